Context: an optimization exercise on an open-source flow, tuned for small area and a short achievable clock period. The choices shown serve that exercise and are no tape-out recipe.
RTL that was checked went through simulation tests only; none was proved equivalent to the original.
The runs stand in the order in which they began. Some may have run side by side, so a run need not build on the results above it, and the first need not be the original design.
The series may have gaps, and a smaller design here may also do less where the tests do not look.
The RTL of runs 1 to 6, 18, 19 and 22 to 25 was laid out without a check of its function.
The flow treats the clock pin as an ideal source, which a real chip does not have.
Power and IR drop assume default switching activity.

[run.sh]
#!/bin/bash
# synth_recipe.tcl (not shown) runs the flow's synth.tcl, then flattens the netlist and writes it again
# the make line also repeats each setting of config.mk as NAME=value (left out here)
make -C /OpenROAD-flow-scripts/flow DESIGN_CONFIG=/design/flow/config.mk WORK_HOME=/design/flow/orfs CLKGATE_MAP_FILE= SYNTH_SCRIPT=/design/flow/synth_recipe.tcl finish
[config.mk]
export PLATFORM = sky130hd
export DESIGN_NAME = conv_peak_detect
export DESIGN_NICKNAME = conv_peak_detect
export VERILOG_FILES = /design/flow/design.v
export SDC_FILE = /design/flow/constraint.sdc
export NUM_CORES = 4
export LEC_CHECK = 0
export ABC_CLOCK_PERIOD_IN_PS = 4000
export CAP_MARGIN = 20
export CORE_MARGIN = 2
export CORE_UTILIZATION = 40
export PLACE_DENSITY = 0.6
export SETUP_SLACK_MARGIN = 3.5
export SLEW_MARGIN = 20
export SYNTH_HIERARCHICAL = 1
export SYNTH_MINIMUM_KEEP_SIZE = 0
[constraint.sdc]
create_clock -name core_clock -period 7.5 [get_ports {clk}]
set_input_delay 1.5000 -clock core_clock [delete_from_list [all_inputs] [get_ports {clk}]]
set_output_delay 1.5000 -clock core_clock [all_outputs]
set_load 0.01 [all_outputs]
[design.v]
package conv_pkg;
  localparam int unsigned SAMPLE_W = 18;
  localparam int unsigned ENERGY_W = 36;
  typedef logic signed [SAMPLE_W-1:0] sample_t;
  typedef logic        [ENERGY_W-1:0] energy_t;
endpackage
module conv_energy_tree (
  input  logic [17:0] re,
  input  logic [17:0] im,
  output logic [7:0] lo,
  output logic lc,
  output logic [27:0] hs,
  output logic [27:0] hc
);
  logic p1;
  logic p2;
  logic p3;
  logic p4;
  logic p5;
  logic p6;
  logic p7;
  logic p8;
  logic p9;
  logic p10;
  logic p11;
  logic p12;
  logic p13;
  logic p14;
  logic p15;
  logic p16;
  logic p17;
  logic p18;
  logic p19;
  logic p20;
  logic p21;
  logic p22;
  logic p23;
  logic p24;
  logic p25;
  logic p26;
  logic p27;
  logic p28;
  logic p29;
  logic p30;
  logic p31;
  logic p32;
  logic p33;
  logic p34;
  logic p35;
  logic p36;
  logic p37;
  logic p38;
  logic p39;
  logic p40;
  logic p41;
  logic p42;
  logic p43;
  logic p44;
  logic p45;
  logic p46;
  logic p47;
  logic p48;
  logic p49;
  logic p50;
  logic p51;
  logic p52;
  logic p53;
  logic p54;
  logic p55;
  logic p56;
  logic p57;
  logic p58;
  logic p59;
  logic p60;
  logic p61;
  logic p62;
  logic p63;
  logic p64;
  logic p65;
  logic p66;
  logic p67;
  logic p68;
  logic p69;
  logic p70;
  logic p71;
  logic p72;
  logic p73;
  logic p74;
  logic p75;
  logic p76;
  logic p77;
  logic p78;
  logic p79;
  logic p80;
  logic p81;
  logic p82;
  logic p83;
  logic p84;
  logic p85;
  logic p86;
  logic p87;
  logic p88;
  logic p89;
  logic p90;
  logic p91;
  logic p92;
  logic p93;
  logic p94;
  logic p95;
  logic p96;
  logic p97;
  logic p98;
  logic p99;
  logic p100;
  logic p101;
  logic p102;
  logic p103;
  logic p104;
  logic p105;
  logic p106;
  logic p107;
  logic p108;
  logic p109;
  logic p110;
  logic p111;
  logic p112;
  logic p113;
  logic p114;
  logic p115;
  logic p116;
  logic p117;
  logic p118;
  logic p119;
  logic p120;
  logic p121;
  logic p122;
  logic p123;
  logic p124;
  logic p125;
  logic p126;
  logic p127;
  logic p128;
  logic p129;
  logic p130;
  logic p131;
  logic p132;
  logic p133;
  logic p134;
  logic p135;
  logic p136;
  logic p137;
  logic p138;
  logic p139;
  logic p140;
  logic p141;
  logic p142;
  logic p143;
  logic p144;
  logic p145;
  logic p146;
  logic p147;
  logic p148;
  logic p149;
  logic p150;
  logic p151;
  logic p152;
  logic p153;
  logic p154;
  logic p155;
  logic p156;
  logic p157;
  logic p158;
  logic p159;
  logic p160;
  logic p161;
  logic p162;
  logic p163;
  logic p164;
  logic p165;
  logic p166;
  logic p167;
  logic p168;
  logic p169;
  logic p170;
  logic p171;
  logic p172;
  logic p173;
  logic p174;
  logic p175;
  logic p176;
  logic p177;
  logic p178;
  logic p179;
  logic p180;
  logic p181;
  logic p182;
  logic p183;
  logic p184;
  logic p185;
  logic p186;
  logic p187;
  logic p188;
  logic p189;
  logic p190;
  logic p191;
  logic p192;
  logic p193;
  logic p194;
  logic p195;
  logic p196;
  logic p197;
  logic p198;
  logic p199;
  logic p200;
  logic p201;
  logic p202;
  logic p203;
  logic p204;
  logic p205;
  logic p206;
  logic p207;
  logic p208;
  logic p209;
  logic p210;
  logic p211;
  logic p212;
  logic p213;
  logic p214;
  logic p215;
  logic p216;
  logic p217;
  logic p218;
  logic p219;
  logic p220;
  logic p221;
  logic p222;
  logic p223;
  logic p224;
  logic p225;
  logic p226;
  logic p227;
  logic p228;
  logic p229;
  logic p230;
  logic p231;
  logic p232;
  logic p233;
  logic p234;
  logic p235;
  logic p236;
  logic p237;
  logic p238;
  logic p239;
  logic p240;
  logic p241;
  logic p242;
  logic p243;
  logic p244;
  logic p245;
  logic p246;
  logic p247;
  logic p248;
  logic p249;
  logic p250;
  logic p251;
  logic p252;
  logic p253;
  logic p254;
  logic p255;
  logic p256;
  logic p257;
  logic p258;
  logic p259;
  logic p260;
  logic p261;
  logic p262;
  logic p263;
  logic p264;
  logic p265;
  logic p266;
  logic p267;
  logic p268;
  logic p269;
  logic p270;
  logic p271;
  logic p272;
  logic p273;
  logic p274;
  logic p275;
  logic p276;
  logic p277;
  logic p278;
  logic p279;
  logic p280;
  logic p281;
  logic p282;
  logic p283;
  logic p284;
  logic p285;
  logic p286;
  logic p287;
  logic p288;
  logic p289;
  logic p290;
  logic p291;
  logic p292;
  logic p293;
  logic p294;
  logic p295;
  logic p296;
  logic p297;
  logic p298;
  logic p299;
  logic p300;
  logic p301;
  logic p302;
  logic p303;
  logic p304;
  logic p305;
  logic p306;
  logic s307;
  logic c308;
  logic s309;
  logic c310;
  logic s311;
  logic c312;
  logic s313;
  logic c314;
  logic s315;
  logic c316;
  logic s317;
  logic c318;
  logic s319;
  logic c320;
  logic s321;
  logic c322;
  logic s323;
  logic c324;
  logic s325;
  logic c326;
  logic s327;
  logic c328;
  logic s329;
  logic c330;
  logic s331;
  logic c332;
  logic s333;
  logic c334;
  logic s335;
  logic c336;
  logic s337;
  logic c338;
  logic s339;
  logic c340;
  logic s341;
  logic c342;
  logic s343;
  logic c344;
  logic s345;
  logic c346;
  logic s347;
  logic c348;
  logic s349;
  logic c350;
  logic s351;
  logic c352;
  logic s353;
  logic c354;
  logic s355;
  logic c356;
  logic s357;
  logic c358;
  logic s359;
  logic c360;
  logic s361;
  logic c362;
  logic s363;
  logic c364;
  logic s365;
  logic c366;
  logic s367;
  logic c368;
  logic s369;
  logic c370;
  logic s371;
  logic c372;
  logic s373;
  logic c374;
  logic s375;
  logic c376;
  logic s377;
  logic c378;
  logic s379;
  logic c380;
  logic s381;
  logic c382;
  logic s383;
  logic c384;
  logic s385;
  logic c386;
  logic s387;
  logic c388;
  logic s389;
  logic c390;
  logic s391;
  logic c392;
  logic s393;
  logic c394;
  logic s395;
  logic c396;
  logic s397;
  logic c398;
  logic s399;
  logic c400;
  logic s401;
  logic c402;
  logic s403;
  logic c404;
  logic s405;
  logic c406;
  logic s407;
  logic c408;
  logic s409;
  logic c410;
  logic s411;
  logic c412;
  logic s413;
  logic c414;
  logic s415;
  logic c416;
  logic s417;
  logic c418;
  logic s419;
  logic c420;
  logic s421;
  logic c422;
  logic s423;
  logic c424;
  logic s425;
  logic c426;
  logic s427;
  logic c428;
  logic s429;
  logic c430;
  logic s431;
  logic c432;
  logic s433;
  logic c434;
  logic s435;
  logic c436;
  logic s437;
  logic c438;
  logic s439;
  logic c440;
  logic s441;
  logic c442;
  logic s443;
  logic c444;
  logic s445;
  logic c446;
  logic s447;
  logic c448;
  logic s449;
  logic c450;
  logic s451;
  logic c452;
  logic s453;
  logic c454;
  logic s455;
  logic c456;
  logic s457;
  logic c458;
  logic s459;
  logic c460;
  logic s461;
  logic c462;
  logic s463;
  logic c464;
  logic s465;
  logic c466;
  logic s467;
  logic c468;
  logic s469;
  logic c470;
  logic s471;
  logic c472;
  logic s473;
  logic c474;
  logic s475;
  logic c476;
  logic s477;
  logic c478;
  logic s479;
  logic c480;
  logic s481;
  logic c482;
  logic s483;
  logic c484;
  logic s485;
  logic c486;
  logic s487;
  logic c488;
  logic s489;
  logic c490;
  logic s491;
  logic c492;
  logic s493;
  logic c494;
  logic s495;
  logic c496;
  logic s497;
  logic c498;
  logic s499;
  logic c500;
  logic s501;
  logic c502;
  logic s503;
  logic c504;
  logic s505;
  logic c506;
  logic s507;
  logic c508;
  logic s509;
  logic c510;
  logic s511;
  logic c512;
  logic s513;
  logic c514;
  logic s515;
  logic c516;
  logic s517;
  logic c518;
  logic s519;
  logic c520;
  logic s521;
  logic c522;
  logic s523;
  logic c524;
  logic s525;
  logic c526;
  logic s527;
  logic c528;
  logic s529;
  logic c530;
  logic s531;
  logic c532;
  logic s533;
  logic c534;
  logic s535;
  logic c536;
  logic s537;
  logic c538;
  logic s539;
  logic c540;
  logic s541;
  logic c542;
  logic s543;
  logic c544;
  logic s545;
  logic c546;
  logic s547;
  logic c548;
  logic s549;
  logic c550;
  logic s551;
  logic c552;
  logic s553;
  logic c554;
  logic s555;
  logic c556;
  logic s557;
  logic c558;
  logic s559;
  logic c560;
  logic s561;
  logic c562;
  logic s563;
  logic c564;
  logic s565;
  logic c566;
  logic s567;
  logic c568;
  logic s569;
  logic c570;
  logic s571;
  logic c572;
  logic s573;
  logic c574;
  logic s575;
  logic c576;
  logic s577;
  logic c578;
  logic s579;
  logic c580;
  logic s581;
  logic c582;
  logic s583;
  logic c584;
  logic s585;
  logic c586;
  logic s587;
  logic c588;
  logic s589;
  logic c590;
  logic s591;
  logic c592;
  logic s593;
  logic c594;
  logic s595;
  logic c596;
  logic s597;
  logic c598;
  logic s599;
  logic c600;
  logic s601;
  logic c602;
  logic s603;
  logic c604;
  logic s605;
  logic c606;
  logic s607;
  logic c608;
  logic s609;
  logic c610;
  logic s611;
  logic c612;
  logic s613;
  logic c614;
  logic s615;
  logic c616;
  logic s617;
  logic c618;
  logic s619;
  logic c620;
  logic s621;
  logic c622;
  logic s623;
  logic c624;
  logic s625;
  logic c626;
  logic s627;
  logic c628;
  logic s629;
  logic c630;
  logic s631;
  logic c632;
  logic s633;
  logic c634;
  logic s635;
  logic c636;
  logic s637;
  logic c638;
  logic s639;
  logic c640;
  logic s641;
  logic c642;
  logic s643;
  logic c644;
  logic s645;
  logic c646;
  logic s647;
  logic c648;
  logic s649;
  logic c650;
  logic s651;
  logic c652;
  logic s653;
  logic c654;
  logic s655;
  logic c656;
  logic s657;
  logic c658;
  logic s659;
  logic c660;
  logic s661;
  logic c662;
  logic s663;
  logic c664;
  logic s665;
  logic c666;
  logic s667;
  logic c668;
  logic s669;
  logic c670;
  logic s671;
  logic c672;
  logic s673;
  logic c674;
  logic s675;
  logic c676;
  logic s677;
  logic c678;
  logic s679;
  logic c680;
  logic s681;
  logic c682;
  logic s683;
  logic c684;
  logic s685;
  logic c686;
  logic s687;
  logic c688;
  logic s689;
  logic c690;
  logic s691;
  logic c692;
  logic s693;
  logic c694;
  logic s695;
  logic c696;
  logic s697;
  logic c698;
  logic s699;
  logic c700;
  logic s701;
  logic c702;
  logic s703;
  logic c704;
  logic s705;
  logic c706;
  logic s707;
  logic c708;
  logic s709;
  logic c710;
  logic s711;
  logic c712;
  logic s713;
  logic c714;
  logic s715;
  logic c716;
  logic s717;
  logic c718;
  logic s719;
  logic c720;
  logic s721;
  logic c722;
  logic s723;
  logic c724;
  logic s725;
  logic c726;
  logic s727;
  logic c728;
  logic s729;
  logic c730;
  logic s731;
  logic c732;
  logic s733;
  logic c734;
  logic s735;
  logic c736;
  logic s737;
  logic c738;
  logic s739;
  logic c740;
  logic s741;
  logic c742;
  logic s743;
  logic c744;
  logic s745;
  logic c746;
  logic s747;
  logic c748;
  logic s749;
  logic c750;
  logic s751;
  logic c752;
  logic s753;
  logic c754;
  logic s755;
  logic c756;
  logic s757;
  logic c758;
  logic s759;
  logic c760;
  logic s761;
  logic c762;
  logic s763;
  logic c764;
  logic s765;
  logic c766;
  logic s767;
  logic c768;
  logic s769;
  logic c770;
  logic s771;
  logic c772;
  logic s773;
  logic c774;
  logic s775;
  logic c776;
  logic s777;
  logic c778;
  logic s779;
  logic c780;
  logic s781;
  logic c782;
  logic s783;
  logic c784;
  logic s785;
  logic c786;
  logic s787;
  logic c788;
  logic s789;
  logic c790;
  logic s791;
  logic c792;
  logic s793;
  logic c794;
  logic s795;
  logic c796;
  logic s797;
  logic c798;
  logic s799;
  logic c800;
  logic s801;
  logic c802;
  logic s803;
  logic c804;
  logic s805;
  logic c806;
  logic s807;
  logic c808;
  logic s809;
  logic c810;
  logic s811;
  logic c812;
  logic s813;
  logic c814;
  logic s815;
  logic c816;
  logic s817;
  logic c818;
  logic s819;
  logic c820;
  logic s821;
  logic c822;
  logic s823;
  logic c824;
  logic s825;
  logic c826;
  logic s827;
  logic c828;
  logic s829;
  logic c830;
  logic s831;
  logic c832;
  logic s833;
  logic c834;
  logic s835;
  logic c836;
  logic s837;
  logic c838;
  logic s839;
  logic c840;
  logic s841;
  logic c842;
  logic s843;
  logic c844;
  logic s845;
  logic c846;
  logic s847;
  logic c848;
  logic s849;
  logic c850;
  logic s851;
  logic c852;
  logic s853;
  logic c854;
  logic s855;
  logic c856;
  logic s857;
  logic c858;
  logic s859;
  logic c860;
  logic s861;
  logic c862;
  logic s863;
  logic c864;
  logic s865;
  logic c866;
  logic s867;
  logic c868;
  logic s869;
  logic c870;
  logic s871;
  logic c872;
  logic s873;
  logic c874;
  logic s875;
  logic c876;
  logic s877;
  logic c878;
  logic s879;
  logic c880;
  logic s881;
  logic c882;
  logic s883;
  logic c884;
  logic s885;
  logic c886;
  logic s887;
  logic c888;
  logic s889;
  logic c890;
  logic s891;
  logic c892;
  logic s893;
  logic c894;
  logic s895;
  logic c896;
  logic s897;
  logic c898;
  logic s899;
  logic c900;
  assign p1 = re[0] & re[1];
  assign p2 = re[0] & re[2];
  assign p3 = re[0] & re[3];
  assign p4 = re[0] & re[4];
  assign p5 = re[0] & re[5];
  assign p6 = re[0] & re[6];
  assign p7 = re[0] & re[7];
  assign p8 = re[0] & re[8];
  assign p9 = re[0] & re[9];
  assign p10 = re[0] & re[10];
  assign p11 = re[0] & re[11];
  assign p12 = re[0] & re[12];
  assign p13 = re[0] & re[13];
  assign p14 = re[0] & re[14];
  assign p15 = re[0] & re[15];
  assign p16 = re[0] & re[16];
  assign p17 = ~(re[0] & re[17]);
  assign p18 = re[1] & re[2];
  assign p19 = re[1] & re[3];
  assign p20 = re[1] & re[4];
  assign p21 = re[1] & re[5];
  assign p22 = re[1] & re[6];
  assign p23 = re[1] & re[7];
  assign p24 = re[1] & re[8];
  assign p25 = re[1] & re[9];
  assign p26 = re[1] & re[10];
  assign p27 = re[1] & re[11];
  assign p28 = re[1] & re[12];
  assign p29 = re[1] & re[13];
  assign p30 = re[1] & re[14];
  assign p31 = re[1] & re[15];
  assign p32 = re[1] & re[16];
  assign p33 = ~(re[1] & re[17]);
  assign p34 = re[2] & re[3];
  assign p35 = re[2] & re[4];
  assign p36 = re[2] & re[5];
  assign p37 = re[2] & re[6];
  assign p38 = re[2] & re[7];
  assign p39 = re[2] & re[8];
  assign p40 = re[2] & re[9];
  assign p41 = re[2] & re[10];
  assign p42 = re[2] & re[11];
  assign p43 = re[2] & re[12];
  assign p44 = re[2] & re[13];
  assign p45 = re[2] & re[14];
  assign p46 = re[2] & re[15];
  assign p47 = re[2] & re[16];
  assign p48 = ~(re[2] & re[17]);
  assign p49 = re[3] & re[4];
  assign p50 = re[3] & re[5];
  assign p51 = re[3] & re[6];
  assign p52 = re[3] & re[7];
  assign p53 = re[3] & re[8];
  assign p54 = re[3] & re[9];
  assign p55 = re[3] & re[10];
  assign p56 = re[3] & re[11];
  assign p57 = re[3] & re[12];
  assign p58 = re[3] & re[13];
  assign p59 = re[3] & re[14];
  assign p60 = re[3] & re[15];
  assign p61 = re[3] & re[16];
  assign p62 = ~(re[3] & re[17]);
  assign p63 = re[4] & re[5];
  assign p64 = re[4] & re[6];
  assign p65 = re[4] & re[7];
  assign p66 = re[4] & re[8];
  assign p67 = re[4] & re[9];
  assign p68 = re[4] & re[10];
  assign p69 = re[4] & re[11];
  assign p70 = re[4] & re[12];
  assign p71 = re[4] & re[13];
  assign p72 = re[4] & re[14];
  assign p73 = re[4] & re[15];
  assign p74 = re[4] & re[16];
  assign p75 = ~(re[4] & re[17]);
  assign p76 = re[5] & re[6];
  assign p77 = re[5] & re[7];
  assign p78 = re[5] & re[8];
  assign p79 = re[5] & re[9];
  assign p80 = re[5] & re[10];
  assign p81 = re[5] & re[11];
  assign p82 = re[5] & re[12];
  assign p83 = re[5] & re[13];
  assign p84 = re[5] & re[14];
  assign p85 = re[5] & re[15];
  assign p86 = re[5] & re[16];
  assign p87 = ~(re[5] & re[17]);
  assign p88 = re[6] & re[7];
  assign p89 = re[6] & re[8];
  assign p90 = re[6] & re[9];
  assign p91 = re[6] & re[10];
  assign p92 = re[6] & re[11];
  assign p93 = re[6] & re[12];
  assign p94 = re[6] & re[13];
  assign p95 = re[6] & re[14];
  assign p96 = re[6] & re[15];
  assign p97 = re[6] & re[16];
  assign p98 = ~(re[6] & re[17]);
  assign p99 = re[7] & re[8];
  assign p100 = re[7] & re[9];
  assign p101 = re[7] & re[10];
  assign p102 = re[7] & re[11];
  assign p103 = re[7] & re[12];
  assign p104 = re[7] & re[13];
  assign p105 = re[7] & re[14];
  assign p106 = re[7] & re[15];
  assign p107 = re[7] & re[16];
  assign p108 = ~(re[7] & re[17]);
  assign p109 = re[8] & re[9];
  assign p110 = re[8] & re[10];
  assign p111 = re[8] & re[11];
  assign p112 = re[8] & re[12];
  assign p113 = re[8] & re[13];
  assign p114 = re[8] & re[14];
  assign p115 = re[8] & re[15];
  assign p116 = re[8] & re[16];
  assign p117 = ~(re[8] & re[17]);
  assign p118 = re[9] & re[10];
  assign p119 = re[9] & re[11];
  assign p120 = re[9] & re[12];
  assign p121 = re[9] & re[13];
  assign p122 = re[9] & re[14];
  assign p123 = re[9] & re[15];
  assign p124 = re[9] & re[16];
  assign p125 = ~(re[9] & re[17]);
  assign p126 = re[10] & re[11];
  assign p127 = re[10] & re[12];
  assign p128 = re[10] & re[13];
  assign p129 = re[10] & re[14];
  assign p130 = re[10] & re[15];
  assign p131 = re[10] & re[16];
  assign p132 = ~(re[10] & re[17]);
  assign p133 = re[11] & re[12];
  assign p134 = re[11] & re[13];
  assign p135 = re[11] & re[14];
  assign p136 = re[11] & re[15];
  assign p137 = re[11] & re[16];
  assign p138 = ~(re[11] & re[17]);
  assign p139 = re[12] & re[13];
  assign p140 = re[12] & re[14];
  assign p141 = re[12] & re[15];
  assign p142 = re[12] & re[16];
  assign p143 = ~(re[12] & re[17]);
  assign p144 = re[13] & re[14];
  assign p145 = re[13] & re[15];
  assign p146 = re[13] & re[16];
  assign p147 = ~(re[13] & re[17]);
  assign p148 = re[14] & re[15];
  assign p149 = re[14] & re[16];
  assign p150 = ~(re[14] & re[17]);
  assign p151 = re[15] & re[16];
  assign p152 = ~(re[15] & re[17]);
  assign p153 = ~(re[16] & re[17]);
  assign p154 = im[0] & im[1];
  assign p155 = im[0] & im[2];
  assign p156 = im[0] & im[3];
  assign p157 = im[0] & im[4];
  assign p158 = im[0] & im[5];
  assign p159 = im[0] & im[6];
  assign p160 = im[0] & im[7];
  assign p161 = im[0] & im[8];
  assign p162 = im[0] & im[9];
  assign p163 = im[0] & im[10];
  assign p164 = im[0] & im[11];
  assign p165 = im[0] & im[12];
  assign p166 = im[0] & im[13];
  assign p167 = im[0] & im[14];
  assign p168 = im[0] & im[15];
  assign p169 = im[0] & im[16];
  assign p170 = ~(im[0] & im[17]);
  assign p171 = im[1] & im[2];
  assign p172 = im[1] & im[3];
  assign p173 = im[1] & im[4];
  assign p174 = im[1] & im[5];
  assign p175 = im[1] & im[6];
  assign p176 = im[1] & im[7];
  assign p177 = im[1] & im[8];
  assign p178 = im[1] & im[9];
  assign p179 = im[1] & im[10];
  assign p180 = im[1] & im[11];
  assign p181 = im[1] & im[12];
  assign p182 = im[1] & im[13];
  assign p183 = im[1] & im[14];
  assign p184 = im[1] & im[15];
  assign p185 = im[1] & im[16];
  assign p186 = ~(im[1] & im[17]);
  assign p187 = im[2] & im[3];
  assign p188 = im[2] & im[4];
  assign p189 = im[2] & im[5];
  assign p190 = im[2] & im[6];
  assign p191 = im[2] & im[7];
  assign p192 = im[2] & im[8];
  assign p193 = im[2] & im[9];
  assign p194 = im[2] & im[10];
  assign p195 = im[2] & im[11];
  assign p196 = im[2] & im[12];
  assign p197 = im[2] & im[13];
  assign p198 = im[2] & im[14];
  assign p199 = im[2] & im[15];
  assign p200 = im[2] & im[16];
  assign p201 = ~(im[2] & im[17]);
  assign p202 = im[3] & im[4];
  assign p203 = im[3] & im[5];
  assign p204 = im[3] & im[6];
  assign p205 = im[3] & im[7];
  assign p206 = im[3] & im[8];
  assign p207 = im[3] & im[9];
  assign p208 = im[3] & im[10];
  assign p209 = im[3] & im[11];
  assign p210 = im[3] & im[12];
  assign p211 = im[3] & im[13];
  assign p212 = im[3] & im[14];
  assign p213 = im[3] & im[15];
  assign p214 = im[3] & im[16];
  assign p215 = ~(im[3] & im[17]);
  assign p216 = im[4] & im[5];
  assign p217 = im[4] & im[6];
  assign p218 = im[4] & im[7];
  assign p219 = im[4] & im[8];
  assign p220 = im[4] & im[9];
  assign p221 = im[4] & im[10];
  assign p222 = im[4] & im[11];
  assign p223 = im[4] & im[12];
  assign p224 = im[4] & im[13];
  assign p225 = im[4] & im[14];
  assign p226 = im[4] & im[15];
  assign p227 = im[4] & im[16];
  assign p228 = ~(im[4] & im[17]);
  assign p229 = im[5] & im[6];
  assign p230 = im[5] & im[7];
  assign p231 = im[5] & im[8];
  assign p232 = im[5] & im[9];
  assign p233 = im[5] & im[10];
  assign p234 = im[5] & im[11];
  assign p235 = im[5] & im[12];
  assign p236 = im[5] & im[13];
  assign p237 = im[5] & im[14];
  assign p238 = im[5] & im[15];
  assign p239 = im[5] & im[16];
  assign p240 = ~(im[5] & im[17]);
  assign p241 = im[6] & im[7];
  assign p242 = im[6] & im[8];
  assign p243 = im[6] & im[9];
  assign p244 = im[6] & im[10];
  assign p245 = im[6] & im[11];
  assign p246 = im[6] & im[12];
  assign p247 = im[6] & im[13];
  assign p248 = im[6] & im[14];
  assign p249 = im[6] & im[15];
  assign p250 = im[6] & im[16];
  assign p251 = ~(im[6] & im[17]);
  assign p252 = im[7] & im[8];
  assign p253 = im[7] & im[9];
  assign p254 = im[7] & im[10];
  assign p255 = im[7] & im[11];
  assign p256 = im[7] & im[12];
  assign p257 = im[7] & im[13];
  assign p258 = im[7] & im[14];
  assign p259 = im[7] & im[15];
  assign p260 = im[7] & im[16];
  assign p261 = ~(im[7] & im[17]);
  assign p262 = im[8] & im[9];
  assign p263 = im[8] & im[10];
  assign p264 = im[8] & im[11];
  assign p265 = im[8] & im[12];
  assign p266 = im[8] & im[13];
  assign p267 = im[8] & im[14];
  assign p268 = im[8] & im[15];
  assign p269 = im[8] & im[16];
  assign p270 = ~(im[8] & im[17]);
  assign p271 = im[9] & im[10];
  assign p272 = im[9] & im[11];
  assign p273 = im[9] & im[12];
  assign p274 = im[9] & im[13];
  assign p275 = im[9] & im[14];
  assign p276 = im[9] & im[15];
  assign p277 = im[9] & im[16];
  assign p278 = ~(im[9] & im[17]);
  assign p279 = im[10] & im[11];
  assign p280 = im[10] & im[12];
  assign p281 = im[10] & im[13];
  assign p282 = im[10] & im[14];
  assign p283 = im[10] & im[15];
  assign p284 = im[10] & im[16];
  assign p285 = ~(im[10] & im[17]);
  assign p286 = im[11] & im[12];
  assign p287 = im[11] & im[13];
  assign p288 = im[11] & im[14];
  assign p289 = im[11] & im[15];
  assign p290 = im[11] & im[16];
  assign p291 = ~(im[11] & im[17]);
  assign p292 = im[12] & im[13];
  assign p293 = im[12] & im[14];
  assign p294 = im[12] & im[15];
  assign p295 = im[12] & im[16];
  assign p296 = ~(im[12] & im[17]);
  assign p297 = im[13] & im[14];
  assign p298 = im[13] & im[15];
  assign p299 = im[13] & im[16];
  assign p300 = ~(im[13] & im[17]);
  assign p301 = im[14] & im[15];
  assign p302 = im[14] & im[16];
  assign p303 = ~(im[14] & im[17]);
  assign p304 = im[15] & im[16];
  assign p305 = ~(im[15] & im[17]);
  assign p306 = ~(im[16] & im[17]);
  conv_ha u_s307 (.a(im[9]), .b(re[9]), .s(s307), .co(c308));
  conv_ha u_s309 (.a(im[6]), .b(re[6]), .s(s309), .co(c310));
  conv_fa u_s311 (.a(im[7]), .b(re[7]), .c(p13), .s(s311), .co(c312));
  conv_ha u_s313 (.a(p166), .b(p181), .s(s313), .co(c314));
  conv_fa u_s315 (.a(p14), .b(p167), .c(p182), .s(s315), .co(c316));
  conv_ha u_s317 (.a(p196), .b(p209), .s(s317), .co(c318));
  conv_fa u_s319 (.a(im[8]), .b(re[8]), .c(p15), .s(s319), .co(c320));
  conv_fa u_s321 (.a(p168), .b(p183), .c(p197), .s(s321), .co(c322));
  conv_fa u_s323 (.a(p210), .b(p222), .c(p233), .s(s323), .co(c324));
  conv_ha u_s325 (.a(p243), .b(p252), .s(s325), .co(c326));
  conv_fa u_s327 (.a(p100), .b(p16), .c(p169), .s(s327), .co(c328));
  conv_fa u_s329 (.a(p184), .b(p198), .c(p211), .s(s329), .co(c330));
  conv_fa u_s331 (.a(p223), .b(p234), .c(p244), .s(s331), .co(c332));
  conv_ha u_s333 (.a(p253), .b(p31), .s(s333), .co(c334));
  conv_fa u_s335 (.a(p101), .b(p109), .c(p17), .s(s335), .co(c336));
  conv_fa u_s337 (.a(p170), .b(p185), .c(p199), .s(s337), .co(c338));
  conv_fa u_s339 (.a(p212), .b(p224), .c(p235), .s(s339), .co(c340));
  conv_fa u_s341 (.a(p245), .b(p254), .c(p262), .s(s341), .co(c342));
  conv_fa u_s343 (.a(p32), .b(p46), .c(p59), .s(s343), .co(c344));
  conv_fa u_s345 (.a(1'b1), .b(p102), .c(p110), .s(s345), .co(c346));
  conv_fa u_s347 (.a(p186), .b(p200), .c(p213), .s(s347), .co(c348));
  conv_fa u_s349 (.a(p225), .b(p236), .c(p246), .s(s349), .co(c350));
  conv_fa u_s351 (.a(p255), .b(p263), .c(p33), .s(s351), .co(c352));
  conv_fa u_s353 (.a(p47), .b(p60), .c(p72), .s(s353), .co(c354));
  conv_fa u_s355 (.a(im[10]), .b(re[10]), .c(p103), .s(s355), .co(c356));
  conv_fa u_s357 (.a(p111), .b(p118), .c(p201), .s(s357), .co(c358));
  conv_fa u_s359 (.a(p214), .b(p226), .c(p237), .s(s359), .co(c360));
  conv_fa u_s361 (.a(p247), .b(p256), .c(p264), .s(s361), .co(c362));
  conv_fa u_s363 (.a(p271), .b(p48), .c(p61), .s(s363), .co(c364));
  conv_fa u_s365 (.a(p104), .b(p112), .c(p119), .s(s365), .co(c366));
  conv_fa u_s367 (.a(p215), .b(p227), .c(p238), .s(s367), .co(c368));
  conv_fa u_s369 (.a(p248), .b(p257), .c(p265), .s(s369), .co(c370));
  conv_fa u_s371 (.a(im[11]), .b(re[11]), .c(p105), .s(s371), .co(c372));
  conv_fa u_s373 (.a(p113), .b(p120), .c(p126), .s(s373), .co(c374));
  conv_fa u_s375 (.a(p228), .b(p239), .c(p249), .s(s375), .co(c376));
  conv_fa u_s377 (.a(p106), .b(p114), .c(p121), .s(s377), .co(c378));
  conv_fa u_s379 (.a(im[12]), .b(re[12]), .c(p107), .s(s379), .co(c380));
  conv_ha u_s381 (.a(im[4]), .b(re[4]), .s(s381), .co(c382));
  conv_fa u_s383 (.a(im[5]), .b(re[5]), .c(p162), .s(s383), .co(c384));
  conv_ha u_s385 (.a(p177), .b(p191), .s(s385), .co(c386));
  conv_fa u_s387 (.a(p10), .b(p163), .c(p178), .s(s387), .co(c388));
  conv_ha u_s389 (.a(p192), .b(p205), .s(s389), .co(c390));
  conv_fa u_s391 (.a(p11), .b(p164), .c(p179), .s(s391), .co(c392));
  conv_fa u_s393 (.a(p193), .b(p206), .c(p218), .s(s393), .co(c394));
  conv_fa u_s395 (.a(p229), .b(p26), .c(p40), .s(s395), .co(c396));
  conv_fa u_s397 (.a(p12), .b(p165), .c(p180), .s(s397), .co(c398));
  conv_fa u_s399 (.a(p194), .b(p207), .c(p219), .s(s399), .co(c400));
  conv_fa u_s401 (.a(p230), .b(p27), .c(p41), .s(s401), .co(c402));
  conv_ha u_s403 (.a(p54), .b(p66), .s(s403), .co(c404));
  conv_fa u_s405 (.a(p195), .b(p208), .c(p220), .s(s405), .co(c406));
  conv_fa u_s407 (.a(p231), .b(p241), .c(p28), .s(s407), .co(c408));
  conv_fa u_s409 (.a(p42), .b(p55), .c(p67), .s(s409), .co(c410));
  conv_fa u_s411 (.a(p78), .b(p88), .c(s313), .s(s411), .co(c412));
  conv_fa u_s413 (.a(p221), .b(p232), .c(p242), .s(s413), .co(c414));
  conv_fa u_s415 (.a(p29), .b(p43), .c(p56), .s(s415), .co(c416));
  conv_fa u_s417 (.a(p68), .b(p79), .c(p89), .s(s417), .co(c418));
  conv_fa u_s419 (.a(c314), .b(s317), .c(c312), .s(s419), .co(c420));
  conv_fa u_s421 (.a(p30), .b(p44), .c(p57), .s(s421), .co(c422));
  conv_fa u_s423 (.a(p69), .b(p80), .c(p90), .s(s423), .co(c424));
  conv_fa u_s425 (.a(p99), .b(c318), .c(s325), .s(s425), .co(c426));
  conv_fa u_s427 (.a(c316), .b(s319), .c(s321), .s(s427), .co(c428));
  conv_fa u_s429 (.a(p45), .b(p58), .c(p70), .s(s429), .co(c430));
  conv_fa u_s431 (.a(p81), .b(p91), .c(c326), .s(s431), .co(c432));
  conv_fa u_s433 (.a(s333), .b(c320), .c(c322), .s(s433), .co(c434));
  conv_fa u_s435 (.a(c324), .b(s327), .c(s329), .s(s435), .co(c436));
  conv_fa u_s437 (.a(p71), .b(p82), .c(p92), .s(s437), .co(c438));
  conv_fa u_s439 (.a(s307), .b(c334), .c(c328), .s(s439), .co(c440));
  conv_fa u_s441 (.a(c330), .b(c332), .c(s335), .s(s441), .co(c442));
  conv_fa u_s443 (.a(s337), .b(s339), .c(s341), .s(s443), .co(c444));
  conv_fa u_s445 (.a(p83), .b(p93), .c(c308), .s(s445), .co(c446));
  conv_fa u_s447 (.a(c336), .b(c338), .c(c340), .s(s447), .co(c448));
  conv_fa u_s449 (.a(c342), .b(c344), .c(s345), .s(s449), .co(c450));
  conv_fa u_s451 (.a(s347), .b(s349), .c(s351), .s(s451), .co(c452));
  conv_fa u_s453 (.a(p73), .b(p84), .c(p94), .s(s453), .co(c454));
  conv_fa u_s455 (.a(c346), .b(c348), .c(c350), .s(s455), .co(c456));
  conv_fa u_s457 (.a(c352), .b(c354), .c(s355), .s(s457), .co(c458));
  conv_fa u_s459 (.a(s357), .b(s359), .c(s361), .s(s459), .co(c460));
  conv_fa u_s461 (.a(p272), .b(p62), .c(p74), .s(s461), .co(c462));
  conv_fa u_s463 (.a(p85), .b(p95), .c(c356), .s(s463), .co(c464));
  conv_fa u_s465 (.a(c358), .b(c360), .c(c362), .s(s465), .co(c466));
  conv_fa u_s467 (.a(c364), .b(s365), .c(s367), .s(s467), .co(c468));
  conv_fa u_s469 (.a(p258), .b(p266), .c(p273), .s(s469), .co(c470));
  conv_fa u_s471 (.a(p279), .b(p75), .c(p86), .s(s471), .co(c472));
  conv_fa u_s473 (.a(p96), .b(c366), .c(c368), .s(s473), .co(c474));
  conv_fa u_s475 (.a(c370), .b(s371), .c(s373), .s(s475), .co(c476));
  conv_fa u_s477 (.a(p127), .b(p240), .c(p250), .s(s477), .co(c478));
  conv_fa u_s479 (.a(p259), .b(p267), .c(p274), .s(s479), .co(c480));
  conv_fa u_s481 (.a(p280), .b(p87), .c(p97), .s(s481), .co(c482));
  conv_fa u_s483 (.a(c372), .b(c374), .c(c376), .s(s483), .co(c484));
  conv_fa u_s485 (.a(p115), .b(p122), .c(p128), .s(s485), .co(c486));
  conv_fa u_s487 (.a(p133), .b(p251), .c(p260), .s(s487), .co(c488));
  conv_fa u_s489 (.a(p268), .b(p275), .c(p281), .s(s489), .co(c490));
  conv_fa u_s491 (.a(p286), .b(p98), .c(c378), .s(s491), .co(c492));
  conv_fa u_s493 (.a(p108), .b(p116), .c(p123), .s(s493), .co(c494));
  conv_fa u_s495 (.a(p129), .b(p134), .c(p261), .s(s495), .co(c496));
  conv_fa u_s497 (.a(p269), .b(p276), .c(p282), .s(s497), .co(c498));
  conv_fa u_s499 (.a(im[13]), .b(re[13]), .c(p117), .s(s499), .co(c500));
  conv_fa u_s501 (.a(p124), .b(p130), .c(p135), .s(s501), .co(c502));
  conv_fa u_s503 (.a(p139), .b(p270), .c(p277), .s(s503), .co(c504));
  conv_fa u_s505 (.a(p125), .b(p131), .c(p136), .s(s505), .co(c506));
  conv_fa u_s507 (.a(im[14]), .b(re[14]), .c(p132), .s(s507), .co(c508));
  conv_fa u_s509 (.a(im[3]), .b(re[3]), .c(p158), .s(s509), .co(c510));
  conv_ha u_s511 (.a(p159), .b(p174), .s(s511), .co(c512));
  conv_fa u_s513 (.a(p160), .b(p175), .c(p189), .s(s513), .co(c514));
  conv_fa u_s515 (.a(p202), .b(p22), .c(p36), .s(s515), .co(c516));
  conv_fa u_s517 (.a(p161), .b(p176), .c(p190), .s(s517), .co(c518));
  conv_fa u_s519 (.a(p203), .b(p23), .c(p37), .s(s519), .co(c520));
  conv_ha u_s521 (.a(p50), .b(p8), .s(s521), .co(c522));
  conv_fa u_s523 (.a(p204), .b(p216), .c(p24), .s(s523), .co(c524));
  conv_fa u_s525 (.a(p38), .b(p51), .c(p63), .s(s525), .co(c526));
  conv_fa u_s527 (.a(p9), .b(s385), .c(s383), .s(s527), .co(c528));
  conv_fa u_s529 (.a(p217), .b(p25), .c(p39), .s(s529), .co(c530));
  conv_fa u_s531 (.a(p52), .b(p64), .c(c386), .s(s531), .co(c532));
  conv_fa u_s533 (.a(s389), .b(c384), .c(s387), .s(s533), .co(c534));
  conv_fa u_s535 (.a(p53), .b(p65), .c(p76), .s(s535), .co(c536));
  conv_fa u_s537 (.a(s309), .b(c390), .c(c388), .s(s537), .co(c538));
  conv_fa u_s539 (.a(s391), .b(s393), .c(s395), .s(s539), .co(c540));
  conv_fa u_s541 (.a(p77), .b(c310), .c(s403), .s(s541), .co(c542));
  conv_fa u_s543 (.a(c392), .b(c394), .c(c396), .s(s543), .co(c544));
  conv_fa u_s545 (.a(s397), .b(s399), .c(s401), .s(s545), .co(c546));
  conv_fa u_s547 (.a(c404), .b(c398), .c(c400), .s(s547), .co(c548));
  conv_fa u_s549 (.a(c402), .b(s311), .c(s405), .s(s549), .co(c550));
  conv_fa u_s551 (.a(s407), .b(s409), .c(s411), .s(s551), .co(c552));
  conv_fa u_s553 (.a(c406), .b(c408), .c(c410), .s(s553), .co(c554));
  conv_fa u_s555 (.a(s315), .b(s413), .c(s415), .s(s555), .co(c556));
  conv_fa u_s557 (.a(s417), .b(c412), .c(s419), .s(s557), .co(c558));
  conv_fa u_s559 (.a(c414), .b(c416), .c(c418), .s(s559), .co(c560));
  conv_fa u_s561 (.a(s323), .b(s421), .c(s423), .s(s561), .co(c562));
  conv_fa u_s563 (.a(s425), .b(c420), .c(s427), .s(s563), .co(c564));
  conv_fa u_s565 (.a(c422), .b(c424), .c(s331), .s(s565), .co(c566));
  conv_fa u_s567 (.a(s429), .b(c426), .c(s431), .s(s567), .co(c568));
  conv_fa u_s569 (.a(c428), .b(s433), .c(s435), .s(s569), .co(c570));
  conv_fa u_s571 (.a(c430), .b(s343), .c(s437), .s(s571), .co(c572));
  conv_fa u_s573 (.a(c432), .b(c434), .c(c436), .s(s573), .co(c574));
  conv_fa u_s575 (.a(s439), .b(s441), .c(s443), .s(s575), .co(c576));
  conv_fa u_s577 (.a(c438), .b(s353), .c(s445), .s(s577), .co(c578));
  conv_fa u_s579 (.a(c440), .b(c442), .c(c444), .s(s579), .co(c580));
  conv_fa u_s581 (.a(s447), .b(s449), .c(s451), .s(s581), .co(c582));
  conv_fa u_s583 (.a(s363), .b(s453), .c(c446), .s(s583), .co(c584));
  conv_fa u_s585 (.a(c448), .b(c450), .c(c452), .s(s585), .co(c586));
  conv_fa u_s587 (.a(s455), .b(s457), .c(s459), .s(s587), .co(c588));
  conv_fa u_s589 (.a(c454), .b(s369), .c(s461), .s(s589), .co(c590));
  conv_fa u_s591 (.a(c456), .b(c458), .c(c460), .s(s591), .co(c592));
  conv_fa u_s593 (.a(s463), .b(s465), .c(s467), .s(s593), .co(c594));
  conv_fa u_s595 (.a(c462), .b(s375), .c(s469), .s(s595), .co(c596));
  conv_fa u_s597 (.a(s471), .b(c464), .c(c466), .s(s597), .co(c598));
  conv_fa u_s599 (.a(c468), .b(s473), .c(s475), .s(s599), .co(c600));
  conv_fa u_s601 (.a(c470), .b(c472), .c(s377), .s(s601), .co(c602));
  conv_fa u_s603 (.a(s477), .b(s479), .c(s481), .s(s603), .co(c604));
  conv_fa u_s605 (.a(c474), .b(c476), .c(s483), .s(s605), .co(c606));
  conv_fa u_s607 (.a(c478), .b(c480), .c(c482), .s(s607), .co(c608));
  conv_fa u_s609 (.a(s379), .b(s485), .c(s487), .s(s609), .co(c610));
  conv_fa u_s611 (.a(s489), .b(c484), .c(s491), .s(s611), .co(c612));
  conv_fa u_s613 (.a(p287), .b(c380), .c(c486), .s(s613), .co(c614));
  conv_fa u_s615 (.a(c488), .b(c490), .c(s493), .s(s615), .co(c616));
  conv_fa u_s617 (.a(s495), .b(s497), .c(c492), .s(s617), .co(c618));
  conv_fa u_s619 (.a(p283), .b(p288), .c(p292), .s(s619), .co(c620));
  conv_fa u_s621 (.a(c494), .b(c496), .c(c498), .s(s621), .co(c622));
  conv_fa u_s623 (.a(s499), .b(s501), .c(s503), .s(s623), .co(c624));
  conv_fa u_s625 (.a(p140), .b(p278), .c(p284), .s(s625), .co(c626));
  conv_fa u_s627 (.a(p289), .b(p293), .c(c500), .s(s627), .co(c628));
  conv_fa u_s629 (.a(c502), .b(c504), .c(s505), .s(s629), .co(c630));
  conv_fa u_s631 (.a(p137), .b(p141), .c(p144), .s(s631), .co(c632));
  conv_fa u_s633 (.a(p285), .b(p290), .c(p294), .s(s633), .co(c634));
  conv_fa u_s635 (.a(p297), .b(c506), .c(s507), .s(s635), .co(c636));
  conv_fa u_s637 (.a(p138), .b(p142), .c(p145), .s(s637), .co(c638));
  conv_fa u_s639 (.a(p291), .b(p295), .c(p298), .s(s639), .co(c640));
  conv_fa u_s641 (.a(im[15]), .b(re[15]), .c(p143), .s(s641), .co(c642));
  conv_fa u_s643 (.a(p146), .b(p148), .c(p296), .s(s643), .co(c644));
  conv_fa u_s645 (.a(im[2]), .b(re[2]), .c(p156), .s(s645), .co(c646));
  conv_ha u_s647 (.a(p157), .b(p172), .s(s647), .co(c648));
  conv_fa u_s649 (.a(p173), .b(p187), .c(p20), .s(s649), .co(c650));
  conv_ha u_s651 (.a(p34), .b(p5), .s(s651), .co(c652));
  conv_fa u_s653 (.a(p188), .b(p21), .c(p35), .s(s653), .co(c654));
  conv_fa u_s655 (.a(p6), .b(s511), .c(c510), .s(s655), .co(c656));
  conv_fa u_s657 (.a(p49), .b(p7), .c(s381), .s(s657), .co(c658));
  conv_fa u_s659 (.a(c512), .b(s513), .c(s515), .s(s659), .co(c660));
  conv_fa u_s661 (.a(c382), .b(s521), .c(c514), .s(s661), .co(c662));
  conv_fa u_s663 (.a(c516), .b(s517), .c(s519), .s(s663), .co(c664));
  conv_fa u_s665 (.a(c522), .b(c518), .c(c520), .s(s665), .co(c666));
  conv_fa u_s667 (.a(s523), .b(s525), .c(s527), .s(s667), .co(c668));
  conv_fa u_s669 (.a(c524), .b(c526), .c(s529), .s(s669), .co(c670));
  conv_fa u_s671 (.a(s531), .b(c528), .c(s533), .s(s671), .co(c672));
  conv_fa u_s673 (.a(c530), .b(s535), .c(c532), .s(s673), .co(c674));
  conv_fa u_s675 (.a(c534), .b(s537), .c(s539), .s(s675), .co(c676));
  conv_fa u_s677 (.a(c536), .b(s541), .c(c538), .s(s677), .co(c678));
  conv_fa u_s679 (.a(c540), .b(s543), .c(s545), .s(s679), .co(c680));
  conv_fa u_s681 (.a(c542), .b(c544), .c(c546), .s(s681), .co(c682));
  conv_fa u_s683 (.a(s547), .b(s549), .c(s551), .s(s683), .co(c684));
  conv_fa u_s685 (.a(c548), .b(c550), .c(s553), .s(s685), .co(c686));
  conv_fa u_s687 (.a(s555), .b(c552), .c(s557), .s(s687), .co(c688));
  conv_fa u_s689 (.a(c554), .b(c556), .c(s559), .s(s689), .co(c690));
  conv_fa u_s691 (.a(s561), .b(c558), .c(s563), .s(s691), .co(c692));
  conv_fa u_s693 (.a(c560), .b(c562), .c(s565), .s(s693), .co(c694));
  conv_fa u_s695 (.a(s567), .b(c564), .c(s569), .s(s695), .co(c696));
  conv_fa u_s697 (.a(c566), .b(s571), .c(c568), .s(s697), .co(c698));
  conv_fa u_s699 (.a(c570), .b(s573), .c(s575), .s(s699), .co(c700));
  conv_fa u_s701 (.a(c572), .b(s577), .c(c574), .s(s701), .co(c702));
  conv_fa u_s703 (.a(c576), .b(s579), .c(s581), .s(s703), .co(c704));
  conv_fa u_s705 (.a(s583), .b(c578), .c(c580), .s(s705), .co(c706));
  conv_fa u_s707 (.a(c582), .b(s585), .c(s587), .s(s707), .co(c708));
  conv_fa u_s709 (.a(c584), .b(s589), .c(c586), .s(s709), .co(c710));
  conv_fa u_s711 (.a(c588), .b(s591), .c(s593), .s(s711), .co(c712));
  conv_fa u_s713 (.a(c590), .b(s595), .c(c592), .s(s713), .co(c714));
  conv_fa u_s715 (.a(s597), .b(c594), .c(s599), .s(s715), .co(c716));
  conv_fa u_s717 (.a(c596), .b(s601), .c(s603), .s(s717), .co(c718));
  conv_fa u_s719 (.a(c598), .b(c600), .c(s605), .s(s719), .co(c720));
  conv_fa u_s721 (.a(c602), .b(c604), .c(s607), .s(s721), .co(c722));
  conv_fa u_s723 (.a(s609), .b(c606), .c(s611), .s(s723), .co(c724));
  conv_fa u_s725 (.a(c608), .b(c610), .c(s613), .s(s725), .co(c726));
  conv_fa u_s727 (.a(s615), .b(c612), .c(s617), .s(s727), .co(c728));
  conv_fa u_s729 (.a(s619), .b(c614), .c(c616), .s(s729), .co(c730));
  conv_fa u_s731 (.a(s621), .b(s623), .c(c618), .s(s731), .co(c732));
  conv_fa u_s733 (.a(c620), .b(s625), .c(c622), .s(s733), .co(c734));
  conv_fa u_s735 (.a(c624), .b(s627), .c(s629), .s(s735), .co(c736));
  conv_fa u_s737 (.a(c626), .b(s631), .c(s633), .s(s737), .co(c738));
  conv_fa u_s739 (.a(c628), .b(c630), .c(s635), .s(s739), .co(c740));
  conv_fa u_s741 (.a(c508), .b(c632), .c(c634), .s(s741), .co(c742));
  conv_fa u_s743 (.a(s637), .b(s639), .c(c636), .s(s743), .co(c744));
  conv_fa u_s745 (.a(p299), .b(p301), .c(c638), .s(s745), .co(c746));
  conv_fa u_s747 (.a(c640), .b(s641), .c(s643), .s(s747), .co(c748));
  conv_fa u_s749 (.a(p147), .b(p149), .c(p300), .s(s749), .co(c750));
  conv_fa u_s751 (.a(p302), .b(c642), .c(c644), .s(s751), .co(c752));
  conv_fa u_s753 (.a(im[16]), .b(re[16]), .c(p150), .s(s753), .co(c754));
  conv_fa u_s755 (.a(p151), .b(p303), .c(p304), .s(s755), .co(c756));
  conv_ha u_s757 (.a(im[1]), .b(re[1]), .s(s757), .co(c758));
  conv_ha u_s759 (.a(p171), .b(p18), .s(s759), .co(c760));
  conv_fa u_s761 (.a(p19), .b(p4), .c(s647), .s(s761), .co(c762));
  conv_fa u_s763 (.a(c648), .b(s651), .c(s509), .s(s763), .co(c764));
  conv_fa u_s765 (.a(c652), .b(c650), .c(s653), .s(s765), .co(c766));
  conv_fa u_s767 (.a(c654), .b(s657), .c(c656), .s(s767), .co(c768));
  conv_fa u_s769 (.a(c658), .b(c660), .c(s661), .s(s769), .co(c770));
  conv_fa u_s771 (.a(c662), .b(c664), .c(s665), .s(s771), .co(c772));
  conv_fa u_s773 (.a(c666), .b(s669), .c(c668), .s(s773), .co(c774));
  conv_fa u_s775 (.a(c670), .b(s673), .c(c672), .s(s775), .co(c776));
  conv_fa u_s777 (.a(c674), .b(s677), .c(c676), .s(s777), .co(c778));
  conv_fa u_s779 (.a(c678), .b(c680), .c(s681), .s(s779), .co(c780));
  conv_fa u_s781 (.a(c682), .b(s685), .c(c684), .s(s781), .co(c782));
  conv_fa u_s783 (.a(c686), .b(s689), .c(c688), .s(s783), .co(c784));
  conv_fa u_s785 (.a(c690), .b(s693), .c(c692), .s(s785), .co(c786));
  conv_fa u_s787 (.a(c694), .b(s697), .c(c696), .s(s787), .co(c788));
  conv_fa u_s789 (.a(c698), .b(s701), .c(c700), .s(s789), .co(c790));
  conv_fa u_s791 (.a(c702), .b(s705), .c(c704), .s(s791), .co(c792));
  conv_fa u_s793 (.a(c706), .b(s709), .c(c708), .s(s793), .co(c794));
  conv_fa u_s795 (.a(c710), .b(s713), .c(c712), .s(s795), .co(c796));
  conv_fa u_s797 (.a(s717), .b(c714), .c(c716), .s(s797), .co(c798));
  conv_fa u_s799 (.a(c718), .b(s721), .c(c720), .s(s799), .co(c800));
  conv_fa u_s801 (.a(c722), .b(s725), .c(c724), .s(s801), .co(c802));
  conv_fa u_s803 (.a(c726), .b(s729), .c(c728), .s(s803), .co(c804));
  conv_fa u_s805 (.a(c730), .b(s733), .c(s735), .s(s805), .co(c806));
  conv_fa u_s807 (.a(s737), .b(c734), .c(c736), .s(s807), .co(c808));
  conv_fa u_s809 (.a(c738), .b(s741), .c(c740), .s(s809), .co(c810));
  conv_fa u_s811 (.a(c742), .b(s745), .c(s747), .s(s811), .co(c812));
  conv_fa u_s813 (.a(s749), .b(c746), .c(c748), .s(s813), .co(c814));
  conv_fa u_s815 (.a(c750), .b(s753), .c(s755), .s(s815), .co(c816));
  conv_fa u_s817 (.a(p152), .b(p305), .c(c754), .s(s817), .co(c818));
  conv_fa u_s819 (.a(im[17]), .b(re[17]), .c(p153), .s(s819), .co(c820));
  conv_ha u_s821 (.a(p1), .b(p154), .s(s821), .co(c822));
  conv_fa u_s823 (.a(p155), .b(p2), .c(c758), .s(s823), .co(c824));
  conv_fa u_s825 (.a(p3), .b(s759), .c(s645), .s(s825), .co(c826));
  conv_fa u_s827 (.a(c760), .b(c646), .c(s761), .s(s827), .co(c828));
  conv_fa u_s829 (.a(s649), .b(c762), .c(s763), .s(s829), .co(c830));
  conv_fa u_s831 (.a(c764), .b(s655), .c(s765), .s(s831), .co(c832));
  conv_fa u_s833 (.a(c766), .b(s659), .c(s767), .s(s833), .co(c834));
  conv_fa u_s835 (.a(s663), .b(c768), .c(s769), .s(s835), .co(c836));
  conv_fa u_s837 (.a(c770), .b(s771), .c(s667), .s(s837), .co(c838));
  conv_fa u_s839 (.a(c772), .b(s671), .c(s773), .s(s839), .co(c840));
  conv_fa u_s841 (.a(s675), .b(c774), .c(s775), .s(s841), .co(c842));
  conv_fa u_s843 (.a(s679), .b(c776), .c(s777), .s(s843), .co(c844));
  conv_fa u_s845 (.a(c778), .b(s683), .c(s779), .s(s845), .co(c846));
  conv_fa u_s847 (.a(c780), .b(s687), .c(s781), .s(s847), .co(c848));
  conv_fa u_s849 (.a(s691), .b(c782), .c(s783), .s(s849), .co(c850));
  conv_fa u_s851 (.a(s695), .b(c784), .c(s785), .s(s851), .co(c852));
  conv_fa u_s853 (.a(s699), .b(c786), .c(s787), .s(s853), .co(c854));
  conv_fa u_s855 (.a(s703), .b(c788), .c(s789), .s(s855), .co(c856));
  conv_fa u_s857 (.a(s707), .b(c790), .c(s791), .s(s857), .co(c858));
  conv_fa u_s859 (.a(s711), .b(c792), .c(s793), .s(s859), .co(c860));
  conv_fa u_s861 (.a(s715), .b(c794), .c(s795), .s(s861), .co(c862));
  conv_fa u_s863 (.a(s719), .b(c796), .c(s797), .s(s863), .co(c864));
  conv_fa u_s865 (.a(s723), .b(c798), .c(s799), .s(s865), .co(c866));
  conv_fa u_s867 (.a(s727), .b(c800), .c(s801), .s(s867), .co(c868));
  conv_fa u_s869 (.a(s731), .b(c802), .c(s803), .s(s869), .co(c870));
  conv_fa u_s871 (.a(c732), .b(s805), .c(c804), .s(s871), .co(c872));
  conv_fa u_s873 (.a(s739), .b(c806), .c(s807), .s(s873), .co(c874));
  conv_fa u_s875 (.a(s743), .b(c808), .c(s809), .s(s875), .co(c876));
  conv_fa u_s877 (.a(c744), .b(s811), .c(c810), .s(s877), .co(c878));
  conv_fa u_s879 (.a(s751), .b(c812), .c(s813), .s(s879), .co(c880));
  conv_fa u_s881 (.a(c752), .b(s815), .c(c814), .s(s881), .co(c882));
  conv_fa u_s883 (.a(c756), .b(c816), .c(s817), .s(s883), .co(c884));
  conv_fa u_s885 (.a(p306), .b(s819), .c(c818), .s(s885), .co(c886));
  conv_ha u_s887 (.a(im[0]), .b(re[0]), .s(s887), .co(c888));
  conv_ha u_s889 (.a(s757), .b(s821), .s(s889), .co(c890));
  conv_fa u_s891 (.a(c822), .b(c890), .c(s823), .s(s891), .co(c892));
  conv_fa u_s893 (.a(c824), .b(s825), .c(c892), .s(s893), .co(c894));
  conv_fa u_s895 (.a(c826), .b(s827), .c(c894), .s(s895), .co(c896));
  conv_fa u_s897 (.a(c828), .b(s829), .c(c896), .s(s897), .co(c898));
  conv_fa u_s899 (.a(c830), .b(s831), .c(c898), .s(s899), .co(c900));
  assign lo[0] = s887;
  assign lo[1] = c888;
  assign lo[2] = s889;
  assign lo[3] = s891;
  assign lo[4] = s893;
  assign lo[5] = s895;
  assign lo[6] = s897;
  assign lo[7] = s899;
  assign lc = c900;
  assign hs[0] = c832;
  assign hc[0] = s833;
  assign hs[1] = c834;
  assign hc[1] = s835;
  assign hs[2] = c836;
  assign hc[2] = s837;
  assign hs[3] = c838;
  assign hc[3] = s839;
  assign hs[4] = c840;
  assign hc[4] = s841;
  assign hs[5] = c842;
  assign hc[5] = s843;
  assign hs[6] = c844;
  assign hc[6] = s845;
  assign hs[7] = c846;
  assign hc[7] = s847;
  assign hs[8] = c848;
  assign hc[8] = s849;
  assign hs[9] = c850;
  assign hc[9] = s851;
  assign hs[10] = c852;
  assign hc[10] = s853;
  assign hs[11] = c854;
  assign hc[11] = s855;
  assign hs[12] = c856;
  assign hc[12] = s857;
  assign hs[13] = c858;
  assign hc[13] = s859;
  assign hs[14] = c860;
  assign hc[14] = s861;
  assign hs[15] = c862;
  assign hc[15] = s863;
  assign hs[16] = c864;
  assign hc[16] = s865;
  assign hs[17] = c866;
  assign hc[17] = s867;
  assign hs[18] = c868;
  assign hc[18] = s869;
  assign hs[19] = c870;
  assign hc[19] = s871;
  assign hs[20] = s873;
  assign hc[20] = c872;
  assign hs[21] = c874;
  assign hc[21] = s875;
  assign hs[22] = c876;
  assign hc[22] = s877;
  assign hs[23] = s879;
  assign hc[23] = c878;
  assign hs[24] = c880;
  assign hc[24] = s881;
  assign hs[25] = s883;
  assign hc[25] = c882;
  assign hs[26] = c884;
  assign hc[26] = s885;
  assign hs[27] = c820;
  assign hc[27] = c886;
endmodule
module conv_fa (
  input  logic a,
  input  logic b,
  input  logic c,
  output logic s,
  output logic co
);
  assign s  = a ^ b ^ c;
  assign co = (a & b) | (a & c) | (b & c);
endmodule
module conv_ha (
  input  logic a,
  input  logic b,
  output logic s,
  output logic co
);
  assign s  = a ^ b;
  assign co = a & b;
endmodule
module conv_peak_detect
#(
  parameter int unsigned MAX_LEN = 8,
  parameter int unsigned IDX_W   = 4
) (
  input  logic                  clk,
  input  logic                  rst,
  input  logic                  in_valid,
  input  logic [2*conv_pkg::SAMPLE_W-1:0] in_data,
  output logic                  out_valid,
  output conv_pkg::energy_t        out_peak,
  output logic [IDX_W-1:0]      out_idx,
  output logic [IDX_W-1:0]      out_len,
  output logic                  out_ovf,
  output logic                  out_err
);
  localparam int unsigned LO_W = 8;
  localparam int unsigned HI_W = conv_pkg::ENERGY_W - LO_W;
  logic             st_acc;
  logic             st_d1;
  logic             st_d2;
  logic             st_rep;
  logic             idle;
  logic [IDX_W-1:0] len;
  logic             ovf;
  logic             first;
  logic             accept;
  assign idle   = !(st_acc || st_d1 || st_d2 || st_rep);
  assign first  = idle && in_valid;
  assign accept = in_valid && (idle || (st_acc && len < IDX_W'(MAX_LEN)));
  logic                          v1, f1;
  logic [2*conv_pkg::SAMPLE_W-1:0] d1;
  logic            v2, f2;
  logic [LO_W-1:0] lo2, lo_t;
  logic            lc2, lc_t;
  logic [HI_W-1:0] hs2, hc2, hs_t, hc_t;
  conv_energy_tree u_tree (
    .re (d1[2*conv_pkg::SAMPLE_W-1:conv_pkg::SAMPLE_W]),
    .im (d1[conv_pkg::SAMPLE_W-1:0]),
    .lo (lo_t),
    .lc (lc_t),
    .hs (hs_t),
    .hc (hc_t)
  );
  conv_pkg::energy_t e2;
  conv_pkg::energy_t max_e;
  logic [2:0]        max_idx;
  logic [2:0]        cnt2;
  logic [2:0]        idx2;
  logic              upd;
  assign e2   = {hs2 + hc2 + HI_W'(lc2), lo2};
  assign idx2 = f2 ? 3'd0 : cnt2;
  assign upd  = v2 && (f2 || e2 > max_e);
  always_ff @(posedge clk) begin
    d1  <= in_data;
    f1  <= first;
    lo2 <= lo_t;
    lc2 <= lc_t;
    hs2 <= hs_t;
    hc2 <= hc_t;
    f2  <= f1;
    if (first) begin
      len <= IDX_W'(1);
      ovf <= 1'b0;
    end else if (st_acc && in_valid) begin
      if (accept) len <= len + 1'b1;
      else        ovf <= 1'b1;
    end
    if (v2) cnt2 <= idx2 + 3'd1;
    if (upd) begin
      max_e   <= e2;
      max_idx <= idx2;
    end
  end
  always_ff @(posedge clk) begin
    if (rst) begin
      st_acc    <= 1'b0;
      st_d1     <= 1'b0;
      st_d2     <= 1'b0;
      st_rep    <= 1'b0;
      v1        <= 1'b0;
      v2        <= 1'b0;
      out_valid <= 1'b0;
      out_peak  <= '0;
      out_idx   <= '0;
      out_len   <= '0;
      out_ovf   <= 1'b0;
      out_err   <= 1'b0;
    end else begin
      st_acc    <= in_valid && (idle || st_acc);
      st_d1     <= st_acc && !in_valid;
      st_d2     <= st_d1;
      st_rep    <= st_d2;
      v1        <= accept;
      v2        <= v1;
      out_valid <= st_d2;
      if (st_d2) begin
        out_peak <= max_e;
        out_idx  <= IDX_W'(max_idx);
        out_len  <= len;
        out_ovf  <= ovf;
      end
      if (in_valid && (st_d1 || st_d2 || st_rep)) out_err <= 1'b1;
    end
  end
endmodule
==> results_dict.tcl, run 1 <==
set metrics [dict create \
    status "timing/DRC/antenna clean" \
    ff2ff_path_depth 20 \
    io_buffers 84 \
    gp_congestion 0.845 \
    vias_per_cell 5.08 \
    slew_headroom_pct 37.2 \
    cp_max_fo 12 \
    final_antenna_net_count 0 \
    path_class "register to register" \
    synthTopCellsByArea "fa_1 35%, dfxtp_1 20%, and2_1 11%" \
    vias 9769 \
    io_pins 86 \
    core_area_sq_um 39800 \
    drv_slew 0 \
    crit_path_frequent_cell "o21ai_4" \
    leakagePower_nw 7.36 \
    rsz0062_at_grt "yes" \
    fin_crit_sh_pct 56.0 \
    yosysUniqueCellTypes 59 \
    path_cells "fa_2 -> inv_2 -> fa_2 -> nor2b_4 -> o31a_1 -> o211a_1 -> o21ai_4 -> o21ai_4 -> a31oi_1 -> xnor2_1 -> ha_1 -> and4_1 -> nand2_1 -> nor3_2 -> nand2_2 -> o21ai_2 -> nor3_2 -> o21ai_4 -> buf_12 -> buf_12" \
    reg2reg_to "max_e[7]" \
    die_y_um 205 \
    final_util_pct 45.1 \
    ys_ff_latch 201 \
    hold-path-endpoint "f2" \
    hold_viol 0 \
    yosysSeqAreaShare_pct 27.5 \
    stdcell_count 1924 \
    tritoncts "done" \
    yosysMostFrequentCell "fa_1" \
    cp_slowest_stage_delay_ns 0.41 \
    worst_hold_startpoint "f1" \
    cp-start-kind "register" \
    htreeDepth 1 \
    worstPathRequired_ns 7.74 \
    root_buffer "clkbuf_16" \
    synth_area_per_cell_sq_um 11.8 \
    worst_hold_path.num_cells 0 \
    placed_cell_area_sq_um 16800 \
    grt_overflow 0 \
    fmax_ghz 0.238 \
    layout_min_cycle_time_ns 4.20 \
    dp_cells 1870 \
    route.detailed.drc 0 \
    r2r-start "lc2" \
    place_ws_ns 2.75 \
    antenna_found_initial 0 \
    ff2ff_setup_slack_ns 3.30 \
    min_path_type "register to register" \
    grt_max_degree 51 \
    die_w_um 205 \
    drt_pass1_iterations 5 \
    drive_gt1_share_pct 8.15 \
    track_usage_pct 18.5 \
    area_delta_synth_final_pct 11.3 \
    antenna_cells 0 \
    synth_warnings 7 \
    synth_edf_count 42 \
    dp_hpwl_mm 26.4 \
    crit_arrival_ns 4.44 \
    finalSetupTns_ns 0 \
    fin_ws_ns 3.30 \
    p_total_mw 6.71 \
    drt_iter0_drc 595 \
    yosys.area.top_type "fa_1" \
    fin_hold_ws_ns 0.340 \
    nNetsFinal 1784 \
    powerDensity_nw_per_um2 373 \
    end_kind "register" \
    finalClockSkew_ns 0.0142 \
    die_area_sq_um 42000 \
    grt_pass1_wl_mm 60.0 \
    synth.cell_area_sq_um 16200 \
    wl_mm 37.5 \
    synth_top_area_share_pct 34.7 \
    insertion_delay_ns 0.54 \
    synth_common_cells "280 x fa_1, 272 x and2_1, 159 x dfxtp_1" \
    drv_cap 0 \
    cts_num_sinks 201 \
    async_reset_ff_share_pct 0 \
    setup_violations 0 \
    numCtsBuffers 24 \
    synth_flop_cell "dfxtp_1" \
    worst_pin_slew_ns 0.943 \
    ir_worst_vdd_uv 195 \
    initial_utilization_pct 40.6 \
    path_clk_slew_ns 0.06 \
    cp-startpoint "lc2" \
    clock_path_buffers 3 \
    rows 73 \
    hold_buffers 0 \
    fin_area_sq_um 18000 \
    slowest_stage "fa_2" \
    grt_pass1_vias 10800 \
    wl_per_cell_um 19.5 \
    syn_inst 1373 \
]
## area by class of cell
| cell class | instances | area, sq um |
|---|---|---|
| sequential | 201 | 4480 |
| timing repair buffer | 102 | 1050 |
| clock buffer | 34 | 773 |
| multi-input combinational | 1009 | 10700 |
| tap | 525 | 657 |
| inverter | 44 | 165 |
| fill | 3695 | 21800 |
| clock inverter | 9 | 116 |
## modules after synthesis (local to each module, per instance)
module            times used  flops+latches  area (sq um)  cells
conv_peak_detect           1            201          7680    667
conv_ha                   19              0          12.5      1
conv_fa                  278              0          20.0      1
conv_energy_tree           1              0          2680    409
## cell families (layout without fill, tap and decap cells)
group	after synthesis	after routing	share of synthesized area (%)
other	2	2	0.0465
DFF	201	201	27.5
buffers and inverters	163	189	6.67
muxes	45	45	2.80
adders and majority gates	363	363	41.1
xor gates and xnor gates	27	27	1.46
and+or+nand+nor	463	463	15.9
AOI/OAI and AO/OA	109	109	4.49
## worst max-delay path, delay by kind of cell (launching register included)
family                   cells  cell delay (ns)
flip-flops                   1             0.32
AND/OR/NAND/NOR              6             0.72
XOR/XNOR                     1             0.11
AO/OA/AOI/OAI                7             1.44
adder cells (fa/ha/maj)      3             0.96
buffers and inverters        3             0.36
## how the worst max path moves through the flow
stage | slack, ns | endpoint
finish | 3.30 | max_e[7]
global route | 3.10 | max_e[5]
CTS | 3.32 | max_e[5]
detailed placement | 2.75 | max_e[5]
global placement | 2.85 | max_e[5]
floorplan | 3.23 | max_e[0]
## metal layers
| layer | global-route usage (%) | up-vias | share of wire [%] |
|---|---|---|---|
| li1 | - | 4402 | - |
| met1 | 25.1 | 5049 | 45 |
| met2 | 30.6 | 267 | 47 |
| met3 | 3.31 | 51 | 5.3 |
| met4 | 4.91 | 0 | 2.5 |
| met5 | 0 | - | 0 |
## cells in the final DEF (no fill, tap or decap), types with 38 or more instances in the layout
cell,instances
fa_1,278
and2_1,272
dfxtp_1,129
ha_1,83
clkdlybuf4s50_1,83
nor2_1,65
nand2_1,63
mux2i_1,44
inv_1,43
edfxtp_1,42
a21oi_1,38
## repair_timing
item                                    4_1_cts  5_1_grt
cloned                                        0        3
endpoints found under the setup margin       55       53
pin swaps                                     2        5
setup buffers                                 3        5
resized for setup                            28       21
## state kept, by name, summed over array words and instances, names as in the netlist, 3 cells and up
| register | cells |
|---|---|
| cnt2 | 3 |
| d1 | 36 |
| hc2 | 28 |
| hs2 | 28 |
| len | 4 |
| lo2 | 8 |
| max_e | 36 |
| max_idx | 3 |
| out_idx | 3 |
| out_len | 4 |
| out_peak | 36 |
## power breakdown
group | total [mW] | leakage, nW | internal, mW | switching [mW]
sequential | 1.66 | 1.71 | 1.50 | 0.162
combinational | 3.79 | 5.22 | 1.70 | 2.09
clock | 1.26 | 0.434 | 0.789 | 0.466
total | 6.71 | 7.36 | 3.99 | 2.72
==> inputs of run 2 (changes only) <==
--- a/config.mk
+++ b/config.mk
@@ -5,12 +5,10 @@
 export SDC_FILE = /design/flow/constraint.sdc
 export NUM_CORES = 4
 export LEC_CHECK = 0
-export ABC_CLOCK_PERIOD_IN_PS = 4000
 export CAP_MARGIN = 20
 export CORE_MARGIN = 2
 export CORE_UTILIZATION = 40
 export PLACE_DENSITY = 0.6
-export SETUP_SLACK_MARGIN = 3.5
 export SLEW_MARGIN = 20
 export SYNTH_HIERARCHICAL = 1
 export SYNTH_MINIMUM_KEEP_SIZE = 0
==> results_dict.tcl, run 2 <==
set metrics [dict create \
    path_clk_slew_ns 0.06 \
    vias 9778 \
    initial_utilization_pct 40.6 \
    grt_overflow 0 \
    worstPathRequired_ns 7.67 \
    fill_cells 3748 \
    place_ws_ns 2.84 \
    drv_cap 0 \
    final_cell_mix "280 x fa_1, 272 x and2_1, 158 x dfxtp_1" \
    antenna_found_initial 0 \
    drv_slew 0 \
    io_buffers 84 \
    synth.cell_area_sq_um 16200 \
    ys_ff_latch 201 \
    fmax_ghz 0.216 \
    fin_crit_sh_pct 61.9 \
    fin_ws_ns 2.86 \
    rows 73 \
    stdcell_count 1916 \
    route.detailed.drc 0 \
    die_y_um 205 \
    htreeDepth 1 \
    cts_setup_buffers 0 \
    numCtsBuffers 25 \
    cp-start-kind "register" \
    track_usage_pct 18.4 \
    vias_per_cell 5.10 \
    die_w_um 205 \
    wl_per_cell_um 19.3 \
    wl_mm 37.0 \
    grt_pass1_wl_mm 59.7 \
    gp_congestion 0.832 \
    io_pins 86 \
    rsz0062_at_grt "no" \
    tritoncts "done" \
    cts_num_sinks 201 \
    min_path_type "register to register" \
    crit_arrival_ns 4.81 \
    slew_headroom_pct 33.1 \
    synth_edf_count 42 \
    final_antenna_net_count 0 \
    synth_warnings 7 \
    yosysSeqAreaShare_pct 27.5 \
    async_reset_ff_share_pct 0 \
    drt_pass1_iterations 6 \
    layout_min_cycle_time_ns 4.64 \
    finalSetupTns_ns 0 \
    core_area_sq_um 39800 \
    yosysUniqueCellTypes 59 \
    cts_resized 0 \
    yosys.area.top_type "fa_1" \
    grt_pass1_vias 10700 \
    top_regs "d1 x36, max_e x36, out_peak x36" \
    antenna_cells 0 \
    area_delta_synth_final_pct 9.44 \
    cp_max_fo 39 \
    setup_violations 0 \
    clock_path_buffers 3 \
    synth_flop_cell "dfxtp_1" \
    hold_buffers 0 \
    finalClockSkew_ns 0.0315 \
    synth_area_per_cell_sq_um 11.8 \
    powerDensity_nw_per_um2 368 \
    drive_gt1_share_pct 4.39 \
    synth_common_cells "280 x fa_1, 272 x and2_1, 159 x dfxtp_1" \
    nNetsFinal 1774 \
    yosysMostFrequentCell "fa_1" \
    leakagePower_nw 7.28 \
    drt_iter0_drc 483 \
    p_total_mw 6.51 \
    root_buffer "clkbuf_16" \
    dp_cells 1870 \
    hold_viol 0 \
    ir_worst_vdd_uv 200 \
    end_kind "register" \
    dp_hpwl_mm 26.2 \
    synth_top_area_share_pct 34.7 \
    die_area_sq_um 42000 \
    syn_inst 1373 \
    status "timing/DRC/antenna clean" \
    path_class "register to register" \
    grt_max_degree 51 \
    worst_pin_slew_ns 1.00 \
    layout_commonest_cell "fa_1" \
    insertion_delay_ns 0.56 \
    synthTopCellsByArea "fa_1 35%, dfxtp_1 20%, and2_1 11%" \
]
-- run 2: cell counts after synthesis --
No cell type changed its count.
-- run 2: area by class of cell --
type,instances,area [sq um],share of cell area (%)
multi-input combinational,1009,10600,60.2
sequential,201,4450,25.1
timing repair buffer,91,888,5.02
clock buffer,39,822,4.65
tap,525,657,3.71
inverter,44,165,0.934
clock inverter,7,57.6,0.326
-- run 2: cells by family (layout without fill, tap and decap cells) --
kind of cell / after synthesis / in the layout / synth area share (%)
and+or+nand+nor: 463 / 463 / 15.9
xor gates and xnor gates: 27 / 27 / 1.46
AOI/OAI and AO/OA: 109 / 109 / 4.49
other: 2 / 2 / 0.0465
adders and majority gates: 363 / 363 / 41.1
DFF: 201 / 201 / 27.5
muxes: 45 / 45 / 2.80
buffers and inverters: 163 / 181 / 6.67
-- run 2: worst paths after layout --
path / startpoint / to / slack (ns) / depth (start not counted)
setup reg to reg: lc2 / max_e[6] / 2.86 / 19
setup / recovery: lc2 / max_e[6] / 2.86 / 19
hold / removal: f1 / f2 / 0.34 / 0
hold reg to reg: f1 / f2 / 0.34 / 0
-- run 2: layer usage --
metal  routed length (um)  share of wire (%)  GRT usage [%]
met1                16900                 46           25.6
met2                17200                 47           29.9
met3                 2170                5.9           3.37
met4                  735                2.0           4.24
met5                    0                  0              0
-- run 2: Yosys stat by module, one instance, submodules excluded --
module | times used | cells inside | cell area, sq um
conv_energy_tree | 1 | 409 | 2680
conv_ha | 19 | 1 | 12.5
conv_fa | 278 | 1 | 20.0
conv_peak_detect | 1 | 667 | 7680
-- run 2: stage by stage --
| step | utilization, % | area [sq um] | hold slack, ns |
|---|---|---|---|
| after floorplan | - | 16200 | 0.310 |
| after global placement | 42.2 | 16800 | 0.321 |
| after detailed placement | 42.2 | 16800 | 0.318 |
| after CTS | 44.4 | 17700 | 0.339 |
| after global routing | 44.4 | 17700 | 0.352 |
| final | 44.4 | 17700 | 0.338 |
-- run 2: power by group --
part / internal [mW] / total [mW] / switching, mW
combinational: 1.60 / 3.61 / 2.01
sequential: 1.50 / 1.66 / 0.161
clock: 0.757 / 1.24 / 0.481
-- run 2: critical path, stage by stage (launching register included) --
cell     delay (ns)
dfxtp_1        0.31
fa_1           0.46
inv_1          0.09
fa_1           0.25
nor2b_4        0.06
o31a_1         0.28
o211a_1        0.25
o21ai_2        0.25
o21ai_1        0.20
a31oi_1        0.24
xnor2_1        0.11
ha_1           0.32
and4_1         0.22
nand2_1        0.06
nor3_1         0.19
nand2_1        0.12
o21ai_0        0.17
nor3_1         0.09
o21ai_4        0.14
buf_4          0.46
==> inputs of run 3 (changes only) <==
==> design.v (replaced) <==
package conv_pkg;
  localparam int unsigned SAMPLE_W = 18;
  localparam int unsigned ENERGY_W = 36;
  typedef logic signed [SAMPLE_W-1:0] sample_t;
  typedef logic        [ENERGY_W-1:0] energy_t;
endpackage
module conv_energy_tree (
  input  logic [17:0] re,
  input  logic [17:0] im,
  output logic [7:0] lo_n,
  output logic lc_n,
  output logic [29:0] hs_n,
  output logic [29:0] hc_n
);
  logic p1;
  logic p2;
  logic p3;
  logic p4;
  logic p5;
  logic p6;
  logic p7;
  logic p8;
  logic p9;
  logic p10;
  logic p11;
  logic p12;
  logic p13;
  logic p14;
  logic p15;
  logic p16;
  logic p17;
  logic p18;
  logic p19;
  logic p20;
  logic p21;
  logic p22;
  logic p23;
  logic p24;
  logic p25;
  logic p26;
  logic p27;
  logic p28;
  logic p29;
  logic p30;
  logic p31;
  logic p32;
  logic p33;
  logic p34;
  logic p35;
  logic p36;
  logic p37;
  logic p38;
  logic p39;
  logic p40;
  logic p41;
  logic p42;
  logic p43;
  logic p44;
  logic p45;
  logic p46;
  logic p47;
  logic p48;
  logic p49;
  logic p50;
  logic p51;
  logic p52;
  logic p53;
  logic p54;
  logic p55;
  logic p56;
  logic p57;
  logic p58;
  logic p59;
  logic p60;
  logic p61;
  logic p62;
  logic p63;
  logic p64;
  logic p65;
  logic p66;
  logic p67;
  logic p68;
  logic p69;
  logic p70;
  logic p71;
  logic p72;
  logic p73;
  logic p74;
  logic p75;
  logic p76;
  logic p77;
  logic p78;
  logic p79;
  logic p80;
  logic p81;
  logic p82;
  logic p83;
  logic p84;
  logic p85;
  logic p86;
  logic p87;
  logic p88;
  logic p89;
  logic p90;
  logic p91;
  logic p92;
  logic p93;
  logic p94;
  logic p95;
  logic p96;
  logic p97;
  logic p98;
  logic p99;
  logic p100;
  logic p101;
  logic p102;
  logic p103;
  logic p104;
  logic p105;
  logic p106;
  logic p107;
  logic p108;
  logic p109;
  logic p110;
  logic p111;
  logic p112;
  logic p113;
  logic p114;
  logic p115;
  logic p116;
  logic p117;
  logic p118;
  logic p119;
  logic p120;
  logic p121;
  logic p122;
  logic p123;
  logic p124;
  logic p125;
  logic p126;
  logic p127;
  logic p128;
  logic p129;
  logic p130;
  logic p131;
  logic p132;
  logic p133;
  logic p134;
  logic p135;
  logic p136;
  logic p137;
  logic p138;
  logic p139;
  logic p140;
  logic p141;
  logic p142;
  logic p143;
  logic p144;
  logic p145;
  logic p146;
  logic p147;
  logic p148;
  logic p149;
  logic p150;
  logic p151;
  logic p152;
  logic p153;
  logic p154;
  logic p155;
  logic p156;
  logic p157;
  logic p158;
  logic p159;
  logic p160;
  logic p161;
  logic p162;
  logic p163;
  logic p164;
  logic p165;
  logic p166;
  logic p167;
  logic p168;
  logic p169;
  logic p170;
  logic p171;
  logic p172;
  logic p173;
  logic p174;
  logic p175;
  logic p176;
  logic p177;
  logic p178;
  logic p179;
  logic p180;
  logic p181;
  logic p182;
  logic p183;
  logic p184;
  logic p185;
  logic p186;
  logic p187;
  logic p188;
  logic p189;
  logic p190;
  logic p191;
  logic p192;
  logic p193;
  logic p194;
  logic p195;
  logic p196;
  logic p197;
  logic p198;
  logic p199;
  logic p200;
  logic p201;
  logic p202;
  logic p203;
  logic p204;
  logic p205;
  logic p206;
  logic p207;
  logic p208;
  logic p209;
  logic p210;
  logic p211;
  logic p212;
  logic p213;
  logic p214;
  logic p215;
  logic p216;
  logic p217;
  logic p218;
  logic p219;
  logic p220;
  logic p221;
  logic p222;
  logic p223;
  logic p224;
  logic p225;
  logic p226;
  logic p227;
  logic p228;
  logic p229;
  logic p230;
  logic p231;
  logic p232;
  logic p233;
  logic p234;
  logic p235;
  logic p236;
  logic p237;
  logic p238;
  logic p239;
  logic p240;
  logic p241;
  logic p242;
  logic p243;
  logic p244;
  logic p245;
  logic p246;
  logic p247;
  logic p248;
  logic p249;
  logic p250;
  logic p251;
  logic p252;
  logic p253;
  logic p254;
  logic p255;
  logic p256;
  logic p257;
  logic p258;
  logic p259;
  logic p260;
  logic p261;
  logic p262;
  logic p263;
  logic p264;
  logic p265;
  logic p266;
  logic p267;
  logic p268;
  logic p269;
  logic p270;
  logic p271;
  logic p272;
  logic p273;
  logic p274;
  logic p275;
  logic p276;
  logic p277;
  logic p278;
  logic p279;
  logic p280;
  logic p281;
  logic p282;
  logic p283;
  logic p284;
  logic p285;
  logic p286;
  logic p287;
  logic p288;
  logic p289;
  logic p290;
  logic p291;
  logic p292;
  logic p293;
  logic p294;
  logic p295;
  logic p296;
  logic p297;
  logic p298;
  logic p299;
  logic p300;
  logic p301;
  logic p302;
  logic p303;
  logic p304;
  logic p305;
  logic p306;
  logic p307;
  logic p308;
  logic p309;
  logic p310;
  logic p311;
  logic p312;
  logic p313;
  logic p314;
  logic p315;
  logic p316;
  logic p317;
  logic p318;
  logic p319;
  logic p320;
  logic p321;
  logic p322;
  logic p323;
  logic p324;
  logic p325;
  logic p326;
  logic p327;
  logic p328;
  logic p329;
  logic p330;
  logic p331;
  logic p332;
  logic p333;
  logic p334;
  logic p335;
  logic p336;
  logic p337;
  logic p338;
  logic p339;
  logic p340;
  logic p341;
  logic p342;
  logic s343;
  logic c344;
  logic s345;
  logic c346;
  logic s347;
  logic c348;
  logic s349;
  logic c350;
  logic s351;
  logic c352;
  logic s353;
  logic c354;
  logic s355;
  logic c356;
  logic s357;
  logic c358;
  logic s359;
  logic c360;
  logic s361;
  logic c362;
  logic s363;
  logic c364;
  logic s365;
  logic c366;
  logic s367;
  logic c368;
  logic s369;
  logic c370;
  logic s371;
  logic c372;
  logic s373;
  logic c374;
  logic s375;
  logic c376;
  logic s377;
  logic c378;
  logic s379;
  logic c380;
  logic s381;
  logic c382;
  logic s383;
  logic c384;
  logic s385;
  logic c386;
  logic s387;
  logic c388;
  logic s389;
  logic c390;
  logic s391;
  logic c392;
  logic s393;
  logic c394;
  logic s395;
  logic c396;
  logic s397;
  logic c398;
  logic s399;
  logic c400;
  logic s401;
  logic c402;
  logic s403;
  logic c404;
  logic s405;
  logic c406;
  logic s407;
  logic c408;
  logic s409;
  logic c410;
  logic s411;
  logic c412;
  logic s413;
  logic c414;
  logic s415;
  logic c416;
  logic s417;
  logic c418;
  logic s419;
  logic c420;
  logic s421;
  logic c422;
  logic s423;
  logic c424;
  logic s425;
  logic c426;
  logic s427;
  logic c428;
  logic s429;
  logic c430;
  logic s431;
  logic c432;
  logic s433;
  logic c434;
  logic s435;
  logic c436;
  logic s437;
  logic c438;
  logic s439;
  logic c440;
  logic s441;
  logic c442;
  logic s443;
  logic c444;
  logic s445;
  logic c446;
  logic s447;
  logic c448;
  logic s449;
  logic c450;
  logic s451;
  logic c452;
  logic s453;
  logic c454;
  logic s455;
  logic c456;
  logic s457;
  logic c458;
  logic s459;
  logic c460;
  logic s461;
  logic c462;
  logic s463;
  logic c464;
  logic s465;
  logic c466;
  logic s467;
  logic c468;
  logic s469;
  logic c470;
  logic s471;
  logic c472;
  logic s473;
  logic c474;
  logic s475;
  logic c476;
  logic s477;
  logic c478;
  logic s479;
  logic c480;
  logic s481;
  logic c482;
  logic s483;
  logic c484;
  logic s485;
  logic c486;
  logic s487;
  logic c488;
  logic s489;
  logic c490;
  logic s491;
  logic c492;
  logic s493;
  logic c494;
  logic s495;
  logic c496;
  logic s497;
  logic c498;
  logic s499;
  logic c500;
  logic s501;
  logic c502;
  logic s503;
  logic c504;
  logic s505;
  logic c506;
  logic s507;
  logic c508;
  logic s509;
  logic c510;
  logic s511;
  logic c512;
  logic s513;
  logic c514;
  logic s515;
  logic c516;
  logic s517;
  logic c518;
  logic s519;
  logic c520;
  logic s521;
  logic c522;
  logic s523;
  logic c524;
  logic s525;
  logic c526;
  logic s527;
  logic c528;
  logic s529;
  logic c530;
  logic s531;
  logic c532;
  logic s533;
  logic c534;
  logic s535;
  logic c536;
  logic s537;
  logic c538;
  logic s539;
  logic c540;
  logic s541;
  logic c542;
  logic s543;
  logic c544;
  logic s545;
  logic c546;
  logic s547;
  logic c548;
  logic s549;
  logic c550;
  logic s551;
  logic c552;
  logic s553;
  logic c554;
  logic s555;
  logic c556;
  logic s557;
  logic c558;
  logic s559;
  logic c560;
  logic s561;
  logic c562;
  logic s563;
  logic c564;
  logic s565;
  logic c566;
  logic s567;
  logic c568;
  logic s569;
  logic c570;
  logic s571;
  logic c572;
  logic s573;
  logic c574;
  logic s575;
  logic c576;
  logic s577;
  logic c578;
  logic s579;
  logic c580;
  logic s581;
  logic c582;
  logic s583;
  logic c584;
  logic s585;
  logic c586;
  logic s587;
  logic c588;
  logic s589;
  logic c590;
  logic s591;
  logic c592;
  logic s593;
  logic c594;
  logic s595;
  logic c596;
  logic s597;
  logic c598;
  logic s599;
  logic c600;
  logic s601;
  logic c602;
  logic s603;
  logic c604;
  logic s605;
  logic c606;
  logic s607;
  logic c608;
  logic s609;
  logic c610;
  logic s611;
  logic c612;
  logic s613;
  logic c614;
  logic s615;
  logic c616;
  logic s617;
  logic c618;
  logic s619;
  logic c620;
  logic s621;
  logic c622;
  logic s623;
  logic c624;
  logic s625;
  logic c626;
  logic s627;
  logic c628;
  logic s629;
  logic c630;
  logic s631;
  logic c632;
  logic s633;
  logic c634;
  logic s635;
  logic c636;
  logic s637;
  logic c638;
  logic s639;
  logic c640;
  logic s641;
  logic c642;
  logic s643;
  logic c644;
  logic s645;
  logic c646;
  logic s647;
  logic c648;
  logic s649;
  logic c650;
  logic s651;
  logic c652;
  logic s653;
  logic c654;
  logic s655;
  logic c656;
  logic s657;
  logic c658;
  logic s659;
  logic c660;
  logic s661;
  logic c662;
  logic s663;
  logic c664;
  logic s665;
  logic c666;
  logic s667;
  logic c668;
  logic s669;
  logic c670;
  logic s671;
  logic c672;
  logic s673;
  logic c674;
  logic s675;
  logic c676;
  logic s677;
  logic c678;
  logic s679;
  logic c680;
  logic s681;
  logic c682;
  logic s683;
  logic c684;
  logic s685;
  logic c686;
  logic s687;
  logic c688;
  logic s689;
  logic c690;
  logic s691;
  logic c692;
  logic s693;
  logic c694;
  logic s695;
  logic c696;
  logic s697;
  logic c698;
  logic s699;
  logic c700;
  logic s701;
  logic c702;
  logic s703;
  logic c704;
  logic s705;
  logic c706;
  logic s707;
  logic c708;
  logic s709;
  logic c710;
  logic s711;
  logic c712;
  logic s713;
  logic c714;
  logic s715;
  logic c716;
  logic s717;
  logic c718;
  logic s719;
  logic c720;
  logic s721;
  logic c722;
  logic s723;
  logic c724;
  logic s725;
  logic c726;
  logic s727;
  logic c728;
  logic s729;
  logic c730;
  logic s731;
  logic c732;
  logic s733;
  logic c734;
  logic s735;
  logic c736;
  logic s737;
  logic c738;
  logic s739;
  logic c740;
  logic s741;
  logic c742;
  logic s743;
  logic c744;
  logic s745;
  logic c746;
  logic s747;
  logic c748;
  logic s749;
  logic c750;
  logic s751;
  logic c752;
  logic s753;
  logic c754;
  logic s755;
  logic c756;
  logic s757;
  logic c758;
  logic s759;
  logic c760;
  logic s761;
  logic c762;
  logic s763;
  logic c764;
  logic s765;
  logic c766;
  logic s767;
  logic c768;
  logic s769;
  logic c770;
  logic s771;
  logic c772;
  logic s773;
  logic c774;
  logic s775;
  logic c776;
  logic s777;
  logic c778;
  logic s779;
  logic c780;
  logic s781;
  logic c782;
  logic s783;
  logic c784;
  logic s785;
  logic c786;
  logic s787;
  logic c788;
  logic s789;
  logic c790;
  logic s791;
  logic c792;
  logic s793;
  logic c794;
  logic s795;
  logic c796;
  logic s797;
  logic c798;
  logic s799;
  logic c800;
  logic s801;
  logic c802;
  logic s803;
  logic c804;
  logic s805;
  logic c806;
  logic s807;
  logic c808;
  logic s809;
  logic c810;
  logic s811;
  logic c812;
  logic s813;
  logic c814;
  logic s815;
  logic c816;
  logic s817;
  logic c818;
  logic s819;
  logic c820;
  logic s821;
  logic c822;
  logic s823;
  logic c824;
  logic s825;
  logic c826;
  logic s827;
  logic c828;
  logic s829;
  logic c830;
  logic s831;
  logic c832;
  logic s833;
  logic c834;
  logic s835;
  logic c836;
  logic s837;
  logic c838;
  logic s839;
  logic c840;
  logic s841;
  logic c842;
  logic s843;
  logic c844;
  logic s845;
  logic c846;
  logic s847;
  logic c848;
  logic s849;
  logic c850;
  logic s851;
  logic c852;
  logic s853;
  logic c854;
  logic s855;
  logic c856;
  logic s857;
  logic c858;
  logic s859;
  logic c860;
  logic s861;
  logic c862;
  logic s863;
  logic c864;
  logic s865;
  logic c866;
  logic s867;
  logic c868;
  logic s869;
  logic c870;
  logic s871;
  logic c872;
  logic s873;
  logic c874;
  logic s875;
  logic c876;
  logic s877;
  logic c878;
  logic s879;
  logic c880;
  logic s881;
  logic c882;
  logic s883;
  logic c884;
  logic s885;
  logic c886;
  logic s887;
  logic c888;
  logic s889;
  logic c890;
  logic s891;
  logic c892;
  logic s893;
  logic c894;
  logic s895;
  logic c896;
  logic s897;
  logic c898;
  logic s899;
  logic c900;
  logic s901;
  logic c902;
  logic s903;
  logic c904;
  logic s905;
  logic c906;
  logic s907;
  logic c908;
  logic s909;
  logic c910;
  logic s911;
  logic c912;
  logic s913;
  logic c914;
  logic s915;
  logic c916;
  logic s917;
  logic c918;
  logic s919;
  logic c920;
  logic s921;
  logic c922;
  logic s923;
  logic c924;
  logic s925;
  logic c926;
  logic s927;
  logic c928;
  logic s929;
  logic c930;
  logic s931;
  logic c932;
  logic s933;
  logic c934;
  logic s935;
  logic c936;
  logic s937;
  logic c938;
  logic s939;
  logic c940;
  logic s941;
  logic c942;
  assign p1 = ~re[0];
  assign p2 = ~re[17];
  assign p3 = ~(re[1] & ~re[0]);
  assign p4 = ~(re[1] & re[0]);
  assign p5 = ~(re[2] & ~re[1]);
  assign p6 = ~(re[2] & re[1]);
  assign p7 = ~(re[3] & ~re[2]);
  assign p8 = ~(re[3] & re[2]);
  assign p9 = ~(re[4] & ~re[3]);
  assign p10 = ~(re[4] & re[3]);
  assign p11 = ~(re[5] & ~re[4]);
  assign p12 = ~(re[5] & re[4]);
  assign p13 = ~(re[6] & ~re[5]);
  assign p14 = ~(re[6] & re[5]);
  assign p15 = ~(re[7] & ~re[6]);
  assign p16 = ~(re[7] & re[6]);
  assign p17 = ~(re[8] & ~re[7]);
  assign p18 = ~(re[8] & re[7]);
  assign p19 = ~(re[9] & ~re[8]);
  assign p20 = ~(re[9] & re[8]);
  assign p21 = ~(re[10] & ~re[9]);
  assign p22 = ~(re[10] & re[9]);
  assign p23 = ~(re[11] & ~re[10]);
  assign p24 = ~(re[11] & re[10]);
  assign p25 = ~(re[12] & ~re[11]);
  assign p26 = ~(re[12] & re[11]);
  assign p27 = ~(re[13] & ~re[12]);
  assign p28 = ~(re[13] & re[12]);
  assign p29 = ~(re[14] & ~re[13]);
  assign p30 = ~(re[14] & re[13]);
  assign p31 = ~(re[15] & ~re[14]);
  assign p32 = ~(re[15] & re[14]);
  assign p33 = ~(re[16] & ~re[15]);
  assign p34 = ~(re[16] & re[15]);
  assign p35 = ~(re[0] & re[2]);
  assign p36 = ~(re[0] & re[3]);
  assign p37 = ~(re[0] & re[4]);
  assign p38 = ~(re[0] & re[5]);
  assign p39 = ~(re[0] & re[6]);
  assign p40 = ~(re[0] & re[7]);
  assign p41 = ~(re[0] & re[8]);
  assign p42 = ~(re[0] & re[9]);
  assign p43 = ~(re[0] & re[10]);
  assign p44 = ~(re[0] & re[11]);
  assign p45 = ~(re[0] & re[12]);
  assign p46 = ~(re[0] & re[13]);
  assign p47 = ~(re[0] & re[14]);
  assign p48 = ~(re[0] & re[15]);
  assign p49 = ~(re[0] & re[16]);
  assign p50 = ~(re[1] & re[3]);
  assign p51 = ~(re[1] & re[4]);
  assign p52 = ~(re[1] & re[5]);
  assign p53 = ~(re[1] & re[6]);
  assign p54 = ~(re[1] & re[7]);
  assign p55 = ~(re[1] & re[8]);
  assign p56 = ~(re[1] & re[9]);
  assign p57 = ~(re[1] & re[10]);
  assign p58 = ~(re[1] & re[11]);
  assign p59 = ~(re[1] & re[12]);
  assign p60 = ~(re[1] & re[13]);
  assign p61 = ~(re[1] & re[14]);
  assign p62 = ~(re[1] & re[15]);
  assign p63 = ~(re[1] & re[16]);
  assign p64 = ~(re[2] & re[4]);
  assign p65 = ~(re[2] & re[5]);
  assign p66 = ~(re[2] & re[6]);
  assign p67 = ~(re[2] & re[7]);
  assign p68 = ~(re[2] & re[8]);
  assign p69 = ~(re[2] & re[9]);
  assign p70 = ~(re[2] & re[10]);
  assign p71 = ~(re[2] & re[11]);
  assign p72 = ~(re[2] & re[12]);
  assign p73 = ~(re[2] & re[13]);
  assign p74 = ~(re[2] & re[14]);
  assign p75 = ~(re[2] & re[15]);
  assign p76 = ~(re[2] & re[16]);
  assign p77 = ~(re[3] & re[5]);
  assign p78 = ~(re[3] & re[6]);
  assign p79 = ~(re[3] & re[7]);
  assign p80 = ~(re[3] & re[8]);
  assign p81 = ~(re[3] & re[9]);
  assign p82 = ~(re[3] & re[10]);
  assign p83 = ~(re[3] & re[11]);
  assign p84 = ~(re[3] & re[12]);
  assign p85 = ~(re[3] & re[13]);
  assign p86 = ~(re[3] & re[14]);
  assign p87 = ~(re[3] & re[15]);
  assign p88 = ~(re[3] & re[16]);
  assign p89 = ~(re[4] & re[6]);
  assign p90 = ~(re[4] & re[7]);
  assign p91 = ~(re[4] & re[8]);
  assign p92 = ~(re[4] & re[9]);
  assign p93 = ~(re[4] & re[10]);
  assign p94 = ~(re[4] & re[11]);
  assign p95 = ~(re[4] & re[12]);
  assign p96 = ~(re[4] & re[13]);
  assign p97 = ~(re[4] & re[14]);
  assign p98 = ~(re[4] & re[15]);
  assign p99 = ~(re[4] & re[16]);
  assign p100 = ~(re[5] & re[7]);
  assign p101 = ~(re[5] & re[8]);
  assign p102 = ~(re[5] & re[9]);
  assign p103 = ~(re[5] & re[10]);
  assign p104 = ~(re[5] & re[11]);
  assign p105 = ~(re[5] & re[12]);
  assign p106 = ~(re[5] & re[13]);
  assign p107 = ~(re[5] & re[14]);
  assign p108 = ~(re[5] & re[15]);
  assign p109 = ~(re[5] & re[16]);
  assign p110 = ~(re[6] & re[8]);
  assign p111 = ~(re[6] & re[9]);
  assign p112 = ~(re[6] & re[10]);
  assign p113 = ~(re[6] & re[11]);
  assign p114 = ~(re[6] & re[12]);
  assign p115 = ~(re[6] & re[13]);
  assign p116 = ~(re[6] & re[14]);
  assign p117 = ~(re[6] & re[15]);
  assign p118 = ~(re[6] & re[16]);
  assign p119 = ~(re[7] & re[9]);
  assign p120 = ~(re[7] & re[10]);
  assign p121 = ~(re[7] & re[11]);
  assign p122 = ~(re[7] & re[12]);
  assign p123 = ~(re[7] & re[13]);
  assign p124 = ~(re[7] & re[14]);
  assign p125 = ~(re[7] & re[15]);
  assign p126 = ~(re[7] & re[16]);
  assign p127 = ~(re[8] & re[10]);
  assign p128 = ~(re[8] & re[11]);
  assign p129 = ~(re[8] & re[12]);
  assign p130 = ~(re[8] & re[13]);
  assign p131 = ~(re[8] & re[14]);
  assign p132 = ~(re[8] & re[15]);
  assign p133 = ~(re[8] & re[16]);
  assign p134 = ~(re[9] & re[11]);
  assign p135 = ~(re[9] & re[12]);
  assign p136 = ~(re[9] & re[13]);
  assign p137 = ~(re[9] & re[14]);
  assign p138 = ~(re[9] & re[15]);
  assign p139 = ~(re[9] & re[16]);
  assign p140 = ~(re[10] & re[12]);
  assign p141 = ~(re[10] & re[13]);
  assign p142 = ~(re[10] & re[14]);
  assign p143 = ~(re[10] & re[15]);
  assign p144 = ~(re[10] & re[16]);
  assign p145 = ~(re[11] & re[13]);
  assign p146 = ~(re[11] & re[14]);
  assign p147 = ~(re[11] & re[15]);
  assign p148 = ~(re[11] & re[16]);
  assign p149 = ~(re[12] & re[14]);
  assign p150 = ~(re[12] & re[15]);
  assign p151 = ~(re[12] & re[16]);
  assign p152 = ~(re[13] & re[15]);
  assign p153 = ~(re[13] & re[16]);
  assign p154 = ~(re[14] & re[16]);
  assign p155 = (re[0] & re[17]);
  assign p156 = (re[1] & re[17]);
  assign p157 = (re[2] & re[17]);
  assign p158 = (re[3] & re[17]);
  assign p159 = (re[4] & re[17]);
  assign p160 = (re[5] & re[17]);
  assign p161 = (re[6] & re[17]);
  assign p162 = (re[7] & re[17]);
  assign p163 = (re[8] & re[17]);
  assign p164 = (re[9] & re[17]);
  assign p165 = (re[10] & re[17]);
  assign p166 = (re[11] & re[17]);
  assign p167 = (re[12] & re[17]);
  assign p168 = (re[13] & re[17]);
  assign p169 = (re[14] & re[17]);
  assign p170 = (re[15] & re[17]);
  assign p171 = (re[16] & re[17]);
  assign p172 = ~im[0];
  assign p173 = ~im[17];
  assign p174 = ~(im[1] & ~im[0]);
  assign p175 = ~(im[1] & im[0]);
  assign p176 = ~(im[2] & ~im[1]);
  assign p177 = ~(im[2] & im[1]);
  assign p178 = ~(im[3] & ~im[2]);
  assign p179 = ~(im[3] & im[2]);
  assign p180 = ~(im[4] & ~im[3]);
  assign p181 = ~(im[4] & im[3]);
  assign p182 = ~(im[5] & ~im[4]);
  assign p183 = ~(im[5] & im[4]);
  assign p184 = ~(im[6] & ~im[5]);
  assign p185 = ~(im[6] & im[5]);
  assign p186 = ~(im[7] & ~im[6]);
  assign p187 = ~(im[7] & im[6]);
  assign p188 = ~(im[8] & ~im[7]);
  assign p189 = ~(im[8] & im[7]);
  assign p190 = ~(im[9] & ~im[8]);
  assign p191 = ~(im[9] & im[8]);
  assign p192 = ~(im[10] & ~im[9]);
  assign p193 = ~(im[10] & im[9]);
  assign p194 = ~(im[11] & ~im[10]);
  assign p195 = ~(im[11] & im[10]);
  assign p196 = ~(im[12] & ~im[11]);
  assign p197 = ~(im[12] & im[11]);
  assign p198 = ~(im[13] & ~im[12]);
  assign p199 = ~(im[13] & im[12]);
  assign p200 = ~(im[14] & ~im[13]);
  assign p201 = ~(im[14] & im[13]);
  assign p202 = ~(im[15] & ~im[14]);
  assign p203 = ~(im[15] & im[14]);
  assign p204 = ~(im[16] & ~im[15]);
  assign p205 = ~(im[16] & im[15]);
  assign p206 = ~(im[0] & im[2]);
  assign p207 = ~(im[0] & im[3]);
  assign p208 = ~(im[0] & im[4]);
  assign p209 = ~(im[0] & im[5]);
  assign p210 = ~(im[0] & im[6]);
  assign p211 = ~(im[0] & im[7]);
  assign p212 = ~(im[0] & im[8]);
  assign p213 = ~(im[0] & im[9]);
  assign p214 = ~(im[0] & im[10]);
  assign p215 = ~(im[0] & im[11]);
  assign p216 = ~(im[0] & im[12]);
  assign p217 = ~(im[0] & im[13]);
  assign p218 = ~(im[0] & im[14]);
  assign p219 = ~(im[0] & im[15]);
  assign p220 = ~(im[0] & im[16]);
  assign p221 = ~(im[1] & im[3]);
  assign p222 = ~(im[1] & im[4]);
  assign p223 = ~(im[1] & im[5]);
  assign p224 = ~(im[1] & im[6]);
  assign p225 = ~(im[1] & im[7]);
  assign p226 = ~(im[1] & im[8]);
  assign p227 = ~(im[1] & im[9]);
  assign p228 = ~(im[1] & im[10]);
  assign p229 = ~(im[1] & im[11]);
  assign p230 = ~(im[1] & im[12]);
  assign p231 = ~(im[1] & im[13]);
  assign p232 = ~(im[1] & im[14]);
  assign p233 = ~(im[1] & im[15]);
  assign p234 = ~(im[1] & im[16]);
  assign p235 = ~(im[2] & im[4]);
  assign p236 = ~(im[2] & im[5]);
  assign p237 = ~(im[2] & im[6]);
  assign p238 = ~(im[2] & im[7]);
  assign p239 = ~(im[2] & im[8]);
  assign p240 = ~(im[2] & im[9]);
  assign p241 = ~(im[2] & im[10]);
  assign p242 = ~(im[2] & im[11]);
  assign p243 = ~(im[2] & im[12]);
  assign p244 = ~(im[2] & im[13]);
  assign p245 = ~(im[2] & im[14]);
  assign p246 = ~(im[2] & im[15]);
  assign p247 = ~(im[2] & im[16]);
  assign p248 = ~(im[3] & im[5]);
  assign p249 = ~(im[3] & im[6]);
  assign p250 = ~(im[3] & im[7]);
  assign p251 = ~(im[3] & im[8]);
  assign p252 = ~(im[3] & im[9]);
  assign p253 = ~(im[3] & im[10]);
  assign p254 = ~(im[3] & im[11]);
  assign p255 = ~(im[3] & im[12]);
  assign p256 = ~(im[3] & im[13]);
  assign p257 = ~(im[3] & im[14]);
  assign p258 = ~(im[3] & im[15]);
  assign p259 = ~(im[3] & im[16]);
  assign p260 = ~(im[4] & im[6]);
  assign p261 = ~(im[4] & im[7]);
  assign p262 = ~(im[4] & im[8]);
  assign p263 = ~(im[4] & im[9]);
  assign p264 = ~(im[4] & im[10]);
  assign p265 = ~(im[4] & im[11]);
  assign p266 = ~(im[4] & im[12]);
  assign p267 = ~(im[4] & im[13]);
  assign p268 = ~(im[4] & im[14]);
  assign p269 = ~(im[4] & im[15]);
  assign p270 = ~(im[4] & im[16]);
  assign p271 = ~(im[5] & im[7]);
  assign p272 = ~(im[5] & im[8]);
  assign p273 = ~(im[5] & im[9]);
  assign p274 = ~(im[5] & im[10]);
  assign p275 = ~(im[5] & im[11]);
  assign p276 = ~(im[5] & im[12]);
  assign p277 = ~(im[5] & im[13]);
  assign p278 = ~(im[5] & im[14]);
  assign p279 = ~(im[5] & im[15]);
  assign p280 = ~(im[5] & im[16]);
  assign p281 = ~(im[6] & im[8]);
  assign p282 = ~(im[6] & im[9]);
  assign p283 = ~(im[6] & im[10]);
  assign p284 = ~(im[6] & im[11]);
  assign p285 = ~(im[6] & im[12]);
  assign p286 = ~(im[6] & im[13]);
  assign p287 = ~(im[6] & im[14]);
  assign p288 = ~(im[6] & im[15]);
  assign p289 = ~(im[6] & im[16]);
  assign p290 = ~(im[7] & im[9]);
  assign p291 = ~(im[7] & im[10]);
  assign p292 = ~(im[7] & im[11]);
  assign p293 = ~(im[7] & im[12]);
  assign p294 = ~(im[7] & im[13]);
  assign p295 = ~(im[7] & im[14]);
  assign p296 = ~(im[7] & im[15]);
  assign p297 = ~(im[7] & im[16]);
  assign p298 = ~(im[8] & im[10]);
  assign p299 = ~(im[8] & im[11]);
  assign p300 = ~(im[8] & im[12]);
  assign p301 = ~(im[8] & im[13]);
  assign p302 = ~(im[8] & im[14]);
  assign p303 = ~(im[8] & im[15]);
  assign p304 = ~(im[8] & im[16]);
  assign p305 = ~(im[9] & im[11]);
  assign p306 = ~(im[9] & im[12]);
  assign p307 = ~(im[9] & im[13]);
  assign p308 = ~(im[9] & im[14]);
  assign p309 = ~(im[9] & im[15]);
  assign p310 = ~(im[9] & im[16]);
  assign p311 = ~(im[10] & im[12]);
  assign p312 = ~(im[10] & im[13]);
  assign p313 = ~(im[10] & im[14]);
  assign p314 = ~(im[10] & im[15]);
  assign p315 = ~(im[10] & im[16]);
  assign p316 = ~(im[11] & im[13]);
  assign p317 = ~(im[11] & im[14]);
  assign p318 = ~(im[11] & im[15]);
  assign p319 = ~(im[11] & im[16]);
  assign p320 = ~(im[12] & im[14]);
  assign p321 = ~(im[12] & im[15]);
  assign p322 = ~(im[12] & im[16]);
  assign p323 = ~(im[13] & im[15]);
  assign p324 = ~(im[13] & im[16]);
  assign p325 = ~(im[14] & im[16]);
  assign p326 = (im[0] & im[17]);
  assign p327 = (im[1] & im[17]);
  assign p328 = (im[2] & im[17]);
  assign p329 = (im[3] & im[17]);
  assign p330 = (im[4] & im[17]);
  assign p331 = (im[5] & im[17]);
  assign p332 = (im[6] & im[17]);
  assign p333 = (im[7] & im[17]);
  assign p334 = (im[8] & im[17]);
  assign p335 = (im[9] & im[17]);
  assign p336 = (im[10] & im[17]);
  assign p337 = (im[11] & im[17]);
  assign p338 = (im[12] & im[17]);
  assign p339 = (im[13] & im[17]);
  assign p340 = (im[14] & im[17]);
  assign p341 = (im[15] & im[17]);
  assign p342 = (im[16] & im[17]);
  conv_hac u_s343 (.a_n(p100), .b_n(p14), .s_n(s343), .co_n(c344));
  conv_fa u_s345 (.a(p101), .b(p15), .c(p186), .s(s345), .co(c346));
  conv_fa u_s347 (.a(p102), .b(p110), .c(p16), .s(s347), .co(c348));
  conv_fa u_s349 (.a(p187), .b(p218), .c(p231), .s(s349), .co(c350));
  conv_fa u_s351 (.a(p103), .b(p111), .c(p17), .s(s351), .co(c352));
  conv_fa u_s353 (.a(p188), .b(p219), .c(p232), .s(s353), .co(c354));
  conv_hac u_s355 (.a_n(p244), .b_n(p255), .s_n(s355), .co_n(c356));
  conv_fa u_s357 (.a(p104), .b(p112), .c(p119), .s(s357), .co(c358));
  conv_fa u_s359 (.a(p18), .b(p189), .c(p220), .s(s359), .co(c360));
  conv_fa u_s361 (.a(p233), .b(p245), .c(p256), .s(s361), .co(c362));
  conv_fa u_s363 (.a(p266), .b(p275), .c(p283), .s(s363), .co(c364));
  conv_fa u_s365 (.a(p105), .b(p113), .c(p120), .s(s365), .co(c366));
  conv_fa u_s367 (.a(p155), .b(p19), .c(p190), .s(s367), .co(c368));
  conv_fa u_s369 (.a(p234), .b(p246), .c(p257), .s(s369), .co(c370));
  conv_fa u_s371 (.a(p267), .b(p276), .c(p284), .s(s371), .co(c372));
  conv_hac u_s373 (.a_n(p291), .b_n(p326), .s_n(s373), .co_n(c374));
  conv_fa u_s375 (.a(1'b0), .b(p106), .c(p114), .s(s375), .co(c376));
  conv_fa u_s377 (.a(p121), .b(p127), .c(p156), .s(s377), .co(c378));
  conv_fa u_s379 (.a(p191), .b(p20), .c(p247), .s(s379), .co(c380));
  conv_fa u_s381 (.a(p258), .b(p268), .c(p277), .s(s381), .co(c382));
  conv_fa u_s383 (.a(p285), .b(p292), .c(p298), .s(s383), .co(c384));
  conv_hac u_s385 (.a_n(p327), .b_n(p76), .s_n(s385), .co_n(c386));
  conv_fa u_s387 (.a(p107), .b(p115), .c(p122), .s(s387), .co(c388));
  conv_fa u_s389 (.a(p128), .b(p157), .c(p192), .s(s389), .co(c390));
  conv_fa u_s391 (.a(p21), .b(p259), .c(p269), .s(s391), .co(c392));
  conv_fa u_s393 (.a(p278), .b(p286), .c(p293), .s(s393), .co(c394));
  conv_hac u_s395 (.a_n(p299), .b_n(p328), .s_n(s395), .co_n(c396));
  conv_fa u_s397 (.a(p108), .b(p116), .c(p123), .s(s397), .co(c398));
  conv_fa u_s399 (.a(p129), .b(p134), .c(p158), .s(s399), .co(c400));
  conv_fa u_s401 (.a(p193), .b(p22), .c(p270), .s(s401), .co(c402));
  conv_fa u_s403 (.a(p279), .b(p287), .c(p294), .s(s403), .co(c404));
  conv_fa u_s405 (.a(p109), .b(p117), .c(p124), .s(s405), .co(c406));
  conv_fa u_s407 (.a(p130), .b(p135), .c(p159), .s(s407), .co(c408));
  conv_hac u_s409 (.a_n(p194), .b_n(p23), .s_n(s409), .co_n(c410));
  conv_fa u_s411 (.a(p118), .b(p125), .c(p131), .s(s411), .co(c412));
  conv_fa u_s413 (.a(p136), .b(p140), .c(p160), .s(s413), .co(c414));
  conv_hac u_s415 (.a_n(p126), .b_n(p132), .s_n(s415), .co_n(c416));
  conv_hac u_s417 (.a_n(p10), .b_n(p181), .s_n(s417), .co_n(c418));
  conv_fa u_s419 (.a(p11), .b(p182), .c(p213), .s(s419), .co(c420));
  conv_fa u_s421 (.a(p12), .b(p183), .c(p214), .s(s421), .co(c422));
  conv_fa u_s423 (.a(p227), .b(p239), .c(p250), .s(s423), .co(c424));
  conv_fa u_s425 (.a(p13), .b(p184), .c(p215), .s(s425), .co(c426));
  conv_fa u_s427 (.a(p228), .b(p240), .c(p251), .s(s427), .co(c428));
  conv_hac u_s429 (.a_n(p261), .b_n(p44), .s_n(s429), .co_n(c430));
  conv_fa u_s431 (.a(p185), .b(p216), .c(p229), .s(s431), .co(c432));
  conv_fa u_s433 (.a(p241), .b(p252), .c(p262), .s(s433), .co(c434));
  conv_fa u_s435 (.a(p271), .b(p45), .c(p58), .s(s435), .co(c436));
  conv_hac u_s437 (.a_n(p70), .b_n(p81), .s_n(s437), .co_n(c438));
  conv_fa u_s439 (.a(p217), .b(p230), .c(p242), .s(s439), .co(c440));
  conv_fa u_s441 (.a(p253), .b(p263), .c(p272), .s(s441), .co(c442));
  conv_fa u_s443 (.a(p46), .b(p59), .c(p71), .s(s443), .co(c444));
  conv_fa u_s445 (.a(p82), .b(p92), .c(c344), .s(s445), .co(c446));
  conv_fa u_s447 (.a(p243), .b(p254), .c(p264), .s(s447), .co(c448));
  conv_fa u_s449 (.a(p273), .b(p281), .c(p47), .s(s449), .co(c450));
  conv_fa u_s451 (.a(p60), .b(p72), .c(p83), .s(s451), .co(c452));
  conv_fa u_s453 (.a(p93), .b(c346), .c(s347), .s(s453), .co(c454));
  conv_fa u_s455 (.a(p265), .b(p274), .c(p282), .s(s455), .co(c456));
  conv_fa u_s457 (.a(p48), .b(p61), .c(p73), .s(s457), .co(c458));
  conv_fa u_s459 (.a(p84), .b(p94), .c(s355), .s(s459), .co(c460));
  conv_fa u_s461 (.a(c348), .b(c350), .c(s351), .s(s461), .co(c462));
  conv_fa u_s463 (.a(p290), .b(p49), .c(p62), .s(s463), .co(c464));
  conv_fa u_s465 (.a(p74), .b(p85), .c(p95), .s(s465), .co(c466));
  conv_fa u_s467 (.a(c356), .b(c352), .c(c354), .s(s467), .co(c468));
  conv_fa u_s469 (.a(s357), .b(s359), .c(s361), .s(s469), .co(c470));
  conv_fa u_s471 (.a(p63), .b(p75), .c(p86), .s(s471), .co(c472));
  conv_fa u_s473 (.a(p96), .b(s373), .c(c358), .s(s473), .co(c474));
  conv_fa u_s475 (.a(c360), .b(c362), .c(c364), .s(s475), .co(c476));
  conv_fa u_s477 (.a(s365), .b(s367), .c(s369), .s(s477), .co(c478));
  conv_fa u_s479 (.a(p87), .b(p97), .c(c374), .s(s479), .co(c480));
  conv_fa u_s481 (.a(s385), .b(c366), .c(c368), .s(s481), .co(c482));
  conv_fa u_s483 (.a(c370), .b(c372), .c(s375), .s(s483), .co(c484));
  conv_fa u_s485 (.a(s377), .b(s379), .c(s381), .s(s485), .co(c486));
  conv_fa u_s487 (.a(p88), .b(p98), .c(c386), .s(s487), .co(c488));
  conv_fa u_s489 (.a(s395), .b(c376), .c(c378), .s(s489), .co(c490));
  conv_fa u_s491 (.a(c380), .b(c382), .c(c384), .s(s491), .co(c492));
  conv_fa u_s493 (.a(s387), .b(s389), .c(s391), .s(s493), .co(c494));
  conv_fa u_s495 (.a(p300), .b(p305), .c(p329), .s(s495), .co(c496));
  conv_fa u_s497 (.a(p99), .b(c396), .c(c388), .s(s497), .co(c498));
  conv_fa u_s499 (.a(c390), .b(c392), .c(c394), .s(s499), .co(c500));
  conv_fa u_s501 (.a(s397), .b(s399), .c(s401), .s(s501), .co(c502));
  conv_fa u_s503 (.a(p280), .b(p288), .c(p295), .s(s503), .co(c504));
  conv_fa u_s505 (.a(p301), .b(p306), .c(p330), .s(s505), .co(c506));
  conv_fa u_s507 (.a(s409), .b(c398), .c(c400), .s(s507), .co(c508));
  conv_fa u_s509 (.a(c402), .b(c404), .c(s405), .s(s509), .co(c510));
  conv_fa u_s511 (.a(p195), .b(p24), .c(p289), .s(s511), .co(c512));
  conv_fa u_s513 (.a(p296), .b(p302), .c(p307), .s(s513), .co(c514));
  conv_fa u_s515 (.a(p311), .b(p331), .c(c410), .s(s515), .co(c516));
  conv_fa u_s517 (.a(c406), .b(c408), .c(s411), .s(s517), .co(c518));
  conv_fa u_s519 (.a(p137), .b(p141), .c(p161), .s(s519), .co(c520));
  conv_fa u_s521 (.a(p196), .b(p25), .c(p297), .s(s521), .co(c522));
  conv_fa u_s523 (.a(p303), .b(p308), .c(p312), .s(s523), .co(c524));
  conv_fa u_s525 (.a(p332), .b(s415), .c(c412), .s(s525), .co(c526));
  conv_fa u_s527 (.a(p133), .b(p138), .c(p142), .s(s527), .co(c528));
  conv_fa u_s529 (.a(p145), .b(p162), .c(p197), .s(s529), .co(c530));
  conv_fa u_s531 (.a(p26), .b(p304), .c(p309), .s(s531), .co(c532));
  conv_fa u_s533 (.a(p313), .b(p316), .c(p333), .s(s533), .co(c534));
  conv_fa u_s535 (.a(p139), .b(p143), .c(p146), .s(s535), .co(c536));
  conv_fa u_s537 (.a(p163), .b(p198), .c(p27), .s(s537), .co(c538));
  conv_hac u_s539 (.a_n(p310), .b_n(p314), .s_n(s539), .co_n(c540));
  conv_fa u_s541 (.a(p144), .b(p147), .c(p149), .s(s541), .co(c542));
  conv_fa u_s543 (.a(p164), .b(p199), .c(p28), .s(s543), .co(c544));
  conv_hac u_s545 (.a_n(p148), .b_n(p150), .s_n(s545), .co_n(c546));
  conv_fa u_s547 (.a(p179), .b(p210), .c(p223), .s(s547), .co(c548));
  conv_fa u_s549 (.a(p180), .b(p211), .c(p224), .s(s549), .co(c550));
  conv_hac u_s551 (.a_n(p236), .b_n(p40), .s_n(s551), .co_n(c552));
  conv_fa u_s553 (.a(p212), .b(p225), .c(p237), .s(s553), .co(c554));
  conv_fa u_s555 (.a(p248), .b(p41), .c(p54), .s(s555), .co(c556));
  conv_hac u_s557 (.a_n(p66), .b_n(p77), .s_n(s557), .co_n(c558));
  conv_fa u_s559 (.a(p226), .b(p238), .c(p249), .s(s559), .co(c560));
  conv_fa u_s561 (.a(p42), .b(p55), .c(p67), .s(s561), .co(c562));
  conv_fa u_s563 (.a(p78), .b(c418), .c(s419), .s(s563), .co(c564));
  conv_fa u_s565 (.a(p260), .b(p43), .c(p56), .s(s565), .co(c566));
  conv_fa u_s567 (.a(p68), .b(p79), .c(p89), .s(s567), .co(c568));
  conv_fa u_s569 (.a(c420), .b(s421), .c(s423), .s(s569), .co(c570));
  conv_fa u_s571 (.a(p57), .b(p69), .c(p80), .s(s571), .co(c572));
  conv_fa u_s573 (.a(p90), .b(s429), .c(c422), .s(s573), .co(c574));
  conv_fa u_s575 (.a(c424), .b(s425), .c(s427), .s(s575), .co(c576));
  conv_fa u_s577 (.a(p91), .b(c430), .c(s343), .s(s577), .co(c578));
  conv_fa u_s579 (.a(s437), .b(c426), .c(c428), .s(s579), .co(c580));
  conv_fa u_s581 (.a(s431), .b(s433), .c(s435), .s(s581), .co(c582));
  conv_fa u_s583 (.a(c438), .b(c432), .c(c434), .s(s583), .co(c584));
  conv_fa u_s585 (.a(c436), .b(s345), .c(s439), .s(s585), .co(c586));
  conv_fa u_s587 (.a(s441), .b(s443), .c(s445), .s(s587), .co(c588));
  conv_fa u_s589 (.a(c440), .b(c442), .c(c444), .s(s589), .co(c590));
  conv_fa u_s591 (.a(s349), .b(s447), .c(s449), .s(s591), .co(c592));
  conv_fa u_s593 (.a(s451), .b(c446), .c(s453), .s(s593), .co(c594));
  conv_fa u_s595 (.a(c448), .b(c450), .c(c452), .s(s595), .co(c596));
  conv_fa u_s597 (.a(s353), .b(s455), .c(s457), .s(s597), .co(c598));
  conv_fa u_s599 (.a(s459), .b(c454), .c(s461), .s(s599), .co(c600));
  conv_fa u_s601 (.a(c456), .b(c458), .c(s363), .s(s601), .co(c602));
  conv_fa u_s603 (.a(s463), .b(s465), .c(c460), .s(s603), .co(c604));
  conv_fa u_s605 (.a(c462), .b(s467), .c(s469), .s(s605), .co(c606));
  conv_fa u_s607 (.a(c464), .b(c466), .c(s371), .s(s607), .co(c608));
  conv_fa u_s609 (.a(s471), .b(c468), .c(c470), .s(s609), .co(c610));
  conv_fa u_s611 (.a(s473), .b(s475), .c(s477), .s(s611), .co(c612));
  conv_fa u_s613 (.a(c472), .b(s383), .c(s479), .s(s613), .co(c614));
  conv_fa u_s615 (.a(c474), .b(c476), .c(c478), .s(s615), .co(c616));
  conv_fa u_s617 (.a(s481), .b(s483), .c(s485), .s(s617), .co(c618));
  conv_fa u_s619 (.a(s393), .b(c480), .c(s487), .s(s619), .co(c620));
  conv_fa u_s621 (.a(c482), .b(c484), .c(c486), .s(s621), .co(c622));
  conv_fa u_s623 (.a(s489), .b(s491), .c(s493), .s(s623), .co(c624));
  conv_fa u_s625 (.a(s403), .b(s495), .c(c488), .s(s625), .co(c626));
  conv_fa u_s627 (.a(c490), .b(c492), .c(c494), .s(s627), .co(c628));
  conv_fa u_s629 (.a(s497), .b(s499), .c(s501), .s(s629), .co(c630));
  conv_fa u_s631 (.a(c496), .b(s407), .c(s503), .s(s631), .co(c632));
  conv_fa u_s633 (.a(s505), .b(c498), .c(c500), .s(s633), .co(c634));
  conv_fa u_s635 (.a(c502), .b(s507), .c(s509), .s(s635), .co(c636));
  conv_fa u_s637 (.a(c504), .b(c506), .c(s413), .s(s637), .co(c638));
  conv_fa u_s639 (.a(s511), .b(s513), .c(s515), .s(s639), .co(c640));
  conv_fa u_s641 (.a(c508), .b(c510), .c(s517), .s(s641), .co(c642));
  conv_fa u_s643 (.a(c414), .b(c512), .c(c514), .s(s643), .co(c644));
  conv_fa u_s645 (.a(s519), .b(s521), .c(s523), .s(s645), .co(c646));
  conv_fa u_s647 (.a(c516), .b(c518), .c(s525), .s(s647), .co(c648));
  conv_fa u_s649 (.a(c416), .b(c520), .c(c522), .s(s649), .co(c650));
  conv_fa u_s651 (.a(c524), .b(s527), .c(s529), .s(s651), .co(c652));
  conv_fa u_s653 (.a(s531), .b(s533), .c(c526), .s(s653), .co(c654));
  conv_fa u_s655 (.a(p317), .b(p334), .c(s539), .s(s655), .co(c656));
  conv_fa u_s657 (.a(c528), .b(c530), .c(c532), .s(s657), .co(c658));
  conv_fa u_s659 (.a(c534), .b(s535), .c(s537), .s(s659), .co(c660));
  conv_fa u_s661 (.a(p315), .b(p318), .c(p320), .s(s661), .co(c662));
  conv_fa u_s663 (.a(p335), .b(c540), .c(c536), .s(s663), .co(c664));
  conv_fa u_s665 (.a(c538), .b(s541), .c(s543), .s(s665), .co(c666));
  conv_fa u_s667 (.a(p165), .b(p200), .c(p29), .s(s667), .co(c668));
  conv_fa u_s669 (.a(p319), .b(p321), .c(p336), .s(s669), .co(c670));
  conv_fa u_s671 (.a(s545), .b(c542), .c(c544), .s(s671), .co(c672));
  conv_fa u_s673 (.a(p151), .b(p152), .c(p166), .s(s673), .co(c674));
  conv_fa u_s675 (.a(p201), .b(p30), .c(p322), .s(s675), .co(c676));
  conv_fa u_s677 (.a(p323), .b(p337), .c(c546), .s(s677), .co(c678));
  conv_fa u_s679 (.a(p153), .b(p167), .c(p202), .s(s679), .co(c680));
  conv_hac u_s681 (.a_n(p31), .b_n(p324), .s_n(s681), .co_n(c682));
  conv_fa u_s683 (.a(p154), .b(p168), .c(p203), .s(s683), .co(c684));
  conv_fa u_s685 (.a(p177), .b(p208), .c(p221), .s(s685), .co(c686));
  conv_fa u_s687 (.a(p178), .b(p209), .c(p222), .s(s687), .co(c688));
  conv_hac u_s689 (.a_n(p38), .b_n(p51), .s_n(s689), .co_n(c690));
  conv_fa u_s691 (.a(p235), .b(p39), .c(p52), .s(s691), .co(c692));
  conv_fa u_s693 (.a(p64), .b(p8), .c(s547), .s(s693), .co(c694));
  conv_fa u_s695 (.a(p53), .b(p65), .c(p9), .s(s695), .co(c696));
  conv_fa u_s697 (.a(s551), .b(c548), .c(s549), .s(s697), .co(c698));
  conv_fa u_s699 (.a(c552), .b(s417), .c(s557), .s(s699), .co(c700));
  conv_fa u_s701 (.a(c550), .b(s553), .c(s555), .s(s701), .co(c702));
  conv_fa u_s703 (.a(c558), .b(c554), .c(c556), .s(s703), .co(c704));
  conv_fa u_s705 (.a(s559), .b(s561), .c(s563), .s(s705), .co(c706));
  conv_fa u_s707 (.a(c560), .b(c562), .c(s565), .s(s707), .co(c708));
  conv_fa u_s709 (.a(s567), .b(c564), .c(s569), .s(s709), .co(c710));
  conv_fa u_s711 (.a(c566), .b(c568), .c(s571), .s(s711), .co(c712));
  conv_fa u_s713 (.a(c570), .b(s573), .c(s575), .s(s713), .co(c714));
  conv_fa u_s715 (.a(c572), .b(s577), .c(c574), .s(s715), .co(c716));
  conv_fa u_s717 (.a(c576), .b(s579), .c(s581), .s(s717), .co(c718));
  conv_fa u_s719 (.a(c578), .b(c580), .c(c582), .s(s719), .co(c720));
  conv_fa u_s721 (.a(s583), .b(s585), .c(s587), .s(s721), .co(c722));
  conv_fa u_s723 (.a(c584), .b(c586), .c(s589), .s(s723), .co(c724));
  conv_fa u_s725 (.a(s591), .b(c588), .c(s593), .s(s725), .co(c726));
  conv_fa u_s727 (.a(c590), .b(c592), .c(s595), .s(s727), .co(c728));
  conv_fa u_s729 (.a(s597), .b(c594), .c(s599), .s(s729), .co(c730));
  conv_fa u_s731 (.a(c596), .b(c598), .c(s601), .s(s731), .co(c732));
  conv_fa u_s733 (.a(s603), .b(c600), .c(s605), .s(s733), .co(c734));
  conv_fa u_s735 (.a(c602), .b(s607), .c(c604), .s(s735), .co(c736));
  conv_fa u_s737 (.a(c606), .b(s609), .c(s611), .s(s737), .co(c738));
  conv_fa u_s739 (.a(c608), .b(s613), .c(c610), .s(s739), .co(c740));
  conv_fa u_s741 (.a(c612), .b(s615), .c(s617), .s(s741), .co(c742));
  conv_fa u_s743 (.a(c614), .b(s619), .c(c616), .s(s743), .co(c744));
  conv_fa u_s745 (.a(c618), .b(s621), .c(s623), .s(s745), .co(c746));
  conv_fa u_s747 (.a(c620), .b(s625), .c(c622), .s(s747), .co(c748));
  conv_fa u_s749 (.a(c624), .b(s627), .c(s629), .s(s749), .co(c750));
  conv_fa u_s751 (.a(s631), .b(c626), .c(c628), .s(s751), .co(c752));
  conv_fa u_s753 (.a(s633), .b(c630), .c(s635), .s(s753), .co(c754));
  conv_fa u_s755 (.a(c632), .b(s637), .c(s639), .s(s755), .co(c756));
  conv_fa u_s757 (.a(c634), .b(c636), .c(s641), .s(s757), .co(c758));
  conv_fa u_s759 (.a(c638), .b(s643), .c(s645), .s(s759), .co(c760));
  conv_fa u_s761 (.a(c640), .b(c642), .c(s647), .s(s761), .co(c762));
  conv_fa u_s763 (.a(c644), .b(c646), .c(s649), .s(s763), .co(c764));
  conv_fa u_s765 (.a(s651), .b(c648), .c(s653), .s(s765), .co(c766));
  conv_fa u_s767 (.a(s655), .b(c650), .c(c652), .s(s767), .co(c768));
  conv_fa u_s769 (.a(s657), .b(s659), .c(c654), .s(s769), .co(c770));
  conv_fa u_s771 (.a(s661), .b(c656), .c(c658), .s(s771), .co(c772));
  conv_fa u_s773 (.a(c660), .b(s663), .c(s665), .s(s773), .co(c774));
  conv_fa u_s775 (.a(c662), .b(s667), .c(s669), .s(s775), .co(c776));
  conv_fa u_s777 (.a(c664), .b(c666), .c(s671), .s(s777), .co(c778));
  conv_fa u_s779 (.a(c668), .b(c670), .c(s673), .s(s779), .co(c780));
  conv_fa u_s781 (.a(s675), .b(s677), .c(c672), .s(s781), .co(c782));
  conv_fa u_s783 (.a(p338), .b(s681), .c(c674), .s(s783), .co(c784));
  conv_fa u_s785 (.a(c676), .b(s679), .c(c678), .s(s785), .co(c786));
  conv_fa u_s787 (.a(p32), .b(p325), .c(p339), .s(s787), .co(c788));
  conv_fa u_s789 (.a(c682), .b(c680), .c(s683), .s(s789), .co(c790));
  conv_fa u_s791 (.a(p169), .b(p204), .c(p33), .s(s791), .co(c792));
  conv_hac u_s793 (.a_n(p340), .b_n(c684), .s_n(s793), .co_n(c794));
  conv_fa u_s795 (.a(p170), .b(p205), .c(p34), .s(s795), .co(c796));
  conv_hac u_s797 (.a_n(p171), .b_n(p173), .s_n(s797), .co_n(c798));
  conv_hac u_s799 (.a_n(p175), .b_n(p206), .s_n(s799), .co_n(c800));
  conv_fa u_s801 (.a(p176), .b(p207), .c(p36), .s(s801), .co(c802));
  conv_fa u_s803 (.a(p37), .b(p50), .c(p6), .s(s803), .co(c804));
  conv_fa u_s805 (.a(p7), .b(s689), .c(c686), .s(s805), .co(c806));
  conv_fa u_s807 (.a(c690), .b(c688), .c(s691), .s(s807), .co(c808));
  conv_fa u_s809 (.a(c692), .b(s695), .c(c694), .s(s809), .co(c810));
  conv_fa u_s811 (.a(c696), .b(s699), .c(c698), .s(s811), .co(c812));
  conv_fa u_s813 (.a(c700), .b(c702), .c(s703), .s(s813), .co(c814));
  conv_fa u_s815 (.a(c704), .b(s707), .c(c706), .s(s815), .co(c816));
  conv_fa u_s817 (.a(c708), .b(s711), .c(c710), .s(s817), .co(c818));
  conv_fa u_s819 (.a(c712), .b(s715), .c(c714), .s(s819), .co(c820));
  conv_fa u_s821 (.a(c716), .b(c718), .c(s719), .s(s821), .co(c822));
  conv_fa u_s823 (.a(c720), .b(s723), .c(c722), .s(s823), .co(c824));
  conv_fa u_s825 (.a(c724), .b(s727), .c(c726), .s(s825), .co(c826));
  conv_fa u_s827 (.a(c728), .b(s731), .c(c730), .s(s827), .co(c828));
  conv_fa u_s829 (.a(c732), .b(s735), .c(c734), .s(s829), .co(c830));
  conv_fa u_s831 (.a(c736), .b(s739), .c(c738), .s(s831), .co(c832));
  conv_fa u_s833 (.a(c740), .b(s743), .c(c742), .s(s833), .co(c834));
  conv_fa u_s835 (.a(c744), .b(s747), .c(c746), .s(s835), .co(c836));
  conv_fa u_s837 (.a(c748), .b(s751), .c(c750), .s(s837), .co(c838));
  conv_fa u_s839 (.a(s755), .b(c752), .c(c754), .s(s839), .co(c840));
  conv_fa u_s841 (.a(s759), .b(c756), .c(c758), .s(s841), .co(c842));
  conv_fa u_s843 (.a(c760), .b(s763), .c(s765), .s(s843), .co(c844));
  conv_fa u_s845 (.a(c764), .b(s767), .c(c766), .s(s845), .co(c846));
  conv_fa u_s847 (.a(c768), .b(s771), .c(s773), .s(s847), .co(c848));
  conv_fa u_s849 (.a(s775), .b(c772), .c(c774), .s(s849), .co(c850));
  conv_fa u_s851 (.a(c776), .b(s779), .c(c778), .s(s851), .co(c852));
  conv_fa u_s853 (.a(c780), .b(s783), .c(s785), .s(s853), .co(c854));
  conv_fa u_s855 (.a(s787), .b(c784), .c(s789), .s(s855), .co(c856));
  conv_fa u_s857 (.a(c788), .b(s791), .c(s793), .s(s857), .co(c858));
  conv_fa u_s859 (.a(p341), .b(c792), .c(s795), .s(s859), .co(c860));
  conv_fa u_s861 (.a(p2), .b(p342), .c(s797), .s(s861), .co(c862));
  conv_hac u_s863 (.a_n(p35), .b_n(p4), .s_n(s863), .co_n(c864));
  conv_fa u_s865 (.a(p5), .b(c800), .c(s801), .s(s865), .co(c866));
  conv_fa u_s867 (.a(c802), .b(s685), .c(s803), .s(s867), .co(c868));
  conv_fa u_s869 (.a(c804), .b(s687), .c(s805), .s(s869), .co(c870));
  conv_fa u_s871 (.a(c806), .b(s693), .c(s807), .s(s871), .co(c872));
  conv_fa u_s873 (.a(c808), .b(s697), .c(s809), .s(s873), .co(c874));
  conv_fa u_s875 (.a(s701), .b(c810), .c(s811), .s(s875), .co(c876));
  conv_fa u_s877 (.a(c812), .b(s813), .c(s705), .s(s877), .co(c878));
  conv_fa u_s879 (.a(c814), .b(s709), .c(s815), .s(s879), .co(c880));
  conv_fa u_s881 (.a(s713), .b(c816), .c(s817), .s(s881), .co(c882));
  conv_fa u_s883 (.a(s717), .b(c818), .c(s819), .s(s883), .co(c884));
  conv_fa u_s885 (.a(s721), .b(c820), .c(s821), .s(s885), .co(c886));
  conv_fa u_s887 (.a(c822), .b(s725), .c(s823), .s(s887), .co(c888));
  conv_fa u_s889 (.a(s729), .b(c824), .c(s825), .s(s889), .co(c890));
  conv_fa u_s891 (.a(s733), .b(c826), .c(s827), .s(s891), .co(c892));
  conv_fa u_s893 (.a(s737), .b(c828), .c(s829), .s(s893), .co(c894));
  conv_fa u_s895 (.a(s741), .b(c830), .c(s831), .s(s895), .co(c896));
  conv_fa u_s897 (.a(s745), .b(c832), .c(s833), .s(s897), .co(c898));
  conv_fa u_s899 (.a(s749), .b(c834), .c(s835), .s(s899), .co(c900));
  conv_fa u_s901 (.a(s753), .b(c836), .c(s837), .s(s901), .co(c902));
  conv_fa u_s903 (.a(s757), .b(c838), .c(s839), .s(s903), .co(c904));
  conv_fa u_s905 (.a(s761), .b(c840), .c(s841), .s(s905), .co(c906));
  conv_fa u_s907 (.a(c762), .b(s843), .c(c842), .s(s907), .co(c908));
  conv_fa u_s909 (.a(s769), .b(c844), .c(s845), .s(s909), .co(c910));
  conv_fa u_s911 (.a(c770), .b(s847), .c(c846), .s(s911), .co(c912));
  conv_fa u_s913 (.a(s777), .b(s849), .c(c848), .s(s913), .co(c914));
  conv_fa u_s915 (.a(s781), .b(c850), .c(s851), .s(s915), .co(c916));
  conv_fa u_s917 (.a(c782), .b(s853), .c(c852), .s(s917), .co(c918));
  conv_fa u_s919 (.a(c786), .b(s855), .c(c854), .s(s919), .co(c920));
  conv_fa u_s921 (.a(c790), .b(s857), .c(c856), .s(s921), .co(c922));
  conv_fa u_s923 (.a(c794), .b(s859), .c(c858), .s(s923), .co(c924));
  conv_fa u_s925 (.a(c796), .b(s861), .c(c860), .s(s925), .co(c926));
  conv_hac u_s927 (.a_n(c798), .b_n(c862), .s_n(s927), .co_n(c928));
  conv_hac u_s929 (.a_n(p1), .b_n(p172), .s_n(s929), .co_n(c930));
  conv_hac u_s931 (.a_n(p174), .b_n(p3), .s_n(s931), .co_n(c932));
  conv_fa u_s933 (.a(c932), .b(s799), .c(s863), .s(s933), .co(c934));
  conv_fa u_s935 (.a(c864), .b(c934), .c(s865), .s(s935), .co(c936));
  conv_fa u_s937 (.a(c866), .b(s867), .c(c936), .s(s937), .co(c938));
  conv_fa u_s939 (.a(c868), .b(s869), .c(c938), .s(s939), .co(c940));
  conv_fa u_s941 (.a(c870), .b(s871), .c(c940), .s(s941), .co(c942));
  assign lo_n[0] = s929;
  assign lo_n[1] = c930;
  assign lo_n[2] = s931;
  assign lo_n[3] = s933;
  assign lo_n[4] = s935;
  assign lo_n[5] = s937;
  assign lo_n[6] = s939;
  assign lo_n[7] = s941;
  assign lc_n = c942;
  assign hs_n[0] = s873;
  assign hc_n[0] = c872;
  assign hs_n[1] = s875;
  assign hc_n[1] = c874;
  assign hs_n[2] = s877;
  assign hc_n[2] = c876;
  assign hs_n[3] = s879;
  assign hc_n[3] = c878;
  assign hs_n[4] = s881;
  assign hc_n[4] = c880;
  assign hs_n[5] = s883;
  assign hc_n[5] = c882;
  assign hs_n[6] = s885;
  assign hc_n[6] = c884;
  assign hs_n[7] = s887;
  assign hc_n[7] = c886;
  assign hs_n[8] = s889;
  assign hc_n[8] = c888;
  assign hs_n[9] = s891;
  assign hc_n[9] = c890;
  assign hs_n[10] = s893;
  assign hc_n[10] = c892;
  assign hs_n[11] = s895;
  assign hc_n[11] = c894;
  assign hs_n[12] = s897;
  assign hc_n[12] = c896;
  assign hs_n[13] = s899;
  assign hc_n[13] = c898;
  assign hs_n[14] = s901;
  assign hc_n[14] = c900;
  assign hs_n[15] = s903;
  assign hc_n[15] = c902;
  assign hs_n[16] = s905;
  assign hc_n[16] = c904;
  assign hs_n[17] = s907;
  assign hc_n[17] = c906;
  assign hs_n[18] = s909;
  assign hc_n[18] = c908;
  assign hs_n[19] = s911;
  assign hc_n[19] = c910;
  assign hs_n[20] = s913;
  assign hc_n[20] = c912;
  assign hs_n[21] = s915;
  assign hc_n[21] = c914;
  assign hs_n[22] = s917;
  assign hc_n[22] = c916;
  assign hs_n[23] = s919;
  assign hc_n[23] = c918;
  assign hs_n[24] = s921;
  assign hc_n[24] = c920;
  assign hs_n[25] = s923;
  assign hc_n[25] = c922;
  assign hs_n[26] = s925;
  assign hc_n[26] = c924;
  assign hs_n[27] = s927;
  assign hc_n[27] = c926;
  assign hs_n[28] = 1'b0;
  assign hc_n[28] = c928;
  assign hs_n[29] = 1'b0;
  assign hc_n[29] = 1'b1;
endmodule
module conv_fa (
  input  logic a,
  input  logic b,
  input  logic c,
  output logic s,
  output logic co
);
  assign s  = a ^ b ^ c;
  assign co = (a & b) | (a & c) | (b & c);
endmodule
module conv_hac (
  input  logic a_n,
  input  logic b_n,
  output logic s_n,
  output logic co_n
);
  assign s_n  = ~(a_n ^ b_n);
  assign co_n = a_n | b_n;
endmodule
module conv_peak_detect
#(
  parameter int unsigned MAX_LEN = 8,
  parameter int unsigned IDX_W   = 4
) (
  input  logic                  clk,
  input  logic                  rst,
  input  logic                  in_valid,
  input  logic [2*conv_pkg::SAMPLE_W-1:0] in_data,
  output logic                  out_valid,
  output conv_pkg::energy_t        out_peak,
  output logic [IDX_W-1:0]      out_idx,
  output logic [IDX_W-1:0]      out_len,
  output logic                  out_ovf,
  output logic                  out_err
);
  localparam int unsigned LO_W = 8;
  localparam int unsigned HI_W = 38 - LO_W;
  logic             st_acc;
  logic             st_d1;
  logic             st_d2;
  logic             st_rep;
  logic             idle;
  logic [IDX_W-1:0] len;
  logic             ovf;
  logic             first;
  logic             accept;
  assign idle   = !(st_acc || st_d1 || st_d2 || st_rep);
  assign first  = idle && in_valid;
  assign accept = in_valid && (idle || (st_acc && len < IDX_W'(MAX_LEN)));
  logic                            v1, f1;
  logic [2*conv_pkg::SAMPLE_W-1:0] d1;
  logic            v2, f2;
  logic [LO_W-1:0] lo2_n, lo_t;
  logic            lc2_n, lc_t;
  logic [HI_W-1:0] hs2_n, hc2_n, hs_t, hc_t;
  conv_energy_tree u_tree (
    .re   (d1[2*conv_pkg::SAMPLE_W-1:conv_pkg::SAMPLE_W]),
    .im   (d1[conv_pkg::SAMPLE_W-1:0]),
    .lo_n (lo_t),
    .lc_n (lc_t),
    .hs_n (hs_t),
    .hc_n (hc_t)
  );
  conv_pkg::energy_t e2;
  conv_pkg::energy_t max_e;
  logic [2:0]        max_idx;
  logic [2:0]        cnt2;
  logic [2:0]        idx2;
  logic              gt2;
  logic              upd;
  conv_energy_cmp u_cmp (
    .lo_n (lo2_n),
    .lc_n (lc2_n),
    .hs_n (hs2_n),
    .hc_n (hc2_n),
    .m    (max_e),
    .e    (e2),
    .gt   (gt2)
  );
  assign idx2 = f2 ? 3'd0 : cnt2;
  assign upd  = v2 && (f2 || gt2);
  always_ff @(posedge clk) begin
    d1    <= in_data;
    f1    <= first;
    lo2_n <= lo_t;
    lc2_n <= lc_t;
    hs2_n <= hs_t;
    hc2_n <= hc_t;
    f2    <= f1;
    if (first) begin
      len <= IDX_W'(1);
      ovf <= 1'b0;
    end else if (st_acc && in_valid) begin
      if (accept) len <= len + 1'b1;
      else        ovf <= 1'b1;
    end
    if (v2) cnt2 <= idx2 + 3'd1;
    if (upd) begin
      max_e   <= e2;
      max_idx <= idx2;
    end
  end
  always_ff @(posedge clk) begin
    if (rst) begin
      st_acc    <= 1'b0;
      st_d1     <= 1'b0;
      st_d2     <= 1'b0;
      st_rep    <= 1'b0;
      v1        <= 1'b0;
      v2        <= 1'b0;
      out_valid <= 1'b0;
      out_peak  <= '0;
      out_idx   <= '0;
      out_len   <= '0;
      out_ovf   <= 1'b0;
      out_err   <= 1'b0;
    end else begin
      st_acc    <= in_valid && (idle || st_acc);
      st_d1     <= st_acc && !in_valid;
      st_d2     <= st_d1;
      st_rep    <= st_d2;
      v1        <= accept;
      v2        <= v1;
      out_valid <= st_d2;
      if (st_d2) begin
        out_peak <= max_e;
        out_idx  <= IDX_W'(max_idx);
        out_len  <= len;
        out_ovf  <= ovf;
      end
      if (in_valid && (st_d1 || st_d2 || st_rep)) out_err <= 1'b1;
    end
  end
endmodule
module conv_energy_cmp (
  input  logic [7:0]              lo_n,
  input  logic                    lc_n,
  input  logic [29:0]             hs_n,
  input  logic [29:0]             hc_n,
  input  conv_pkg::energy_t       m,
  output conv_pkg::energy_t       e,
  output logic                    gt
);
  logic [29:0] mh;
  logic [29:0] sp_n, cp_n;
  logic [29:0] sp, cp, y;
  logic        cl;
  assign e[7:0]  = ~lo_n;
  assign e[35:8] = ~hs_n[27:0] + ~hc_n[27:0] + {27'd0, ~lc_n};
  assign cl = ~lo_n > m[7:0];
  assign mh = {2'b00, m[35:8]};
  genvar i;
  for (i = 0; i < 30; i++) begin : g_row
    conv_fa u_fa (.a(hs_n[i]), .b(hc_n[i]), .c(mh[i]), .s(sp_n[i]), .co(cp_n[i]));
  end
  assign sp = ~sp_n;
  assign cp = {~cp_n[28:0], ~lc_n};
  assign y  = sp + cp + {29'd0, cl};
  assign gt = !y[29];
endmodule
--- a/config.mk
+++ b/config.mk
@@ -5,10 +5,12 @@
 export SDC_FILE = /design/flow/constraint.sdc
 export NUM_CORES = 4
 export LEC_CHECK = 0
+export ABC_CLOCK_PERIOD_IN_PS = 4000
 export CAP_MARGIN = 20
 export CORE_MARGIN = 2
 export CORE_UTILIZATION = 40
 export PLACE_DENSITY = 0.6
+export SETUP_SLACK_MARGIN = 3.5
 export SLEW_MARGIN = 20
 export SYNTH_HIERARCHICAL = 1
 export SYNTH_MINIMUM_KEEP_SIZE = 0
==> results_dict.tcl, run 3 <==
set metrics [dict create \
    status "timing/DRC/antenna clean" \
    die_y_um 213 \
    powerDensity_nw_per_um2 349 \
    slew_headroom_pct 35.3 \
    track_usage_pct 18.8 \
    finalClockSkew_ns 0.0143 \
    cp_max_fo 19 \
    grt_overflow 0 \
    drt_pass1_iterations 4 \
    htreeDepth 1 \
    crit_arrival_ns 4.29 \
    cp-start-kind "register" \
    drv_slew 0 \
    area_delta_synth_final_pct 8.65 \
    final_cell_mix "309 x fa_1, 291 x nand2_1, 232 x inv_1" \
    die_w_um 213 \
    finalSetupTns_ns 0 \
    insertion_delay_ns 0.56 \
    root_buffer "clkbuf_16" \
    tritoncts "done" \
    core_area_sq_um 43100 \
    gp_congestion 0.896 \
    vias 11000 \
    cp_slowest_stage_delay_ns 0.67 \
    path_clk_slew_ns 0.06 \
    end_kind "register" \
    worstPathRequired_ns 7.92 \
    grt_max_degree 51 \
    area.sequential_sq_um 4550 \
    io_buffers 84 \
    io_pins 86 \
    numCtsBuffers 26 \
    yosys.area.top_type "fa_1" \
    slowest_stage "dfxtp_2" \
    multiInputGateArea_sq_um 11000 \
    synth_warnings 7 \
    nNetsFinal 2089 \
    cts_setup_buffers 0 \
    synth_area_per_cell_sq_um 10.4 \
    min_path_type "register to register" \
    layout_min_cycle_time_ns 3.86 \
    rsz0062_at_grt "no" \
    crit_path_frequent_cell "fa_1" \
    synth_top_area_share_pct 35.5 \
    grt_pass1_wl_mm 65.7 \
    grt_pass1_vias 12100 \
    fin_crit_sh_pct 51.5 \
    path_cells "nand2_1 -> fa_1 -> fa_1 -> fa_1 -> fa_1 -> fa_1 -> fa_1" \
    setup_violations 0 \
    fill_cells 4032 \
    synth_common_cells "309 x fa_1, 291 x nand2_1, 232 x inv_1" \
    wl_mm 40.8 \
    path_class "register to register" \
    layout_commonest_cell "fa_1" \
    drt_iter0_drc 636 \
    top_regs "d1 x36, max_e x36, out_peak x36" \
    cp-startpoint "d1[32]" \
    synth_flop_cell "dfxtp_1" \
    cts_num_sinks 205 \
    yosysSeqAreaShare_pct 25.9 \
    synthTopCellsByArea "fa_1 35%, dfxtp_1 19%, edfxtp_1 7.2%" \
    rows 76 \
    clock_path_buffers 3 \
    vias_per_cell 4.86 \
    synth_edf_count 42 \
    wl_per_cell_um 18.1 \
    final_util_pct 44.0 \
    initial_utilization_pct 40.5 \
    antenna_found_initial 0 \
    yosysUniqueCellTypes 53 \
    drive_gt1_share_pct 6.58 \
    crit_buf_inv 0 \
    fmax_ghz 0.259 \
    die_area_sq_um 45300 \
    worst_pin_slew_ns 0.969 \
    route.detailed.drc 0 \
    antenna_cells 0 \
    path_delay_family "adder cells" \
    drv_cap 0 \
    worst_hold_startpoint "f1" \
    ir_worst_vdd_uv 229 \
    leakagePower_nw 7.89 \
    p_total_mw 6.62 \
    syn_inst 1675 \
    synth.cell_area_sq_um 17400 \
    async_reset_ff_share_pct 0 \
    dp_hpwl_mm 30.4 \
    r2r-start "d1[32]" \
    yosysMostFrequentCell "fa_1" \
    ys_ff_latch 205 \
    final_antenna_net_count 0 \
    hold_viol 0 \
]
[run 3: changes by cell type in the layout (fill, tap and decap cells not counted), sizes merged, moves of 7 or more]
| cell | previous run | this run |
|---|---|---|
| fa | 280 | 309 |
| nor2 | 65 | 74 |
| nor3 | 12 | 5 |
| a21oi | 38 | 48 |
| inv | 45 | 234 |
| clkbuf | 39 | 32 |
| nand2 | 64 | 291 |
| buf | 8 | 15 |
| and2 | 272 | 37 |
| nand2b | 3 | 38 |
| o21ai | 17 | 24 |
[run 3: path summary, 6_finish.rpt]
check	slack, ns	endpoint	cells after the start
worst max-delay path	3.64	hs2_n[13]	7
worst min-delay path	0.33	f2	0
worst max register to register	3.64	hs2_n[13]	7
worst min register to register	0.33	f2	0
[run 3: worst register-to-register path, stage by stage (launching register included)]
cell	delay, ns
dfxtp_2	0.67
nand2_1	0.16
fa_1	0.54
fa_1	0.57
fa_1	0.43
fa_1	0.40
fa_1	0.54
fa_1	0.43
[run 3: metal layers]
layer  GRT usage (%)  routed length, um
met3            3.53               2300
met4            6.51               1120
met1            25.0              18500
met2            30.9              18900
met5               0                  0
[run 3: per-module statistics from Yosys (local to each module, per instance)]
module / flops+latches / cells / area, sq um / times used
conv_fa: 0 / 1 / 20.0 / 307
conv_peak_detect: 205 / 339 / 5430 / 1
conv_energy_tree: 0 / 482 / 2530 / 1
conv_energy_cmp: 0 / 432 / 2710 / 1
conv_hac: 0 / 5 / 27.5 / 23
[run 3: cell type report]
class / count / share of cell area [%]
Inverter: 232 / 4.59
Multi-Input combinational cell: 1090 / 57.8
Sequential cell: 205 / 24.0
Tap cell: 585 / 3.86
Clock inverter: 16 / 0.964
Timing Repair Buffer: 98 / 4.96
Clock buffer: 32 / 3.77
[run 3: repair_timing]
| item | in CTS | in global routing |
|---|---|---|
| endpoints found under the hold margin | 0 | 0 |
| pin swaps | 0 | 0 |
| hold buffers | 0 | 0 |
| gates resized for setup | 19 | 4 |
| setup endpoints to repair | 22 | 50 |
[run 3: kinds of logic (layout without fill, tap and decap cells)]
family	Yosys count	count (layout)	share of synthesized area (%)
and+or+nand+nor	495	495	12.7
adders and majority gates	397	397	41.8
buffers and inverters	383	378	11.3
DFF	205	205	25.9
AOI/OAI and AO/OA	116	116	4.07
muxes	47	47	2.70
xor gates and xnor gates	28	28	1.41
other	4	7	0.0860
[run 3: through the flow]
stage          cells  setup WS, ns  hold slack [ns]  area [sq um]
2_1_floorplan   1678          3.86            0.310         17500
3_5_place_dp    2210          3.29            0.315         18000
5_1_grt         2258          3.50            0.335         19000
6_report        2258          3.64            0.326         19000
4_1_cts         2258          3.50            0.330         18900
3_3_place_gp    2210          3.34            0.318         18000
[run 3: power by group]
part	switching, mW	total (mW)	internal (mW)
logic	1.98	3.57	1.59
registers	0.258	1.76	1.50
clock network	0.506	1.29	0.784
total	2.75	6.62	3.87
==> inputs of run 4 (changes only) <==
--- a/config.mk
+++ b/config.mk
@@ -5,12 +5,12 @@
 export SDC_FILE = /design/flow/constraint.sdc
 export NUM_CORES = 4
 export LEC_CHECK = 0
-export ABC_CLOCK_PERIOD_IN_PS = 4000
+export ABC_CLOCK_PERIOD_IN_PS = 3300
 export CAP_MARGIN = 20
 export CORE_MARGIN = 2
 export CORE_UTILIZATION = 40
 export PLACE_DENSITY = 0.6
-export SETUP_SLACK_MARGIN = 3.5
+export SETUP_SLACK_MARGIN = 4.2
 export SLEW_MARGIN = 20
 export SYNTH_HIERARCHICAL = 1
 export SYNTH_MINIMUM_KEEP_SIZE = 0
==> results_dict.tcl, run 4 <==
set metrics [dict create \
    status "timing/DRC/antenna clean" \
    wl_per_cell_um 18.9 \
    gp_congestion 0.899 \
    synth_edf_count 42 \
    initial_utilization_pct 40.5 \
    antenna_found_initial 1 \
    clock_path_buffers 3 \
    final_cell_mix "276 x nand2_1, 231 x fa_1, 227 x inv_1" \
    worst_pin_slew_ns 0.978 \
    tritoncts "done" \
    grt_max_degree 51 \
    drt_iter0_drc 1153 \
    vias 11700 \
    cp-start-kind "register" \
    min_path_type "register to register" \
    end_kind "register" \
    fmax_ghz 0.278 \
    hold_viol 0 \
    finalClockSkew_ns 0.0160 \
    placed_cell_area_sq_um 18100 \
    nNetsFinal 2218 \
    rsz0062_at_grt "yes" \
    synth_area_per_cell_sq_um 10.4 \
    syn_inst 1675 \
    drv_slew 0 \
    vias_per_cell 4.91 \
    ff2ff_path_depth 9 \
    die_y_um 213 \
    track_usage_pct 20.7 \
    synth_flop_cell "dfxtp_1" \
    io_pins 86 \
    synth_top_area_share_pct 35.5 \
    grtUsageMet2_pct 34.4 \
    layout_min_cycle_time_ns 3.60 \
    io_buffers 84 \
    drt_pass1_iterations 6 \
    setup_violations 0 \
    numCtsBuffers 25 \
    grt_pass1_wl_mm 70.8 \
    grt_use_met1_pct 27.3 \
    drive_gt1_share_pct 19.7 \
    drv_cap 0 \
    cts_num_sinks 205 \
    worstPathRequired_ns 7.92 \
    path_class "register to register" \
    powerDensity_nw_per_um2 332 \
    p_total_mw 6.85 \
    layout_commonest_cell "nand2_1" \
    wl_mm 45.2 \
    hold_buffers 0 \
    path_clk_slew_ns 0.06 \
    final_antenna_net_count 0 \
    die_w_um 213 \
    top_regs "d1 x36, max_e x36, out_peak x36" \
    dp_hpwl_mm 30.1 \
    ir_worst_vdd_uv 206 \
    final_util_pct 48.0 \
    synth.cell_area_sq_um 17400 \
    fill_cells 3921 \
    crit_arrival_ns 4.02 \
    grt_overflow 0 \
    grt.busiest_layer "met2" \
    use_met3_pct 3.32 \
    fin_area_sq_um 20700 \
    synthTopCellsByArea "fa_1 35%, dfxtp_1 19%, edfxtp_1 7.2%" \
    async_reset_ff_share_pct 0 \
    dp_cells 2209 \
    yosysUniqueCellTypes 53 \
    stdcell_count 2386 \
    worst_hold_path.num_cells 0 \
    synth_warnings 7 \
    insertion_delay_ns 0.54 \
    route.detailed.drc 0 \
    ys_ff_latch 205 \
    grt_pass1_vias 12700 \
    cp_max_fo 5 \
    yosysSeqAreaShare_pct 25.9 \
    core_area_sq_um 43100 \
    area_delta_synth_final_pct 18.4 \
    yosys.area.top_type "fa_1" \
    yosysMostFrequentCell "fa_1" \
    leakagePower_nw 8.64 \
    slew_headroom_pct 34.8 \
    finalSetupTns_ns 0 \
    die_area_sq_um 45300 \
    root_buffer "clkbuf_16" \
    rows 76 \
    htreeDepth 1 \
    synth_common_cells "309 x fa_1, 291 x nand2_1, 232 x inv_1" \
    fin_crit_sh_pct 48.0 \
    antenna_cells 0 \
]
==> run 4: cell counts after synthesis <==
Identical to the previous run, type by type.
==> run 4: timing repair <==
item	CTS	global route
setup buffers	113	15
pin swaps	37	37
gates cloned	2	1
setup endpoints to repair	81	61
gates resized for setup	159	50
==> run 4: logic make-up (layout without fill, tap and decap cells) <==
kind of cell	count (synthesis)	after routing	synth area share [%]
AOI/OAI and AO/OA	116	119	4.07
xor gates and xnor gates	28	28	1.41
other	4	7	0.0860
muxes	47	47	2.70
adders and majority gates	397	397	41.8
DFF	205	205	25.9
and+or+nand+nor	495	495	12.7
buffers and inverters	383	503	11.3
==> run 4: through the flow <==
stage                     hold WS [ns]  setup slack, ns
after CTS                        0.333             3.93
after global placement           0.319             3.41
after detailed placement         0.317             3.32
final                            0.329             3.90
after global routing             0.337             3.85
after floorplan                  0.310             3.92
==> run 4: final cells by class <==
type                       instances  area (sq um)  area share [%]
multi-input combinational       1093         11400            55.1
timing repair buffer             225          2240            10.8
clock buffer                      31           658            3.19
clock inverter                    15           159           0.769
tap                              585           732            3.54
sequential                       205          4630            22.4
inverter                         232           871            4.22
==> run 4: modules after synthesis (local to each module, per instance) <==
module	cell area [sq um]	copies in the design	cells inside	flip-flops and latches
conv_energy_cmp	2710	1	432	0
conv_energy_tree	2530	1	482	0
conv_fa	20.0	307	1	0
conv_hac	27.5	23	5	0
conv_peak_detect	5430	1	339	205
==> run 4: path summary, 6_finish.rpt <==
check / start / endpoint / slack (ns)
setup / recovery: d1[23] / hs2_n[8] / 3.90
hold / removal: f1 / f2 / 0.33
setup reg to reg: d1[23] / hs2_n[8] / 3.90
hold reg to reg: f1 / f2 / 0.33
==> run 4: critical path, cell delays in order, from the launching register on <==
cell     delay (ns)
dfxtp_4        0.36
buf_12         0.13
buf_12         0.10
nand2_4        0.04
fa_2           0.46
fa_2           0.57
fa_2           0.47
fa_2           0.37
fa_2           0.54
fa_2           0.42
==> run 4: where the power goes <==
part / total, mW / switching [mW] / internal, mW
clock: 1.21 / 0.485 / 0.727
sequential: 1.73 / 0.235 / 1.50
combinational: 3.91 / 2.13 / 1.78
total: 6.85 / 2.85 / 4.00
==> run 4: routing by layer <==
metal | up-vias | routed length (um)
met1 | 5841 | 19200
met3 | 97 | 3170
met5 | - | 0
met4 | 0 | 1610
li1 | 5292 | -
met2 | 476 | 21200
==> inputs of run 5 (changes only) <==
--- a/config.mk
+++ b/config.mk
@@ -5,12 +5,13 @@
 export SDC_FILE = /design/flow/constraint.sdc
 export NUM_CORES = 4
 export LEC_CHECK = 0
-export ABC_CLOCK_PERIOD_IN_PS = 3300
+export ABC_CLOCK_PERIOD_IN_PS = 4000
 export CAP_MARGIN = 20
 export CORE_MARGIN = 2
 export CORE_UTILIZATION = 40
+export CTS_BUF_LIST = sky130_fd_sc_hd__clkbuf_4 sky130_fd_sc_hd__clkbuf_8
 export PLACE_DENSITY = 0.6
-export SETUP_SLACK_MARGIN = 4.2
+export SETUP_SLACK_MARGIN = 3.5
 export SLEW_MARGIN = 20
 export SYNTH_HIERARCHICAL = 1
 export SYNTH_MINIMUM_KEEP_SIZE = 0
==> results_dict.tcl, run 5 <==
set metrics [dict create \
    worst_pin_slew_ns 0.982 \
    track_usage_pct 19.1 \
    synth_warnings 7 \
    final_cell_mix "309 x fa_1, 291 x nand2_1, 232 x inv_1" \
    synth_flop_cell "dfxtp_1" \
    grt_pass1_wl_mm 66.0 \
    synth_common_cells "309 x fa_1, 291 x nand2_1, 232 x inv_1" \
    r2r-start "d1[22]" \
    powerDensity_nw_per_um2 350 \
    drive_gt1_share_pct 8.24 \
    ys_ff_latch 205 \
    ff2ff_path_depth 7 \
    antenna_found_initial 1 \
    crit_path_frequent_cell "fa_1" \
    tritoncts "done" \
    drt_pass1_iterations 5 \
    htreeDepth 2 \
    core_area_sq_um 43100 \
    nNetsFinal 2103 \
    vias 11100 \
    die_y_um 213 \
    cp_slowest_stage_delay_ns 0.63 \
    layout_min_cycle_time_ns 3.89 \
    route.detailed.drc 0 \
    yosys.area.top_type "fa_1" \
    final_antenna_net_count 0 \
    drt_iter0_drc 610 \
    hold-path-endpoint "f2" \
    syn_inst 1675 \
    status "timing/DRC/antenna clean" \
    worst_hold_path.num_cells 0 \
    area_delta_synth_final_pct 8.88 \
    slowest_stage "dfxtp_1" \
    clock_path_buffers 3 \
    path_class "register to register" \
    area.sequential_sq_um 4550 \
    io_pins 86 \
    insertion_delay_ns 0.59 \
    crit_arrival_ns 4.34 \
    fmax_ghz 0.257 \
    dp_hpwl_mm 30.4 \
    rsz0062_at_grt "no" \
    slew_headroom_pct 34.5 \
    hold_viol 0 \
    grt_overflow 0 \
    vias_per_cell 4.87 \
    worst_hold_startpoint "f1" \
    multiInputGateArea_sq_um 11000 \
    end_kind "register" \
    initial_utilization_pct 40.5 \
    gp_congestion 0.896 \
    fin_crit_sh_pct 51.9 \
    ff2ff_setup_slack_ns 3.61 \
    cp-start-kind "register" \
    path_cells "and2_1 -> fa_1 -> fa_1 -> fa_1 -> fa_1 -> fa_1 -> fa_1" \
    die_w_um 213 \
    place_ws_ns 3.29 \
    fin_ws_ns 3.61 \
    drv_cap 0 \
    grt_max_degree 51 \
    finalClockSkew_ns 0.0265 \
    synth.cell_area_sq_um 17400 \
    hold_buffers 0 \
    ir_worst_vdd_uv 131 \
    reg2reg_to "hs2_n[16]" \
    synth_top_area_share_pct 35.5 \
    io_buffers 84 \
    rows 76 \
    path_delay_family "adder cells" \
    crit_buf_inv 0 \
    drv_slew 0 \
    min_path_type "register to register" \
    wl_mm 41.1 \
    top_regs "d1 x36, max_e x36, out_peak x36" \
    numCtsBuffers 40 \
    worstPathRequired_ns 7.95 \
    async_reset_ff_share_pct 0 \
    path_clk_slew_ns 0.06 \
    yosysMostFrequentCell "fa_1" \
    yosysSeqAreaShare_pct 25.9 \
    setup_violations 0 \
    root_buffer "clkbuf_8" \
    finalSetupTns_ns 0 \
    leakagePower_nw 7.96 \
    cp_max_fo 19 \
    yosysUniqueCellTypes 53 \
    layout_commonest_cell "fa_1" \
    synthTopCellsByArea "fa_1 35%, dfxtp_1 19%, edfxtp_1 7.2%" \
    fill_cells 4028 \
    wl_per_cell_um 18.0 \
    die_area_sq_um 45300 \
    grt_pass1_vias 12200 \
    synth_area_per_cell_sq_um 10.4 \
    synth_edf_count 42 \
    cts_num_sinks 205 \
]
[run 5: cell counts after synthesis]
No cell type changed its count.
[run 5: cell type report]
type | count | share of cell area, %
multi-input cells | 1090 | 57.7
flip-flops and latches | 205 | 24.0
repair buffers | 98 | 4.95
inverters | 232 | 4.58
well taps | 585 | 3.85
clock buffers | 58 | 3.84
clock inverters | 15 | 1.09
diodes | 1 | 0.0132
[run 5: timing repair]
item                                    CTS  global route
setup buffers                             0             0
endpoints found under the setup margin   23            50
gates resized for setup                  19             4
cloned                                    0             0
pin swaps                                 0             0
[run 5: Yosys stat by module (local to each module, per instance)]
module / cell area (sq um) / times used
conv_energy_cmp: 2710 / 1
conv_peak_detect: 5430 / 1
conv_hac: 27.5 / 23
conv_energy_tree: 2530 / 1
conv_fa: 20.0 / 307
[run 5: worst max path at each step]
| stage | start | end | slack, ns | cells after the start |
|---|---|---|---|---|
| finish | d1[22] | hs2_n[16] | 3.61 | 7 |
| global route | d1[32] | hs2_n[13] | 3.52 | 7 |
| CTS | d1[35] | hs2_n[13] | 3.50 | 7 |
| detailed placement | d1[32] | hs2_n[13] | 3.29 | 7 |
| global placement | d1[32] | hs2_n[13] | 3.34 | 7 |
| floorplan | d1[33] | hs2_n[14] | 3.86 | 10 |
[run 5: layer usage]
layer / part of all wire, % / vias to the layer above / track usage, %
li1: - / 5067 / -
met1: 45 / 5631 / 25.0
met2: 46 / 333 / 31.0
met3: 6.1 / 95 / 3.88
met4: 3.2 / 0 / 8.08
met5: 0 / - / 0
[run 5: metrics by stage]
stage	instance area, sq um	hold WS (ns)	instances	power, mW	utilization, %
after global routing	19000	0.335	2284	7.34	44.1
after floorplan	17500	0.310	1678	5.06	-
final	19000	0.326	2284	6.64	44.1
after global placement	18000	0.318	2210	5.23	41.8
after detailed placement	18000	0.315	2210	5.37	41.8
after CTS	19000	0.329	2283	6.73	44.1
[run 5: cells by family (layout without fill, tap and decap cells)]
logic type	count (synthesis)	in the layout	synth area share, %
flip-flops	205	205	25.9
AO/OA/AOI/OAI	116	116	4.07
adder cells (fa/ha/maj)	397	397	41.8
AND/OR/NAND/NOR	495	495	12.7
buffers and inverters	383	403	11.3
other	4	8	0.0860
multiplexers	47	47	2.70
XOR/XNOR	28	28	1.41
[run 5: power by group]
group          internal, mW  switching (mW)  total [mW]
Sequential             1.50           0.256        1.76
Combinational          1.59            1.98        3.57
Clock                 0.802           0.510        1.31
[run 5: worst reg2reg max path: cells and delay by family, from the launching register on]
family	cells	cell delay (ns)
AND/OR/NAND/NOR	1	0.36
adder cells (fa/ha/maj)	6	2.77
flip-flops	1	0.63
==> inputs of run 6 (changes only) <==
--- a/config.mk
+++ b/config.mk
@@ -5,11 +5,11 @@
 export SDC_FILE = /design/flow/constraint.sdc
 export NUM_CORES = 4
 export LEC_CHECK = 0
+export ABC_AREA = 1
 export ABC_CLOCK_PERIOD_IN_PS = 4000
 export CAP_MARGIN = 20
 export CORE_MARGIN = 2
 export CORE_UTILIZATION = 40
-export CTS_BUF_LIST = sky130_fd_sc_hd__clkbuf_4 sky130_fd_sc_hd__clkbuf_8
 export PLACE_DENSITY = 0.6
 export SETUP_SLACK_MARGIN = 3.5
 export SLEW_MARGIN = 20
==> results_dict.tcl, run 6 <==
set metrics [dict create \
    status "timing/DRC/antenna clean" \
    wl_mm 42.1 \
    powerDensity_nw_per_um2 346 \
    gp_congestion 0.889 \
    rsz0062_at_grt "no" \
    p_total_mw 6.61 \
    io_buffers 84 \
    setup_violations 0 \
    synth_fa_ha_area_share_pct 40.5 \
    synth_top_area_share_pct 34.4 \
    drv_slew 0 \
    grt_use_met1_pct 25.2 \
    antenna_found_initial 0 \
    fin_crit_sh_pct 51.5 \
    grt.busiest_layer "met2" \
    die_area_sq_um 46700 \
    initial_utilization_pct 40.6 \
    crit_arrival_ns 4.29 \
    grt_overflow 0 \
    netSwitchingFraction_pct 43.3 \
    worstPathRequired_ns 7.93 \
    synth_warnings 7 \
    yosysSeqAreaShare_pct 25.1 \
    io_pins 86 \
    drt_pass1_iterations 5 \
    synthSimpleGateAreaFrac_pct 13.2 \
    p_comb_share_pct 55.1 \
    grt_pass1_wl_mm 67.3 \
    final_antenna_net_count 0 \
    cp-start-kind "register" \
    path_clk_slew_ns 0.06 \
    grt_pass1_vias 12400 \
    slew_headroom_pct 31.7 \
    insertion_delay_ns 0.56 \
    power_frac_clock_pct 18.4 \
    min_path_type "register to register" \
    grtUsageMet2_pct 29.9 \
    drv_cap 0 \
    rows 77 \
    layout_min_cycle_time_ns 3.86 \
    syn_inst 1869 \
    p_int_mw 3.75 \
    root_buffer "clkbuf_16" \
    synth_xor_area_share_pct 1.36 \
    yosys.area.top_type "fa_1" \
    drt_iter0_drc 814 \
    ir_worst_vdd_uv 197 \
    synth_area_per_cell_sq_um 9.63 \
    clock_path_buffers 3 \
    hold_buffers 0 \
    ys_ff_latch 205 \
    finalClockSkew_ns 0.0243 \
    async_reset_ff_share_pct 0 \
    synth_edf_count 42 \
    synth.cell_area_sq_um 18000 \
    path_class "register to register" \
    die_y_um 216 \
    tritoncts "done" \
    top_regs "d1 x36, max_e x36, out_peak x36" \
    yosysMostFrequentCell "nand2_1" \
    hold_viol 0 \
    leakagePower_nw 8.50 \
    antenna_cells 0 \
    track_usage_pct 18.4 \
    nNetsFinal 2277 \
    end_kind "register" \
    yosysUniqueCellTypes 44 \
    die_w_um 216 \
    synth_comb_area_leader "adder cells" \
    use_met3_pct 3.83 \
    grt_max_degree 52 \
    finalSetupTns_ns 0 \
    drive_gt1_share_pct 6.29 \
    worst_pin_slew_ns 1.02 \
    cts_num_sinks 205 \
    fmax_ghz 0.259 \
    numCtsBuffers 25 \
    dp_hpwl_mm 31.5 \
    wl_per_cell_um 17.2 \
    vias 11600 \
    p_seq_share_pct 26.5 \
    core_area_sq_um 44300 \
    switchingPower_mw 2.86 \
    synth_mux_area_share_pct 0 \
    layout_commonest_cell "nand2_1" \
    synth_flop_cell "dfxtp_1" \
    area_delta_synth_final_pct 6.22 \
    htreeDepth 1 \
    synthTopCellsByArea "fa_1 34%, dfxtp_1 18%, nand2_1 11%" \
    synth_common_cells "512 x nand2_1, 330 x inv_1, 309 x fa_1" \
    route.detailed.drc 0 \
    cp_max_fo 19 \
    vias_per_cell 4.74 \
    synth_compound_area_share_pct 4.66 \
    final_cell_mix "512 x nand2_1, 330 x inv_1, 309 x fa_1" \
]
-- run 6: cell count changes in the layout (fill, tap and decap cells not counted), moves of 25 or more --
cell	previous run	this run
a21oi_1	48	81
clkbuf_16	0	25
clkbuf_8	47	4
inv_1	232	330
mux2i_1	46	0
nand2_1	291	512
nand2b_1	38	0
nor2_1	74	40
-- run 6: final timing paths --
kind,from,end,slack [ns],depth (start not counted)
setup reg to reg,d1[25],hs2_n[12],3.64,7
hold / removal,f1,f2,0.33,0
setup / recovery,d1[25],hs2_n[12],3.64,7
hold reg to reg,f1,f2,0.33,0
-- run 6: power groups by stage --
| stage | Combinational, mW | Clock [mW] | Sequential, mW |
|---|---|---|---|
| finish | 3.65 | 1.21 | 1.75 |
| global route | 4.21 | 1.30 | 1.79 |
| CTS | 3.65 | 1.25 | 1.75 |
| detailed placement | 3.64 | 0 | 1.78 |
| global placement | 3.52 | 0 | 1.77 |
| floorplan | 3.49 | 0 | 1.65 |
-- run 6: per-stage QoR --
step | std cells | hold slack (ns) | util (%) | worst slack [ns] | area (sq um)
floorplan | 1872 | 0.310 | - | 3.89 | 18000
detailed placement | 2406 | 0.325 | 41.2 | 3.32 | 18300
global route | 2452 | 0.346 | 43.1 | 3.54 | 19100
CTS | 2452 | 0.336 | 43.1 | 3.52 | 19100
global placement | 2406 | 0.320 | 41.2 | 3.35 | 18300
finish | 2452 | 0.330 | 43.1 | 3.64 | 19100
-- run 6: per-layer routing --
metal	vias to the layer above	wire length [um]
met5	-	0
met3	67	2810
li1	5431	-
met4	0	1150
met2	366	19300
met1	5761	18800
-- run 6: cell type report --
class,count,area (sq um)
clock buffers,33,696
well taps,592,741
fillers,4297,25200
repair buffers,99,948
clock inverters,13,143
inverters,338,1270
multi-input cells,1172,10800
flip-flops and latches,205,4550
-- run 6: critical path, stage by stage (launching register included) --
cell,delay [ns]
dfxtp_2,0.68
nand2_1,0.17
fa_1,0.53
fa_1,0.57
fa_1,0.44
fa_1,0.40
fa_1,0.52
fa_1,0.42
-- run 6: repair_timing --
action	4_1_cts	5_1_grt
setup buffers	0	0
hold endpoints to repair	0	0
resized for setup	19	4
endpoints found under the setup margin	22	17
-- run 6: cell families (layout without fill, tap and decap cells) --
group | count (synthesis) | in the layout
AO/OA/AOI/OAI | 140 | 140
XOR/XNOR | 28 | 28
adder cells (fa/ha/maj) | 397 | 397
buffers and inverters | 495 | 483
flip-flops | 205 | 205
other | 4 | 7
AND/OR/NAND/NOR | 600 | 600
-- run 6: Yosys stat by module, one instance, submodules excluded --
module / flip-flops and latches / cells inside
conv_fa: 0 / 1
conv_energy_cmp: 0 / 486
conv_energy_tree: 0 / 548
conv_peak_detect: 205 / 413
conv_hac: 0 / 5
==> inputs of run 7 (changes only) <==
--- a/design.v
+++ b/design.v
@@ -1296,13 +1296,15 @@
   assign p340 = (im[14] & im[17]);
   assign p341 = (im[15] & im[17]);
   assign p342 = (im[16] & im[17]);
-  conv_hac u_s343 (.a_n(p100), .b_n(p14), .s_n(s343), .co_n(c344));
+  conv_xnor u_s343 (.a(p100), .b(p14), .y(s343));
+  conv_or u_c344 (.a(p100), .b(p14), .y(c344));
   conv_fa u_s345 (.a(p101), .b(p15), .c(p186), .s(s345), .co(c346));
   conv_fa u_s347 (.a(p102), .b(p110), .c(p16), .s(s347), .co(c348));
   conv_fa u_s349 (.a(p187), .b(p218), .c(p231), .s(s349), .co(c350));
   conv_fa u_s351 (.a(p103), .b(p111), .c(p17), .s(s351), .co(c352));
   conv_fa u_s353 (.a(p188), .b(p219), .c(p232), .s(s353), .co(c354));
-  conv_hac u_s355 (.a_n(p244), .b_n(p255), .s_n(s355), .co_n(c356));
+  conv_xnor u_s355 (.a(p244), .b(p255), .y(s355));
+  conv_or u_c356 (.a(p244), .b(p255), .y(c356));
   conv_fa u_s357 (.a(p104), .b(p112), .c(p119), .s(s357), .co(c358));
   conv_fa u_s359 (.a(p18), .b(p189), .c(p220), .s(s359), .co(c360));
   conv_fa u_s361 (.a(p233), .b(p245), .c(p256), .s(s361), .co(c362));
@@ -1311,39 +1313,47 @@
   conv_fa u_s367 (.a(p155), .b(p19), .c(p190), .s(s367), .co(c368));
   conv_fa u_s369 (.a(p234), .b(p246), .c(p257), .s(s369), .co(c370));
   conv_fa u_s371 (.a(p267), .b(p276), .c(p284), .s(s371), .co(c372));
-  conv_hac u_s373 (.a_n(p291), .b_n(p326), .s_n(s373), .co_n(c374));
-  conv_fa u_s375 (.a(1'b0), .b(p106), .c(p114), .s(s375), .co(c376));
+  conv_xnor u_s373 (.a(p291), .b(p326), .y(s373));
+  conv_or u_c374 (.a(p291), .b(p326), .y(c374));
+  conv_ha u_s375 (.a(p106), .b(p114), .s(s375), .co(c376));
   conv_fa u_s377 (.a(p121), .b(p127), .c(p156), .s(s377), .co(c378));
   conv_fa u_s379 (.a(p191), .b(p20), .c(p247), .s(s379), .co(c380));
   conv_fa u_s381 (.a(p258), .b(p268), .c(p277), .s(s381), .co(c382));
   conv_fa u_s383 (.a(p285), .b(p292), .c(p298), .s(s383), .co(c384));
-  conv_hac u_s385 (.a_n(p327), .b_n(p76), .s_n(s385), .co_n(c386));
+  conv_xnor u_s385 (.a(p327), .b(p76), .y(s385));
+  conv_or u_c386 (.a(p327), .b(p76), .y(c386));
   conv_fa u_s387 (.a(p107), .b(p115), .c(p122), .s(s387), .co(c388));
   conv_fa u_s389 (.a(p128), .b(p157), .c(p192), .s(s389), .co(c390));
   conv_fa u_s391 (.a(p21), .b(p259), .c(p269), .s(s391), .co(c392));
   conv_fa u_s393 (.a(p278), .b(p286), .c(p293), .s(s393), .co(c394));
-  conv_hac u_s395 (.a_n(p299), .b_n(p328), .s_n(s395), .co_n(c396));
+  conv_xnor u_s395 (.a(p299), .b(p328), .y(s395));
+  conv_or u_c396 (.a(p299), .b(p328), .y(c396));
   conv_fa u_s397 (.a(p108), .b(p116), .c(p123), .s(s397), .co(c398));
   conv_fa u_s399 (.a(p129), .b(p134), .c(p158), .s(s399), .co(c400));
   conv_fa u_s401 (.a(p193), .b(p22), .c(p270), .s(s401), .co(c402));
   conv_fa u_s403 (.a(p279), .b(p287), .c(p294), .s(s403), .co(c404));
   conv_fa u_s405 (.a(p109), .b(p117), .c(p124), .s(s405), .co(c406));
   conv_fa u_s407 (.a(p130), .b(p135), .c(p159), .s(s407), .co(c408));
-  conv_hac u_s409 (.a_n(p194), .b_n(p23), .s_n(s409), .co_n(c410));
+  conv_xnor u_s409 (.a(p194), .b(p23), .y(s409));
+  conv_or u_c410 (.a(p194), .b(p23), .y(c410));
   conv_fa u_s411 (.a(p118), .b(p125), .c(p131), .s(s411), .co(c412));
   conv_fa u_s413 (.a(p136), .b(p140), .c(p160), .s(s413), .co(c414));
-  conv_hac u_s415 (.a_n(p126), .b_n(p132), .s_n(s415), .co_n(c416));
-  conv_hac u_s417 (.a_n(p10), .b_n(p181), .s_n(s417), .co_n(c418));
+  conv_xnor u_s415 (.a(p126), .b(p132), .y(s415));
+  conv_or u_c416 (.a(p126), .b(p132), .y(c416));
+  conv_xnor u_s417 (.a(p10), .b(p181), .y(s417));
+  conv_or u_c418 (.a(p10), .b(p181), .y(c418));
   conv_fa u_s419 (.a(p11), .b(p182), .c(p213), .s(s419), .co(c420));
   conv_fa u_s421 (.a(p12), .b(p183), .c(p214), .s(s421), .co(c422));
   conv_fa u_s423 (.a(p227), .b(p239), .c(p250), .s(s423), .co(c424));
   conv_fa u_s425 (.a(p13), .b(p184), .c(p215), .s(s425), .co(c426));
   conv_fa u_s427 (.a(p228), .b(p240), .c(p251), .s(s427), .co(c428));
-  conv_hac u_s429 (.a_n(p261), .b_n(p44), .s_n(s429), .co_n(c430));
+  conv_xnor u_s429 (.a(p261), .b(p44), .y(s429));
+  conv_or u_c430 (.a(p261), .b(p44), .y(c430));
   conv_fa u_s431 (.a(p185), .b(p216), .c(p229), .s(s431), .co(c432));
   conv_fa u_s433 (.a(p241), .b(p252), .c(p262), .s(s433), .co(c434));
   conv_fa u_s435 (.a(p271), .b(p45), .c(p58), .s(s435), .co(c436));
-  conv_hac u_s437 (.a_n(p70), .b_n(p81), .s_n(s437), .co_n(c438));
+  conv_xnor u_s437 (.a(p70), .b(p81), .y(s437));
+  conv_or u_c438 (.a(p70), .b(p81), .y(c438));
   conv_fa u_s439 (.a(p217), .b(p230), .c(p242), .s(s439), .co(c440));
   conv_fa u_s441 (.a(p253), .b(p263), .c(p272), .s(s441), .co(c442));
   conv_fa u_s443 (.a(p46), .b(p59), .c(p71), .s(s443), .co(c444));
@@ -1365,11 +1375,11 @@
   conv_fa u_s475 (.a(c360), .b(c362), .c(c364), .s(s475), .co(c476));
   conv_fa u_s477 (.a(s365), .b(s367), .c(s369), .s(s477), .co(c478));
   conv_fa u_s479 (.a(p87), .b(p97), .c(c374), .s(s479), .co(c480));
-  conv_fa u_s481 (.a(s385), .b(c366), .c(c368), .s(s481), .co(c482));
-  conv_fa u_s483 (.a(c370), .b(c372), .c(s375), .s(s483), .co(c484));
+  conv_fa u_s481 (.a(s375), .b(s385), .c(c366), .s(s481), .co(c482));
+  conv_fa u_s483 (.a(c368), .b(c370), .c(c372), .s(s483), .co(c484));
   conv_fa u_s485 (.a(s377), .b(s379), .c(s381), .s(s485), .co(c486));
-  conv_fa u_s487 (.a(p88), .b(p98), .c(c386), .s(s487), .co(c488));
-  conv_fa u_s489 (.a(s395), .b(c376), .c(c378), .s(s489), .co(c490));
+  conv_fa u_s487 (.a(p88), .b(p98), .c(c376), .s(s487), .co(c488));
+  conv_fa u_s489 (.a(c386), .b(s395), .c(c378), .s(s489), .co(c490));
   conv_fa u_s491 (.a(c380), .b(c382), .c(c384), .s(s491), .co(c492));
   conv_fa u_s493 (.a(s387), .b(s389), .c(s391), .s(s493), .co(c494));
   conv_fa u_s495 (.a(p300), .b(p305), .c(p329), .s(s495), .co(c496));
@@ -1394,16 +1404,20 @@
   conv_fa u_s533 (.a(p313), .b(p316), .c(p333), .s(s533), .co(c534));
   conv_fa u_s535 (.a(p139), .b(p143), .c(p146), .s(s535), .co(c536));
   conv_fa u_s537 (.a(p163), .b(p198), .c(p27), .s(s537), .co(c538));
-  conv_hac u_s539 (.a_n(p310), .b_n(p314), .s_n(s539), .co_n(c540));
+  conv_xnor u_s539 (.a(p310), .b(p314), .y(s539));
+  conv_or u_c540 (.a(p310), .b(p314), .y(c540));
   conv_fa u_s541 (.a(p144), .b(p147), .c(p149), .s(s541), .co(c542));
   conv_fa u_s543 (.a(p164), .b(p199), .c(p28), .s(s543), .co(c544));
-  conv_hac u_s545 (.a_n(p148), .b_n(p150), .s_n(s545), .co_n(c546));
+  conv_xnor u_s545 (.a(p148), .b(p150), .y(s545));
+  conv_or u_c546 (.a(p148), .b(p150), .y(c546));
   conv_fa u_s547 (.a(p179), .b(p210), .c(p223), .s(s547), .co(c548));
   conv_fa u_s549 (.a(p180), .b(p211), .c(p224), .s(s549), .co(c550));
-  conv_hac u_s551 (.a_n(p236), .b_n(p40), .s_n(s551), .co_n(c552));
+  conv_xnor u_s551 (.a(p236), .b(p40), .y(s551));
+  conv_or u_c552 (.a(p236), .b(p40), .y(c552));
   conv_fa u_s553 (.a(p212), .b(p225), .c(p237), .s(s553), .co(c554));
   conv_fa u_s555 (.a(p248), .b(p41), .c(p54), .s(s555), .co(c556));
-  conv_hac u_s557 (.a_n(p66), .b_n(p77), .s_n(s557), .co_n(c558));
+  conv_xnor u_s557 (.a(p66), .b(p77), .y(s557));
+  conv_or u_c558 (.a(p66), .b(p77), .y(c558));
   conv_fa u_s559 (.a(p226), .b(p238), .c(p249), .s(s559), .co(c560));
   conv_fa u_s561 (.a(p42), .b(p55), .c(p67), .s(s561), .co(c562));
   conv_fa u_s563 (.a(p78), .b(c418), .c(s419), .s(s563), .co(c564));
@@ -1465,11 +1479,13 @@
   conv_fa u_s675 (.a(p201), .b(p30), .c(p322), .s(s675), .co(c676));
   conv_fa u_s677 (.a(p323), .b(p337), .c(c546), .s(s677), .co(c678));
   conv_fa u_s679 (.a(p153), .b(p167), .c(p202), .s(s679), .co(c680));
-  conv_hac u_s681 (.a_n(p31), .b_n(p324), .s_n(s681), .co_n(c682));
+  conv_xnor u_s681 (.a(p31), .b(p324), .y(s681));
+  conv_or u_c682 (.a(p31), .b(p324), .y(c682));
   conv_fa u_s683 (.a(p154), .b(p168), .c(p203), .s(s683), .co(c684));
   conv_fa u_s685 (.a(p177), .b(p208), .c(p221), .s(s685), .co(c686));
   conv_fa u_s687 (.a(p178), .b(p209), .c(p222), .s(s687), .co(c688));
-  conv_hac u_s689 (.a_n(p38), .b_n(p51), .s_n(s689), .co_n(c690));
+  conv_xnor u_s689 (.a(p38), .b(p51), .y(s689));
+  conv_or u_c690 (.a(p38), .b(p51), .y(c690));
   conv_fa u_s691 (.a(p235), .b(p39), .c(p52), .s(s691), .co(c692));
   conv_fa u_s693 (.a(p64), .b(p8), .c(s547), .s(s693), .co(c694));
   conv_fa u_s695 (.a(p53), .b(p65), .c(p9), .s(s695), .co(c696));
@@ -1521,10 +1537,13 @@
   conv_fa u_s787 (.a(p32), .b(p325), .c(p339), .s(s787), .co(c788));
   conv_fa u_s789 (.a(c682), .b(c680), .c(s683), .s(s789), .co(c790));
   conv_fa u_s791 (.a(p169), .b(p204), .c(p33), .s(s791), .co(c792));
-  conv_hac u_s793 (.a_n(p340), .b_n(c684), .s_n(s793), .co_n(c794));
+  conv_xnor u_s793 (.a(p340), .b(c684), .y(s793));
+  conv_or u_c794 (.a(p340), .b(c684), .y(c794));
   conv_fa u_s795 (.a(p170), .b(p205), .c(p34), .s(s795), .co(c796));
-  conv_hac u_s797 (.a_n(p171), .b_n(p173), .s_n(s797), .co_n(c798));
-  conv_hac u_s799 (.a_n(p175), .b_n(p206), .s_n(s799), .co_n(c800));
+  conv_xnor u_s797 (.a(p171), .b(p173), .y(s797));
+  conv_or u_c798 (.a(p171), .b(p173), .y(c798));
+  conv_xnor u_s799 (.a(p175), .b(p206), .y(s799));
+  conv_or u_c800 (.a(p175), .b(p206), .y(c800));
   conv_fa u_s801 (.a(p176), .b(p207), .c(p36), .s(s801), .co(c802));
   conv_fa u_s803 (.a(p37), .b(p50), .c(p6), .s(s803), .co(c804));
   conv_fa u_s805 (.a(p7), .b(s689), .c(c686), .s(s805), .co(c806));
@@ -1556,7 +1575,8 @@
   conv_fa u_s857 (.a(c788), .b(s791), .c(s793), .s(s857), .co(c858));
   conv_fa u_s859 (.a(p341), .b(c792), .c(s795), .s(s859), .co(c860));
   conv_fa u_s861 (.a(p2), .b(p342), .c(s797), .s(s861), .co(c862));
-  conv_hac u_s863 (.a_n(p35), .b_n(p4), .s_n(s863), .co_n(c864));
+  conv_xnor u_s863 (.a(p35), .b(p4), .y(s863));
+  conv_or u_c864 (.a(p35), .b(p4), .y(c864));
   conv_fa u_s865 (.a(p5), .b(c800), .c(s801), .s(s865), .co(c866));
   conv_fa u_s867 (.a(c802), .b(s685), .c(s803), .s(s867), .co(c868));
   conv_fa u_s869 (.a(c804), .b(s687), .c(s805), .s(s869), .co(c870));
@@ -1588,9 +1608,12 @@
   conv_fa u_s921 (.a(c790), .b(s857), .c(c856), .s(s921), .co(c922));
   conv_fa u_s923 (.a(c794), .b(s859), .c(c858), .s(s923), .co(c924));
   conv_fa u_s925 (.a(c796), .b(s861), .c(c860), .s(s925), .co(c926));
-  conv_hac u_s927 (.a_n(c798), .b_n(c862), .s_n(s927), .co_n(c928));
-  conv_hac u_s929 (.a_n(p1), .b_n(p172), .s_n(s929), .co_n(c930));
-  conv_hac u_s931 (.a_n(p174), .b_n(p3), .s_n(s931), .co_n(c932));
+  conv_xnor u_s927 (.a(c798), .b(c862), .y(s927));
+  conv_or u_c928 (.a(c798), .b(c862), .y(c928));
+  conv_xnor u_s929 (.a(p1), .b(p172), .y(s929));
+  conv_or u_c930 (.a(p1), .b(p172), .y(c930));
+  conv_xnor u_s931 (.a(p174), .b(p3), .y(s931));
+  conv_or u_c932 (.a(p174), .b(p3), .y(c932));
   conv_fa u_s933 (.a(c932), .b(s799), .c(s863), .s(s933), .co(c934));
   conv_fa u_s935 (.a(c864), .b(c934), .c(s865), .s(s935), .co(c936));
   conv_fa u_s937 (.a(c866), .b(s867), .c(c936), .s(s937), .co(c938));
@@ -1676,14 +1699,660 @@
   assign s  = a ^ b ^ c;
   assign co = (a & b) | (a & c) | (b & c);
 endmodule
-module conv_hac (
-  input  logic a_n,
-  input  logic b_n,
-  output logic s_n,
-  output logic co_n
+module conv_xnor (
+  input  logic a,
+  input  logic b,
+  output logic y
+);
+  assign y = ~(a ^ b);
+endmodule
+module conv_ha (
+  input  logic a,
+  input  logic b,
+  output logic s,
+  output logic co
 );
-  assign s_n  = ~(a_n ^ b_n);
-  assign co_n = a_n | b_n;
+  assign s  = a ^ b;
+  assign co = a & b;
+endmodule
+module conv_or (
+  input  logic a,
+  input  logic b,
+  output logic y
+);
+  assign y = a | b;
+endmodule
+module conv_energy_cmp (
+  input  logic [7:0] lo_n,
+  input  logic lc_n,
+  input  logic [29:0] hs_n,
+  input  logic [29:0] hc_n,
+  input  logic [35:0] m,
+  output logic [35:0] e,
+  output logic gt
+);
+  logic ep1;
+  logic eg2;
+  logic ep3;
+  logic eg4;
+  logic ep5;
+  logic eg6;
+  logic ep7;
+  logic eg8;
+  logic ep9;
+  logic eg10;
+  logic ep11;
+  logic eg12;
+  logic ep13;
+  logic eg14;
+  logic ep15;
+  logic eg16;
+  logic ep17;
+  logic eg18;
+  logic ep19;
+  logic eg20;
+  logic ep21;
+  logic eg22;
+  logic ep23;
+  logic eg24;
+  logic ep25;
+  logic eg26;
+  logic ep27;
+  logic eg28;
+  logic ep29;
+  logic eg30;
+  logic ep31;
+  logic eg32;
+  logic ep33;
+  logic eg34;
+  logic ep35;
+  logic eg36;
+  logic ep37;
+  logic eg38;
+  logic ep39;
+  logic eg40;
+  logic ep41;
+  logic eg42;
+  logic ep43;
+  logic eg44;
+  logic ep45;
+  logic eg46;
+  logic ep47;
+  logic eg48;
+  logic ep49;
+  logic eg50;
+  logic ep51;
+  logic eg52;
+  logic ep53;
+  logic eg54;
+  logic ep55;
+  logic eg56;
+  logic lc;
+  logic G57;
+  logic G58;
+  logic G59;
+  logic P60;
+  logic G61;
+  logic P62;
+  logic G63;
+  logic P64;
+  logic G65;
+  logic P66;
+  logic G67;
+  logic P68;
+  logic G69;
+  logic P70;
+  logic G71;
+  logic P72;
+  logic G73;
+  logic P74;
+  logic G75;
+  logic P76;
+  logic G77;
+  logic P78;
+  logic G79;
+  logic P80;
+  logic G81;
+  logic P82;
+  logic G83;
+  logic P84;
+  logic G85;
+  logic G86;
+  logic P87;
+  logic G88;
+  logic P89;
+  logic G90;
+  logic P91;
+  logic G92;
+  logic P93;
+  logic G94;
+  logic P95;
+  logic G96;
+  logic P97;
+  logic G98;
+  logic G99;
+  logic P100;
+  logic G101;
+  logic P102;
+  logic G103;
+  logic G104;
+  logic G105;
+  logic G106;
+  logic G107;
+  logic G108;
+  logic G109;
+  logic G110;
+  logic G111;
+  logic G112;
+  logic G113;
+  logic G114;
+  logic G115;
+  logic G116;
+  logic G117;
+  logic G118;
+  logic G119;
+  logic G120;
+  logic G121;
+  logic G122;
+  logic G123;
+  logic G124;
+  logic G125;
+  logic G126;
+  logic ys127;
+  logic yc128;
+  logic ys129;
+  logic yc130;
+  logic ys131;
+  logic yc132;
+  logic ys133;
+  logic yc134;
+  logic ys135;
+  logic yc136;
+  logic ys137;
+  logic yc138;
+  logic ys139;
+  logic yc140;
+  logic ys141;
+  logic yc142;
+  logic ys143;
+  logic yc144;
+  logic ys145;
+  logic yc146;
+  logic ys147;
+  logic yc148;
+  logic ys149;
+  logic yc150;
+  logic ys151;
+  logic yc152;
+  logic ys153;
+  logic yc154;
+  logic ys155;
+  logic yc156;
+  logic ys157;
+  logic yc158;
+  logic ys159;
+  logic yc160;
+  logic ys161;
+  logic yc162;
+  logic ys163;
+  logic yc164;
+  logic ys165;
+  logic yc166;
+  logic ys167;
+  logic yc168;
+  logic ys169;
+  logic yc170;
+  logic ys171;
+  logic yc172;
+  logic ys173;
+  logic yc174;
+  logic ys175;
+  logic yc176;
+  logic ys177;
+  logic yc178;
+  logic ys179;
+  logic yc180;
+  logic ys181;
+  logic yc182;
+  logic ys183;
+  logic yc184;
+  logic ys185;
+  logic yc186;
+  logic yg187;
+  logic yp188;
+  logic yg189;
+  logic yp190;
+  logic yg191;
+  logic yp192;
+  logic yg193;
+  logic yp194;
+  logic yg195;
+  logic yp196;
+  logic yg197;
+  logic yp198;
+  logic yg199;
+  logic yp200;
+  logic yg201;
+  logic yp202;
+  logic yg203;
+  logic yp204;
+  logic yg205;
+  logic yp206;
+  logic yg207;
+  logic yp208;
+  logic yg209;
+  logic yp210;
+  logic yg211;
+  logic yp212;
+  logic yg213;
+  logic yp214;
+  logic yg215;
+  logic yp216;
+  logic yg217;
+  logic yp218;
+  logic yg219;
+  logic yp220;
+  logic yg221;
+  logic yp222;
+  logic yg223;
+  logic yp224;
+  logic yg225;
+  logic yp226;
+  logic yg227;
+  logic yp228;
+  logic yg229;
+  logic yp230;
+  logic yg231;
+  logic yp232;
+  logic yg233;
+  logic yp234;
+  logic yg235;
+  logic yp236;
+  logic yg237;
+  logic yp238;
+  logic yg239;
+  logic yp240;
+  logic yg241;
+  logic yp242;
+  logic yg243;
+  logic yp244;
+  logic cl;
+  logic G245;
+  logic P246;
+  logic G247;
+  logic P248;
+  logic G249;
+  logic P250;
+  logic G251;
+  logic P252;
+  logic G253;
+  logic P254;
+  logic G255;
+  logic P256;
+  logic G257;
+  logic P258;
+  logic G259;
+  logic P260;
+  logic G261;
+  logic P262;
+  logic G263;
+  logic P264;
+  logic G265;
+  logic P266;
+  logic G267;
+  logic P268;
+  logic G269;
+  logic P270;
+  logic G271;
+  logic P272;
+  logic G273;
+  logic P274;
+  logic G275;
+  logic P276;
+  logic G277;
+  logic P278;
+  logic G279;
+  logic P280;
+  logic G281;
+  logic P282;
+  logic G283;
+  logic P284;
+  logic G285;
+  logic P286;
+  logic G287;
+  logic P288;
+  logic G289;
+  logic P290;
+  logic G291;
+  logic P292;
+  logic G293;
+  logic P294;
+  logic G295;
+  logic P296;
+  logic G297;
+  logic P298;
+  logic G299;
+  logic P300;
+  logic c_top;
+  conv_xor u_ep1 (.a(hs_n[0]), .b(hc_n[0]), .y(ep1));
+  conv_nor u_eg2 (.a(hs_n[0]), .b(hc_n[0]), .y(eg2));
+  conv_xor u_ep3 (.a(hs_n[1]), .b(hc_n[1]), .y(ep3));
+  conv_nor u_eg4 (.a(hs_n[1]), .b(hc_n[1]), .y(eg4));
+  conv_xor u_ep5 (.a(hs_n[2]), .b(hc_n[2]), .y(ep5));
+  conv_nor u_eg6 (.a(hs_n[2]), .b(hc_n[2]), .y(eg6));
+  conv_xor u_ep7 (.a(hs_n[3]), .b(hc_n[3]), .y(ep7));
+  conv_nor u_eg8 (.a(hs_n[3]), .b(hc_n[3]), .y(eg8));
+  conv_xor u_ep9 (.a(hs_n[4]), .b(hc_n[4]), .y(ep9));
+  conv_nor u_eg10 (.a(hs_n[4]), .b(hc_n[4]), .y(eg10));
+  conv_xor u_ep11 (.a(hs_n[5]), .b(hc_n[5]), .y(ep11));
+  conv_nor u_eg12 (.a(hs_n[5]), .b(hc_n[5]), .y(eg12));
+  conv_xor u_ep13 (.a(hs_n[6]), .b(hc_n[6]), .y(ep13));
+  conv_nor u_eg14 (.a(hs_n[6]), .b(hc_n[6]), .y(eg14));
+  conv_xor u_ep15 (.a(hs_n[7]), .b(hc_n[7]), .y(ep15));
+  conv_nor u_eg16 (.a(hs_n[7]), .b(hc_n[7]), .y(eg16));
+  conv_xor u_ep17 (.a(hs_n[8]), .b(hc_n[8]), .y(ep17));
+  conv_nor u_eg18 (.a(hs_n[8]), .b(hc_n[8]), .y(eg18));
+  conv_xor u_ep19 (.a(hs_n[9]), .b(hc_n[9]), .y(ep19));
+  conv_nor u_eg20 (.a(hs_n[9]), .b(hc_n[9]), .y(eg20));
+  conv_xor u_ep21 (.a(hs_n[10]), .b(hc_n[10]), .y(ep21));
+  conv_nor u_eg22 (.a(hs_n[10]), .b(hc_n[10]), .y(eg22));
+  conv_xor u_ep23 (.a(hs_n[11]), .b(hc_n[11]), .y(ep23));
+  conv_nor u_eg24 (.a(hs_n[11]), .b(hc_n[11]), .y(eg24));
+  conv_xor u_ep25 (.a(hs_n[12]), .b(hc_n[12]), .y(ep25));
+  conv_nor u_eg26 (.a(hs_n[12]), .b(hc_n[12]), .y(eg26));
+  conv_xor u_ep27 (.a(hs_n[13]), .b(hc_n[13]), .y(ep27));
+  conv_nor u_eg28 (.a(hs_n[13]), .b(hc_n[13]), .y(eg28));
+  conv_xor u_ep29 (.a(hs_n[14]), .b(hc_n[14]), .y(ep29));
+  conv_nor u_eg30 (.a(hs_n[14]), .b(hc_n[14]), .y(eg30));
+  conv_xor u_ep31 (.a(hs_n[15]), .b(hc_n[15]), .y(ep31));
+  conv_nor u_eg32 (.a(hs_n[15]), .b(hc_n[15]), .y(eg32));
+  conv_xor u_ep33 (.a(hs_n[16]), .b(hc_n[16]), .y(ep33));
+  conv_nor u_eg34 (.a(hs_n[16]), .b(hc_n[16]), .y(eg34));
+  conv_xor u_ep35 (.a(hs_n[17]), .b(hc_n[17]), .y(ep35));
+  conv_nor u_eg36 (.a(hs_n[17]), .b(hc_n[17]), .y(eg36));
+  conv_xor u_ep37 (.a(hs_n[18]), .b(hc_n[18]), .y(ep37));
+  conv_nor u_eg38 (.a(hs_n[18]), .b(hc_n[18]), .y(eg38));
+  conv_xor u_ep39 (.a(hs_n[19]), .b(hc_n[19]), .y(ep39));
+  conv_nor u_eg40 (.a(hs_n[19]), .b(hc_n[19]), .y(eg40));
+  conv_xor u_ep41 (.a(hs_n[20]), .b(hc_n[20]), .y(ep41));
+  conv_nor u_eg42 (.a(hs_n[20]), .b(hc_n[20]), .y(eg42));
+  conv_xor u_ep43 (.a(hs_n[21]), .b(hc_n[21]), .y(ep43));
+  conv_nor u_eg44 (.a(hs_n[21]), .b(hc_n[21]), .y(eg44));
+  conv_xor u_ep45 (.a(hs_n[22]), .b(hc_n[22]), .y(ep45));
+  conv_nor u_eg46 (.a(hs_n[22]), .b(hc_n[22]), .y(eg46));
+  conv_xor u_ep47 (.a(hs_n[23]), .b(hc_n[23]), .y(ep47));
+  conv_nor u_eg48 (.a(hs_n[23]), .b(hc_n[23]), .y(eg48));
+  conv_xor u_ep49 (.a(hs_n[24]), .b(hc_n[24]), .y(ep49));
+  conv_nor u_eg50 (.a(hs_n[24]), .b(hc_n[24]), .y(eg50));
+  conv_xor u_ep51 (.a(hs_n[25]), .b(hc_n[25]), .y(ep51));
+  conv_nor u_eg52 (.a(hs_n[25]), .b(hc_n[25]), .y(eg52));
+  conv_xor u_ep53 (.a(hs_n[26]), .b(hc_n[26]), .y(ep53));
+  conv_nor u_eg54 (.a(hs_n[26]), .b(hc_n[26]), .y(eg54));
+  conv_xor u_ep55 (.a(hs_n[27]), .b(hc_n[27]), .y(ep55));
+  conv_nor u_eg56 (.a(hs_n[27]), .b(hc_n[27]), .y(eg56));
+  assign lc = ~lc_n;
+  assign G57 = eg2 | (ep1 & lc);
+  assign G58 = eg4 | (ep3 & G57);
+  assign G59 = eg8 | (ep7 & eg6);
+  assign P60 = ep7 & ep5;
+  assign G61 = eg12 | (ep11 & eg10);
+  assign P62 = ep11 & ep9;
+  assign G63 = eg16 | (ep15 & eg14);
+  assign P64 = ep15 & ep13;
+  assign G65 = eg20 | (ep19 & eg18);
+  assign P66 = ep19 & ep17;
+  assign G67 = eg24 | (ep23 & eg22);
+  assign P68 = ep23 & ep21;
+  assign G69 = eg28 | (ep27 & eg26);
+  assign P70 = ep27 & ep25;
+  assign G71 = eg32 | (ep31 & eg30);
+  assign P72 = ep31 & ep29;
+  assign G73 = eg36 | (ep35 & eg34);
+  assign P74 = ep35 & ep33;
+  assign G75 = eg40 | (ep39 & eg38);
+  assign P76 = ep39 & ep37;
+  assign G77 = eg44 | (ep43 & eg42);
+  assign P78 = ep43 & ep41;
+  assign G79 = eg48 | (ep47 & eg46);
+  assign P80 = ep47 & ep45;
+  assign G81 = eg52 | (ep51 & eg50);
+  assign P82 = ep51 & ep49;
+  assign G83 = eg56 | (ep55 & eg54);
+  assign P84 = ep55 & ep53;
+  assign G85 = G59 | (P60 & G58);
+  assign G86 = G63 | (P64 & G61);
+  assign P87 = P64 & P62;
+  assign G88 = G67 | (P68 & G65);
+  assign P89 = P68 & P66;
+  assign G90 = G71 | (P72 & G69);
+  assign P91 = P72 & P70;
+  assign G92 = G75 | (P76 & G73);
+  assign P93 = P76 & P74;
+  assign G94 = G79 | (P80 & G77);
+  assign P95 = P80 & P78;
+  assign G96 = G83 | (P84 & G81);
+  assign P97 = P84 & P82;
+  assign G98 = G86 | (P87 & G85);
+  assign G99 = G90 | (P91 & G88);
+  assign P100 = P91 & P89;
+  assign G101 = G94 | (P95 & G92);
+  assign P102 = P95 & P93;
+  assign G103 = G99 | (P100 & G98);
+  assign G104 = G101 | (P102 & G103);
+  assign G105 = G88 | (P89 & G98);
+  assign G106 = G92 | (P93 & G103);
+  assign G107 = G96 | (P97 & G104);
+  assign G108 = G61 | (P62 & G85);
+  assign G109 = G65 | (P66 & G98);
+  assign G110 = G69 | (P70 & G105);
+  assign G111 = G73 | (P74 & G103);
+  assign G112 = G77 | (P78 & G106);
+  assign G113 = G81 | (P82 & G104);
+  assign G114 = eg6 | (ep5 & G58);
+  assign G115 = eg10 | (ep9 & G85);
+  assign G116 = eg14 | (ep13 & G108);
+  assign G117 = eg18 | (ep17 & G98);
+  assign G118 = eg22 | (ep21 & G109);
+  assign G119 = eg26 | (ep25 & G105);
+  assign G120 = eg30 | (ep29 & G110);
+  assign G121 = eg34 | (ep33 & G103);
+  assign G122 = eg38 | (ep37 & G111);
+  assign G123 = eg42 | (ep41 & G106);
+  assign G124 = eg46 | (ep45 & G112);
+  assign G125 = eg50 | (ep49 & G104);
+  assign G126 = eg54 | (ep53 & G113);
+  conv_fa u_ys127 (.a(hs_n[0]), .b(hc_n[0]), .c(m[8]), .s(ys127), .co(yc128));
+  conv_fa u_ys129 (.a(hs_n[1]), .b(hc_n[1]), .c(m[9]), .s(ys129), .co(yc130));
+  conv_fa u_ys131 (.a(hs_n[2]), .b(hc_n[2]), .c(m[10]), .s(ys131), .co(yc132));
+  conv_fa u_ys133 (.a(hs_n[3]), .b(hc_n[3]), .c(m[11]), .s(ys133), .co(yc134));
+  conv_fa u_ys135 (.a(hs_n[4]), .b(hc_n[4]), .c(m[12]), .s(ys135), .co(yc136));
+  conv_fa u_ys137 (.a(hs_n[5]), .b(hc_n[5]), .c(m[13]), .s(ys137), .co(yc138));
+  conv_fa u_ys139 (.a(hs_n[6]), .b(hc_n[6]), .c(m[14]), .s(ys139), .co(yc140));
+  conv_fa u_ys141 (.a(hs_n[7]), .b(hc_n[7]), .c(m[15]), .s(ys141), .co(yc142));
+  conv_fa u_ys143 (.a(hs_n[8]), .b(hc_n[8]), .c(m[16]), .s(ys143), .co(yc144));
+  conv_fa u_ys145 (.a(hs_n[9]), .b(hc_n[9]), .c(m[17]), .s(ys145), .co(yc146));
+  conv_fa u_ys147 (.a(hs_n[10]), .b(hc_n[10]), .c(m[18]), .s(ys147), .co(yc148));
+  conv_fa u_ys149 (.a(hs_n[11]), .b(hc_n[11]), .c(m[19]), .s(ys149), .co(yc150));
+  conv_fa u_ys151 (.a(hs_n[12]), .b(hc_n[12]), .c(m[20]), .s(ys151), .co(yc152));
+  conv_fa u_ys153 (.a(hs_n[13]), .b(hc_n[13]), .c(m[21]), .s(ys153), .co(yc154));
+  conv_fa u_ys155 (.a(hs_n[14]), .b(hc_n[14]), .c(m[22]), .s(ys155), .co(yc156));
+  conv_fa u_ys157 (.a(hs_n[15]), .b(hc_n[15]), .c(m[23]), .s(ys157), .co(yc158));
+  conv_fa u_ys159 (.a(hs_n[16]), .b(hc_n[16]), .c(m[24]), .s(ys159), .co(yc160));
+  conv_fa u_ys161 (.a(hs_n[17]), .b(hc_n[17]), .c(m[25]), .s(ys161), .co(yc162));
+  conv_fa u_ys163 (.a(hs_n[18]), .b(hc_n[18]), .c(m[26]), .s(ys163), .co(yc164));
+  conv_fa u_ys165 (.a(hs_n[19]), .b(hc_n[19]), .c(m[27]), .s(ys165), .co(yc166));
+  conv_fa u_ys167 (.a(hs_n[20]), .b(hc_n[20]), .c(m[28]), .s(ys167), .co(yc168));
+  conv_fa u_ys169 (.a(hs_n[21]), .b(hc_n[21]), .c(m[29]), .s(ys169), .co(yc170));
+  conv_fa u_ys171 (.a(hs_n[22]), .b(hc_n[22]), .c(m[30]), .s(ys171), .co(yc172));
+  conv_fa u_ys173 (.a(hs_n[23]), .b(hc_n[23]), .c(m[31]), .s(ys173), .co(yc174));
+  conv_fa u_ys175 (.a(hs_n[24]), .b(hc_n[24]), .c(m[32]), .s(ys175), .co(yc176));
+  conv_fa u_ys177 (.a(hs_n[25]), .b(hc_n[25]), .c(m[33]), .s(ys177), .co(yc178));
+  conv_fa u_ys179 (.a(hs_n[26]), .b(hc_n[26]), .c(m[34]), .s(ys179), .co(yc180));
+  conv_fa u_ys181 (.a(hs_n[27]), .b(hc_n[27]), .c(m[35]), .s(ys181), .co(yc182));
+  assign ys183 = 1'b0 ^ hc_n[28] ^ 1'b0;
+  assign yc184 = (1'b0 & hc_n[28]) | (1'b0 & 1'b0) | (hc_n[28] & 1'b0);
+  assign ys185 = 1'b0 ^ 1'b1 ^ 1'b0;
+  assign yc186 = (1'b0 & 1'b1) | (1'b0 & 1'b0) | (1'b1 & 1'b0);
+  assign yg187 = ~(ys127 | lc_n);
+  assign yp188 = ~(ys127 & lc_n);
+  assign yg189 = ~(ys129 | yc128);
+  assign yp190 = ~(ys129 & yc128);
+  assign yg191 = ~(ys131 | yc130);
+  assign yp192 = ~(ys131 & yc130);
+  assign yg193 = ~(ys133 | yc132);
+  assign yp194 = ~(ys133 & yc132);
+  assign yg195 = ~(ys135 | yc134);
+  assign yp196 = ~(ys135 & yc134);
+  assign yg197 = ~(ys137 | yc136);
+  assign yp198 = ~(ys137 & yc136);
+  assign yg199 = ~(ys139 | yc138);
+  assign yp200 = ~(ys139 & yc138);
+  assign yg201 = ~(ys141 | yc140);
+  assign yp202 = ~(ys141 & yc140);
+  assign yg203 = ~(ys143 | yc142);
+  assign yp204 = ~(ys143 & yc142);
+  assign yg205 = ~(ys145 | yc144);
+  assign yp206 = ~(ys145 & yc144);
+  assign yg207 = ~(ys147 | yc146);
+  assign yp208 = ~(ys147 & yc146);
+  assign yg209 = ~(ys149 | yc148);
+  assign yp210 = ~(ys149 & yc148);
+  assign yg211 = ~(ys151 | yc150);
+  assign yp212 = ~(ys151 & yc150);
+  assign yg213 = ~(ys153 | yc152);
+  assign yp214 = ~(ys153 & yc152);
+  assign yg215 = ~(ys155 | yc154);
+  assign yp216 = ~(ys155 & yc154);
+  assign yg217 = ~(ys157 | yc156);
+  assign yp218 = ~(ys157 & yc156);
+  assign yg219 = ~(ys159 | yc158);
+  assign yp220 = ~(ys159 & yc158);
+  assign yg221 = ~(ys161 | yc160);
+  assign yp222 = ~(ys161 & yc160);
+  assign yg223 = ~(ys163 | yc162);
+  assign yp224 = ~(ys163 & yc162);
+  assign yg225 = ~(ys165 | yc164);
+  assign yp226 = ~(ys165 & yc164);
+  assign yg227 = ~(ys167 | yc166);
+  assign yp228 = ~(ys167 & yc166);
+  assign yg229 = ~(ys169 | yc168);
+  assign yp230 = ~(ys169 & yc168);
+  assign yg231 = ~(ys171 | yc170);
+  assign yp232 = ~(ys171 & yc170);
+  assign yg233 = ~(ys173 | yc172);
+  assign yp234 = ~(ys173 & yc172);
+  assign yg235 = ~(ys175 | yc174);
+  assign yp236 = ~(ys175 & yc174);
+  assign yg237 = ~(ys177 | yc176);
+  assign yp238 = ~(ys177 & yc176);
+  assign yg239 = ~(ys179 | yc178);
+  assign yp240 = ~(ys179 & yc178);
+  assign yg241 = ~(ys181 | yc180);
+  assign yp242 = ~(ys181 & yc180);
+  assign yg243 = ~(ys183 | yc182);
+  assign yp244 = ~(ys183 & yc182);
+  assign cl = ~lo_n > m[7:0];
+  assign G245 = yg243 | (yp244 & yg241);
+  assign P246 = yp244 & yp242;
+  assign G247 = yg239 | (yp240 & yg237);
+  assign P248 = yp240 & yp238;
+  assign G249 = G245 | (P246 & G247);
+  assign P250 = P246 & P248;
+  assign G251 = yg235 | (yp236 & yg233);
+  assign P252 = yp236 & yp234;
+  assign G253 = yg231 | (yp232 & yg229);
+  assign P254 = yp232 & yp230;
+  assign G255 = G251 | (P252 & G253);
+  assign P256 = P252 & P254;
+  assign G257 = G249 | (P250 & G255);
+  assign P258 = P250 & P256;
+  assign G259 = yg227 | (yp228 & yg225);
+  assign P260 = yp228 & yp226;
+  assign G261 = yg223 | (yp224 & yg221);
+  assign P262 = yp224 & yp222;
+  assign G263 = G259 | (P260 & G261);
+  assign P264 = P260 & P262;
+  assign G265 = yg219 | (yp220 & yg217);
+  assign P266 = yp220 & yp218;
+  assign G267 = G265 | (P266 & yg215);
+  assign P268 = P266 & yp216;
+  assign G269 = G263 | (P264 & G267);
+  assign P270 = P264 & P268;
+  assign G271 = G257 | (P258 & G269);
+  assign P272 = P258 & P270;
+  assign G273 = yg213 | (yp214 & yg211);
+  assign P274 = yp214 & yp212;
+  assign G275 = yg209 | (yp210 & yg207);
+  assign P276 = yp210 & yp208;
+  assign G277 = G273 | (P274 & G275);
+  assign P278 = P274 & P276;
+  assign G279 = yg205 | (yp206 & yg203);
+  assign P280 = yp206 & yp204;
+  assign G281 = G279 | (P280 & yg201);
+  assign P282 = P280 & yp202;
+  assign G283 = G277 | (P278 & G281);
+  assign P284 = P278 & P282;
+  assign G285 = yg199 | (yp200 & yg197);
+  assign P286 = yp200 & yp198;
+  assign G287 = yg195 | (yp196 & yg193);
+  assign P288 = yp196 & yp194;
+  assign G289 = G285 | (P286 & G287);
+  assign P290 = P286 & P288;
+  assign G291 = yg191 | (yp192 & yg189);
+  assign P292 = yp192 & yp190;
+  assign G293 = G291 | (P292 & yg187);
+  assign P294 = P292 & yp188;
+  assign G295 = G289 | (P290 & G293);
+  assign P296 = P290 & P294;
+  assign G297 = G283 | (P284 & G295);
+  assign P298 = P284 & P296;
+  assign G299 = G271 | (P272 & G297);
+  assign P300 = P272 & P298;
+  assign c_top = G299 | (P300 & cl);
+  assign gt = ~(~ys185 ^ ~yc184 ^ c_top);
+  assign e[7:0] = ~lo_n;
+  assign e[8] = ep1 ^ lc;
+  assign e[9] = ep3 ^ G57;
+  assign e[10] = ep5 ^ G58;
+  assign e[11] = ep7 ^ G114;
+  assign e[12] = ep9 ^ G85;
+  assign e[13] = ep11 ^ G115;
+  assign e[14] = ep13 ^ G108;
+  assign e[15] = ep15 ^ G116;
+  assign e[16] = ep17 ^ G98;
+  assign e[17] = ep19 ^ G117;
+  assign e[18] = ep21 ^ G109;
+  assign e[19] = ep23 ^ G118;
+  assign e[20] = ep25 ^ G105;
+  assign e[21] = ep27 ^ G119;
+  assign e[22] = ep29 ^ G110;
+  assign e[23] = ep31 ^ G120;
+  assign e[24] = ep33 ^ G103;
+  assign e[25] = ep35 ^ G121;
+  assign e[26] = ep37 ^ G111;
+  assign e[27] = ep39 ^ G122;
+  assign e[28] = ep41 ^ G106;
+  assign e[29] = ep43 ^ G123;
+  assign e[30] = ep45 ^ G112;
+  assign e[31] = ep47 ^ G124;
+  assign e[32] = ep49 ^ G104;
+  assign e[33] = ep51 ^ G125;
+  assign e[34] = ep53 ^ G113;
+  assign e[35] = ep55 ^ G126;
+endmodule
+module conv_xor (
+  input  logic a,
+  input  logic b,
+  output logic y
+);
+  assign y = a ^ b;
+endmodule
+module conv_nor (
+  input  logic a,
+  input  logic b,
+  output logic y
+);
+  assign y = ~(a | b);
 endmodule
 module conv_peak_detect
 #(
@@ -1747,6 +2416,10 @@
   );
   assign idx2 = f2 ? 3'd0 : cnt2;
   assign upd  = v2 && (f2 || gt2);
+  logic ld;
+  logic hold;
+  assign ld   = st_d2 && !rst;
+  assign hold = !st_d2 && !rst;
   always_ff @(posedge clk) begin
     d1    <= in_data;
     f1    <= first;
@@ -1767,6 +2440,10 @@
       max_e   <= e2;
       max_idx <= idx2;
     end
+    out_peak <= ({36{ld}} & max_e) | ({36{hold}} & out_peak);
+    out_idx  <= ({IDX_W{ld}} & IDX_W'(max_idx)) | ({IDX_W{hold}} & out_idx);
+    out_len  <= ({IDX_W{ld}} & len) | ({IDX_W{hold}} & out_len);
+    out_ovf  <= (ld & ovf) | (hold & out_ovf);
   end
   always_ff @(posedge clk) begin
     if (rst) begin
@@ -1777,10 +2454,6 @@
       v1        <= 1'b0;
       v2        <= 1'b0;
       out_valid <= 1'b0;
-      out_peak  <= '0;
-      out_idx   <= '0;
-      out_len   <= '0;
-      out_ovf   <= 1'b0;
       out_err   <= 1'b0;
     end else begin
       st_acc    <= in_valid && (idle || st_acc);
@@ -1790,39 +2463,7 @@
       v1        <= accept;
       v2        <= v1;
       out_valid <= st_d2;
-      if (st_d2) begin
-        out_peak <= max_e;
-        out_idx  <= IDX_W'(max_idx);
-        out_len  <= len;
-        out_ovf  <= ovf;
-      end
       if (in_valid && (st_d1 || st_d2 || st_rep)) out_err <= 1'b1;
     end
   end
 endmodule
-module conv_energy_cmp (
-  input  logic [7:0]              lo_n,
-  input  logic                    lc_n,
-  input  logic [29:0]             hs_n,
-  input  logic [29:0]             hc_n,
-  input  conv_pkg::energy_t       m,
-  output conv_pkg::energy_t       e,
-  output logic                    gt
-);
-  logic [29:0] mh;
-  logic [29:0] sp_n, cp_n;
-  logic [29:0] sp, cp, y;
-  logic        cl;
-  assign e[7:0]  = ~lo_n;
-  assign e[35:8] = ~hs_n[27:0] + ~hc_n[27:0] + {27'd0, ~lc_n};
-  assign cl = ~lo_n > m[7:0];
-  assign mh = {2'b00, m[35:8]};
-  genvar i;
-  for (i = 0; i < 30; i++) begin : g_row
-    conv_fa u_fa (.a(hs_n[i]), .b(hc_n[i]), .c(mh[i]), .s(sp_n[i]), .co(cp_n[i]));
-  end
-  assign sp = ~sp_n;
-  assign cp = {~cp_n[28:0], ~lc_n};
-  assign y  = sp + cp + {29'd0, cl};
-  assign gt = !y[29];
-endmodule
--- a/config.mk
+++ b/config.mk
@@ -5,13 +5,12 @@
 export SDC_FILE = /design/flow/constraint.sdc
 export NUM_CORES = 4
 export LEC_CHECK = 0
-export ABC_AREA = 1
 export ABC_CLOCK_PERIOD_IN_PS = 4000
 export CAP_MARGIN = 20
 export CORE_MARGIN = 2
 export CORE_UTILIZATION = 40
 export PLACE_DENSITY = 0.6
-export SETUP_SLACK_MARGIN = 3.5
+export SETUP_SLACK_MARGIN = 3.0
 export SLEW_MARGIN = 20
 export SYNTH_HIERARCHICAL = 1
 export SYNTH_MINIMUM_KEEP_SIZE = 0
==> results_dict.tcl, run 7 <==
set metrics [dict create \
    status "timing/DRC/antenna clean" \
    p_int_mw 3.53 \
    cts_resized 0 \
    cp_slowest_stage_delay_ns 0.98 \
    finalClockSkew_ns 0.0337 \
    tritoncts "done" \
    synth.cell_area_sq_um 16000 \
    rows 73 \
    drv_slew 0 \
    die_y_um 204 \
    grt_max_degree 52 \
    power_frac_clock_pct 19.4 \
    clock_path_buffers 3 \
    io_pins 86 \
    core_area_sq_um 39600 \
    track_usage_pct 18.5 \
    hold_buffers 0 \
    insertion_delay_ns 0.55 \
    vias 9696 \
    drt_iter0_drc 544 \
    vias_per_cell 5.01 \
    crit_path_frequent_cell "fa_1" \
    io_buffers 85 \
    leakagePower_nw 6.25 \
    finalSetupTns_ns 0 \
    die_w_um 204 \
    area_delta_synth_final_pct 8.12 \
    dp_hpwl_mm 26.9 \
    crit_arrival_ns 4.68 \
    rsz0062_at_grt "no" \
    drv_cap 0 \
    powerDensity_nw_per_um2 337 \
    grt_overflow 0 \
    gp_congestion 0.864 \
    wl_per_cell_um 19.5 \
    crit_buf_inv 0 \
    slew_headroom_pct 29.8 \
    path_clk_slew_ns 0.06 \
    min_path_type "register to register" \
    die_area_sq_um 41700 \
    ff2ff_setup_slack_ns 3.24 \
    layout_commonest_cell "fa_1" \
    path_class "register to register" \
    worst_pin_slew_ns 1.05 \
    cp_max_fo 19 \
    wl_met3_mm 2.66 \
    top_regs "d1 x36, max_e x36, out_peak x36" \
    nNetsFinal 1760 \
    syn_inst 1412 \
    final_cell_mix "304 x fa_1, 284 x nand2_1, 160 x dfxtp_1" \
    end_kind "register" \
    ir_worst_vdd_uv 212 \
    drt_pass1_iterations 5 \
    numCtsBuffers 24 \
    grt_pass1_wl_mm 59.8 \
    drive_gt1_share_pct 6.60 \
    p_comb_share_pct 50.0 \
    cts_setup_buffers 0 \
    fin_crit_sh_pct 56.8 \
    worstPathRequired_ns 7.91 \
    cp-start-kind "register" \
    hold_viol 0 \
    antenna_cells 0 \
    synth_area_per_cell_sq_um 11.4 \
    path_cells "nand2_1 -> fa_1 -> fa_1 -> fa_1 -> fa_1 -> fa_1 -> fa_1" \
    wl_met2_mm 17.4 \
    setup_violations 0 \
    cts_num_sinks 203 \
    root_buffer "clkbuf_16" \
    initial_utilization_pct 40.4 \
    antenna_found_initial 0 \
    netSwitchingFraction_pct 39.6 \
    path_delay_family "adder cells" \
    wl_mm 37.6 \
    synth_warnings 7 \
    highest_layer "met4" \
    layout_min_cycle_time_ns 4.26 \
    p_total_mw 5.84 \
    grt_pass1_vias 10800 \
    p_seq_share_pct 30.6 \
    final_antenna_net_count 0 \
    switchingPower_mw 2.31 \
    htreeDepth 1 \
    slowest_stage "dfxtp_1" \
    fmax_ghz 0.235 \
    route.detailed.drc 0 \
    met1Wirelength_mm 16.8 \
]
-- run 7: cell count changes in the layout (fill, tap and decap cells not counted), moves of 22 or more --
cell,previous run,this run
a21oi_1,81,11
and2_2,0,24
dfxtp_2,23,1
ha_1,88,26
inv_1,330,24
mux2i_1,0,45
nand2_1,512,284
nand2b_1,0,35
nor2_1,40,99
or2_1,0,23
xnor2_1,9,36
-- run 7: final timing paths --
kind | startpoint | to | depth (start not counted)
worst max register to register | d1[33] | hs2_n[14] | 7
worst min-delay path | f1 | f2 | 0
worst min register to register | f1 | f2 | 0
worst max-delay path | d1[33] | hs2_n[14] | 7
-- run 7: area by class of cell --
type | count | area, sq um
well taps | 525 | 657
fillers | 3711 | 22300
multi-input cells | 1038 | 10400
flip-flops and latches | 203 | 4490
repair buffers | 99 | 951
clock buffers | 36 | 686
inverters | 25 | 93.8
clock inverters | 8 | 83.8
-- run 7: power by group through the flow --
stage | clock (mW) | sequential (mW) | combinational [mW]
finish | 1.13 | 1.79 | 2.92
global route | 1.21 | 1.82 | 3.33
CTS | 1.17 | 1.79 | 2.93
detailed placement | 0 | 1.81 | 2.91
global placement | 0 | 1.81 | 2.79
floorplan | 0 | 1.70 | 2.91
-- run 7: stage by stage --
step	hold WS, ns	cell area, sq um	util [%]	cells	worst slack, ns
floorplan	0.310	16000	-	1412	3.86
finish	0.325	17300	43.7	1934	3.24
global route	0.336	17300	43.7	1934	3.12
global placement	0.315	16600	41.8	1890	3.35
detailed placement	0.312	16600	41.8	1890	3.27
CTS	0.326	17300	43.7	1934	3.28
-- run 7: metal layers --
layer	vias to the layer above	global-route usage [%]
met5	-	0
met4	0	4.61
met3	54	3.94
met2	334	30.6
met1	4947	25.0
li1	4361	-
==> inputs of run 8 (changes only) <==
--- a/config.mk
+++ b/config.mk
@@ -10,7 +10,7 @@
 export CORE_MARGIN = 2
 export CORE_UTILIZATION = 40
 export PLACE_DENSITY = 0.6
-export SETUP_SLACK_MARGIN = 3.0
+export SETUP_SLACK_MARGIN = 3.5
 export SLEW_MARGIN = 20
 export SYNTH_HIERARCHICAL = 1
 export SYNTH_MINIMUM_KEEP_SIZE = 0
==> results_dict.tcl, run 8 <==
set metrics [dict create \
    gp_congestion 0.864 \
    cp_max_fo 19 \
    layout_commonest_cell "fa_1" \
    drt_pass1_iterations 5 \
    p_total_mw 5.84 \
    numCtsBuffers 24 \
    route.detailed.drc 0 \
    core_area_sq_um 39600 \
    final_antenna_net_count 0 \
    rows 73 \
    leakagePower_nw 6.25 \
    syn_inst 1412 \
    setup_violations 0 \
    antenna_cells 0 \
    track_usage_pct 18.5 \
    grt_pass1_wl_mm 59.8 \
    initial_utilization_pct 40.4 \
    final_cell_mix "304 x fa_1, 284 x nand2_1, 139 x dfxtp_1" \
    grt_pass1_vias 10800 \
    grt_overflow 0 \
    drv_slew 0 \
    top_regs "d1 x36, max_e x36, out_peak x36" \
    fin_area_sq_um 17400 \
    io_pins 86 \
    dp_hpwl_mm 26.9 \
    die_area_sq_um 41700 \
    wl_per_cell_um 19.5 \
    layout_min_cycle_time_ns 3.90 \
    tritoncts "done" \
    ir_worst_vdd_uv 210 \
    area_delta_synth_final_pct 8.32 \
    grt_max_degree 52 \
    placed_cell_area_sq_um 16600 \
    crit_path_frequent_cell "fa_1" \
    finalClockSkew_ns 0.0322 \
    antenna_found_initial 0 \
    die_w_um 204 \
    path_class "register to register" \
    io_buffers 85 \
    hold_viol 0 \
    htreeDepth 1 \
    cts_num_sinks 203 \
    end_kind "register" \
    clock_path_buffers 3 \
    cp_slowest_stage_delay_ns 0.67 \
    insertion_delay_ns 0.55 \
    vias_per_cell 5.03 \
    fin_crit_sh_pct 52.0 \
    synth.cell_area_sq_um 16000 \
    min_path_type "register to register" \
    die_y_um 204 \
    cp-start-kind "register" \
    path_clk_slew_ns 0.06 \
    final_util_pct 43.8 \
    crit_arrival_ns 4.31 \
    fmax_ghz 0.257 \
    worst_pin_slew_ns 0.936 \
    drv_cap 0 \
    synth_area_per_cell_sq_um 11.4 \
    status "timing/DRC/antenna clean" \
    drive_gt1_share_pct 8.09 \
    finalSetupTns_ns 0 \
    nNetsFinal 1760 \
    rsz0062_at_grt "no" \
    slew_headroom_pct 37.6 \
    wl_mm 37.7 \
    drt_iter0_drc 539 \
    root_buffer "clkbuf_16" \
    synth_warnings 7 \
    slowest_stage "dfxtp_2" \
    path_cells "nand2_1 -> fa_1 -> fa_1 -> fa_1 -> fa_1 -> fa_1 -> fa_1" \
    powerDensity_nw_per_um2 336 \
    worstPathRequired_ns 7.91 \
    vias 9731 \
    hold_buffers 0 \
]
run 8: layout make-up:
| cell class | count | area (sq um) |
|---|---|---|
| Tap cell | 525 | 657 |
| Inverter | 25 | 93.8 |
| Sequential cell | 203 | 4510 |
| Timing Repair Buffer | 99 | 951 |
| Clock inverter | 8 | 83.8 |
| Multi-Input combinational cell | 1038 | 10400 |
| Fill cell | 3700 | 22300 |
| Clock buffer | 36 | 686 |
run 8: final timing paths:
check	slack, ns	end	depth (start not counted)	from
worst min register to register	0.32	f2	0	f1
worst max register to register	3.60	hs2_n[14]	7	d1[33]
worst min-delay path	0.32	f2	0	f1
worst max-delay path	3.60	hs2_n[14]	7	d1[33]
run 8: routing by layer:
metal  track usage [%]  routed length [um]
met5                 0                   0
met4              4.58                 627
met3              3.94                2660
met2              30.6               17600
met1              24.9               16800
run 8: critical path, delay by kind of cell (launching register included):
kind          cells  cell delay [ns]
simple gates      1             0.16
flops             1             0.67
fa+ha+maj         6             2.93
run 8: metrics by stage:
stage	hold slack, ns	worst slack [ns]	cells
final	0.325	3.60	1934
after CTS	0.326	3.52	1934
after global placement	0.315	3.35	1890
after floorplan	0.310	3.86	1412
after global routing	0.336	3.52	1934
after detailed placement	0.312	3.27	1890
run 8: power breakdown:
group	total, mW	switching, mW	internal (mW)
clock network	1.13	0.464	0.668
registers	1.79	0.298	1.49
logic	2.92	1.55	1.37
run 8: repair_timing:
item,4_1_cts,5_1_grt
setup endpoints to repair,23,51
gates resized for setup,16,6
setup buffers,0,0
==> inputs of run 9 (changes only) <==
--- a/config.mk
+++ b/config.mk
@@ -10,7 +10,7 @@
 export CORE_MARGIN = 2
 export CORE_UTILIZATION = 40
 export PLACE_DENSITY = 0.6
-export SETUP_SLACK_MARGIN = 3.5
+export SETUP_SLACK_MARGIN = 3.8
 export SLEW_MARGIN = 20
 export SYNTH_HIERARCHICAL = 1
 export SYNTH_MINIMUM_KEEP_SIZE = 0
==> results_dict.tcl, run 9 <==
set metrics [dict create \
    status "timing/DRC/antenna clean" \
    synth.cell_area_sq_um 16000 \
    powerDensity_nw_per_um2 331 \
    drv_slew 0 \
    ir_worst_vdd_uv 210 \
    grtUsageMet2_pct 30.5 \
    final_antenna_net_count 0 \
    wl_per_cell_um 19.2 \
    slowest_stage "fa_1" \
    die_w_um 204 \
    finalSetupTns_ns 0 \
    slew_headroom_pct 37.5 \
    insertion_delay_ns 0.55 \
    reg2reg_to "hs2_n[14]" \
    ff2ff_path_depth 7 \
    grt_max_degree 52 \
    path_cells "nand2_1 -> fa_1 -> fa_1 -> fa_1 -> fa_1 -> fa_1 -> fa_1" \
    wl_mm 37.6 \
    fmax_ghz 0.273 \
    worst_hold_startpoint "f1" \
    finalClockSkew_ns 0.0324 \
    io_buffers 85 \
    hold_buffers 0 \
    antenna_cells 0 \
    track_usage_pct 18.5 \
    cp_slowest_stage_delay_ns 0.58 \
    drive_gt1_share_pct 9.64 \
    final_cell_mix "304 x fa_1, 284 x nand2_1, 137 x dfxtp_1" \
    drv_cap 0 \
    worst_pin_slew_ns 0.938 \
    dp_hpwl_mm 26.9 \
    die_area_sq_um 41700 \
    min_path_type "register to register" \
    worstPathRequired_ns 7.91 \
    grt_use_met1_pct 24.8 \
    cp-startpoint "d1[24]" \
    antenna_found_initial 0 \
    nNetsFinal 1782 \
    numCtsBuffers 24 \
    crit_path_frequent_cell "fa_1" \
    end_kind "register" \
    grt_pass1_wl_mm 59.7 \
    die_y_um 204 \
    hold_viol 0 \
    layout_commonest_cell "fa_1" \
    setup_violations 0 \
    fin_hold_ws_ns 0.325 \
    layout_min_cycle_time_ns 3.66 \
    cp-start-kind "register" \
    endpoint "hs2_n[14]" \
    clock_path_buffers 3 \
    synth_warnings 7 \
    grt_pass1_vias 10800 \
    path_clk_slew_ns 0.06 \
    grt.busiest_layer "met2" \
    use_met3_pct 4.03 \
    syn_inst 1412 \
    tritoncts "done" \
    grt_overflow 0 \
    top_regs "d1 x36, max_e x36, out_peak x36" \
    cp_max_fo 19 \
    p_total_mw 5.85 \
    root_buffer "clkbuf_16" \
    vias 9818 \
    cts_num_sinks 203 \
    fin_crit_sh_pct 48.8 \
    route.detailed.drc 0 \
    leakagePower_nw 6.38 \
    io_pins 86 \
    r2r-start "d1[24]" \
    rsz0062_at_grt "yes" \
    vias_per_cell 5.02 \
    synth_area_per_cell_sq_um 11.4 \
    ff2ff_setup_slack_ns 3.84 \
    htreeDepth 1 \
    gp_congestion 0.864 \
    drt_iter0_drc 599 \
    rows 73 \
    core_area_sq_um 39600 \
    crit_arrival_ns 4.08 \
    path_class "register to register" \
    area_delta_synth_final_pct 10.2 \
    initial_utilization_pct 40.4 \
    drt_pass1_iterations 5 \
]
run 9: routing by layer:
| layer | share of wire, % | vias up | wire (um) |
|---|---|---|---|
| met5 | 0 | - | 0 |
| met4 | 1.8 | 0 | 659 |
| met3 | 7.9 | 47 | 2960 |
| met2 | 47 | 354 | 17600 |
| met1 | 44 | 5007 | 16400 |
| li1 | - | 4410 | - |
run 9: what timing repair did:
item                       in CTS  in global routing
resized for setup              40                 23
setup endpoints to repair      68                 52
setup buffers                   0                 21
cloned                          0                  1
run 9: worst min path at each step:
| stage | to | slack, ns | depth (start not counted) |
|---|---|---|---|
| floorplan | f2 | 0.31 | 0 |
| global placement | f2 | 0.31 | 0 |
| detailed placement | f2 | 0.31 | 0 |
| CTS | f2 | 0.33 | 0 |
| global route | f2 | 0.34 | 0 |
| finish | f2 | 0.33 | 0 |
run 9: final cells by class:
| type | instances | area [sq um] |
|---|---|---|
| clock buffers | 36 | 686 |
| flip-flops and latches | 203 | 4570 |
| repair buffers | 120 | 1170 |
| multi-input cells | 1039 | 10400 |
| well taps | 525 | 657 |
| clock inverters | 8 | 83.8 |
| inverters | 25 | 93.8 |
| fillers | 3690 | 22000 |
run 9: report_power, final:
group | internal, mW | leakage (nW) | switching, mW | total (mW)
logic | 1.39 | 4.27 | 1.56 | 2.95
registers | 1.48 | 1.73 | 0.291 | 1.78
clock network | 0.668 | 0.379 | 0.463 | 1.13
run 9: critical path: cells and delay by family, from the launching register on:
| family | cells | cell delay (ns) |
|---|---|---|
| fa+ha+maj | 6 | 2.91 |
| flops | 1 | 0.52 |
| simple gates | 1 | 0.12 |
run 9: metrics by stage:
stage / setup slack, ns / utilization [%] / area [sq um] / std cells
floorplan: 3.86 / - / 16000 / 1412
global placement: 3.35 / 41.8 / 16600 / 1890
detailed placement: 3.27 / 41.8 / 16600 / 1890
CTS: 3.77 / 43.9 / 17400 / 1934
global route: 3.77 / 44.6 / 17700 / 1956
finish: 3.84 / 44.6 / 17700 / 1956
==> inputs of run 10 (changes only) <==
--- a/config.mk
+++ b/config.mk
@@ -10,7 +10,7 @@
 export CORE_MARGIN = 2
 export CORE_UTILIZATION = 40
 export PLACE_DENSITY = 0.6
-export SETUP_SLACK_MARGIN = 3.8
+export SETUP_SLACK_MARGIN = 4.1
 export SLEW_MARGIN = 20
 export SYNTH_HIERARCHICAL = 1
 export SYNTH_MINIMUM_KEEP_SIZE = 0
==> results_dict.tcl, run 10 <==
set metrics [dict create \
    end_kind "register" \
    vias_per_cell 5.07 \
    fmax_ghz 0.282 \
    drt_iter0_drc 755 \
    worstPathRequired_ns 7.91 \
    wl_per_cell_um 19.9 \
    cp_max_fo 6 \
    nNetsFinal 1881 \
    hold_viol 0 \
    fin_area_sq_um 19100 \
    io_buffers 85 \
    track_usage_pct 19.7 \
    final_util_pct 48.3 \
    dp_cells 1895 \
    vias 10400 \
    path_delay_family "adder cells" \
    drv_slew 0 \
    rsz0062_at_grt "yes" \
    htreeDepth 1 \
    placed_cell_area_sq_um 16700 \
    reg2reg_to "hs2_n[14]" \
    ir_worst_vdd_uv 193 \
    slew_headroom_pct 36.6 \
    worst_hold_startpoint "f1" \
    crit_buf_inv 1 \
    path_depth 8 \
    die_y_um 204 \
    die_area_sq_um 41700 \
    initial_utilization_pct 40.4 \
    clock_path_buffers 3 \
    worst_pin_slew_ns 0.951 \
    antenna_found_initial 0 \
    hold_buffers 0 \
    ff2ff_path_depth 8 \
    r2r-start "d1[27]" \
    finalClockSkew_ns 0.0192 \
    slowest_stage "fa_2" \
    drv_cap 0 \
    hold-path-endpoint "f2" \
    io_pins 86 \
    root_buffer "clkbuf_16" \
    wl_mm 40.8 \
    crit_arrival_ns 3.95 \
    tritoncts "done" \
    finalSetupTns_ns 0 \
    synth_warnings 7 \
    gp_congestion 0.867 \
    final_antenna_net_count 0 \
    cts_num_sinks 203 \
    route.detailed.drc 0 \
    final_cell_mix "269 x nand2_1, 243 x fa_1, 129 x dfxtp_1" \
    setup_violations 0 \
    drt_pass1_iterations 7 \
    top_regs "d1 x36, max_e x36, out_peak x36" \
    path_class "register to register" \
    drive_gt1_share_pct 21.6 \
    powerDensity_nw_per_um2 321 \
    grt_overflow 0 \
    grt_pass1_wl_mm 62.9 \
    fin_crit_sh_pct 47.2 \
    leakagePower_nw 7.07 \
    synth_area_per_cell_sq_um 11.4 \
    min_path_type "register to register" \
    dp_hpwl_mm 26.6 \
    syn_inst 1412 \
    path_cells "buf_4 -> nand2_1 -> fa_2 -> fa_2 -> fa_1 -> fa_2 -> fa_1 -> fa_1" \
    area_delta_synth_final_pct 19.3 \
    antenna_cells 0 \
    layout_commonest_cell "nand2_1" \
    ff2ff_setup_slack_ns 3.96 \
    grt_max_degree 52 \
    stdcell_count 2056 \
    rows 73 \
    core_area_sq_um 39600 \
    path_clk_slew_ns 0.06 \
    p_total_mw 6.15 \
    grt_pass1_vias 11100 \
    die_w_um 204 \
    cp_slowest_stage_delay_ns 0.55 \
    insertion_delay_ns 0.54 \
    worst_hold_path.num_cells 0 \
    status "timing/DRC/antenna clean" \
    numCtsBuffers 25 \
    synth.cell_area_sq_um 16000 \
    layout_min_cycle_time_ns 3.54 \
    cp-start-kind "register" \
]
run 10: cell count changes in the layout (fill, tap and decap cells not counted), sizes merged, moves of 2 or more:
cell,delta
bufinv,+2
inv,+2
buf,+93
clkinv,-2
o21a,+2
run 10: how the worst max path moves through the flow:
| stage | start | endpoint | slack (ns) |
|---|---|---|---|
| after detailed placement | d1[32] | hs2_n[15] | 3.29 |
| final | d1[27] | hs2_n[14] | 3.96 |
| after floorplan | d1[25] | hs2_n[15] | 3.92 |
| after global routing | d1[21] | hs2_n[14] | 3.90 |
| after global placement | d1[32] | hs2_n[15] | 3.30 |
| after CTS | d1[26] | hs2_n[11] | 3.99 |
run 10: routing by layer:
layer,wire length [um],track usage [%],up-vias
li1,-,-,4623
met1,17400,26.3,5308
met2,19300,32.3,416
met5,0,0,-
met4,1200,6.31,0
met3,2890,3.78,76
run 10: report_power, final:
| group | internal (mW) | total (mW) | switching, mW |
|---|---|---|---|
| logic | 1.50 | 3.15 | 1.65 |
| registers | 1.49 | 1.76 | 0.273 |
| clock network | 0.769 | 1.24 | 0.470 |
| total | 3.76 | 6.15 | 2.39 |
run 10: timing repair:
action | in CTS | in global routing
cloned | 3 | 3
setup buffers | 81 | 28
gates resized for setup | 117 | 84
pin swaps | 18 | 35
endpoints found under the setup margin | 80 | 71
run 10: cell type report:
class | instances | area [sq um]
clock inverters | 11 | 148
inverters | 25 | 93.8
flip-flops and latches | 203 | 4580
well taps | 525 | 657
multi-input cells | 1041 | 10700
repair buffers | 216 | 2260
fillers | 3522 | 20500
clock buffers | 35 | 713
run 10: stage by stage:
step	worst slack, ns	hold slack (ns)
6_report	3.96	0.325
5_1_grt	3.90	0.327
4_1_cts	3.99	0.324
3_5_place_dp	3.29	0.316
3_3_place_gp	3.30	0.316
2_1_floorplan	3.92	0.310
==> inputs of run 11 (changes only) <==
==> flow/run.sh (new file) <==
#!/bin/bash
set -euo pipefail
export BUFFER_PORTS_ARGS="-buffer_cell sky130_fd_sc_hd__buf_1"
bash standard.sh > standard.log 2>&1
==> standard.sh (new file) <==
#!/bin/bash
# synth_recipe.tcl (not shown) runs the flow's synth.tcl, then flattens the netlist and writes it again
# the make line also repeats each setting of config.mk as NAME=value (left out here)
make -C /OpenROAD-flow-scripts/flow DESIGN_CONFIG=/design/flow/config.mk WORK_HOME=/design/flow/orfs CLKGATE_MAP_FILE= SYNTH_SCRIPT=/design/flow/synth_recipe.tcl "${@:-finish}"
--- a/config.mk
+++ b/config.mk
@@ -10,7 +10,7 @@
 export CORE_MARGIN = 2
 export CORE_UTILIZATION = 40
 export PLACE_DENSITY = 0.6
-export SETUP_SLACK_MARGIN = 4.1
+export SETUP_SLACK_MARGIN = 3.8
 export SLEW_MARGIN = 20
 export SYNTH_HIERARCHICAL = 1
 export SYNTH_MINIMUM_KEEP_SIZE = 0
removed: run.sh
==> results_dict.tcl, run 11 <==
set metrics [dict create \
    final_cell_mix "304 x fa_1, 284 x nand2_1, 137 x dfxtp_1" \
    cp-start-kind "register" \
    area_delta_synth_final_pct 6.33 \
    fmax_ghz 0.275 \
    final_antenna_net_count 0 \
    drt_pass1_iterations 6 \
    die_area_sq_um 41700 \
    crit_arrival_ns 4.03 \
    layout_min_cycle_time_ns 3.63 \
    drive_gt1_share_pct 9.26 \
    slew_headroom_pct 48.1 \
    setup_violations 0 \
    rows 73 \
    vias 9827 \
    wl_mm 37.3 \
    finalClockSkew_ns 0.0323 \
    root_buffer "clkbuf_16" \
    gp_congestion 0.880 \
    fin_hold_ws_ns 0.325 \
    p_total_mw 5.76 \
    synth.cell_area_sq_um 16000 \
    cts_num_sinks 203 \
    finalSetupTns_ns 0 \
    drt_iter0_drc 546 \
    nNetsFinal 1778 \
    grt_overflow 0 \
    io_pins 86 \
    cp_max_fo 19 \
    clock_path_buffers 3 \
    path_clk_slew_ns 0.06 \
    insertion_delay_ns 0.54 \
    grt_pass1_vias 10800 \
    dp_cells 1890 \
    path_class "register to register" \
    initial_utilization_pct 40.4 \
    synth_warnings 7 \
    numCtsBuffers 23 \
    powerDensity_nw_per_um2 338 \
    end_kind "register" \
    fin_crit_sh_pct 48.4 \
    io_buffers 85 \
    min_path_type "register to register" \
    grt_max_degree 52 \
    drv_cap 0 \
    antenna_cells 0 \
    die_w_um 204 \
    worstPathRequired_ns 7.89 \
    leakagePower_nw 6.13 \
    route.detailed.drc 0 \
    syn_inst 1412 \
    tritoncts "done" \
    core_area_sq_um 39600 \
    track_usage_pct 18.3 \
    stdcell_count 1951 \
    layout_commonest_cell "fa_1" \
    status "timing/DRC/antenna clean" \
    top_regs "d1 x36, max_e x36, out_peak x36" \
    die_y_um 204 \
    rsz0062_at_grt "yes" \
    antenna_found_initial 0 \
    hold_viol 0 \
    drv_slew 0 \
    vias_per_cell 5.04 \
    ir_worst_vdd_uv 228 \
    grt_pass1_wl_mm 59.4 \
    dp_hpwl_mm 27.1 \
    htreeDepth 1 \
    wl_per_cell_um 19.1 \
    worst_pin_slew_ns 0.778 \
    synth_area_per_cell_sq_um 11.4 \
]
## run 11: worst paths after layout
check | slack (ns) | endpoint | startpoint | cells past startpoint
max reg2reg | 3.87 | hs2_n[17] | d1[25] | 7
max | 3.87 | hs2_n[17] | d1[25] | 7
min | 0.33 | f2 | f1 | 0
min reg2reg | 0.33 | f2 | f1 | 0
## run 11: routing by layer
layer	routed length [um]	GRT usage, %	part of all wire, %
met4	619	4.74	1.7
met2	17500	30.4	47
met3	2640	3.91	7.1
met1	16600	24.5	44
met5	0	0	0
## run 11: metrics by stage
stage	instance area, sq um	setup slack [ns]	util, %
2_1_floorplan	16000	3.86	-
3_3_place_gp	16000	3.34	40.5
3_5_place_dp	16000	3.34	40.5
4_1_cts	16800	3.82	42.4
5_1_grt	17000	3.79	43.0
6_report	17000	3.87	43.0
## run 11: cell type report
type | instances | area, sq um
flip-flops and latches | 203 | 4570
well taps | 525 | 657
fillers | 3712 | 22600
repair buffers | 117 | 623
clock buffers | 36 | 664
inverters | 25 | 93.8
clock inverters | 6 | 43.8
multi-input cells | 1039 | 10400
## run 11: repair_timing
action,in CTS,in global routing
gates cloned,0,1
hold buffers,0,0
endpoints found under the setup margin,68,52
setup buffers,0,17
pin swaps,0,1
gates resized for setup,40,20
## run 11: critical path: stages, from the launching register on
cell     delay [ns]
dfxtp_4        0.53
nand2_1        0.13
fa_1           0.50
fa_1           0.41
fa_1           0.45
fa_1           0.54
fa_1           0.44
fa_1           0.51
## run 11: power by group
| group | internal (mW) | switching (mW) |
|---|---|---|
| Combinational | 1.37 | 1.57 |
| Sequential | 1.48 | 0.281 |
| Clock | 0.610 | 0.445 |
| Total | 3.46 | 2.30 |
==> inputs of run 12 (changes only) <==
--- a/config.mk
+++ b/config.mk
@@ -9,6 +9,8 @@
 export CAP_MARGIN = 20
 export CORE_MARGIN = 2
 export CORE_UTILIZATION = 40
+export CTS_CLUSTER_DIAMETER = 100
+export CTS_CLUSTER_SIZE = 30
 export PLACE_DENSITY = 0.6
 export SETUP_SLACK_MARGIN = 3.8
 export SLEW_MARGIN = 20
==> results_dict.tcl, run 12 <==
set metrics [dict create \
    hold_buffers 0 \
    grt_overflow 0 \
    clock_path_buffers 3 \
    area_delta_synth_final_pct 4.36 \
    dp_hpwl_mm 27.1 \
    root_buffer "clkbuf_16" \
    final_cell_mix "303 x fa_1, 284 x nand2_1, 137 x dfxtp_1" \
    gp_congestion 0.880 \
    placed_cell_area_sq_um 16000 \
    core_area_sq_um 39600 \
    finalSetupTns_ns 0 \
    cts_num_sinks 203 \
    dp_cells 1890 \
    numCtsBuffers 12 \
    crit_arrival_ns 3.99 \
    rows 73 \
    drt_iter0_drc 642 \
    fin_area_sq_um 16700 \
    worst_hold_path.num_cells 0 \
    end_kind "register" \
    ff2ff_path_depth 7 \
    leakagePower_nw 5.96 \
    min_path_type "register to register" \
    hold_viol 0 \
    synth_warnings 7 \
    syn_inst 1412 \
    antenna_cells 0 \
    ir_worst_vdd_uv 147 \
    tritoncts "done" \
    slew_headroom_pct 29.7 \
    grt_pass1_wl_mm 59.0 \
    worst_pin_slew_ns 1.05 \
    power_frac_clock_pct 13.7 \
    htreeDepth 1 \
    initial_utilization_pct 40.4 \
    drive_gt1_share_pct 8.35 \
    vias 9791 \
    p_seq_share_pct 32.3 \
    cp_max_fo 19 \
    cp-start-kind "register" \
    fmax_ghz 0.276 \
    grt_max_degree 52 \
    finalClockSkew_ns 0.0340 \
    p_total_mw 5.46 \
    fin_crit_sh_pct 48.3 \
    stdcell_count 1927 \
    synth.cell_area_sq_um 16000 \
    fill_cells 3736 \
    antenna_found_initial 0 \
    switchingPower_mw 2.27 \
    insertion_delay_ns 0.51 \
    die_area_sq_um 41700 \
    rsz0062_at_grt "no" \
    status "timing/DRC/antenna clean" \
    final_antenna_net_count 0 \
    drv_slew 0 \
    setup_violations 0 \
    die_w_um 204 \
    io_pins 86 \
    drt_pass1_iterations 5 \
    grt_pass1_vias 10700 \
    io_buffers 85 \
    route.detailed.drc 0 \
    powerDensity_nw_per_um2 326 \
    synth_area_per_cell_sq_um 11.4 \
    layout_min_cycle_time_ns 3.62 \
    wl_mm 37.5 \
    p_comb_share_pct 54.0 \
    die_y_um 204 \
    track_usage_pct 18.3 \
    layout_commonest_cell "fa_1" \
    netSwitchingFraction_pct 41.6 \
    path_class "register to register" \
    nNetsFinal 1765 \
    vias_per_cell 5.08 \
    p_int_mw 3.19 \
    worstPathRequired_ns 7.87 \
    path_clk_slew_ns 0.12 \
    top_regs "d1 x36, max_e x36, out_peak x36" \
    drv_cap 0 \
    wl_per_cell_um 19.5 \
]
run 12: critical path, stage by stage, from the launching register on:
cell,delay (ns)
dfxtp_4,0.52
nand2_1,0.12
fa_1,0.50
fa_1,0.42
fa_1,0.45
fa_1,0.54
fa_1,0.43
fa_1,0.50
run 12: layout make-up:
type / count / area (sq um) / share of cell area, %
inverter: 25 / 93.8 / 0.561
timing repair buffer: 114 / 576 / 3.44
sequential: 203 / 4570 / 27.3
tap: 525 / 657 / 3.93
clock inverter: 5 / 92.6 / 0.553
clock buffer: 15 / 333 / 1.99
multi-input combinational: 1040 / 10400 / 62.2
run 12: what timing repair did:
action / CTS / global route
setup buffers: 0 / 15
pin swaps: 0 / 2
setup endpoints to repair: 67 / 56
gates cloned: 0 / 2
resized for setup: 37 / 21
run 12: power groups by stage:
stage               Sequential (mW)  Combinational (mW)  Clock, mW
global route                   1.80                3.39      0.828
floorplan                      1.70                2.91          0
global placement               1.80                2.80          0
CTS                            1.77                2.92      0.788
detailed placement             1.80                2.91          0
finish                         1.76                2.95      0.749
run 12: routing by layer:
| layer | vias to the layer above | wire length (um) | track usage (%) |
|---|---|---|---|
| li1 | 4360 | - | - |
| met1 | 5081 | 16600 | 24.4 |
| met2 | 302 | 17600 | 30.2 |
| met3 | 48 | 2430 | 3.67 |
| met4 | 0 | 890 | 5.41 |
| met5 | - | 0 | 0 |
run 12: metrics by stage:
| step | worst slack, ns | util (%) | hold slack (ns) |
|---|---|---|---|
| 2_1_floorplan | 3.86 | - | 0.310 |
| 3_3_place_gp | 3.34 | 40.5 | 0.315 |
| 3_5_place_dp | 3.34 | 40.5 | 0.318 |
| 4_1_cts | 3.78 | 41.7 | 0.337 |
| 5_1_grt | 3.80 | 42.2 | 0.335 |
| 6_report | 3.88 | 42.2 | 0.325 |
run 12: final timing paths:
check / from / endpoint / slack, ns
max: d1[25] / hs2_n[17] / 3.88
min: f1 / f2 / 0.32
max reg2reg: d1[25] / hs2_n[17] / 3.88
min reg2reg: f1 / f2 / 0.32
==> inputs of run 13 (changes only) <==
--- a/config.mk
+++ b/config.mk
@@ -9,8 +9,9 @@
 export CAP_MARGIN = 20
 export CORE_MARGIN = 2
 export CORE_UTILIZATION = 40
-export CTS_CLUSTER_DIAMETER = 100
-export CTS_CLUSTER_SIZE = 30
+export CTS_BUF_LIST = sky130_fd_sc_hd__clkbuf_8
+export CTS_CLUSTER_DIAMETER = 60
+export CTS_CLUSTER_SIZE = 14
 export PLACE_DENSITY = 0.6
 export SETUP_SLACK_MARGIN = 3.8
 export SLEW_MARGIN = 20
==> results_dict.tcl, run 13 <==
set metrics [dict create \
    drt_pass1_iterations 5 \
    initial_utilization_pct 40.4 \
    netSwitchingFraction_pct 41.0 \
    fin_crit_sh_pct 48.1 \
    hold_viol 0 \
    cp-start-kind "register" \
    grt_max_degree 52 \
    path_clk_slew_ns 0.10 \
    endpoint "hs2_n[9]" \
    worst_hold_path.num_cells 0 \
    crit_path_frequent_cell "fa_1" \
    setup_violations 0 \
    track_usage_pct 18.4 \
    gp_congestion 0.880 \
    finalClockSkew_ns 0.0558 \
    vias 9731 \
    synth.cell_area_sq_um 16000 \
    rows 73 \
    path_cells "nand2_1 -> fa_1 -> fa_1 -> fa_1 -> fa_1 -> fa_1 -> fa_1" \
    p_seq_share_pct 32.0 \
    synth_area_per_cell_sq_um 11.4 \
    root_buffer "clkbuf_8" \
    final_antenna_net_count 0 \
    worst_pin_slew_ns 1.04 \
    route.detailed.drc 0 \
    drt_iter0_drc 497 \
    path_class "register to register" \
    io_pins 86 \
    placed_cell_area_sq_um 16000 \
    stdcell_count 1942 \
    place_ws_ns 3.34 \
    antenna_cells 0 \
    area_delta_synth_final_pct 4.64 \
    grt_pass1_vias 10900 \
    cp_max_fo 19 \
    end_kind "register" \
    layout_min_cycle_time_ns 3.61 \
    layout_commonest_cell "fa_1" \
    insertion_delay_ns 0.58 \
    fmax_ghz 0.277 \
    reg2reg_to "hs2_n[9]" \
    die_w_um 204 \
    min_path_type "register to register" \
    top_regs "d1 x36, max_e x36, out_peak x36" \
    syn_inst 1412 \
    antenna_found_initial 0 \
    die_y_um 204 \
    hold_buffers 0 \
    final_cell_mix "303 x fa_1, 284 x nand2_1, 137 x dfxtp_1" \
    ir_worst_vdd_uv 184 \
    die_area_sq_um 41700 \
    drv_slew 0 \
    slew_headroom_pct 30.7 \
    crit_arrival_ns 4.03 \
    switchingPower_mw 2.26 \
    fill_cells 3743 \
    p_comb_share_pct 53.1 \
    dp_cells 1890 \
    htreeDepth 1 \
    drv_cap 0 \
    cts_num_sinks 203 \
    ff2ff_setup_slack_ns 3.89 \
    grt_pass1_wl_mm 59.5 \
    tritoncts "done" \
    io_buffers 85 \
    numCtsBuffers 22 \
    p_int_mw 3.26 \
    vias_per_cell 5.01 \
    wl_mm 37.1 \
    cp-startpoint "d1[28]" \
    clock_path_buffers 3 \
    fin_ws_ns 3.89 \
    status "timing/DRC/antenna clean" \
    worstPathRequired_ns 7.92 \
    drive_gt1_share_pct 9.17 \
    powerDensity_nw_per_um2 329 \
    synth_warnings 7 \
    wl_per_cell_um 19.1 \
    grt_overflow 0 \
    nNetsFinal 1770 \
    rsz0062_at_grt "no" \
    fin_area_sq_um 16800 \
    slowest_stage "fa_1" \
    r2r-start "d1[28]" \
    core_area_sq_um 39600 \
    finalSetupTns_ns 0 \
    leakagePower_nw 6.00 \
    power_frac_clock_pct 14.9 \
    cp_slowest_stage_delay_ns 0.59 \
    ff2ff_path_depth 7 \
    fin_hold_ws_ns 0.330 \
    dp_hpwl_mm 27.1 \
]
==> run 13: what timing repair did <==
item	4_1_cts	5_1_grt
pin swaps	0	1
gates cloned	0	1
setup endpoints to repair	70	51
setup buffers	0	11
gates resized for setup	40	20
==> run 13: cell type report <==
type | instances | area [sq um] | area share, %
sequential | 203 | 4570 | 27.2
clock inverter | 13 | 134 | 0.798
inverter | 25 | 93.8 | 0.559
timing repair buffer | 110 | 553 | 3.30
multi-input combinational | 1039 | 10400 | 62.0
clock buffer | 27 | 372 | 2.21
tap | 525 | 657 | 3.91
==> run 13: per-stage QoR <==
step	power [mW]	util (%)
after global routing	6.08	42.3
after CTS	5.56	41.9
after detailed placement	4.72	40.5
after global placement	4.60	40.5
final	5.52	42.3
after floorplan	4.60	-
==> run 13: layer usage <==
| metal | GRT usage [%] | up-vias | part of all wire [%] |
|---|---|---|---|
| met2 | 30.4 | 313 | 47 |
| met5 | 0 | - | 0 |
| met1 | 24.5 | 4993 | 44 |
| met3 | 3.94 | 46 | 7.2 |
| met4 | 4.84 | 0 | 1.8 |
| li1 | - | 4379 | - |
==> run 13: power groups by stage <==
stage / combinational, mW / sequential, mW / clock (mW)
3_5_place_dp: 2.91 / 1.80 / 0
3_3_place_gp: 2.80 / 1.80 / 0
5_1_grt: 3.37 / 1.80 / 0.912
4_1_cts: 2.92 / 1.77 / 0.867
2_1_floorplan: 2.91 / 1.70 / 0
6_report: 2.93 / 1.76 / 0.823
==> run 13: how the worst min path moves through the flow <==
| stage | endpoint | from |
|---|---|---|
| floorplan | f2 | f1 |
| global placement | f2 | f1 |
| CTS | f2 | f1 |
| finish | f2 | f1 |
| detailed placement | f2 | f1 |
| global route | f2 | f1 |
==> run 13: critical path: cells and delay by family (launching register included) <==
kind | cells | cell delay, ns
adder cells (fa/ha/maj) | 6 | 2.80
AND/OR/NAND/NOR | 1 | 0.13
flip-flops | 1 | 0.53
==> inputs of run 14 (changes only) <==
--- a/config.mk
+++ b/config.mk
@@ -9,9 +9,8 @@
 export CAP_MARGIN = 20
 export CORE_MARGIN = 2
 export CORE_UTILIZATION = 40
-export CTS_BUF_LIST = sky130_fd_sc_hd__clkbuf_8
-export CTS_CLUSTER_DIAMETER = 60
-export CTS_CLUSTER_SIZE = 14
+export CTS_CLUSTER_DIAMETER = 80
+export CTS_CLUSTER_SIZE = 22
 export PLACE_DENSITY = 0.6
 export SETUP_SLACK_MARGIN = 3.8
 export SLEW_MARGIN = 20
==> results_dict.tcl, run 14 <==
set metrics [dict create \
    status "timing/DRC/antenna clean" \
    path_class "register to register" \
    crit_buf_inv 0 \
    insertion_delay_ns 0.51 \
    path_delay_family "adder cells" \
    syn_inst 1412 \
    end_kind "register" \
    stdcell_count 1924 \
    cp-start-kind "register" \
    antenna_found_initial 0 \
    crit_arrival_ns 4.01 \
    grt_max_degree 52 \
    core_area_sq_um 39600 \
    rows 73 \
    min_path_type "register to register" \
    drv_slew 0 \
    slowest_stage "fa_1" \
    synth.cell_area_sq_um 16000 \
    fin_ws_ns 3.87 \
    gp_congestion 0.880 \
    final_antenna_net_count 0 \
    fmax_ghz 0.275 \
    track_usage_pct 18.4 \
    grt_pass1_wl_mm 59.4 \
    cts_num_sinks 203 \
    grt_overflow 0 \
    io_buffers 85 \
    root_buffer "clkbuf_16" \
    initial_utilization_pct 40.4 \
    leakagePower_nw 5.95 \
    tritoncts "done" \
    vias_per_cell 5.07 \
    die_w_um 204 \
    nNetsFinal 1761 \
    place_ws_ns 3.34 \
    path_cells "nand2_1 -> fa_1 -> fa_1 -> fa_1 -> fa_1 -> fa_1 -> fa_1" \
    finalClockSkew_ns 0.0236 \
    wl_per_cell_um 19.3 \
    placed_cell_area_sq_um 16000 \
    slew_headroom_pct 30.2 \
    drv_cap 0 \
    drt_pass1_iterations 5 \
    htreeDepth 1 \
    ff2ff_setup_slack_ns 3.87 \
    path_clk_slew_ns 0.09 \
    numCtsBuffers 15 \
    worst_pin_slew_ns 1.05 \
    setup_violations 0 \
    clock_path_buffers 3 \
    dp_hpwl_mm 27.1 \
    finalSetupTns_ns 0 \
    die_y_um 204 \
    vias 9752 \
    final_util_pct 42.1 \
    io_pins 86 \
    dp_cells 1890 \
    layout_min_cycle_time_ns 3.63 \
    grt_pass1_vias 10800 \
    hold_viol 0 \
    drive_gt1_share_pct 7.86 \
    synth_warnings 7 \
    fin_hold_ws_ns 0.336 \
    die_area_sq_um 41700 \
    final_cell_mix "304 x fa_1, 284 x nand2_1, 137 x dfxtp_1" \
    fin_area_sq_um 16700 \
    ir_worst_vdd_uv 161 \
    p_total_mw 5.51 \
    area_delta_synth_final_pct 4.20 \
    cp_max_fo 19 \
    drt_iter0_drc 514 \
    top_regs "d1 x36, max_e x36, out_peak x36" \
    powerDensity_nw_per_um2 330 \
    fin_crit_sh_pct 48.4 \
    wl_mm 37.2 \
    rsz0062_at_grt "yes" \
    route.detailed.drc 0 \
    cp_slowest_stage_delay_ns 0.54 \
    worstPathRequired_ns 7.88 \
    synth_area_per_cell_sq_um 11.4 \
    antenna_cells 0 \
    layout_commonest_cell "fa_1" \
    crit_path_frequent_cell "fa_1" \
]
-- run 14: repair_timing --
item	in CTS	in global routing
gates cloned	0	1
pin swaps	0	1
setup buffers	0	9
endpoints found under the setup margin	68	56
hold buffers	0	0
resized for setup	36	20
endpoints found under the hold margin	0	0
-- run 14: layer usage --
layer / global-route usage (%) / part of all wire [%] / vias up
met5: 0 / 0 / -
met4: 4.71 / 1.6 / 0
met3: 3.83 / 6.9 / 44
met2: 30.5 / 47 / 285
met1: 24.7 / 45 / 5065
li1: - / - / 4358
-- run 14: area by class of cell --
cell class	count	area (sq um)
Fill cell	3740	22900
Multi-Input combinational cell	1039	10400
Sequential cell	203	4570
Tap cell	525	657
Timing Repair Buffer	108	527
Clock buffer	19	390
Inverter	25	93.8
Clock inverter	5	72.6
-- run 14: report_power, final --
part / leakage, nW / internal, mW / switching [mW] / total, mW
combinational: 4.00 / 1.37 / 1.57 / 2.93
clock: 0.224 / 0.389 / 0.427 / 0.816
sequential: 1.73 / 1.48 / 0.283 / 1.77
-- run 14: final timing paths --
kind | start | endpoint | depth (start not counted)
max | d1[25] | hs2_n[17] | 7
min | f1 | f2 | 0
max reg2reg | d1[25] | hs2_n[17] | 7
min reg2reg | f1 | f2 | 0
==> inputs of run 15 (changes only) <==
==> flow/run.sh (replaced) <==
#!/bin/bash
set -euo pipefail
export BUFFER_PORTS_ARGS="-buffer_cell sky130_fd_sc_hd__buf_1"
export CTS_ARGS="-sink_clustering_enable -repair_clock_nets -sink_clustering_size 22 -sink_clustering_max_diameter 80 -dont_use_dummy_load"
bash standard.sh > standard.log 2>&1
==> results_dict.tcl, run 15 <==
set metrics [dict create \
    clock_path_buffers 3 \
    htreeDepth 1 \
    fin_crit_sh_pct 48.2 \
    synth_area_per_cell_sq_um 11.4 \
    grt_max_degree 52 \
    cp_slowest_stage_delay_ns 0.54 \
    area_delta_synth_final_pct 3.56 \
    path_clk_slew_ns 0.09 \
    finalSetupTns_ns 0 \
    finalClockSkew_ns 0.0507 \
    die_y_um 204 \
    path_class "register to register" \
    final_cell_mix "304 x fa_1, 284 x nand2_1, 137 x dfxtp_1" \
    crit_arrival_ns 4.00 \
    rows 73 \
    syn_inst 1412 \
    slew_headroom_pct 29.2 \
    core_area_sq_um 39600 \
    grt_overflow 0 \
    cp-start-kind "register" \
    fill_cells 3743 \
    vias 9709 \
    dp_hpwl_mm 27.1 \
    drv_cap 0 \
    fmax_ghz 0.277 \
    antenna_found_initial 0 \
    io_pins 86 \
    io_buffers 85 \
    drt_iter0_drc 593 \
    die_w_um 204 \
    slowest_stage "fa_1" \
    layout_min_cycle_time_ns 3.61 \
    drt_pass1_iterations 5 \
    tritoncts "done" \
    top_regs "d1 x36, max_e x36, out_peak x36" \
    path_cells "nand2_1 -> fa_1 -> fa_1 -> fa_1 -> fa_1 -> fa_1 -> fa_1" \
    powerDensity_nw_per_um2 327 \
    hold_viol 0 \
    p_total_mw 5.43 \
    grt_pass1_wl_mm 59.4 \
    cts_num_sinks 203 \
    final_antenna_net_count 0 \
    cp_max_fo 19 \
    placed_cell_area_sq_um 16000 \
    leakagePower_nw 5.91 \
    die_area_sq_um 41700 \
    grt_pass1_vias 10800 \
    status "timing/DRC/antenna clean" \
    antenna_cells 0 \
    wl_mm 37.2 \
    fin_area_sq_um 16600 \
    initial_utilization_pct 40.4 \
    vias_per_cell 5.07 \
    layout_commonest_cell "fa_1" \
    worst_pin_slew_ns 1.06 \
    rsz0062_at_grt "no" \
    drive_gt1_share_pct 7.49 \
    nNetsFinal 1760 \
    crit_path_frequent_cell "fa_1" \
    synth_warnings 7 \
    drv_slew 0 \
    place_ws_ns 3.34 \
    min_path_type "register to register" \
    numCtsBuffers 15 \
    insertion_delay_ns 0.51 \
    root_buffer "clkbuf_16" \
    setup_violations 0 \
    route.detailed.drc 0 \
    track_usage_pct 18.4 \
    worstPathRequired_ns 7.88 \
    end_kind "register" \
    ir_worst_vdd_uv 160 \
    wl_per_cell_um 19.5 \
    fin_ws_ns 3.89 \
    synth.cell_area_sq_um 16000 \
    gp_congestion 0.880 \
]
run 15: cell count changes in the layout (fill, tap and decap cells not counted), sizes merged:
cell / previous run / this run
buf: 107 / 106
inv: 27 / 24
clkinv: 3 / 1
clkbuf: 20 / 16
run 15: routing by layer:
layer | up-vias | routed length, um | track usage, %
met2 | 274 | 17300 | 30.3
li1 | 4346 | - | -
met4 | 0 | 677 | 5.02
met5 | - | 0 | 0
met1 | 5045 | 16800 | 24.7
met3 | 44 | 2490 | 3.86
run 15: timing repair:
action	4_1_cts	5_1_grt
cloned	0	1
setup buffers	0	8
setup endpoints to repair	67	56
gates resized for setup	32	22
hold buffers	0	0
pin swaps	0	1
run 15: final timing paths:
| check | from | end | slack [ns] | cells past startpoint |
|---|---|---|---|---|
| min | f1 | f2 | 0.33 | 0 |
| max reg2reg | d1[25] | hs2_n[17] | 3.89 | 7 |
| max | d1[25] | hs2_n[17] | 3.89 | 7 |
| min reg2reg | f1 | f2 | 0.33 | 0 |
run 15: power by group:
group / leakage, nW / switching (mW) / total (mW) / internal, mW
registers: 1.73 / 0.283 / 1.77 / 1.48
logic: 3.99 / 1.56 / 2.93 / 1.36
clock network: 0.185 / 0.376 / 0.731 / 0.356
run 15: cell type report:
type | count | area, sq um | share of cell area [%]
inverters | 25 | 93.8 | 0.565
clock buffers | 15 | 375 | 2.26
multi-input cells | 1039 | 10400 | 62.6
repair buffers | 107 | 512 | 3.08
well taps | 525 | 657 | 3.96
flip-flops and latches | 203 | 4570 | 27.5
run 15: per-stage QoR:
step,utilization (%),hold slack (ns),instances
floorplan,-,0.310,1412
global placement,40.5,0.315,1890
detailed placement,40.5,0.318,1890
CTS,41.6,0.338,1905
global route,41.9,0.336,1914
finish,41.9,0.333,1914
run 15: critical path: cells and delay by family (launching register included):
kind	cells	cell delay, ns
DFF	1	0.53
and+or+nand+nor	1	0.13
adders and majority gates	6	2.83
==> inputs of run 16 (changes only) <==
--- a/config.mk
+++ b/config.mk
@@ -8,10 +8,10 @@
 export ABC_CLOCK_PERIOD_IN_PS = 4000
 export CAP_MARGIN = 20
 export CORE_MARGIN = 2
-export CORE_UTILIZATION = 40
+export CORE_UTILIZATION = 55
 export CTS_CLUSTER_DIAMETER = 80
 export CTS_CLUSTER_SIZE = 22
-export PLACE_DENSITY = 0.6
+export PLACE_DENSITY = 0.7
 export SETUP_SLACK_MARGIN = 3.8
 export SLEW_MARGIN = 20
 export SYNTH_HIERARCHICAL = 1
==> results_dict.tcl, run 16 <==
set metrics [dict create \
    top_regs "d1 x36, max_e x36, out_peak x36" \
    area_delta_synth_final_pct 2.43 \
    antenna_found_initial 0 \
    layout_min_cycle_time_ns 3.63 \
    nNetsFinal 1760 \
    synth_warnings 7 \
    final_cell_mix "304 x fa_1, 284 x nand2_1, 137 x dfxtp_1" \
    rows 62 \
    switchingPower_mw 2.22 \
    drive_gt1_share_pct 7.49 \
    gp_congestion 0.900 \
    status "timing/DRC/antenna clean" \
    grt.busiest_layer "met2" \
    fin_crit_sh_pct 48.5 \
    slew_headroom_pct 31.6 \
    wl_mm 34.5 \
    stdcell_count 1773 \
    synth.cell_area_sq_um 16000 \
    clock_path_buffers 3 \
    worstPathRequired_ns 7.87 \
    grt_use_met1_pct 33.0 \
    drv_cap 0 \
    worst_pin_slew_ns 1.03 \
    die_area_sq_um 30500 \
    p_comb_share_pct 54.2 \
    use_met3_pct 4.63 \
    route.detailed.drc 0 \
    grt_max_degree 52 \
    antenna_cells 0 \
    insertion_delay_ns 0.49 \
    p_seq_share_pct 32.6 \
    p_int_mw 3.21 \
    rsz0062_at_grt "yes" \
    dp_cells 1749 \
    root_buffer "clkbuf_16" \
    leakagePower_nw 5.90 \
    final_antenna_net_count 0 \
    core_area_sq_um 28700 \
    layout_commonest_cell "fa_1" \
    netSwitchingFraction_pct 40.9 \
    htreeDepth 1 \
    synth_area_per_cell_sq_um 11.4 \
    fill_cells 2419 \
    grt_overflow 0 \
    grt_pass1_wl_mm 56.4 \
    drt_iter0_drc 745 \
    grtUsageMet2_pct 38.1 \
    powerDensity_nw_per_um2 331 \
    path_clk_slew_ns 0.08 \
    end_kind "register" \
    grt_pass1_vias 10700 \
    ff2ff_setup_slack_ns 3.87 \
    power_frac_clock_pct 13.1 \
    cp_max_fo 19 \
    finalSetupTns_ns 0 \
    cts_num_sinks 203 \
    drt_pass1_iterations 5 \
    track_usage_pct 23.6 \
    finalClockSkew_ns 0.0395 \
    hold_viol 0 \
    die_w_um 175 \
    drv_slew 0 \
    fmax_ghz 0.275 \
    io_buffers 85 \
    numCtsBuffers 15 \
    hold_buffers 0 \
    initial_utilization_pct 55.9 \
    syn_inst 1412 \
    wl_per_cell_um 19.4 \
    path_class "register to register" \
    min_path_type "register to register" \
    vias_per_cell 5.54 \
    ir_worst_vdd_uv 160 \
    crit_arrival_ns 4.01 \
    die_y_um 175 \
    cp-start-kind "register" \
    setup_violations 0 \
    dp_hpwl_mm 25.1 \
    vias 9818 \
    io_pins 86 \
    tritoncts "done" \
]
==> run 16: cell count changes in the layout (fill, tap and decap cells not counted) <==
cell     before  now
o21ai_1       1    0
buf_4        15   16
buf_6         7    6
o21ai_0      13   14
==> run 16: path summary, 6_finish.rpt <==
| path | from | to | depth (start not counted) |
|---|---|---|---|
| setup / recovery | d1[25] | hs2_n[14] | 7 |
| hold / removal | f1 | f2 | 0 |
| setup reg to reg | d1[25] | hs2_n[14] | 7 |
| hold reg to reg | f1 | f2 | 0 |
==> run 16: worst max-delay path, cell delays in order, from the launching register on <==
cell and delay [ns]:
dfxtp_4 0.52, nand2_1 0.13, fa_1 0.50, fa_1 0.57
fa_1 0.45, fa_1 0.41, fa_1 0.54, fa_1 0.41
==> run 16: repair_timing <==
item,CTS,global route
setup buffers,0,8
gates cloned,0,1
gates resized for setup,34,18
endpoints found under the setup margin,69,47
==> run 16: per-layer routing <==
metal / wire length [um] / up-vias
li1: - / 4340
met1: 15100 / 4988
met3: 2840 / 70
met5: 0 / -
met4: 679 / 0
met2: 15900 / 420
==> run 16: stage by stage <==
stage | worst slack, ns | hold WS [ns] | instance area (sq um) | util [%] | total power, mW
6_report | 3.87 | 0.339 | 16400 | 57.2 | 5.43
5_1_grt | 3.74 | 0.349 | 16400 | 57.2 | 5.94
4_1_cts | 3.79 | 0.341 | 16300 | 56.8 | 5.45
3_5_place_dp | 3.32 | 0.318 | 15900 | 55.3 | 4.72
3_3_place_gp | 3.42 | 0.315 | 15900 | 55.3 | 4.57
2_1_floorplan | 3.86 | 0.310 | 16000 | - | 4.60
==> run 16: layout make-up <==
class                           count  area (sq um)  share of cell area, %
Inverter                           25          93.8                  0.571
Sequential cell                   203          4570                   27.8
Tap cell                          384           480                   2.93
Clock buffer                       15           375                   2.29
Multi-Input combinational cell   1039         10400                   63.3
Timing Repair Buffer              107           508                   3.09
==> run 16: power by group through the flow <==
stage	registers [mW]	clock network [mW]	logic, mW
3_3_place_gp	1.80	0	2.77
3_5_place_dp	1.81	0	2.91
5_1_grt	1.81	0.783	3.35
2_1_floorplan	1.70	0	2.91
6_report	1.77	0.714	2.95
4_1_cts	1.78	0.740	2.93
==> inputs of run 17 (changes only) <==
--- a/config.mk
+++ b/config.mk
@@ -5,13 +5,13 @@
 export SDC_FILE = /design/flow/constraint.sdc
 export NUM_CORES = 4
 export LEC_CHECK = 0
-export ABC_CLOCK_PERIOD_IN_PS = 4000
+export ABC_CLOCK_PERIOD_IN_PS = 2500
 export CAP_MARGIN = 20
 export CORE_MARGIN = 2
-export CORE_UTILIZATION = 55
+export CORE_UTILIZATION = 40
 export CTS_CLUSTER_DIAMETER = 80
 export CTS_CLUSTER_SIZE = 22
-export PLACE_DENSITY = 0.7
+export PLACE_DENSITY = 0.6
 export SETUP_SLACK_MARGIN = 3.8
 export SLEW_MARGIN = 20
 export SYNTH_HIERARCHICAL = 1
==> results_dict.tcl, run 17 <==
set metrics [dict create \
    status "timing/DRC/antenna clean" \
    initial_utilization_pct 40.4 \
    io_buffers 85 \
    drt_iter0_drc 593 \
    fill_cells 3743 \
    die_y_um 204 \
    tritoncts "done" \
    clock_path_buffers 3 \
    layout_commonest_cell "fa_1" \
    worst_pin_slew_ns 1.06 \
    io_pins 86 \
    rsz0062_at_grt "no" \
    wl_met3_mm 2.49 \
    end_kind "register" \
    highest_layer "met4" \
    grt_max_degree 52 \
    path_cells "nand2_1 -> fa_1 -> fa_1 -> fa_1 -> fa_1 -> fa_1 -> fa_1" \
    wl_mm 37.2 \
    vias_per_cell 5.07 \
    core_area_sq_um 39600 \
    syn_inst 1412 \
    drv_cap 0 \
    final_antenna_net_count 0 \
    insertion_delay_ns 0.51 \
    area.sequential_sq_um 4570 \
    gp_congestion 0.880 \
    path_clk_slew_ns 0.09 \
    numCtsBuffers 15 \
    rows 73 \
    leakagePower_nw 5.91 \
    cp-start-kind "register" \
    powerDensity_nw_per_um2 327 \
    route.detailed.drc 0 \
    die_area_sq_um 41700 \
    area_delta_synth_final_pct 3.56 \
    synth_warnings 7 \
    track_usage_pct 18.4 \
    grt_pass1_wl_mm 59.4 \
    finalClockSkew_ns 0.0507 \
    ir_worst_vdd_uv 160 \
    nNetsFinal 1760 \
    fin_crit_sh_pct 48.2 \
    multiInputGateArea_sq_um 10400 \
    synth.cell_area_sq_um 16000 \
    drv_slew 0 \
    top_regs "d1 x36, max_e x36, out_peak x36" \
    slew_headroom_pct 29.2 \
    die_w_um 204 \
    layout_min_cycle_time_ns 3.61 \
    drive_gt1_share_pct 7.49 \
    p_total_mw 5.43 \
    crit_arrival_ns 4.00 \
    cp_slowest_stage_delay_ns 0.54 \
    crit_path_frequent_cell "fa_1" \
    antenna_found_initial 0 \
    vias 9709 \
    cp_max_fo 19 \
    fmax_ghz 0.277 \
    min_path_type "register to register" \
    cts_num_sinks 203 \
    slowest_stage "fa_1" \
    grt_pass1_vias 10800 \
    root_buffer "clkbuf_16" \
    hold_buffers 0 \
    met1Wirelength_mm 16.8 \
    path_class "register to register" \
    setup_violations 0 \
    worstPathRequired_ns 7.88 \
    finalSetupTns_ns 0 \
    drt_pass1_iterations 5 \
    hold_viol 0 \
    htreeDepth 1 \
    dp_hpwl_mm 27.1 \
    wl_met2_mm 17.3 \
    antenna_cells 0 \
    final_cell_mix "304 x fa_1, 284 x nand2_1, 137 x dfxtp_1" \
    synth_area_per_cell_sq_um 11.4 \
    grt_overflow 0 \
    wl_per_cell_um 19.5 \
]
-- run 17: timing repair --
action,4_1_cts,5_1_grt
pin swaps,0,1
gates cloned,0,1
endpoints found under the setup margin,67,56
resized for setup,32,22
setup buffers,0,8
-- run 17: power breakdown --
group / internal (mW) / leakage (nW) / total (mW) / switching, mW
combinational: 1.36 / 3.99 / 2.93 / 1.56
clock: 0.356 / 0.185 / 0.731 / 0.376
sequential: 1.48 / 1.73 / 1.77 / 0.283
total: 3.20 / 5.91 / 5.43 / 2.22
-- run 17: area by class of cell --
class,count,area share [%]
Clock buffer,15,2.26
Inverter,25,0.565
Multi-Input combinational cell,1039,62.6
Sequential cell,203,27.5
Tap cell,525,3.96
Timing Repair Buffer,107,3.08
-- run 17: layer usage --
metal	track usage, %	vias to the layer above
met5	0	-
met3	3.86	44
met1	24.7	5045
li1	-	4346
met2	30.3	274
met4	5.02	0
-- run 17: through the flow --
| stage | worst slack (ns) | hold WS (ns) | instances | cell area [sq um] | utilization [%] |
|---|---|---|---|---|---|
| floorplan | 3.86 | 0.310 | 1412 | 16000 | - |
| global placement | 3.34 | 0.315 | 1890 | 16000 | 40.5 |
| detailed placement | 3.34 | 0.318 | 1890 | 16000 | 40.5 |
| CTS | 3.79 | 0.338 | 1905 | 16500 | 41.6 |
| global route | 3.80 | 0.336 | 1914 | 16600 | 41.9 |
| finish | 3.89 | 0.333 | 1914 | 16600 | 41.9 |
-- run 17: final timing paths --
check	slack, ns	cells past startpoint	from	end
max	3.89	7	d1[25]	hs2_n[17]
min	0.33	0	f1	f2
max reg2reg	3.89	7	d1[25]	hs2_n[17]
min reg2reg	0.33	0	f1	f2
-- run 17: worst max-delay path, delay by kind of cell (launching register included) --
family	cells	cell delay [ns]
DFF	1	0.53
and+or+nand+nor	1	0.13
adders and majority gates	6	2.83
==> inputs of run 18 (changes only) <==
--- a/design.v
+++ b/design.v
@@ -7,10 +7,8 @@
 module conv_energy_tree (
   input  logic [17:0] re,
   input  logic [17:0] im,
-  output logic [7:0] lo_n,
-  output logic lc_n,
-  output logic [29:0] hs_n,
-  output logic [29:0] hc_n
+  output logic [80:0] r_n,
+  output logic lc_n
 );
   logic p1;
   logic p2;
@@ -922,38 +920,6 @@
   logic c908;
   logic s909;
   logic c910;
-  logic s911;
-  logic c912;
-  logic s913;
-  logic c914;
-  logic s915;
-  logic c916;
-  logic s917;
-  logic c918;
-  logic s919;
-  logic c920;
-  logic s921;
-  logic c922;
-  logic s923;
-  logic c924;
-  logic s925;
-  logic c926;
-  logic s927;
-  logic c928;
-  logic s929;
-  logic c930;
-  logic s931;
-  logic c932;
-  logic s933;
-  logic c934;
-  logic s935;
-  logic c936;
-  logic s937;
-  logic c938;
-  logic s939;
-  logic c940;
-  logic s941;
-  logic c942;
   assign p1 = ~re[0];
   assign p2 = ~re[17];
   assign p3 = ~(re[1] & ~re[0]);
@@ -1588,106 +1554,542 @@
   conv_fa u_s881 (.a(s713), .b(c816), .c(s817), .s(s881), .co(c882));
   conv_fa u_s883 (.a(s717), .b(c818), .c(s819), .s(s883), .co(c884));
   conv_fa u_s885 (.a(s721), .b(c820), .c(s821), .s(s885), .co(c886));
-  conv_fa u_s887 (.a(c822), .b(s725), .c(s823), .s(s887), .co(c888));
-  conv_fa u_s889 (.a(s729), .b(c824), .c(s825), .s(s889), .co(c890));
-  conv_fa u_s891 (.a(s733), .b(c826), .c(s827), .s(s891), .co(c892));
-  conv_fa u_s893 (.a(s737), .b(c828), .c(s829), .s(s893), .co(c894));
-  conv_fa u_s895 (.a(s741), .b(c830), .c(s831), .s(s895), .co(c896));
-  conv_fa u_s897 (.a(s745), .b(c832), .c(s833), .s(s897), .co(c898));
-  conv_fa u_s899 (.a(s749), .b(c834), .c(s835), .s(s899), .co(c900));
-  conv_fa u_s901 (.a(s753), .b(c836), .c(s837), .s(s901), .co(c902));
-  conv_fa u_s903 (.a(s757), .b(c838), .c(s839), .s(s903), .co(c904));
-  conv_fa u_s905 (.a(s761), .b(c840), .c(s841), .s(s905), .co(c906));
-  conv_fa u_s907 (.a(c762), .b(s843), .c(c842), .s(s907), .co(c908));
-  conv_fa u_s909 (.a(s769), .b(c844), .c(s845), .s(s909), .co(c910));
-  conv_fa u_s911 (.a(c770), .b(s847), .c(c846), .s(s911), .co(c912));
-  conv_fa u_s913 (.a(s777), .b(s849), .c(c848), .s(s913), .co(c914));
-  conv_fa u_s915 (.a(s781), .b(c850), .c(s851), .s(s915), .co(c916));
-  conv_fa u_s917 (.a(c782), .b(s853), .c(c852), .s(s917), .co(c918));
-  conv_fa u_s919 (.a(c786), .b(s855), .c(c854), .s(s919), .co(c920));
-  conv_fa u_s921 (.a(c790), .b(s857), .c(c856), .s(s921), .co(c922));
-  conv_fa u_s923 (.a(c794), .b(s859), .c(c858), .s(s923), .co(c924));
-  conv_fa u_s925 (.a(c796), .b(s861), .c(c860), .s(s925), .co(c926));
-  conv_xnor u_s927 (.a(c798), .b(c862), .y(s927));
-  conv_or u_c928 (.a(c798), .b(c862), .y(c928));
-  conv_xnor u_s929 (.a(p1), .b(p172), .y(s929));
-  conv_or u_c930 (.a(p1), .b(p172), .y(c930));
-  conv_xnor u_s931 (.a(p174), .b(p3), .y(s931));
-  conv_or u_c932 (.a(p174), .b(p3), .y(c932));
-  conv_fa u_s933 (.a(c932), .b(s799), .c(s863), .s(s933), .co(c934));
-  conv_fa u_s935 (.a(c864), .b(c934), .c(s865), .s(s935), .co(c936));
-  conv_fa u_s937 (.a(c866), .b(s867), .c(c936), .s(s937), .co(c938));
-  conv_fa u_s939 (.a(c868), .b(s869), .c(c938), .s(s939), .co(c940));
-  conv_fa u_s941 (.a(c870), .b(s871), .c(c940), .s(s941), .co(c942));
-  assign lo_n[0] = s929;
-  assign lo_n[1] = c930;
-  assign lo_n[2] = s931;
-  assign lo_n[3] = s933;
-  assign lo_n[4] = s935;
-  assign lo_n[5] = s937;
-  assign lo_n[6] = s939;
-  assign lo_n[7] = s941;
-  assign lc_n = c942;
-  assign hs_n[0] = s873;
-  assign hc_n[0] = c872;
-  assign hs_n[1] = s875;
-  assign hc_n[1] = c874;
-  assign hs_n[2] = s877;
-  assign hc_n[2] = c876;
-  assign hs_n[3] = s879;
-  assign hc_n[3] = c878;
-  assign hs_n[4] = s881;
-  assign hc_n[4] = c880;
-  assign hs_n[5] = s883;
-  assign hc_n[5] = c882;
-  assign hs_n[6] = s885;
-  assign hc_n[6] = c884;
-  assign hs_n[7] = s887;
-  assign hc_n[7] = c886;
-  assign hs_n[8] = s889;
-  assign hc_n[8] = c888;
-  assign hs_n[9] = s891;
-  assign hc_n[9] = c890;
-  assign hs_n[10] = s893;
-  assign hc_n[10] = c892;
-  assign hs_n[11] = s895;
-  assign hc_n[11] = c894;
-  assign hs_n[12] = s897;
-  assign hc_n[12] = c896;
-  assign hs_n[13] = s899;
-  assign hc_n[13] = c898;
-  assign hs_n[14] = s901;
-  assign hc_n[14] = c900;
-  assign hs_n[15] = s903;
-  assign hc_n[15] = c902;
-  assign hs_n[16] = s905;
-  assign hc_n[16] = c904;
-  assign hs_n[17] = s907;
-  assign hc_n[17] = c906;
-  assign hs_n[18] = s909;
-  assign hc_n[18] = c908;
-  assign hs_n[19] = s911;
-  assign hc_n[19] = c910;
-  assign hs_n[20] = s913;
-  assign hc_n[20] = c912;
-  assign hs_n[21] = s915;
-  assign hc_n[21] = c914;
-  assign hs_n[22] = s917;
-  assign hc_n[22] = c916;
-  assign hs_n[23] = s919;
-  assign hc_n[23] = c918;
-  assign hs_n[24] = s921;
-  assign hc_n[24] = c920;
-  assign hs_n[25] = s923;
-  assign hc_n[25] = c922;
-  assign hs_n[26] = s925;
-  assign hc_n[26] = c924;
-  assign hs_n[27] = s927;
-  assign hc_n[27] = c926;
-  assign hs_n[28] = 1'b0;
-  assign hc_n[28] = c928;
-  assign hs_n[29] = 1'b0;
-  assign hc_n[29] = 1'b1;
+  conv_xnor u_s887 (.a(s781), .b(c850), .y(s887));
+  conv_or u_c888 (.a(s781), .b(c850), .y(c888));
+  conv_fa u_s889 (.a(c782), .b(s853), .c(c852), .s(s889), .co(c890));
+  conv_fa u_s891 (.a(c786), .b(s855), .c(c854), .s(s891), .co(c892));
+  conv_fa u_s893 (.a(c790), .b(s857), .c(c856), .s(s893), .co(c894));
+  conv_fa u_s895 (.a(c794), .b(s859), .c(c858), .s(s895), .co(c896));
+  conv_fa u_s897 (.a(c796), .b(s861), .c(c860), .s(s897), .co(c898));
+  conv_xnor u_s899 (.a(c798), .b(c862), .y(s899));
+  conv_or u_c900 (.a(c798), .b(c862), .y(c900));
+  conv_xnor u_s901 (.a(p1), .b(p172), .y(s901));
+  conv_or u_c902 (.a(p1), .b(p172), .y(c902));
+  conv_xnor u_s903 (.a(p174), .b(p3), .y(s903));
+  conv_or u_c904 (.a(p174), .b(p3), .y(c904));
+  conv_fa u_s905 (.a(c904), .b(s799), .c(s863), .s(s905), .co(c906));
+  conv_fa u_s907 (.a(c864), .b(c906), .c(s865), .s(s907), .co(c908));
+  conv_fa u_s909 (.a(c866), .b(s867), .c(c908), .s(s909), .co(c910));
+  assign r_n[0] = s901;   
+  assign r_n[1] = c902;   
+  assign r_n[2] = s903;   
+  assign r_n[3] = s905;   
+  assign r_n[4] = s907;   
+  assign r_n[5] = s909;   
+  assign r_n[6] = s869;   
+  assign r_n[7] = c868;   
+  assign r_n[8] = s871;   
+  assign r_n[9] = c870;   
+  assign r_n[10] = s873;   
+  assign r_n[11] = c872;   
+  assign r_n[12] = s875;   
+  assign r_n[13] = c874;   
+  assign r_n[14] = s877;   
+  assign r_n[15] = c876;   
+  assign r_n[16] = s879;   
+  assign r_n[17] = c878;   
+  assign r_n[18] = s881;   
+  assign r_n[19] = c880;   
+  assign r_n[20] = s883;   
+  assign r_n[21] = c882;   
+  assign r_n[22] = s885;   
+  assign r_n[23] = c884;   
+  assign r_n[24] = c822;   
+  assign r_n[25] = s725;   
+  assign r_n[26] = s823;   
+  assign r_n[27] = c886;   
+  assign r_n[28] = s729;   
+  assign r_n[29] = c824;   
+  assign r_n[30] = s825;   
+  assign r_n[31] = s733;   
+  assign r_n[32] = c826;   
+  assign r_n[33] = s827;   
+  assign r_n[34] = s737;   
+  assign r_n[35] = c828;   
+  assign r_n[36] = s829;   
+  assign r_n[37] = s741;   
+  assign r_n[38] = c830;   
+  assign r_n[39] = s831;   
+  assign r_n[40] = s745;   
+  assign r_n[41] = c832;   
+  assign r_n[42] = s833;   
+  assign r_n[43] = s749;   
+  assign r_n[44] = c834;   
+  assign r_n[45] = s835;   
+  assign r_n[46] = s753;   
+  assign r_n[47] = c836;   
+  assign r_n[48] = s837;   
+  assign r_n[49] = s757;   
+  assign r_n[50] = c838;   
+  assign r_n[51] = s839;   
+  assign r_n[52] = s761;   
+  assign r_n[53] = c840;   
+  assign r_n[54] = s841;   
+  assign r_n[55] = c762;   
+  assign r_n[56] = s843;   
+  assign r_n[57] = c842;   
+  assign r_n[58] = s769;   
+  assign r_n[59] = c844;   
+  assign r_n[60] = s845;   
+  assign r_n[61] = c770;   
+  assign r_n[62] = s847;   
+  assign r_n[63] = c846;   
+  assign r_n[64] = s777;   
+  assign r_n[65] = s849;   
+  assign r_n[66] = c848;   
+  assign r_n[67] = s851;   
+  assign r_n[68] = s887;   
+  assign r_n[69] = s889;   
+  assign r_n[70] = c888;   
+  assign r_n[71] = s891;   
+  assign r_n[72] = c890;   
+  assign r_n[73] = s893;   
+  assign r_n[74] = c892;   
+  assign r_n[75] = s895;   
+  assign r_n[76] = c894;   
+  assign r_n[77] = s897;   
+  assign r_n[78] = c896;   
+  assign r_n[79] = s899;   
+  assign r_n[80] = c898;   
+  assign lc_n = c910;
+endmodule
+module conv_energy_add (
+  input  logic [80:0] r_n,
+  input  logic lc_n,
+  output logic [35:0] e
+);
+  logic s1;
+  logic c2;
+  logic s3;
+  logic c4;
+  logic s5;
+  logic c6;
+  logic s7;
+  logic c8;
+  logic s9;
+  logic c10;
+  logic s11;
+  logic c12;
+  logic s13;
+  logic c14;
+  logic s15;
+  logic c16;
+  logic s17;
+  logic c18;
+  logic s19;
+  logic c20;
+  logic s21;
+  logic c22;
+  logic s23;
+  logic c24;
+  logic s25;
+  logic c26;
+  logic s27;
+  logic c28;
+  logic s29;
+  logic c30;
+  logic s31;
+  logic c32;
+  logic s33;
+  logic c34;
+  logic s35;
+  logic c36;
+  logic s37;
+  logic c38;
+  logic s39;
+  logic c40;
+  logic s41;
+  logic c42;
+  logic s43;
+  logic c44;
+  logic s45;
+  logic c46;
+  logic s47;
+  logic c48;
+  logic s49;
+  logic c50;
+  logic s51;
+  logic c52;
+  logic s53;
+  logic c54;
+  logic s55;
+  logic c56;
+  logic s57;
+  logic c58;
+  logic s59;
+  logic c60;
+  logic s61;
+  logic c62;
+  logic s63;
+  logic c64;
+  logic s65;
+  logic c66;
+  logic s67;
+  logic c68;
+  logic s69;
+  logic c70;
+  logic ep71;
+  logic eg72;
+  logic ep73;
+  logic eg74;
+  logic ep75;
+  logic eg76;
+  logic ep77;
+  logic eg78;
+  logic ep79;
+  logic eg80;
+  logic ep81;
+  logic eg82;
+  logic ep83;
+  logic eg84;
+  logic ep85;
+  logic eg86;
+  logic ep87;
+  logic eg88;
+  logic ep89;
+  logic eg90;
+  logic ep91;
+  logic eg92;
+  logic ep93;
+  logic eg94;
+  logic ep95;
+  logic eg96;
+  logic ep97;
+  logic eg98;
+  logic ep99;
+  logic eg100;
+  logic ep101;
+  logic eg102;
+  logic ep103;
+  logic eg104;
+  logic ep105;
+  logic eg106;
+  logic ep107;
+  logic eg108;
+  logic ep109;
+  logic eg110;
+  logic ep111;
+  logic eg112;
+  logic ep113;
+  logic eg114;
+  logic ep115;
+  logic eg116;
+  logic ep117;
+  logic eg118;
+  logic ep119;
+  logic eg120;
+  logic ep121;
+  logic eg122;
+  logic ep123;
+  logic eg124;
+  logic ep125;
+  logic eg126;
+  logic ep127;
+  logic eg128;
+  logic ep129;
+  logic eg130;
+  logic G131;
+  logic G132;
+  logic G133;
+  logic P134;
+  logic G135;
+  logic P136;
+  logic G137;
+  logic P138;
+  logic G139;
+  logic P140;
+  logic G141;
+  logic P142;
+  logic G143;
+  logic P144;
+  logic G145;
+  logic P146;
+  logic G147;
+  logic P148;
+  logic G149;
+  logic P150;
+  logic G151;
+  logic P152;
+  logic G153;
+  logic P154;
+  logic G155;
+  logic P156;
+  logic G157;
+  logic P158;
+  logic G159;
+  logic P160;
+  logic G161;
+  logic G162;
+  logic P163;
+  logic G164;
+  logic P165;
+  logic G166;
+  logic P167;
+  logic G168;
+  logic P169;
+  logic G170;
+  logic P171;
+  logic G172;
+  logic P173;
+  logic G174;
+  logic G175;
+  logic P176;
+  logic G177;
+  logic P178;
+  logic G179;
+  logic G180;
+  logic G181;
+  logic G182;
+  logic G183;
+  logic G184;
+  logic G185;
+  logic G186;
+  logic G187;
+  logic G188;
+  logic G189;
+  logic G190;
+  logic G191;
+  logic G192;
+  logic G193;
+  logic G194;
+  logic G195;
+  logic G196;
+  logic G197;
+  logic G198;
+  logic G199;
+  logic G200;
+  logic G201;
+  logic G202;
+  logic G203;
+  logic G204;
+  logic lc;
+  assign lc = ~lc_n;
+  conv_xnor u_s1 (.a(r_n[24]), .b(r_n[25]), .y(s1));
+  conv_or u_c2 (.a(r_n[24]), .b(r_n[25]), .y(c2));
+  conv_xnor u_s3 (.a(r_n[28]), .b(r_n[29]), .y(s3));
+  conv_or u_c4 (.a(r_n[28]), .b(r_n[29]), .y(c4));
+  conv_xnor u_s5 (.a(r_n[31]), .b(r_n[32]), .y(s5));
+  conv_or u_c6 (.a(r_n[31]), .b(r_n[32]), .y(c6));
+  conv_xnor u_s7 (.a(r_n[34]), .b(r_n[35]), .y(s7));
+  conv_or u_c8 (.a(r_n[34]), .b(r_n[35]), .y(c8));
+  conv_xnor u_s9 (.a(r_n[37]), .b(r_n[38]), .y(s9));
+  conv_or u_c10 (.a(r_n[37]), .b(r_n[38]), .y(c10));
+  conv_xnor u_s11 (.a(r_n[40]), .b(r_n[41]), .y(s11));
+  conv_or u_c12 (.a(r_n[40]), .b(r_n[41]), .y(c12));
+  conv_xnor u_s13 (.a(r_n[43]), .b(r_n[44]), .y(s13));
+  conv_or u_c14 (.a(r_n[43]), .b(r_n[44]), .y(c14));
+  conv_xnor u_s15 (.a(r_n[46]), .b(r_n[47]), .y(s15));
+  conv_or u_c16 (.a(r_n[46]), .b(r_n[47]), .y(c16));
+  conv_xnor u_s17 (.a(r_n[49]), .b(r_n[50]), .y(s17));
+  conv_or u_c18 (.a(r_n[49]), .b(r_n[50]), .y(c18));
+  conv_xnor u_s19 (.a(r_n[52]), .b(r_n[53]), .y(s19));
+  conv_or u_c20 (.a(r_n[52]), .b(r_n[53]), .y(c20));
+  conv_xnor u_s21 (.a(r_n[55]), .b(r_n[56]), .y(s21));
+  conv_or u_c22 (.a(r_n[55]), .b(r_n[56]), .y(c22));
+  conv_xnor u_s23 (.a(r_n[58]), .b(r_n[59]), .y(s23));
+  conv_or u_c24 (.a(r_n[58]), .b(r_n[59]), .y(c24));
+  conv_xnor u_s25 (.a(r_n[61]), .b(r_n[62]), .y(s25));
+  conv_or u_c26 (.a(r_n[61]), .b(r_n[62]), .y(c26));
+  conv_xnor u_s27 (.a(r_n[64]), .b(r_n[65]), .y(s27));
+  conv_or u_c28 (.a(r_n[64]), .b(r_n[65]), .y(c28));
+  conv_xnor u_s29 (.a(r_n[26]), .b(r_n[27]), .y(s29));
+  conv_or u_c30 (.a(r_n[26]), .b(r_n[27]), .y(c30));
+  conv_fa u_s31 (.a(r_n[30]), .b(c2), .c(s3), .s(s31), .co(c32));
+  conv_fa u_s33 (.a(r_n[33]), .b(c4), .c(s5), .s(s33), .co(c34));
+  conv_fa u_s35 (.a(r_n[36]), .b(c6), .c(s7), .s(s35), .co(c36));
+  conv_fa u_s37 (.a(r_n[39]), .b(c8), .c(s9), .s(s37), .co(c38));
+  conv_fa u_s39 (.a(r_n[42]), .b(c10), .c(s11), .s(s39), .co(c40));
+  conv_fa u_s41 (.a(r_n[45]), .b(c12), .c(s13), .s(s41), .co(c42));
+  conv_fa u_s43 (.a(r_n[48]), .b(c14), .c(s15), .s(s43), .co(c44));
+  conv_fa u_s45 (.a(r_n[51]), .b(c16), .c(s17), .s(s45), .co(c46));
+  conv_fa u_s47 (.a(r_n[54]), .b(c18), .c(s19), .s(s47), .co(c48));
+  conv_fa u_s49 (.a(r_n[57]), .b(c20), .c(s21), .s(s49), .co(c50));
+  conv_fa u_s51 (.a(r_n[60]), .b(c22), .c(s23), .s(s51), .co(c52));
+  conv_fa u_s53 (.a(r_n[63]), .b(c24), .c(s25), .s(s53), .co(c54));
+  conv_fa u_s55 (.a(r_n[66]), .b(c26), .c(s27), .s(s55), .co(c56));
+  conv_fa u_s57 (.a(r_n[67]), .b(r_n[68]), .c(c28), .s(s57), .co(c58));
+  conv_xnor u_s59 (.a(r_n[69]), .b(r_n[70]), .y(s59));
+  conv_or u_c60 (.a(r_n[69]), .b(r_n[70]), .y(c60));
+  conv_xnor u_s61 (.a(r_n[71]), .b(r_n[72]), .y(s61));
+  conv_or u_c62 (.a(r_n[71]), .b(r_n[72]), .y(c62));
+  conv_xnor u_s63 (.a(r_n[73]), .b(r_n[74]), .y(s63));
+  conv_or u_c64 (.a(r_n[73]), .b(r_n[74]), .y(c64));
+  conv_xnor u_s65 (.a(r_n[75]), .b(r_n[76]), .y(s65));
+  conv_or u_c66 (.a(r_n[75]), .b(r_n[76]), .y(c66));
+  conv_xnor u_s67 (.a(r_n[77]), .b(r_n[78]), .y(s67));
+  conv_or u_c68 (.a(r_n[77]), .b(r_n[78]), .y(c68));
+  conv_xnor u_s69 (.a(r_n[79]), .b(r_n[80]), .y(s69));
+  conv_or u_c70 (.a(r_n[79]), .b(r_n[80]), .y(c70));
+  conv_xor u_ep71 (.a(r_n[6]), .b(r_n[7]), .y(ep71));
+  conv_nor u_eg72 (.a(r_n[6]), .b(r_n[7]), .y(eg72));
+  conv_xor u_ep73 (.a(r_n[8]), .b(r_n[9]), .y(ep73));
+  conv_nor u_eg74 (.a(r_n[8]), .b(r_n[9]), .y(eg74));
+  conv_xor u_ep75 (.a(r_n[10]), .b(r_n[11]), .y(ep75));
+  conv_nor u_eg76 (.a(r_n[10]), .b(r_n[11]), .y(eg76));
+  conv_xor u_ep77 (.a(r_n[12]), .b(r_n[13]), .y(ep77));
+  conv_nor u_eg78 (.a(r_n[12]), .b(r_n[13]), .y(eg78));
+  conv_xor u_ep79 (.a(r_n[14]), .b(r_n[15]), .y(ep79));
+  conv_nor u_eg80 (.a(r_n[14]), .b(r_n[15]), .y(eg80));
+  conv_xor u_ep81 (.a(r_n[16]), .b(r_n[17]), .y(ep81));
+  conv_nor u_eg82 (.a(r_n[16]), .b(r_n[17]), .y(eg82));
+  conv_xor u_ep83 (.a(r_n[18]), .b(r_n[19]), .y(ep83));
+  conv_nor u_eg84 (.a(r_n[18]), .b(r_n[19]), .y(eg84));
+  conv_xor u_ep85 (.a(r_n[20]), .b(r_n[21]), .y(ep85));
+  conv_nor u_eg86 (.a(r_n[20]), .b(r_n[21]), .y(eg86));
+  conv_xor u_ep87 (.a(r_n[22]), .b(r_n[23]), .y(ep87));
+  conv_nor u_eg88 (.a(r_n[22]), .b(r_n[23]), .y(eg88));
+  conv_xor u_ep89 (.a(s1), .b(s29), .y(ep89));
+  conv_nor u_eg90 (.a(s1), .b(s29), .y(eg90));
+  conv_xor u_ep91 (.a(s31), .b(c30), .y(ep91));
+  conv_nor u_eg92 (.a(s31), .b(c30), .y(eg92));
+  conv_xor u_ep93 (.a(s33), .b(c32), .y(ep93));
+  conv_nor u_eg94 (.a(s33), .b(c32), .y(eg94));
+  conv_xor u_ep95 (.a(s35), .b(c34), .y(ep95));
+  conv_nor u_eg96 (.a(s35), .b(c34), .y(eg96));
+  conv_xor u_ep97 (.a(s37), .b(c36), .y(ep97));
+  conv_nor u_eg98 (.a(s37), .b(c36), .y(eg98));
+  conv_xor u_ep99 (.a(s39), .b(c38), .y(ep99));
+  conv_nor u_eg100 (.a(s39), .b(c38), .y(eg100));
+  conv_xor u_ep101 (.a(s41), .b(c40), .y(ep101));
+  conv_nor u_eg102 (.a(s41), .b(c40), .y(eg102));
+  conv_xor u_ep103 (.a(s43), .b(c42), .y(ep103));
+  conv_nor u_eg104 (.a(s43), .b(c42), .y(eg104));
+  conv_xor u_ep105 (.a(s45), .b(c44), .y(ep105));
+  conv_nor u_eg106 (.a(s45), .b(c44), .y(eg106));
+  conv_xor u_ep107 (.a(s47), .b(c46), .y(ep107));
+  conv_nor u_eg108 (.a(s47), .b(c46), .y(eg108));
+  conv_xor u_ep109 (.a(s49), .b(c48), .y(ep109));
+  conv_nor u_eg110 (.a(s49), .b(c48), .y(eg110));
+  conv_xor u_ep111 (.a(s51), .b(c50), .y(ep111));
+  conv_nor u_eg112 (.a(s51), .b(c50), .y(eg112));
+  conv_xor u_ep113 (.a(s53), .b(c52), .y(ep113));
+  conv_nor u_eg114 (.a(s53), .b(c52), .y(eg114));
+  conv_xor u_ep115 (.a(s55), .b(c54), .y(ep115));
+  conv_nor u_eg116 (.a(s55), .b(c54), .y(eg116));
+  conv_xor u_ep117 (.a(s57), .b(c56), .y(ep117));
+  conv_nor u_eg118 (.a(s57), .b(c56), .y(eg118));
+  conv_xor u_ep119 (.a(s59), .b(c58), .y(ep119));
+  conv_nor u_eg120 (.a(s59), .b(c58), .y(eg120));
+  conv_xor u_ep121 (.a(s61), .b(c60), .y(ep121));
+  conv_nor u_eg122 (.a(s61), .b(c60), .y(eg122));
+  conv_xor u_ep123 (.a(s63), .b(c62), .y(ep123));
+  conv_nor u_eg124 (.a(s63), .b(c62), .y(eg124));
+  conv_xor u_ep125 (.a(s65), .b(c64), .y(ep125));
+  conv_nor u_eg126 (.a(s65), .b(c64), .y(eg126));
+  conv_xor u_ep127 (.a(s67), .b(c66), .y(ep127));
+  conv_nor u_eg128 (.a(s67), .b(c66), .y(eg128));
+  conv_xor u_ep129 (.a(s69), .b(c68), .y(ep129));
+  conv_nor u_eg130 (.a(s69), .b(c68), .y(eg130));
+  assign G131 = eg72 | (ep71 & lc);
+  assign G132 = eg74 | (ep73 & G131);
+  assign G133 = eg78 | (ep77 & eg76);
+  assign P134 = ep77 & ep75;
+  assign G135 = eg82 | (ep81 & eg80);
+  assign P136 = ep81 & ep79;
+  assign G137 = eg86 | (ep85 & eg84);
+  assign P138 = ep85 & ep83;
+  assign G139 = eg90 | (ep89 & eg88);
+  assign P140 = ep89 & ep87;
+  assign G141 = eg94 | (ep93 & eg92);
+  assign P142 = ep93 & ep91;
+  assign G143 = eg98 | (ep97 & eg96);
+  assign P144 = ep97 & ep95;
+  assign G145 = eg102 | (ep101 & eg100);
+  assign P146 = ep101 & ep99;
+  assign G147 = eg106 | (ep105 & eg104);
+  assign P148 = ep105 & ep103;
+  assign G149 = eg110 | (ep109 & eg108);
+  assign P150 = ep109 & ep107;
+  assign G151 = eg114 | (ep113 & eg112);
+  assign P152 = ep113 & ep111;
+  assign G153 = eg118 | (ep117 & eg116);
+  assign P154 = ep117 & ep115;
+  assign G155 = eg122 | (ep121 & eg120);
+  assign P156 = ep121 & ep119;
+  assign G157 = eg126 | (ep125 & eg124);
+  assign P158 = ep125 & ep123;
+  assign G159 = eg130 | (ep129 & eg128);
+  assign P160 = ep129 & ep127;
+  assign G161 = G133 | (P134 & G132);
+  assign G162 = G137 | (P138 & G135);
+  assign P163 = P138 & P136;
+  assign G164 = G141 | (P142 & G139);
+  assign P165 = P142 & P140;
+  assign G166 = G145 | (P146 & G143);
+  assign P167 = P146 & P144;
+  assign G168 = G149 | (P150 & G147);
+  assign P169 = P150 & P148;
+  assign G170 = G153 | (P154 & G151);
+  assign P171 = P154 & P152;
+  assign G172 = G157 | (P158 & G155);
+  assign P173 = P158 & P156;
+  assign G174 = G162 | (P163 & G161);
+  assign G175 = G166 | (P167 & G164);
+  assign P176 = P167 & P165;
+  assign G177 = G170 | (P171 & G168);
+  assign P178 = P171 & P169;
+  assign G179 = G175 | (P176 & G174);
+  assign G180 = G177 | (P178 & G179);
+  assign G181 = G164 | (P165 & G174);
+  assign G182 = G168 | (P169 & G179);
+  assign G183 = G172 | (P173 & G180);
+  assign G184 = G135 | (P136 & G161);
+  assign G185 = G139 | (P140 & G174);
+  assign G186 = G143 | (P144 & G181);
+  assign G187 = G147 | (P148 & G179);
+  assign G188 = G151 | (P152 & G182);
+  assign G189 = G155 | (P156 & G180);
+  assign G190 = G159 | (P160 & G183);
+  assign G191 = eg76 | (ep75 & G132);
+  assign G192 = eg80 | (ep79 & G161);
+  assign G193 = eg84 | (ep83 & G184);
+  assign G194 = eg88 | (ep87 & G174);
+  assign G195 = eg92 | (ep91 & G185);
+  assign G196 = eg96 | (ep95 & G181);
+  assign G197 = eg100 | (ep99 & G186);
+  assign G198 = eg104 | (ep103 & G179);
+  assign G199 = eg108 | (ep107 & G187);
+  assign G200 = eg112 | (ep111 & G182);
+  assign G201 = eg116 | (ep115 & G188);
+  assign G202 = eg120 | (ep119 & G180);
+  assign G203 = eg124 | (ep123 & G189);
+  assign G204 = eg128 | (ep127 & G183);
+  assign e[0] = ~r_n[0];
+  assign e[1] = ~r_n[1];
+  assign e[2] = ~r_n[2];
+  assign e[3] = ~r_n[3];
+  assign e[4] = ~r_n[4];
+  assign e[5] = ~r_n[5];
+  assign e[6] = ep71 ^ lc;
+  assign e[7] = ep73 ^ G131;
+  assign e[8] = ep75 ^ G132;
+  assign e[9] = ep77 ^ G191;
+  assign e[10] = ep79 ^ G161;
+  assign e[11] = ep81 ^ G192;
+  assign e[12] = ep83 ^ G184;
+  assign e[13] = ep85 ^ G193;
+  assign e[14] = ep87 ^ G174;
+  assign e[15] = ep89 ^ G194;
+  assign e[16] = ep91 ^ G185;
+  assign e[17] = ep93 ^ G195;
+  assign e[18] = ep95 ^ G181;
+  assign e[19] = ep97 ^ G196;
+  assign e[20] = ep99 ^ G186;
+  assign e[21] = ep101 ^ G197;
+  assign e[22] = ep103 ^ G179;
+  assign e[23] = ep105 ^ G198;
+  assign e[24] = ep107 ^ G187;
+  assign e[25] = ep109 ^ G199;
+  assign e[26] = ep111 ^ G182;
+  assign e[27] = ep113 ^ G200;
+  assign e[28] = ep115 ^ G188;
+  assign e[29] = ep117 ^ G201;
+  assign e[30] = ep119 ^ G180;
+  assign e[31] = ep121 ^ G202;
+  assign e[32] = ep123 ^ G189;
+  assign e[33] = ep125 ^ G203;
+  assign e[34] = ep127 ^ G183;
+  assign e[35] = ep129 ^ G204;
 endmodule
 module conv_fa (
   input  logic a,
@@ -1699,13 +2101,6 @@
   assign s  = a ^ b ^ c;
   assign co = (a & b) | (a & c) | (b & c);
 endmodule
-module conv_xnor (
-  input  logic a,
-  input  logic b,
-  output logic y
-);
-  assign y = ~(a ^ b);
-endmodule
 module conv_ha (
   input  logic a,
   input  logic b,
@@ -1715,630 +2110,19 @@
   assign s  = a ^ b;
   assign co = a & b;
 endmodule
-module conv_or (
+module conv_xnor (
   input  logic a,
   input  logic b,
   output logic y
 );
-  assign y = a | b;
+  assign y = ~(a ^ b);
 endmodule
-module conv_energy_cmp (
-  input  logic [7:0] lo_n,
-  input  logic lc_n,
-  input  logic [29:0] hs_n,
-  input  logic [29:0] hc_n,
-  input  logic [35:0] m,
-  output logic [35:0] e,
-  output logic gt
+module conv_or (
+  input  logic a,
+  input  logic b,
+  output logic y
 );
-  logic ep1;
-  logic eg2;
-  logic ep3;
-  logic eg4;
-  logic ep5;
-  logic eg6;
-  logic ep7;
-  logic eg8;
-  logic ep9;
-  logic eg10;
-  logic ep11;
-  logic eg12;
-  logic ep13;
-  logic eg14;
-  logic ep15;
-  logic eg16;
-  logic ep17;
-  logic eg18;
-  logic ep19;
-  logic eg20;
-  logic ep21;
-  logic eg22;
-  logic ep23;
-  logic eg24;
-  logic ep25;
-  logic eg26;
-  logic ep27;
-  logic eg28;
-  logic ep29;
-  logic eg30;
-  logic ep31;
-  logic eg32;
-  logic ep33;
-  logic eg34;
-  logic ep35;
-  logic eg36;
-  logic ep37;
-  logic eg38;
-  logic ep39;
-  logic eg40;
-  logic ep41;
-  logic eg42;
-  logic ep43;
-  logic eg44;
-  logic ep45;
-  logic eg46;
-  logic ep47;
-  logic eg48;
-  logic ep49;
-  logic eg50;
-  logic ep51;
-  logic eg52;
-  logic ep53;
-  logic eg54;
-  logic ep55;
-  logic eg56;
-  logic lc;
-  logic G57;
-  logic G58;
-  logic G59;
-  logic P60;
-  logic G61;
-  logic P62;
-  logic G63;
-  logic P64;
-  logic G65;
-  logic P66;
-  logic G67;
-  logic P68;
-  logic G69;
-  logic P70;
-  logic G71;
-  logic P72;
-  logic G73;
-  logic P74;
-  logic G75;
-  logic P76;
-  logic G77;
-  logic P78;
-  logic G79;
-  logic P80;
-  logic G81;
-  logic P82;
-  logic G83;
-  logic P84;
-  logic G85;
-  logic G86;
-  logic P87;
-  logic G88;
-  logic P89;
-  logic G90;
-  logic P91;
-  logic G92;
-  logic P93;
-  logic G94;
-  logic P95;
-  logic G96;
-  logic P97;
-  logic G98;
-  logic G99;
-  logic P100;
-  logic G101;
-  logic P102;
-  logic G103;
-  logic G104;
-  logic G105;
-  logic G106;
-  logic G107;
-  logic G108;
-  logic G109;
-  logic G110;
-  logic G111;
-  logic G112;
-  logic G113;
-  logic G114;
-  logic G115;
-  logic G116;
-  logic G117;
-  logic G118;
-  logic G119;
-  logic G120;
-  logic G121;
-  logic G122;
-  logic G123;
-  logic G124;
-  logic G125;
-  logic G126;
-  logic ys127;
-  logic yc128;
-  logic ys129;
-  logic yc130;
-  logic ys131;
-  logic yc132;
-  logic ys133;
-  logic yc134;
-  logic ys135;
-  logic yc136;
-  logic ys137;
-  logic yc138;
-  logic ys139;
-  logic yc140;
-  logic ys141;
-  logic yc142;
-  logic ys143;
-  logic yc144;
-  logic ys145;
-  logic yc146;
-  logic ys147;
-  logic yc148;
-  logic ys149;
-  logic yc150;
-  logic ys151;
-  logic yc152;
-  logic ys153;
-  logic yc154;
-  logic ys155;
-  logic yc156;
-  logic ys157;
-  logic yc158;
-  logic ys159;
-  logic yc160;
-  logic ys161;
-  logic yc162;
-  logic ys163;
-  logic yc164;
-  logic ys165;
-  logic yc166;
-  logic ys167;
-  logic yc168;
-  logic ys169;
-  logic yc170;
-  logic ys171;
-  logic yc172;
-  logic ys173;
-  logic yc174;
-  logic ys175;
-  logic yc176;
-  logic ys177;
-  logic yc178;
-  logic ys179;
-  logic yc180;
-  logic ys181;
-  logic yc182;
-  logic ys183;
-  logic yc184;
-  logic ys185;
-  logic yc186;
-  logic yg187;
-  logic yp188;
-  logic yg189;
-  logic yp190;
-  logic yg191;
-  logic yp192;
-  logic yg193;
-  logic yp194;
-  logic yg195;
-  logic yp196;
-  logic yg197;
-  logic yp198;
-  logic yg199;
-  logic yp200;
-  logic yg201;
-  logic yp202;
-  logic yg203;
-  logic yp204;
-  logic yg205;
-  logic yp206;
-  logic yg207;
-  logic yp208;
-  logic yg209;
-  logic yp210;
-  logic yg211;
-  logic yp212;
-  logic yg213;
-  logic yp214;
-  logic yg215;
-  logic yp216;
-  logic yg217;
-  logic yp218;
-  logic yg219;
-  logic yp220;
-  logic yg221;
-  logic yp222;
-  logic yg223;
-  logic yp224;
-  logic yg225;
-  logic yp226;
-  logic yg227;
-  logic yp228;
-  logic yg229;
-  logic yp230;
-  logic yg231;
-  logic yp232;
-  logic yg233;
-  logic yp234;
-  logic yg235;
-  logic yp236;
-  logic yg237;
-  logic yp238;
-  logic yg239;
-  logic yp240;
-  logic yg241;
-  logic yp242;
-  logic yg243;
-  logic yp244;
-  logic cl;
-  logic G245;
-  logic P246;
-  logic G247;
-  logic P248;
-  logic G249;
-  logic P250;
-  logic G251;
-  logic P252;
-  logic G253;
-  logic P254;
-  logic G255;
-  logic P256;
-  logic G257;
-  logic P258;
-  logic G259;
-  logic P260;
-  logic G261;
-  logic P262;
-  logic G263;
-  logic P264;
-  logic G265;
-  logic P266;
-  logic G267;
-  logic P268;
-  logic G269;
-  logic P270;
-  logic G271;
-  logic P272;
-  logic G273;
-  logic P274;
-  logic G275;
-  logic P276;
-  logic G277;
-  logic P278;
-  logic G279;
-  logic P280;
-  logic G281;
-  logic P282;
-  logic G283;
-  logic P284;
-  logic G285;
-  logic P286;
-  logic G287;
-  logic P288;
-  logic G289;
-  logic P290;
-  logic G291;
-  logic P292;
-  logic G293;
-  logic P294;
-  logic G295;
-  logic P296;
-  logic G297;
-  logic P298;
-  logic G299;
-  logic P300;
-  logic c_top;
-  conv_xor u_ep1 (.a(hs_n[0]), .b(hc_n[0]), .y(ep1));
-  conv_nor u_eg2 (.a(hs_n[0]), .b(hc_n[0]), .y(eg2));
-  conv_xor u_ep3 (.a(hs_n[1]), .b(hc_n[1]), .y(ep3));
-  conv_nor u_eg4 (.a(hs_n[1]), .b(hc_n[1]), .y(eg4));
-  conv_xor u_ep5 (.a(hs_n[2]), .b(hc_n[2]), .y(ep5));
-  conv_nor u_eg6 (.a(hs_n[2]), .b(hc_n[2]), .y(eg6));
-  conv_xor u_ep7 (.a(hs_n[3]), .b(hc_n[3]), .y(ep7));
-  conv_nor u_eg8 (.a(hs_n[3]), .b(hc_n[3]), .y(eg8));
-  conv_xor u_ep9 (.a(hs_n[4]), .b(hc_n[4]), .y(ep9));
-  conv_nor u_eg10 (.a(hs_n[4]), .b(hc_n[4]), .y(eg10));
-  conv_xor u_ep11 (.a(hs_n[5]), .b(hc_n[5]), .y(ep11));
-  conv_nor u_eg12 (.a(hs_n[5]), .b(hc_n[5]), .y(eg12));
-  conv_xor u_ep13 (.a(hs_n[6]), .b(hc_n[6]), .y(ep13));
-  conv_nor u_eg14 (.a(hs_n[6]), .b(hc_n[6]), .y(eg14));
-  conv_xor u_ep15 (.a(hs_n[7]), .b(hc_n[7]), .y(ep15));
-  conv_nor u_eg16 (.a(hs_n[7]), .b(hc_n[7]), .y(eg16));
-  conv_xor u_ep17 (.a(hs_n[8]), .b(hc_n[8]), .y(ep17));
-  conv_nor u_eg18 (.a(hs_n[8]), .b(hc_n[8]), .y(eg18));
-  conv_xor u_ep19 (.a(hs_n[9]), .b(hc_n[9]), .y(ep19));
-  conv_nor u_eg20 (.a(hs_n[9]), .b(hc_n[9]), .y(eg20));
-  conv_xor u_ep21 (.a(hs_n[10]), .b(hc_n[10]), .y(ep21));
-  conv_nor u_eg22 (.a(hs_n[10]), .b(hc_n[10]), .y(eg22));
-  conv_xor u_ep23 (.a(hs_n[11]), .b(hc_n[11]), .y(ep23));
-  conv_nor u_eg24 (.a(hs_n[11]), .b(hc_n[11]), .y(eg24));
-  conv_xor u_ep25 (.a(hs_n[12]), .b(hc_n[12]), .y(ep25));
-  conv_nor u_eg26 (.a(hs_n[12]), .b(hc_n[12]), .y(eg26));
-  conv_xor u_ep27 (.a(hs_n[13]), .b(hc_n[13]), .y(ep27));
-  conv_nor u_eg28 (.a(hs_n[13]), .b(hc_n[13]), .y(eg28));
-  conv_xor u_ep29 (.a(hs_n[14]), .b(hc_n[14]), .y(ep29));
-  conv_nor u_eg30 (.a(hs_n[14]), .b(hc_n[14]), .y(eg30));
-  conv_xor u_ep31 (.a(hs_n[15]), .b(hc_n[15]), .y(ep31));
-  conv_nor u_eg32 (.a(hs_n[15]), .b(hc_n[15]), .y(eg32));
-  conv_xor u_ep33 (.a(hs_n[16]), .b(hc_n[16]), .y(ep33));
-  conv_nor u_eg34 (.a(hs_n[16]), .b(hc_n[16]), .y(eg34));
-  conv_xor u_ep35 (.a(hs_n[17]), .b(hc_n[17]), .y(ep35));
-  conv_nor u_eg36 (.a(hs_n[17]), .b(hc_n[17]), .y(eg36));
-  conv_xor u_ep37 (.a(hs_n[18]), .b(hc_n[18]), .y(ep37));
-  conv_nor u_eg38 (.a(hs_n[18]), .b(hc_n[18]), .y(eg38));
-  conv_xor u_ep39 (.a(hs_n[19]), .b(hc_n[19]), .y(ep39));
-  conv_nor u_eg40 (.a(hs_n[19]), .b(hc_n[19]), .y(eg40));
-  conv_xor u_ep41 (.a(hs_n[20]), .b(hc_n[20]), .y(ep41));
-  conv_nor u_eg42 (.a(hs_n[20]), .b(hc_n[20]), .y(eg42));
-  conv_xor u_ep43 (.a(hs_n[21]), .b(hc_n[21]), .y(ep43));
-  conv_nor u_eg44 (.a(hs_n[21]), .b(hc_n[21]), .y(eg44));
-  conv_xor u_ep45 (.a(hs_n[22]), .b(hc_n[22]), .y(ep45));
-  conv_nor u_eg46 (.a(hs_n[22]), .b(hc_n[22]), .y(eg46));
-  conv_xor u_ep47 (.a(hs_n[23]), .b(hc_n[23]), .y(ep47));
-  conv_nor u_eg48 (.a(hs_n[23]), .b(hc_n[23]), .y(eg48));
-  conv_xor u_ep49 (.a(hs_n[24]), .b(hc_n[24]), .y(ep49));
-  conv_nor u_eg50 (.a(hs_n[24]), .b(hc_n[24]), .y(eg50));
-  conv_xor u_ep51 (.a(hs_n[25]), .b(hc_n[25]), .y(ep51));
-  conv_nor u_eg52 (.a(hs_n[25]), .b(hc_n[25]), .y(eg52));
-  conv_xor u_ep53 (.a(hs_n[26]), .b(hc_n[26]), .y(ep53));
-  conv_nor u_eg54 (.a(hs_n[26]), .b(hc_n[26]), .y(eg54));
-  conv_xor u_ep55 (.a(hs_n[27]), .b(hc_n[27]), .y(ep55));
-  conv_nor u_eg56 (.a(hs_n[27]), .b(hc_n[27]), .y(eg56));
-  assign lc = ~lc_n;
-  assign G57 = eg2 | (ep1 & lc);
-  assign G58 = eg4 | (ep3 & G57);
-  assign G59 = eg8 | (ep7 & eg6);
-  assign P60 = ep7 & ep5;
-  assign G61 = eg12 | (ep11 & eg10);
-  assign P62 = ep11 & ep9;
-  assign G63 = eg16 | (ep15 & eg14);
-  assign P64 = ep15 & ep13;
-  assign G65 = eg20 | (ep19 & eg18);
-  assign P66 = ep19 & ep17;
-  assign G67 = eg24 | (ep23 & eg22);
-  assign P68 = ep23 & ep21;
-  assign G69 = eg28 | (ep27 & eg26);
-  assign P70 = ep27 & ep25;
-  assign G71 = eg32 | (ep31 & eg30);
-  assign P72 = ep31 & ep29;
-  assign G73 = eg36 | (ep35 & eg34);
-  assign P74 = ep35 & ep33;
-  assign G75 = eg40 | (ep39 & eg38);
-  assign P76 = ep39 & ep37;
-  assign G77 = eg44 | (ep43 & eg42);
-  assign P78 = ep43 & ep41;
-  assign G79 = eg48 | (ep47 & eg46);
-  assign P80 = ep47 & ep45;
-  assign G81 = eg52 | (ep51 & eg50);
-  assign P82 = ep51 & ep49;
-  assign G83 = eg56 | (ep55 & eg54);
-  assign P84 = ep55 & ep53;
-  assign G85 = G59 | (P60 & G58);
-  assign G86 = G63 | (P64 & G61);
-  assign P87 = P64 & P62;
-  assign G88 = G67 | (P68 & G65);
-  assign P89 = P68 & P66;
-  assign G90 = G71 | (P72 & G69);
-  assign P91 = P72 & P70;
-  assign G92 = G75 | (P76 & G73);
-  assign P93 = P76 & P74;
-  assign G94 = G79 | (P80 & G77);
-  assign P95 = P80 & P78;
-  assign G96 = G83 | (P84 & G81);
-  assign P97 = P84 & P82;
-  assign G98 = G86 | (P87 & G85);
-  assign G99 = G90 | (P91 & G88);
-  assign P100 = P91 & P89;
-  assign G101 = G94 | (P95 & G92);
-  assign P102 = P95 & P93;
-  assign G103 = G99 | (P100 & G98);
-  assign G104 = G101 | (P102 & G103);
-  assign G105 = G88 | (P89 & G98);
-  assign G106 = G92 | (P93 & G103);
-  assign G107 = G96 | (P97 & G104);
-  assign G108 = G61 | (P62 & G85);
-  assign G109 = G65 | (P66 & G98);
-  assign G110 = G69 | (P70 & G105);
-  assign G111 = G73 | (P74 & G103);
-  assign G112 = G77 | (P78 & G106);
-  assign G113 = G81 | (P82 & G104);
-  assign G114 = eg6 | (ep5 & G58);
-  assign G115 = eg10 | (ep9 & G85);
-  assign G116 = eg14 | (ep13 & G108);
-  assign G117 = eg18 | (ep17 & G98);
-  assign G118 = eg22 | (ep21 & G109);
-  assign G119 = eg26 | (ep25 & G105);
-  assign G120 = eg30 | (ep29 & G110);
-  assign G121 = eg34 | (ep33 & G103);
-  assign G122 = eg38 | (ep37 & G111);
-  assign G123 = eg42 | (ep41 & G106);
-  assign G124 = eg46 | (ep45 & G112);
-  assign G125 = eg50 | (ep49 & G104);
-  assign G126 = eg54 | (ep53 & G113);
-  conv_fa u_ys127 (.a(hs_n[0]), .b(hc_n[0]), .c(m[8]), .s(ys127), .co(yc128));
-  conv_fa u_ys129 (.a(hs_n[1]), .b(hc_n[1]), .c(m[9]), .s(ys129), .co(yc130));
-  conv_fa u_ys131 (.a(hs_n[2]), .b(hc_n[2]), .c(m[10]), .s(ys131), .co(yc132));
-  conv_fa u_ys133 (.a(hs_n[3]), .b(hc_n[3]), .c(m[11]), .s(ys133), .co(yc134));
-  conv_fa u_ys135 (.a(hs_n[4]), .b(hc_n[4]), .c(m[12]), .s(ys135), .co(yc136));
-  conv_fa u_ys137 (.a(hs_n[5]), .b(hc_n[5]), .c(m[13]), .s(ys137), .co(yc138));
-  conv_fa u_ys139 (.a(hs_n[6]), .b(hc_n[6]), .c(m[14]), .s(ys139), .co(yc140));
-  conv_fa u_ys141 (.a(hs_n[7]), .b(hc_n[7]), .c(m[15]), .s(ys141), .co(yc142));
-  conv_fa u_ys143 (.a(hs_n[8]), .b(hc_n[8]), .c(m[16]), .s(ys143), .co(yc144));
-  conv_fa u_ys145 (.a(hs_n[9]), .b(hc_n[9]), .c(m[17]), .s(ys145), .co(yc146));
-  conv_fa u_ys147 (.a(hs_n[10]), .b(hc_n[10]), .c(m[18]), .s(ys147), .co(yc148));
-  conv_fa u_ys149 (.a(hs_n[11]), .b(hc_n[11]), .c(m[19]), .s(ys149), .co(yc150));
-  conv_fa u_ys151 (.a(hs_n[12]), .b(hc_n[12]), .c(m[20]), .s(ys151), .co(yc152));
-  conv_fa u_ys153 (.a(hs_n[13]), .b(hc_n[13]), .c(m[21]), .s(ys153), .co(yc154));
-  conv_fa u_ys155 (.a(hs_n[14]), .b(hc_n[14]), .c(m[22]), .s(ys155), .co(yc156));
-  conv_fa u_ys157 (.a(hs_n[15]), .b(hc_n[15]), .c(m[23]), .s(ys157), .co(yc158));
-  conv_fa u_ys159 (.a(hs_n[16]), .b(hc_n[16]), .c(m[24]), .s(ys159), .co(yc160));
-  conv_fa u_ys161 (.a(hs_n[17]), .b(hc_n[17]), .c(m[25]), .s(ys161), .co(yc162));
-  conv_fa u_ys163 (.a(hs_n[18]), .b(hc_n[18]), .c(m[26]), .s(ys163), .co(yc164));
-  conv_fa u_ys165 (.a(hs_n[19]), .b(hc_n[19]), .c(m[27]), .s(ys165), .co(yc166));
-  conv_fa u_ys167 (.a(hs_n[20]), .b(hc_n[20]), .c(m[28]), .s(ys167), .co(yc168));
-  conv_fa u_ys169 (.a(hs_n[21]), .b(hc_n[21]), .c(m[29]), .s(ys169), .co(yc170));
-  conv_fa u_ys171 (.a(hs_n[22]), .b(hc_n[22]), .c(m[30]), .s(ys171), .co(yc172));
-  conv_fa u_ys173 (.a(hs_n[23]), .b(hc_n[23]), .c(m[31]), .s(ys173), .co(yc174));
-  conv_fa u_ys175 (.a(hs_n[24]), .b(hc_n[24]), .c(m[32]), .s(ys175), .co(yc176));
-  conv_fa u_ys177 (.a(hs_n[25]), .b(hc_n[25]), .c(m[33]), .s(ys177), .co(yc178));
-  conv_fa u_ys179 (.a(hs_n[26]), .b(hc_n[26]), .c(m[34]), .s(ys179), .co(yc180));
-  conv_fa u_ys181 (.a(hs_n[27]), .b(hc_n[27]), .c(m[35]), .s(ys181), .co(yc182));
-  assign ys183 = 1'b0 ^ hc_n[28] ^ 1'b0;
-  assign yc184 = (1'b0 & hc_n[28]) | (1'b0 & 1'b0) | (hc_n[28] & 1'b0);
-  assign ys185 = 1'b0 ^ 1'b1 ^ 1'b0;
-  assign yc186 = (1'b0 & 1'b1) | (1'b0 & 1'b0) | (1'b1 & 1'b0);
-  assign yg187 = ~(ys127 | lc_n);
-  assign yp188 = ~(ys127 & lc_n);
-  assign yg189 = ~(ys129 | yc128);
-  assign yp190 = ~(ys129 & yc128);
-  assign yg191 = ~(ys131 | yc130);
-  assign yp192 = ~(ys131 & yc130);
-  assign yg193 = ~(ys133 | yc132);
-  assign yp194 = ~(ys133 & yc132);
-  assign yg195 = ~(ys135 | yc134);
-  assign yp196 = ~(ys135 & yc134);
-  assign yg197 = ~(ys137 | yc136);
-  assign yp198 = ~(ys137 & yc136);
-  assign yg199 = ~(ys139 | yc138);
-  assign yp200 = ~(ys139 & yc138);
-  assign yg201 = ~(ys141 | yc140);
-  assign yp202 = ~(ys141 & yc140);
-  assign yg203 = ~(ys143 | yc142);
-  assign yp204 = ~(ys143 & yc142);
-  assign yg205 = ~(ys145 | yc144);
-  assign yp206 = ~(ys145 & yc144);
-  assign yg207 = ~(ys147 | yc146);
-  assign yp208 = ~(ys147 & yc146);
-  assign yg209 = ~(ys149 | yc148);
-  assign yp210 = ~(ys149 & yc148);
-  assign yg211 = ~(ys151 | yc150);
-  assign yp212 = ~(ys151 & yc150);
-  assign yg213 = ~(ys153 | yc152);
-  assign yp214 = ~(ys153 & yc152);
-  assign yg215 = ~(ys155 | yc154);
-  assign yp216 = ~(ys155 & yc154);
-  assign yg217 = ~(ys157 | yc156);
-  assign yp218 = ~(ys157 & yc156);
-  assign yg219 = ~(ys159 | yc158);
-  assign yp220 = ~(ys159 & yc158);
-  assign yg221 = ~(ys161 | yc160);
-  assign yp222 = ~(ys161 & yc160);
-  assign yg223 = ~(ys163 | yc162);
-  assign yp224 = ~(ys163 & yc162);
-  assign yg225 = ~(ys165 | yc164);
-  assign yp226 = ~(ys165 & yc164);
-  assign yg227 = ~(ys167 | yc166);
-  assign yp228 = ~(ys167 & yc166);
-  assign yg229 = ~(ys169 | yc168);
-  assign yp230 = ~(ys169 & yc168);
-  assign yg231 = ~(ys171 | yc170);
-  assign yp232 = ~(ys171 & yc170);
-  assign yg233 = ~(ys173 | yc172);
-  assign yp234 = ~(ys173 & yc172);
-  assign yg235 = ~(ys175 | yc174);
-  assign yp236 = ~(ys175 & yc174);
-  assign yg237 = ~(ys177 | yc176);
-  assign yp238 = ~(ys177 & yc176);
-  assign yg239 = ~(ys179 | yc178);
-  assign yp240 = ~(ys179 & yc178);
-  assign yg241 = ~(ys181 | yc180);
-  assign yp242 = ~(ys181 & yc180);
-  assign yg243 = ~(ys183 | yc182);
-  assign yp244 = ~(ys183 & yc182);
-  assign cl = ~lo_n > m[7:0];
-  assign G245 = yg243 | (yp244 & yg241);
-  assign P246 = yp244 & yp242;
-  assign G247 = yg239 | (yp240 & yg237);
-  assign P248 = yp240 & yp238;
-  assign G249 = G245 | (P246 & G247);
-  assign P250 = P246 & P248;
-  assign G251 = yg235 | (yp236 & yg233);
-  assign P252 = yp236 & yp234;
-  assign G253 = yg231 | (yp232 & yg229);
-  assign P254 = yp232 & yp230;
-  assign G255 = G251 | (P252 & G253);
-  assign P256 = P252 & P254;
-  assign G257 = G249 | (P250 & G255);
-  assign P258 = P250 & P256;
-  assign G259 = yg227 | (yp228 & yg225);
-  assign P260 = yp228 & yp226;
-  assign G261 = yg223 | (yp224 & yg221);
-  assign P262 = yp224 & yp222;
-  assign G263 = G259 | (P260 & G261);
-  assign P264 = P260 & P262;
-  assign G265 = yg219 | (yp220 & yg217);
-  assign P266 = yp220 & yp218;
-  assign G267 = G265 | (P266 & yg215);
-  assign P268 = P266 & yp216;
-  assign G269 = G263 | (P264 & G267);
-  assign P270 = P264 & P268;
-  assign G271 = G257 | (P258 & G269);
-  assign P272 = P258 & P270;
-  assign G273 = yg213 | (yp214 & yg211);
-  assign P274 = yp214 & yp212;
-  assign G275 = yg209 | (yp210 & yg207);
-  assign P276 = yp210 & yp208;
-  assign G277 = G273 | (P274 & G275);
-  assign P278 = P274 & P276;
-  assign G279 = yg205 | (yp206 & yg203);
-  assign P280 = yp206 & yp204;
-  assign G281 = G279 | (P280 & yg201);
-  assign P282 = P280 & yp202;
-  assign G283 = G277 | (P278 & G281);
-  assign P284 = P278 & P282;
-  assign G285 = yg199 | (yp200 & yg197);
-  assign P286 = yp200 & yp198;
-  assign G287 = yg195 | (yp196 & yg193);
-  assign P288 = yp196 & yp194;
-  assign G289 = G285 | (P286 & G287);
-  assign P290 = P286 & P288;
-  assign G291 = yg191 | (yp192 & yg189);
-  assign P292 = yp192 & yp190;
-  assign G293 = G291 | (P292 & yg187);
-  assign P294 = P292 & yp188;
-  assign G295 = G289 | (P290 & G293);
-  assign P296 = P290 & P294;
-  assign G297 = G283 | (P284 & G295);
-  assign P298 = P284 & P296;
-  assign G299 = G271 | (P272 & G297);
-  assign P300 = P272 & P298;
-  assign c_top = G299 | (P300 & cl);
-  assign gt = ~(~ys185 ^ ~yc184 ^ c_top);
-  assign e[7:0] = ~lo_n;
-  assign e[8] = ep1 ^ lc;
-  assign e[9] = ep3 ^ G57;
-  assign e[10] = ep5 ^ G58;
-  assign e[11] = ep7 ^ G114;
-  assign e[12] = ep9 ^ G85;
-  assign e[13] = ep11 ^ G115;
-  assign e[14] = ep13 ^ G108;
-  assign e[15] = ep15 ^ G116;
-  assign e[16] = ep17 ^ G98;
-  assign e[17] = ep19 ^ G117;
-  assign e[18] = ep21 ^ G109;
-  assign e[19] = ep23 ^ G118;
-  assign e[20] = ep25 ^ G105;
-  assign e[21] = ep27 ^ G119;
-  assign e[22] = ep29 ^ G110;
-  assign e[23] = ep31 ^ G120;
-  assign e[24] = ep33 ^ G103;
-  assign e[25] = ep35 ^ G121;
-  assign e[26] = ep37 ^ G111;
-  assign e[27] = ep39 ^ G122;
-  assign e[28] = ep41 ^ G106;
-  assign e[29] = ep43 ^ G123;
-  assign e[30] = ep45 ^ G112;
-  assign e[31] = ep47 ^ G124;
-  assign e[32] = ep49 ^ G104;
-  assign e[33] = ep51 ^ G125;
-  assign e[34] = ep53 ^ G113;
-  assign e[35] = ep55 ^ G126;
+  assign y = a | b;
 endmodule
 module conv_xor (
   input  logic a,
@@ -2370,8 +2154,7 @@
   output logic                  out_ovf,
   output logic                  out_err
 );
-  localparam int unsigned LO_W = 8;
-  localparam int unsigned HI_W = 38 - LO_W;
+  localparam int unsigned R_W = 81;
   logic             st_acc;
   logic             st_d1;
   logic             st_d2;
@@ -2387,47 +2170,40 @@
   logic                            v1, f1;
   logic [2*conv_pkg::SAMPLE_W-1:0] d1;
   logic            v2, f2;
-  logic [LO_W-1:0] lo2_n, lo_t;
+  logic [R_W-1:0]  r2_n, r_t;
   logic            lc2_n, lc_t;
-  logic [HI_W-1:0] hs2_n, hc2_n, hs_t, hc_t;
   conv_energy_tree u_tree (
     .re   (d1[2*conv_pkg::SAMPLE_W-1:conv_pkg::SAMPLE_W]),
     .im   (d1[conv_pkg::SAMPLE_W-1:0]),
-    .lo_n (lo_t),
-    .lc_n (lc_t),
-    .hs_n (hs_t),
-    .hc_n (hc_t)
+    .r_n  (r_t),
+    .lc_n (lc_t)
+  );
+  logic              v3, f3;
+  conv_pkg::energy_t e3, e_t;
+  conv_energy_add u_add (
+    .r_n  (r2_n),
+    .lc_n (lc2_n),
+    .e    (e_t)
   );
-  conv_pkg::energy_t e2;
   conv_pkg::energy_t max_e;
+  conv_pkg::energy_t max_nxt;
   logic [2:0]        max_idx;
-  logic [2:0]        cnt2;
-  logic [2:0]        idx2;
-  logic              gt2;
+  logic [2:0]        idx_nxt;
+  logic [2:0]        cnt3;
+  logic [2:0]        idx3;
   logic              upd;
-  conv_energy_cmp u_cmp (
-    .lo_n (lo2_n),
-    .lc_n (lc2_n),
-    .hs_n (hs2_n),
-    .hc_n (hc2_n),
-    .m    (max_e),
-    .e    (e2),
-    .gt   (gt2)
-  );
-  assign idx2 = f2 ? 3'd0 : cnt2;
-  assign upd  = v2 && (f2 || gt2);
-  logic ld;
-  logic hold;
-  assign ld   = st_d2 && !rst;
-  assign hold = !st_d2 && !rst;
+  assign idx3 = f3 ? 3'd0 : cnt3;
+  assign upd     = v3 && (f3 || e3 > max_e);
+  assign max_nxt = upd ? e3 : max_e;
+  assign idx_nxt = upd ? idx3 : max_idx;
   always_ff @(posedge clk) begin
     d1    <= in_data;
     f1    <= first;
-    lo2_n <= lo_t;
+    r2_n  <= r_t;
     lc2_n <= lc_t;
-    hs2_n <= hs_t;
-    hc2_n <= hc_t;
     f2    <= f1;
+    e3    <= e_t;
+    f3    <= f2;
     if (first) begin
       len <= IDX_W'(1);
       ovf <= 1'b0;
@@ -2435,15 +2211,9 @@
       if (accept) len <= len + 1'b1;
       else        ovf <= 1'b1;
     end
-    if (v2) cnt2 <= idx2 + 3'd1;
-    if (upd) begin
-      max_e   <= e2;
-      max_idx <= idx2;
-    end
-    out_peak <= ({36{ld}} & max_e) | ({36{hold}} & out_peak);
-    out_idx  <= ({IDX_W{ld}} & IDX_W'(max_idx)) | ({IDX_W{hold}} & out_idx);
-    out_len  <= ({IDX_W{ld}} & len) | ({IDX_W{hold}} & out_len);
-    out_ovf  <= (ld & ovf) | (hold & out_ovf);
+    if (v3) cnt3 <= idx3 + 3'd1;
+    max_e   <= max_nxt;
+    max_idx <= idx_nxt;
   end
   always_ff @(posedge clk) begin
     if (rst) begin
@@ -2453,7 +2223,12 @@
       st_rep    <= 1'b0;
       v1        <= 1'b0;
       v2        <= 1'b0;
+      v3        <= 1'b0;
       out_valid <= 1'b0;
+      out_peak  <= '0;
+      out_idx   <= '0;
+      out_len   <= '0;
+      out_ovf   <= 1'b0;
       out_err   <= 1'b0;
     end else begin
       st_acc    <= in_valid && (idle || st_acc);
@@ -2462,7 +2237,14 @@
       st_rep    <= st_d2;
       v1        <= accept;
       v2        <= v1;
+      v3        <= v2;
       out_valid <= st_d2;
+      if (st_d2) begin
+        out_peak <= max_nxt;
+        out_idx  <= IDX_W'(idx_nxt);
+        out_len  <= len;
+        out_ovf  <= ovf;
+      end
       if (in_valid && (st_d1 || st_d2 || st_rep)) out_err <= 1'b1;
     end
   end
--- a/config.mk
+++ b/config.mk
@@ -5,14 +5,14 @@
 export SDC_FILE = /design/flow/constraint.sdc
 export NUM_CORES = 4
 export LEC_CHECK = 0
-export ABC_CLOCK_PERIOD_IN_PS = 2500
+export ABC_CLOCK_PERIOD_IN_PS = 4000
 export CAP_MARGIN = 20
 export CORE_MARGIN = 2
 export CORE_UTILIZATION = 40
 export CTS_CLUSTER_DIAMETER = 80
 export CTS_CLUSTER_SIZE = 22
 export PLACE_DENSITY = 0.6
-export SETUP_SLACK_MARGIN = 3.8
+export SETUP_SLACK_MARGIN = 4.4
 export SLEW_MARGIN = 20
 export SYNTH_HIERARCHICAL = 1
 export SYNTH_MINIMUM_KEEP_SIZE = 0
==> results_dict.tcl, run 18 <==
set metrics [dict create \
    p_seq_share_pct 31.0 \
    die_y_um 218 \
    slew_headroom_pct 45.0 \
    power_frac_clock_pct 12.9 \
    grt_pass1_wl_mm 69.1 \
    io_buffers 84 \
    clock_path_buffers 3 \
    grt_overflow 0 \
    synth_top_area_share_pct 30.0 \
    fill_cells 4283 \
    die_area_sq_um 47300 \
    ir_worst_vdd_uv 283 \
    numCtsBuffers 18 \
    synth_area_per_cell_sq_um 10.2 \
    top_register "r2_n" \
    rsz0062_at_grt "yes" \
    grt_max_degree 75 \
    cp-start-kind "register" \
    tritoncts "done" \
    vias_per_cell 5.08 \
    dp_hpwl_mm 28.1 \
    leakagePower_nw 7.40 \
    p_total_mw 6.96 \
    nNetsFinal 2192 \
    synth.cell_area_sq_um 18200 \
    synth_warnings 7 \
    final_antenna_net_count 0 \
    async_reset_ff_share_pct 0 \
    die_w_um 218 \
    antenna_found_initial 0 \
    drt_iter0_drc 940 \
    io_pins 86 \
    cts_num_sinks 256 \
    fmax_ghz 0.322 \
    status "timing/DRC/antenna clean" \
    ys_ff_latch 256 \
    yosysMostFrequentCell "nand2_1" \
    fin_crit_sh_pct 41.5 \
    rows 78 \
    antenna_cells 0 \
    synth_flop_cell "dfxtp_1" \
    synth_edf_count 3 \
    worstPathRequired_ns 7.90 \
    layout_commonest_cell "nand2_1" \
    worst_pin_slew_ns 0.825 \
    yosysUniqueCellTypes 56 \
    end_kind "register" \
    route.detailed.drc 0 \
    root_buffer "clkbuf_16" \
    cp_max_fo 6 \
    finalSetupTns_ns 0 \
    finalClockSkew_ns 0.0588 \
    yosysSeqAreaShare_pct 28.3 \
    synthTopCellsByArea "fa_1 30%, dfxtp_1 28%, nand2_1 6.9%" \
    path_clk_slew_ns 0.09 \
    netSwitchingFraction_pct 42.2 \
    syn_inst 1789 \
    powerDensity_nw_per_um2 351 \
    yosys.area.top_type "fa_1" \
    crit_arrival_ns 3.51 \
    final_cell_mix "333 x nand2_1, 245 x fa_1, 217 x dfxtp_1" \
    setup_violations 0 \
    final_util_pct 43.9 \
    initial_utilization_pct 40.4 \
    drv_cap 0 \
    p_int_mw 4.02 \
    wl_per_cell_um 18.5 \
    core_area_sq_um 45200 \
    min_path_type "register to register" \
    gp_congestion 0.841 \
    vias 12300 \
    drv_slew 0 \
    largest_reg_flops 81 \
    layout_min_cycle_time_ns 3.11 \
    grt_pass1_vias 12600 \
    drt_pass1_iterations 5 \
    drive_gt1_share_pct 15.8 \
    wl_mm 44.7 \
    htreeDepth 1 \
    track_usage_pct 18.5 \
    synth_common_cells "334 x nand2_1, 273 x fa_1, 253 x dfxtp_1" \
    path_class "register to register" \
    insertion_delay_ns 0.53 \
    switchingPower_mw 2.94 \
    p_comb_share_pct 56.1 \
    area_delta_synth_final_pct 8.63 \
    hold_viol 0 \
]
-- run 18: final timing paths --
check	start	to	slack, ns	cells past startpoint
worst max-delay path	d1[23]	r2_n[20]	4.39	7
worst min-delay path	f1	f2	0.33	0
worst max register to register	d1[23]	r2_n[20]	4.39	7
worst min register to register	f1	f2	0.33	0
-- run 18: routing by layer --
layer | part of all wire (%) | GRT usage (%)
met5 | 0 | 0
met4 | 2.8 | 4.86
met3 | 7.0 | 3.51
met2 | 46 | 29.2
met1 | 44 | 26.1
-- run 18: Yosys stat by module (local to each module, per instance) --
| module | area [sq um] | cells inside |
|---|---|---|
| conv_energy_add | 812 | 124 |
| conv_energy_tree | 2620 | 493 |
| conv_fa | 20.0 | 1 |
| conv_ha | 12.5 | 1 |
| conv_nor | 3.75 | 1 |
| conv_or | 6.26 | 1 |
| conv_peak_detect | 8300 | 751 |
| conv_xnor | 8.76 | 1 |
| conv_xor | 8.76 | 1 |
-- run 18: worst max-delay path, cell delays in order (launching register included) --
cell	delay, ns
dfxtp_4	0.35
buf_4	0.17
nand2b_4	0.15
fa_1	0.55
fa_2	0.45
fa_2	0.36
fa_2	0.54
fa_1	0.41
-- run 18: cell type report --
cell class                 count  area [sq um]  area share [%]
timing repair buffer         201          1390            7.03
clock buffer                  18           450            2.27
sequential                   256          5280            26.6
inverter                      54           203            1.02
tap                          600           751            3.79
multi-input combinational   1294         11700            59.2
-- run 18: cells by family (layout without fill, tap and decap cells) --
| group | count (synthesis) | after routing | synth area share [%] |
|---|---|---|---|
| AND/OR/NAND/NOR | 668 | 679 | 16.8 |
| adder cells (fa/ha/maj) | 328 | 328 | 33.7 |
| flip-flops | 256 | 256 | 28.3 |
| buffers and inverters | 250 | 273 | 8.55 |
| AO/OA/AOI/OAI | 184 | 184 | 7.53 |
| XOR/XNOR | 92 | 92 | 4.42 |
| multiplexers | 10 | 10 | 0.638 |
| other | 1 | 1 | 0.0206 |
-- run 18: power by group through the flow --
stage               clock (mW)  combinational, mW  sequential (mW)
global route             0.986               4.47             2.20
global placement             0               3.63             2.21
CTS                      0.936               3.79             2.17
detailed placement           0               3.68             2.22
floorplan                    0               3.43             2.09
finish                   0.899               3.90             2.15
-- run 18: per-stage QoR --
stage	cells	worst slack (ns)	hold slack (ns)	instance area, sq um
floorplan	1789	4.36	0.310	18300
global placement	2284	3.77	0.316	18000
detailed placement	2284	3.78	0.316	18000
CTS	2356	4.40	0.337	19100
global route	2423	4.36	0.354	19800
finish	2423	4.39	0.335	19800
-- run 18: what timing repair did --
action	CTS	global route
setup endpoints to repair	138	88
gates cloned	8	3
setup buffers	46	64
hold endpoints to repair	0	0
pin swaps	3	20
hold buffers	0	0
resized for setup	78	50
==> inputs of run 19 (changes only) <==
--- a/config.mk
+++ b/config.mk
@@ -12,7 +12,7 @@
 export CTS_CLUSTER_DIAMETER = 80
 export CTS_CLUSTER_SIZE = 22
 export PLACE_DENSITY = 0.6
-export SETUP_SLACK_MARGIN = 4.4
+export SETUP_SLACK_MARGIN = 4.2
 export SLEW_MARGIN = 20
 export SYNTH_HIERARCHICAL = 1
 export SYNTH_MINIMUM_KEEP_SIZE = 0
==> results_dict.tcl, run 19 <==
set metrics [dict create \
    status "timing/DRC/antenna clean" \
    path_class "register to register" \
    syn_inst 1789 \
    ff2ff_setup_slack_ns 4.23 \
    vias_per_cell 5.11 \
    rows 78 \
    end_kind "register" \
    antenna_found_initial 0 \
    die_w_um 218 \
    min_path_type "register to register" \
    p_comb_share_pct 55.2 \
    ys_ff_latch 256 \
    stdcell_count 2308 \
    netSwitchingFraction_pct 42.6 \
    area_delta_synth_final_pct 2.68 \
    ir_worst_vdd_uv 183 \
    largest_reg_flops 81 \
    track_usage_pct 17.6 \
    dp_cells 2284 \
    die_y_um 218 \
    synth_edf_count 3 \
    htreeDepth 1 \
    leakagePower_nw 6.81 \
    multiInputGateArea_sq_um 11600 \
    path_clk_slew_ns 0.08 \
    insertion_delay_ns 0.53 \
    slowest_stage "dfxtp_2" \
    path_depth 6 \
    fin_ws_ns 4.23 \
    drv_cap 0 \
    p_seq_share_pct 31.8 \
    synth_common_cells "334 x nand2_1, 273 x fa_1, 253 x dfxtp_1" \
    r2r-start "d1[13]" \
    cp-startpoint "d1[13]" \
    rsz0062_at_grt "yes" \
    synth_flop_cell "dfxtp_1" \
    p_int_mw 3.94 \
    p_total_mw 6.86 \
    numCtsBuffers 18 \
    cp_slowest_stage_delay_ns 0.64 \
    top_register "r2_n" \
    grt_max_degree 118 \
    placed_cell_area_sq_um 18000 \
    fin_crit_sh_pct 43.6 \
    finalClockSkew_ns 0.0388 \
    grt_pass1_wl_mm 66.0 \
    antenna_cells 0 \
    yosysSeqAreaShare_pct 28.3 \
    cts_num_sinks 256 \
    root_buffer "clkbuf_16" \
    fin_area_sq_um 18700 \
    drive_gt1_share_pct 8.02 \
    final_cell_mix "334 x nand2_1, 273 x fa_1, 220 x dfxtp_1" \
    crit_arrival_ns 3.67 \
    crit_buf_inv 0 \
    drt_pass1_iterations 5 \
    fin_hold_ws_ns 0.335 \
    async_reset_ff_share_pct 0 \
    hold_buffers 0 \
    setup_violations 0 \
    grt_overflow 0 \
    fill_cells 4365 \
    dp_hpwl_mm 28.2 \
    yosysMostFrequentCell "nand2_1" \
    layout_min_cycle_time_ns 3.27 \
    tritoncts "done" \
    io_pins 86 \
    synth_area_per_cell_sq_um 10.2 \
    crit_path_frequent_cell "fa_1" \
    core_area_sq_um 45200 \
    route.detailed.drc 0 \
    hold_viol 0 \
    layout_commonest_cell "nand2_1" \
    final_antenna_net_count 0 \
    gp_congestion 0.834 \
    final_util_pct 41.4 \
    yosysUniqueCellTypes 56 \
    io_buffers 84 \
    synthTopCellsByArea "fa_1 30%, dfxtp_1 28%, nand2_1 6.9%" \
    slew_headroom_pct 41.6 \
    cp-start-kind "register" \
    synth_warnings 7 \
    initial_utilization_pct 40.4 \
    vias 11800 \
    wl_mm 41.7 \
    die_area_sq_um 47300 \
    worst_hold_startpoint "f2" \
    fmax_ghz 0.306 \
    synth.cell_area_sq_um 18200 \
    synth_top_area_share_pct 30.0 \
    worstPathRequired_ns 7.90 \
    wl_per_cell_um 18.1 \
    place_ws_ns 3.60 \
    reg2reg_to "r2_n[45]" \
    drv_slew 0 \
    ff2ff_path_depth 6 \
    cp_max_fo 19 \
    clock_path_buffers 3 \
    path_delay_family "adder cells" \
    yosys.area.top_type "fa_1" \
    power_frac_clock_pct 13.0 \
    drt_iter0_drc 679 \
    endpoint "r2_n[45]" \
    path_cells "nand2_1 -> fa_1 -> fa_1 -> fa_1 -> fa_1 -> fa_1" \
    grt_pass1_vias 12200 \
    powerDensity_nw_per_um2 366 \
    nNetsFinal 2077 \
    switchingPower_mw 2.92 \
    worst_pin_slew_ns 0.876 \
    finalSetupTns_ns 0 \
    area.sequential_sq_um 5270 \
]
run 19: changes by cell type in the layout (fill, tap and decap cells not counted), sizes merged:
cell    delta
and2       -8
clkbuf     +2
buf      -108
and3       -1
run 19: cells by family after synthesis:
kind of cell	after synthesis	share of synthesized area, %
flip-flops	256	28.3
other	1	0.0206
XOR/XNOR	92	4.42
multiplexers	10	0.638
AND/OR/NAND/NOR	668	16.8
buffers and inverters	250	8.55
adder cells (fa/ha/maj)	328	33.7
AO/OA/AOI/OAI	184	7.53
run 19: per-layer routing:
metal | routed length, um | up-vias | global-route usage (%)
met1 | 19300 | 5894 | 25.0
li1 | - | 5427 | -
met4 | 844 | 0 | 3.90
met5 | 0 | - | 0
met3 | 3060 | 55 | 3.93
met2 | 18500 | 421 | 27.3
run 19: repair_timing:
action                     CTS  global route
gates resized for setup     50            21
setup buffers                1             0
setup endpoints to repair  103            60
pin swaps                    0             1
gates cloned                 2             2
hold endpoints to repair     0             0
run 19: how the worst min path moves through the flow:
stage               end  slack [ns]  depth (start not counted)
floorplan            f2        0.31                          0
global placement     f3        0.31                          0
detailed placement   f2        0.32                          0
CTS                  f3        0.34                          0
global route         f3        0.35                          0
finish               f3        0.33                          0
run 19: Yosys stat by module, one instance, submodules excluded:
module            flops+latches  copies in the design  area, sq um  cells
conv_peak_detect            256                     1         8300    751
conv_energy_tree              0                     1         2620    493
conv_energy_add               0                     1          812    124
conv_fa                       0                   273         20.0      1
conv_ha                       0                     1         12.5      1
conv_xnor                     0                    45         8.76      1
conv_xor                      0                    30         8.76      1
conv_or                       0                    43         6.26      1
conv_nor                      0                    29         3.75      1
run 19: power groups by stage:
| stage | Combinational [mW] | Sequential [mW] | Clock [mW] |
|---|---|---|---|
| global placement | 3.67 | 2.20 | 0 |
| detailed placement | 3.75 | 2.22 | 0 |
| finish | 3.79 | 2.18 | 0.889 |
| CTS | 3.79 | 2.18 | 0.921 |
| floorplan | 3.42 | 2.09 | 0 |
| global route | 4.36 | 2.23 | 0.970 |
run 19: final cells by class:
| class | instances | area share [%] |
|---|---|---|
| Inverter | 54 | 1.08 |
| Timing Repair Buffer | 95 | 2.57 |
| Clock buffer | 18 | 2.40 |
| Tap cell | 600 | 4.01 |
| Sequential cell | 256 | 28.1 |
| Multi-Input combinational cell | 1285 | 61.8 |
run 19: worst reg2reg max path: stages, from the launching register on:
cell and delay [ns]:
dfxtp_2 0.64, nand2_1 0.17, fa_1 0.47, fa_1 0.45, fa_1 0.48, fa_1 0.54
fa_1 0.42
==> inputs of run 20 (changes only) <==
==> design.v: back to that of run 7 <==
--- a/config.mk
+++ b/config.mk
@@ -12,7 +12,7 @@
 export CTS_CLUSTER_DIAMETER = 80
 export CTS_CLUSTER_SIZE = 22
 export PLACE_DENSITY = 0.6
-export SETUP_SLACK_MARGIN = 4.2
+export SETUP_SLACK_MARGIN = 3.9
 export SLEW_MARGIN = 20
 export SYNTH_HIERARCHICAL = 1
 export SYNTH_MINIMUM_KEEP_SIZE = 0
==> results_dict.tcl, run 20 <==
set metrics [dict create \
    ir_worst_vdd_uv 148 \
    area.sequential_sq_um 4580 \
    io_pins 86 \
    final_util_pct 43.9 \
    dp_hpwl_mm 27.1 \
    drv_slew 0 \
    vias_per_cell 5.08 \
    core_area_sq_um 39600 \
    finalClockSkew_ns 0.0542 \
    die_y_um 204 \
    worstPathRequired_ns 7.89 \
    antenna_found_initial 1 \
    die_w_um 204 \
    synth.cell_area_sq_um 16000 \
    slew_headroom_pct 37.5 \
    powerDensity_nw_per_um2 319 \
    crit_arrival_ns 3.96 \
    wl_per_cell_um 19.9 \
    fin_crit_sh_pct 47.6 \
    final_cell_mix "283 x fa_1, 282 x nand2_1, 133 x dfxtp_1" \
    status "timing/DRC/antenna clean" \
    layout_min_cycle_time_ns 3.57 \
    initial_utilization_pct 40.4 \
    nNetsFinal 1832 \
    rows 73 \
    wl_mm 39.5 \
    cp-start-kind "register" \
    path_class "register to register" \
    area_delta_synth_final_pct 8.47 \
    antenna_cells 0 \
    hold_viol 0 \
    synth_warnings 7 \
    numCtsBuffers 16 \
    setup_violations 0 \
    gp_congestion 0.837 \
    io_buffers 85 \
    route.detailed.drc 0 \
    drive_gt1_share_pct 14.0 \
    end_kind "register" \
    min_path_type "register to register" \
    grt_pass1_vias 10900 \
    grt_pass1_wl_mm 60.8 \
    grt_overflow 0 \
    cts_num_sinks 203 \
    htreeDepth 1 \
    clock_path_buffers 3 \
    cp_max_fo 9 \
    multiInputGateArea_sq_um 10500 \
    insertion_delay_ns 0.52 \
    hold_buffers 0 \
    syn_inst 1412 \
    tritoncts "done" \
    worst_pin_slew_ns 0.937 \
    leakagePower_nw 6.31 \
    die_area_sq_um 41700 \
    root_buffer "clkbuf_16" \
    grt_max_degree 52 \
    vias 10100 \
    rsz0062_at_grt "yes" \
    path_clk_slew_ns 0.09 \
    drv_cap 0 \
    synth_area_per_cell_sq_um 11.4 \
    final_antenna_net_count 0 \
    ff2ff_setup_slack_ns 3.93 \
    drt_iter0_drc 666 \
    fill_cells 3746 \
    track_usage_pct 18.9 \
    layout_commonest_cell "fa_1" \
    top_regs "d1 x36, max_e x36, out_peak x36" \
    finalSetupTns_ns 0 \
    fmax_ghz 0.280 \
    drt_pass1_iterations 7 \
]
[run 20: changes by cell type in the layout (fill, tap and decap cells not counted), moves of 39 or more]
cell | before | now
nand3_1 | 43 | 4
edfxtp_1 | 3 | 42
dfxtp_1 | 220 | 133
a21oi_1 | 69 | 11
mux2i_1 | 6 | 45
nand2_1 | 334 | 282
buf_4 | 5 | 75
[run 20: what timing repair did]
action	in CTS	in global routing
pin swaps	0	12
setup buffers	6	77
gates resized for setup	57	50
gates cloned	0	1
endpoints found under the setup margin	78	56
[run 20: cell type report]
| cell class | count | share of cell area, % |
|---|---|---|
| tap | 525 | 3.78 |
| clock buffer | 16 | 2.30 |
| sequential | 203 | 26.4 |
| inverter | 25 | 0.540 |
| multi-input combinational | 1039 | 60.2 |
| timing repair buffer | 178 | 6.83 |
[run 20: path summary, 6_finish.rpt]
path,start,to,depth (start not counted)
worst min register to register,f1,f2,0
worst max-delay path,d1[20],hs2_n[13],8
worst max register to register,d1[20],hs2_n[13],8
worst min-delay path,f1,f2,0
[run 20: critical path, cell delays in order, from the launching register on]
cell and delay, ns:
dfxtp_1 0.31, buf_12 0.14, and2_2 0.19, fa_2 0.44, fa_1 0.58, fa_2 0.46
fa_2 0.37, fa_1 0.50, fa_1 0.49
[run 20: stage by stage]
step,power (mW),cell area (sq um),std cells,worst slack [ns],hold WS [ns]
2_1_floorplan,4.61,16100,1412,3.91,0.310
3_3_place_gp,4.60,16000,1886,3.34,0.315
3_5_place_dp,4.74,16000,1886,3.28,0.319
4_1_cts,5.53,16600,1908,3.90,0.340
5_1_grt,6.08,17400,1986,3.86,0.350
6_report,5.55,17400,1986,3.93,0.338
[run 20: power by group]
part	leakage (nW)	internal (mW)	switching (mW)	total, mW
Sequential	1.73	1.48	0.281	1.76
Clock	0.197	0.378	0.385	0.764
Combinational	4.39	1.42	1.60	3.02
Total	6.31	3.28	2.27	5.55
[run 20: layer usage]
| layer | share of wire [%] | global-route usage (%) | vias up |
|---|---|---|---|
| met3 | 7.4 | 3.67 | 61 |
| met1 | 44 | 25.8 | 5183 |
| li1 | - | - | 4495 |
| met2 | 47 | 31.0 | 355 |
| met4 | 2.1 | 4.74 | 2 |
| met5 | 0.033 | 0 | - |
==> inputs of run 21 (changes only) <==
--- a/config.mk
+++ b/config.mk
@@ -12,7 +12,7 @@
 export CTS_CLUSTER_DIAMETER = 80
 export CTS_CLUSTER_SIZE = 22
 export PLACE_DENSITY = 0.6
-export SETUP_SLACK_MARGIN = 3.9
+export SETUP_SLACK_MARGIN = 3.7
 export SLEW_MARGIN = 20
 export SYNTH_HIERARCHICAL = 1
 export SYNTH_MINIMUM_KEEP_SIZE = 0
==> results_dict.tcl, run 21 <==
set metrics [dict create \
    cp-startpoint "d1[10]" \
    grt_pass1_vias 10700 \
    io_buffers 85 \
    antenna_cells 0 \
    leakagePower_nw 5.85 \
    drt_iter0_drc 522 \
    ff2ff_setup_slack_ns 3.81 \
    die_y_um 204 \
    area.sequential_sq_um 4540 \
    layout_min_cycle_time_ns 3.69 \
    final_cell_mix "304 x fa_1, 284 x nand2_1, 138 x dfxtp_1" \
    syn_inst 1412 \
    powerDensity_nw_per_um2 329 \
    cp_max_fo 19 \
    die_w_um 204 \
    end_kind "register" \
    track_usage_pct 18.4 \
    rows 73 \
    reg2reg_to "hs2_n[15]" \
    initial_utilization_pct 40.4 \
    use_met3_pct 3.86 \
    route.detailed.drc 0 \
    finalSetupTns_ns 0 \
    wl_mm 37.2 \
    stdcell_count 1906 \
    fill_cells 3753 \
    insertion_delay_ns 0.51 \
    grtUsageMet2_pct 30.3 \
    area_delta_synth_final_pct 2.86 \
    setup_violations 0 \
    grt_use_met1_pct 24.7 \
    wl_per_cell_um 19.5 \
    ir_worst_vdd_uv 160 \
    vias_per_cell 5.10 \
    crit_arrival_ns 4.08 \
    hold_viol 0 \
    finalClockSkew_ns 0.0510 \
    status "timing/DRC/antenna clean" \
    synth_warnings 7 \
    endpoint "hs2_n[15]" \
    root_buffer "clkbuf_16" \
    rsz0062_at_grt "no" \
    layout_commonest_cell "fa_1" \
    drv_slew 0 \
    vias 9715 \
    drive_gt1_share_pct 6.88 \
    grt.busiest_layer "met2" \
    htreeDepth 1 \
    cts_num_sinks 203 \
    fmax_ghz 0.271 \
    worst_pin_slew_ns 1.06 \
    dp_hpwl_mm 27.1 \
    gp_congestion 0.880 \
    slew_headroom_pct 29.2 \
    grt_pass1_wl_mm 59.4 \
    clock_path_buffers 3 \
    synth_area_per_cell_sq_um 11.4 \
    cp-start-kind "register" \
    grt_max_degree 52 \
    final_antenna_net_count 0 \
    die_area_sq_um 41700 \
    core_area_sq_um 39600 \
    path_class "register to register" \
    antenna_found_initial 0 \
    worstPathRequired_ns 7.89 \
    nNetsFinal 1752 \
    grt_overflow 0 \
    io_pins 86 \
    dp_cells 1890 \
    synth.cell_area_sq_um 16000 \
    min_path_type "register to register" \
    fin_crit_sh_pct 49.3 \
    numCtsBuffers 15 \
    path_clk_slew_ns 0.09 \
    ff2ff_path_depth 7 \
    r2r-start "d1[10]" \
    top_regs "d1 x36, max_e x36, out_peak x36" \
    drv_cap 0 \
    multiInputGateArea_sq_um 10400 \
    tritoncts "done" \
    drt_pass1_iterations 7 \
]
==> run 21: changes by cell type in the layout (fill, tap and decap cells not counted), sizes merged <==
cell / previous run / this run
buf: 177 / 98
clkbuf: 17 / 16
==> run 21: per-layer routing <==
layer	up-vias	wire [um]
met5	-	0
met4	0	692
met1	5012	16500
li1	4329	-
met2	328	17300
met3	46	2640
==> run 21: repair_timing <==
action,in CTS,in global routing
setup buffers,0,0
gates cloned,0,1
hold buffers,0,0
endpoints found under the setup margin,65,42
gates resized for setup,22,13
==> run 21: where the power goes <==
group	switching (mW)	internal (mW)	total (mW)
sequential	0.287	1.48	1.77
combinational	1.56	1.36	2.92
clock	0.377	0.356	0.732
total	2.22	3.20	5.42
==> run 21: critical path, cell delays in order (launching register included) <==
cell     delay [ns]
dfxtp_2        0.63
nand2_1        0.17
fa_1           0.48
fa_1           0.57
fa_1           0.43
fa_1           0.39
fa_1           0.52
fa_1           0.42
==> run 21: layout make-up <==
class	instances	area share [%]
multi-input combinational	1039	63.1
timing repair buffer	99	2.58
inverter	25	0.569
clock buffer	15	2.28
sequential	203	27.5
tap	525	3.98
==> run 21: worst min path at each step <==
stage	start	end	slack (ns)	depth (start not counted)
after floorplan	f1	f2	0.31	0
after global placement	f1	f2	0.32	0
after detailed placement	f1	f2	0.32	0
after CTS	f1	f2	0.34	0
after global routing	f1	f2	0.34	0
final	f1	f2	0.33	0
==> run 21: per-stage QoR <==
step / setup WS (ns) / hold slack [ns] / utilization [%] / total power, mW / area [sq um]
4_1_cts: 3.71 / 0.338 / 41.5 / 5.46 / 16400
3_3_place_gp: 3.34 / 0.315 / 40.5 / 4.60 / 16000
5_1_grt: 3.71 / 0.336 / 41.6 / 5.98 / 16500
3_5_place_dp: 3.34 / 0.318 / 40.5 / 4.72 / 16000
2_1_floorplan: 3.86 / 0.310 / - / 4.60 / 16000
6_report: 3.81 / 0.333 / 41.6 / 5.42 / 16500
## Run 22: large edit since run 21, in outline
design.v: 2469 -> 2465 lines; modules unchanged: 7
  conv_energy_tree: edited, 1685 -> 1683 lines, shown in part
  conv_peak_detect: edited, 113 -> 111 lines
==> module conv_energy_tree as of run 22, first 131 of 1683 lines <==
module conv_energy_tree (
  input  logic [17:0] re,
  input  logic [17:0] im,
  output logic [7:0] lo_n,
  output logic lc_n,
  output logic [29:0] hs_n,
  output logic [29:0] hc_n
);
  logic p1;
  logic p2;
  logic p3;
  logic p4;
  logic p5;
  logic p6;
  logic p7;
  logic p8;
  logic p9;
  logic p10;
  logic p11;
  logic p12;
  logic p13;
  logic p14;
  logic p15;
  logic p16;
  logic p17;
  logic p18;
  logic p19;
  logic p20;
  logic p21;
  logic p22;
  logic p23;
  logic p24;
  logic p25;
  logic p26;
  logic p27;
  logic p28;
  logic p29;
  logic p30;
  logic p31;
  logic p32;
  logic p33;
  logic p34;
  logic p35;
  logic p36;
  logic p37;
  logic p38;
  logic p39;
  logic p40;
  logic p41;
  logic p42;
  logic p43;
  logic p44;
  logic p45;
  logic p46;
  logic p47;
  logic p48;
  logic p49;
  logic p50;
  logic p51;
  logic p52;
  logic p53;
  logic p54;
  logic p55;
  logic p56;
  logic p57;
  logic p58;
  logic p59;
  logic p60;
  logic p61;
  logic p62;
  logic p63;
  logic p64;
  logic p65;
  logic p66;
  logic p67;
  logic p68;
  logic p69;
  logic p70;
  logic p71;
  logic p72;
  logic p73;
  logic p74;
  logic p75;
  logic p76;
  logic p77;
  logic p78;
  logic p79;
  logic p80;
  logic p81;
  logic p82;
  logic p83;
  logic p84;
  logic p85;
  logic p86;
  logic p87;
  logic p88;
  logic p89;
  logic p90;
  logic p91;
  logic p92;
  logic p93;
  logic p94;
  logic p95;
  logic p96;
  logic p97;
  logic p98;
  logic p99;
  logic p100;
  logic p101;
  logic p102;
  logic p103;
  logic p104;
  logic p105;
  logic p106;
  logic p107;
  logic p108;
  logic p109;
  logic p110;
  logic p111;
  logic p112;
  logic p113;
  logic p114;
  logic p115;
  logic p116;
  logic p117;
  logic p118;
  logic p119;
  logic p120;
  logic p121;
  logic p122;
  logic p123;
==> module conv_peak_detect, changes in run 22 <==
@@ -45,7 +45,6 @@
   conv_pkg::energy_t e2;
   conv_pkg::energy_t max_e;
   logic [2:0]        max_idx;
-  logic [2:0]        cnt2;
   logic [2:0]        idx2;
   logic              gt2;
   logic              upd;
@@ -58,7 +57,7 @@
     .e    (e2),
     .gt   (gt2)
   );
-  assign idx2 = f2 ? 3'd0 : cnt2;
+  assign idx2 = 3'(len - IDX_W'(1) - IDX_W'(v1));
   assign upd  = v2 && (f2 || gt2);
   logic ld;
   logic hold;
@@ -79,7 +78,6 @@
       if (accept) len <= len + 1'b1;
       else        ovf <= 1'b1;
     end
-    if (v2) cnt2 <= idx2 + 3'd1;
     if (upd) begin
       max_e   <= e2;
       max_idx <= idx2;
--- a/config.mk
+++ b/config.mk
@@ -12,7 +12,7 @@
 export CTS_CLUSTER_DIAMETER = 80
 export CTS_CLUSTER_SIZE = 22
 export PLACE_DENSITY = 0.6
-export SETUP_SLACK_MARGIN = 3.7
+export SETUP_SLACK_MARGIN = 3.8
 export SLEW_MARGIN = 20
 export SYNTH_HIERARCHICAL = 1
 export SYNTH_MINIMUM_KEEP_SIZE = 0
==> results_dict.tcl, run 22 <==
set metrics [dict create \
    hold_viol 0 \
    top_regs "d1 x36, max_e x36, out_peak x36" \
    die_area_sq_um 41400 \
    status "timing/DRC/antenna clean" \
    grt_max_degree 52 \
    vias_per_cell 5.09 \
    leakagePower_nw 6.04 \
    clock_path_buffers 2 \
    insertion_delay_ns 0.46 \
    ir_worst_vdd_uv 138 \
    cp_slowest_stage_delay_ns 0.64 \
    p_total_mw 5.44 \
    rsz0062_at_grt "yes" \
    final_antenna_net_count 0 \
    end_kind "register" \
    final_cell_mix "302 x fa_1, 285 x nand2_1, 134 x dfxtp_1" \
    place_ws_ns 3.24 \
    root_buffer "clkbuf_16" \
    finalClockSkew_ns 0.0189 \
    vias 9874 \
    slew_headroom_pct 46.4 \
    rows 73 \
    layout_commonest_cell "fa_1" \
    min_path_type "register to register" \
    path_delay_family "adder cells" \
    synth_area_per_cell_sq_um 11.3 \
    drt_iter0_drc 689 \
    fin_hold_ws_ns 0.330 \
    grt_pass1_vias 10700 \
    slowest_stage "fa_2" \
    grt_overflow 0 \
    tritoncts "done" \
    syn_inst 1409 \
    path_cells "buf_6 -> nand2_1 -> fa_1 -> fa_2 -> fa_1 -> fa_1 -> fa_1 -> fa_1" \
    gp_congestion 0.853 \
    nNetsFinal 1786 \
    htreeDepth 4 \
    drv_slew 0 \
    drt_pass1_iterations 5 \
    crit_buf_inv 1 \
    cp_max_fo 9 \
    antenna_found_initial 0 \
    cts_num_sinks 200 \
    dp_hpwl_mm 26.8 \
    path_clk_slew_ns 0.07 \
    track_usage_pct 18.9 \
    core_area_sq_um 39500 \
    fin_ws_ns 3.86 \
    final_util_pct 42.6 \
    worst_pin_slew_ns 0.803 \
    numCtsBuffers 17 \
    finalSetupTns_ns 0 \
    layout_min_cycle_time_ns 3.64 \
    setup_violations 0 \
    cp-start-kind "register" \
    die_w_um 203 \
    crit_arrival_ns 3.98 \
    crit_path_frequent_cell "fa_1" \
    area_delta_synth_final_pct 5.81 \
    grt_pass1_wl_mm 59.1 \
    drive_gt1_share_pct 8.13 \
    powerDensity_nw_per_um2 324 \
    synth_warnings 7 \
    die_y_um 203 \
    worstPathRequired_ns 7.84 \
    initial_utilization_pct 40.3 \
    io_pins 86 \
    io_buffers 85 \
    path_class "register to register" \
    synth.cell_area_sq_um 15900 \
    drv_cap 0 \
    antenna_cells 0 \
    fmax_ghz 0.275 \
    wl_mm 37.5 \
    wl_per_cell_um 19.4 \
    fin_crit_sh_pct 48.5 \
    route.detailed.drc 0 \
]
## run 22: repair_timing
action,in CTS,in global routing
pin swaps,0,1
hold buffers,0,0
cloned,0,1
endpoints found under the setup margin,69,56
resized for setup,47,23
setup buffers,0,36
## run 22: area by class of cell
cell class	count	area (sq um)
multi-input combinational	1036	10400
tap	525	657
sequential	200	4490
inverter	28	105
fill	3763	22600
timing repair buffer	133	779
clock buffer	17	425
## run 22: per-stage QoR
| step | area, sq um | cells |
|---|---|---|
| floorplan | 15900 | 1409 |
| global placement | 15900 | 1884 |
| detailed placement | 15900 | 1884 |
| CTS | 16400 | 1901 |
| global route | 16800 | 1939 |
| finish | 16800 | 1939 |
## run 22: worst paths after layout
path	startpoint	endpoint	slack (ns)	depth (start not counted)
worst max-delay path	d1[26]	hs2_n[9]	3.86	8
worst min-delay path	f1	f2	0.33	0
worst max register to register	d1[26]	hs2_n[9]	3.86	8
worst min register to register	f1	f2	0.33	0
## run 22: report_power, final
group	internal [mW]	switching [mW]	leakage (nW)	total, mW
Combinational	1.37	1.56	4.13	2.93
Sequential	1.46	0.289	1.70	1.75
Clock	0.394	0.370	0.209	0.764
Total	3.23	2.22	6.04	5.44
## run 22: metal layers
| layer | share of wire (%) | track usage [%] | vias to the layer above |
|---|---|---|---|
| li1 | - | - | 4384 |
| met1 | 45 | 25.1 | 5079 |
| met2 | 46 | 29.5 | 371 |
| met3 | 7.6 | 5.67 | 40 |
| met4 | 1.7 | 6.18 | 0 |
| met5 | 0 | 0 | - |
## run 22: worst reg2reg max path, cell delays in order (launching register included)
cell	delay, ns
dfxtp_4	0.44
buf_6	0.18
nand2_1	0.08
fa_1	0.44
fa_2	0.64
fa_1	0.43
fa_1	0.40
fa_1	0.51
fa_1	0.40
==> inputs of run 23 (changes only) <==
--- a/config.mk
+++ b/config.mk
@@ -12,7 +12,7 @@
 export CTS_CLUSTER_DIAMETER = 80
 export CTS_CLUSTER_SIZE = 22
 export PLACE_DENSITY = 0.6
-export SETUP_SLACK_MARGIN = 3.8
+export SETUP_SLACK_MARGIN = 3.85
 export SLEW_MARGIN = 20
 export SYNTH_HIERARCHICAL = 1
 export SYNTH_MINIMUM_KEEP_SIZE = 0
==> results_dict.tcl, run 23 <==
set metrics [dict create \
    drt_pass1_iterations 5 \
    setup_violations 0 \
    cts_num_sinks 200 \
    path_class "register to register" \
    rsz0062_at_grt "yes" \
    root_buffer "clkbuf_16" \
    core_area_sq_um 39500 \
    layout_commonest_cell "fa_1" \
    synth_area_per_cell_sq_um 11.3 \
    die_y_um 203 \
    leakagePower_nw 6.26 \
    dp_hpwl_mm 26.8 \
    finalSetupTns_ns 0 \
    gp_congestion 0.853 \
    syn_inst 1409 \
    finalClockSkew_ns 0.0209 \
    path_clk_slew_ns 0.07 \
    p_seq_share_pct 31.8 \
    switchingPower_mw 2.25 \
    drv_slew 0 \
    htreeDepth 4 \
    clock_path_buffers 2 \
    vias_per_cell 5.09 \
    tritoncts "done" \
    worstPathRequired_ns 7.90 \
    wl_met3_mm 2.98 \
    grt_pass1_vias 10800 \
    cp_max_fo 9 \
    ir_worst_vdd_uv 142 \
    met1Wirelength_mm 16.9 \
    insertion_delay_ns 0.47 \
    grt_pass1_wl_mm 59.7 \
    cp-start-kind "register" \
    layout_min_cycle_time_ns 3.60 \
    grt_overflow 0 \
    status "timing/DRC/antenna clean" \
    highest_layer "met4" \
    place_ws_ns 3.24 \
    antenna_cells 0 \
    p_int_mw 3.26 \
    powerDensity_nw_per_um2 319 \
    netSwitchingFraction_pct 40.8 \
    io_pins 86 \
    route.detailed.drc 0 \
    drv_cap 0 \
    area_delta_synth_final_pct 8.47 \
    top_regs "d1 x36, max_e x36, out_peak x36" \
    wl_met2_mm 18.1 \
    final_antenna_net_count 0 \
    die_w_um 203 \
    min_path_type "register to register" \
    slew_headroom_pct 46.3 \
    io_buffers 85 \
    placed_cell_area_sq_um 15900 \
    track_usage_pct 19.1 \
    fin_crit_sh_pct 48.0 \
    numCtsBuffers 17 \
    power_frac_clock_pct 13.9 \
    worst_pin_slew_ns 0.805 \
    initial_utilization_pct 40.3 \
    die_area_sq_um 41400 \
    fin_ws_ns 3.90 \
    rows 73 \
    vias 10100 \
    synth_warnings 7 \
    synth.cell_area_sq_um 15900 \
    final_cell_mix "291 x fa_1, 285 x nand2_1, 133 x dfxtp_1" \
    end_kind "register" \
    wl_mm 39.0 \
    wl_per_cell_um 19.7 \
    crit_arrival_ns 4.00 \
    drt_iter0_drc 658 \
    nNetsFinal 1822 \
    p_comb_share_pct 54.3 \
    fin_area_sq_um 17200 \
    drive_gt1_share_pct 11.4 \
    fmax_ghz 0.278 \
    grt_max_degree 52 \
    antenna_found_initial 0 \
    hold_viol 0 \
]
-- run 23: worst paths after layout --
path              slack [ns]        end   start  cells past startpoint
setup reg to reg        3.90  hs2_n[17]  d1[23]                      7
hold reg to reg         0.33         f2      f1                      0
hold / removal          0.33         f2      f1                      0
setup / recovery        3.90  hs2_n[17]  d1[23]                      7
-- run 23: worst max-delay path, cell delays in order, from the launching register on --
cell	delay (ns)
dfxtp_4	0.44
nand2_1	0.11
fa_1	0.46
fa_1	0.46
fa_1	0.47
fa_1	0.56
fa_1	0.45
fa_2	0.60
-- run 23: timing repair --
action,in CTS,in global routing
endpoints found under the setup margin,73,53
cloned,1,2
hold buffers,0,0
gates resized for setup,56,47
pin swaps,1,7
setup buffers,14,56
-- run 23: power groups by stage --
| stage | Clock, mW | Sequential, mW | Combinational [mW] |
|---|---|---|---|
| 2_1_floorplan | 0 | 1.68 | 2.89 |
| 3_3_place_gp | 0 | 1.80 | 2.77 |
| 3_5_place_dp | 0 | 1.80 | 2.87 |
| 4_1_cts | 0.800 | 1.77 | 2.90 |
| 5_1_grt | 0.840 | 1.79 | 3.41 |
| 6_report | 0.767 | 1.75 | 2.99 |
-- run 23: layout make-up --
class,count,area [sq um]
inverters,28,105
well taps,525,657
clock buffers,17,425
repair buffers,168,1150
multi-input cells,1037,10400
fillers,3746,22200
flip-flops and latches,200,4490
-- run 23: through the flow --
step | utilization (%) | std cells | hold slack (ns) | power, mW
global placement | 40.3 | 1884 | 0.314 | 4.57
floorplan | - | 1409 | 0.310 | 4.57
detailed placement | 40.3 | 1884 | 0.314 | 4.67
finish | 43.7 | 1975 | 0.330 | 5.51
CTS | 42.0 | 1916 | 0.333 | 5.47
global route | 43.7 | 1975 | 0.337 | 6.04
-- run 23: layer usage --
layer | GRT usage [%] | vias to the layer above
li1 | - | 4459
met3 | 5.42 | 57
met4 | 6.99 | 0
met1 | 25.3 | 5143
met5 | 0 | -
met2 | 30.0 | 392
--- run 24: outline of the changes from run 23 ---
design.v: 2465 -> 2300 lines; modules unchanged: 6
  conv_energy_tree: edited, 1683 -> 1595 lines, shown in part
  conv_energy_add: new, 541 lines, not shown
  conv_peak_detect: edited, 111 -> 111 lines, not shown
  removed: conv_energy_cmp
==> module conv_energy_tree as of run 24, first 133 of 1595 lines <==
module conv_energy_tree (
  input  logic [17:0] re,
  input  logic [17:0] im,
  output logic [109:0] r_n,
  output logic lc_n
);
  logic p1;
  logic p2;
  logic p3;
  logic p4;
  logic p5;
  logic p6;
  logic p7;
  logic p8;
  logic p9;
  logic p10;
  logic p11;
  logic p12;
  logic p13;
  logic p14;
  logic p15;
  logic p16;
  logic p17;
  logic p18;
  logic p19;
  logic p20;
  logic p21;
  logic p22;
  logic p23;
  logic p24;
  logic p25;
  logic p26;
  logic p27;
  logic p28;
  logic p29;
  logic p30;
  logic p31;
  logic p32;
  logic p33;
  logic p34;
  logic p35;
  logic p36;
  logic p37;
  logic p38;
  logic p39;
  logic p40;
  logic p41;
  logic p42;
  logic p43;
  logic p44;
  logic p45;
  logic p46;
  logic p47;
  logic p48;
  logic p49;
  logic p50;
  logic p51;
  logic p52;
  logic p53;
  logic p54;
  logic p55;
  logic p56;
  logic p57;
  logic p58;
  logic p59;
  logic p60;
  logic p61;
  logic p62;
  logic p63;
  logic p64;
  logic p65;
  logic p66;
  logic p67;
  logic p68;
  logic p69;
  logic p70;
  logic p71;
  logic p72;
  logic p73;
  logic p74;
  logic p75;
  logic p76;
  logic p77;
  logic p78;
  logic p79;
  logic p80;
  logic p81;
  logic p82;
  logic p83;
  logic p84;
  logic p85;
  logic p86;
  logic p87;
  logic p88;
  logic p89;
  logic p90;
  logic p91;
  logic p92;
  logic p93;
  logic p94;
  logic p95;
  logic p96;
  logic p97;
  logic p98;
  logic p99;
  logic p100;
  logic p101;
  logic p102;
  logic p103;
  logic p104;
  logic p105;
  logic p106;
  logic p107;
  logic p108;
  logic p109;
  logic p110;
  logic p111;
  logic p112;
  logic p113;
  logic p114;
  logic p115;
  logic p116;
  logic p117;
  logic p118;
  logic p119;
  logic p120;
  logic p121;
  logic p122;
  logic p123;
  logic p124;
  logic p125;
  logic p126;
  logic p127;
--- a/config.mk
+++ b/config.mk
@@ -12,7 +12,7 @@
 export CTS_CLUSTER_DIAMETER = 80
 export CTS_CLUSTER_SIZE = 22
 export PLACE_DENSITY = 0.6
-export SETUP_SLACK_MARGIN = 3.85
+export SETUP_SLACK_MARGIN = 4.4
 export SLEW_MARGIN = 20
 export SYNTH_HIERARCHICAL = 1
 export SYNTH_MINIMUM_KEEP_SIZE = 0
==> results_dict.tcl, run 24 <==
set metrics [dict create \
    status "timing/DRC/antenna clean" \
    hold_viol 0 \
    clock_path_buffers 3 \
    top_register "r2_n" \
    finalClockSkew_ns 0.0389 \
    die_area_sq_um 49500 \
    layout_min_cycle_time_ns 3.36 \
    largest_reg_flops 110 \
    multiInputGateArea_sq_um 11900 \
    antenna_cells 0 \
    fmax_ghz 0.297 \
    r2r-start "r2_n[23]" \
    wl_per_cell_um 18.9 \
    yosysSeqAreaShare_pct 30.0 \
    ff2ff_path_depth 13 \
    synth_area_per_cell_sq_um 10.3 \
    slew_headroom_pct 43.0 \
    ff2ff_setup_slack_ns 4.14 \
    fill_cells 4571 \
    leakagePower_nw 7.20 \
    place_ws_ns 3.75 \
    path_class "register to register" \
    yosys.area.top_type "dfxtp_1" \
    vias 12300 \
    rsz0062_at_grt "yes" \
    synth_warnings 7 \
    synth_common_cells "334 x nand2_1, 282 x dfxtp_1, 273 x fa_1" \
    area_delta_synth_final_pct 3.44 \
    yosysUniqueCellTypes 56 \
    synth_flop_cell "dfxtp_1" \
    core_area_sq_um 47400 \
    endpoint "e3[25]" \
    synth_top_area_share_pct 29.5 \
    end_kind "register" \
    vias_per_cell 5.16 \
    cp-startpoint "r2_n[23]" \
    cts_num_sinks 285 \
    cp_max_fo 3 \
    min_path_type "register to register" \
    synthTopCellsByArea "dfxtp_1 30%, fa_1 29%, buf_4 7.0%" \
    initial_utilization_pct 40.3 \
    gp_congestion 0.851 \
    cp-start-kind "register" \
    grt_max_degree 118 \
    ys_ff_latch 285 \
    htreeDepth 1 \
    die_y_um 223 \
    dp_hpwl_mm 29.6 \
    rows 80 \
    grt_pass1_wl_mm 70.7 \
    setup_violations 0 \
    async_reset_ff_share_pct 0 \
    worst_pin_slew_ns 0.855 \
    synth_edf_count 3 \
    finalSetupTns_ns 0 \
    powerDensity_nw_per_um2 450 \
    grt_pass1_vias 13000 \
    route.detailed.drc 0 \
    track_usage_pct 18.1 \
    final_antenna_net_count 0 \
    die_w_um 223 \
    crit_arrival_ns 3.80 \
    drt_pass1_iterations 5 \
    ir_worst_vdd_uv 299 \
    numCtsBuffers 19 \
    area.sequential_sq_um 5780 \
    insertion_delay_ns 0.52 \
    drive_gt1_share_pct 11.1 \
    final_util_pct 41.7 \
    nNetsFinal 2139 \
    final_cell_mix "332 x nand2_1, 273 x fa_1, 251 x dfxtp_1" \
    antenna_found_initial 0 \
    worstPathRequired_ns 7.93 \
    layout_commonest_cell "nand2_1" \
    p_total_mw 8.90 \
    synth.cell_area_sq_um 19100 \
    fin_crit_sh_pct 44.9 \
    yosysMostFrequentCell "nand2_1" \
    root_buffer "clkbuf_16" \
    drt_iter0_drc 862 \
    path_clk_slew_ns 0.09 \
    syn_inst 1857 \
    wl_mm 45.1 \
    drv_cap 0 \
    tritoncts "done" \
    fin_ws_ns 4.14 \
    io_pins 86 \
    reg2reg_to "e3[25]" \
    drv_slew 0 \
    fin_hold_ws_ns 0.336 \
    io_buffers 84 \
    hold_buffers 0 \
    grt_overflow 0 \
]
==> run 24: repair_timing <==
| action | 4_1_cts | 5_1_grt |
|---|---|---|
| setup buffers | 2 | 15 |
| gates cloned | 7 | 0 |
| gates resized for setup | 55 | 37 |
| pin swaps | 18 | 17 |
| setup endpoints to repair | 127 | 54 |
==> run 24: through the flow <==
stage	std cells	cell area [sq um]
2_1_floorplan	1857	19100
3_3_place_gp	2341	18700
3_5_place_dp	2341	18700
4_1_cts	2369	19400
5_1_grt	2385	19800
6_report	2385	19800
==> run 24: cells by family after synthesis <==
group	Yosys count	share of synthesized area, %
and+or+nand+nor	673	16.2
xor gates and xnor gates	97	4.44
DFF	285	30.0
buffers and inverters	279	9.30
AOI/OAI and AO/OA	184	7.18
muxes	10	0.609
other	1	0.0196
adders and majority gates	328	32.2
==> run 24: power by group <==
group	switching (mW)	internal [mW]	total, mW
Combinational	3.08	2.48	5.56
Sequential	0.317	2.07	2.38
Clock	0.510	0.451	0.961
Total	3.90	4.99	8.90
==> run 24: how the worst min path moves through the flow <==
stage / from / endpoint / cells after the start
floorplan: f1 / f2 / 0
global placement: f2 / f3 / 0
detailed placement: f2 / f3 / 0
CTS: f1 / f2 / 0
global route: f2 / f3 / 0
finish: f1 / f2 / 0
==> run 24: layer usage <==
metal	up-vias	wire [um]	global-route usage [%]
met5	-	0	0
met4	0	1270	5.50
met3	76	2960	3.21
met2	453	20800	29.2
met1	6174	20100	24.9
li1	5592	-	-
==> run 24: final cells by class <==
type,instances,area share (%)
Multi-Input combinational cell,1300,60.4
Timing Repair Buffer,112,3.03
Inverter,54,1.03
Clock buffer,19,2.40
Tap cell,615,3.89
Sequential cell,285,29.2
==> run 24: critical path, cell delays in order, from the launching register on <==
cell	delay [ns]
dfxtp_2	0.33
or2_1	0.23
fa_1	0.46
fa_1	0.53
xor2_2	0.22
nand3_2	0.13
a211oi_2	0.06
o31a_1	0.32
buf_6	0.14
or2_4	0.23
a31o_1	0.22
ha_1	0.19
nor2_2	0.10
xnor2_1	0.11
==> run 24: modules after synthesis (local to each module, per instance) <==
module            cells  flops+latches  copies in the design
conv_peak_detect    780            285                     1
conv_energy_tree    522              0                     1
conv_energy_add     124              0                     1
conv_fa               1              0                   273
conv_ha               1              0                     1
conv_xnor             1              0                    50
conv_xor              1              0                    30
conv_or               1              0                    48
conv_nor              1              0                    29
==> inputs of run 25 (changes only) <==
--- a/config.mk
+++ b/config.mk
@@ -12,7 +12,7 @@
 export CTS_CLUSTER_DIAMETER = 80
 export CTS_CLUSTER_SIZE = 22
 export PLACE_DENSITY = 0.6
-export SETUP_SLACK_MARGIN = 4.4
+export SETUP_SLACK_MARGIN = 4.1
 export SLEW_MARGIN = 20
 export SYNTH_HIERARCHICAL = 1
 export SYNTH_MINIMUM_KEEP_SIZE = 0
==> results_dict.tcl, run 25 <==
set metrics [dict create \
    synth_common_cells "334 x nand2_1, 282 x dfxtp_1, 273 x fa_1" \
    synth_warnings 7 \
    fin_ws_ns 4.14 \
    io_pins 86 \
    wl_per_cell_um 18.6 \
    layout_min_cycle_time_ns 3.36 \
    area_delta_synth_final_pct 1.85 \
    drt_pass1_iterations 8 \
    cp_max_fo 4 \
    placed_cell_area_sq_um 18700 \
    ff2ff_setup_slack_ns 4.14 \
    syn_inst 1857 \
    hold_viol 0 \
    fin_area_sq_um 19500 \
    die_area_sq_um 49500 \
    crit_arrival_ns 3.77 \
    core_area_sq_um 47400 \
    path_delay_family "adder cells" \
    leakagePower_nw 7.10 \
    end_kind "register" \
    insertion_delay_ns 0.52 \
    synth.cell_area_sq_um 19100 \
    grt_max_degree 118 \
    route.detailed.drc 0 \
    yosys.area.top_type "dfxtp_1" \
    powerDensity_nw_per_um2 431 \
    grt_overflow 0 \
    final_cell_mix "334 x nand2_1, 273 x fa_1, 266 x dfxtp_1" \
    rows 80 \
    stdcell_count 2370 \
    grt_pass1_wl_mm 69.5 \
    async_reset_ff_share_pct 0 \
    drv_slew 0 \
    dp_cells 2341 \
    finalClockSkew_ns 0.0400 \
    yosysMostFrequentCell "nand2_1" \
    largest_reg_flops 110 \
    worstPathRequired_ns 7.91 \
    cp-start-kind "register" \
    synth_top_area_share_pct 29.5 \
    ir_worst_vdd_uv 332 \
    final_antenna_net_count 0 \
    place_ws_ns 3.75 \
    layout_commonest_cell "nand2_1" \
    numCtsBuffers 19 \
    setup_violations 0 \
    gp_congestion 0.851 \
    wl_mm 44.2 \
    die_w_um 223 \
    ys_ff_latch 285 \
    p_total_mw 8.39 \
    tritoncts "done" \
    slowest_stage "fa_1" \
    htreeDepth 1 \
    grt_pass1_vias 12800 \
    nNetsFinal 2124 \
    min_path_type "register to register" \
    die_y_um 223 \
    finalSetupTns_ns 0 \
    clock_path_buffers 3 \
    initial_utilization_pct 40.3 \
    crit_path_frequent_cell "fa_1" \
    dp_hpwl_mm 29.6 \
    drt_iter0_drc 759 \
    root_buffer "clkbuf_16" \
    antenna_found_initial 0 \
    synth_flop_cell "dfxtp_1" \
    worst_pin_slew_ns 1.02 \
    synth_edf_count 3 \
    status "timing/DRC/antenna clean" \
    synthTopCellsByArea "dfxtp_1 30%, fa_1 29%, buf_4 7.0%" \
    vias 12200 \
    vias_per_cell 5.16 \
    path_class "register to register" \
    track_usage_pct 17.7 \
    yosysSeqAreaShare_pct 30.0 \
    path_cells "or2_1 -> fa_1 -> fa_1 -> xor2_2 -> nand3_2 -> nor3b_4 -> o31a_1 -> buf_6 -> o21ai_4 -> a31oi_1 -> ha_2 -> nor2_2 -> xnor2_2" \
    cts_num_sinks 285 \
    cp_slowest_stage_delay_ns 0.58 \
    rsz0062_at_grt "yes" \
    slew_headroom_pct 31.9 \
    antenna_cells 0 \
    crit_buf_inv 1 \
    drive_gt1_share_pct 8.77 \
    fin_crit_sh_pct 44.8 \
    io_buffers 84 \
    path_clk_slew_ns 0.09 \
    drv_cap 0 \
    yosysUniqueCellTypes 56 \
    top_register "r2_n" \
    fmax_ghz 0.297 \
    synth_area_per_cell_sq_um 10.3 \
]
-- run 25: worst register-to-register path, stage by stage, from the launching register on --
cell,delay (ns)
dfxtp_2,0.33
or2_1,0.22
fa_1,0.48
fa_1,0.58
xor2_2,0.25
nand3_2,0.17
nor3b_4,0.25
o31a_1,0.18
buf_6,0.13
o21ai_4,0.07
a31oi_1,0.18
ha_2,0.21
nor2_2,0.05
xnor2_2,0.14
-- run 25: per-module statistics from Yosys (local to each module, per instance) --
module | times used | flip-flops and latches | cell area [sq um]
conv_energy_tree | 1 | 0 | 2840
conv_fa | 273 | 0 | 20.0
conv_energy_add | 1 | 0 | 812
conv_peak_detect | 1 | 285 | 8880
conv_nor | 29 | 0 | 3.75
conv_xor | 30 | 0 | 8.76
conv_or | 48 | 0 | 6.26
conv_ha | 1 | 0 | 12.5
conv_xnor | 50 | 0 | 8.76
-- run 25: logic make-up (layout without fill, tap and decap cells) --
group	after synthesis	in the layout	synth area share [%]
AO/OA/AOI/OAI	184	184	7.18
XOR/XNOR	97	97	4.44
adder cells (fa/ha/maj)	328	328	32.2
buffers and inverters	279	171	9.30
flip-flops	285	285	30.0
multiplexers	10	10	0.609
other	1	1	0.0196
AND/OR/NAND/NOR	673	679	16.2
-- run 25: worst paths after layout --
path,startpoint,to,cells past startpoint
setup / recovery,r2_n[31],e3[35],13
hold / removal,f1,f2,0
setup reg to reg,r2_n[31],e3[35],13
hold reg to reg,f1,f2,0
-- run 25: metal layers --
layer	up-vias	global-route usage, %	routed length (um)
li1	5561	-	-
met1	6167	24.9	19900
met2	424	28.3	20400
met3	67	3.20	2920
met4	0	4.50	926
met5	-	0	0
-- run 25: metrics by stage --
step           hold WS [ns]  util [%]
2_1_floorplan         0.310         -
3_3_place_gp          0.316      39.4
3_5_place_dp          0.314      39.4
4_1_cts               0.341      40.5
5_1_grt               0.351      41.0
6_report              0.336      41.0
-- run 25: final cells by class --
cell class,instances,area (sq um)
clock buffer,19,475
fill,4594,28000
inverter,54,203
multi-input combinational,1299,11800
sequential,285,5760
timing repair buffer,98,445
tap,615,769
-- run 25: power breakdown --
group | internal, mW | switching, mW | leakage (nW)
Sequential | 2.06 | 0.317 | 2.38
Clock | 0.451 | 0.505 | 0.234
Combinational | 2.19 | 2.86 | 4.48
-- run 25: repair_timing --
action / CTS / global route
pin swaps: 3 / 23
endpoints found under the hold margin: 0 / 0
gates cloned: 3 / 3
setup buffers: 0 / 3
setup endpoints to repair: 84 / 44
resized for setup: 7 / 46
hold buffers: 0 / 0
==> inputs of run 26 (changes only) <==
==> design.v: back to that of run 7 <==
==> flow/run.sh (replaced) <==
#!/bin/bash
set -euo pipefail
here=$(pwd)
export BUFFER_PORTS_ARGS="-buffer_cell sky130_fd_sc_hd__buf_1"
export CTS_ARGS="-sink_clustering_enable -repair_clock_nets -sink_clustering_size 22 -sink_clustering_max_diameter 80 -dont_use_dummy_load"
export SKIP_CTS_REPAIR_TIMING=1
export POST_CTS_TCL="$here/flow/skew.tcl"
bash standard.sh > standard.log 2>&1
==> flow/skew.tcl (new file) <==
# POST_CTS hook: delay the clock of the carry-save registers (the tree's
# output register, hs2_n/hc2_n/lo2_n/lc2_n) by one small clock buffer per
# group of up to four of them on the same leaf clock net. This moves time
# from the stage after them (compare against the running maximum) to the
# stage before them (the squarer tree); both stages are register to
# register, none of these registers has a path from an input or to an output.
# Then the setup/hold repair that CTS would have run (SKIP_CTS_REPAIR_TIMING
# is set by run.sh so it runs here, once, with the skew in place).
set block [ord::get_db_block]
set master [[ord::get_db] findMaster sky130_fd_sc_hd__clkbuf_2]
set groups [dict create]
foreach inst [$block getInsts] {
  if {![regexp {^(hs2_n|hc2_n|lo2_n|lc2_n)\[?} [$inst getName]]} { continue }
  set ck [$inst findITerm CLK]
  if {$ck eq "NULL" || $ck eq ""} { continue }
  set net [$ck getNet]
  dict lappend groups [$net getName] $inst
}
set n 0
dict for {netname insts} $groups {
  set net [$block findNet $netname]
  set sorted [lsort -command {apply {{a b} {
    set la [$a getLocation]; set lb [$b getLocation]
    expr {[lindex $la 0] + [lindex $la 1] < [lindex $lb 0] + [lindex $lb 1] ? -1 : 1}
  }}} $insts]
  for {set i 0} {$i < [llength $sorted]} {incr i 4} {
    set grp [lrange $sorted $i [expr {$i + 3}]]
    set buf [odb::dbInst_create $block $master "skew_buf_$n"]
    set bnet [odb::dbNet_create $block "skew_clk_$n"]
    $bnet setSigType CLOCK
    [$buf findITerm A] connect $net
    [$buf findITerm X] connect $bnet
    set sx 0; set sy 0
    foreach f $grp {
      set ck [$f findITerm CLK]
      $ck disconnect
      $ck connect $bnet
      set l [$f getLocation]
      incr sx [lindex $l 0]; incr sy [lindex $l 1]
    }
    set k [llength $grp]
    $buf setLocation [expr {$sx / $k}] [expr {$sy / $k}]
    $buf setPlacementStatus PLACED
    incr n
  }
}
puts "skew.tcl: inserted $n clock buffers for [dict size $groups] leaf nets"
global_connect
detailed_placement
estimate_parasitics -placement
repair_timing_helper
detailed_placement
check_placement -verbose
--- a/config.mk
+++ b/config.mk
@@ -12,7 +12,7 @@
 export CTS_CLUSTER_DIAMETER = 80
 export CTS_CLUSTER_SIZE = 22
 export PLACE_DENSITY = 0.6
-export SETUP_SLACK_MARGIN = 4.1
+export SETUP_SLACK_MARGIN = 3.8
 export SLEW_MARGIN = 20
 export SYNTH_HIERARCHICAL = 1
 export SYNTH_MINIMUM_KEEP_SIZE = 0
==> results_dict.tcl, run 26 <==
set metrics [dict create \
    path_delay_family "adder cells" \
    hold_viol 0 \
    rows 73 \
    powerDensity_nw_per_um2 333 \
    synth.cell_area_sq_um 16000 \
    placed_cell_area_sq_um 16000 \
    cts_num_sinks 203 \
    nNetsFinal 1771 \
    leakagePower_nw 5.93 \
    area_delta_synth_final_pct 3.40 \
    drv_cap 0 \
    die_area_sq_um 41700 \
    fin_ws_ns 3.86 \
    final_util_pct 41.8 \
    min_path_type "register to register" \
    ff2ff_setup_slack_ns 3.86 \
    route.detailed.drc 0 \
    die_w_um 204 \
    fin_area_sq_um 16600 \
    fmax_ghz 0.275 \
    grt_pass1_vias 10900 \
    worst_hold_startpoint "f1" \
    ir_worst_vdd_uv 141 \
    fill_cells 3769 \
    r2r-start "d1[27]" \
    layout_commonest_cell "fa_1" \
    antenna_found_initial 0 \
    cp-startpoint "d1[27]" \
    wl_per_cell_um 19.5 \
    drive_gt1_share_pct 8.14 \
    crit_path_frequent_cell "fa_1" \
    path_class "register to register" \
    hold-path-endpoint "f2" \
    synth_area_per_cell_sq_um 11.4 \
    slowest_stage "dfxtp_2" \
    finalClockSkew_ns 0.166 \
    ff2ff_path_depth 7 \
    drt_pass1_iterations 8 \
    cp_max_fo 19 \
    drt_iter0_drc 534 \
    worstPathRequired_ns 7.99 \
    rsz0062_at_grt "no" \
    reg2reg_to "hs2_n[8]" \
    top_regs "d1 x36, max_e x36, out_peak x36" \
    slew_headroom_pct 29.8 \
    path_cells "nand2_1 -> fa_1 -> fa_1 -> fa_1 -> fa_1 -> fa_1 -> fa_1" \
    setup_violations 0 \
    die_y_um 204 \
    area.sequential_sq_um 4530 \
    grt_overflow 0 \
    vias 9783 \
    syn_inst 1412 \
    initial_utilization_pct 40.4 \
    grt_max_degree 52 \
    crit_buf_inv 0 \
    tritoncts "done" \
    wl_mm 37.5 \
    layout_min_cycle_time_ns 3.64 \
    place_ws_ns 3.34 \
    vias_per_cell 5.08 \
    dp_hpwl_mm 27.1 \
    track_usage_pct 18.6 \
    io_pins 86 \
    end_kind "register" \
    antenna_cells 0 \
    cp_slowest_stage_delay_ns 0.67 \
    io_buffers 85 \
    worst_pin_slew_ns 1.05 \
    insertion_delay_ns 0.63 \
    multiInputGateArea_sq_um 10400 \
    finalSetupTns_ns 0 \
    status "timing/DRC/antenna clean" \
    grt_pass1_wl_mm 59.8 \
    core_area_sq_um 39600 \
    final_cell_mix "304 x fa_1, 284 x nand2_1, 138 x dfxtp_1" \
    fin_crit_sh_pct 48.5 \
    cp-start-kind "register" \
    crit_arrival_ns 4.13 \
    synth_warnings 7 \
    final_antenna_net_count 0 \
    drv_slew 0 \
    gp_congestion 0.880 \
    worst_hold_path.num_cells 0 \
    path_clk_slew_ns 0.08 \
]
## run 26: cell type report, without the clock buffers
cell class,instances,area share [%]
sequential,203,27.3
buffer,19,0.574
tap,525,3.96
timing repair buffer,99,2.57
inverter,25,0.566
multi-input combinational,1039,62.7
## run 26: how the worst max path moves through the flow
stage	endpoint	slack, ns	cells after the start
finish	hs2_n[8]	3.86	7
global route	max_e[17]	3.80	9
detailed placement	hs2_n[11]	3.34	7
global placement	hs2_n[11]	3.34	7
floorplan	hs2_n[14]	3.86	10
## run 26: where the power goes
part           internal (mW)  switching [mW]
Clock                  0.421           0.409
Combinational           1.36            1.56
Sequential              1.49           0.287
## run 26: per-layer routing
layer  up-vias  track usage (%)  routed length [um]
li1       4372                -                   -
met1      5054             24.8               16600
met2       303             30.6               17500
met3        54             3.91                2600
met4         0             5.20                 745
met5         -                0                   0
## run 26: per-stage QoR
stage	hold WS, ns	cells	power [mW]
global route	0.322	1925	6.09
finish	0.324	1925	5.52
global placement	0.315	1890	4.60
floorplan	0.310	1412	4.60
detailed placement	0.318	1890	4.72
==> inputs of run 27 (changes only) <==
--- a/config.mk
+++ b/config.mk
@@ -12,7 +12,7 @@
 export CTS_CLUSTER_DIAMETER = 80
 export CTS_CLUSTER_SIZE = 22
 export PLACE_DENSITY = 0.6
-export SETUP_SLACK_MARGIN = 3.8
+export SETUP_SLACK_MARGIN = 4.05
 export SLEW_MARGIN = 20
 export SYNTH_HIERARCHICAL = 1
 export SYNTH_MINIMUM_KEEP_SIZE = 0
==> results_dict.tcl, run 27 <==
set metrics [dict create \
    hold_viol 0 \
    route.detailed.drc 0 \
    reg2reg_to "hs2_n[8]" \
    synth.cell_area_sq_um 16000 \
    p_seq_share_pct 31.2 \
    grt_pass1_wl_mm 61.7 \
    final_antenna_net_count 0 \
    core_area_sq_um 39600 \
    area_delta_synth_final_pct 9.59 \
    crit_arrival_ns 3.99 \
    fin_crit_sh_pct 46.4 \
    nNetsFinal 1854 \
    worst_hold_startpoint "f1" \
    fin_ws_ns 4.02 \
    fill_cells 3722 \
    switchingPower_mw 2.30 \
    finalClockSkew_ns 0.168 \
    ff2ff_setup_slack_ns 4.02 \
    cts_num_sinks 203 \
    end_kind "register" \
    dp_hpwl_mm 26.9 \
    p_total_mw 5.65 \
    final_cell_mix "282 x nand2_1, 278 x fa_1, 136 x dfxtp_1" \
    vias_per_cell 5.09 \
    status "timing/DRC/antenna clean" \
    drv_slew 0 \
    fmax_ghz 0.287 \
    vias 10200 \
    drv_cap 0 \
    place_ws_ns 3.28 \
    rsz0062_at_grt "yes" \
    setup_violations 0 \
    cp-start-kind "register" \
    io_buffers 85 \
    die_area_sq_um 41700 \
    io_pins 86 \
    wl_per_cell_um 19.9 \
    die_y_um 204 \
    netSwitchingFraction_pct 40.7 \
    r2r-start "d1[26]" \
    powerDensity_nw_per_um2 322 \
    insertion_delay_ns 0.63 \
    ff2ff_path_depth 9 \
    p_int_mw 3.35 \
    grt_overflow 0 \
    worstPathRequired_ns 8.01 \
    grt_pass1_vias 11100 \
    area.sequential_sq_um 4570 \
    ir_worst_vdd_uv 166 \
    path_clk_slew_ns 0.09 \
    die_w_um 204 \
    layout_min_cycle_time_ns 3.48 \
    leakagePower_nw 6.42 \
    min_path_type "register to register" \
    fin_hold_ws_ns 0.328 \
    worst_pin_slew_ns 0.922 \
    track_usage_pct 19.4 \
    drt_pass1_iterations 7 \
    path_class "register to register" \
    tritoncts "done" \
    gp_congestion 0.845 \
    cp_max_fo 7 \
    power_frac_clock_pct 15.3 \
    grt_max_degree 52 \
    rows 73 \
    p_comb_share_pct 53.6 \
    slew_headroom_pct 38.5 \
    syn_inst 1412 \
    synth_warnings 7 \
    antenna_cells 0 \
    top_regs "d1 x36, max_e x36, out_peak x36" \
    drive_gt1_share_pct 15.4 \
    hold-path-endpoint "f2" \
    multiInputGateArea_sq_um 10500 \
    finalSetupTns_ns 0 \
    worst_hold_path.num_cells 0 \
    antenna_found_initial 0 \
    synth_area_per_cell_sq_um 11.4 \
    drt_iter0_drc 691 \
    layout_commonest_cell "nand2_1" \
    initial_utilization_pct 40.4 \
    wl_mm 40.0 \
]
==> run 27: cell types whose count changed in the layout (fill, tap and decap cells not counted), sizes merged <==
cell and delta:
clkbuf +1, buf +81, o21a +1
==> run 27: per-stage QoR <==
| stage | instances | utilization, % | cell area, sq um |
|---|---|---|---|
| 2_1_floorplan | 1412 | - | 16200 |
| 3_3_place_gp | 1891 | 40.6 | 16100 |
| 3_5_place_dp | 1891 | 40.6 | 16100 |
| 5_1_grt | 2008 | 44.3 | 17600 |
| 6_report | 2008 | 44.3 | 17600 |
==> run 27: per-layer routing <==
metal  share of wire [%]  track usage [%]  up-vias  routed length [um]
met5                   0                0        -                   0
met4                 3.1             6.37        0                1260
met3                 7.6             4.38       86                3030
met2                  47             32.1      392               18600
met1                  43             25.3     5192               17100
li1                    -                -     4542                   -
==> run 27: final cells by class, without the clock buffers <==
cell class                 count  area share (%)
timing repair buffer         179            7.11
inverter                      25           0.534
tap                          525            3.74
sequential                   203            26.0
buffer                        20           0.570
multi-input combinational   1040            59.8
==> run 27: worst max path at each step <==
stage,from,to,cells after the start
2_1_floorplan,d1[25],hs2_n[15],10
3_3_place_gp,d1[34],hs2_n[15],7
3_5_place_dp,d1[32],hs2_n[14],7
5_1_grt,d1[26],hs2_n[8],9
6_report,d1[26],hs2_n[8],9
==> run 27: worst max-delay path: stages, from the launching register on <==
cell and delay [ns]:
dfxtp_4 0.44, buf_4 0.15, buf_4 0.11, nand2_1 0.08, fa_2 0.55, fa_1 0.43, fa_1 0.49, fa_2 0.37
fa_1 0.50, fa_1 0.40
==> run 27: power by group through the flow <==
stage	logic (mW)	clock network (mW)	registers, mW
finish	3.03	0.863	1.76
global route	3.45	0.939	1.80
detailed placement	2.90	0	1.81
global placement	2.79	0	1.81
floorplan	2.93	0	1.70
==> inputs of run 28 (changes only) <==
==> flow/run.sh (replaced) <==
#!/bin/bash
set -euo pipefail
export BUFFER_PORTS_ARGS="-buffer_cell sky130_fd_sc_hd__buf_1"
export CTS_ARGS="-sink_clustering_enable -repair_clock_nets -sink_clustering_size 22 -sink_clustering_max_diameter 80 -dont_use_dummy_load"
bash standard.sh > standard.log 2>&1
--- a/config.mk
+++ b/config.mk
@@ -12,7 +12,8 @@
 export CTS_CLUSTER_DIAMETER = 80
 export CTS_CLUSTER_SIZE = 22
 export PLACE_DENSITY = 0.6
-export SETUP_SLACK_MARGIN = 4.05
+export SETUP_SLACK_MARGIN = 3.8
 export SLEW_MARGIN = 20
 export SYNTH_HIERARCHICAL = 1
 export SYNTH_MINIMUM_KEEP_SIZE = 0
+export TNS_END_PERCENT = 5
removed: flow/skew.tcl
==> results_dict.tcl, run 28 <==
set metrics [dict create \
    status "timing/DRC/antenna clean" \
    tritoncts "done" \
    end_kind "register" \
    crit_arrival_ns 4.04 \
    setup_violations 0 \
    endpoint "hs2_n[11]" \
    power_frac_clock_pct 13.5 \
    cp_max_fo 19 \
    fin_crit_sh_pct 48.7 \
    cp_slowest_stage_delay_ns 0.62 \
    grt_pass1_vias 10700 \
    path_clk_slew_ns 0.08 \
    worst_hold_startpoint "f1" \
    top_regs "d1 x36, max_e x36, out_peak x36" \
    reg2reg_to "hs2_n[11]" \
    numCtsBuffers 15 \
    drt_pass1_iterations 5 \
    gp_congestion 0.880 \
    rows 73 \
    dp_hpwl_mm 27.1 \
    track_usage_pct 18.4 \
    crit_path_frequent_cell "fa_1" \
    ff2ff_path_depth 7 \
    r2r-start "d1[18]" \
    ir_worst_vdd_uv 160 \
    core_area_sq_um 39600 \
    clock_path_buffers 3 \
    dp_cells 1890 \
    p_comb_share_pct 54.0 \
    powerDensity_nw_per_um2 327 \
    grt_overflow 0 \
    cts_num_sinks 203 \
    worstPathRequired_ns 7.89 \
    insertion_delay_ns 0.51 \
    slew_headroom_pct 29.2 \
    final_cell_mix "304 x fa_1, 284 x nand2_1, 137 x dfxtp_1" \
    rsz0062_at_grt "yes" \
    area_delta_synth_final_pct 3.48 \
    finalClockSkew_ns 0.0507 \
    initial_utilization_pct 40.4 \
    switchingPower_mw 2.22 \
    min_path_type "register to register" \
    synth_warnings 7 \
    htreeDepth 1 \
    die_area_sq_um 41700 \
    slowest_stage "dfxtp_2" \
    fill_cells 3743 \
    drive_gt1_share_pct 7.49 \
    drv_slew 0 \
    p_seq_share_pct 32.6 \
    drt_iter0_drc 550 \
    finalSetupTns_ns 0 \
    hold_viol 0 \
    path_class "register to register" \
    wl_mm 37.2 \
    worst_pin_slew_ns 1.06 \
    netSwitchingFraction_pct 41.0 \
    vias 9721 \
    grt_pass1_wl_mm 59.4 \
    io_buffers 85 \
    antenna_cells 0 \
    nNetsFinal 1760 \
    layout_min_cycle_time_ns 3.65 \
    io_pins 86 \
    vias_per_cell 5.08 \
    p_int_mw 3.20 \
    leakagePower_nw 5.90 \
    drv_cap 0 \
    antenna_found_initial 0 \
    grt_max_degree 52 \
    ff2ff_setup_slack_ns 3.85 \
    fmax_ghz 0.274 \
    wl_per_cell_um 19.4 \
    route.detailed.drc 0 \
    root_buffer "clkbuf_16" \
    final_antenna_net_count 0 \
    path_cells "and2_1 -> fa_1 -> fa_1 -> fa_1 -> fa_1 -> fa_1 -> fa_1" \
    synth.cell_area_sq_um 16000 \
    cp-start-kind "register" \
    die_w_um 204 \
    cp-startpoint "d1[18]" \
    final_util_pct 41.9 \
    layout_commonest_cell "fa_1" \
    syn_inst 1412 \
    synth_area_per_cell_sq_um 11.4 \
    stdcell_count 1914 \
    hold_buffers 0 \
    die_y_um 204 \
]
## run 28: worst min-delay path by stage
stage	end	slack (ns)	cells after the start
4_1_cts	f2	0.34	0
3_3_place_gp	f2	0.32	0
2_1_floorplan	f2	0.31	0
6_report	f2	0.33	0
3_5_place_dp	f2	0.32	0
5_1_grt	f2	0.34	0
## run 28: metal layers
layer  vias to the layer above  part of all wire [%]  GRT usage [%]
li1                       4347                     -              -
met1                      5046                    45           24.7
met2                       287                    47           30.3
met3                        41                   7.1           3.86
met4                         0                   1.7           5.02
met5                         -                     0              0
## run 28: layout make-up
cell class / count / area (sq um) / share of cell area (%)
clock buffer: 15 / 375 / 2.26
inverter: 25 / 93.8 / 0.566
multi-input combinational: 1039 / 10400 / 62.7
sequential: 203 / 4560 / 27.5
tap: 525 / 657 / 3.96
timing repair buffer: 107 / 504 / 3.04
## run 28: stage by stage
step / worst slack, ns / instance area [sq um] / hold WS (ns) / total power [mW]
6_report: 3.85 / 16600 / 0.333 / 5.43
5_1_grt: 3.75 / 16600 / 0.336 / 5.98
3_3_place_gp: 3.34 / 16000 / 0.315 / 4.60
2_1_floorplan: 3.86 / 16000 / 0.310 / 4.60
3_5_place_dp: 3.34 / 16000 / 0.318 / 4.72
4_1_cts: 3.73 / 16500 / 0.338 / 5.46
## run 28: worst max-delay path: cells and delay by family (launching register included)
kind	cells	cell delay, ns
adders and majority gates	6	2.71
DFF	1	0.62
and+or+nand+nor	1	0.23
## run 28: power groups by stage
stage / combinational, mW / sequential [mW] / clock [mW]
global placement: 2.80 / 1.80 / 0
floorplan: 2.91 / 1.70 / 0
detailed placement: 2.91 / 1.80 / 0
global route: 3.36 / 1.81 / 0.813
CTS: 2.92 / 1.78 / 0.765
finish: 2.93 / 1.77 / 0.731
## run 28: timing repair
item / 4_1_cts / 5_1_grt
setup buffers: 0 / 8
gates resized for setup: 26 / 24
cloned: 0 / 1
endpoints found under the hold margin: 0 / 0
pin swaps: 0 / 1
endpoints found under the setup margin: 67 / 63
==> inputs of run 29 (changes only) <==
--- a/config.mk
+++ b/config.mk
@@ -16,4 +16,4 @@
 export SLEW_MARGIN = 20
 export SYNTH_HIERARCHICAL = 1
 export SYNTH_MINIMUM_KEEP_SIZE = 0
-export TNS_END_PERCENT = 5
+export TNS_END_PERCENT = 30
==> results_dict.tcl, run 29 <==
set metrics [dict create \
    initial_utilization_pct 40.4 \
    drt_iter0_drc 532 \
    dp_hpwl_mm 27.1 \
    cts_num_sinks 203 \
    layout_min_cycle_time_ns 3.70 \
    power_frac_clock_pct 13.5 \
    status "timing/DRC/antenna clean" \
    worstPathRequired_ns 7.89 \
    finalClockSkew_ns 0.0504 \
    end_kind "register" \
    insertion_delay_ns 0.51 \
    finalSetupTns_ns 0 \
    netSwitchingFraction_pct 41.0 \
    io_buffers 85 \
    nNetsFinal 1752 \
    clock_path_buffers 3 \
    drv_slew 0 \
    ff2ff_setup_slack_ns 3.80 \
    reg2reg_to "hs2_n[11]" \
    grt_overflow 0 \
    grt_max_degree 52 \
    io_pins 86 \
    die_area_sq_um 41700 \
    leakagePower_nw 5.85 \
    synth.cell_area_sq_um 16000 \
    cp-start-kind "register" \
    powerDensity_nw_per_um2 329 \
    die_y_um 204 \
    core_area_sq_um 39600 \
    fin_crit_sh_pct 49.3 \
    top_regs "d1 x36, max_e x36, out_peak x36" \
    p_comb_share_pct 53.8 \
    ff2ff_path_depth 7 \
    track_usage_pct 18.4 \
    grt_pass1_wl_mm 59.4 \
    root_buffer "clkbuf_16" \
    synth_area_per_cell_sq_um 11.4 \
    worst_hold_path.num_cells 0 \
    layout_commonest_cell "fa_1" \
    vias_per_cell 5.08 \
    area_delta_synth_final_pct 2.84 \
    rows 73 \
    setup_violations 0 \
    drv_cap 0 \
    final_antenna_net_count 0 \
    antenna_cells 0 \
    final_cell_mix "304 x fa_1, 284 x nand2_1, 138 x dfxtp_1" \
    worst_hold_startpoint "f1" \
    slew_headroom_pct 29.2 \
    drt_pass1_iterations 7 \
    gp_congestion 0.880 \
    htreeDepth 1 \
    synth_warnings 7 \
    rsz0062_at_grt "yes" \
    place_ws_ns 3.34 \
    die_w_um 204 \
    drive_gt1_share_pct 6.88 \
    fmax_ghz 0.270 \
    crit_arrival_ns 4.09 \
    hold-path-endpoint "f2" \
    final_util_pct 41.6 \
    tritoncts "done" \
    cp_max_fo 19 \
    worst_pin_slew_ns 1.06 \
    ir_worst_vdd_uv 160 \
    numCtsBuffers 15 \
    vias 9692 \
    min_path_type "register to register" \
    p_seq_share_pct 32.7 \
    r2r-start "d1[27]" \
    syn_inst 1412 \
    hold_buffers 0 \
    path_class "register to register" \
    wl_mm 37.2 \
    hold_viol 0 \
    route.detailed.drc 0 \
    fin_ws_ns 3.80 \
    wl_per_cell_um 19.5 \
    grt_pass1_vias 10800 \
    path_clk_slew_ns 0.08 \
    p_int_mw 3.20 \
    switchingPower_mw 2.22 \
    antenna_found_initial 0 \
]
run 29: per-stage QoR:
| step | area, sq um | cells | hold slack (ns) | power, mW |
|---|---|---|---|---|
| 4_1_cts | 16500 | 1905 | 0.338 | 5.46 |
| 5_1_grt | 16500 | 1906 | 0.336 | 5.98 |
| 6_report | 16500 | 1906 | 0.333 | 5.42 |
| 2_1_floorplan | 16000 | 1412 | 0.310 | 4.60 |
| 3_5_place_dp | 16000 | 1890 | 0.318 | 4.72 |
| 3_3_place_gp | 16000 | 1890 | 0.315 | 4.60 |
run 29: metal layers:
layer	wire length, um	vias to the layer above	track usage [%]	share of wire [%]
met2	17300	305	30.3	47
met4	695	0	5.02	1.9
met3	2630	47	3.86	7.1
met1	16500	5012	24.7	44
met5	0	-	0	0
li1	-	4328	-	-
run 29: power by group through the flow:
stage	sequential, mW	clock (mW)	combinational, mW
3_5_place_dp	1.80	0	2.91
5_1_grt	1.81	0.813	3.35
2_1_floorplan	1.70	0	2.91
4_1_cts	1.78	0.765	2.92
6_report	1.77	0.732	2.92
3_3_place_gp	1.80	0	2.80
run 29: final cells by class:
class	instances	area [sq um]
flip-flops and latches	203	4540
clock buffers	15	375
multi-input cells	1039	10400
well taps	525	657
inverters	25	93.8
fillers	3756	23200
repair buffers	99	425
run 29: worst max-delay path by stage:
| stage | startpoint | end | slack, ns | depth (start not counted) |
|---|---|---|---|---|
| after CTS | d1[29] | hs2_n[11] | 3.79 | 7 |
| after global routing | d1[27] | hs2_n[8] | 3.70 | 7 |
| after global placement | d1[26] | hs2_n[11] | 3.34 | 7 |
| after floorplan | d1[33] | hs2_n[14] | 3.86 | 10 |
| after detailed placement | d1[26] | hs2_n[11] | 3.34 | 7 |
| final | d1[27] | hs2_n[11] | 3.80 | 7 |
run 29: critical path, stage by stage (launching register included):
cell and delay, ns:
dfxtp_2 0.65, nand2_1 0.15, fa_1 0.49, fa_1 0.48
fa_1 0.47, fa_1 0.46, fa_1 0.51, fa_1 0.40
run 29: repair_timing:
item                       4_1_cts  5_1_grt
gates resized for setup         32        3
hold endpoints to repair         0        0
setup endpoints to repair       67       56
setup buffers                    0        0
pin swaps                        0        1
gates cloned                     0        1
==> inputs of run 30 (changes only) <==
==> flow/run.sh (replaced) <==
#!/bin/bash
set -euo pipefail
export BUFFER_PORTS_ARGS="-buffer_cell sky130_fd_sc_hd__buf_1"
export CTS_ARGS="-sink_clustering_enable -repair_clock_nets -sink_clustering_size 30 -sink_clustering_max_diameter 100 -dont_use_dummy_load"
bash standard.sh > standard.log 2>&1
--- a/config.mk
+++ b/config.mk
@@ -9,11 +9,10 @@
 export CAP_MARGIN = 20
 export CORE_MARGIN = 2
 export CORE_UTILIZATION = 40
-export CTS_CLUSTER_DIAMETER = 80
-export CTS_CLUSTER_SIZE = 22
+export CTS_CLUSTER_DIAMETER = 100
+export CTS_CLUSTER_SIZE = 30
 export PLACE_DENSITY = 0.6
 export SETUP_SLACK_MARGIN = 3.8
 export SLEW_MARGIN = 20
 export SYNTH_HIERARCHICAL = 1
 export SYNTH_MINIMUM_KEEP_SIZE = 0
-export TNS_END_PERCENT = 30
==> results_dict.tcl, run 30 <==
set metrics [dict create \
    cp-start-kind "register" \
    multiInputGateArea_sq_um 10400 \
    final_antenna_net_count 0 \
    initial_utilization_pct 40.4 \
    ff2ff_setup_slack_ns 3.88 \
    finalSetupTns_ns 0 \
    dp_hpwl_mm 27.1 \
    fill_cells 3750 \
    crit_buf_inv 0 \
    grt_pass1_vias 10700 \
    path_depth 7 \
    io_buffers 85 \
    vias 9697 \
    die_y_um 204 \
    drt_iter0_drc 574 \
    top_regs "d1 x36, max_e x36, out_peak x36" \
    path_delay_family "adder cells" \
    htreeDepth 1 \
    wl_mm 37.2 \
    cp_max_fo 19 \
    crit_arrival_ns 3.98 \
    path_class "register to register" \
    worstPathRequired_ns 7.86 \
    synth.cell_area_sq_um 16000 \
    antenna_found_initial 0 \
    min_path_type "register to register" \
    hold_buffers 0 \
    fmax_ghz 0.276 \
    r2r-start "d1[25]" \
    worst_hold_startpoint "f1" \
    synth_area_per_cell_sq_um 11.4 \
    slew_headroom_pct 30.2 \
    end_kind "register" \
    rows 73 \
    hold-path-endpoint "f2" \
    synth_warnings 7 \
    die_w_um 204 \
    root_buffer "clkbuf_16" \
    setup_violations 0 \
    drv_cap 0 \
    finalClockSkew_ns 0.0601 \
    syn_inst 1412 \
    layout_min_cycle_time_ns 3.62 \
    tritoncts "done" \
    reg2reg_to "hs2_n[17]" \
    gp_congestion 0.880 \
    core_area_sq_um 39600 \
    cp_slowest_stage_delay_ns 0.54 \
    path_cells "nand2_1 -> fa_1 -> fa_1 -> fa_1 -> fa_1 -> fa_1 -> fa_1" \
    io_pins 86 \
    fin_crit_sh_pct 48.3 \
    track_usage_pct 18.3 \
    status "timing/DRC/antenna clean" \
    rsz0062_at_grt "yes" \
    ir_worst_vdd_uv 134 \
    route.detailed.drc 0 \
    powerDensity_nw_per_um2 323 \
    grt_overflow 0 \
    drv_slew 0 \
    cts_num_sinks 203 \
    grt_pass1_wl_mm 59.0 \
    wl_per_cell_um 19.5 \
    antenna_cells 0 \
    worst_pin_slew_ns 1.05 \
    nNetsFinal 1756 \
    p_total_mw 5.34 \
    slowest_stage "fa_1" \
    hold_viol 0 \
    final_cell_mix "304 x fa_1, 284 x nand2_1, 137 x dfxtp_1" \
    worst_hold_path.num_cells 0 \
    vias_per_cell 5.08 \
    path_clk_slew_ns 0.12 \
    insertion_delay_ns 0.49 \
    layout_commonest_cell "fa_1" \
    die_area_sq_um 41700 \
    leakagePower_nw 5.86 \
    drive_gt1_share_pct 7.29 \
    area_delta_synth_final_pct 3.10 \
    crit_path_frequent_cell "fa_1" \
    grt_max_degree 52 \
    ff2ff_path_depth 7 \
    area.sequential_sq_um 4570 \
    cp-startpoint "d1[25]" \
    numCtsBuffers 12 \
    clock_path_buffers 3 \
    drt_pass1_iterations 5 \
]
run 30: worst reg2reg max path, stage by stage, from the launching register on:
cell	delay [ns]
dfxtp_4	0.53
nand2_1	0.14
fa_1	0.51
fa_1	0.41
fa_1	0.45
fa_1	0.54
fa_1	0.43
fa_1	0.50
run 30: worst max path at each step:
stage | end | slack [ns]
floorplan | hs2_n[14] | 3.86
global placement | hs2_n[11] | 3.34
detailed placement | hs2_n[11] | 3.34
CTS | hs2_n[11] | 3.80
global route | hs2_n[16] | 3.79
finish | hs2_n[17] | 3.88
run 30: metal layers:
| layer | global-route usage, % | part of all wire, % | vias up | routed length, um |
|---|---|---|---|---|
| li1 | - | - | 4336 | - |
| met2 | 30.3 | 47 | 294 | 17500 |
| met5 | 0 | 0 | - | 0 |
| met1 | 24.4 | 45 | 5022 | 16600 |
| met4 | 5.20 | 2.0 | 0 | 762 |
| met3 | 3.70 | 6.4 | 45 | 2390 |
run 30: timing repair:
action | 4_1_cts | 5_1_grt
endpoints found under the setup margin | 67 | 55
pin swaps | 0 | 1
setup buffers | 0 | 6
resized for setup | 32 | 24
gates cloned | 0 | 2
run 30: power breakdown:
| group | internal (mW) | switching (mW) |
|---|---|---|
| clock network | 0.288 | 0.344 |
| registers | 1.48 | 0.285 |
| logic | 1.37 | 1.58 |
run 30: final cells by class:
cell class | instances | share of cell area (%)
sequential | 203 | 27.6
clock buffer | 12 | 1.82
timing repair buffer | 105 | 3.03
inverter | 25 | 0.568
tap | 525 | 3.97
multi-input combinational | 1040 | 63.0
run 30: metrics by stage:
stage                     worst slack (ns)  hold WS [ns]  instance area, sq um  utilization, %  cells
after CTS                             3.80         0.336                 16400            41.4   1902
after floorplan                       3.86         0.310                 16000               -   1412
after global routing                  3.79         0.338                 16500            41.7   1910
after detailed placement              3.34         0.318                 16000            40.5   1890
final                                 3.88         0.333                 16500            41.7   1910
after global placement                3.34         0.315                 16000            40.5   1890
==> inputs of run 31 (changes only) <==
==> flow/run.sh (replaced) <==
#!/bin/bash
set -euo pipefail
export BUFFER_PORTS_ARGS="-buffer_cell sky130_fd_sc_hd__buf_1"
export CTS_ARGS="-sink_clustering_enable -repair_clock_nets -sink_clustering_size 16 -sink_clustering_max_diameter 60 -dont_use_dummy_load"
bash standard.sh > standard.log 2>&1
--- a/config.mk
+++ b/config.mk
@@ -9,8 +9,8 @@
 export CAP_MARGIN = 20
 export CORE_MARGIN = 2
 export CORE_UTILIZATION = 40
-export CTS_CLUSTER_DIAMETER = 100
-export CTS_CLUSTER_SIZE = 30
+export CTS_CLUSTER_DIAMETER = 60
+export CTS_CLUSTER_SIZE = 16
 export PLACE_DENSITY = 0.6
 export SETUP_SLACK_MARGIN = 3.8
 export SLEW_MARGIN = 20
==> results_dict.tcl, run 31 <==
set metrics [dict create \
    gp_congestion 0.880 \
    rsz0062_at_grt "no" \
    fin_crit_sh_pct 48.1 \
    dp_cells 1890 \
    slew_headroom_pct 30.2 \
    area_delta_synth_final_pct 4.99 \
    die_area_sq_um 41700 \
    synth.cell_area_sq_um 16000 \
    die_y_um 204 \
    p_comb_share_pct 52.3 \
    path_class "register to register" \
    vias 9742 \
    stdcell_count 1926 \
    fin_hold_ws_ns 0.328 \
    place_ws_ns 3.34 \
    route.detailed.drc 0 \
    syn_inst 1412 \
    clock_path_buffers 3 \
    htreeDepth 1 \
    track_usage_pct 18.3 \
    layout_min_cycle_time_ns 3.61 \
    worst_pin_slew_ns 1.05 \
    grt_pass1_vias 10800 \
    numCtsBuffers 22 \
    leakagePower_nw 6.02 \
    grt_overflow 0 \
    path_clk_slew_ns 0.07 \
    wl_per_cell_um 19.2 \
    insertion_delay_ns 0.54 \
    die_w_um 204 \
    reg2reg_to "hs2_n[9]" \
    io_pins 86 \
    antenna_found_initial 0 \
    ir_worst_vdd_uv 218 \
    top_regs "d1 x36, max_e x36, out_peak x36" \
    drv_slew 0 \
    grt_pass1_wl_mm 59.3 \
    powerDensity_nw_per_um2 333 \
    vias_per_cell 5.06 \
    root_buffer "clkbuf_16" \
    io_buffers 85 \
    layout_commonest_cell "fa_1" \
    grt_max_degree 52 \
    finalSetupTns_ns 0 \
    p_seq_share_pct 31.5 \
    antenna_cells 0 \
    power_frac_clock_pct 16.2 \
    cp-startpoint "d1[6]" \
    hold_viol 0 \
    worst_hold_startpoint "f1" \
    status "timing/DRC/antenna clean" \
    nNetsFinal 1772 \
    synth_area_per_cell_sq_um 11.4 \
    ff2ff_path_depth 8 \
    final_antenna_net_count 0 \
    initial_utilization_pct 40.4 \
    worst_hold_path.num_cells 0 \
    drt_iter0_drc 528 \
    cts_num_sinks 203 \
    core_area_sq_um 39600 \
    min_path_type "register to register" \
    switchingPower_mw 2.25 \
    drv_cap 0 \
    finalClockSkew_ns 0.0610 \
    ff2ff_setup_slack_ns 3.89 \
    cp-start-kind "register" \
    drt_pass1_iterations 5 \
    dp_hpwl_mm 27.1 \
    fmax_ghz 0.277 \
    rows 73 \
    setup_violations 0 \
    p_int_mw 3.36 \
    fin_ws_ns 3.89 \
    synth_warnings 7 \
    wl_mm 37.1 \
    final_util_pct 42.5 \
    cp_max_fo 19 \
    hold-path-endpoint "f2" \
    fill_cells 3720 \
    final_cell_mix "303 x fa_1, 284 x nand2_1, 137 x dfxtp_1" \
    hold_buffers 0 \
    drive_gt1_share_pct 8.35 \
    netSwitchingFraction_pct 40.0 \
    end_kind "register" \
    worstPathRequired_ns 7.87 \
    crit_arrival_ns 3.98 \
    r2r-start "d1[6]" \
    tritoncts "done" \
]
## run 31: repair_timing
action / in CTS / in global routing
cloned: 0 / 1
endpoints found under the setup margin: 68 / 51
resized for setup: 39 / 20
setup buffers: 0 / 13
pin swaps: 0 / 1
## run 31: through the flow
stage,instance area [sq um],power (mW)
floorplan,16000,4.60
CTS,16700,5.65
finish,16800,5.61
global placement,16000,4.60
detailed placement,16000,4.72
global route,16800,6.17
## run 31: worst max path at each step
stage               slack [ns]  cells after the start        end
floorplan                 3.86                     10  hs2_n[14]
global placement          3.34                      7  hs2_n[11]
detailed placement        3.34                      7  hs2_n[11]
CTS                       3.80                      7  hs2_n[14]
global route              3.80                      8  hs2_n[14]
finish                    3.89                      8   hs2_n[9]
## run 31: per-layer routing
| layer | wire, um | GRT usage [%] | up-vias |
|---|---|---|---|
| met5 | 0 | 0 | - |
| met4 | 640 | 4.76 | 0 |
| met3 | 2580 | 3.89 | 52 |
| met2 | 17300 | 30.4 | 296 |
| met1 | 16500 | 24.5 | 5025 |
| li1 | - | - | 4369 |
## run 31: layout make-up
cell class	instances	area (sq um)	area share, %
multi-input combinational	1039	10400	61.8
sequential	203	4570	27.1
tap	525	657	3.90
timing repair buffer	112	564	3.35
clock buffer	22	551	3.27
inverter	25	93.8	0.557
## run 31: worst max-delay path: stages, from the launching register on
cell	delay [ns]
dfxtp_1	0.31
buf_4	0.30
nand2_1	0.14
fa_1	0.46
fa_1	0.54
fa_1	0.43
fa_1	0.38
fa_1	0.52
fa_1	0.40
## run 31: power by group through the flow
| stage | Sequential, mW | Clock, mW | Combinational (mW) |
|---|---|---|---|
| 2_1_floorplan | 1.70 | 0 | 2.91 |
| 3_3_place_gp | 1.80 | 0 | 2.80 |
| 3_5_place_dp | 1.80 | 0 | 2.91 |
| 4_1_cts | 1.78 | 0.950 | 2.92 |
| 5_1_grt | 1.80 | 0.992 | 3.37 |
| 6_report | 1.77 | 0.908 | 2.94 |

separate check: timing with driven ports:
In the flow no input, the clock included, has a driving cell. The finished layouts below were timed again as built, in two steps.
Step 1 (the two cells are an assumption about what drives the block):
set clk [get_ports {clk}]
set_driving_cell -lib_cell sky130_fd_sc_hd__clkbuf_16 $clk
set_driving_cell -lib_cell sky130_fd_sc_hd__buf_2 [delete_from_list [all_inputs] $clk]
Step 2 times the ports against the registers' clock, not the clock port: input delays grow and output delays shrink by t, the midpoint of the rising clock arrivals with the driver on.
Three values: ideal ports, drivers, drivers and shift; two values: the first two.
run	t (ns)	slack for setup (ns)	hold slack, ns
run 1	0.586	3.304 / 3.304 / 3.304	0.340 / 0.340 / 0.340
run 2	0.598	2.860 / 2.860 / 2.860	0.338 / 0.338 / 0.338
run 3	0.601	3.636 / 3.636 / 3.636	0.326 / 0.326 / 0.326
run 4	0.579	3.898 / 3.898 / 3.898	0.329 / 0.329 / 0.329
run 5	0.631	3.611 / 3.611 / 3.611	0.326 / 0.326 / 0.326
run 6	0.601	3.637 / 3.637 / 3.637	0.330 / 0.330 / 0.330
run 7	0.583	3.238 / 3.238 / 3.238	0.325 / 0.325 / 0.325
run 8	0.583	3.602 / 3.602 / 3.602	0.325 / 0.325 / 0.325
run 9	0.582	3.838 / 3.838 / 3.838	0.325 / 0.325 / 0.325
run 10	0.579	3.959 / 3.959 / 3.959	0.325 / 0.325 / 0.325
run 11	0.571	3.867 / 3.867 / 3.867	0.325 / 0.325 / 0.325
run 12	0.540	3.876 / 3.876 / 3.876	0.325 / 0.325 / 0.325
run 13	0.601	3.892 / 3.892 / 3.892	0.330 / 0.330 / 0.330
run 14	0.553	3.870 / 3.870 / 3.870	0.336 / 0.336 / 0.336
run 15	0.540	3.886 / 3.886 / 3.886	0.333 / 0.333 / 0.333
run 16	0.516	3.865 / 3.865 / 3.865	0.339 / 0.339 / 0.339
run 17	0.540	3.886 / 3.886 / 3.886	0.333 / 0.333 / 0.333
run 18	0.562	4.390 / 4.390 / 4.390	0.335 / 0.335 / 0.335
run 19	0.562	4.234 / 4.234 / 4.234	0.335 / 0.335 / 0.335
run 20	0.540	3.932 / 3.932 / 3.932	0.338 / 0.338 / 0.338
run 21	0.540	3.806 / 3.806 / 3.806	0.333 / 0.333 / 0.333
run 22	0.508	3.859 / 3.859 / 3.859	0.330 / 0.330 / 0.330
run 23	0.517	3.897 / 3.897 / 3.897	0.330 / 0.330 / 0.330
run 24	0.565	4.135 / 4.135 / 4.135	0.336 / 0.336 / 0.336
run 25	0.559	4.138 / 4.138 / 4.138	0.336 / 0.336 / 0.336
run 26	0.599	3.861 / 3.861 / 3.861	0.324 / 0.324 / 0.324
run 27	0.599	4.020 / 4.020 / 4.020	0.328 / 0.328 / 0.328
run 28	0.539	3.847 / 3.847 / 3.847	0.333 / 0.333 / 0.333
run 29	0.541	3.799 / 3.799 / 3.799	0.333 / 0.333 / 0.333
run 30	0.520	3.876 / 3.876 / 3.876	0.333 / 0.333 / 0.333
run 31	0.555	3.891 / 3.891 / 3.891	0.328 / 0.328 / 0.328
After both steps setup and hold are still met in every run listed.
